Context: an optimization exercise on an open-source flow, tuned for small area, a short achievable clock period and few clock cycles per item. The choices shown serve that exercise and are no tape-out recipe.
Where RTL was checked, it was by simulation tests only, not by an equivalence proof against the original.
Runs are listed by start time; runs that overlapped did not see each other's results, and the first one shown may already differ from the original design.
Not every run is shown, and edits may drop behaviour that the tests do not exercise.
For runs 6 to 10, 13, 14, 19 to 23, 29, 31 and 40, only the layout was checked, not whether the RTL still works.

**flow/run.sh**
```bash
#!/bin/bash
# synth_recipe.tcl (not shown) runs the flow's synth.tcl, then flattens the netlist and writes it again
# the make line also repeats each setting of config.mk as NAME=value (left out here)
make -C /OpenROAD-flow-scripts/flow DESIGN_CONFIG=/design/flow/config.mk WORK_HOME=/design/flow/orfs CLKGATE_MAP_FILE= SYNTH_SCRIPT=/design/flow/synth_recipe.tcl finish
```
**flow/config.mk**
```make
export PLATFORM = sky130hd
export DESIGN_NAME = roce_pkt_gen_top
export DESIGN_NICKNAME = roce_pkt_gen_top
export VERILOG_FILES = /design/flow/design.v
export SDC_FILE = /design/flow/constraint.sdc
export NUM_CORES = 4
export LEC_CHECK = 0
export CAP_MARGIN = 20
export CORE_AREA = 10 10 450 450
export DIE_AREA = 0 0 460 460
export SLEW_MARGIN = 20
```
**flow/constraint.sdc**
```tcl
create_clock -name core_clock -period 10.0 [get_ports {core_clk}]
set_input_delay 2.0000 -clock core_clock [delete_from_list [all_inputs] [get_ports {core_clk}]]
set_output_delay 2.0000 -clock core_clock [all_outputs]
set_load 0.01 [all_outputs]
```
**flow/design.v**
```verilog
package gen_ctrl_pkg;
  typedef struct packed {
    logic [47:0] dst_mac;
    logic [31:0] dst_ip;
    logic [23:0] base_psn;
  } qp_ctx_t;
  typedef enum logic [2:0] {
    IDLE,
    SEND,
    READ,
    WRITE,
    DONE
  } gen_phase_e;
endpackage
package roce_hdr_pkg;
  typedef enum logic [7:0] {
    SEND      = 8'h04,
    READ_RESP = 8'h10,
    ACK       = 8'h11
  } frame_kind_e;
  typedef struct packed {
    logic [47:0] dst_mac;
    logic [47:0] src_mac;
    logic [15:0] ethertype;
  } eth_hdr_t;
  typedef struct packed {
    logic [7:0]  ver_ihl;
    logic [7:0]  tos;
    logic [15:0] total_len;
    logic [15:0] ident;
    logic [15:0] flags_frag;
    logic [7:0]  ttl;
    logic [7:0]  protocol;
    logic [15:0] checksum;
    logic [31:0] src_ip;
    logic [31:0] dst_ip;
  } ipv4_hdr_t;
  typedef struct packed {
    logic [15:0] src_port;
    logic [15:0] dst_port;
    logic [15:0] length;
    logic [15:0] checksum;
  } udp_hdr_t;
  typedef struct packed {
    logic [7:0]  opcode;
    logic [7:0]  flags;
    logic [15:0] pkey;
    logic [7:0]  rsvd0;
    logic [23:0] dst_qp;
    logic [7:0]  rsvd1;
    logic [23:0] psn;
  } bth_t;
  typedef struct packed {
    eth_hdr_t    eth;
    ipv4_hdr_t   ipv4;
    udp_hdr_t    udp;
    bth_t        bth;
    logic [31:0] aeth;
  } roce_hdr_t;
endpackage
module qp_context_table (
  input  logic                  core_clk,
  input  logic                  core_aresetn,
  input  logic                  we_i,
  input  logic [2-1:0]  wr_idx_i,
  input  gen_ctrl_pkg::qp_ctx_t wr_ctx_i,
  input  logic [2-1:0]  rd_idx_i,
  output gen_ctrl_pkg::qp_ctx_t rd_ctx_o
);
  localparam int CTX_W = 104;   
  logic [4*CTX_W-1:0] ctx_q;
  for (genvar i = 0; i < 4; i++) begin : g_entry
    always_ff @(posedge core_clk or negedge core_aresetn) begin
      if (!core_aresetn) begin
        ctx_q[i*CTX_W +: CTX_W] <= '0;
      end else if (we_i && (wr_idx_i == 2'(i))) begin
        ctx_q[i*CTX_W +: CTX_W] <= wr_ctx_i;
      end
    end
  end
  assign rd_ctx_o = ctx_q[rd_idx_i*CTX_W +: CTX_W];
endmodule
module pkt_sequencer (
  input  logic                 core_clk,
  input  logic                 core_aresetn,
  input  logic                 start_i,
  input  logic [512-1:0]   wqe_tdata_i,
  input  logic                 wqe_tvalid_i,
  output logic                 req_o,
  output roce_hdr_pkg::frame_kind_e req_kind_o,
  output logic [23:0]          req_qp_o,
  output logic [23:0]          req_psn_o,
  output logic [7:0]           req_seq_o,
  input  logic                 frame_done_i,
  input  logic [23:0]          rd_base_psn_i,
  output logic [2-1:0] rd_idx_o,
  output logic                 post_rd_wqe_o,
  output logic                 post_wr_wqe_o,
  output logic                 send_done_o,
  output logic                 read_done_o,
  output logic                 write_done_o
);
  typedef enum logic [1:0] {
    STEP_NEXT,
    STEP_WQE,
    STEP_REQ,
    STEP_BUSY
  } step_e;
  localparam logic [7:0] SEND_CNT  = 8;
  localparam logic [7:0] READ_CNT  = 8;
  localparam logic [7:0] WRITE_CNT = 8;
  gen_ctrl_pkg::gen_phase_e phase_q;
  step_e                    step_q;
  logic [7:0]               cnt_q;
  logic [7:0]               phase_cnt;
  logic [23:0]              qp_q;
  logic [23:0]              psn_q;
  always_comb begin
    case (phase_q)
      gen_ctrl_pkg::SEND: phase_cnt = SEND_CNT;
      gen_ctrl_pkg::READ: phase_cnt = READ_CNT;
      default:            phase_cnt = WRITE_CNT;
    endcase
  end
  always_ff @(posedge core_clk or negedge core_aresetn) begin
    if (!core_aresetn) begin
      phase_q       <= gen_ctrl_pkg::IDLE;
      step_q        <= STEP_NEXT;
      cnt_q         <= '0;
      post_rd_wqe_o <= 1'b0;
      post_wr_wqe_o <= 1'b0;
      send_done_o   <= 1'b0;
      read_done_o   <= 1'b0;
      write_done_o  <= 1'b0;
    end else begin
      post_rd_wqe_o <= 1'b0;
      post_wr_wqe_o <= 1'b0;
      case (step_q)
        STEP_NEXT: begin
          if (phase_q == gen_ctrl_pkg::IDLE) begin
            if (start_i) begin
              phase_q <= gen_ctrl_pkg::SEND;
            end
          end else if (phase_q != gen_ctrl_pkg::DONE) begin
            if (cnt_q == phase_cnt) begin
              cnt_q <= '0;
              case (phase_q)
                gen_ctrl_pkg::SEND: begin
                  phase_q     <= gen_ctrl_pkg::READ;
                  send_done_o <= 1'b1;
                end
                gen_ctrl_pkg::READ: begin
                  phase_q     <= gen_ctrl_pkg::WRITE;
                  read_done_o <= 1'b1;
                end
                default: begin
                  phase_q      <= gen_ctrl_pkg::DONE;
                  write_done_o <= 1'b1;
                end
              endcase
            end else if (phase_q == gen_ctrl_pkg::SEND) begin
              step_q <= STEP_REQ;
            end else begin
              post_rd_wqe_o <= (phase_q == gen_ctrl_pkg::READ);
              post_wr_wqe_o <= (phase_q == gen_ctrl_pkg::WRITE);
              step_q        <= STEP_WQE;
            end
          end
        end
        STEP_WQE: begin
          if (wqe_tvalid_i) begin
            step_q <= STEP_REQ;
          end
        end
        STEP_REQ: step_q <= STEP_BUSY;
        default: begin
          if (frame_done_i) begin
            cnt_q  <= cnt_q + 8'd1;
            step_q <= STEP_NEXT;
          end
        end
      endcase
    end
  end
  always_ff @(posedge core_clk) begin
    if (step_q == STEP_NEXT) begin
      qp_q <= 24'(cnt_q[2-1:0]);
    end else if (step_q == STEP_WQE && wqe_tvalid_i) begin
      qp_q  <= {wqe_tdata_i[47*8 +: 8],
                wqe_tdata_i[(47+1)*8 +: 8],
                wqe_tdata_i[(47+2)*8 +: 8]};
      psn_q <= {wqe_tdata_i[51*8 +: 8],
                wqe_tdata_i[(51+1)*8 +: 8],
                wqe_tdata_i[(51+2)*8 +: 8]};
    end
  end
  always_comb begin
    case (phase_q)
      gen_ctrl_pkg::SEND: req_kind_o = roce_hdr_pkg::SEND;
      gen_ctrl_pkg::READ: req_kind_o = roce_hdr_pkg::READ_RESP;
      default:            req_kind_o = roce_hdr_pkg::ACK;
    endcase
  end
  assign req_o    = (step_q == STEP_REQ);
  assign req_qp_o = qp_q;
  assign req_seq_o = cnt_q;
  assign req_psn_o = (phase_q == gen_ctrl_pkg::SEND) ? rd_base_psn_i + 24'(cnt_q) : psn_q;
  assign rd_idx_o = qp_q[2-1:0];
endmodule
module roce_hdr_builder (
  input  logic                  core_clk,
  input  logic                  core_aresetn,
  input  logic                  req_i,
  input  roce_hdr_pkg::frame_kind_e req_kind_i,
  input  logic [23:0]           req_qp_i,
  input  logic [23:0]           req_psn_i,
  input  logic [7:0]            req_seq_i,
  input  logic [47:0]           src_mac_i,
  input  logic [31:0]           src_ip_i,
  input  gen_ctrl_pkg::qp_ctx_t ctx_i,
  output logic                  frame_valid_o,
  output logic [58*8-1:0] frame_hdr_o,
  output logic [6-1:0] frame_hdr_len_o,
  output logic [9-1:0] frame_pay_len_o,
  output logic [7:0]            frame_pay_byte_o,
  output logic [9-1:0] frame_frame_len_o
);
  localparam int LW = 9;
  localparam logic [6-1:0] SEND_HDR_LEN = 54;
  localparam logic [6-1:0] AETH_HDR_LEN = 58;
  localparam logic [LW-1:0]         SEND_PAY_LEN = 80;
  localparam logic [LW-1:0]         READ_PAY_LEN = 256;
  localparam logic [LW-1:0]         ICRC_LEN     = 4;
  roce_hdr_pkg::roce_hdr_t          hdr;
  logic [58*8-1:0]     hdr_swap;
  logic [6-1:0]            hdr_len;
  logic [LW-1:0]                    pay_len;
  logic [LW-1:0]                    icrc_len;
  logic [7:0]                       pay_byte;
  logic [15:0]                      ip_len;
  function automatic logic [15:0] ip_csum(input roce_hdr_pkg::ipv4_hdr_t ip);
    logic [159:0] words;
    logic [19:0]  sum;
    words = ip;
    sum   = '0;
    for (int i = 0; i < 10; i++) begin
      sum = sum + 20'(words[i*16 +: 16]);
    end
    sum = 20'(sum[15:0]) + 20'(sum[19:16]);
    sum = 20'(sum[15:0]) + 20'(sum[19:16]);
    ip_csum = ~sum[15:0];
  endfunction
  always_comb begin
    case (req_kind_i)
      roce_hdr_pkg::SEND: begin
        hdr_len  = SEND_HDR_LEN;
        pay_len  = SEND_PAY_LEN;
        icrc_len = '0;
        pay_byte = req_seq_i + 8'd1;
      end
      roce_hdr_pkg::READ_RESP: begin
        hdr_len  = AETH_HDR_LEN;
        pay_len  = READ_PAY_LEN;
        icrc_len = ICRC_LEN;
        pay_byte = {4'h1, req_seq_i[3:0] + 4'h1};
      end
      default: begin
        hdr_len  = AETH_HDR_LEN;
        pay_len  = '0;
        icrc_len = '0;
        pay_byte = 8'h00;
      end
    endcase
    ip_len = 16'(hdr_len) + 16'(pay_len) + 16'(4) - 16'(14);
    hdr.eth  = {ctx_i.dst_mac, src_mac_i, 16'h0800};
    hdr.ipv4 = {8'h45, 8'hb8, ip_len, 16'h5555, 16'h4000, 8'hba, 8'h11, 16'h0000,
                src_ip_i, ctx_i.dst_ip};
    hdr.ipv4.checksum = ip_csum(hdr.ipv4);
    hdr.udp  = {16'h6851, 16'h12b7, 16'(ip_len - 16'(20)), 16'h0000};
    hdr.bth  = {8'(req_kind_i), 8'h30, 16'h666f, 8'h05, req_qp_i, 8'h00, req_psn_i};
    hdr.aeth = 32'h0000_0000;
  end
  for (genvar b = 0; b < 58; b++) begin : g_swap
    assign hdr_swap[b*8 +: 8] = hdr[(58-1-b)*8 +: 8];
  end
  always_ff @(posedge core_clk or negedge core_aresetn) begin
    if (!core_aresetn) begin
      frame_valid_o<= 1'b0;
    end else begin
      frame_valid_o<= req_i;
    end
  end
  always_ff @(posedge core_clk) begin
    if (req_i) begin
      frame_hdr_o     <= hdr_swap;
      frame_hdr_len_o <= hdr_len;
      frame_pay_len_o <= pay_len;
      frame_pay_byte_o<= pay_byte;
      frame_frame_len_o<= LW'(hdr_len) + pay_len + icrc_len;
    end
  end
endmodule
module beat_serializer (
  input  logic                    core_clk,
  input  logic                    core_aresetn,
  input  logic                    frame_valid_i,
  input  logic [58*8-1:0] frame_hdr_i,
  input  logic [6-1:0]   frame_hdr_len_i,
  input  logic [9-1:0] frame_pay_len_i,
  input  logic [7:0]              frame_pay_byte_i,
  input  logic [9-1:0] frame_frame_len_i,
  output logic                    frame_done_o,
  input  logic                    tx_tready_i,
  output logic [512-1:0]      tx_tdata_o,
  output logic [64-1:0]  tx_tkeep_o,
  output logic                    tx_tvalid_o,
  output logic                    tx_tlast_o
);
  localparam logic [9-1:0] BEAT_LEN = 64;
  logic [3-1:0]         beat_q;
  logic [9-1:0]        rem_q;
  logic [58*8-1:0]   hdr_q;
  logic [6-1:0]          hdr_len_q;
  logic [9-1:0]        pay_end_q;
  logic [7:0]                     pay_byte_q;
  logic                           accept;
  assign accept     = tx_tvalid_o & tx_tready_i;
  assign tx_tlast_o = tx_tvalid_o & (rem_q <= BEAT_LEN);
  assign frame_done_o = accept & tx_tlast_o;
  always_ff @(posedge core_clk or negedge core_aresetn) begin
    if (!core_aresetn) begin
      tx_tvalid_o <= 1'b0;
      beat_q      <= '0;
      rem_q       <= '0;
    end else if (frame_valid_i) begin
      tx_tvalid_o <= 1'b1;
      beat_q      <= '0;
      rem_q       <= frame_frame_len_i;
    end else if (accept) begin
      tx_tvalid_o <= ~tx_tlast_o;
      beat_q      <= beat_q + 1'b1;
      rem_q       <= rem_q - BEAT_LEN;
    end
  end
  always_ff @(posedge core_clk) begin
    if (frame_valid_i) begin
      hdr_q      <= frame_hdr_i;
      hdr_len_q  <= frame_hdr_len_i;
      pay_end_q  <= 9'(frame_hdr_len_i) + frame_pay_len_i;
      pay_byte_q <= frame_pay_byte_i;
    end
  end
  for (genvar j = 0; j < 64; j++) begin : g_lane
    logic [9-1:0] pos;
    logic [7:0]              hdr_byte;
    assign pos = {beat_q, 6'(j)};
    if (j < 58) begin : g_hdr
      assign hdr_byte = hdr_q[j*8 +: 8];
    end else begin : g_no_hdr
      assign hdr_byte = 8'h00;
    end
    assign tx_tdata_o[j*8 +: 8] = (pos < 9'(hdr_len_q)) ? hdr_byte :
                                  (pos < pay_end_q)                ? pay_byte_q : 8'h00;
  end
  assign tx_tkeep_o = tx_tlast_o ? ~({64{1'b1}} << rem_q) : {64{1'b1}};
endmodule
module roce_pkt_gen_top (
  input  logic                    core_clk,
  input  logic                    core_aresetn,
  input  logic                    start_i,
  input  logic [47:0]             src_mac_i,
  input  logic [31:0]             src_ip_i,
  input  logic                    cfg_we_i,
  input  logic [2-1:0]    cfg_qp_i,
  input  logic [47:0]             cfg_mac_i,
  input  logic [31:0]             cfg_ip_i,
  input  logic [23:0]             cfg_psn_i,
  input  logic [512-1:0]      wqe_tdata_i,
  input  logic                    wqe_tvalid_i,
  input  logic                    tx_tready_i,
  output logic [512-1:0]      tx_tdata_o,
  output logic [64-1:0]  tx_tkeep_o,
  output logic                    tx_tvalid_o,
  output logic                    tx_tlast_o,
  output logic                    post_rd_wqe_o,
  output logic                    post_wr_wqe_o,
  output logic                    send_done_o,
  output logic                    read_done_o,
  output logic                    write_done_o
);
  logic                             hdr_req;
  roce_hdr_pkg::frame_kind_e        hdr_kind;
  logic [23:0]                      hdr_qp;
  logic [23:0]                      hdr_psn;
  logic [7:0]                       hdr_seq;
  logic                             frame_valid;
  logic [58*8-1:0]     frame_hdr;
  logic [6-1:0]            frame_hdr_len;
  logic [9-1:0]          frame_pay_len;
  logic [7:0]                       frame_pay_byte;
  logic [9-1:0]          frame_frame_len;
  logic                             frame_done;
  gen_ctrl_pkg::qp_ctx_t  cfg_ctx;
  gen_ctrl_pkg::qp_ctx_t  rd_ctx;
  logic [2-1:0]   rd_idx;
  assign cfg_ctx = {cfg_mac_i, cfg_ip_i, cfg_psn_i};
  qp_context_table i_qp_context_table (
    .core_clk     (core_clk),
    .core_aresetn (core_aresetn),
    .we_i         (cfg_we_i),
    .wr_idx_i     (cfg_qp_i),
    .wr_ctx_i     (cfg_ctx),
    .rd_idx_i     (rd_idx),
    .rd_ctx_o     (rd_ctx)
  );
  pkt_sequencer i_pkt_sequencer (
    .core_clk      (core_clk),
    .core_aresetn  (core_aresetn),
    .start_i       (start_i),
    .wqe_tdata_i   (wqe_tdata_i),
    .wqe_tvalid_i  (wqe_tvalid_i),
    .req_o         (hdr_req),
    .req_kind_o    (hdr_kind),
    .req_qp_o      (hdr_qp),
    .req_psn_o     (hdr_psn),
    .req_seq_o     (hdr_seq),
    .frame_done_i  (frame_done),
    .rd_base_psn_i (rd_ctx.base_psn),
    .rd_idx_o      (rd_idx),
    .post_rd_wqe_o (post_rd_wqe_o),
    .post_wr_wqe_o (post_wr_wqe_o),
    .send_done_o   (send_done_o),
    .read_done_o   (read_done_o),
    .write_done_o  (write_done_o)
  );
  roce_hdr_builder i_roce_hdr_builder (
    .core_clk     (core_clk),
    .core_aresetn (core_aresetn),
    .req_i        (hdr_req),
    .req_kind_i   (hdr_kind),
    .req_qp_i     (hdr_qp),
    .req_psn_i    (hdr_psn),
    .req_seq_i    (hdr_seq),
    .src_mac_i    (src_mac_i),
    .src_ip_i     (src_ip_i),
    .ctx_i        (rd_ctx),
    .frame_valid_o     (frame_valid),
    .frame_hdr_o       (frame_hdr),
    .frame_hdr_len_o   (frame_hdr_len),
    .frame_pay_len_o   (frame_pay_len),
    .frame_pay_byte_o  (frame_pay_byte),
    .frame_frame_len_o (frame_frame_len)
  );
  beat_serializer i_beat_serializer (
    .core_clk     (core_clk),
    .core_aresetn (core_aresetn),
    .frame_valid_i     (frame_valid),
    .frame_hdr_i       (frame_hdr),
    .frame_hdr_len_i   (frame_hdr_len),
    .frame_pay_len_i   (frame_pay_len),
    .frame_pay_byte_i  (frame_pay_byte),
    .frame_frame_len_i (frame_frame_len),
    .frame_done_o      (frame_done),
    .tx_tready_i  (tx_tready_i),
    .tx_tdata_o   (tx_tdata_o),
    .tx_tkeep_o   (tx_tkeep_o),
    .tx_tvalid_o  (tx_tvalid_o),
    .tx_tlast_o   (tx_tlast_o)
  );
endmodule
```
==> results.py, run 1 <==
metrics = {
    "cts": {
        "worst_skew_pair.late_latency_ns": 0.76,
        "cts_hold_repair.buffers": 0,
        "htree_num_levels": 3,
        "clock_sink_count": 991,
        "cts_inserted_buffers": 113,
        "clk_pin_slew_worst_paths_ns": 0.06,
        "cts_tree": "built",
        "clock-root-buffer": "clkbuf_16",
        "cts.path.max_buffers": 3,
    },
    "critical_path": {
        "crit_path_max_fanout": 9,
        "setup.worst_path.start_class": "flop",
        "worstSetupPathType": "flop to flop",
        "critical_path_arrival_ns": 9.92,
        "endpoint_class_of_the_critical_path": "flop",
        "reg2reg_from": "i_pkt_sequencer.qp_q[0]",
        "timing.reg2reg.setup_slack_ns": 0.58,
        "highest_cell_delay_on_the_worst_timing_path_ns": 0.57,
        "logic_depth_of_the_worst_register_to_register_path": 44,
        "timing.critical_path.required_ns": 10.50,
        "crit_slowest_cell": "mux4_2",
        "regToRegEndpoint": "i_roce_hdr_builder.frame_hdr_o[196]",
    },
    "sta": {
        "hold-worst-slack_ns": 0.367,
        "period_share_pct": 94.2,
        "fin_skew_ns": 0.0763,
        "setup-violations-final": 0,
        "layout_setup_ws_ns": 0.580,
        "timing.fmax_mhz": 106,
        "rsz0062_at_grt": "false",
        "finalHoldViolations": 0,
        "finalCriticalPeriod_ns": 9.42,
        "timing_worst_slew_pin_value_ns": 1.09,
        "timing_max_transition_violations_final": 0,
        "timing.slew.headroom_pct": 27.1,
    },
    "drt": {
        "drt.antenna.violating_nets": 0,
        "remaining_drc_errors": 0,
        "met1_length_mm": 72.7,
        "drt-pass1-iter-count": 6,
        "drt-wirelength-per-cell_um": 26.2,
        "max_layer_used": "met5",
        "dr_wl_met2_mm": 82.7,
        "vias": 29100,
        "avgViaCountPerCell": 4.42,
        "drt-total-wl_mm": 172,
        "met3RoutedLength_mm": 12.1,
        "initialDrtViolationCount": 2201,
    },
    "floorplan": {
        "design.die.area_um2": 212000,
        "floorplan.die.height_um": 460,
        "rows": 161,
        "initial_core_util_pct": 23.0,
        "die_width_um": 460,
        "io_pins": 1287,
        "core_area_um2": 193000,
    },
    "final_layout": {
        "final_layout_size_suffix_gt1_share_pct": 23.9,
        "final_cells": 6567,
        "syn2layout_area_growth_pct": 34.2,
        "ff_latch_area_um2": 27300,
        "most-common-layout-cells": "clkdlybuf4s50_1, edfxtp_1, dfrtp_1",
        "mostFrequentLayoutCell": "clkdlybuf4s50_1",
        "multi_input_comb_area_um2": 15100,
        "share_of_the_core_filled_with_cells_in_the_final_layout_pct": 30.9,
        "final.fill_count": 19200,
        "num-nets-final": 4741,
    },
    "global_routing": {
        "largest_net_degree_at_the_start_of_global_routing": 151,
        "first_global_vias": 29500,
        "grt.total_usage_pct": 15.7,
        "grt_pass1_wl_mm": 237,
        "antenna_found_initial": 64,
        "globalRouteOverflowTotal": 0,
    },
    "logic_synthesis": {
        "ys.warnings.count": 4,
        "avgSynthCellArea_um2": 14.1,
        "synth_cells": 3142,
        "postSynthRegisterBits": 991,
        "synth_edf_count": 524,
        "combined_area_of_all_synthesized_cells_um2": 44300,
        "portion_of_the_post_synthesis_area_used_by_sequential_elements_pct": 61.6,
        "yosys_most_used_dff": "edfxtp_1",
        "netlist-cell-type-count": 87,
        "synth_async_sr_flop_share_pct": 44.9,
    },
    "placed_design": {
        "port_buffers": 822,
        "dp_cells": 6328,
        "globalplace.congestion": 0.848,
        "dpl_worst_slack_ns": -0.0257,
        "hpwl_mm": 126,
    },
    "hold_path": {
        "cell_depth_of_the_worst_min_delay_path": 0,
        "holdPathEnd": "i_beat_serializer.hdr_q[94]",
        "min_path_type": "flop to flop",
        "timing.hold.worst.start": "i_roce_hdr_builder.frame_hdr_o[94]",
    },
    "outcome": {
        "status": "finished clean",
    },
    "run": {
        "timing.max_cap.violations": 0,
    },
}
synth_stat cells (all sizes together), types with 5 or more instances:
cell type	n	area share, %
a211oi	9	0.19
a21o	114	1.9
a21oi	46	0.53
a22o	38	0.75
and2	20	0.29
and3	66	0.94
buf	176	2.7
clkbuf	128	1.1
dfrtp	445	25
dfxtp	22	0.99
edfxtp	524	35
fa	33	1.5
ha	80	2.3
inv	117	0.99
mux2	423	11
mux4	104	5.3
nand2	408	3.5
nand2b	9	0.13
nand3	32	0.39
nor2	56	0.47
nor2b	8	0.11
nor3	18	0.20
nor4	9	0.17
o21a	7	0.12
o21ai	57	0.64
o21bai	6	0.10
o22ai	5	0.071
or2	47	0.66
or3	9	0.14
xnor2	47	0.95
xor2	23	0.47
per-layer routing:
layer	up-vias	GRT usage [%]
met4	28	4.56
met5	-	0
met3	235	3.74
met1	15000	20.2
li1	12800	-
met2	1031	26.0
worst max-delay path by stage:
stage                            startpoint                                   to  slack (ns)
CTS                 i_pkt_sequencer.qp_q[0]  i_roce_hdr_builder.frame_hdr_o[196]        0.08
global placement                src_ip_i[4]  i_roce_hdr_builder.frame_hdr_o[196]        0.04
floorplan           i_pkt_sequencer.qp_q[1]  i_roce_hdr_builder.frame_hdr_o[196]        0.05
detailed placement              src_ip_i[4]  i_roce_hdr_builder.frame_hdr_o[196]       -0.03
finish              i_pkt_sequencer.qp_q[0]  i_roce_hdr_builder.frame_hdr_o[196]        0.58
global route        i_pkt_sequencer.qp_q[0]  i_roce_hdr_builder.frame_hdr_o[196]        0.01
per-stage QoR:
step           instance area, um^2  TNS [ns]
6_report                     59500         0
5_1_grt                      59500         0
3_3_place_gp                 55200         0
3_5_place_dp                 55200   -0.0257
4_1_cts                      59300         0
2_1_floorplan                44400         0
registers in the layout, summed over array words and instances (netlist names), 3 cells and up:
register and count:
i_pkt_sequencer.psn_q 24, i_pkt_sequencer.cnt_q 8, i_beat_serializer.beat_q 3, i_pkt_sequencer.qp_q 24, i_roce_hdr_builder.frame_pay_byte_o 8, i_beat_serializer.rem_q 6
i_roce_hdr_builder.frame_hdr_o 239, i_beat_serializer.pay_byte_q 8, i_beat_serializer.hdr_q 239, i_pkt_sequencer.phase_q 3, i_qp_context_table.ctx_q 416
cell families (layout without fill, tap and decap cells):
logic type / Yosys count / after routing / share of synthesized area (%)
buffers and inverters: 421 / 1289 / 4.82
AND/OR/NAND/NOR: 698 / 698 / 7.28
AO/OA/AOI/OAI: 318 / 318 / 5.07
other: 2 / 33 / 0.0169
adder cells (fa/ha/maj): 114 / 114 / 3.77
multiplexers: 528 / 528 / 16.0
XOR/XNOR: 70 / 70 / 1.42
flip-flops: 991 / 991 / 61.6
area by class of cell:
| type | count | share of cell area, % |
|---|---|---|
| inverters | 117 | 0.738 |
| clock inverters | 56 | 1.21 |
| flip-flops and latches | 991 | 45.9 |
| well taps | 2526 | 5.31 |
| repair buffers | 956 | 15.7 |
| diodes | 16 | 0.0673 |
| clock buffers | 160 | 5.67 |
| multi-input cells | 1745 | 25.4 |
worst max-delay path, delay by kind of cell (launching register included):
kind | cells | cell delay (ns)
compound gates | 13 | 2.14
flops | 1 | 0.40
fa+ha+maj | 8 | 2.76
mux | 1 | 0.57
xor+xnor | 2 | 0.26
simple gates | 13 | 2.21
buf+inv | 7 | 0.79
timing repair:
action	4_1_cts	5_1_grt
resized for setup	1	21
pin swaps	0	7
cloned	0	0
setup buffers	0	6
endpoints found under the hold margin	0	0
endpoints found under the setup margin	1	9
Testbench counts, summed over its fixed seeds: cycles 6,420, frames 768.
Power of run 1 is left out: the tool's default activity adds up to more than one toggle a clock period on the data nets, which glitch-free logic cannot reach.
==> inputs of run 2 (changes only) <==
==> flow/design.v (replaced) <==
package gen_ctrl_pkg;
  typedef struct packed {
    logic [47:0] dst_mac;
    logic [31:0] dst_ip;
    logic [23:0] base_psn;
  } qp_ctx_t;
  typedef enum logic [2:0] {
    IDLE,
    SEND,
    READ,
    WRITE,
    DONE
  } gen_phase_e;
endpackage
package roce_hdr_pkg;
  typedef enum logic [7:0] {
    SEND      = 8'h04,
    READ_RESP = 8'h10,
    ACK       = 8'h11
  } frame_kind_e;
  typedef struct packed {
    logic [47:0] dst_mac;
    logic [47:0] src_mac;
    logic [15:0] ethertype;
  } eth_hdr_t;
  typedef struct packed {
    logic [7:0]  ver_ihl;
    logic [7:0]  tos;
    logic [15:0] total_len;
    logic [15:0] ident;
    logic [15:0] flags_frag;
    logic [7:0]  ttl;
    logic [7:0]  protocol;
    logic [15:0] checksum;
    logic [31:0] src_ip;
    logic [31:0] dst_ip;
  } ipv4_hdr_t;
  typedef struct packed {
    logic [15:0] src_port;
    logic [15:0] dst_port;
    logic [15:0] length;
    logic [15:0] checksum;
  } udp_hdr_t;
  typedef struct packed {
    logic [7:0]  opcode;
    logic [7:0]  flags;
    logic [15:0] pkey;
    logic [7:0]  rsvd0;
    logic [23:0] dst_qp;
    logic [7:0]  rsvd1;
    logic [23:0] psn;
  } bth_t;
  typedef struct packed {
    eth_hdr_t    eth;
    ipv4_hdr_t   ipv4;
    udp_hdr_t    udp;
    bth_t        bth;
    logic [31:0] aeth;
  } roce_hdr_t;
endpackage
module qp_context_table (
  input  logic                  core_clk,
  input  logic                  core_aresetn,
  input  logic                  we_i,
  input  logic [2-1:0]  wr_idx_i,
  input  gen_ctrl_pkg::qp_ctx_t wr_ctx_i,
  input  logic [2-1:0]  rd_idx_i,
  output gen_ctrl_pkg::qp_ctx_t rd_ctx_o
);
  localparam int CTX_W = 104;   
  logic [4*CTX_W-1:0] ctx_q;
  logic [4-1:0]       vld_q;
  for (genvar i = 0; i < 4; i++) begin : g_entry
    always_ff @(posedge core_clk) begin
      if (we_i && (wr_idx_i == 2'(i))) begin
        ctx_q[i*CTX_W +: CTX_W] <= wr_ctx_i;
      end
    end
    always_ff @(posedge core_clk or negedge core_aresetn) begin
      if (!core_aresetn) begin
        vld_q[i] <= 1'b0;
      end else if (we_i && (wr_idx_i == 2'(i))) begin
        vld_q[i] <= 1'b1;
      end
    end
  end
  assign rd_ctx_o = vld_q[rd_idx_i] ? ctx_q[rd_idx_i*CTX_W +: CTX_W] : '0;
endmodule
module roce_pkt_gen_top (
  input  logic                    core_clk,
  input  logic                    core_aresetn,
  input  logic                    start_i,
  input  logic [47:0]             src_mac_i,
  input  logic [31:0]             src_ip_i,
  input  logic                    cfg_we_i,
  input  logic [2-1:0]    cfg_qp_i,
  input  logic [47:0]             cfg_mac_i,
  input  logic [31:0]             cfg_ip_i,
  input  logic [23:0]             cfg_psn_i,
  input  logic [512-1:0]      wqe_tdata_i,
  input  logic                    wqe_tvalid_i,
  input  logic                    tx_tready_i,
  output logic [512-1:0]      tx_tdata_o,
  output logic [64-1:0]  tx_tkeep_o,
  output logic                    tx_tvalid_o,
  output logic                    tx_tlast_o,
  output logic                    post_rd_wqe_o,
  output logic                    post_wr_wqe_o,
  output logic                    send_done_o,
  output logic                    read_done_o,
  output logic                    write_done_o
);
  gen_ctrl_pkg::qp_ctx_t cfg_ctx;
  gen_ctrl_pkg::qp_ctx_t rd_ctx;
  logic [2-1:0]  rd_idx;
  assign cfg_ctx = {cfg_mac_i, cfg_ip_i, cfg_psn_i};
  qp_context_table i_qp_context_table (
    .core_clk     (core_clk),
    .core_aresetn (core_aresetn),
    .we_i         (cfg_we_i),
    .wr_idx_i     (cfg_qp_i),
    .wr_ctx_i     (cfg_ctx),
    .rd_idx_i     (rd_idx),
    .rd_ctx_o     (rd_ctx)
  );
  logic [47:0] src_mac_q;
  logic [31:0] src_ip_q;
  always_ff @(posedge core_clk) begin
    src_mac_q <= src_mac_i;
    src_ip_q  <= src_ip_i;
  end
  logic        started_q;
  logic [4:0]  fcnt_q;      
  logic [2:0]  beat_q;      
  logic        tvalid_q;
  logic [4:0]  hcnt_q;      
  logic        hfull_q;     
  logic [4:0]  rcnt_q;      
  logic        pend_q;      
  logic        dfull_q;     
  logic        post_rd_q;
  logic        post_wr_q;
  logic [23:0] dqp_q;
  logic [23:0] dpsn_q;
  logic [47:0] hmac_q;
  logic [31:0] hip_q;
  logic [23:0] hqp_q;
  logic [23:0] hpsn_q;
  logic [15:0] hcs_q;
  logic is_send, is_read, last, b0, accept;
  assign is_send = ~fcnt_q[4] & ~fcnt_q[3];
  assign is_read = ~fcnt_q[4] &  fcnt_q[3];
  assign b0      = (beat_q == 3'd0);
  assign last    = is_send ? (beat_q == 3'd2) : is_read ? (beat_q == 3'd4) : 1'b1;
  assign accept  = tvalid_q & tx_tready_i;
  logic go, hfree, h_send, h_read, hload;
  assign go     = started_q;
  assign hfree  = ~hfull_q | (accept & b0);
  assign h_send = ~hcnt_q[4] & ~hcnt_q[3];
  assign h_read = ~hcnt_q[4] &  hcnt_q[3];
  assign hload  = go & hfree & ~(hcnt_q[4] & hcnt_q[3]) & (h_send | dfull_q);
  logic       hfull_d;
  logic [4:0] hcnt_d;
  logic [4:0] fcnt_d;
  logic [2:0] beat_d;
  assign hfull_d = hload | (hfull_q & ~(accept & b0));
  assign hcnt_d  = hcnt_q + 5'(hload);
  always_comb begin
    fcnt_d = fcnt_q;
    beat_d = beat_q;
    if (accept) begin
      if (last) begin
        fcnt_d = fcnt_q + 5'd1;
        beat_d = 3'd0;
      end else begin
        beat_d = beat_q + 3'd1;
      end
    end
  end
  logic arrive, dfull_d, pend_n, can_req;
  assign arrive  = wqe_tvalid_i & pend_q;
  assign dfull_d = arrive | (dfull_q & ~(hload & ~h_send));
  assign pend_n  = pend_q & ~arrive;
  assign can_req = go & ~rcnt_q[4] & ~pend_n &
                   (~dfull_d | (~hfull_d & (hcnt_d[4] | hcnt_d[3])));
  always_ff @(posedge core_clk or negedge core_aresetn) begin
    if (!core_aresetn) begin
      started_q <= 1'b0;
      fcnt_q    <= '0;
      beat_q    <= '0;
      tvalid_q  <= 1'b0;
      hcnt_q    <= '0;
      hfull_q   <= 1'b0;
      rcnt_q    <= '0;
      pend_q    <= 1'b0;
      dfull_q   <= 1'b0;
      post_rd_q <= 1'b0;
      post_wr_q <= 1'b0;
    end else begin
      started_q <= started_q | start_i;
      fcnt_q    <= fcnt_d;
      beat_q    <= beat_d;
      tvalid_q  <= ~(fcnt_d[4] & fcnt_d[3]) & ((beat_d != 3'd0) | hfull_d);
      hcnt_q    <= hcnt_d;
      hfull_q   <= hfull_d;
      rcnt_q    <= rcnt_q + 5'(can_req);
      pend_q    <= pend_n | can_req;
      dfull_q   <= dfull_d;
      post_rd_q <= can_req & ~rcnt_q[3];
      post_wr_q <= can_req &  rcnt_q[3];
    end
  end
  always_ff @(posedge core_clk) begin
    if (arrive) begin
      dqp_q  <= {wqe_tdata_i[47*8 +: 8],
                 wqe_tdata_i[(47+1)*8 +: 8],
                 wqe_tdata_i[(47+2)*8 +: 8]};
      dpsn_q <= {wqe_tdata_i[51*8 +: 8],
                 wqe_tdata_i[(51+1)*8 +: 8],
                 wqe_tdata_i[(51+2)*8 +: 8]};
    end
  end
  assign rd_idx = h_send ? hcnt_q[1:0] : dqp_q[1:0];
  logic [15:0] csum_k;
  logic [18:0] csum_s;
  logic [16:0] csum_f;
  logic [15:0] csum;
  assign csum_k = h_send ? 16'h959b : h_read ? 16'h964f : 16'h954f;
  assign csum_s = 19'(csum_k) + 19'(src_ip_q[31:16]) + 19'(src_ip_q[15:0]) +
                  19'(rd_ctx.dst_ip[31:16]) + 19'(rd_ctx.dst_ip[15:0]);
  assign csum_f = 17'(csum_s[15:0]) + 17'(csum_s[18:16]);
  assign csum   = ~(csum_f[15:0] + 16'(csum_f[16]));
  always_ff @(posedge core_clk) begin
    if (hload) begin
      hmac_q <= rd_ctx.dst_mac;
      hip_q  <= rd_ctx.dst_ip;
      hcs_q  <= csum;
      hqp_q  <= h_send ? 24'(hcnt_q[1:0]) : dqp_q;
      hpsn_q <= h_send ? rd_ctx.base_psn + 24'(hcnt_q[2:0]) : dpsn_q;
    end
  end
  logic [15:0]  ip_len;
  logic [7:0]   opcode;
  logic [7:0]   pay;
  logic [431:0] hdr_be;    
  assign ip_len = is_send ? 16'd124 : is_read ? 16'd304 : 16'd48;
  assign opcode = is_send ? 8'h04 : is_read ? 8'h10 : 8'h11;
  assign pay    = {3'b000, is_read, 4'(fcnt_q[2:0]) + 4'd1};
  assign hdr_be = {hmac_q, src_mac_q, 16'h0800,
                   8'h45, 8'hb8, ip_len, 16'h5555, 16'h4000, 8'hba, 8'h11, hcs_q,
                   src_ip_q, hip_q,
                   16'h6851, 16'h12b7, 16'(ip_len - 16'd20), 16'h0000,
                   opcode, 8'h30, 16'h666f, 8'h05, hqp_q, 8'h00, hpsn_q};
  for (genvar j = 0; j < 64; j++) begin : g_lane
    if (j < 54) begin : g_hdr
      assign tx_tdata_o[j*8 +: 8] = b0 ? hdr_be[(53-j)*8 +: 8] : pay;
    end else if (j < 58) begin : g_aeth
      assign tx_tdata_o[j*8 +: 8] = (b0 & ~is_send) ? 8'h00 : pay;
    end else if (j < 62) begin : g_icrc
      assign tx_tdata_o[j*8 +: 8] = (is_read & (beat_q == 3'd4)) ? 8'h00 : pay;
    end else begin : g_pay
      assign tx_tdata_o[j*8 +: 8] = pay;
    end
  end
  assign tx_tkeep_o = {{2{~last}}, {4{~(last & ~is_read)}}, {52{~(last & is_send)}}, 6'h3f};
  assign tx_tlast_o = last;
  assign tx_tvalid_o = tvalid_q;
  assign post_rd_wqe_o = post_rd_q;
  assign post_wr_wqe_o = post_wr_q;
  assign send_done_o  = fcnt_q[4] | fcnt_q[3];
  assign read_done_o  = fcnt_q[4];
  assign write_done_o = fcnt_q[4] & fcnt_q[3];
endmodule
==> results.py, run 2 <==
metrics = {
    "outcome": {
        "status": "finished clean",
    },
    "logic_synthesis": {
        "synth_top_area_share_pct": 55.7,
        "combined_area_of_all_synthesized_cells_um2": 32800,
        "portion_of_the_post_synthesis_area_used_by_sequential_elements_pct": 62.8,
        "synth_top_cells_by_area": "edfxtp_1, buf_4, mux4_2",
        "postSynthRegisterBits": 717,
        "yosys_most_used_dff": "edfxtp_1",
        "synth_largest_area_cell": "edfxtp_1",
        "post_synth_most_frequent_cells": "edfxtp_1, buf_4, and2_1",
        "synth_async_sr_flop_share_pct": 4.04,
        "avgSynthCellArea_um2": 14.2,
        "synth_edf_count": 608,
        "synth_cells": 2303,
        "yosys.cell_count.top_type": "edfxtp_1",
        "ys.warnings.count": 2,
        "netlist-cell-type-count": 82,
    },
    "global_routing": {
        "largest_net_degree_at_the_start_of_global_routing": 106,
        "globalRouteOverflowTotal": 0,
        "grt.total_usage_pct": 10.7,
        "antenna_found_initial": 53,
        "grt_pass1_wl_mm": 160,
        "first_global_vias": 20600,
    },
    "floorplan": {
        "rows": 161,
        "core_area_um2": 193000,
        "design.die.area_um2": 212000,
        "floorplan.die.height_um": 460,
        "initial_core_util_pct": 17.0,
        "io_pins": 1287,
        "die_width_um": 460,
    },
    "drt": {
        "drt-wirelength-per-cell_um": 21.9,
        "drt.antenna.violating_nets": 0,
        "vias": 20000,
        "remaining_drc_errors": 0,
        "drt-total-wl_mm": 119,
        "initialDrtViolationCount": 1354,
        "avgViaCountPerCell": 3.66,
        "drt-pass1-iter-count": 6,
    },
    "critical_path": {
        "highest_cell_delay_on_the_worst_timing_path_ns": 0.79,
        "worstSetupPathType": "flop to flop",
        "worst_path_dominant_cell_family": "adder cells",
        "cp.buffers_inverters": 4,
        "crit_slowest_cell": "mux4_4",
        "endpoint_class_of_the_critical_path": "flop",
        "timing.critical_path.required_ns": 10.44,
        "crit_path_max_fanout": 9,
        "crit_path_frequent_cell": "fa_1",
        "setup.worst_path.start_class": "flop",
        "critical_path_arrival_ns": 9.87,
    },
    "final_layout": {
        "mostFrequentLayoutCell": "clkdlybuf4s50_1",
        "largest_register_ffs": 416,
        "share_of_the_core_filled_with_cells_in_the_final_layout_pct": 23.0,
        "num-nets-final": 3634,
        "most-common-layout-cells": "clkdlybuf4s50_1, edfxtp_1, and2_1",
        "final.fill_count": 20200,
        "final_layout_size_suffix_gt1_share_pct": 11.6,
        "registers.top_by_ff_count": "i_qp_context_table.ctx_q",
        "syn2layout_area_growth_pct": 35.0,
    },
    "cts": {
        "cts_tree": "built",
        "htree_num_levels": 3,
        "clock_sink_count": 717,
        "clock-root-buffer": "clkbuf_16",
        "cts_inserted_buffers": 84,
        "cts.path.max_buffers": 3,
        "worst_skew_pair.late_latency_ns": 0.73,
        "clk_pin_slew_worst_paths_ns": 0.06,
    },
    "placed_design": {
        "globalplace.congestion": 0.789,
        "port_buffers": 730,
        "dpl_worst_slack_ns": 0.177,
        "hpwl_mm": 86.2,
    },
    "sta": {
        "hold-worst-slack_ns": 0.493,
        "timing_worst_slew_pin_value_ns": 1.04,
        "fin_skew_ns": 0.0515,
        "timing_max_transition_violations_final": 0,
        "timing.fmax_mhz": 106,
        "finalHoldViolations": 0,
        "layout_setup_ws_ns": 0.569,
        "period_share_pct": 94.3,
        "finalCriticalPeriod_ns": 9.43,
        "setup-violations-final": 0,
        "timing.slew.headroom_pct": 29.8,
        "setup_total_negative_slack_ns": 0,
    },
    "run": {
        "timing.max_cap.violations": 0,
    },
    "hold_path": {
        "min_path_type": "flop to flop",
    },
}
run 2: final timing paths:
kind / to / start / cells after the start / slack [ns]
hold reg to reg: rcnt_q[2] / rcnt_q[2] / 1 / 0.49
hold / removal: rcnt_q[2] / rcnt_q[2] / 1 / 0.49
max in group asynchronous: hcnt_q[3] / core_aresetn / 2 / 7.89
setup reg to reg: hcs_q[15] / hcnt_q[4] / 36 / 0.57
min in group asynchronous: post_rd_q / core_aresetn / 2 / 1.77
setup / recovery: hcs_q[15] / hcnt_q[4] / 36 / 0.57
run 2: routing by layer:
metal | wire, um | track usage (%) | vias to the layer above
met3 | 11000 | 3.65 | 192
met4 | 5400 | 5.28 | 30
met1 | 43400 | 11.7 | 9918
met5 | 207 | 0 | -
li1 | - | - | 8972
met2 | 59500 | 18.3 | 844
run 2: kinds of logic after synthesis:
logic type / count (synthesis) / synth area share (%)
AO/OA/AOI/OAI: 311 / 6.73
XOR/XNOR: 65 / 1.78
adder cells (fa/ha/maj): 84 / 4.10
buffers and inverters: 533 / 9.86
flip-flops: 717 / 62.8
multiplexers: 95 / 6.31
other: 2 / 0.0229
AND/OR/NAND/NOR: 496 / 8.39
run 2: what timing repair did:
item,in CTS,in global routing
hold buffers,0,0
setup endpoints to repair,0,7
setup buffers,0,6
resized for setup,0,10
hold endpoints to repair,0,0
run 2: final cells by class:
| cell class | instances | area, um^2 | area share (%) |
|---|---|---|---|
| diodes | 21 | 52.6 | 0.119 |
| well taps | 2526 | 3160 | 7.14 |
| repair buffers | 788 | 7810 | 17.7 |
| inverters | 111 | 427 | 0.964 |
| flip-flops and latches | 717 | 20600 | 46.5 |
| multi-input cells | 1144 | 9440 | 21.3 |
| clock inverters | 55 | 623 | 1.41 |
| clock buffers | 97 | 2150 | 4.86 |
run 2: metrics by stage:
stage | area [um^2] | std cells
2_1_floorplan | 33100 | 2393
3_3_place_gp | 41300 | 5279
3_5_place_dp | 41300 | 5279
4_1_cts | 44100 | 5431
5_1_grt | 44200 | 5453
6_report | 44300 | 5459
Testbench counts for the RTL of run 2, summed over its fixed seeds: cycles 2,913, frames 768.
Power of run 2 is left out for the same reason.
==> inputs of run 3 (changes only) <==
==> flow/flow/run.sh (new file) <==
#!/bin/bash
# Standard ORFS layout with tighter optimisation targets and small port buffers.
set -euo pipefail
export SETUP_SLACK_MARGIN=6.5
export BUFFER_PORTS_ARGS="-buffer_cell sky130_fd_sc_hd__buf_1"
bash standard.sh > flow_standard.log 2>&1
==> flow/standard.sh (new file) <==
#!/bin/bash
# synth_recipe.tcl (not shown) runs the flow's synth.tcl, then flattens the netlist and writes it again
# the make line also repeats each setting of config.mk as NAME=value (left out here)
make -C /OpenROAD-flow-scripts/flow DESIGN_CONFIG=/design/flow/config.mk WORK_HOME=/design/flow/orfs CLKGATE_MAP_FILE= SYNTH_SCRIPT=/design/flow/synth_recipe.tcl "${@:-finish}"
--- a/flow/config.mk
+++ b/flow/config.mk
@@ -7,5 +7,5 @@
 export LEC_CHECK = 0
 export CAP_MARGIN = 20
-export CORE_AREA = 10 10 450 450
-export DIE_AREA = 0 0 460 460
+export CORE_AREA = 10 10 290 290
+export DIE_AREA = 0 0 300 300
 export SLEW_MARGIN = 20
removed: flow/run.sh
==> results.py, run 3 <==
metrics = {
    "logic_synthesis": {
        "synth_largest_area_cell": "edfxtp_1",
        "portion_of_the_post_synthesis_area_used_by_sequential_elements_pct": 62.8,
        "synth_async_sr_flop_share_pct": 4.04,
        "ys.warnings.count": 2,
        "post_synth_most_frequent_cells": "edfxtp_1, buf_4, and2_1",
        "synth_top_area_share_pct": 55.7,
        "yosys.cell_count.top_type": "edfxtp_1",
        "avgSynthCellArea_um2": 14.2,
        "synth_cells": 2303,
        "synth_top_cells_by_area": "edfxtp_1, buf_4, mux4_2",
        "combined_area_of_all_synthesized_cells_um2": 32800,
        "yosys_most_used_dff": "edfxtp_1",
        "postSynthRegisterBits": 717,
        "netlist-cell-type-count": 82,
        "synth_edf_count": 608,
    },
    "floorplan": {
        "floorplan.die.height_um": 300,
        "die_width_um": 300,
        "initial_core_util_pct": 42.2,
        "rows": 102,
    },
    "outcome": {
        "first-error": "[ERROR PPL-0024] Number of IO pins (1287) exceeds maximum number of available positions (1082). Increase the die perimeter from 1200.00um to 1750.32um.",
        "lastStage": "3_2_place_iop",
        "status": "aborted with a tool error",
    },
}
## run 3: cell counts after synthesis
No cell type changed its count.
## run 3: cell families after synthesis
group / Yosys count / share of synthesized area (%)
flops: 717 / 62.8
mux: 95 / 6.31
compound gates: 311 / 6.73
fa+ha+maj: 84 / 4.10
other cells: 2 / 0.0229
simple gates: 496 / 8.39
buf+inv: 533 / 9.86
xor+xnor: 65 / 1.78
==> inputs of run 4 (changes only) <==
==> flow/run.sh (new file) <==
#!/bin/bash
# synth_recipe.tcl (not shown) runs the flow's synth.tcl, then flattens the netlist and writes it again
# the make line also repeats each setting of config.mk as NAME=value (left out here)
make -C /OpenROAD-flow-scripts/flow DESIGN_CONFIG=/design/flow/config.mk WORK_HOME=/design/flow/orfs CLKGATE_MAP_FILE= SYNTH_SCRIPT=/design/flow/synth_recipe.tcl finish
--- a/flow/config.mk
+++ b/flow/config.mk
@@ -7,5 +7,6 @@
 export LEC_CHECK = 0
 export CAP_MARGIN = 20
-export CORE_AREA = 10 10 290 290
-export DIE_AREA = 0 0 300 300
+export CORE_AREA = 10 10 450 450
+export DIE_AREA = 0 0 460 460
+export SETUP_SLACK_MARGIN = 5
 export SLEW_MARGIN = 20
removed: flow/flow/run.sh
removed: flow/standard.sh
==> results.py, run 4 <==
metrics = {
    "final_layout": {
        "syn2layout_area_growth_pct": 41.9,
        "registers.top_by_ff_count": "i_qp_context_table.ctx_q",
        "most-common-layout-cells": "edfxtp_1, clkdlybuf4s50_1, and2_1",
        "final_layout_size_suffix_gt1_share_pct": 19.4,
        "final.fill_count": 20100,
        "share_of_the_core_filled_with_cells_in_the_final_layout_pct": 24.1,
        "largest_register_ffs": 416,
        "mostFrequentLayoutCell": "edfxtp_1",
        "num-nets-final": 3766,
    },
    "cts": {
        "cts_hold_repair.buffers": 0,
        "clock-root-buffer": "clkbuf_16",
        "clk_pin_slew_worst_paths_ns": 0.06,
        "clock_sink_count": 717,
        "cts_tree": "built",
        "cts_inserted_buffers": 84,
        "cts.path.max_buffers": 3,
        "htree_num_levels": 3,
        "worst_skew_pair.late_latency_ns": 0.70,
    },
    "logic_synthesis": {
        "post_synth_most_frequent_cells": "edfxtp_1, buf_4, and2_1",
        "largest_family_of_logic_cells_by_synthesized_area": "buffers and inverters",
        "synth_cells": 2303,
        "synth_edf_count": 608,
        "synth_async_sr_flop_share_pct": 4.04,
        "ys.warnings.count": 2,
        "yosys.area_share.xor_xnor_pct": 1.78,
        "synth_simple_gate_area_share_pct": 8.39,
        "synth_largest_area_cell": "edfxtp_1",
        "synth_compound_gate_area_share_pct": 6.73,
        "yosys.area_share.adder_pct": 4.10,
        "combined_area_of_all_synthesized_cells_um2": 32800,
        "avgSynthCellArea_um2": 14.2,
        "synth_top_area_share_pct": 55.7,
        "portion_of_the_post_synthesis_area_used_by_sequential_elements_pct": 62.8,
        "yosys_most_used_dff": "edfxtp_1",
        "post_synth_mux_area_share_pct": 6.31,
        "postSynthRegisterBits": 717,
        "yosys.cell_count.top_type": "edfxtp_1",
        "synth_top_cells_by_area": "edfxtp_1, buf_4, mux4_2",
        "netlist-cell-type-count": 82,
    },
    "drt": {
        "remaining_drc_errors": 0,
        "drt-pass1-iter-count": 5,
        "drt-total-wl_mm": 127,
        "avgViaCountPerCell": 3.70,
        "initialDrtViolationCount": 1240,
        "vias": 20700,
        "drt.antenna.violating_nets": 0,
        "drt-wirelength-per-cell_um": 22.7,
    },
    "sta": {
        "timing.slew.headroom_pct": 26.4,
        "setup_total_negative_slack_ns": 0,
        "timing_worst_slew_pin_value_ns": 1.10,
        "finalHoldViolations": 0,
        "timing_max_transition_violations_final": 0,
        "fin_skew_ns": 0.0789,
        "rsz0062_at_grt": "true",
        "period_share_pct": 89.6,
        "timing.fmax_mhz": 112,
        "setup-violations-final": 0,
        "finalCriticalPeriod_ns": 8.96,
    },
    "placed_design": {
        "port_buffers": 730,
        "globalplace.congestion": 0.790,
        "hpwl_mm": 85.7,
    },
    "floorplan": {
        "core_area_um2": 193000,
        "floorplan.die.height_um": 460,
        "rows": 161,
        "die_width_um": 460,
        "io_pins": 1287,
        "design.die.area_um2": 212000,
        "initial_core_util_pct": 17.0,
    },
    "critical_path": {
        "critical_path_arrival_ns": 9.45,
        "timing.reg2reg.setup_slack_ns": 1.04,
        "crit_slowest_cell": "mux4_4",
        "setup.worst_path.start_class": "flop",
        "reg2reg_from": "hcnt_q[3]",
        "timing.critical_path.required_ns": 10.48,
        "logic_depth_of_the_worst_register_to_register_path": 35,
        "highest_cell_delay_on_the_worst_timing_path_ns": 0.70,
        "endpoint_class_of_the_critical_path": "flop",
        "regToRegEndpoint": "hcs_q[15]",
        "worstSetupPathType": "flop to flop",
        "crit_path_frequent_cell": "fa_2",
        "crit_path_max_fanout": 7,
    },
    "global_routing": {
        "grt_pass1_wl_mm": 169,
        "largest_net_degree_at_the_start_of_global_routing": 106,
        "first_global_vias": 21200,
        "grt.total_usage_pct": 11.3,
        "globalRouteOverflowTotal": 0,
        "antenna_found_initial": 60,
    },
    "hold_path": {
        "holdPathEnd": "rcnt_q[4]",
        "cell_depth_of_the_worst_min_delay_path": 1,
        "min_path_type": "flop to flop",
        "timing.hold.worst.start": "rcnt_q[4]",
    },
    "run": {
        "timing.max_cap.violations": 0,
    },
    "outcome": {
        "status": "finished clean",
    },
}
==> run 4: cell counts after synthesis <==
Identical to the previous run, type by type.
==> run 4: routing by layer <==
| layer | share of wire (%) | GRT usage (%) | vias to the layer above | wire [um] |
|---|---|---|---|---|
| li1 | - | - | 9253 | - |
| met1 | 37 | 12.4 | 10300 | 46900 |
| met2 | 49 | 19.3 | 903 | 62000 |
| met3 | 8.9 | 3.88 | 212 | 11300 |
| met4 | 5.1 | 5.94 | 34 | 6450 |
| met5 | 0.17 | 0 | - | 220 |
==> run 4: per-stage QoR <==
stage                     hold slack [ns]  cell area (um^2)  cells  setup slack (ns)
after detailed placement            0.461             41500   5272             0.456
after CTS                           0.484             46100   5556              1.06
final                               0.488             46500   5599              1.04
after global routing                0.511             46500   5592             0.617
after global placement              0.468             41500   5271             0.509
after floorplan                     0.437             33600   2393              1.60
==> run 4: repair_timing <==
item                       CTS  global route
resized for setup          271           111
gates cloned                16             1
setup buffers              110            19
setup endpoints to repair  492           187
pin swaps                   34            41
==> run 4: worst max-delay path: cells and delay by family, from the launching register on <==
| family | cells | cell delay (ns) |
|---|---|---|
| compound gates | 11 | 2.19 |
| xor+xnor | 1 | 0.30 |
| fa+ha+maj | 6 | 2.40 |
| buf+inv | 3 | 0.39 |
| flops | 1 | 0.45 |
| mux | 2 | 1.06 |
| simple gates | 12 | 1.97 |
==> run 4: layout make-up <==
type | instances | area, um^2 | share of cell area [%]
timing repair buffer | 915 | 9410 | 20.2
sequential | 717 | 20600 | 44.3
clock inverter | 42 | 508 | 1.09
inverter | 111 | 453 | 0.974
clock buffer | 116 | 2290 | 4.93
tap | 2526 | 3160 | 6.80
timing repair inverter | 3 | 26.3 | 0.0565
multi-input combinational | 1146 | 9990 | 21.5
antenna | 23 | 57.6 | 0.124
==> run 4: worst max-delay path by stage <==
stage	startpoint	endpoint	slack, ns	cells after the start
floorplan	hcnt_q[3]	hcs_q[15]	1.60	40
global placement	hcnt_q[3]	hcs_q[15]	0.51	38
detailed placement	hcnt_q[3]	hcs_q[15]	0.46	38
CTS	hcnt_q[4]	hcs_q[15]	1.06	37
global route	hcnt_q[3]	hcs_q[15]	0.62	35
finish	hcnt_q[3]	hcs_q[15]	1.04	35
==> run 4: cell families (layout without fill, tap and decap cells) <==
group / after synthesis / in the layout
other: 2 / 115
XOR/XNOR: 65 / 65
flip-flops: 717 / 717
adder cells (fa/ha/maj): 84 / 84
AND/OR/NAND/NOR: 496 / 499
multiplexers: 95 / 95
AO/OA/AOI/OAI: 311 / 311
buffers and inverters: 533 / 1187
Power of run 4 is left out for the same reason.
==> inputs of run 5 (changes only) <==
==> flow/flow/run.sh (new file) <==
#!/bin/bash
# Standard ORFS layout with tighter optimisation targets and small port buffers.
set -euo pipefail
export SETUP_SLACK_MARGIN=6.5
export BUFFER_PORTS_ARGS="-buffer_cell sky130_fd_sc_hd__buf_1"
bash standard.sh > flow_standard.log 2>&1
==> flow/standard.sh (new file) <==
#!/bin/bash
# synth_recipe.tcl (not shown) runs the flow's synth.tcl, then flattens the netlist and writes it again
# the make line also repeats each setting of config.mk as NAME=value (left out here)
make -C /OpenROAD-flow-scripts/flow DESIGN_CONFIG=/design/flow/config.mk WORK_HOME=/design/flow/orfs CLKGATE_MAP_FILE= SYNTH_SCRIPT=/design/flow/synth_recipe.tcl "${@:-finish}"
--- a/flow/config.mk
+++ b/flow/config.mk
@@ -9,4 +9,3 @@
 export CORE_AREA = 10 10 450 450
 export DIE_AREA = 0 0 460 460
-export SETUP_SLACK_MARGIN = 5
 export SLEW_MARGIN = 20
removed: flow/run.sh
==> results.py, run 5 <==
metrics = {
    "logic_synthesis": {
        "yosys.area_share.xor_xnor_pct": 1.78,
        "avgSynthCellArea_um2": 14.2,
        "netlist-cell-type-count": 82,
        "largest_family_of_logic_cells_by_synthesized_area": "buffers and inverters",
        "yosys_most_used_dff": "edfxtp_1",
        "post_synth_most_frequent_cells": "edfxtp_1, buf_4, and2_1",
        "synth_top_area_share_pct": 55.7,
        "synth_edf_count": 608,
        "ys.warnings.count": 2,
        "postSynthRegisterBits": 717,
        "synth_cells": 2303,
        "synth_compound_gate_area_share_pct": 6.73,
        "synth_simple_gate_area_share_pct": 8.39,
        "combined_area_of_all_synthesized_cells_um2": 32800,
        "yosys.area_share.adder_pct": 4.10,
        "portion_of_the_post_synthesis_area_used_by_sequential_elements_pct": 62.8,
        "synth_top_cells_by_area": "edfxtp_1, buf_4, mux4_2",
        "yosys.cell_count.top_type": "edfxtp_1",
        "post_synth_mux_area_share_pct": 6.31,
        "synth_largest_area_cell": "edfxtp_1",
        "synth_async_sr_flop_share_pct": 4.04,
    },
    "critical_path": {
        "timing.reg2reg.setup_slack_ns": 0.72,
        "critical_path_arrival_ns": 9.75,
        "endpoint_class_of_the_critical_path": "flop",
        "crit_path_max_fanout": 8,
        "worst_path_dominant_cell_family": "buffers and inverters",
        "worstSetupPathType": "flop to flop",
        "crit_path_frequent_cell": "buf_4",
        "logic_depth_of_the_worst_register_to_register_path": 44,
        "reg2reg_from": "hcnt_q[3]",
        "regToRegEndpoint": "hcs_q[15]",
        "crit_slowest_cell": "dfrtp_4",
        "cp.buffers_inverters": 21,
        "highest_cell_delay_on_the_worst_timing_path_ns": 0.54,
        "setup.worst_path.start_class": "flop",
        "timing.critical_path.required_ns": 10.47,
    },
    "cts": {
        "cts.path.max_buffers": 3,
        "clk_pin_slew_worst_paths_ns": 0.06,
        "clock-root-buffer": "clkbuf_16",
        "clock_sink_count": 717,
        "htree_num_levels": 3,
        "worst_skew_pair.late_latency_ns": 0.71,
        "cts_hold_repair.buffers": 0,
        "cts_inserted_buffers": 85,
        "cts_tree": "built",
    },
    "drt": {
        "drt-pass1-iter-count": 5,
        "drt-wirelength-per-cell_um": 25.0,
        "vias": 22200,
        "initialDrtViolationCount": 1685,
        "remaining_drc_errors": 0,
        "drt-total-wl_mm": 144,
        "drt.antenna.violating_nets": 0,
        "avgViaCountPerCell": 3.85,
    },
    "sta": {
        "rsz0062_at_grt": "true",
        "timing.fmax_mhz": 108,
        "timing_worst_slew_pin_value_ns": 1.00,
        "finalHoldViolations": 0,
        "finalCriticalPeriod_ns": 9.28,
        "timing.slew.headroom_pct": 32.7,
        "timing_max_transition_violations_final": 0,
        "fin_skew_ns": 0.0321,
        "period_share_pct": 92.8,
        "setup-violations-final": 0,
        "setup_total_negative_slack_ns": 0,
    },
    "hold_path": {
        "timing.hold.worst.start": "rcnt_q[4]",
        "min_path_type": "flop to flop",
        "holdPathEnd": "rcnt_q[4]",
        "cell_depth_of_the_worst_min_delay_path": 1,
    },
    "floorplan": {
        "rows": 161,
        "die_width_um": 460,
        "core_area_um2": 193000,
        "initial_core_util_pct": 17.0,
        "design.die.area_um2": 212000,
        "io_pins": 1287,
        "floorplan.die.height_um": 460,
    },
    "outcome": {
        "status": "finished clean",
    },
    "final_layout": {
        "final_layout_size_suffix_gt1_share_pct": 43.8,
        "most-common-layout-cells": "edfxtp_1, buf_6, buf_1",
        "registers.top_by_ff_count": "i_qp_context_table.ctx_q",
        "final_cells": 5774,
        "syn2layout_area_growth_pct": 52.1,
        "largest_register_ffs": 416,
        "num-nets-final": 3955,
        "finalInstanceArea_um2": 49900,
        "mostFrequentLayoutCell": "edfxtp_1",
    },
    "global_routing": {
        "first_global_vias": 22600,
        "antenna_found_initial": 36,
        "grt.total_usage_pct": 12.7,
        "grt_pass1_wl_mm": 187,
        "globalRouteOverflowTotal": 0,
        "largest_net_degree_at_the_start_of_global_routing": 118,
    },
    "placed_design": {
        "dp_cells": 5270,
        "port_buffers": 730,
        "hpwl_mm": 81.7,
        "dpl-instance-area_um2": 37000,
        "globalplace.congestion": 0.840,
    },
    "run": {
        "timing.max_cap.violations": 0,
    },
}
-- run 5: cell count changes in the layout (fill, tap and decap cells not counted), sizes merged, moves of 2 or more --
| cell | before | now |
|---|---|---|
| inv | 119 | 124 |
| dlymetal6s2s | 25 | 0 |
| nand2 | 113 | 121 |
| clkdlybuf4s50 | 595 | 0 |
| clkinv | 26 | 31 |
| bufinv | 5 | 9 |
| and2 | 193 | 190 |
| diode | 23 | 9 |
| nor2 | 60 | 62 |
| dlygate4sd2 | 71 | 0 |
| buf | 180 | 1056 |
| bufbuf | 5 | 2 |
| clkdlybuf4s15 | 17 | 0 |
-- run 5: routing by layer --
metal	GRT usage (%)	vias up	part of all wire, %
li1	-	9662	-
met1	14.3	11200	37
met2	22.3	1063	50
met3	3.47	250	7.6
met4	5.65	28	4.9
met5	0	-	0.12
-- run 5: worst max-delay path by stage --
stage               startpoint        end  slack, ns  depth (start not counted)
floorplan            hcnt_q[3]  hcs_q[15]       1.60                         40
global placement     hcnt_q[3]  hcs_q[15]       0.47                         33
detailed placement   hcnt_q[3]  hcs_q[15]       0.49                         34
CTS                  hcnt_q[3]  hcs_q[15]       0.97                         37
global route         hcnt_q[3]  hcs_q[15]       0.39                         42
finish               hcnt_q[3]  hcs_q[15]       0.72                         44
-- run 5: logic make-up (layout without fill, tap and decap cells) --
family | Yosys count | count (layout)
flip-flops | 717 | 717
buffers and inverters | 533 | 1366
AND/OR/NAND/NOR | 496 | 508
AO/OA/AOI/OAI | 311 | 311
multiplexers | 95 | 96
adder cells (fa/ha/maj) | 84 | 84
XOR/XNOR | 65 | 65
other | 2 | 101
-- run 5: per-stage QoR --
stage | utilization (%) | setup WS (ns) | hold slack, ns
2_1_floorplan | - | 1.60 | 0.437
3_3_place_gp | 19.2 | 0.470 | 0.456
3_5_place_dp | 19.2 | 0.488 | 0.466
4_1_cts | 24.4 | 0.968 | 0.470
5_1_grt | 25.9 | 0.393 | 0.527
6_report | 25.9 | 0.723 | 0.506
-- run 5: layout make-up --
class | instances | area (um^2)
inverters | 111 | 475
well taps | 2526 | 3160
repair inverters | 13 | 297
multi-input cells | 1156 | 11100
clock inverters | 47 | 618
flip-flops and latches | 717 | 20600
diodes | 9 | 22.5
repair buffers | 1083 | 11200
fillers | 19400 | 143000
clock buffers | 112 | 2340
-- run 5: timing repair --
action	in CTS	in global routing
setup buffers	199	73
resized for setup	1128	585
endpoints found under the setup margin	823	572
pin swaps	122	102
cloned	60	4
Power of run 5 is left out for the same reason.
==> inputs of run 6 (changes only) <==
--- a/flow/design.v
+++ b/flow/design.v
@@ -124,16 +124,16 @@
     .rd_ctx_o     (rd_ctx)
   );
-  logic [47:0] src_mac_q;
-  logic [31:0] src_ip_q;
+  logic [15:0] sip_q;
+  logic [16:0] sip_s;
+  assign sip_s = 17'(src_ip_i[31:16]) + 17'(src_ip_i[15:0]);
   always_ff @(posedge core_clk) begin
-    src_mac_q <= src_mac_i;
-    src_ip_q  <= src_ip_i;
+    sip_q <= sip_s[15:0] + 16'(sip_s[16]);
   end
   logic        started_q;
+  logic        tvalid_q;
+  logic        last_q;      
   logic [4:0]  fcnt_q;      
   logic [2:0]  beat_q;      
-  logic        tvalid_q;
-  logic [4:0]  hcnt_q;      
-  logic        hfull_q;     
+  logic [4:0]  nf_q;        
   logic [4:0]  rcnt_q;      
   logic        pend_q;      
@@ -143,53 +143,41 @@
   logic [23:0] dqp_q;
   logic [23:0] dpsn_q;
-  logic [47:0] hmac_q;
-  logic [31:0] hip_q;
-  logic [23:0] hqp_q;
-  logic [23:0] hpsn_q;
-  logic [15:0] hcs_q;
-  logic is_send, is_read, last, b0, accept;
-  assign is_send = ~fcnt_q[4] & ~fcnt_q[3];
-  assign is_read = ~fcnt_q[4] &  fcnt_q[3];
-  assign b0      = (beat_q == 3'd0);
-  assign last    = is_send ? (beat_q == 3'd2) : is_read ? (beat_q == 3'd4) : 1'b1;
-  assign accept  = tvalid_q & tx_tready_i;
-  logic go, hfree, h_send, h_read, hload;
-  assign go     = started_q;
-  assign hfree  = ~hfull_q | (accept & b0);
-  assign h_send = ~hcnt_q[4] & ~hcnt_q[3];
-  assign h_read = ~hcnt_q[4] &  hcnt_q[3];
-  assign hload  = go & hfree & ~(hcnt_q[4] & hcnt_q[3]) & (h_send | dfull_q);
-  logic       hfull_d;
-  logic [4:0] hcnt_d;
-  logic [4:0] fcnt_d;
-  logic [2:0] beat_d;
-  assign hfull_d = hload | (hfull_q & ~(accept & b0));
-  assign hcnt_d  = hcnt_q + 5'(hload);
-  always_comb begin
-    fcnt_d = fcnt_q;
-    beat_d = beat_q;
-    if (accept) begin
-      if (last) begin
-        fcnt_d = fcnt_q + 5'd1;
-        beat_d = 3'd0;
-      end else begin
-        beat_d = beat_q + 3'd1;
-      end
-    end
-  end
+  logic cur_send, cur_read, accept, ld, same;
+  assign cur_send = ~fcnt_q[4] & ~fcnt_q[3];
+  assign cur_read = ~fcnt_q[4] &  fcnt_q[3];
+  assign accept   = tvalid_q & tx_tready_i;
+  assign ld       = ~tvalid_q | tx_tready_i;    
+  assign same     = tvalid_q & ~last_q;         
+  logic n_send, n_read, n_ok, start_frame;
+  assign n_send      = ~nf_q[4] & ~nf_q[3];
+  assign n_read      = ~nf_q[4] &  nf_q[3];
+  assign n_ok        = started_q & ~(nf_q[4] & nf_q[3]) & (n_send | dfull_q);
+  assign start_frame = ld & ~same & n_ok;
+  logic       tvalid_d;
+  logic [4:0] nf_d;
+  assign tvalid_d = ~ld | same | n_ok;
+  assign nf_d     = nf_q + 5'(start_frame);
   logic arrive, dfull_d, pend_n, can_req;
   assign arrive  = wqe_tvalid_i & pend_q;
-  assign dfull_d = arrive | (dfull_q & ~(hload & ~h_send));
+  assign dfull_d = arrive | (dfull_q & ~(start_frame & ~n_send));
   assign pend_n  = pend_q & ~arrive;
-  assign can_req = go & ~rcnt_q[4] & ~pend_n &
-                   (~dfull_d | (~hfull_d & (hcnt_d[4] | hcnt_d[3])));
+  assign can_req = started_q & ~rcnt_q[4] & ~pend_n &
+                   (~dfull_d | (~tvalid_d & (nf_d[4] | nf_d[3])));
+  logic       k_send, k_read, k_last;
+  logic [2:0] k_idx;
+  logic [2:0] k_beat;
+  assign k_send = same ? cur_send : n_send;
+  assign k_read = same ? cur_read : n_read;
+  assign k_idx  = same ? fcnt_q[2:0] : nf_q[2:0];
+  assign k_beat = same ? beat_q + 3'd1 : 3'd0;
+  assign k_last = same ? (cur_send ? (k_beat == 3'd2) : (k_beat == 3'd4)) : ~n_send & ~n_read;
   always_ff @(posedge core_clk or negedge core_aresetn) begin
     if (!core_aresetn) begin
       started_q <= 1'b0;
+      tvalid_q  <= 1'b0;
+      last_q    <= 1'b0;
       fcnt_q    <= '0;
       beat_q    <= '0;
-      tvalid_q  <= 1'b0;
-      hcnt_q    <= '0;
-      hfull_q   <= 1'b0;
+      nf_q      <= '0;
       rcnt_q    <= '0;
       pend_q    <= 1'b0;
@@ -199,9 +187,13 @@
     end else begin
       started_q <= started_q | start_i;
-      fcnt_q    <= fcnt_d;
-      beat_q    <= beat_d;
-      tvalid_q  <= ~(fcnt_d[4] & fcnt_d[3]) & ((beat_d != 3'd0) | hfull_d);
-      hcnt_q    <= hcnt_d;
-      hfull_q   <= hfull_d;
+      tvalid_q  <= tvalid_d;
+      if (ld) begin
+        last_q <= k_last;
+      end
+      if (accept) begin
+        fcnt_q <= fcnt_q + 5'(last_q);
+        beat_q <= last_q ? 3'd0 : beat_q + 3'd1;
+      end
+      nf_q      <= nf_d;
       rcnt_q    <= rcnt_q + 5'(can_req);
       pend_q    <= pend_n | can_req;
@@ -221,53 +213,59 @@
     end
   end
-  assign rd_idx = h_send ? hcnt_q[1:0] : dqp_q[1:0];
+  assign rd_idx = n_send ? nf_q[1:0] : dqp_q[1:0];
   logic [15:0] csum_k;
-  logic [18:0] csum_s;
+  logic [17:0] csum_s;
   logic [16:0] csum_f;
   logic [15:0] csum;
-  assign csum_k = h_send ? 16'h959b : h_read ? 16'h964f : 16'h954f;
-  assign csum_s = 19'(csum_k) + 19'(src_ip_q[31:16]) + 19'(src_ip_q[15:0]) +
-                  19'(rd_ctx.dst_ip[31:16]) + 19'(rd_ctx.dst_ip[15:0]);
-  assign csum_f = 17'(csum_s[15:0]) + 17'(csum_s[18:16]);
+  assign csum_k = n_send ? 16'h959b : n_read ? 16'h964f : 16'h954f;
+  assign csum_s = 18'(csum_k) + 18'(sip_q) + 18'(rd_ctx.dst_ip[31:16]) + 18'(rd_ctx.dst_ip[15:0]);
+  assign csum_f = 17'(csum_s[15:0]) + 17'(csum_s[17:16]);
   assign csum   = ~(csum_f[15:0] + 16'(csum_f[16]));
-  always_ff @(posedge core_clk) begin
-    if (hload) begin
-      hmac_q <= rd_ctx.dst_mac;
-      hip_q  <= rd_ctx.dst_ip;
-      hcs_q  <= csum;
-      hqp_q  <= h_send ? 24'(hcnt_q[1:0]) : dqp_q;
-      hpsn_q <= h_send ? rd_ctx.base_psn + 24'(hcnt_q[2:0]) : dpsn_q;
-    end
-  end
   logic [15:0]  ip_len;
   logic [7:0]   opcode;
-  logic [7:0]   pay;
+  logic [23:0]  h_qp;
+  logic [23:0]  h_psn;
   logic [431:0] hdr_be;    
-  assign ip_len = is_send ? 16'd124 : is_read ? 16'd304 : 16'd48;
-  assign opcode = is_send ? 8'h04 : is_read ? 8'h10 : 8'h11;
-  assign pay    = {3'b000, is_read, 4'(fcnt_q[2:0]) + 4'd1};
-  assign hdr_be = {hmac_q, src_mac_q, 16'h0800,
-                   8'h45, 8'hb8, ip_len, 16'h5555, 16'h4000, 8'hba, 8'h11, hcs_q,
-                   src_ip_q, hip_q,
+  assign ip_len = n_send ? 16'd124 : n_read ? 16'd304 : 16'd48;
+  assign opcode = n_send ? 8'h04 : n_read ? 8'h10 : 8'h11;
+  assign h_qp   = n_send ? 24'(nf_q[1:0]) : dqp_q;
+  assign h_psn  = n_send ? rd_ctx.base_psn + 24'(nf_q[2:0]) : dpsn_q;
+  assign hdr_be = {rd_ctx.dst_mac, src_mac_i, 16'h0800,
+                   8'h45, 8'hb8, ip_len, 16'h5555, 16'h4000, 8'hba, 8'h11, csum,
+                   src_ip_i, rd_ctx.dst_ip,
                    16'h6851, 16'h12b7, 16'(ip_len - 16'd20), 16'h0000,
-                   opcode, 8'h30, 16'h666f, 8'h05, hqp_q, 8'h00, hpsn_q};
+                   opcode, 8'h30, 16'h666f, 8'h05, h_qp, 8'h00, h_psn};
+  logic [7:0]           pay;
+  logic [512-1:0]   tdata_d;
+  logic [512-1:0]   tdata_q;
+  logic [2:0]           keep_d;
+  logic [2:0]           keep_q;
+  assign pay = {3'b000, k_read, 4'(k_idx) + 4'd1};
   for (genvar j = 0; j < 64; j++) begin : g_lane
     if (j < 54) begin : g_hdr
-      assign tx_tdata_o[j*8 +: 8] = b0 ? hdr_be[(53-j)*8 +: 8] : pay;
+      assign tdata_d[j*8 +: 8] = same ? pay : hdr_be[(53-j)*8 +: 8];
     end else if (j < 58) begin : g_aeth
-      assign tx_tdata_o[j*8 +: 8] = (b0 & ~is_send) ? 8'h00 : pay;
+      assign tdata_d[j*8 +: 8] = (~same & ~k_send) ? 8'h00 : pay;
     end else if (j < 62) begin : g_icrc
-      assign tx_tdata_o[j*8 +: 8] = (is_read & (beat_q == 3'd4)) ? 8'h00 : pay;
+      assign tdata_d[j*8 +: 8] = (k_read & (k_beat == 3'd4)) ? 8'h00 : pay;
     end else begin : g_pay
-      assign tx_tdata_o[j*8 +: 8] = pay;
-    end
-  end
-  assign tx_tkeep_o = {{2{~last}}, {4{~(last & ~is_read)}}, {52{~(last & is_send)}}, 6'h3f};
-  assign tx_tlast_o = last;
-  assign tx_tvalid_o = tvalid_q;
+      assign tdata_d[j*8 +: 8] = pay;
+    end
+  end
+  assign keep_d = {~k_last, ~(k_last & ~k_read), ~(k_last & k_send)};
+  always_ff @(posedge core_clk) begin
+    if (ld) begin
+      tdata_q <= tdata_d;
+      keep_q  <= keep_d;
+    end
+  end
+  assign tx_tdata_o    = tdata_q;
+  assign tx_tkeep_o    = {{2{keep_q[2]}}, {4{keep_q[1]}}, {52{keep_q[0]}}, 6'h3f};
+  assign tx_tlast_o    = last_q;
+  assign tx_tvalid_o   = tvalid_q;
   assign post_rd_wqe_o = post_rd_q;
   assign post_wr_wqe_o = post_wr_q;
-  assign send_done_o  = fcnt_q[4] | fcnt_q[3];
-  assign read_done_o  = fcnt_q[4];
-  assign write_done_o = fcnt_q[4] & fcnt_q[3];
+  assign send_done_o   = fcnt_q[4] | fcnt_q[3];
+  assign read_done_o   = fcnt_q[4];
+  assign write_done_o  = fcnt_q[4] & fcnt_q[3];
 endmodule
==> flow/run.sh (new file) <==
#!/bin/bash
# synth_recipe.tcl (not shown) runs the flow's synth.tcl, then flattens the netlist and writes it again
# the make line also repeats each setting of config.mk as NAME=value (left out here)
make -C /OpenROAD-flow-scripts/flow DESIGN_CONFIG=/design/flow/config.mk WORK_HOME=/design/flow/orfs CLKGATE_MAP_FILE= SYNTH_SCRIPT=/design/flow/synth_recipe.tcl finish
--- a/flow/config.mk
+++ b/flow/config.mk
@@ -9,3 +9,4 @@
 export CORE_AREA = 10 10 450 450
 export DIE_AREA = 0 0 460 460
+export SETUP_SLACK_MARGIN = 5
 export SLEW_MARGIN = 20
removed: flow/flow/run.sh
removed: flow/standard.sh
==> results.py, run 6 <==
metrics = {
    "outcome": {
        "status": "finished clean",
    },
    "critical_path": {
        "regToRegEndpoint": "tx_tdata_o[198]",
        "setup.worst_path.start_class": "flop",
        "highest_cell_delay_on_the_worst_timing_path_ns": 0.58,
        "crit_slowest_cell": "fa_2",
        "crit_path_frequent_cell": "and3_4",
        "logic_depth_of_the_worst_register_to_register_path": 36,
        "worstSetupPathType": "flop to flop",
        "critical_path_arrival_ns": 8.60,
        "endpoint_class_of_the_critical_path": "flop",
        "crit_path_max_fanout": 7,
        "reg2reg_from": "nf_q[3]",
        "timing.reg2reg.setup_slack_ns": 1.83,
        "timing.critical_path.required_ns": 10.42,
    },
    "sta": {
        "timing.fmax_mhz": 122,
        "setup_total_negative_slack_ns": 0,
        "timing_worst_slew_pin_value_ns": 1.01,
        "period_share_pct": 81.7,
        "hold-worst-slack_ns": 0.480,
        "finalHoldViolations": 0,
        "rsz0062_at_grt": "true",
        "timing.slew.headroom_pct": 32.5,
        "timing_max_transition_violations_final": 0,
        "setup-violations-final": 0,
        "fin_skew_ns": 0.0196,
        "finalCriticalPeriod_ns": 8.17,
    },
    "drt": {
        "initialDrtViolationCount": 1378,
        "met1_length_mm": 48.9,
        "drt.antenna.violating_nets": 0,
        "met3RoutedLength_mm": 12.3,
        "remaining_drc_errors": 0,
        "dr_wl_met2_mm": 63.0,
        "vias": 21800,
        "drt-total-wl_mm": 129,
        "max_layer_used": "met5",
        "avgViaCountPerCell": 3.82,
        "drt-wirelength-per-cell_um": 22.7,
        "drt-pass1-iter-count": 6,
    },
    "cts": {
        "clock-root-buffer": "clkbuf_16",
        "cts.path.max_buffers": 3,
        "htree_num_levels": 3,
        "clk_pin_slew_worst_paths_ns": 0.06,
        "cts_inserted_buffers": 90,
        "cts_tree": "built",
        "clock_sink_count": 771,
        "worst_skew_pair.late_latency_ns": 0.71,
    },
    "final_layout": {
        "syn2layout_area_growth_pct": 36.3,
        "most-common-layout-cells": "clkdlybuf4s50_1, edfxtp_1, nand2_1",
        "largest_register_ffs": 416,
        "num-nets-final": 3876,
        "final_layout_size_suffix_gt1_share_pct": 14.3,
        "registers.top_by_ff_count": "i_qp_context_table.ctx_q",
        "final.fill_count": 20000,
        "finalInstanceArea_um2": 47400,
        "share_of_the_core_filled_with_cells_in_the_final_layout_pct": 24.6,
        "multi_input_comb_area_um2": 9830,
        "mostFrequentLayoutCell": "clkdlybuf4s50_1",
        "ff_latch_area_um2": 22800,
    },
    "logic_synthesis": {
        "yosys.cell_count.top_type": "edfxtp_1",
        "ys.warnings.count": 2,
        "synth_edf_count": 726,
        "synth_top_area_share_pct": 62.6,
        "synth_async_sr_flop_share_pct": 3.76,
        "yosys_most_used_dff": "edfxtp_1",
        "synth_top_cells_by_area": "edfxtp_1, buf_4, mux4_2",
        "post_synth_most_frequent_cells": "edfxtp_1, nand2_1, buf_4",
        "netlist-cell-type-count": 86,
        "postSynthRegisterBits": 771,
        "synth_largest_area_cell": "edfxtp_1",
        "avgSynthCellArea_um2": 14.0,
        "synth_cells": 2489,
        "portion_of_the_post_synthesis_area_used_by_sequential_elements_pct": 65.6,
        "combined_area_of_all_synthesized_cells_um2": 34800,
    },
    "placed_design": {
        "port_buffers": 730,
        "globalplace.congestion": 0.819,
        "dpl-instance-area_um2": 43500,
        "hpwl_mm": 94.8,
    },
    "hold_path": {
        "holdPathEnd": "rcnt_q[4]",
        "timing.hold.worst.start": "rcnt_q[4]",
        "min_path_type": "flop to flop",
        "cell_depth_of_the_worst_min_delay_path": 1,
    },
    "global_routing": {
        "largest_net_degree_at_the_start_of_global_routing": 147,
        "globalRouteOverflowTotal": 0,
        "grt_pass1_wl_mm": 174,
        "antenna_found_initial": 45,
        "first_global_vias": 21900,
        "grt.total_usage_pct": 11.5,
    },
    "floorplan": {
        "design.die.area_um2": 212000,
        "floorplan.die.height_um": 460,
        "io_pins": 1287,
        "core_area_um2": 193000,
        "die_width_um": 460,
        "rows": 161,
        "initial_core_util_pct": 18.1,
    },
    "run": {
        "timing.max_cap.violations": 0,
    },
}
[run 6: cell types whose count changed after synthesis, sizes merged, moves of 31 or more]
cell | before | now
and3 | 22 | 58
and2 | 190 | 44
a21o | 124 | 27
dfxtp | 80 | 16
nor2 | 60 | 107
a21oi | 28 | 59
nand3 | 37 | 80
edfxtp | 608 | 726
nand2 | 113 | 326
[run 6: per-layer routing]
layer  track usage [%]  vias to the layer above
met4              4.35                       34
met5                 0                        -
met3              4.18                      220
met2              19.7                      904
met1              13.1                    10700
li1                  -                     9890
[run 6: stage by stage]
| stage | cells | worst slack (ns) |
|---|---|---|
| after detailed placement | 5474 | 0.701 |
| after global placement | 5474 | 0.801 |
| after floorplan | 2579 | 2.21 |
| final | 5699 | 1.83 |
| after CTS | 5670 | 1.80 |
| after global routing | 5687 | 1.43 |
[run 6: layout make-up]
class                   count  share of cell area (%)
repair buffers            821                    17.2
multi-input cells        1321                    20.7
flip-flops and latches    771                    48.2
diodes                     14                  0.0738
well taps                2526                    6.66
clock inverters            57                    1.45
inverters                  82                   0.659
clock buffers             107                    5.03
[run 6: critical path: cells and delay by family (launching register included)]
family / cells / cell delay [ns]
AND/OR/NAND/NOR: 12 / 2.47
adder cells (fa/ha/maj): 7 / 2.24
multiplexers: 1 / 0.55
buffers and inverters: 6 / 0.52
flip-flops: 1 / 0.44
AO/OA/AOI/OAI: 9 / 1.46
XOR/XNOR: 1 / 0.20
[run 6: how the worst max path moves through the flow]
| stage | from | endpoint | slack, ns |
|---|---|---|---|
| floorplan | nf_q[4] | tx_tdata_o[198] | 2.21 |
| finish | nf_q[3] | tx_tdata_o[198] | 1.83 |
| global placement | nf_q[4] | tx_tdata_o[198] | 0.80 |
| global route | nf_q[3] | tx_tdata_o[198] | 1.43 |
| CTS | nf_q[3] | tx_tdata_o[199] | 1.80 |
| detailed placement | nf_q[4] | tx_tdata_o[198] | 0.70 |
[run 6: cell families (layout without fill, tap and decap cells)]
kind of cell,Yosys count,count (layout),share of synthesized area (%)
buf+inv,487,1067,8.76
compound gates,249,249,4.78
xor+xnor,80,80,2.06
simple gates,730,730,10.0
other cells,2,106,0.0216
fa+ha+maj,85,85,3.59
flops,771,771,65.6
mux,85,85,5.16
[run 6: what timing repair did]
| action | CTS | global route |
|---|---|---|
| endpoints found under the setup margin | 40 | 28 |
| pin swaps | 27 | 17 |
| gates cloned | 3 | 1 |
| hold buffers | 0 | 0 |
| hold endpoints to repair | 0 | 0 |
| setup buffers | 29 | 13 |
| resized for setup | 63 | 27 |
Power of run 6 is left out for the same reason.
==> inputs of run 7 (changes only) <==
--- a/flow/design.v
+++ b/flow/design.v
@@ -60,30 +60,27 @@
 endpackage
 module qp_context_table (
-  input  logic                  core_clk,
-  input  logic                  core_aresetn,
-  input  logic                  we_i,
-  input  logic [2-1:0]  wr_idx_i,
-  input  gen_ctrl_pkg::qp_ctx_t wr_ctx_i,
-  input  logic [2-1:0]  rd_idx_i,
-  output gen_ctrl_pkg::qp_ctx_t rd_ctx_o
+  input  logic                     core_clk,
+  input  logic                     core_aresetn,
+  input  logic                     we_i,
+  input  logic [2-1:0]     wr_idx_i,
+  input  gen_ctrl_pkg::qp_ctx_t    wr_ctx_i,
+  output logic [4-1:0]     vld_o,
+  output logic [4*104-1:0] ctx_o
 );
   localparam int CTX_W = 104;   
-  logic [4*CTX_W-1:0] ctx_q;
-  logic [4-1:0]       vld_q;
   for (genvar i = 0; i < 4; i++) begin : g_entry
     always_ff @(posedge core_clk) begin
       if (we_i && (wr_idx_i == 2'(i))) begin
-        ctx_q[i*CTX_W +: CTX_W] <= wr_ctx_i;
+        ctx_o[i*CTX_W +: CTX_W] <= wr_ctx_i;
       end
     end
     always_ff @(posedge core_clk or negedge core_aresetn) begin
       if (!core_aresetn) begin
-        vld_q[i] <= 1'b0;
+        vld_o[i] <= 1'b0;
       end else if (we_i && (wr_idx_i == 2'(i))) begin
-        vld_q[i] <= 1'b1;
-      end
-    end
-  end
-  assign rd_ctx_o = vld_q[rd_idx_i] ? ctx_q[rd_idx_i*CTX_W +: CTX_W] : '0;
+        vld_o[i] <= 1'b1;
+      end
+    end
+  end
 endmodule
 module roce_pkt_gen_top (
@@ -111,7 +108,12 @@
   output logic                    write_done_o
 );
+  function automatic logic [15:0] oc_add(input logic [15:0] a, input logic [15:0] b);
+    logic [16:0] s;
+    s = 17'(a) + 17'(b);
+    oc_add = a + b + 16'(s[16]);
+  endfunction
+  logic [3:0]            tbl_vld;
+  logic [4*104-1:0]      tbl_ctx;
   gen_ctrl_pkg::qp_ctx_t cfg_ctx;
-  gen_ctrl_pkg::qp_ctx_t rd_ctx;
-  logic [2-1:0]  rd_idx;
   assign cfg_ctx = {cfg_mac_i, cfg_ip_i, cfg_psn_i};
   qp_context_table i_qp_context_table (
@@ -121,12 +123,10 @@
     .wr_idx_i     (cfg_qp_i),
     .wr_ctx_i     (cfg_ctx),
-    .rd_idx_i     (rd_idx),
-    .rd_ctx_o     (rd_ctx)
+    .vld_o        (tbl_vld),
+    .ctx_o        (tbl_ctx)
   );
   logic [15:0] sip_q;
-  logic [16:0] sip_s;
-  assign sip_s = 17'(src_ip_i[31:16]) + 17'(src_ip_i[15:0]);
-  always_ff @(posedge core_clk) begin
-    sip_q <= sip_s[15:0] + 16'(sip_s[16]);
+  always_ff @(posedge core_clk) begin
+    sip_q <= oc_add(src_ip_i[31:16], src_ip_i[15:0]);
   end
   logic        started_q;
@@ -213,13 +213,30 @@
     end
   end
-  assign rd_idx = n_send ? nf_q[1:0] : dqp_q[1:0];
-  logic [15:0] csum_k;
-  logic [17:0] csum_s;
-  logic [16:0] csum_f;
+  logic [1:0] dsel;
+  logic [1:0] sel0, sel1;
+  logic [3:0] soh_q;
+  assign dsel = arrive ? wqe_tdata_i[(47+2)*8 +: 2] : dqp_q[1:0];
+  assign sel0 = n_send ? nf_q[1:0] : dsel;
+  assign sel1 = (nf_q[4:3] == 2'b00 && nf_q[2:0] != 3'd7) ? nf_q[1:0] + 2'd1 : dsel;
+  always_ff @(posedge core_clk) begin
+    for (int e = 0; e < 4; e++) begin
+      soh_q[e] <= tbl_vld[e] & ((start_frame ? sel1 : sel0) == 2'(e));
+    end
+  end
+  gen_ctrl_pkg::qp_ctx_t rd_ctx;
+  always_comb begin
+    rd_ctx = '0;
+    for (int e = 0; e < 4; e++) begin
+      rd_ctx = rd_ctx | ({104{soh_q[e]}} & tbl_ctx[e*104 +: 104]);
+    end
+  end
+  logic [15:0] csum_k, csum_ks, cs_x, cs_c;
   logic [15:0] csum;
-  assign csum_k = n_send ? 16'h959b : n_read ? 16'h964f : 16'h954f;
-  assign csum_s = 18'(csum_k) + 18'(sip_q) + 18'(rd_ctx.dst_ip[31:16]) + 18'(rd_ctx.dst_ip[15:0]);
-  assign csum_f = 17'(csum_s[15:0]) + 17'(csum_s[17:16]);
-  assign csum   = ~(csum_f[15:0] + 16'(csum_f[16]));
+  assign csum_k  = n_send ? 16'h959b : n_read ? 16'h964f : 16'h954f;
+  assign csum_ks = oc_add(csum_k, sip_q);
+  assign cs_x = csum_ks ^ rd_ctx.dst_ip[31:16] ^ rd_ctx.dst_ip[15:0];
+  assign cs_c = (csum_ks & rd_ctx.dst_ip[31:16]) | (csum_ks & rd_ctx.dst_ip[15:0]) |
+                (rd_ctx.dst_ip[31:16] & rd_ctx.dst_ip[15:0]);
+  assign csum = ~oc_add(cs_x, {cs_c[14:0], cs_c[15]});
   logic [15:0]  ip_len;
   logic [7:0]   opcode;
==> results.py, run 7 <==
metrics = {
    "drt": {
        "drt-pass1-iter-count": 5,
        "drt-total-wl_mm": 138,
        "initialDrtViolationCount": 1432,
        "drt-wirelength-per-cell_um": 25.3,
        "drt.antenna.violating_nets": 0,
        "remaining_drc_errors": 0,
        "avgViaCountPerCell": 3.85,
        "vias": 21000,
    },
    "outcome": {
        "status": "finished clean",
    },
    "cts": {
        "clock_sink_count": 775,
        "clock-root-buffer": "clkbuf_16",
        "cts_tree": "built",
        "cts_inserted_buffers": 88,
        "htree_num_levels": 3,
        "clk_pin_slew_worst_paths_ns": 0.06,
        "cts_hold_repair.buffers": 0,
        "worst_skew_pair.late_latency_ns": 0.74,
        "cts.path.max_buffers": 3,
    },
    "logic_synthesis": {
        "portion_of_the_post_synthesis_area_used_by_sequential_elements_pct": 69.9,
        "netlist-cell-type-count": 70,
        "combined_area_of_all_synthesized_cells_um2": 32800,
        "synth_cells": 2280,
        "synth_top_area_share_pct": 66.5,
        "ys.warnings.count": 2,
        "postSynthRegisterBits": 775,
        "synth_edf_count": 726,
        "yosys_most_used_dff": "edfxtp_1",
        "avgSynthCellArea_um2": 14.4,
        "synth_async_sr_flop_share_pct": 3.74,
        "post_synth_most_frequent_cells": "edfxtp_1, buf_4, nand2_1",
        "synth_top_cells_by_area": "edfxtp_1, buf_4, a22oi_1",
        "synth_largest_area_cell": "edfxtp_1",
        "yosys.cell_count.top_type": "edfxtp_1",
    },
    "critical_path": {
        "worstSetupPathType": "flop to flop",
        "critical_path_arrival_ns": 7.86,
        "crit_path_frequent_cell": "a21o_1",
        "worst_path_dominant_cell_family": "compound AO/OA/AOI/OAI gates",
        "endpoint_class_of_the_critical_path": "flop",
        "highest_cell_delay_on_the_worst_timing_path_ns": 0.55,
        "crit_path_max_fanout": 5,
        "timing.critical_path.required_ns": 10.46,
        "crit_slowest_cell": "fa_1",
        "cp.buffers_inverters": 4,
        "setup.worst_path.start_class": "flop",
    },
    "floorplan": {
        "core_area_um2": 193000,
        "io_pins": 1287,
        "design.die.area_um2": 212000,
        "die_width_um": 460,
        "floorplan.die.height_um": 460,
        "rows": 161,
        "initial_core_util_pct": 17.0,
    },
    "placed_design": {
        "globalplace.congestion": 0.831,
        "port_buffers": 730,
        "hpwl_mm": 102,
    },
    "final_layout": {
        "largest_register_ffs": 416,
        "registers.top_by_ff_count": "i_qp_context_table.ctx_o",
        "num-nets-final": 3625,
        "syn2layout_area_growth_pct": 38.6,
        "mostFrequentLayoutCell": "edfxtp_1",
        "final_layout_size_suffix_gt1_share_pct": 12.2,
        "most-common-layout-cells": "edfxtp_1, clkdlybuf4s50_1, nand2_1",
    },
    "sta": {
        "finalHoldViolations": 0,
        "period_share_pct": 74.0,
        "rsz0062_at_grt": "true",
        "timing.fmax_mhz": 135,
        "timing.slew.headroom_pct": 29.4,
        "setup-violations-final": 0,
        "timing_max_transition_violations_final": 0,
        "finalCriticalPeriod_ns": 7.40,
        "fin_skew_ns": 0.0639,
        "setup_total_negative_slack_ns": 0,
        "timing_worst_slew_pin_value_ns": 1.06,
    },
    "global_routing": {
        "antenna_found_initial": 85,
        "grt_pass1_wl_mm": 180,
        "largest_net_degree_at_the_start_of_global_routing": 118,
        "first_global_vias": 20900,
        "globalRouteOverflowTotal": 0,
        "grt.total_usage_pct": 12.3,
    },
    "hold_path": {
        "min_path_type": "flop to flop",
    },
    "run": {
        "timing.max_cap.violations": 0,
    },
}
## run 7: cell types whose count changed after synthesis, moves of 38 or more
cell      delta
mux4_2      -75
a22oi_1    +154
nand3_1     -62
inv_1       -42
a21oi_1     +41
a221oi_1    +38
and3_1      -43
nand2_1    -127
## run 7: layout make-up
class / count / area (um^2)
fillers: 20000 / 147000
flip-flops and latches: 775 / 22900
multi-input cells: 1140 / 7990
repair buffers: 800 / 7920
well taps: 2526 / 3160
clock buffers: 106 / 2320
clock inverters: 59 / 881
inverters: 45 / 186
diodes: 17 / 42.5
repair inverters: 1 / 8.76
## run 7: cell families (layout without fill, tap and decap cells)
kind of cell | count (synthesis) | after routing | share of synthesized area [%]
AO/OA/AOI/OAI | 470 | 470 | 9.92
XOR/XNOR | 70 | 70 | 1.87
adder cells (fa/ha/maj) | 72 | 72 | 3.21
buffers and inverters | 455 | 1011 | 8.83
flip-flops | 775 | 775 | 69.9
multiplexers | 8 | 8 | 0.252
other | 2 | 109 | 0.0229
AND/OR/NAND/NOR | 428 | 428 | 5.96
## run 7: layer usage
metal | wire length [um] | track usage (%) | vias up
li1 | - | - | 9292
met1 | 49900 | 13.3 | 10400
met2 | 67700 | 21.3 | 1018
met3 | 13200 | 4.57 | 288
met4 | 7030 | 5.72 | 56
met5 | 373 | 0 | -
## run 7: worst reg2reg max path, delay by kind of cell (launching register included)
kind / cells / cell delay, ns
compound gates: 20 / 3.42
buf+inv: 4 / 0.35
xor+xnor: 2 / 0.31
simple gates: 3 / 0.42
fa+ha+maj: 7 / 2.12
flops: 1 / 0.54
## run 7: path summary, 6_finish.rpt
kind	start	endpoint	slack, ns	cells past startpoint
max in group asynchronous	core_aresetn	nf_q[4]	7.97	2
worst min register to register	i_qp_context_table.vld_o[1]	i_qp_context_table.vld_o[1]	0.47	1
min in group asynchronous	core_aresetn	nf_q[0]	1.67	2
worst max-delay path	nf_q[4]	tx_tdata_o[196]	2.60	36
worst max register to register	nf_q[4]	tx_tdata_o[196]	2.60	36
worst min-delay path	i_qp_context_table.vld_o[1]	i_qp_context_table.vld_o[1]	0.47	1
## run 7: per-stage QoR
step                      cell area, um^2  utilization [%]  instances  hold slack (ns)  worst slack [ns]
after floorplan                     33400                -       2370            0.430              3.28
after global placement              41400             21.5       5244            0.445              1.89
after detailed placement            41400             21.5       5244            0.454              1.87
after CTS                           45100             23.4       5441            0.467              2.52
after global routing                45400             23.6       5460            0.483              2.22
final                               45500             23.6       5469            0.467              2.60
## run 7: timing repair
item	in CTS	in global routing
setup buffers	31	10
gates resized for setup	120	46
setup endpoints to repair	33	21
gates cloned	1	0
pin swaps	42	43
Power of run 7 is not shown: the default activity estimate is doubtful for this run.
==> inputs of run 8 (changes only) <==
--- a/flow/design.v
+++ b/flow/design.v
@@ -109,7 +109,43 @@
 );
   function automatic logic [15:0] oc_add(input logic [15:0] a, input logic [15:0] b);
-    logic [16:0] s;
-    s = 17'(a) + 17'(b);
-    oc_add = a + b + 16'(s[16]);
+    logic [15:0] p, g, gp, pp, gn, pn;
+    logic [15:0] c;
+    p  = a ^ b;
+    g  = a & b;
+    gp = g;
+    pp = p;
+    for (int d = 1; d < 16; d = d * 2) begin
+      gn = gp;
+      pn = pp;
+      for (int i = d; i < 16; i++) begin
+        gn[i] = gp[i] | (pp[i] & gp[i-d]);
+        pn[i] = pp[i] & pp[i-d];
+      end
+      gp = gn;
+      pp = pn;
+    end
+    c[0] = gp[15];
+    for (int i = 1; i < 16; i++) begin
+      c[i] = gp[i-1] | (pp[i-1] & gp[15]);
+    end
+    oc_add = p ^ c;
+  endfunction
+  function automatic logic [23:0] add24(input logic [23:0] a, input logic [23:0] b);
+    logic [23:0] p, g, gp, pp, gn, pn;
+    p  = a ^ b;
+    g  = a & b;
+    gp = g;
+    pp = p;
+    for (int d = 1; d < 24; d = d * 2) begin
+      gn = gp;
+      pn = pp;
+      for (int i = d; i < 24; i++) begin
+        gn[i] = gp[i] | (pp[i] & gp[i-d]);
+        pn[i] = pp[i] & pp[i-d];
+      end
+      gp = gn;
+      pp = pn;
+    end
+    add24 = p ^ {gp[22:0], 1'b0};
   endfunction
   logic [3:0]            tbl_vld;
@@ -247,5 +283,5 @@
   assign opcode = n_send ? 8'h04 : n_read ? 8'h10 : 8'h11;
   assign h_qp   = n_send ? 24'(nf_q[1:0]) : dqp_q;
-  assign h_psn  = n_send ? rd_ctx.base_psn + 24'(nf_q[2:0]) : dpsn_q;
+  assign h_psn  = n_send ? add24(rd_ctx.base_psn, 24'(nf_q[2:0])) : dpsn_q;
   assign hdr_be = {rd_ctx.dst_mac, src_mac_i, 16'h0800,
                    8'h45, 8'hb8, ip_len, 16'h5555, 16'h4000, 8'hba, 8'h11, csum,
==> results.py, run 8 <==
metrics = {
    "final_layout": {
        "final_layout_size_suffix_gt1_share_pct": 10.9,
        "largest_register_ffs": 416,
        "num-nets-final": 3696,
        "mostFrequentLayoutCell": "clkdlybuf4s50_1",
        "registers.top_by_ff_count": "i_qp_context_table.ctx_o",
        "most-common-layout-cells": "clkdlybuf4s50_1, edfxtp_1, nand2_1",
        "syn2layout_area_growth_pct": 37.0,
    },
    "global_routing": {
        "antenna_found_initial": 75,
        "grt_pass1_wl_mm": 182,
        "globalRouteOverflowTotal": 0,
        "first_global_vias": 21700,
        "largest_net_degree_at_the_start_of_global_routing": 85,
        "grt.total_usage_pct": 12.3,
    },
    "cts": {
        "cts_hold_repair.buffers": 0,
        "cts.path.max_buffers": 3,
        "worst_skew_pair.late_latency_ns": 0.74,
        "cts_inserted_buffers": 91,
        "clock_sink_count": 775,
        "clk_pin_slew_worst_paths_ns": 0.06,
        "htree_num_levels": 3,
        "cts_tree": "built",
        "clock-root-buffer": "clkbuf_16",
    },
    "logic_synthesis": {
        "synth_cells": 2361,
        "synth_top_cells_by_area": "edfxtp_1, buf_4, a22oi_1",
        "synth_largest_area_cell": "edfxtp_1",
        "netlist-cell-type-count": 75,
        "portion_of_the_post_synthesis_area_used_by_sequential_elements_pct": 69.0,
        "post_synth_most_frequent_cells": "edfxtp_1, buf_4, nand2_1",
        "synth_async_sr_flop_share_pct": 3.74,
        "avgSynthCellArea_um2": 14.1,
        "postSynthRegisterBits": 775,
        "yosys.cell_count.top_type": "edfxtp_1",
        "combined_area_of_all_synthesized_cells_um2": 33200,
        "synth_edf_count": 726,
        "yosys_most_used_dff": "edfxtp_1",
        "synth_top_area_share_pct": 65.6,
        "ys.warnings.count": 2,
    },
    "sta": {
        "timing.slew.headroom_pct": 33.1,
        "timing_max_transition_violations_final": 0,
        "fin_skew_ns": 0.0517,
        "setup-violations-final": 0,
        "timing_worst_slew_pin_value_ns": 1.00,
        "rsz0062_at_grt": "true",
        "finalCriticalPeriod_ns": 5.19,
        "timing.fmax_mhz": 193,
        "finalHoldViolations": 0,
        "setup_total_negative_slack_ns": 0,
        "period_share_pct": 51.9,
    },
    "critical_path": {
        "endpoint_class_of_the_critical_path": "flop",
        "crit_slowest_cell": "fa_2",
        "cp.depth": 20,
        "critical_path_arrival_ns": 5.68,
        "highest_cell_delay_on_the_worst_timing_path_ns": 0.59,
        "timing.critical_path.required_ns": 10.49,
        "cp.buffers_inverters": 3,
        "worstSetupPathType": "flop to flop",
        "setup.worst_path.start_class": "flop",
        "worst_path_dominant_cell_family": "compound AO/OA/AOI/OAI gates",
        "crit_path_cells": "buf_12 > nor2b_4 > ha_4 > a211oi_2 > o21ai_1 > a211o_1 > a211o_4 > buf_6 > maj3_2 > xnor2_4 > fa_2 > ha_4 > and4_4 > and3_4 > a32o_2 > a21o_1 > buf_6 > o211ai_1 > nand2_1 > o311a_1",
        "crit_path_max_fanout": 7,
        "logic_depth_of_the_worst_register_to_register_path": 20,
    },
    "floorplan": {
        "floorplan.die.height_um": 460,
        "rows": 161,
        "design.die.area_um2": 212000,
        "io_pins": 1287,
        "core_area_um2": 193000,
        "die_width_um": 460,
        "initial_core_util_pct": 17.3,
    },
    "outcome": {
        "status": "finished clean",
    },
    "drt": {
        "drt-total-wl_mm": 138,
        "remaining_drc_errors": 0,
        "drt-wirelength-per-cell_um": 25.0,
        "avgViaCountPerCell": 3.92,
        "vias": 21700,
        "drt-pass1-iter-count": 5,
        "drt.antenna.violating_nets": 0,
        "initialDrtViolationCount": 1608,
    },
    "placed_design": {
        "hpwl_mm": 102,
        "port_buffers": 730,
        "globalplace.congestion": 0.811,
    },
    "hold_path": {
        "cell_depth_of_the_worst_min_delay_path": 1,
        "min_path_type": "flop to flop",
    },
    "run": {
        "timing.max_cap.violations": 0,
    },
}
==> run 8: cell types whose count changed in the layout (fill, tap and decap cells not counted), moves of 13 or more <==
cell | previous run | this run
a21o_1 | 38 | 25
nor2_1 | 79 | 57
nand2_1 | 195 | 215
a21oi_1 | 88 | 108
clkdlybuf4s50_1 | 701 | 730
==> run 8: worst register-to-register path, cell delays in order (launching register included) <==
cell,delay [ns]
dfrtp_1,0.41
buf_12,0.15
nor2b_4,0.18
ha_4,0.23
a211oi_2,0.20
o21ai_1,0.12
a211o_1,0.35
a211o_4,0.41
buf_6,0.13
maj3_2,0.35
xnor2_4,0.16
fa_2,0.59
ha_4,0.21
and4_4,0.18
and3_4,0.18
a32o_2,0.28
a21o_1,0.19
buf_6,0.13
o211ai_1,0.27
nand2_1,0.09
o311a_1,0.13
==> run 8: cells by family after synthesis <==
family	share of synthesized area, %
xor+xnor	1.61
fa+ha+maj	2.94
flops	69.0
buf+inv	8.81
compound gates	10.7
other cells	0.0226
simple gates	6.60
mux	0.309
==> run 8: final cells by class <==
type	instances	area, um^2
Sequential cell	775	22900
Fill cell	20100	147000
Inverter	41	159
Antenna cell	23	57.6
Tap cell	2526	3160
Multi-Input combinational cell	1219	8470
Clock inverter	52	552
Timing Repair Buffer	798	7860
Clock buffer	110	2350
==> run 8: path summary, 6_finish.rpt <==
path,start,endpoint,slack [ns]
max reg2reg,nf_q[4],tx_tdata_o[193],4.81
max in group asynchronous,core_aresetn,i_qp_context_table.vld_o[3],8.05
min reg2reg,i_qp_context_table.vld_o[2],i_qp_context_table.vld_o[2],0.47
min in group asynchronous,core_aresetn,beat_q[1],1.65
max,nf_q[4],tx_tdata_o[193],4.81
min,i_qp_context_table.vld_o[2],i_qp_context_table.vld_o[2],0.47
==> run 8: metal layers <==
metal / global-route usage (%) / routed length, um / part of all wire (%) / vias to the layer above
met5: 0 / 300 / 0.22 / -
met1: 13.4 / 50700 / 37 / 10700
li1: - / - / - / 9628
met2: 20.6 / 65900 / 48 / 1027
met3: 4.99 / 14300 / 10 / 285
met4: 6.24 / 7240 / 5.2 / 48
==> run 8: repair_timing <==
item                       CTS  global route
gates cloned                 1             1
hold endpoints to repair     0             0
gates resized for setup     77            30
pin swaps                   45            40
setup endpoints to repair   17            17
setup buffers               25             6
==> run 8: metrics by stage <==
step	hold slack [ns]	cells	setup slack [ns]	util (%)	instance area [um^2]
finish	0.467	5544	4.81	23.7	45500
global route	0.471	5535	4.67	23.6	45500
CTS	0.464	5514	4.87	23.5	45300
detailed placement	0.449	5326	3.73	21.7	41700
global placement	0.444	5326	3.73	21.7	41700
floorplan	0.427	2451	3.78	-	33700
Power of run 8 is not shown: the default activity estimate is doubtful for this run.
==> inputs of run 9 (changes only) <==
--- a/flow/design.v
+++ b/flow/design.v
@@ -162,8 +162,4 @@
     .ctx_o        (tbl_ctx)
   );
-  logic [15:0] sip_q;
-  always_ff @(posedge core_clk) begin
-    sip_q <= oc_add(src_ip_i[31:16], src_ip_i[15:0]);
-  end
   logic        started_q;
   logic        tvalid_q;
@@ -267,10 +263,16 @@
     end
   end
-  logic [15:0] csum_k, csum_ks, cs_x, cs_c;
+  logic [15:0] csum_k, ks_x, ks_c, cs_x, cs_c;
+  logic [15:0] ks_q;
   logic [15:0] csum;
-  assign csum_k  = n_send ? 16'h959b : n_read ? 16'h964f : 16'h954f;
-  assign csum_ks = oc_add(csum_k, sip_q);
-  assign cs_x = csum_ks ^ rd_ctx.dst_ip[31:16] ^ rd_ctx.dst_ip[15:0];
-  assign cs_c = (csum_ks & rd_ctx.dst_ip[31:16]) | (csum_ks & rd_ctx.dst_ip[15:0]) |
+  assign csum_k = n_send ? 16'h959b : n_read ? 16'h964f : 16'h954f;
+  assign ks_x = csum_k ^ src_ip_i[31:16] ^ src_ip_i[15:0];
+  assign ks_c = (csum_k & src_ip_i[31:16]) | (csum_k & src_ip_i[15:0]) |
+                (src_ip_i[31:16] & src_ip_i[15:0]);
+  always_ff @(posedge core_clk) begin
+    ks_q <= oc_add(ks_x, {ks_c[14:0], ks_c[15]});
+  end
+  assign cs_x = ks_q ^ rd_ctx.dst_ip[31:16] ^ rd_ctx.dst_ip[15:0];
+  assign cs_c = (ks_q & rd_ctx.dst_ip[31:16]) | (ks_q & rd_ctx.dst_ip[15:0]) |
                 (rd_ctx.dst_ip[31:16] & rd_ctx.dst_ip[15:0]);
   assign csum = ~oc_add(cs_x, {cs_c[14:0], cs_c[15]});
==> results.py, run 9 <==
metrics = {
    "final_layout": {
        "registers.top_by_ff_count": "i_qp_context_table.ctx_o",
        "mostFrequentLayoutCell": "clkdlybuf4s50_1",
        "ff_latch_area_um2": 22900,
        "num-nets-final": 3562,
        "final_layout_size_suffix_gt1_share_pct": 8.23,
        "syn2layout_area_growth_pct": 36.4,
        "largest_register_ffs": 416,
        "final.fill_count": 20100,
        "multi_input_comb_area_um2": 7110,
        "most-common-layout-cells": "clkdlybuf4s50_1, edfxtp_1, nand2_1",
    },
    "cts": {
        "cts_hold_repair.buffers": 0,
        "worst_skew_pair.late_latency_ns": 0.73,
        "cts_tree": "built",
        "htree_num_levels": 3,
        "clock-root-buffer": "clkbuf_16",
        "cts.path.max_buffers": 3,
        "clock_sink_count": 775,
        "clk_pin_slew_worst_paths_ns": 0.06,
        "cts_inserted_buffers": 91,
    },
    "logic_synthesis": {
        "netlist-cell-type-count": 58,
        "synth_top_area_share_pct": 67.0,
        "postSynthRegisterBits": 775,
        "synth_edf_count": 726,
        "combined_area_of_all_synthesized_cells_um2": 32500,
        "yosys.cell_count.top_type": "edfxtp_1",
        "synth_simple_gate_area_share_pct": 4.98,
        "yosys_most_used_dff": "edfxtp_1",
        "synth_top_cells_by_area": "edfxtp_1, buf_4, a22oi_1",
        "portion_of_the_post_synthesis_area_used_by_sequential_elements_pct": 70.5,
        "synth_largest_area_cell": "edfxtp_1",
        "yosys.area_share.adder_pct": 3.59,
        "yosys.area_share.xor_xnor_pct": 1.45,
        "ys.warnings.count": 2,
        "largest_family_of_logic_cells_by_synthesized_area": "compound AO/OA/AOI/OAI gates",
        "synth_async_sr_flop_share_pct": 3.74,
        "synth_cells": 2231,
        "avgSynthCellArea_um2": 14.6,
        "synth_compound_gate_area_share_pct": 9.76,
        "post_synth_mux_area_share_pct": 0.192,
        "post_synth_most_frequent_cells": "edfxtp_1, buf_4, nand2_1",
    },
    "sta": {
        "fin_skew_ns": 0.0208,
        "setup_total_negative_slack_ns": 0,
        "timing_max_transition_violations_final": 0,
        "timing.slew.headroom_pct": 30.2,
        "layout_setup_ws_ns": 5.11,
        "timing.fmax_mhz": 204,
        "rsz0062_at_grt": "false",
        "timing_worst_slew_pin_value_ns": 1.05,
        "finalHoldViolations": 0,
        "period_share_pct": 48.9,
        "setup-violations-final": 0,
        "finalCriticalPeriod_ns": 4.89,
    },
    "critical_path": {
        "reg2reg_from": "soh_q[1]",
        "highest_cell_delay_on_the_worst_timing_path_ns": 0.54,
        "crit_slowest_cell": "fa_1",
        "crit_path_cells": "clkdlybuf4s50_1 > inv_1 > fa_1 > inv_1 > ha_4 > nand4_1 > or2_2 > o22ai_1 > o211ai_1 > a21oi_2 > o21ai_2 > o21ai_2 > a31oi_1 > xnor2_2",
        "setup.worst_path.start_class": "input pin",
        "crit_path_max_fanout": 5,
        "logic_depth_of_the_worst_register_to_register_path": 15,
        "worstSetupPathType": "input pin to flop",
        "regToRegEndpoint": "tx_tdata_o[199]",
        "timing.reg2reg.setup_slack_ns": 5.27,
        "timing.critical_path.required_ns": 10.57,
        "endpoint_class_of_the_critical_path": "flop",
        "critical_path_arrival_ns": 5.46,
    },
    "global_routing": {
        "largest_net_degree_at_the_start_of_global_routing": 101,
        "grt.total_usage_pct": 12.3,
        "globalRouteOverflowTotal": 0,
        "grt_pass1_wl_mm": 179,
        "antenna_found_initial": 100,
        "first_global_vias": 20600,
    },
    "drt": {
        "drt-wirelength-per-cell_um": 25.4,
        "drt.antenna.violating_nets": 0,
        "initialDrtViolationCount": 1272,
        "vias": 20400,
        "avgViaCountPerCell": 3.77,
        "remaining_drc_errors": 0,
        "drt-pass1-iter-count": 6,
        "drt-total-wl_mm": 137,
    },
    "floorplan": {
        "io_pins": 1287,
        "design.die.area_um2": 212000,
        "die_width_um": 460,
        "initial_core_util_pct": 16.9,
        "floorplan.die.height_um": 460,
        "rows": 161,
        "core_area_um2": 193000,
    },
    "placed_design": {
        "dpl_worst_slack_ns": 3.70,
        "globalplace.congestion": 0.805,
        "hpwl_mm": 104,
        "port_buffers": 730,
    },
    "run": {
        "timing.max_cap.violations": 0,
    },
    "hold_path": {
        "timing.hold.worst.start": "i_qp_context_table.vld_o[0]",
        "min_path_type": "flop to flop",
        "holdPathEnd": "i_qp_context_table.vld_o[0]",
        "cell_depth_of_the_worst_min_delay_path": 1,
    },
    "outcome": {
        "status": "finished clean",
    },
}
-- run 9: cell types whose count changed after synthesis, sizes merged, moves of 11 or more --
cell    before  now
nor3        25    5
a22oi      158  112
inv         41  101
a31oi       34   13
nand2      217  147
a22o        17   43
nor2        68   79
a221oi      41   61
-- run 9: cell type report --
type,instances,share of cell area [%]
diodes,25,0.141
inverters,104,0.885
repair buffers,769,17.4
multi-input cells,1038,16.0
flip-flops and latches,775,51.7
clock buffers,110,5.39
well taps,2526,7.12
clock inverters,60,1.33
-- run 9: timing repair --
action,CTS,global route
resized for setup,18,11
pin swaps,2,5
setup buffers,1,4
setup endpoints to repair,22,19
-- run 9: kinds of logic after synthesis --
kind of cell               Yosys count
adders and majority gates           79
xor gates and xnor gates            54
buffers and inverters              508
DFF                                775
AOI/OAI and AO/OA                  461
other                                2
and+or+nand+nor                    346
muxes                                6
-- run 9: through the flow --
| stage | hold slack [ns] | util, % | cell area (um^2) | instances |
|---|---|---|---|---|
| CTS | 0.458 | 22.9 | 44200 | 5378 |
| detailed placement | 0.443 | 21.3 | 41100 | 5207 |
| global route | 0.490 | 23.0 | 44400 | 5402 |
| global placement | 0.446 | 21.3 | 41100 | 5206 |
| floorplan | 0.427 | - | 33000 | 2321 |
| finish | 0.461 | 23.0 | 44400 | 5407 |
-- run 9: worst max path at each step --
stage / depth (start not counted) / from / slack [ns] / to
finish: 14 / src_ip_i[8] / 5.11 / ks_q[14]
global route: 14 / src_ip_i[8] / 4.99 / ks_q[13]
CTS: 14 / soh_q[2] / 5.00 / tx_tdata_o[193]
detailed placement: 14 / src_ip_i[8] / 3.70 / ks_q[15]
global placement: 14 / src_ip_i[8] / 3.74 / ks_q[15]
floorplan: 15 / tx_tready_i / 4.02 / rcnt_q[4]
-- run 9: layer usage --
| metal | track usage (%) | part of all wire, % | vias up |
|---|---|---|---|
| met3 | 6.72 | 13 | 322 |
| met2 | 20.8 | 48 | 984 |
| li1 | - | - | 9027 |
| met5 | 0 | 0.42 | - |
| met4 | 7.52 | 6.5 | 88 |
| met1 | 11.7 | 32 | 9980 |
-- run 9: worst max-delay path: cells and delay by family --
kind / cells / cell delay [ns]
AO/OA/AOI/OAI: 6 / 1.05
XOR/XNOR: 1 / 0.46
adder cells (fa/ha/maj): 2 / 0.83
buffers and inverters: 3 / 0.61
AND/OR/NAND/NOR: 2 / 0.49
Power of run 9 is not shown: the default activity estimate is doubtful for this run.
==> inputs of run 10 (changes only) <==
==> flow/flow/run.sh (new file) <==
#!/bin/bash
# Standard ORFS layout, with a larger setup margin for repair_timing and
# the smallest buffer on the ports.
set -euo pipefail
export SETUP_SLACK_MARGIN=6.5
export BUFFER_PORTS_ARGS="-buffer_cell sky130_fd_sc_hd__buf_1"
bash standard.sh > flow_standard.log 2>&1
==> flow/standard.sh (new file) <==
#!/bin/bash
# synth_recipe.tcl (not shown) runs the flow's synth.tcl, then flattens the netlist and writes it again
# the make line also repeats each setting of config.mk as NAME=value (left out here)
make -C /OpenROAD-flow-scripts/flow DESIGN_CONFIG=/design/flow/config.mk WORK_HOME=/design/flow/orfs CLKGATE_MAP_FILE= SYNTH_SCRIPT=/design/flow/synth_recipe.tcl "${@:-finish}"
--- a/flow/config.mk
+++ b/flow/config.mk
@@ -9,4 +9,3 @@
 export CORE_AREA = 10 10 450 450
 export DIE_AREA = 0 0 460 460
-export SETUP_SLACK_MARGIN = 5
 export SLEW_MARGIN = 20
removed: flow/run.sh
==> results.py, run 10 <==
metrics = {
    "critical_path": {
        "endpoint_class_of_the_critical_path": "flop",
        "crit_path_max_fanout": 5,
        "critical_path_arrival_ns": 4.98,
        "setup.worst_path.start_class": "input pin",
        "worstSetupPathType": "input pin to flop",
        "timing.critical_path.required_ns": 10.56,
    },
    "logic_synthesis": {
        "synth_edf_count": 726,
        "synth_top_area_share_pct": 67.0,
        "combined_area_of_all_synthesized_cells_um2": 32500,
        "yosys_most_used_dff": "edfxtp_1",
        "synth_async_sr_flop_share_pct": 3.74,
        "yosys.cell_count.top_type": "edfxtp_1",
        "synth_top_cells_by_area": "edfxtp_1, buf_4, a22oi_1",
        "synth_largest_area_cell": "edfxtp_1",
        "synth_cells": 2231,
        "avgSynthCellArea_um2": 14.6,
        "netlist-cell-type-count": 58,
        "ys.warnings.count": 2,
        "portion_of_the_post_synthesis_area_used_by_sequential_elements_pct": 70.5,
        "postSynthRegisterBits": 775,
        "post_synth_most_frequent_cells": "edfxtp_1, buf_4, nand2_1",
    },
    "floorplan": {
        "io_pins": 1287,
        "floorplan.die.height_um": 460,
        "initial_core_util_pct": 16.9,
        "die_width_um": 460,
        "rows": 161,
        "core_area_um2": 193000,
        "design.die.area_um2": 212000,
    },
    "global_routing": {
        "grt_pass1_wl_mm": 188,
        "largest_net_degree_at_the_start_of_global_routing": 106,
        "grt.total_usage_pct": 13.0,
        "globalRouteOverflowTotal": 0,
        "first_global_vias": 21300,
        "antenna_found_initial": 105,
    },
    "final_layout": {
        "final_layout_size_suffix_gt1_share_pct": 22.7,
        "most-common-layout-cells": "edfxtp_1, buf_1, nand2_1",
        "num-nets-final": 3707,
        "largest_register_ffs": 416,
        "registers.top_by_ff_count": "i_qp_context_table.ctx_o",
        "syn2layout_area_growth_pct": 34.9,
        "mostFrequentLayoutCell": "edfxtp_1",
    },
    "drt": {
        "vias": 21300,
        "drt-total-wl_mm": 146,
        "drt.antenna.violating_nets": 0,
        "drt-wirelength-per-cell_um": 26.4,
        "drt-pass1-iter-count": 5,
        "remaining_drc_errors": 0,
        "initialDrtViolationCount": 1759,
        "avgViaCountPerCell": 3.84,
    },
    "sta": {
        "fin_skew_ns": 0.0681,
        "rsz0062_at_grt": "true",
        "timing_max_transition_violations_final": 0,
        "finalCriticalPeriod_ns": 4.42,
        "period_share_pct": 44.2,
        "timing.slew.headroom_pct": 26.3,
        "setup_total_negative_slack_ns": 0,
        "timing_worst_slew_pin_value_ns": 1.10,
        "setup-violations-final": 0,
        "timing.fmax_mhz": 226,
        "finalHoldViolations": 0,
    },
    "cts": {
        "clk_pin_slew_worst_paths_ns": 0.06,
        "cts_inserted_buffers": 88,
        "clock_sink_count": 775,
        "htree_num_levels": 3,
        "cts_hold_repair.buffers": 0,
        "cts.path.max_buffers": 3,
        "cts_tree": "built",
        "clock-root-buffer": "clkbuf_16",
        "worst_skew_pair.late_latency_ns": 0.75,
    },
    "placed_design": {
        "hpwl_mm": 103,
        "globalplace.congestion": 0.807,
        "port_buffers": 730,
    },
    "outcome": {
        "status": "finished clean",
    },
    "hold_path": {
        "min_path_type": "flop to flop",
    },
    "run": {
        "timing.max_cap.violations": 0,
    },
}
[run 10: what timing repair did]
item                                    CTS  global route
pin swaps                                63            72
cloned                                   17             5
endpoints found under the setup margin  536           269
hold endpoints to repair                  0             0
setup buffers                            88            42
resized for setup                       296           302
[run 10: worst max-delay path, cell delays in order]
cell	delay [ns]
buf_4	0.16
fa_1	0.53
ha_4	0.32
nand4_1	0.15
or2_4	0.27
o22ai_2	0.11
o211ai_1	0.11
buf_4	0.18
a21oi_4	0.20
buf_12	0.13
o21ai_4	0.08
buf_4	0.16
nand2b_4	0.06
a21oi_2	0.06
xnor2_2	0.44
[run 10: kinds of logic (layout without fill, tap and decap cells)]
group | Yosys count | after routing | synth area share [%]
compound gates | 461 | 461 | 9.76
xor+xnor | 54 | 54 | 1.45
fa+ha+maj | 79 | 79 | 3.59
buf+inv | 508 | 1176 | 9.53
flops | 775 | 775 | 70.5
mux | 6 | 6 | 0.192
other cells | 2 | 125 | 0.0231
simple gates | 346 | 350 | 4.98
[run 10: worst paths after layout]
check | slack (ns) | cells past startpoint | endpoint | from
hold / removal | 0.47 | 1 | i_qp_context_table.vld_o[0] | i_qp_context_table.vld_o[0]
max in group asynchronous | 8.06 | 1 | nf_q[3] | core_aresetn
setup reg to reg | 5.83 | 18 | ks_q[9] | nf_q[4]
setup / recovery | 5.58 | 15 | ks_q[9] | src_ip_i[25]
hold reg to reg | 0.47 | 1 | i_qp_context_table.vld_o[0] | i_qp_context_table.vld_o[0]
min in group asynchronous | 1.35 | 1 | last_q | core_aresetn
[run 10: stage by stage]
step	util (%)	hold WS [ns]	worst slack, ns	cells	instance area [um^2]
6_report	22.8	0.466	5.58	5552	43900
5_1_grt	22.8	0.483	5.56	5538	43900
4_1_cts	22.0	0.467	5.65	5472	42400
3_5_place_dp	19.1	0.442	4.11	5208	36900
3_3_place_gp	19.1	0.442	4.10	5208	36900
2_1_floorplan	-	0.427	4.03	2321	33500
[run 10: final cells by class]
cell class	count	area, um^2
antenna	33	82.6
clock buffer	99	2260
clock inverter	60	709
fill	20200	149000
inverter	104	429
multi-input combinational	1042	8360
sequential	775	22900
tap	2526	3160
timing repair buffer	913	5950
[run 10: routing by layer]
metal  part of all wire [%]  track usage, %  vias up  wire, um
li1                       -               -     9320         -
met1                     34            13.7    10600     50200
met2                     47            21.6     1096     69400
met3                     10            5.14      305     15300
met4                    7.6            8.49       58     11100
met5                   0.26               0        -       378
Power of run 10 is not shown: the default activity estimate is doubtful for this run.
==> inputs of run 11 (changes only) <==
--- a/flow/design.v
+++ b/flow/design.v
@@ -184,5 +184,5 @@
   assign n_send      = ~nf_q[4] & ~nf_q[3];
   assign n_read      = ~nf_q[4] &  nf_q[3];
-  assign n_ok        = started_q & ~(nf_q[4] & nf_q[3]) & (n_send | dfull_q);
+  assign n_ok        = started_q & ks_ok_q & ~(nf_q[4] & nf_q[3]) & (n_send | dfull_q);
   assign start_frame = ld & ~same & n_ok;
   logic       tvalid_d;
@@ -263,13 +263,21 @@
     end
   end
-  logic [15:0] csum_k, ks_x, ks_c, cs_x, cs_c;
-  logic [15:0] ks_q;
+  logic [15:0] csum_k, cs_x, cs_c;
+  logic [15:0] sip_q, ks_q;
+  logic        sip_ok_q, ks_ok_q;
   logic [15:0] csum;
   assign csum_k = n_send ? 16'h959b : n_read ? 16'h964f : 16'h954f;
-  assign ks_x = csum_k ^ src_ip_i[31:16] ^ src_ip_i[15:0];
-  assign ks_c = (csum_k & src_ip_i[31:16]) | (csum_k & src_ip_i[15:0]) |
-                (src_ip_i[31:16] & src_ip_i[15:0]);
   always_ff @(posedge core_clk) begin
-    ks_q <= oc_add(ks_x, {ks_c[14:0], ks_c[15]});
+    sip_q <= oc_add(src_ip_i[31:16], src_ip_i[15:0]);
+    ks_q  <= oc_add(csum_k, sip_q);
+  end
+  always_ff @(posedge core_clk or negedge core_aresetn) begin
+    if (!core_aresetn) begin
+      sip_ok_q <= 1'b0;
+      ks_ok_q  <= 1'b0;
+    end else begin
+      sip_ok_q <= 1'b1;
+      ks_ok_q  <= sip_ok_q;
+    end
   end
   assign cs_x = ks_q ^ rd_ctx.dst_ip[31:16] ^ rd_ctx.dst_ip[15:0];
==> results.py, run 11 <==
metrics = {
    "critical_path": {
        "critical_path_arrival_ns": 4.56,
        "worstSetupPathType": "flop to flop",
        "regToRegEndpoint": "tx_tdata_o[195]",
        "endpoint_class_of_the_critical_path": "flop",
        "timing.critical_path.required_ns": 10.59,
        "setup.worst_path.start_class": "flop",
        "timing.reg2reg.setup_slack_ns": 6.03,
        "reg2reg_from": "soh_q[0]",
        "crit_path_cells": "buf_16 > a22o_4 > a221oi_4 > fa_1 > inv_2 > ha_4 > nand4_4 > nor4_4 > a2111oi_4 > a211oi_4 > nor3_2 > buf_4 > o21ai_2 > or4_1 > nand3_2",
        "crit_path_max_fanout": 7,
        "logic_depth_of_the_worst_register_to_register_path": 15,
        "crit_slowest_cell": "fa_1",
        "cp.buffers_inverters": 3,
        "highest_cell_delay_on_the_worst_timing_path_ns": 0.51,
        "worst_path_dominant_cell_family": "compound AO/OA/AOI/OAI gates",
    },
    "drt": {
        "avgViaCountPerCell": 3.87,
        "max_layer_used": "met5",
        "met1_length_mm": 49.0,
        "met3RoutedLength_mm": 13.1,
        "drt.antenna.violating_nets": 0,
        "drt-pass1-iter-count": 5,
        "initialDrtViolationCount": 1812,
        "drt-total-wl_mm": 141,
        "dr_wl_met2_mm": 71.2,
        "vias": 21700,
        "drt-wirelength-per-cell_um": 25.2,
        "remaining_drc_errors": 0,
    },
    "final_layout": {
        "ff_latch_area_um2": 23300,
        "registers.top_by_ff_count": "i_qp_context_table.ctx_o",
        "most-common-layout-cells": "edfxtp_1, buf_1, nand2_1",
        "mostFrequentLayoutCell": "edfxtp_1",
        "final_layout_size_suffix_gt1_share_pct": 21.3,
        "syn2layout_area_growth_pct": 33.5,
        "share_of_the_core_filled_with_cells_in_the_final_layout_pct": 23.0,
        "largest_register_ffs": 416,
        "multi_input_comb_area_um2": 8860,
        "final_cells": 5609,
        "num-nets-final": 3741,
        "final.fill_count": 20200,
    },
    "logic_synthesis": {
        "synth_top_cells_by_area": "edfxtp_1, buf_4, a22oi_1",
        "synth_edf_count": 726,
        "yosys.cell_count.top_type": "edfxtp_1",
        "synth_cells": 2305,
        "yosys_most_used_dff": "edfxtp_1",
        "post_synth_most_frequent_cells": "edfxtp_1, buf_4, nand2_1",
        "synth_largest_area_cell": "edfxtp_1",
        "avgSynthCellArea_um2": 14.4,
        "netlist-cell-type-count": 74,
        "synth_async_sr_flop_share_pct": 3.91,
        "portion_of_the_post_synthesis_area_used_by_sequential_elements_pct": 70.2,
        "ys.warnings.count": 2,
        "synth_top_area_share_pct": 65.7,
        "postSynthRegisterBits": 793,
        "combined_area_of_all_synthesized_cells_um2": 33200,
    },
    "global_routing": {
        "grt_pass1_wl_mm": 183,
        "antenna_found_initial": 90,
        "globalRouteOverflowTotal": 0,
        "largest_net_degree_at_the_start_of_global_routing": 132,
        "first_global_vias": 21500,
        "grt.total_usage_pct": 12.5,
    },
    "run": {
        "timing.max_cap.violations": 0,
    },
    "sta": {
        "fin_skew_ns": 0.0559,
        "setup_total_negative_slack_ns": 0,
        "timing.slew.headroom_pct": 28.7,
        "setup-violations-final": 0,
        "rsz0062_at_grt": "true",
        "timing_worst_slew_pin_value_ns": 1.07,
        "period_share_pct": 39.7,
        "timing.fmax_mhz": 252,
        "hold-worst-slack_ns": 0.352,
        "timing_max_transition_violations_final": 0,
        "finalHoldViolations": 0,
        "finalCriticalPeriod_ns": 3.97,
    },
    "cts": {
        "cts_hold_repair.buffers": 0,
        "htree_num_levels": 3,
        "clk_pin_slew_worst_paths_ns": 0.06,
        "cts.path.max_buffers": 3,
        "clock-root-buffer": "clkbuf_16",
        "worst_skew_pair.late_latency_ns": 0.73,
        "cts_inserted_buffers": 94,
        "cts_tree": "built",
        "clock_sink_count": 793,
    },
    "floorplan": {
        "design.die.area_um2": 212000,
        "io_pins": 1287,
        "floorplan.die.height_um": 460,
        "core_area_um2": 193000,
        "rows": 161,
        "initial_core_util_pct": 17.2,
        "die_width_um": 460,
    },
    "placed_design": {
        "hpwl_mm": 101,
        "port_buffers": 730,
        "globalplace.congestion": 0.813,
        "dp_cells": 5274,
    },
    "hold_path": {
        "holdPathEnd": "ks_ok_q",
        "timing.hold.worst.start": "sip_ok_q",
        "cell_depth_of_the_worst_min_delay_path": 0,
        "min_path_type": "flop to flop",
    },
    "outcome": {
        "status": "finished clean",
    },
}
## run 11: layout make-up
class | count | area share [%]
sequential | 793 | 52.6
clock buffer | 119 | 5.68
multi-input combinational | 1118 | 20.0
inverter | 81 | 0.703
timing repair buffer | 879 | 12.2
clock inverter | 55 | 1.45
tap | 2526 | 7.13
antenna | 38 | 0.215
## run 11: worst max path at each step
stage,startpoint,to,slack [ns],cells past startpoint
final,soh_q[0],tx_tdata_o[195],6.03,15
after global routing,soh_q[0],tx_tdata_o[206],5.91,16
after CTS,soh_q[0],tx_tdata_o[199],6.05,15
after detailed placement,tx_tready_i,rcnt_q[4],4.83,14
after global placement,tx_tready_i,rcnt_q[4],4.85,14
after floorplan,tx_tready_i,rcnt_q[4],3.74,13
## run 11: repair_timing
item | CTS | global route
gates resized for setup | 212 | 337
cloned | 12 | 7
pin swaps | 62 | 45
setup buffers | 76 | 28
endpoints found under the setup margin | 364 | 279
## run 11: cells by family after synthesis
group	Yosys count	synth area share, %
AO/OA/AOI/OAI	470	9.83
flip-flops	793	70.2
buffers and inverters	487	9.11
multiplexers	8	0.249
XOR/XNOR	64	1.69
other	2	0.0226
AND/OR/NAND/NOR	410	5.85
adder cells (fa/ha/maj)	71	3.08
## run 11: stage by stage
step,cell area (um^2),setup slack (ns)
6_report,44300,6.03
5_1_grt,44300,5.91
4_1_cts,42900,6.05
3_5_place_dp,37900,4.83
3_3_place_gp,37900,4.85
2_1_floorplan,34600,3.74
## run 11: metal layers
layer  vias up  GRT usage, %
met4        44          6.11
met5         -             0
met2      1024          22.2
met1     10800          13.2
li1       9568             -
met3       283          4.25
Testbench counts for the RTL of run 11, summed over its fixed seeds: cycles 2,987, frames 768.
Power of run 11 is not shown: the default activity estimate is doubtful for this run.
==> inputs of run 12 (changes only) <==
--- a/flow/config.mk
+++ b/flow/config.mk
@@ -8,4 +8,6 @@
 export CAP_MARGIN = 20
 export CORE_AREA = 10 10 450 450
+export CTS_BUF_LIST = sky130_fd_sc_hd__clkbuf_8
+export CTS_CLUSTER_SIZE = 24
 export DIE_AREA = 0 0 460 460
 export SLEW_MARGIN = 20
==> results.py, run 12 <==
metrics = {
    "outcome": {
        "status": "finished clean",
    },
    "logic_synthesis": {
        "netlist-cell-type-count": 74,
        "portion_of_the_post_synthesis_area_used_by_sequential_elements_pct": 70.2,
        "synth_async_sr_flop_share_pct": 3.91,
        "postSynthRegisterBits": 793,
        "post_synth_most_frequent_cells": "edfxtp_1, buf_4, nand2_1",
        "yosys.cell_count.top_type": "edfxtp_1",
        "synth_cells": 2305,
        "avgSynthCellArea_um2": 14.4,
        "ys.warnings.count": 2,
        "synth_top_area_share_pct": 65.7,
        "synth_top_cells_by_area": "edfxtp_1, buf_4, a22oi_1",
        "synth_edf_count": 726,
        "yosys_most_used_dff": "edfxtp_1",
        "combined_area_of_all_synthesized_cells_um2": 33200,
        "synth_largest_area_cell": "edfxtp_1",
    },
    "critical_path": {
        "setup.worst_path.start_class": "flop",
        "worstSetupPathType": "flop to flop",
        "timing.reg2reg.setup_slack_ns": 5.98,
        "critical_path_arrival_ns": 4.62,
        "reg2reg_from": "soh_q[0]",
        "crit_path_max_fanout": 7,
        "endpoint_class_of_the_critical_path": "flop",
        "crit_start": "soh_q[0]",
        "timing.critical_path.required_ns": 10.60,
    },
    "floorplan": {
        "floorplan.die.height_um": 460,
        "design.die.area_um2": 212000,
        "rows": 161,
        "initial_core_util_pct": 17.2,
        "io_pins": 1287,
        "core_area_um2": 193000,
        "die_width_um": 460,
    },
    "final_layout": {
        "largest_register_ffs": 416,
        "final_layout_size_suffix_gt1_share_pct": 29.3,
        "num-nets-final": 3794,
        "registers.top_by_ff_count": "i_qp_context_table.ctx_o",
        "mostFrequentLayoutCell": "edfxtp_1",
        "share_of_the_core_filled_with_cells_in_the_final_layout_pct": 23.2,
        "most-common-layout-cells": "edfxtp_1, buf_1, buf_6",
        "syn2layout_area_growth_pct": 34.8,
    },
    "run": {
        "timing.max_cap.violations": 0,
    },
    "global_routing": {
        "grt.total_usage_pct": 12.5,
        "largest_net_degree_at_the_start_of_global_routing": 132,
        "globalRouteOverflowTotal": 0,
        "antenna_found_initial": 92,
        "first_global_vias": 21900,
        "grt_pass1_wl_mm": 183,
    },
    "cts": {
        "htree_num_levels": 4,
        "clock-root-buffer": "clkbuf_8",
        "clk_pin_slew_worst_paths_ns": 0.06,
        "cts_inserted_buffers": 149,
        "worst_skew_pair.late_latency_ns": 0.89,
        "clock_sink_count": 793,
        "cts.path.max_buffers": 3,
        "cts_tree": "built",
    },
    "sta": {
        "timing.slew.headroom_pct": 28.4,
        "timing.fmax_mhz": 249,
        "timing_worst_slew_pin_value_ns": 1.07,
        "setup_total_negative_slack_ns": 0,
        "rsz0062_at_grt": "true",
        "finalHoldViolations": 0,
        "timing_max_transition_violations_final": 0,
        "period_share_pct": 40.2,
        "fin_skew_ns": 0.0418,
        "layout_setup_ws_ns": 5.98,
        "setup-violations-final": 0,
        "finalCriticalPeriod_ns": 4.02,
        "hold-worst-slack_ns": 0.354,
    },
    "placed_design": {
        "globalplace.congestion": 0.813,
        "hpwl_mm": 101,
        "dpl_worst_slack_ns": 4.83,
        "port_buffers": 730,
    },
    "drt": {
        "initialDrtViolationCount": 1776,
        "avgViaCountPerCell": 3.86,
        "drt-pass1-iter-count": 5,
        "remaining_drc_errors": 0,
        "vias": 22000,
        "drt-wirelength-per-cell_um": 25.0,
        "drt-total-wl_mm": 142,
        "drt.antenna.violating_nets": 0,
    },
    "hold_path": {
        "timing.hold.worst.start": "sip_ok_q",
        "min_path_type": "flop to flop",
    },
}
[run 12: cell types whose count changed in the layout (fill, tap and decap cells not counted), sizes merged, moves of 2 or more]
cell and delta:
buf -151, clkbuf +188, clkinv +14, clkinvlp -4, diode -2, inv +42
[run 12: worst max-delay path, cell delays in order, from the launching register on]
cell	delay [ns]
dfxtp_4	0.44
buf_16	0.20
a22o_4	0.25
a221oi_4	0.30
fa_1	0.51
inv_2	0.08
ha_4	0.20
nand4_4	0.13
nor4_4	0.05
a2111oi_4	0.42
a211oi_2	0.13
buf_4	0.18
nor3_4	0.25
buf_6	0.15
o21bai_4	0.06
xor2_2	0.23
a21oi_1	0.11
[run 12: worst paths after layout]
path | endpoint | depth (start not counted)
max | tx_tdata_o[193] | 16
min | ks_ok_q | 0
max reg2reg | tx_tdata_o[193] | 16
min reg2reg | ks_ok_q | 0
max in group asynchronous | tvalid_q | 1
min in group asynchronous | post_wr_q | 1
[run 12: timing repair]
item / 4_1_cts / 5_1_grt
gates resized for setup: 395 / 487
hold buffers: 0 / 0
gates cloned: 12 / 7
setup endpoints to repair: 621 / 451
pin swaps: 43 / 39
setup buffers: 71 / 31
[run 12: logic make-up (layout without fill, tap and decap cells)]
family	count (synthesis)	count (layout)	synth area share [%]
flops	793	793	70.2
buf+inv	487	1222	9.11
compound gates	470	470	9.83
simple gates	410	411	5.85
fa+ha+maj	71	71	3.08
xor+xnor	64	64	1.69
mux	8	8	0.249
other cells	2	129	0.0226
[run 12: layer usage]
metal | vias to the layer above | GRT usage, % | wire [um]
met4 | 42 | 7.37 | 7570
met2 | 1190 | 21.7 | 71700
li1 | 9687 | - | -
met1 | 10800 | 13.1 | 48900
met3 | 294 | 4.45 | 13700
met5 | - | 0 | 259
[run 12: area by class of cell]
type,instances,area [um^2]
clock buffer,156,2150
antenna,36,90.1
fill,20300,148000
timing repair buffer,878,6170
tap,2526,3160
clock inverter,107,805
sequential,793,23300
multi-input combinational,1117,8750
inverter,81,312
[run 12: metrics by stage]
stage	cell area [um^2]	cells
after floorplan	34600	2396
after global placement	37900	5274
after global routing	44700	5682
after CTS	43100	5620
after detailed placement	37900	5274
final	44800	5694
Power of run 12 is not shown: the default activity estimate is doubtful for this run.
==> inputs of run 13 (changes only) <==
--- a/flow/design.v
+++ b/flow/design.v
@@ -245,15 +245,25 @@
     end
   end
-  logic [1:0] dsel;
-  logic [1:0] sel0, sel1;
-  logic [3:0] soh_q;
-  assign dsel = arrive ? wqe_tdata_i[(47+2)*8 +: 2] : dqp_q[1:0];
-  assign sel0 = n_send ? nf_q[1:0] : dsel;
-  assign sel1 = (nf_q[4:3] == 2'b00 && nf_q[2:0] != 3'd7) ? nf_q[1:0] + 2'd1 : dsel;
-  always_ff @(posedge core_clk) begin
+  logic [1:0]  dsel;
+  logic [1:0]  sel0, sel1, sel_d;
+  logic [3:0]  soh_d;
+  logic [3:0]  soh_q;
+  logic [31:0] dip_d;
+  logic [31:0] dip_q;
+  assign dsel  = arrive ? wqe_tdata_i[(47+2)*8 +: 2] : dqp_q[1:0];
+  assign sel0  = n_send ? nf_q[1:0] : dsel;
+  assign sel1  = (nf_q[4:3] == 2'b00 && nf_q[2:0] != 3'd7) ? nf_q[1:0] + 2'd1 : dsel;
+  assign sel_d = start_frame ? sel1 : sel0;
+  always_comb begin
+    dip_d = '0;
     for (int e = 0; e < 4; e++) begin
-      soh_q[e] <= tbl_vld[e] & ((start_frame ? sel1 : sel0) == 2'(e));
+      soh_d[e] = tbl_vld[e] & (sel_d == 2'(e));
+      dip_d    = dip_d | ({32{soh_d[e]}} & tbl_ctx[e*104 + 24 +: 32]);
     end
   end
+  always_ff @(posedge core_clk) begin
+    soh_q <= soh_d;
+    dip_q <= dip_d;
+  end
   gen_ctrl_pkg::qp_ctx_t rd_ctx;
   always_comb begin
@@ -263,12 +273,15 @@
     end
   end
-  logic [15:0] csum_k, cs_x, cs_c;
-  logic [15:0] sip_q, ks_q;
+  logic [15:0] csum_k, ks_x, ks_c, cs_x, cs_c;
+  logic [31:0] sip_q;
+  logic [15:0] ks_q;
   logic        sip_ok_q, ks_ok_q;
   logic [15:0] csum;
   assign csum_k = n_send ? 16'h959b : n_read ? 16'h964f : 16'h954f;
+  assign ks_x = csum_k ^ sip_q[31:16] ^ sip_q[15:0];
+  assign ks_c = (csum_k & sip_q[31:16]) | (csum_k & sip_q[15:0]) | (sip_q[31:16] & sip_q[15:0]);
   always_ff @(posedge core_clk) begin
-    sip_q <= oc_add(src_ip_i[31:16], src_ip_i[15:0]);
-    ks_q  <= oc_add(csum_k, sip_q);
+    sip_q <= src_ip_i;
+    ks_q  <= oc_add(ks_x, {ks_c[14:0], ks_c[15]});
   end
   always_ff @(posedge core_clk or negedge core_aresetn) begin
@@ -281,7 +294,6 @@
     end
   end
-  assign cs_x = ks_q ^ rd_ctx.dst_ip[31:16] ^ rd_ctx.dst_ip[15:0];
-  assign cs_c = (ks_q & rd_ctx.dst_ip[31:16]) | (ks_q & rd_ctx.dst_ip[15:0]) |
-                (rd_ctx.dst_ip[31:16] & rd_ctx.dst_ip[15:0]);
+  assign cs_x = ks_q ^ dip_q[31:16] ^ dip_q[15:0];
+  assign cs_c = (ks_q & dip_q[31:16]) | (ks_q & dip_q[15:0]) | (dip_q[31:16] & dip_q[15:0]);
   assign csum = ~oc_add(cs_x, {cs_c[14:0], cs_c[15]});
   logic [15:0]  ip_len;
--- a/flow/config.mk
+++ b/flow/config.mk
@@ -8,6 +8,4 @@
 export CAP_MARGIN = 20
 export CORE_AREA = 10 10 450 450
-export CTS_BUF_LIST = sky130_fd_sc_hd__clkbuf_8
-export CTS_CLUSTER_SIZE = 24
 export DIE_AREA = 0 0 460 460
 export SLEW_MARGIN = 20
==> results.py, run 13 <==
metrics = {
    "logic_synthesis": {
        "synth_top_area_share_pct": 63.1,
        "synth_largest_area_cell": "edfxtp_1",
        "avgSynthCellArea_um2": 14.5,
        "yosys.cell_count.top_type": "edfxtp_1",
        "synth_cells": 2392,
        "postSynthRegisterBits": 841,
        "netlist-cell-type-count": 69,
        "synth_top_cells_by_area": "edfxtp_1, buf_4, dfxtp_1",
        "synth_async_sr_flop_share_pct": 3.69,
        "ys.warnings.count": 2,
        "combined_area_of_all_synthesized_cells_um2": 34600,
        "portion_of_the_post_synthesis_area_used_by_sequential_elements_pct": 70.2,
        "synth_edf_count": 726,
        "post_synth_most_frequent_cells": "edfxtp_1, buf_4, a22oi_1",
        "yosys_most_used_dff": "edfxtp_1",
    },
    "critical_path": {
        "setup.worst_path.start_class": "flop",
        "timing.critical_path.required_ns": 8.00,
        "critical_path_arrival_ns": 1.61,
        "crit_path_max_fanout": 26,
        "reg2reg_from": "dip_q[25]",
        "endpoint_class_of_the_critical_path": "output pin",
        "crit_start": "keep_q[0]",
        "worstSetupPathType": "flop to output pin",
    },
    "sta": {
        "setup_total_negative_slack_ns": 0,
        "timing.fmax_mhz": 277,
        "timing_worst_slew_pin_value_ns": 1.06,
        "finalHoldViolations": 0,
        "finalCriticalPeriod_ns": 3.61,
        "timing.slew.headroom_pct": 29.3,
        "period_share_pct": 36.1,
        "setup-violations-final": 0,
        "fin_skew_ns": 0.0570,
        "rsz0062_at_grt": "true",
        "timing_max_transition_violations_final": 0,
        "hold-worst-slack_ns": 0.351,
    },
    "cts": {
        "cts.path.max_buffers": 3,
        "clk_pin_slew_worst_paths_ns": 0.06,
        "htree_num_levels": 3,
        "clock-root-buffer": "clkbuf_16",
        "worst_skew_pair.late_latency_ns": 0.75,
        "cts_inserted_buffers": 94,
        "cts_tree": "built",
        "clock_sink_count": 841,
    },
    "floorplan": {
        "die_width_um": 460,
        "design.die.area_um2": 212000,
        "rows": 161,
        "io_pins": 1287,
        "initial_core_util_pct": 18.0,
        "floorplan.die.height_um": 460,
        "core_area_um2": 193000,
    },
    "drt": {
        "drt-total-wl_mm": 140,
        "drt-pass1-iter-count": 5,
        "avgViaCountPerCell": 3.91,
        "initialDrtViolationCount": 1691,
        "vias": 21900,
        "remaining_drc_errors": 0,
        "drt-wirelength-per-cell_um": 24.9,
        "drt.antenna.violating_nets": 0,
    },
    "global_routing": {
        "grt_pass1_wl_mm": 183,
        "first_global_vias": 22000,
        "grt.total_usage_pct": 12.4,
        "largest_net_degree_at_the_start_of_global_routing": 70,
        "antenna_found_initial": 75,
        "globalRouteOverflowTotal": 0,
    },
    "placed_design": {
        "port_buffers": 730,
        "hpwl_mm": 102,
        "dp_cells": 5353,
        "globalplace.congestion": 0.827,
    },
    "final_layout": {
        "registers.top_by_ff_count": "i_qp_context_table.ctx_o",
        "num-nets-final": 3759,
        "final_layout_size_suffix_gt1_share_pct": 15.6,
        "share_of_the_core_filled_with_cells_in_the_final_layout_pct": 22.3,
        "syn2layout_area_growth_pct": 24.4,
        "final_cells": 5612,
        "mostFrequentLayoutCell": "edfxtp_1",
        "largest_register_ffs": 416,
        "most-common-layout-cells": "edfxtp_1, buf_1, a22oi_1",
    },
    "hold_path": {
        "min_path_type": "flop to flop",
        "timing.hold.worst.start": "sip_ok_q",
    },
    "run": {
        "timing.max_cap.violations": 0,
    },
    "outcome": {
        "status": "finished clean",
    },
}
-- run 13: cell count changes after synthesis, moves of 6 or more --
cell / change
a22oi_1: +85
o21ai_1: -14
o21ai_0: +6
o211ai_1: -9
nor2_1: -7
inv_1: -15
a221oi_1: -6
xor2_1: -9
buf_1: +9
dfxtp_1: +48
buf_6: +8
a22o_1: -15
nand2_1: +10
-- run 13: worst paths after layout --
| check | end | slack (ns) | cells after the start |
|---|---|---|---|
| min | ks_ok_q | 0.35 | 0 |
| max | tx_tkeep_o[31] | 6.39 | 3 |
| min in group asynchronous | i_qp_context_table.vld_o[0] | 1.40 | 1 |
| max reg2reg | tx_tdata_o[194] | 6.63 | 12 |
| min reg2reg | ks_ok_q | 0.35 | 0 |
| max in group asynchronous | last_q | 7.97 | 1 |
-- run 13: kinds of logic (layout without fill, tap and decap cells) --
family / after synthesis / after routing / synth area share (%)
flops: 841 / 841 / 70.2
other cells: 2 / 117 / 0.0217
simple gates: 398 / 400 / 5.39
fa+ha+maj: 80 / 80 / 3.32
compound gates: 513 / 513 / 10.4
xor+xnor: 60 / 60 / 1.52
mux: 8 / 8 / 0.239
buf+inv: 490 / 1067 / 8.95
-- run 13: metrics by stage --
stage | cell area, um^2 | setup WS (ns)
floorplan | 35100 | 4.89
global placement | 38500 | 4.92
detailed placement | 38500 | 4.88
CTS | 42600 | 6.27
global route | 43000 | 6.27
finish | 43000 | 6.39
-- run 13: critical path, stage by stage, from the launching register on --
cell and delay [ns]:
edfxtp_1 0.34, buf_6 0.16, buf_12 0.18, buf_1 0.17
-- run 13: per-layer routing --
metal	wire, um	track usage (%)
met5	258	0
met4	7490	7.08
met3	13800	4.88
met2	65500	19.8
met1	52700	14.0
-- run 13: timing repair --
item                       4_1_cts  5_1_grt
cloned                           3        2
hold buffers                     0        0
gates resized for setup        153      110
setup endpoints to repair      480      236
pin swaps                       11       12
setup buffers                   36       16
-- run 13: layout make-up --
type                       instances  area (um^2)
inverter                          65          251
fill                           20400       150000
timing repair buffer             824         4070
clock inverter                    66          801
sequential                       841        24300
clock buffer                     112         2450
tap                             2526         3160
antenna                           24         60.1
multi-input combinational       1154         7920
Power of run 13 is not shown: the default activity estimate is doubtful for this run.
==> inputs of run 14 (changes only) <==
==> flow/flow/run.sh (replaced) <==
#!/bin/bash
# Standard ORFS layout, with a larger setup margin for repair_timing and
# the smallest buffer on the ports.
set -euo pipefail
export SETUP_SLACK_MARGIN=7.0
export BUFFER_PORTS_ARGS="-buffer_cell sky130_fd_sc_hd__buf_1"
bash standard.sh > flow_standard.log 2>&1
==> results.py, run 14 <==
metrics = {
    "global_routing": {
        "largest_net_degree_at_the_start_of_global_routing": 106,
        "first_global_vias": 23100,
        "antenna_found_initial": 93,
        "grt.total_usage_pct": 13.5,
        "globalRouteOverflowTotal": 0,
        "grt_pass1_wl_mm": 198,
    },
    "sta": {
        "finalCriticalPeriod_ns": 3.59,
        "period_share_pct": 35.9,
        "rsz0062_at_grt": "true",
        "setup_total_negative_slack_ns": 0,
        "timing.slew.headroom_pct": 36.9,
        "timing.fmax_mhz": 279,
        "finalHoldViolations": 0,
        "fin_skew_ns": 0.0494,
        "timing_worst_slew_pin_value_ns": 0.947,
        "timing_max_transition_violations_final": 0,
        "setup-violations-final": 0,
    },
    "critical_path": {
        "crit_path_max_fanout": 7,
        "endpoint_class_of_the_critical_path": "output pin",
        "setup.worst_path.start_class": "flop",
        "regToRegEndpoint": "rcnt_q[4]",
        "reg2reg_from": "nf_q[4]",
        "timing.critical_path.required_ns": 8.00,
        "worstSetupPathType": "flop to output pin",
        "critical_path_arrival_ns": 1.59,
        "timing.reg2reg.setup_slack_ns": 6.93,
        "logic_depth_of_the_worst_register_to_register_path": 14,
    },
    "logic_synthesis": {
        "synth_cells": 2392,
        "synth_async_sr_flop_share_pct": 3.69,
        "netlist-cell-type-count": 69,
        "synth_edf_count": 726,
        "portion_of_the_post_synthesis_area_used_by_sequential_elements_pct": 70.2,
        "post_synth_most_frequent_cells": "edfxtp_1, buf_4, a22oi_1",
        "synth_top_area_share_pct": 63.1,
        "combined_area_of_all_synthesized_cells_um2": 34600,
        "ys.warnings.count": 2,
        "synth_top_cells_by_area": "edfxtp_1, buf_4, dfxtp_1",
        "yosys.cell_count.top_type": "edfxtp_1",
        "yosys_most_used_dff": "edfxtp_1",
        "avgSynthCellArea_um2": 14.5,
        "postSynthRegisterBits": 841,
        "synth_largest_area_cell": "edfxtp_1",
    },
    "placed_design": {
        "port_buffers": 730,
        "globalplace.congestion": 0.834,
        "hpwl_mm": 101,
    },
    "final_layout": {
        "syn2layout_area_growth_pct": 36.0,
        "most-common-layout-cells": "edfxtp_1, buf_1, clkbuf_2",
        "mostFrequentLayoutCell": "edfxtp_1",
        "final.fill_count": 19900,
        "registers.top_by_ff_count": "i_qp_context_table.ctx_o",
        "final_layout_size_suffix_gt1_share_pct": 34.2,
        "largest_register_ffs": 416,
        "num-nets-final": 3865,
    },
    "cts": {
        "cts_tree": "built",
        "worst_skew_pair.late_latency_ns": 0.76,
        "cts_inserted_buffers": 98,
        "clk_pin_slew_worst_paths_ns": 0.06,
        "clock-root-buffer": "clkbuf_16",
        "cts.path.max_buffers": 3,
        "clock_sink_count": 841,
        "htree_num_levels": 3,
    },
    "drt": {
        "drt-pass1-iter-count": 5,
        "drt-wirelength-per-cell_um": 26.6,
        "drt-total-wl_mm": 152,
        "remaining_drc_errors": 0,
        "avgViaCountPerCell": 3.98,
        "initialDrtViolationCount": 1881,
        "drt.antenna.violating_nets": 0,
        "vias": 22800,
    },
    "floorplan": {
        "die_width_um": 460,
        "core_area_um2": 193000,
        "initial_core_util_pct": 18.0,
        "floorplan.die.height_um": 460,
        "rows": 161,
        "design.die.area_um2": 212000,
        "io_pins": 1287,
    },
    "hold_path": {
        "min_path_type": "flop to flop",
        "timing.hold.worst.start": "sip_ok_q",
        "cell_depth_of_the_worst_min_delay_path": 0,
        "holdPathEnd": "ks_ok_q",
    },
    "outcome": {
        "status": "finished clean",
    },
    "run": {
        "timing.max_cap.violations": 0,
    },
}
## run 14: cell counts after synthesis
No cell type changed its count.
## run 14: per-stage QoR
step,setup WS [ns],utilization [%],cell area (um^2),cells,hold slack (ns)
2_1_floorplan,4.89,-,35500,2483,0.331
3_3_place_gp,5.10,20.1,38700,5349,0.332
3_5_place_dp,5.07,20.1,38700,5349,0.336
4_1_cts,6.29,23.6,45500,5658,0.348
5_1_grt,6.31,24.4,47000,5711,0.353
6_report,6.41,24.4,47000,5722,0.348
## run 14: area by class of cell
type,count,area [um^2],share of cell area [%]
multi-input cells,1155,9040,19.2
well taps,2526,3160,6.72
clock buffers,122,2610,5.56
flip-flops and latches,841,24300,51.7
repair buffers,925,6840,14.5
diodes,26,65.1,0.138
inverters,65,267,0.567
clock inverters,62,732,1.56
## run 14: timing repair
item,4_1_cts,5_1_grt
endpoints found under the hold margin,0,0
setup buffers,104,34
hold buffers,0,0
resized for setup,562,473
cloned,21,4
endpoints found under the setup margin,1011,604
pin swaps,87,76
## run 14: cells by family (layout without fill, tap and decap cells)
kind of cell,count (synthesis),after routing,share of synthesized area [%]
AOI/OAI and AO/OA,513,513,10.4
buffers and inverters,490,1174,8.95
muxes,8,8,0.239
adders and majority gates,80,80,3.32
and+or+nand+nor,398,401,5.39
other,2,119,0.0217
DFF,841,841,70.2
xor gates and xnor gates,60,60,1.52
## run 14: critical path, stage by stage (launching register included)
cell and delay, ns:
edfxtp_1 0.37, buf_6 0.16, clkbuf_16 0.17, buf_6 0.12
## run 14: layer usage
metal,track usage [%],up-vias,routed length [um]
met5,0,-,240
met2,22.7,1205,72400
met4,7.08,36,9020
li1,-,9955,-
met3,4.89,299,14900
met1,14.9,11300,55800
## run 14: how the worst max path moves through the flow
stage | endpoint | start | slack [ns]
3_3_place_gp | rcnt_q[4] | tx_tready_i | 5.10
5_1_grt | tx_tkeep_o[30] | keep_q[0] | 6.31
3_5_place_dp | rcnt_q[4] | tx_tready_i | 5.07
4_1_cts | send_done_o | fcnt_q[4] | 6.29
2_1_floorplan | i_qp_context_table.ctx_o[0] | cfg_we_i | 4.89
6_report | tx_tkeep_o[30] | keep_q[0] | 6.41
Power of run 14 is not shown: the default activity estimate is doubtful for this run.
==> inputs of run 15 (changes only) <==
--- a/flow/design.v
+++ b/flow/design.v
@@ -266,9 +266,12 @@
     dip_q <= dip_d;
   end
-  gen_ctrl_pkg::qp_ctx_t rd_ctx;
+  logic [47:0] rd_mac;
+  logic [23:0] rd_psn;
   always_comb begin
-    rd_ctx = '0;
+    rd_mac = '0;
+    rd_psn = '0;
     for (int e = 0; e < 4; e++) begin
-      rd_ctx = rd_ctx | ({104{soh_q[e]}} & tbl_ctx[e*104 +: 104]);
+      rd_mac = rd_mac | ({48{soh_q[e]}} & tbl_ctx[e*104 + 56 +: 48]);
+      rd_psn = rd_psn | ({24{soh_q[e]}} & tbl_ctx[e*104 +: 24]);
     end
   end
@@ -305,8 +308,8 @@
   assign opcode = n_send ? 8'h04 : n_read ? 8'h10 : 8'h11;
   assign h_qp   = n_send ? 24'(nf_q[1:0]) : dqp_q;
-  assign h_psn  = n_send ? add24(rd_ctx.base_psn, 24'(nf_q[2:0])) : dpsn_q;
-  assign hdr_be = {rd_ctx.dst_mac, src_mac_i, 16'h0800,
+  assign h_psn  = n_send ? add24(rd_psn, 24'(nf_q[2:0])) : dpsn_q;
+  assign hdr_be = {rd_mac, src_mac_i, 16'h0800,
                    8'h45, 8'hb8, ip_len, 16'h5555, 16'h4000, 8'hba, 8'h11, csum,
-                   src_ip_i, rd_ctx.dst_ip,
+                   src_ip_i, dip_q,
                    16'h6851, 16'h12b7, 16'(ip_len - 16'd20), 16'h0000,
                    opcode, 8'h30, 16'h666f, 8'h05, h_qp, 8'h00, h_psn};
==> flow/flow/run.sh (replaced) <==
#!/bin/bash
# Standard ORFS layout, with a larger setup margin for repair_timing and
# the smallest buffer on the ports.
set -euo pipefail
export SETUP_SLACK_MARGIN=6.2
export BUFFER_PORTS_ARGS="-buffer_cell sky130_fd_sc_hd__buf_1"
bash standard.sh > flow_standard.log 2>&1
==> results.py, run 15 <==
metrics = {
    "drt": {
        "avgViaCountPerCell": 3.79,
        "drt-wirelength-per-cell_um": 24.6,
        "initialDrtViolationCount": 1585,
        "drt.antenna.violating_nets": 0,
        "remaining_drc_errors": 0,
        "drt-total-wl_mm": 136,
        "vias": 21000,
        "drt-pass1-iter-count": 7,
    },
    "logic_synthesis": {
        "synth_simple_gate_area_share_pct": 6.19,
        "netlist-cell-type-count": 69,
        "synth_compound_gate_area_share_pct": 8.75,
        "synth_cells": 2335,
        "post_synth_mux_area_share_pct": 0.271,
        "yosys_most_used_dff": "edfxtp_1",
        "avgSynthCellArea_um2": 14.6,
        "yosys.cell_count.top_type": "edfxtp_1",
        "ys.warnings.count": 2,
        "yosys.area_share.adder_pct": 3.36,
        "combined_area_of_all_synthesized_cells_um2": 34200,
        "synth_top_cells_by_area": "edfxtp_1, buf_4, dfxtp_1",
        "postSynthRegisterBits": 841,
        "synth_edf_count": 726,
        "post_synth_most_frequent_cells": "edfxtp_1, buf_4, nand2_1",
        "largest_family_of_logic_cells_by_synthesized_area": "buffers and inverters",
        "synth_async_sr_flop_share_pct": 3.69,
        "yosys.area_share.xor_xnor_pct": 1.49,
        "portion_of_the_post_synthesis_area_used_by_sequential_elements_pct": 70.9,
        "synth_top_area_share_pct": 63.8,
        "synth_largest_area_cell": "edfxtp_1",
    },
    "floorplan": {
        "io_pins": 1287,
        "floorplan.die.height_um": 460,
        "initial_core_util_pct": 17.8,
        "core_area_um2": 193000,
        "die_width_um": 460,
        "design.die.area_um2": 212000,
        "rows": 161,
    },
    "cts": {
        "cts_tree": "built",
        "cts.path.max_buffers": 3,
        "cts_inserted_buffers": 98,
        "clk_pin_slew_worst_paths_ns": 0.07,
        "clock-root-buffer": "clkbuf_16",
        "clock_sink_count": 841,
        "worst_skew_pair.late_latency_ns": 0.76,
        "htree_num_levels": 3,
        "cts_hold_repair.buffers": 0,
    },
    "global_routing": {
        "antenna_found_initial": 77,
        "grt.total_usage_pct": 12.2,
        "largest_net_degree_at_the_start_of_global_routing": 113,
        "grt_pass1_wl_mm": 180,
        "first_global_vias": 21400,
        "globalRouteOverflowTotal": 0,
    },
    "critical_path": {
        "crit_start": "cfg_qp_i[1]",
        "timing.reg2reg.setup_slack_ns": 6.42,
        "cp.depth": 5,
        "endpoint": "i_qp_context_table.ctx_o[229]",
        "regToRegEndpoint": "ks_q[15]",
        "crit_path_cells": "buf_1 > nand2_8 > nor2_4 > buf_4 > buf_4",
        "crit_slowest_cell": "buf_4",
        "highest_cell_delay_on_the_worst_timing_path_ns": 0.78,
        "critical_path_arrival_ns": 4.07,
        "timing.critical_path.required_ns": 10.37,
        "crit_path_max_fanout": 54,
        "reg2reg_from": "nf_q[3]",
        "cp.buffers_inverters": 3,
        "worstSetupPathType": "input pin to flop",
        "crit_path_frequent_cell": "buf_4",
        "endpoint_class_of_the_critical_path": "flop",
        "setup.worst_path.start_class": "input pin",
        "worst_path_dominant_cell_family": "buffers and inverters",
        "logic_depth_of_the_worst_register_to_register_path": 12,
    },
    "run": {
        "timing.max_cap.violations": 0,
    },
    "final_layout": {
        "share_of_the_core_filled_with_cells_in_the_final_layout_pct": 21.7,
        "registers.top_by_ff_count": "i_qp_context_table.ctx_o",
        "largest_register_ffs": 416,
        "multi_input_comb_area_um2": 7480,
        "final_layout_size_suffix_gt1_share_pct": 9.79,
        "num-nets-final": 3678,
        "most-common-layout-cells": "buf_1, edfxtp_1, nand2_1",
        "ff_latch_area_um2": 24300,
        "final.fill_count": 20500,
        "finalInstanceArea_um2": 41900,
        "syn2layout_area_growth_pct": 22.4,
        "mostFrequentLayoutCell": "buf_1",
    },
    "sta": {
        "timing.slew.headroom_pct": 34.3,
        "period_share_pct": 37.0,
        "timing_worst_slew_pin_value_ns": 0.983,
        "timing.fmax_mhz": 270,
        "timing_max_transition_violations_final": 0,
        "rsz0062_at_grt": "false",
        "setup_total_negative_slack_ns": 0,
        "finalHoldViolations": 0,
        "fin_skew_ns": 0.0741,
        "finalCriticalPeriod_ns": 3.70,
        "setup-violations-final": 0,
    },
    "hold_path": {
        "min_path_type": "flop to flop",
    },
    "placed_design": {
        "port_buffers": 730,
        "globalplace.congestion": 0.803,
        "hpwl_mm": 100,
        "dpl-instance-area_um2": 38100,
    },
    "outcome": {
        "status": "finished clean",
    },
}
run 15: changes by cell type after synthesis, sizes merged, moves of 6 or more:
cell	previous run	this run
a21oi	126	83
clkbuf	66	57
a221oi	53	35
a22oi	205	167
and2	36	50
nand2	191	225
a22o	21	15
nand3	19	13
run 15: cells by family after synthesis:
family / after synthesis
AO/OA/AOI/OAI: 413
XOR/XNOR: 58
adder cells (fa/ha/maj): 80
buffers and inverters: 478
flip-flops: 841
multiplexers: 9
other: 2
AND/OR/NAND/NOR: 454
run 15: area by class of cell:
| cell class | instances | share of cell area [%] |
|---|---|---|
| Sequential cell | 841 | 58.0 |
| Multi-Input combinational cell | 1107 | 17.9 |
| Timing Repair Buffer | 786 | 7.91 |
| Tap cell | 2526 | 7.55 |
| Clock buffer | 124 | 6.26 |
| Clock inverter | 61 | 1.72 |
| Inverter | 65 | 0.595 |
| Antenna cell | 22 | 0.131 |
run 15: routing by layer:
layer / up-vias / share of wire (%) / wire, um / track usage (%)
li1: 9339 / - / - / -
met2: 961 / 48 / 65300 / 20.6
met5: - / 0.18 / 240 / 0
met1: 10400 / 37 / 50100 / 13.3
met4: 38 / 5.4 / 7390 / 6.12
met3: 266 / 9.5 / 12900 / 4.71
run 15: how the worst min path moves through the flow:
stage,startpoint,to,slack [ns],depth (start not counted)
after detailed placement,sip_ok_q,ks_ok_q,0.34,0
final,sip_ok_q,ks_ok_q,0.35,0
after CTS,sip_ok_q,ks_ok_q,0.35,0
after global routing,sip_ok_q,ks_ok_q,0.36,0
after global placement,sip_ok_q,ks_ok_q,0.33,0
after floorplan,sip_ok_q,ks_ok_q,0.33,0
run 15: through the flow:
step,worst slack [ns],hold WS [ns],instances
2_1_floorplan,4.89,0.331,2426
3_3_place_gp,5.10,0.335,5305
3_5_place_dp,5.07,0.338,5305
4_1_cts,6.18,0.352,5508
5_1_grt,6.21,0.355,5516
6_report,6.30,0.353,5532
run 15: repair_timing:
action	4_1_cts	5_1_grt
pin swaps	6	6
setup buffers	18	2
resized for setup	27	19
setup endpoints to repair	191	203
Testbench counts for the RTL of run 15, summed over its fixed seeds: cycles 2,987, frames 768.
Power of run 15 is not shown: the default activity estimate is doubtful for this run.
==> inputs of run 16 (changes only) <==
==> flow/flow/run.sh (replaced) <==
#!/bin/bash
set -euo pipefail
export SETUP_SLACK_MARGIN=6.5
export BUFFER_PORTS_ARGS="-buffer_cell sky130_fd_sc_hd__buf_1"
export CTS_ARGS="-sink_clustering_enable -repair_clock_nets -dont_use_dummy_load"
bash standard.sh > flow_standard.log 2>&1
==> results.py, run 16 <==
metrics = {
    "floorplan": {
        "die_width_um": 460,
        "design.die.area_um2": 212000,
        "floorplan.die.height_um": 460,
        "initial_core_util_pct": 17.8,
        "rows": 161,
        "core_area_um2": 193000,
        "io_pins": 1287,
    },
    "logic_synthesis": {
        "postSynthRegisterBits": 841,
        "post_synth_most_frequent_cells": "edfxtp_1, buf_4, nand2_1",
        "portion_of_the_post_synthesis_area_used_by_sequential_elements_pct": 70.9,
        "synth_top_area_share_pct": 63.8,
        "yosys.cell_count.top_type": "edfxtp_1",
        "synth_top_cells_by_area": "edfxtp_1, buf_4, dfxtp_1",
        "yosys_most_used_dff": "edfxtp_1",
        "synth_cells": 2335,
        "combined_area_of_all_synthesized_cells_um2": 34200,
        "ys.warnings.count": 2,
        "avgSynthCellArea_um2": 14.6,
        "netlist-cell-type-count": 69,
        "synth_largest_area_cell": "edfxtp_1",
        "synth_async_sr_flop_share_pct": 3.69,
        "synth_edf_count": 726,
    },
    "final_layout": {
        "mostFrequentLayoutCell": "edfxtp_1",
        "most-common-layout-cells": "edfxtp_1, buf_1, nand2_1",
        "largest_register_ffs": 416,
        "registers.top_by_ff_count": "i_qp_context_table.ctx_o",
        "syn2layout_area_growth_pct": 24.8,
        "num-nets-final": 3735,
        "final.fill_count": 20400,
        "final_layout_size_suffix_gt1_share_pct": 15.0,
    },
    "sta": {
        "setup_total_negative_slack_ns": 0,
        "fin_skew_ns": 0.0913,
        "rsz0062_at_grt": "true",
        "finalHoldViolations": 0,
        "timing_max_transition_violations_final": 0,
        "setup-violations-final": 0,
        "timing.slew.headroom_pct": 32.0,
        "period_share_pct": 36.3,
        "timing_worst_slew_pin_value_ns": 1.02,
        "finalCriticalPeriod_ns": 3.63,
        "timing.fmax_mhz": 275,
    },
    "placed_design": {
        "port_buffers": 730,
        "hpwl_mm": 100,
        "globalplace.congestion": 0.791,
    },
    "critical_path": {
        "endpoint_class_of_the_critical_path": "flop",
        "setup.worst_path.start_class": "flop",
        "worstSetupPathType": "flop to flop",
        "crit_path_max_fanout": 5,
        "timing.reg2reg.setup_slack_ns": 6.37,
        "timing.critical_path.required_ns": 10.58,
        "critical_path_arrival_ns": 4.22,
        "reg2reg_from": "nf_q[4]",
        "crit_start": "nf_q[4]",
    },
    "cts": {
        "htree_num_levels": 3,
        "cts_hold_repair.buffers": 0,
        "clk_pin_slew_worst_paths_ns": 0.05,
        "cts_tree": "built",
        "cts_inserted_buffers": 98,
        "cts.path.max_buffers": 3,
        "clock_sink_count": 841,
        "clock-root-buffer": "clkbuf_16",
        "worst_skew_pair.late_latency_ns": 0.76,
    },
    "drt": {
        "remaining_drc_errors": 0,
        "initialDrtViolationCount": 1910,
        "drt-wirelength-per-cell_um": 25.1,
        "drt-pass1-iter-count": 5,
        "drt.antenna.violating_nets": 0,
        "avgViaCountPerCell": 3.82,
        "vias": 21000,
        "drt-total-wl_mm": 138,
    },
    "global_routing": {
        "largest_net_degree_at_the_start_of_global_routing": 105,
        "first_global_vias": 20900,
        "grt_pass1_wl_mm": 179,
        "globalRouteOverflowTotal": 0,
        "antenna_found_initial": 78,
        "grt.total_usage_pct": 12.2,
    },
    "hold_path": {
        "timing.hold.worst.start": "sip_ok_q",
        "min_path_type": "flop to flop",
    },
    "outcome": {
        "status": "finished clean",
    },
    "run": {
        "timing.max_cap.violations": 0,
    },
}
[run 16: logic make-up (layout without fill, tap and decap cells)]
group	count (synthesis)	count (layout)	synth area share, %
DFF	841	841	70.9
buffers and inverters	478	1005	8.98
and+or+nand+nor	454	455	6.19
AOI/OAI and AO/OA	413	413	8.75
adders and majority gates	80	80	3.36
xor gates and xnor gates	58	58	1.49
muxes	9	9	0.271
other	2	117	0.0220
[run 16: what timing repair did]
action	in CTS	in global routing
gates resized for setup	126	256
setup buffers	51	14
setup endpoints to repair	544	240
gates cloned	2	9
pin swaps	27	31
[run 16: worst paths after layout]
path	cells past startpoint	endpoint
setup reg to reg	12	ks_q[13]
setup / recovery	12	ks_q[13]
min in group asynchronous	1	started_q
hold reg to reg	0	ks_ok_q
hold / removal	0	ks_ok_q
max in group asynchronous	1	tvalid_q
[run 16: final cells by class]
type / instances / area [um^2] / area share, %
Multi-Input combinational cell: 1108 / 7800 / 18.3
Timing Repair Buffer: 842 / 4660 / 10.9
Antenna cell: 24 / 60.1 / 0.141
Clock buffer: 98 / 2450 / 5.75
Tap cell: 2526 / 3160 / 7.40
Sequential cell: 841 / 24300 / 56.9
Inverter: 65 / 255 / 0.598
[run 16: stage by stage]
step / worst slack [ns] / cells / hold WS [ns] / util [%] / cell area [um^2]
3_5_place_dp: 5.12 / 5306 / 0.340 / 19.8 / 38100
5_1_grt: 6.19 / 5488 / 0.352 / 22.1 / 42600
6_report: 6.37 / 5504 / 0.350 / 22.2 / 42700
3_3_place_gp: 5.15 / 5306 / 0.332 / 19.8 / 38100
4_1_cts: 6.37 / 5457 / 0.351 / 21.6 / 41600
2_1_floorplan: 4.89 / 2426 / 0.331 / - / 34700
[run 16: critical path, cell delays in order, from the launching register on]
cell and delay [ns]:
dfrtp_2 0.48, or2_4 0.34, buf_4 0.17, xnor2_1 0.14, ha_1 0.38, and2_1 0.22
a221oi_1 0.10, nor2_1 0.21, nor4_2 0.07, o41a_1 0.45, o31a_1 0.41, o21bai_2 0.26
xor2_4 0.24
[run 16: per-layer routing]
metal	part of all wire (%)	vias up	GRT usage (%)
met4	4.5	28	4.48
met5	0.13	-	0
met3	10	257	4.47
met1	36	10400	13.5
li1	-	9390	-
met2	49	985	21.3
Power of run 16 is not shown: the default activity estimate is doubtful for this run.
==> inputs of run 17 (changes only) <==
==> flow/flow/run.sh (replaced) <==
#!/bin/bash
set -euo pipefail
export SETUP_SLACK_MARGIN=6.5
export BUFFER_PORTS_ARGS="-buffer_cell sky130_fd_sc_hd__buf_1"
export CTS_ARGS="-sink_clustering_enable -repair_clock_nets -dont_use_dummy_load -sink_clustering_size 20 -buf_list {sky130_fd_sc_hd__clkbuf_4 sky130_fd_sc_hd__clkbuf_8 sky130_fd_sc_hd__clkbuf_16}"
bash standard.sh > flow_standard.log 2>&1
==> results.py, run 17 <==
metrics = {
    "cts": {
        "worst_skew_pair.late_latency_ns": 0.76,
        "clock-root-buffer": "clkbuf_16",
        "cts.path.max_buffers": 3,
        "cts_inserted_buffers": 98,
        "clk_pin_slew_worst_paths_ns": 0.05,
        "cts_hold_repair.buffers": 0,
        "htree_num_levels": 3,
        "cts_tree": "built",
        "clock_sink_count": 841,
    },
    "logic_synthesis": {
        "synth_cells": 2335,
        "synth_largest_area_cell": "edfxtp_1",
        "yosys.area_share.adder_pct": 3.36,
        "yosys.area_share.xor_xnor_pct": 1.49,
        "synth_edf_count": 726,
        "post_synth_mux_area_share_pct": 0.271,
        "avgSynthCellArea_um2": 14.6,
        "postSynthRegisterBits": 841,
        "yosys_most_used_dff": "edfxtp_1",
        "synth_compound_gate_area_share_pct": 8.75,
        "combined_area_of_all_synthesized_cells_um2": 34200,
        "largest_family_of_logic_cells_by_synthesized_area": "buffers and inverters",
        "portion_of_the_post_synthesis_area_used_by_sequential_elements_pct": 70.9,
        "synth_top_cells_by_area": "edfxtp_1, buf_4, dfxtp_1",
        "post_synth_most_frequent_cells": "edfxtp_1, buf_4, nand2_1",
        "yosys.cell_count.top_type": "edfxtp_1",
        "synth_async_sr_flop_share_pct": 3.69,
        "synth_top_area_share_pct": 63.8,
        "synth_simple_gate_area_share_pct": 6.19,
        "ys.warnings.count": 2,
        "netlist-cell-type-count": 69,
    },
    "global_routing": {
        "gr-usage-met3_pct": 4.47,
        "largest_net_degree_at_the_start_of_global_routing": 105,
        "first_global_vias": 20900,
        "global_route.usage.met2_pct": 21.3,
        "grt_pass1_wl_mm": 179,
        "grt.total_usage_pct": 12.2,
        "met1_usage_pct": 13.5,
        "antenna_found_initial": 78,
        "globalRouteOverflowTotal": 0,
        "grt_most_used_layer": "met2",
    },
    "final_layout": {
        "final_layout_size_suffix_gt1_share_pct": 15.0,
        "finalInstanceArea_um2": 42700,
        "num-nets-final": 3735,
        "syn2layout_area_growth_pct": 24.8,
        "largest_register_ffs": 416,
        "mostFrequentLayoutCell": "edfxtp_1",
        "final.fill_count": 20400,
        "most-common-layout-cells": "edfxtp_1, buf_1, nand2_1",
        "registers.top_by_ff_count": "i_qp_context_table.ctx_o",
    },
    "hold_path": {
        "min_path_type": "flop to flop",
    },
    "placed_design": {
        "port_buffers": 730,
        "dpl-instance-area_um2": 38100,
        "hpwl_mm": 100,
        "globalplace.congestion": 0.791,
    },
    "sta": {
        "timing_max_transition_violations_final": 0,
        "finalCriticalPeriod_ns": 3.63,
        "fin_skew_ns": 0.0913,
        "period_share_pct": 36.3,
        "finalHoldViolations": 0,
        "setup-violations-final": 0,
        "timing_worst_slew_pin_value_ns": 1.02,
        "setup_total_negative_slack_ns": 0,
        "rsz0062_at_grt": "true",
        "timing.fmax_mhz": 275,
        "timing.slew.headroom_pct": 32.0,
    },
    "run": {
        "timing.max_cap.violations": 0,
    },
    "critical_path": {
        "worstSetupPathType": "flop to flop",
        "setup.worst_path.start_class": "flop",
        "endpoint_class_of_the_critical_path": "flop",
        "critical_path_arrival_ns": 4.22,
        "timing.critical_path.required_ns": 10.58,
        "crit_path_max_fanout": 5,
    },
    "floorplan": {
        "floorplan.die.height_um": 460,
        "rows": 161,
        "die_width_um": 460,
        "io_pins": 1287,
        "core_area_um2": 193000,
        "initial_core_util_pct": 17.8,
        "design.die.area_um2": 212000,
    },
    "drt": {
        "remaining_drc_errors": 0,
        "avgViaCountPerCell": 3.82,
        "drt-total-wl_mm": 138,
        "drt-pass1-iter-count": 5,
        "drt.antenna.violating_nets": 0,
        "vias": 21000,
        "initialDrtViolationCount": 1910,
        "drt-wirelength-per-cell_um": 25.1,
    },
    "outcome": {
        "status": "finished clean",
    },
}
run 17: cell counts after synthesis:
No cell type changed its count.
run 17: critical path, stage by stage (launching register included):
cell      delay (ns)
dfrtp_2         0.48
or2_4           0.34
buf_4           0.17
xnor2_1         0.14
ha_1            0.38
and2_1          0.22
a221oi_1        0.10
nor2_1          0.21
nor4_2          0.07
o41a_1          0.45
o31a_1          0.41
o21bai_2        0.26
xor2_4          0.24
run 17: cells by family (layout without fill, tap and decap cells):
| logic type | after synthesis | count (layout) |
|---|---|---|
| flip-flops | 841 | 841 |
| buffers and inverters | 478 | 1005 |
| AND/OR/NAND/NOR | 454 | 455 |
| AO/OA/AOI/OAI | 413 | 413 |
| adder cells (fa/ha/maj) | 80 | 80 |
| XOR/XNOR | 58 | 58 |
| multiplexers | 9 | 9 |
| other | 2 | 117 |
run 17: layout make-up:
class | instances | area [um^2] | area share (%)
flip-flops and latches | 841 | 24300 | 56.9
multi-input cells | 1108 | 7800 | 18.3
repair buffers | 842 | 4660 | 10.9
well taps | 2526 | 3160 | 7.40
clock buffers | 98 | 2450 | 5.75
inverters | 65 | 255 | 0.598
diodes | 24 | 60.1 | 0.141
run 17: worst paths after layout:
path | startpoint | cells past startpoint | to | slack (ns)
max | nf_q[4] | 12 | ks_q[13] | 6.37
min | sip_ok_q | 0 | ks_ok_q | 0.35
max reg2reg | nf_q[4] | 12 | ks_q[13] | 6.37
min reg2reg | sip_ok_q | 0 | ks_ok_q | 0.35
max in group asynchronous | core_aresetn | 1 | tvalid_q | 7.87
min in group asynchronous | core_aresetn | 1 | started_q | 1.39
run 17: timing repair:
action | CTS | global route
setup endpoints to repair | 544 | 240
resized for setup | 126 | 256
setup buffers | 51 | 14
gates cloned | 2 | 9
pin swaps | 27 | 31
run 17: metal layers:
metal	up-vias	part of all wire (%)
met1	10400	36
met3	257	10
met5	-	0.13
met4	28	4.5
li1	9390	-
met2	985	49
run 17: metrics by stage:
step / utilization, % / std cells / hold WS [ns] / setup WS, ns
CTS: 21.6 / 5457 / 0.351 / 6.37
global placement: 19.8 / 5306 / 0.332 / 5.15
floorplan: - / 2426 / 0.331 / 4.89
global route: 22.1 / 5488 / 0.352 / 6.19
detailed placement: 19.8 / 5306 / 0.340 / 5.12
finish: 22.2 / 5504 / 0.350 / 6.37
Power of run 17 is not shown: the default activity estimate is doubtful for this run.
==> inputs of run 18 (changes only) <==
==> flow/flow/run.sh (replaced) <==
#!/bin/bash
# Standard ORFS layout, with a larger setup margin for repair_timing and
# the smallest buffer on the ports.
set -euo pipefail
export SETUP_SLACK_MARGIN=6.5
export BUFFER_PORTS_ARGS="-buffer_cell sky130_fd_sc_hd__buf_1"
bash standard.sh > flow_standard.log 2>&1
==> results.py, run 18 <==
metrics = {
    "final_layout": {
        "registers.top_by_ff_count": "i_qp_context_table.ctx_o",
        "final_cells": 5587,
        "finalInstanceArea_um2": 43700,
        "most-common-layout-cells": "edfxtp_1, buf_1, nand2_1",
        "largest_register_ffs": 416,
        "final_layout_size_suffix_gt1_share_pct": 17.5,
        "num-nets-final": 3733,
        "syn2layout_area_growth_pct": 27.8,
        "mostFrequentLayoutCell": "edfxtp_1",
    },
    "global_routing": {
        "first_global_vias": 21000,
        "largest_net_degree_at_the_start_of_global_routing": 105,
        "grt.total_usage_pct": 12.3,
        "grt_pass1_wl_mm": 180,
        "globalRouteOverflowTotal": 0,
        "antenna_found_initial": 78,
    },
    "critical_path": {
        "highest_cell_delay_on_the_worst_timing_path_ns": 0.41,
        "crit_path_cells": "buf_12 > clkbuf_16 > clkbuf_2",
        "worstSetupPathType": "flop to output pin",
        "endpoint_class_of_the_critical_path": "output pin",
        "timing.critical_path.required_ns": 8.00,
        "crit_path_max_fanout": 13,
        "crit_slowest_cell": "edfxtp_1",
        "setup.worst_path.start_class": "flop",
        "critical_path_arrival_ns": 1.61,
    },
    "logic_synthesis": {
        "netlist-cell-type-count": 69,
        "postSynthRegisterBits": 841,
        "synth_top_cells_by_area": "edfxtp_1, buf_4, dfxtp_1",
        "combined_area_of_all_synthesized_cells_um2": 34200,
        "synth_async_sr_flop_share_pct": 3.69,
        "avgSynthCellArea_um2": 14.6,
        "synth_cells": 2335,
        "post_synth_most_frequent_cells": "edfxtp_1, buf_4, nand2_1",
        "synth_largest_area_cell": "edfxtp_1",
        "synth_edf_count": 726,
        "yosys.cell_count.top_type": "edfxtp_1",
        "ys.warnings.count": 2,
        "portion_of_the_post_synthesis_area_used_by_sequential_elements_pct": 70.9,
        "yosys_most_used_dff": "edfxtp_1",
        "synth_top_area_share_pct": 63.8,
    },
    "drt": {
        "drt-total-wl_mm": 138,
        "drt.antenna.violating_nets": 0,
        "vias": 21200,
        "initialDrtViolationCount": 2077,
        "remaining_drc_errors": 0,
        "avgViaCountPerCell": 3.79,
        "drt-wirelength-per-cell_um": 24.8,
        "drt-pass1-iter-count": 5,
    },
    "sta": {
        "setup-violations-final": 0,
        "timing_worst_slew_pin_value_ns": 0.976,
        "rsz0062_at_grt": "true",
        "layout_setup_ws_ns": 6.39,
        "period_share_pct": 36.1,
        "timing.fmax_mhz": 277,
        "finalHoldViolations": 0,
        "timing.slew.headroom_pct": 34.9,
        "finalCriticalPeriod_ns": 3.61,
        "fin_skew_ns": 0.0531,
        "timing_max_transition_violations_final": 0,
        "setup_total_negative_slack_ns": 0,
    },
    "cts": {
        "cts_tree": "built",
        "cts_inserted_buffers": 98,
        "cts.path.max_buffers": 3,
        "clock_sink_count": 841,
        "clock-root-buffer": "clkbuf_16",
        "worst_skew_pair.late_latency_ns": 0.77,
        "htree_num_levels": 3,
        "clk_pin_slew_worst_paths_ns": 0.06,
    },
    "placed_design": {
        "hpwl_mm": 100,
        "globalplace.congestion": 0.791,
        "dpl_worst_slack_ns": 5.12,
        "dpl-instance-area_um2": 38100,
        "dp_cells": 5306,
        "port_buffers": 730,
    },
    "floorplan": {
        "initial_core_util_pct": 17.8,
        "core_area_um2": 193000,
        "design.die.area_um2": 212000,
        "rows": 161,
        "floorplan.die.height_um": 460,
        "die_width_um": 460,
        "io_pins": 1287,
    },
    "run": {
        "timing.max_cap.violations": 0,
    },
    "outcome": {
        "status": "finished clean",
    },
    "hold_path": {
        "min_path_type": "flop to flop",
    },
}
-- run 18: worst paths after layout --
path / start / endpoint / slack, ns / cells past startpoint
max: keep_q[0] / tx_tkeep_o[12] / 6.39 / 3
min: sip_ok_q / ks_ok_q / 0.35 / 0
max reg2reg: nf_q[3] / ks_q[14] / 6.45 / 15
min reg2reg: sip_ok_q / ks_ok_q / 0.35 / 0
max in group asynchronous: core_aresetn / tvalid_q / 7.92 / 1
min in group asynchronous: core_aresetn / started_q / 1.37 / 1
-- run 18: worst max-delay path, delay by kind of cell (launching register included) --
family   cells  cell delay [ns]
buf+inv      3             0.48
flops        1             0.41
-- run 18: layer usage --
layer	vias up	track usage, %	share of wire [%]
met1	10400	13.7	36
met3	254	4.31	10
li1	9466	-	-
met2	1019	21.4	49
met4	26	4.51	4.0
met5	-	0	0.12
-- run 18: cell type report --
class,count,area [um^2]
Clock buffer,126,2690
Timing Repair Buffer,840,4660
Inverter,65,253
Multi-Input combinational cell,1108,7750
Antenna cell,23,57.6
Fill cell,20300,149000
Clock inverter,58,840
Tap cell,2526,3160
Sequential cell,841,24300
-- run 18: cells by family (layout without fill, tap and decap cells) --
kind of cell / after synthesis / in the layout / share of synthesized area (%)
buffers and inverters: 478 / 1089 / 8.98
DFF: 841 / 841 / 70.9
muxes: 9 / 9 / 0.271
and+or+nand+nor: 454 / 455 / 6.19
adders and majority gates: 80 / 80 / 3.36
xor gates and xnor gates: 58 / 58 / 1.49
other: 2 / 116 / 0.0220
AOI/OAI and AO/OA: 413 / 413 / 8.75
-- run 18: what timing repair did --
item	CTS	global route
hold buffers	0	0
cloned	2	8
setup buffers	54	10
endpoints found under the setup margin	560	234
hold endpoints to repair	0	0
pin swaps	29	25
resized for setup	171	211
-- run 18: through the flow --
step	hold slack (ns)	utilization, %
after floorplan	0.331	-
after global placement	0.332	19.8
after detailed placement	0.340	19.8
after CTS	0.353	22.3
after global routing	0.354	22.7
final	0.351	22.7
Power of run 18 is not shown: the default activity estimate is doubtful for this run.
==> inputs of run 19 (changes only) <==
--- a/flow/design.v
+++ b/flow/design.v
@@ -276,15 +276,13 @@
     end
   end
-  logic [15:0] csum_k, ks_x, ks_c, cs_x, cs_c;
-  logic [31:0] sip_q;
+  logic [15:0] csum_k, cs_x, cs_c;
+  logic [15:0] sip_q;
   logic [15:0] ks_q;
   logic        sip_ok_q, ks_ok_q;
   logic [15:0] csum;
   assign csum_k = n_send ? 16'h959b : n_read ? 16'h964f : 16'h954f;
-  assign ks_x = csum_k ^ sip_q[31:16] ^ sip_q[15:0];
-  assign ks_c = (csum_k & sip_q[31:16]) | (csum_k & sip_q[15:0]) | (sip_q[31:16] & sip_q[15:0]);
   always_ff @(posedge core_clk) begin
-    sip_q <= src_ip_i;
-    ks_q  <= oc_add(ks_x, {ks_c[14:0], ks_c[15]});
+    sip_q <= oc_add(src_ip_i[31:16], src_ip_i[15:0]);
+    ks_q  <= oc_add(csum_k, sip_q);
   end
   always_ff @(posedge core_clk or negedge core_aresetn) begin
@@ -314,27 +312,54 @@
                    16'h6851, 16'h12b7, 16'(ip_len - 16'd20), 16'h0000,
                    opcode, 8'h30, 16'h666f, 8'h05, h_qp, 8'h00, h_psn};
-  logic [7:0]           pay;
-  logic [512-1:0]   tdata_d;
-  logic [512-1:0]   tdata_q;
-  logic [2:0]           keep_d;
-  logic [2:0]           keep_q;
-  assign pay = {3'b000, k_read, 4'(k_idx) + 4'd1};
+  logic [7:0]         pay, cur_pay, e_pay;
+  logic               e_b0, e_send, e_read, e_last;
+  logic [2:0]         e_beat;
+  logic [15:0]        e_ip_len;
+  logic [7:0]         e_opcode;
+  logic [431:0]       hdr_s_be;
+  logic [512-1:0] tdata_q;
+  logic [2:0]         keep_q;
+  assign pay     = {3'b000, k_read, 4'(k_idx) + 4'd1};
+  assign cur_pay = {3'b000, cur_read, 4'(fcnt_q[2:0]) + 4'd1};
+  assign e_b0    = ld ? ~same  : (beat_q == 3'd0);
+  assign e_send  = ld ? k_send : cur_send;
+  assign e_read  = ld ? k_read : cur_read;
+  assign e_beat  = ld ? k_beat : beat_q;
+  assign e_last  = ld ? k_last : last_q;
+  assign e_pay   = ld ? pay    : cur_pay;
+  assign e_ip_len = e_send ? 16'd124 : e_read ? 16'd304 : 16'd48;
+  assign e_opcode = e_send ? 8'h04 : e_read ? 8'h10 : 8'h11;
+  assign hdr_s_be = {48'h0, src_mac_i, 16'h0800,
+                     8'h45, 8'hb8, e_ip_len, 16'h5555, 16'h4000, 8'hba, 8'h11, 16'h0000,
+                     src_ip_i, 32'h0,
+                     16'h6851, 16'h12b7, 16'(e_ip_len - 16'd20), 16'h0000,
+                     e_opcode, 8'h30, 16'h666f, 8'h05, 24'h0, 8'h00, 24'h0};
   for (genvar j = 0; j < 64; j++) begin : g_lane
-    if (j < 54) begin : g_hdr
-      assign tdata_d[j*8 +: 8] = same ? pay : hdr_be[(53-j)*8 +: 8];
+    if (j < 6 || (j >= 24 && j < 26) || (j >= 30 && j < 34) || (j >= 47 && j < 54 && j != 50)) begin : g_data
+      always_ff @(posedge core_clk) begin
+        if (ld) begin
+          tdata_q[j*8 +: 8] <= same ? pay : hdr_be[(53-j)*8 +: 8];
+        end
+      end
+    end else if (j < 54) begin : g_hdr
+      always_ff @(posedge core_clk) begin
+        tdata_q[j*8 +: 8] <= e_b0 ? hdr_s_be[(53-j)*8 +: 8] : e_pay;
+      end
     end else if (j < 58) begin : g_aeth
-      assign tdata_d[j*8 +: 8] = (~same & ~k_send) ? 8'h00 : pay;
+      always_ff @(posedge core_clk) begin
+        tdata_q[j*8 +: 8] <= (e_b0 & ~e_send) ? 8'h00 : e_pay;
+      end
     end else if (j < 62) begin : g_icrc
-      assign tdata_d[j*8 +: 8] = (k_read & (k_beat == 3'd4)) ? 8'h00 : pay;
+      always_ff @(posedge core_clk) begin
+        tdata_q[j*8 +: 8] <= (e_read & (e_beat == 3'd4)) ? 8'h00 : e_pay;
+      end
     end else begin : g_pay
-      assign tdata_d[j*8 +: 8] = pay;
+      always_ff @(posedge core_clk) begin
+        tdata_q[j*8 +: 8] <= e_pay;
+      end
     end
   end
-  assign keep_d = {~k_last, ~(k_last & ~k_read), ~(k_last & k_send)};
   always_ff @(posedge core_clk) begin
-    if (ld) begin
-      tdata_q <= tdata_d;
-      keep_q  <= keep_d;
-    end
+    keep_q <= {~e_last, ~(e_last & ~e_read), ~(e_last & e_send)};
   end
   assign tx_tdata_o    = tdata_q;
==> results.py, run 19 <==
metrics = {
    "floorplan": {
        "die_width_um": 460,
        "initial_core_util_pct": 17.0,
        "design.die.area_um2": 212000,
        "io_pins": 1287,
        "core_area_um2": 193000,
        "rows": 161,
        "floorplan.die.height_um": 460,
    },
    "global_routing": {
        "grt_pass1_wl_mm": 189,
        "antenna_found_initial": 92,
        "grt.total_usage_pct": 13.1,
        "globalRouteOverflowTotal": 0,
        "largest_net_degree_at_the_start_of_global_routing": 104,
        "first_global_vias": 21200,
    },
    "cts": {
        "cts.path.max_buffers": 3,
        "cts_tree": "built",
        "worst_skew_pair.late_latency_ns": 0.75,
        "clock-root-buffer": "clkbuf_16",
        "htree_num_levels": 3,
        "clk_pin_slew_worst_paths_ns": 0.06,
        "cts_inserted_buffers": 95,
        "cts_hold_repair.buffers": 0,
        "clock_sink_count": 825,
    },
    "logic_synthesis": {
        "synth_top_cells_by_area": "edfxtp_1, dfxtp_1, buf_4",
        "post_synth_most_frequent_cells": "edfxtp_1, buf_4, nand2_1",
        "combined_area_of_all_synthesized_cells_um2": 32800,
        "yosys_most_used_dff": "edfxtp_1",
        "portion_of_the_post_synthesis_area_used_by_sequential_elements_pct": 69.4,
        "postSynthRegisterBits": 825,
        "yosys.cell_count.top_type": "edfxtp_1",
        "synth_largest_area_cell": "edfxtp_1",
        "synth_edf_count": 608,
        "synth_top_area_share_pct": 55.7,
        "synth_cells": 2338,
        "netlist-cell-type-count": 74,
        "avgSynthCellArea_um2": 14.0,
        "synth_async_sr_flop_share_pct": 3.76,
        "ys.warnings.count": 2,
    },
    "final_layout": {
        "registers.top_by_ff_count": "i_qp_context_table.ctx_o",
        "final_layout_size_suffix_gt1_share_pct": 22.0,
        "num-nets-final": 3755,
        "finalInstanceArea_um2": 42600,
        "share_of_the_core_filled_with_cells_in_the_final_layout_pct": 22.1,
        "multi_input_comb_area_um2": 8070,
        "final.fill_count": 20400,
        "mostFrequentLayoutCell": "edfxtp_1",
        "largest_register_ffs": 416,
        "most-common-layout-cells": "edfxtp_1, buf_1, nand2_1",
        "ff_latch_area_um2": 22800,
        "syn2layout_area_growth_pct": 30.1,
    },
    "outcome": {
        "status": "finished clean",
    },
    "critical_path": {
        "crit_path_max_fanout": 7,
        "critical_path_arrival_ns": 1.64,
        "crit_path_frequent_cell": "buf_6",
        "setup.worst_path.start_class": "flop",
        "highest_cell_delay_on_the_worst_timing_path_ns": 0.41,
        "timing.critical_path.required_ns": 8.00,
        "cp.buffers_inverters": 4,
        "endpoint_class_of_the_critical_path": "output pin",
        "worst_path_dominant_cell_family": "buffers and inverters",
        "crit_path_cells": "buf_12 > buf_6 > buf_16 > buf_6",
        "crit_slowest_cell": "dfxtp_4",
        "worstSetupPathType": "flop to output pin",
    },
    "drt": {
        "drt-wirelength-per-cell_um": 26.1,
        "vias": 21500,
        "drt-total-wl_mm": 146,
        "initialDrtViolationCount": 1759,
        "drt-pass1-iter-count": 6,
        "remaining_drc_errors": 0,
        "drt.antenna.violating_nets": 0,
        "avgViaCountPerCell": 3.83,
    },
    "placed_design": {
        "port_buffers": 730,
        "hpwl_mm": 106,
        "dpl-instance-area_um2": 36900,
        "globalplace.congestion": 0.846,
    },
    "sta": {
        "setup-violations-final": 0,
        "period_share_pct": 36.4,
        "fin_skew_ns": 0.0364,
        "finalHoldViolations": 0,
        "timing.fmax_mhz": 274,
        "timing_worst_slew_pin_value_ns": 1.02,
        "rsz0062_at_grt": "true",
        "finalCriticalPeriod_ns": 3.64,
        "timing_max_transition_violations_final": 0,
        "timing.slew.headroom_pct": 31.8,
        "setup_total_negative_slack_ns": 0,
    },
    "hold_path": {
        "min_path_type": "flop to flop",
    },
    "run": {
        "timing.max_cap.violations": 0,
    },
}
run 19: cell types whose count changed after synthesis, moves of 9 or more:
cell | previous run | this run
dfxtp_1 | 84 | 186
edfxtp_1 | 726 | 608
and2_1 | 50 | 60
inv_1 | 65 | 34
buf_6 | 10 | 0
o21a_1 | 2 | 41
nand3_1 | 13 | 22
nor2_1 | 73 | 89
a22oi_2 | 13 | 0
nand2_1 | 225 | 190
o21ai_0 | 36 | 60
run 19: worst paths after layout:
| check | start | endpoint | slack (ns) | cells after the start |
|---|---|---|---|---|
| setup / recovery | keep_q[0] | tx_tkeep_o[30] | 6.36 | 4 |
| min in group asynchronous | core_aresetn | fcnt_q[1] | 1.37 | 1 |
| max in group asynchronous | core_aresetn | last_q | 8.01 | 1 |
| hold / removal | sip_ok_q | ks_ok_q | 0.36 | 0 |
| hold reg to reg | sip_ok_q | ks_ok_q | 0.36 | 0 |
| setup reg to reg | dip_q[23] | tx_tdata_o[199] | 6.62 | 12 |
run 19: per-layer routing:
metal / vias up / wire length [um] / global-route usage, %
li1: 9480 / - / -
met1: 10600 / 55600 / 16.0
met2: 1155 / 65500 / 20.5
met3: 233 / 19000 / 5.34
met4: 34 / 6130 / 4.94
met5: - / 191 / 0
run 19: layout make-up:
cell class	count	area share, %
clock buffers	125	6.03
well taps	2526	7.41
diodes	28	0.164
multi-input cells	1162	18.9
repair buffers	859	11.8
flip-flops and latches	825	53.6
clock inverters	51	1.78
inverters	36	0.340
run 19: cell families after synthesis:
logic type               after synthesis  synth area share [%]
flip-flops                           825                  69.4
AND/OR/NAND/NOR                      441                  6.32
multiplexers                           6                 0.191
other                                  2                0.0229
XOR/XNOR                              68                  1.82
AO/OA/AOI/OAI                        479                  10.2
buffers and inverters                444                  8.76
adder cells (fa/ha/maj)               73                  3.22
run 19: stage by stage:
stage / setup slack (ns) / std cells / hold slack (ns)
finish: 6.36 / 5612 / 0.360
global route: 6.25 / 5586 / 0.386
CTS: 6.13 / 5546 / 0.364
detailed placement: 4.75 / 5310 / 0.351
global placement: 4.82 / 5310 / 0.337
floorplan: 4.51 / 2429 / 0.331
run 19: timing repair:
item | CTS | global route
pin swaps | 31 | 31
cloned | 8 | 0
setup buffers | 52 | 38
setup endpoints to repair | 462 | 299
gates resized for setup | 378 | 97
Power of run 19 is not shown: the default activity estimate is doubtful for this run.
==> inputs of run 20 (changes only) <==
==> flow/flow/run.sh (replaced) <==
#!/bin/bash
set -euo pipefail
export SETUP_SLACK_MARGIN=6.5
export BUFFER_PORTS_ARGS="-buffer_cell sky130_fd_sc_hd__buf_1"
export CTS_ARGS="-sink_clustering_enable -repair_clock_nets -dont_use_dummy_load -sink_clustering_size 12 -buf_list {sky130_fd_sc_hd__clkbuf_8} -root_buf sky130_fd_sc_hd__clkbuf_16"
bash standard.sh > flow_standard.log 2>&1
==> results.py, run 20 <==
metrics = {
    "placed_design": {
        "port_buffers": 730,
        "hpwl_mm": 106,
        "globalplace.congestion": 0.846,
    },
    "drt": {
        "drt-wirelength-per-cell_um": 26.4,
        "met3RoutedLength_mm": 18.6,
        "avgViaCountPerCell": 3.88,
        "drt-total-wl_mm": 148,
        "dr_wl_met2_mm": 65.7,
        "remaining_drc_errors": 0,
        "initialDrtViolationCount": 2010,
        "max_layer_used": "met5",
        "drt.antenna.violating_nets": 0,
        "met1_length_mm": 56.8,
        "vias": 21700,
        "drt-pass1-iter-count": 5,
    },
    "cts": {
        "clk_pin_slew_worst_paths_ns": 0.05,
        "htree_num_levels": 4,
        "cts_inserted_buffers": 154,
        "clock_sink_count": 825,
        "worst_skew_pair.late_latency_ns": 0.76,
        "clock-root-buffer": "clkbuf_16",
        "cts.path.max_buffers": 3,
        "cts_hold_repair.buffers": 0,
        "cts_tree": "built",
    },
    "logic_synthesis": {
        "postSynthRegisterBits": 825,
        "synth_largest_area_cell": "edfxtp_1",
        "yosys.cell_count.top_type": "edfxtp_1",
        "synth_top_cells_by_area": "edfxtp_1, dfxtp_1, buf_4",
        "netlist-cell-type-count": 74,
        "synth_edf_count": 608,
        "portion_of_the_post_synthesis_area_used_by_sequential_elements_pct": 69.4,
        "avgSynthCellArea_um2": 14.0,
        "synth_top_area_share_pct": 55.7,
        "synth_async_sr_flop_share_pct": 3.76,
        "combined_area_of_all_synthesized_cells_um2": 32800,
        "yosys_most_used_dff": "edfxtp_1",
        "ys.warnings.count": 2,
        "post_synth_most_frequent_cells": "edfxtp_1, buf_4, nand2_1",
        "synth_cells": 2338,
    },
    "critical_path": {
        "crit_path_cells": "buf_4 > ha_4 > nand4_1 > nor3_2 > a22oi_2 > a21oi_2 > o21ai_2 > buf_4 > o21ai_2 > a22o_1 > a221oi_2 > xnor2_2",
        "setup.worst_path.start_class": "input pin",
        "critical_path_arrival_ns": 4.24,
        "regToRegEndpoint": "tx_tdata_o[199]",
        "highest_cell_delay_on_the_worst_timing_path_ns": 0.29,
        "timing.critical_path.required_ns": 10.62,
        "worstSetupPathType": "input pin to flop",
        "logic_depth_of_the_worst_register_to_register_path": 12,
        "worst_path_dominant_cell_family": "compound AO/OA/AOI/OAI gates",
        "crit_path_max_fanout": 6,
        "endpoint_class_of_the_critical_path": "flop",
        "reg2reg_from": "dip_q[23]",
        "cp.buffers_inverters": 2,
        "timing.reg2reg.setup_slack_ns": 6.62,
        "crit_slowest_cell": "ha_4",
    },
    "sta": {
        "rsz0062_at_grt": "true",
        "timing.fmax_mhz": 276,
        "timing_worst_slew_pin_value_ns": 1.15,
        "setup-violations-final": 0,
        "timing.slew.headroom_pct": 23.6,
        "finalHoldViolations": 0,
        "timing_max_transition_violations_final": 0,
        "finalCriticalPeriod_ns": 3.62,
        "period_share_pct": 36.2,
        "setup_total_negative_slack_ns": 0,
        "fin_skew_ns": 0.0875,
    },
    "global_routing": {
        "grt_pass1_wl_mm": 189,
        "antenna_found_initial": 96,
        "grt.total_usage_pct": 13.1,
        "largest_net_degree_at_the_start_of_global_routing": 104,
        "globalRouteOverflowTotal": 0,
        "first_global_vias": 21400,
    },
    "floorplan": {
        "die_width_um": 460,
        "core_area_um2": 193000,
        "design.die.area_um2": 212000,
        "rows": 161,
        "floorplan.die.height_um": 460,
        "io_pins": 1287,
        "initial_core_util_pct": 17.0,
    },
    "final_layout": {
        "mostFrequentLayoutCell": "edfxtp_1",
        "largest_register_ffs": 416,
        "most-common-layout-cells": "edfxtp_1, buf_1, nand2_1",
        "ff_latch_area_um2": 22800,
        "registers.top_by_ff_count": "i_qp_context_table.ctx_o",
        "final.fill_count": 20500,
        "syn2layout_area_growth_pct": 25.7,
        "final_layout_size_suffix_gt1_share_pct": 19.5,
        "multi_input_comb_area_um2": 8110,
        "num-nets-final": 3817,
    },
    "hold_path": {
        "holdPathEnd": "ks_ok_q",
        "min_path_type": "flop to flop",
        "cell_depth_of_the_worst_min_delay_path": 0,
        "timing.hold.worst.start": "sip_ok_q",
    },
    "run": {
        "timing.max_cap.violations": 0,
    },
    "outcome": {
        "status": "finished clean",
    },
}
[run 20: worst max-delay path by stage]
stage / startpoint / endpoint / slack, ns / cells past startpoint
2_1_floorplan: tx_tready_i / tx_tdata_o[208] / 4.51 / 7
3_3_place_gp: tx_tready_i / rcnt_q[4] / 4.82 / 15
3_5_place_dp: tx_tready_i / rcnt_q[4] / 4.75 / 15
4_1_cts: keep_q[0] / tx_tkeep_o[57] / 6.32 / 4
5_1_grt: tx_tready_i / rcnt_q[4] / 6.32 / 15
6_report: src_ip_i[27] / sip_q[15] / 6.38 / 12
[run 20: per-stage QoR]
stage          hold slack (ns)  setup WS (ns)  area [um^2]  cells  utilization [%]
3_3_place_gp             0.337           4.82        36900   5310             19.2
5_1_grt                  0.383           6.32        41100   5566             21.3
2_1_floorplan            0.331           4.51        33500   2429                -
6_report                 0.368           6.38        41200   5596             21.4
4_1_cts                  0.362           6.32        40400   5523             21.0
3_5_place_dp             0.351           4.75        36900   5310             19.2
[run 20: kinds of logic (layout without fill, tap and decap cells)]
| kind of cell | count (synthesis) | count (layout) | synth area share, % |
|---|---|---|---|
| DFF | 825 | 825 | 69.4 |
| AOI/OAI and AO/OA | 479 | 479 | 10.2 |
| buffers and inverters | 444 | 1050 | 8.76 |
| and+or+nand+nor | 441 | 445 | 6.32 |
| adders and majority gates | 73 | 73 | 3.22 |
| xor gates and xnor gates | 68 | 68 | 1.82 |
| muxes | 6 | 6 | 0.191 |
| other | 2 | 124 | 0.0229 |
[run 20: worst reg2reg max path: stages (launching register included)]
cell and delay (ns):
dfxtp_2 0.40, fa_1 0.46, ha_1 0.40, or2_2 0.30, o311a_1 0.12, and4b_1 0.18, a211o_1 0.31, a41oi_2 0.22
buf_4 0.16, o21ai_2 0.08, o31ai_2 0.20, xnor2_1 0.17, nor2_1 0.08
[run 20: layout make-up]
type / instances / share of cell area, %
diodes: 31 / 0.188
clock buffers: 154 / 5.17
inverters: 36 / 0.352
multi-input cells: 1164 / 19.7
flip-flops and latches: 825 / 55.5
well taps: 2526 / 7.68
repair buffers: 860 / 11.5
[run 20: repair_timing]
action | in CTS | in global routing
gates resized for setup | 251 | 123
setup buffers | 53 | 40
endpoints found under the hold margin | 0 | 0
setup endpoints to repair | 445 | 243
pin swaps | 30 | 30
cloned | 6 | 2
[run 20: per-layer routing]
metal | GRT usage, % | vias up
met3 | 5.33 | 265
met4 | 5.17 | 36
met5 | 0 | -
met1 | 16.1 | 10700
li1 | - | 9517
met2 | 20.4 | 1230
Power of run 20 is not shown: the default activity estimate is doubtful for this run.
==> inputs of run 21 (changes only) <==
==> flow/flow/run.sh (replaced) <==
#!/bin/bash
set -euo pipefail
export SETUP_SLACK_MARGIN=6.5
export BUFFER_PORTS_ARGS="-buffer_cell sky130_fd_sc_hd__buf_1"
export CTS_ARGS="-sink_clustering_enable -repair_clock_nets -dont_use_dummy_load -sink_clustering_size 10 -buf_list {sky130_fd_sc_hd__clkbuf_4 sky130_fd_sc_hd__clkbuf_8} -root_buf sky130_fd_sc_hd__clkbuf_16"
bash standard.sh > flow_standard.log 2>&1
==> results.py, run 21 <==
metrics = {
    "logic_synthesis": {
        "yosys_most_used_dff": "edfxtp_1",
        "portion_of_the_post_synthesis_area_used_by_sequential_elements_pct": 69.4,
        "synth_compound_gate_area_share_pct": 10.2,
        "post_synth_mux_area_share_pct": 0.191,
        "post_synth_most_frequent_cells": "edfxtp_1, buf_4, nand2_1",
        "synth_edf_count": 608,
        "synth_top_cells_by_area": "edfxtp_1, dfxtp_1, buf_4",
        "combined_area_of_all_synthesized_cells_um2": 32800,
        "yosys.area_share.adder_pct": 3.22,
        "postSynthRegisterBits": 825,
        "synth_simple_gate_area_share_pct": 6.32,
        "largest_family_of_logic_cells_by_synthesized_area": "compound AO/OA/AOI/OAI gates",
        "netlist-cell-type-count": 74,
        "synth_largest_area_cell": "edfxtp_1",
        "synth_async_sr_flop_share_pct": 3.76,
        "yosys.area_share.xor_xnor_pct": 1.82,
        "ys.warnings.count": 2,
        "synth_top_area_share_pct": 55.7,
        "yosys.cell_count.top_type": "edfxtp_1",
        "avgSynthCellArea_um2": 14.0,
        "synth_cells": 2338,
    },
    "placed_design": {
        "dpl-instance-area_um2": 36900,
        "hpwl_mm": 106,
        "globalplace.congestion": 0.846,
        "port_buffers": 730,
    },
    "global_routing": {
        "antenna_found_initial": 96,
        "first_global_vias": 21400,
        "globalRouteOverflowTotal": 0,
        "largest_net_degree_at_the_start_of_global_routing": 104,
        "grt_pass1_wl_mm": 189,
        "grt.total_usage_pct": 13.1,
    },
    "sta": {
        "timing.fmax_mhz": 276,
        "timing.slew.headroom_pct": 23.6,
        "rsz0062_at_grt": "true",
        "setup_total_negative_slack_ns": 0,
        "period_share_pct": 36.2,
        "finalHoldViolations": 0,
        "fin_skew_ns": 0.0875,
        "timing_worst_slew_pin_value_ns": 1.15,
        "setup-violations-final": 0,
        "finalCriticalPeriod_ns": 3.62,
        "timing_max_transition_violations_final": 0,
    },
    "floorplan": {
        "floorplan.die.height_um": 460,
        "initial_core_util_pct": 17.0,
        "io_pins": 1287,
        "core_area_um2": 193000,
        "rows": 161,
        "design.die.area_um2": 212000,
        "die_width_um": 460,
    },
    "drt": {
        "vias": 21700,
        "avgViaCountPerCell": 3.88,
        "drt-total-wl_mm": 148,
        "remaining_drc_errors": 0,
        "drt-pass1-iter-count": 5,
        "drt.antenna.violating_nets": 0,
        "initialDrtViolationCount": 2010,
        "drt-wirelength-per-cell_um": 26.4,
    },
    "critical_path": {
        "setup.worst_path.start_class": "input pin",
        "crit_start": "src_ip_i[27]",
        "critical_path_arrival_ns": 4.24,
        "worstSetupPathType": "input pin to flop",
        "crit_path_max_fanout": 6,
        "logic_depth_of_the_worst_register_to_register_path": 12,
        "timing.critical_path.required_ns": 10.62,
        "timing.reg2reg.setup_slack_ns": 6.62,
        "endpoint_class_of_the_critical_path": "flop",
        "regToRegEndpoint": "tx_tdata_o[199]",
        "reg2reg_from": "dip_q[23]",
        "endpoint": "sip_q[15]",
    },
    "final_layout": {
        "syn2layout_area_growth_pct": 25.7,
        "num-nets-final": 3817,
        "share_of_the_core_filled_with_cells_in_the_final_layout_pct": 21.4,
        "most-common-layout-cells": "edfxtp_1, buf_1, nand2_1",
        "mostFrequentLayoutCell": "edfxtp_1",
        "final.fill_count": 20500,
        "finalInstanceArea_um2": 41200,
        "registers.top_by_ff_count": "i_qp_context_table.ctx_o",
        "largest_register_ffs": 416,
        "final_layout_size_suffix_gt1_share_pct": 19.5,
    },
    "cts": {
        "cts_hold_repair.buffers": 0,
        "clock_sink_count": 825,
        "clock-root-buffer": "clkbuf_16",
        "worst_skew_pair.late_latency_ns": 0.76,
        "cts_tree": "built",
        "htree_num_levels": 4,
        "cts.path.max_buffers": 3,
        "clk_pin_slew_worst_paths_ns": 0.05,
        "cts_inserted_buffers": 154,
    },
    "run": {
        "timing.max_cap.violations": 0,
    },
    "hold_path": {
        "min_path_type": "flop to flop",
    },
    "outcome": {
        "status": "finished clean",
    },
}
==> run 21: cell counts in the layout (fill, tap and decap cells not counted) <==
Identical to the previous run, type by type.
==> run 21: area by class of cell <==
type	count	area, um^2	share of cell area (%)
Tap cell	2526	3160	7.68
Multi-Input combinational cell	1164	8110	19.7
Sequential cell	825	22800	55.5
Clock buffer	154	2130	5.17
Timing Repair Buffer	860	4720	11.5
Antenna cell	31	77.6	0.188
Inverter	36	145	0.352
==> run 21: worst min path at each step <==
| stage | from | endpoint | slack [ns] | cells after the start |
|---|---|---|---|---|
| after global placement | sip_ok_q | ks_ok_q | 0.34 | 0 |
| after floorplan | sip_ok_q | ks_ok_q | 0.33 | 0 |
| after CTS | sip_ok_q | ks_ok_q | 0.36 | 0 |
| after global routing | sip_ok_q | ks_ok_q | 0.38 | 0 |
| after detailed placement | sip_ok_q | ks_ok_q | 0.35 | 0 |
| final | sip_ok_q | ks_ok_q | 0.37 | 0 |
==> run 21: timing repair <==
item	CTS	global route
setup endpoints to repair	445	243
setup buffers	53	40
gates resized for setup	251	123
pin swaps	30	30
cloned	6	2
==> run 21: metrics by stage <==
stage	std cells	setup WS, ns	hold slack, ns
3_5_place_dp	5310	4.75	0.351
6_report	5596	6.38	0.368
3_3_place_gp	5310	4.82	0.337
2_1_floorplan	2429	4.51	0.331
5_1_grt	5566	6.32	0.383
4_1_cts	5523	6.32	0.362
==> run 21: metal layers <==
metal | GRT usage (%) | vias to the layer above | share of wire [%]
met3 | 5.33 | 265 | 13
met2 | 20.4 | 1230 | 45
li1 | - | 9517 | -
met1 | 16.1 | 10700 | 38
met5 | 0 | - | 0.15
met4 | 5.17 | 36 | 4.3
==> run 21: logic make-up after synthesis <==
logic type	count (synthesis)
other cells	2
flops	825
xor+xnor	68
fa+ha+maj	73
compound gates	479
mux	6
simple gates	441
buf+inv	444
==> run 21: critical path, stage by stage <==
cell      delay [ns]
buf_4           0.14
ha_4            0.29
nand4_1         0.15
nor3_2          0.29
a22oi_2         0.10
a21oi_2         0.23
o21ai_2         0.09
buf_4           0.14
o21ai_2         0.19
a22o_1          0.26
a221oi_2        0.11
xnor2_2         0.24
Power of run 21 is not shown: the default activity estimate is doubtful for this run.
==> inputs of run 22 (changes only) <==
--- a/flow/design.v
+++ b/flow/design.v
@@ -189,5 +189,5 @@
   logic [4:0] nf_d;
   assign tvalid_d = ~ld | same | n_ok;
-  assign nf_d     = nf_q + 5'(start_frame);
+  assign nf_d     = start_frame ? nf_q + 5'd1 : nf_q;
   logic arrive, dfull_d, pend_n, can_req;
   assign arrive  = wqe_tvalid_i & pend_q;
@@ -195,5 +195,5 @@
   assign pend_n  = pend_q & ~arrive;
   assign can_req = started_q & ~rcnt_q[4] & ~pend_n &
-                   (~dfull_d | (~tvalid_d & (nf_d[4] | nf_d[3])));
+                   (~dfull_d | (~tvalid_d & (nf_q[4] | nf_q[3] | (start_frame & (nf_q[2:0] == 3'd7)))));
   logic       k_send, k_read, k_last;
   logic [2:0] k_idx;
@@ -228,5 +228,5 @@
       end
       nf_q      <= nf_d;
-      rcnt_q    <= rcnt_q + 5'(can_req);
+      rcnt_q    <= can_req ? rcnt_q + 5'd1 : rcnt_q;
       pend_q    <= pend_n | can_req;
       dfull_q   <= dfull_d;
==> flow/flow/run.sh (replaced) <==
#!/bin/bash
set -euo pipefail
export SETUP_SLACK_MARGIN=6.5
export BUFFER_PORTS_ARGS="-buffer_cell sky130_fd_sc_hd__buf_1"
export CTS_ARGS="-sink_clustering_enable -repair_clock_nets -dont_use_dummy_load -sink_clustering_size 12 -buf_list {sky130_fd_sc_hd__clkbuf_8} -root_buf sky130_fd_sc_hd__clkbuf_16"
bash standard.sh > flow_standard.log 2>&1
==> results.py, run 22 <==
metrics = {
    "global_routing": {
        "grt.total_usage_pct": 13.0,
        "antenna_found_initial": 83,
        "largest_net_degree_at_the_start_of_global_routing": 106,
        "globalRouteOverflowTotal": 0,
        "first_global_vias": 21600,
        "grt_pass1_wl_mm": 188,
    },
    "sta": {
        "timing_worst_slew_pin_value_ns": 1.11,
        "fin_skew_ns": 0.0885,
        "setup-violations-final": 0,
        "timing.fmax_mhz": 279,
        "timing.slew.headroom_pct": 26.3,
        "finalCriticalPeriod_ns": 3.59,
        "finalHoldViolations": 0,
        "setup_total_negative_slack_ns": 0,
        "timing_max_transition_violations_final": 0,
        "rsz0062_at_grt": "true",
        "period_share_pct": 35.9,
    },
    "final_layout": {
        "registers.top_by_ff_count": "i_qp_context_table.ctx_o",
        "ff_latch_area_um2": 22800,
        "largest_register_ffs": 416,
        "most-common-layout-cells": "edfxtp_1, buf_1, nand2_1",
        "multi_input_comb_area_um2": 8300,
        "num-nets-final": 3774,
        "mostFrequentLayoutCell": "edfxtp_1",
        "final_layout_size_suffix_gt1_share_pct": 19.0,
        "final.fill_count": 20500,
        "syn2layout_area_growth_pct": 25.7,
    },
    "floorplan": {
        "rows": 161,
        "die_width_um": 460,
        "floorplan.die.height_um": 460,
        "design.die.area_um2": 212000,
        "initial_core_util_pct": 17.2,
        "io_pins": 1287,
        "core_area_um2": 193000,
    },
    "drt": {
        "drt-total-wl_mm": 147,
        "drt-wirelength-per-cell_um": 26.4,
        "vias": 21700,
        "drt-pass1-iter-count": 5,
        "drt.antenna.violating_nets": 0,
        "initialDrtViolationCount": 1760,
        "avgViaCountPerCell": 3.91,
        "remaining_drc_errors": 0,
    },
    "critical_path": {
        "logic_depth_of_the_worst_register_to_register_path": 10,
        "crit_slowest_cell": "dfxtp_4",
        "crit_path_cells": "buf_12 > buf_2",
        "timing.critical_path.required_ns": 8.00,
        "timing.reg2reg.setup_slack_ns": 6.55,
        "worstSetupPathType": "flop to output pin",
        "setup.worst_path.start_class": "flop",
        "crit_start": "tx_tdata_o[369]",
        "regToRegEndpoint": "tx_tdata_o[198]",
        "endpoint_class_of_the_critical_path": "output pin",
        "crit_path_max_fanout": 6,
        "reg2reg_from": "dip_q[5]",
        "highest_cell_delay_on_the_worst_timing_path_ns": 0.48,
        "critical_path_arrival_ns": 1.59,
    },
    "hold_path": {
        "holdPathEnd": "ks_ok_q",
        "cell_depth_of_the_worst_min_delay_path": 0,
        "timing.hold.worst.start": "sip_ok_q",
        "min_path_type": "flop to flop",
    },
    "logic_synthesis": {
        "yosys_most_used_dff": "edfxtp_1",
        "combined_area_of_all_synthesized_cells_um2": 33100,
        "post_synth_most_frequent_cells": "edfxtp_1, buf_4, nand2_1",
        "portion_of_the_post_synthesis_area_used_by_sequential_elements_pct": 68.8,
        "ys.warnings.count": 2,
        "synth_largest_area_cell": "edfxtp_1",
        "avgSynthCellArea_um2": 14.1,
        "synth_cells": 2340,
        "synth_top_cells_by_area": "edfxtp_1, dfxtp_1, buf_4",
        "synth_top_area_share_pct": 55.2,
        "synth_edf_count": 608,
        "synth_async_sr_flop_share_pct": 3.76,
        "netlist-cell-type-count": 78,
        "yosys.cell_count.top_type": "edfxtp_1",
        "postSynthRegisterBits": 825,
    },
    "cts": {
        "cts_inserted_buffers": 153,
        "worst_skew_pair.late_latency_ns": 0.76,
        "cts_tree": "built",
        "htree_num_levels": 4,
        "clock_sink_count": 825,
        "clk_pin_slew_worst_paths_ns": 0.06,
        "clock-root-buffer": "clkbuf_16",
        "cts.path.max_buffers": 3,
        "cts_hold_repair.buffers": 0,
    },
    "placed_design": {
        "globalplace.congestion": 0.826,
        "hpwl_mm": 105,
        "port_buffers": 730,
    },
    "run": {
        "timing.max_cap.violations": 0,
    },
    "outcome": {
        "status": "finished clean",
    },
}
## run 22: cell count changes in the layout (fill, tap and decap cells not counted), sizes merged, moves of 5 or more
cell | previous run | this run
o21ai | 65 | 59
and3 | 11 | 22
o21a | 41 | 46
a22oi | 159 | 148
buf | 841 | 812
a221oi | 32 | 37
inv | 33 | 27
clkbuf | 172 | 167
and2 | 62 | 52
nor2 | 90 | 59
## run 22: per-stage QoR
step                      utilization, %  cell area (um^2)  hold slack, ns  std cells  worst slack [ns]
after floorplan                        -             33700           0.331       2431              4.45
after global placement              19.3             37100           0.333       5307              3.97
after detailed placement            19.3             37100           0.338       5307              3.95
after CTS                           21.1             40600           0.350       5503              6.27
after global routing                21.5             41500           0.378       5531              6.33
final                               21.6             41500           0.349       5555              6.41
## run 22: area by class of cell
type                            instances  share of cell area (%)
Antenna cell                           31                   0.187
Sequential cell                       825                    55.0
Clock buffer                          153                    5.10
Timing Repair Buffer                  827                    11.8
Multi-Input combinational cell       1163                    20.0
Inverter                               29                   0.286
Timing Repair inverter                  1                  0.0120
Tap cell                             2526                    7.61
## run 22: how the worst max path moves through the flow
stage	to	slack (ns)	cells past startpoint
after floorplan	tx_tdata_o[216]	4.45	8
after global placement	tx_tdata_o[72]	3.97	8
after detailed placement	tx_tdata_o[72]	3.95	8
after CTS	tx_tkeep_o[46]	6.27	4
after global routing	tx_tkeep_o[50]	6.33	4
final	tx_tdata_o[329]	6.41	2
## run 22: critical path: cells and delay by family (launching register included)
kind	cells	cell delay, ns
DFF	1	0.48
buffers and inverters	2	0.36
## run 22: kinds of logic after synthesis
group / count (synthesis) / synth area share, %
flip-flops: 825 / 68.8
AO/OA/AOI/OAI: 498 / 10.8
buffers and inverters: 444 / 8.97
AND/OR/NAND/NOR: 423 / 6.19
adder cells (fa/ha/maj): 71 / 3.11
XOR/XNOR: 68 / 1.80
multiplexers: 9 / 0.288
other: 2 / 0.0227
## run 22: per-layer routing
| metal | part of all wire [%] | global-route usage (%) | vias up |
|---|---|---|---|
| li1 | - | - | 9516 |
| met5 | 0.26 | 0 | - |
| met2 | 45 | 20.0 | 1101 |
| met1 | 40 | 15.9 | 10800 |
| met3 | 11 | 5.86 | 268 |
| met4 | 3.8 | 4.78 | 60 |
## run 22: what timing repair did
| item | in CTS | in global routing |
|---|---|---|
| gates resized for setup | 298 | 136 |
| gates cloned | 9 | 5 |
| setup buffers | 34 | 15 |
| endpoints found under the setup margin | 602 | 176 |
| pin swaps | 7 | 17 |
Power of run 22 is not shown: the default activity estimate is doubtful for this run.
==> inputs of run 23 (changes only) <==
--- a/flow/config.mk
+++ b/flow/config.mk
@@ -9,3 +9,4 @@
 export CORE_AREA = 10 10 450 450
 export DIE_AREA = 0 0 460 460
+export PLACE_DENSITY = 0.75
 export SLEW_MARGIN = 20
==> results.py, run 23 <==
metrics = {
    "final_layout": {
        "syn2layout_area_growth_pct": 23.1,
        "registers.top_by_ff_count": "i_qp_context_table.ctx_o",
        "finalInstanceArea_um2": 40700,
        "ff_latch_area_um2": 22800,
        "most-common-layout-cells": "edfxtp_1, buf_1, nand2_1",
        "mostFrequentLayoutCell": "edfxtp_1",
        "multi_input_comb_area_um2": 8200,
        "largest_register_ffs": 416,
        "share_of_the_core_filled_with_cells_in_the_final_layout_pct": 21.1,
        "final.fill_count": 20500,
        "num-nets-final": 3781,
        "final_layout_size_suffix_gt1_share_pct": 18.6,
    },
    "sta": {
        "setup_total_negative_slack_ns": 0,
        "fin_skew_ns": 0.110,
        "timing_worst_slew_pin_value_ns": 1.24,
        "timing.slew.headroom_pct": 17.2,
        "finalHoldViolations": 0,
        "rsz0062_at_grt": "true",
        "setup-violations-final": 0,
        "timing.fmax_mhz": 280,
        "period_share_pct": 35.7,
        "layout_setup_ws_ns": 6.43,
        "timing_max_transition_violations_final": 0,
        "finalCriticalPeriod_ns": 3.57,
    },
    "cts": {
        "worst_skew_pair.late_latency_ns": 0.77,
        "cts_inserted_buffers": 149,
        "clock_sink_count": 825,
        "cts_tree": "built",
        "cts.path.max_buffers": 3,
        "cts_hold_repair.buffers": 0,
        "clock-root-buffer": "clkbuf_16",
        "htree_num_levels": 4,
        "clk_pin_slew_worst_paths_ns": 0.06,
    },
    "floorplan": {
        "core_area_um2": 193000,
        "io_pins": 1287,
        "rows": 161,
        "initial_core_util_pct": 17.2,
        "design.die.area_um2": 212000,
        "die_width_um": 460,
        "floorplan.die.height_um": 460,
    },
    "logic_synthesis": {
        "synth_cells": 2340,
        "postSynthRegisterBits": 825,
        "synth_async_sr_flop_share_pct": 3.76,
        "synth_edf_count": 608,
        "synth_largest_area_cell": "edfxtp_1",
        "combined_area_of_all_synthesized_cells_um2": 33100,
        "portion_of_the_post_synthesis_area_used_by_sequential_elements_pct": 68.8,
        "post_synth_most_frequent_cells": "edfxtp_1, buf_4, nand2_1",
        "netlist-cell-type-count": 78,
        "avgSynthCellArea_um2": 14.1,
        "synth_top_cells_by_area": "edfxtp_1, dfxtp_1, buf_4",
        "synth_top_area_share_pct": 55.2,
        "yosys.cell_count.top_type": "edfxtp_1",
        "ys.warnings.count": 2,
        "yosys_most_used_dff": "edfxtp_1",
    },
    "placed_design": {
        "port_buffers": 730,
        "dpl_worst_slack_ns": 3.87,
        "hpwl_mm": 108,
        "globalplace.congestion": 0.849,
        "dpl-instance-area_um2": 37100,
    },
    "global_routing": {
        "largest_net_degree_at_the_start_of_global_routing": 106,
        "first_global_vias": 22000,
        "grt_pass1_wl_mm": 193,
        "grt.total_usage_pct": 13.5,
        "antenna_found_initial": 89,
        "globalRouteOverflowTotal": 0,
    },
    "outcome": {
        "status": "finished clean",
    },
    "drt": {
        "drt.antenna.violating_nets": 0,
        "drt-wirelength-per-cell_um": 27.3,
        "vias": 22200,
        "dr_wl_met2_mm": 68.5,
        "drt-total-wl_mm": 152,
        "avgViaCountPerCell": 3.99,
        "initialDrtViolationCount": 2295,
        "remaining_drc_errors": 0,
        "met1_length_mm": 55.9,
        "met3RoutedLength_mm": 18.8,
        "max_layer_used": "met5",
        "drt-pass1-iter-count": 5,
    },
    "critical_path": {
        "setup.worst_path.start_class": "input pin",
        "timing.critical_path.required_ns": 10.61,
        "crit_path_max_fanout": 5,
        "critical_path_arrival_ns": 4.17,
        "worstSetupPathType": "input pin to flop",
        "endpoint_class_of_the_critical_path": "flop",
    },
    "hold_path": {
        "min_path_type": "flop to flop",
    },
    "run": {
        "timing.max_cap.violations": 0,
    },
}
## run 23: timing repair
action / 4_1_cts / 5_1_grt
pin swaps: 13 / 12
gates resized for setup: 252 / 44
setup buffers: 51 / 17
endpoints found under the setup margin: 621 / 140
cloned: 5 / 3
## run 23: final cells by class
class                      count  area share [%]
antenna                       20           0.123
clock buffer                 149            5.07
inverter                      29           0.304
multi-input combinational   1165            20.1
sequential                   825            56.1
tap                         2526            7.76
timing repair buffer         835            10.5
timing repair inverter         2          0.0307
## run 23: per-layer routing
metal / vias to the layer above / global-route usage (%)
met5: - / 0
met4: 58 / 6.94
li1: 9515 / -
met3: 316 / 6.33
met2: 1303 / 21.1
met1: 11000 / 15.3
## run 23: logic make-up (layout without fill, tap and decap cells)
| kind of cell | Yosys count | after routing | share of synthesized area (%) |
|---|---|---|---|
| buf+inv | 444 | 1015 | 8.97 |
| flops | 825 | 825 | 68.8 |
| other cells | 2 | 113 | 0.0227 |
| mux | 9 | 9 | 0.288 |
| xor+xnor | 68 | 68 | 1.80 |
| simple gates | 423 | 426 | 6.19 |
| compound gates | 498 | 498 | 10.8 |
| fa+ha+maj | 71 | 71 | 3.11 |
## run 23: critical path, stage by stage
cell and delay (ns):
buf_1 0.23, ha_1 0.36, a21oi_1 0.18, o21ai_1 0.10
a21oi_2 0.32, a21boi_0 0.17, a311oi_2 0.35, inv_1 0.10
a21oi_2 0.16, xnor2_1 0.19
## run 23: path summary, 6_finish.rpt
check | startpoint | end | slack (ns) | cells past startpoint
setup / recovery | src_ip_i[5] | sip_q[14] | 6.43 | 10
hold / removal | sip_ok_q | ks_ok_q | 0.36 | 0
setup reg to reg | nf_q[3] | ks_q[15] | 6.60 | 12
hold reg to reg | sip_ok_q | ks_ok_q | 0.36 | 0
max in group asynchronous | core_aresetn | last_q | 8.04 | 1
min in group asynchronous | core_aresetn | i_qp_context_table.vld_o[0] | 1.32 | 1
## run 23: stage by stage
| stage | hold WS, ns | cells |
|---|---|---|
| floorplan | 0.331 | 2431 |
| detailed placement | 0.356 | 5306 |
| finish | 0.362 | 5551 |
| global placement | 0.332 | 5306 |
| CTS | 0.366 | 5511 |
| global route | 0.378 | 5537 |
Power of run 23 is not shown: the default activity estimate is doubtful for this run.
==> inputs of run 24 (changes only) <==
--- a/flow/design.v
+++ b/flow/design.v
@@ -276,13 +276,15 @@
     end
   end
-  logic [15:0] csum_k, cs_x, cs_c;
-  logic [15:0] sip_q;
+  logic [15:0] csum_k, ks_x, ks_c, cs_x, cs_c;
+  logic [31:0] sip_q;
   logic [15:0] ks_q;
   logic        sip_ok_q, ks_ok_q;
   logic [15:0] csum;
   assign csum_k = n_send ? 16'h959b : n_read ? 16'h964f : 16'h954f;
+  assign ks_x = csum_k ^ sip_q[31:16] ^ sip_q[15:0];
+  assign ks_c = (csum_k & sip_q[31:16]) | (csum_k & sip_q[15:0]) | (sip_q[31:16] & sip_q[15:0]);
   always_ff @(posedge core_clk) begin
-    sip_q <= oc_add(src_ip_i[31:16], src_ip_i[15:0]);
-    ks_q  <= oc_add(csum_k, sip_q);
+    sip_q <= src_ip_i;
+    ks_q  <= oc_add(ks_x, {ks_c[14:0], ks_c[15]});
   end
   always_ff @(posedge core_clk or negedge core_aresetn) begin
--- a/flow/config.mk
+++ b/flow/config.mk
@@ -9,4 +9,3 @@
 export CORE_AREA = 10 10 450 450
 export DIE_AREA = 0 0 460 460
-export PLACE_DENSITY = 0.75
 export SLEW_MARGIN = 20
==> results.py, run 24 <==
metrics = {
    "outcome": {
        "status": "finished clean",
    },
    "floorplan": {
        "rows": 161,
        "initial_core_util_pct": 17.3,
        "design.die.area_um2": 212000,
        "io_pins": 1287,
        "die_width_um": 460,
        "floorplan.die.height_um": 460,
        "core_area_um2": 193000,
    },
    "drt": {
        "avgViaCountPerCell": 3.86,
        "remaining_drc_errors": 0,
        "drt-pass1-iter-count": 5,
        "drt-total-wl_mm": 140,
        "initialDrtViolationCount": 1591,
        "vias": 21500,
        "drt-wirelength-per-cell_um": 25.0,
        "drt.antenna.violating_nets": 0,
    },
    "final_layout": {
        "most-common-layout-cells": "buf_1, edfxtp_1, dfxtp_1",
        "num-nets-final": 3796,
        "largest_register_ffs": 416,
        "share_of_the_core_filled_with_cells_in_the_final_layout_pct": 21.4,
        "registers.top_by_ff_count": "i_qp_context_table.ctx_o",
        "mostFrequentLayoutCell": "buf_1",
        "final_layout_size_suffix_gt1_share_pct": 16.7,
        "final.fill_count": 20500,
        "syn2layout_area_growth_pct": 23.8,
    },
    "global_routing": {
        "first_global_vias": 21500,
        "largest_net_degree_at_the_start_of_global_routing": 68,
        "grt.total_usage_pct": 12.4,
        "globalRouteOverflowTotal": 0,
        "grt_pass1_wl_mm": 181,
        "antenna_found_initial": 94,
    },
    "hold_path": {
        "timing.hold.worst.start": "sip_ok_q",
        "min_path_type": "flop to flop",
    },
    "cts": {
        "htree_num_levels": 4,
        "cts.path.max_buffers": 3,
        "clk_pin_slew_worst_paths_ns": 0.06,
        "clock_sink_count": 841,
        "cts_inserted_buffers": 152,
        "clock-root-buffer": "clkbuf_16",
        "cts_tree": "built",
        "worst_skew_pair.late_latency_ns": 0.77,
    },
    "critical_path": {
        "timing.reg2reg.setup_slack_ns": 6.61,
        "critical_path_arrival_ns": 3.93,
        "crit_path_max_fanout": 48,
        "crit_start": "cfg_qp_i[1]",
        "timing.critical_path.required_ns": 10.35,
        "reg2reg_from": "soh_q[2]",
        "logic_depth_of_the_worst_register_to_register_path": 14,
        "regToRegEndpoint": "tx_tdata_o[410]",
        "worstSetupPathType": "input pin to flop",
        "setup.worst_path.start_class": "input pin",
        "endpoint_class_of_the_critical_path": "flop",
        "endpoint": "i_qp_context_table.ctx_o[374]",
    },
    "logic_synthesis": {
        "avgSynthCellArea_um2": 14.1,
        "synth_cells": 2360,
        "synth_async_sr_flop_share_pct": 3.69,
        "portion_of_the_post_synthesis_area_used_by_sequential_elements_pct": 69.4,
        "post_synth_most_frequent_cells": "edfxtp_1, buf_4, dfxtp_1",
        "postSynthRegisterBits": 841,
        "yosys.cell_count.top_type": "edfxtp_1",
        "synth_edf_count": 608,
        "ys.warnings.count": 2,
        "synth_largest_area_cell": "edfxtp_1",
        "combined_area_of_all_synthesized_cells_um2": 33200,
        "yosys_most_used_dff": "edfxtp_1",
        "synth_top_area_share_pct": 54.9,
        "synth_top_cells_by_area": "edfxtp_1, dfxtp_1, buf_4",
        "netlist-cell-type-count": 64,
    },
    "sta": {
        "timing_worst_slew_pin_value_ns": 1.19,
        "setup-violations-final": 0,
        "layout_setup_ws_ns": 6.41,
        "timing_max_transition_violations_final": 0,
        "timing.slew.headroom_pct": 20.7,
        "fin_skew_ns": 0.103,
        "setup_total_negative_slack_ns": 0,
        "timing.fmax_mhz": 279,
        "period_share_pct": 35.9,
        "rsz0062_at_grt": "true",
        "finalCriticalPeriod_ns": 3.59,
        "finalHoldViolations": 0,
    },
    "placed_design": {
        "hpwl_mm": 101,
        "dpl_worst_slack_ns": 4.45,
        "port_buffers": 730,
        "globalplace.congestion": 0.861,
    },
    "run": {
        "timing.max_cap.violations": 0,
    },
}
## run 24: layer usage
metal | global-route usage (%) | share of wire [%] | up-vias
li1 | - | - | 9507
met4 | 7.95 | 6.4 | 66
met3 | 4.37 | 8.7 | 278
met5 | 0 | 0.29 | -
met2 | 20.5 | 48 | 1067
met1 | 13.6 | 37 | 10600
## run 24: cell families after synthesis
kind of cell | Yosys count | share of synthesized area [%]
flip-flops | 841 | 69.4
AO/OA/AOI/OAI | 492 | 10.3
buffers and inverters | 479 | 9.19
AND/OR/NAND/NOR | 395 | 5.66
adder cells (fa/ha/maj) | 80 | 3.45
XOR/XNOR | 64 | 1.69
multiplexers | 7 | 0.226
other | 2 | 0.0226
## run 24: worst min-delay path by stage
stage / endpoint / slack [ns] / depth (start not counted)
2_1_floorplan: ks_ok_q / 0.33 / 0
3_3_place_gp: ks_ok_q / 0.33 / 0
3_5_place_dp: ks_ok_q / 0.35 / 0
4_1_cts: ks_ok_q / 0.36 / 0
5_1_grt: ks_ok_q / 0.38 / 0
6_report: ks_ok_q / 0.36 / 0
## run 24: repair_timing
| item | CTS | global route |
|---|---|---|
| gates resized for setup | 196 | 68 |
| hold buffers | 0 | 0 |
| cloned | 9 | 3 |
| pin swaps | 6 | 16 |
| setup buffers | 38 | 10 |
| setup endpoints to repair | 673 | 263 |
## run 24: through the flow
step,hold slack (ns),cells,instance area (um^2)
after floorplan,0.331,2451,34100
after global placement,0.332,5328,37400
after detailed placement,0.346,5329,37400
after CTS,0.361,5528,40700
after global routing,0.378,5561,41100
final,0.355,5576,41100
## run 24: cell type report
| type | count | area (um^2) | area share [%] |
|---|---|---|---|
| flip-flops and latches | 841 | 23100 | 56.2 |
| well taps | 2526 | 3160 | 7.68 |
| diodes | 35 | 87.6 | 0.213 |
| inverters | 61 | 253 | 0.614 |
| multi-input cells | 1133 | 8130 | 19.8 |
| repair buffers | 828 | 4270 | 10.4 |
| clock buffers | 152 | 2100 | 5.11 |
## run 24: worst max-delay path: stages
cell and delay (ns):
buf_1 0.42, and3_4 0.54, buf_6 0.43, buf_8 0.45
Testbench counts for the RTL of run 24, summed over its fixed seeds: cycles 2,987, frames 768.
Power of run 24 is not shown: the default activity estimate is doubtful for this run.
==> inputs of run 25 (changes only) <==
--- a/flow/config.mk
+++ b/flow/config.mk
@@ -9,3 +9,4 @@
 export CORE_AREA = 10 10 450 450
 export DIE_AREA = 0 0 460 460
+export PLACE_DENSITY = 0.75
 export SLEW_MARGIN = 20
==> results.py, run 25 <==
metrics = {
    "outcome": {
        "status": "finished clean",
    },
    "final_layout": {
        "num-nets-final": 3774,
        "mostFrequentLayoutCell": "buf_1",
        "final_cells": 5558,
        "most-common-layout-cells": "buf_1, edfxtp_1, dfxtp_1",
        "final_layout_size_suffix_gt1_share_pct": 15.0,
        "final.fill_count": 20400,
        "finalInstanceArea_um2": 40600,
        "largest_register_ffs": 416,
        "registers.top_by_ff_count": "i_qp_context_table.ctx_o",
        "syn2layout_area_growth_pct": 22.1,
    },
    "drt": {
        "avgViaCountPerCell": 3.94,
        "drt-wirelength-per-cell_um": 25.0,
        "initialDrtViolationCount": 2029,
        "drt.antenna.violating_nets": 0,
        "drt-total-wl_mm": 139,
        "vias": 21900,
        "remaining_drc_errors": 0,
        "drt-pass1-iter-count": 7,
    },
    "critical_path": {
        "highest_cell_delay_on_the_worst_timing_path_ns": 0.30,
        "timing.reg2reg.setup_slack_ns": 6.58,
        "timing.critical_path.required_ns": 10.61,
        "critical_path_arrival_ns": 4.08,
        "endpoint_class_of_the_critical_path": "flop",
        "setup.worst_path.start_class": "input pin",
        "crit_path_cells": "clkbuf_4 > a21boi_4 > a2111oi_4 > buf_4 > nand2b_1 > o21ai_1 > o2bb2ai_2 > and3_2 > buf_8 > a22oi_2 > nand2_1",
        "crit_slowest_cell": "a21boi_4",
        "worstSetupPathType": "input pin to flop",
        "crit_path_max_fanout": 33,
    },
    "hold_path": {
        "min_path_type": "flop to flop",
    },
    "sta": {
        "timing_max_transition_violations_final": 0,
        "timing.fmax_mhz": 288,
        "setup-violations-final": 0,
        "fin_skew_ns": 0.0907,
        "timing_worst_slew_pin_value_ns": 0.985,
        "setup_total_negative_slack_ns": 0,
        "rsz0062_at_grt": "true",
        "finalCriticalPeriod_ns": 3.47,
        "layout_setup_ws_ns": 6.53,
        "finalHoldViolations": 0,
        "period_share_pct": 34.7,
        "timing.slew.headroom_pct": 34.2,
    },
    "placed_design": {
        "dpl-instance-area_um2": 37400,
        "port_buffers": 730,
        "dpl_worst_slack_ns": 3.90,
        "dp_cells": 5328,
        "hpwl_mm": 102,
        "globalplace.congestion": 0.850,
    },
    "logic_synthesis": {
        "synth_cells": 2360,
        "synth_edf_count": 608,
        "synth_async_sr_flop_share_pct": 3.69,
        "yosys.cell_count.top_type": "edfxtp_1",
        "yosys_most_used_dff": "edfxtp_1",
        "avgSynthCellArea_um2": 14.1,
        "synth_largest_area_cell": "edfxtp_1",
        "combined_area_of_all_synthesized_cells_um2": 33200,
        "post_synth_most_frequent_cells": "edfxtp_1, buf_4, dfxtp_1",
        "synth_top_area_share_pct": 54.9,
        "synth_top_cells_by_area": "edfxtp_1, dfxtp_1, buf_4",
        "ys.warnings.count": 2,
        "netlist-cell-type-count": 64,
        "postSynthRegisterBits": 841,
        "portion_of_the_post_synthesis_area_used_by_sequential_elements_pct": 69.4,
    },
    "cts": {
        "htree_num_levels": 4,
        "clock-root-buffer": "clkbuf_16",
        "cts_tree": "built",
        "clock_sink_count": 841,
        "worst_skew_pair.late_latency_ns": 0.73,
        "clk_pin_slew_worst_paths_ns": 0.05,
        "cts.path.max_buffers": 3,
        "cts_inserted_buffers": 141,
    },
    "global_routing": {
        "first_global_vias": 21300,
        "grt.total_usage_pct": 12.3,
        "grt_pass1_wl_mm": 179,
        "globalRouteOverflowTotal": 0,
        "antenna_found_initial": 101,
        "largest_net_degree_at_the_start_of_global_routing": 64,
    },
    "floorplan": {
        "floorplan.die.height_um": 460,
        "initial_core_util_pct": 17.3,
        "die_width_um": 460,
        "io_pins": 1287,
        "design.die.area_um2": 212000,
        "rows": 161,
        "core_area_um2": 193000,
    },
    "run": {
        "timing.max_cap.violations": 0,
    },
}
run 25: timing repair:
item | 4_1_cts | 5_1_grt
endpoints found under the setup margin | 578 | 123
setup buffers | 27 | 13
hold endpoints to repair | 0 | 0
gates resized for setup | 160 | 26
hold buffers | 0 | 0
gates cloned | 7 | 3
pin swaps | 6 | 8
run 25: through the flow:
step | util (%) | hold slack, ns
floorplan | - | 0.331
global placement | 19.4 | 0.332
detailed placement | 19.4 | 0.336
CTS | 20.9 | 0.345
global route | 21.1 | 0.362
finish | 21.1 | 0.351
run 25: kinds of logic (layout without fill, tap and decap cells):
family / count (synthesis) / in the layout / synth area share (%)
buffers and inverters: 479 / 1020 / 9.19
multiplexers: 7 / 7 / 0.226
AND/OR/NAND/NOR: 395 / 396 / 5.66
XOR/XNOR: 64 / 64 / 1.69
other: 2 / 132 / 0.0226
AO/OA/AOI/OAI: 492 / 492 / 10.3
adder cells (fa/ha/maj): 80 / 80 / 3.45
flip-flops: 841 / 841 / 69.4
run 25: final timing paths:
| kind | start | to | cells after the start |
|---|---|---|---|
| hold / removal | sip_ok_q | ks_ok_q | 0 |
| setup / recovery | tx_tready_i | dip_q[2] | 11 |
| min in group asynchronous | core_aresetn | post_wr_q | 1 |
| setup reg to reg | soh_q[3] | tx_tdata_o[410] | 13 |
| max in group asynchronous | core_aresetn | nf_q[4] | 1 |
| hold reg to reg | sip_ok_q | ks_ok_q | 0 |
run 25: area by class of cell:
cell class                 count  area [um^2]  area share [%]
clock buffer                 141         1950            4.81
tap                         2526         3160            7.79
inverter                      61          238           0.586
timing repair buffer         818         3970            9.78
antenna                       39         97.6           0.240
multi-input combinational   1132         8040            19.8
sequential                   841        23100            57.0
run 25: worst max-delay path: cells and delay by family:
kind | cells | cell delay (ns)
AOI/OAI and AO/OA | 5 | 0.75
buffers and inverters | 3 | 0.64
and+or+nand+nor | 3 | 0.62
run 25: layer usage:
metal | wire length (um) | track usage (%)
met5 | 422 | 0
met4 | 8920 | 7.99
met3 | 14400 | 4.97
met2 | 67300 | 20.5
met1 | 47900 | 12.7
Power of run 25 is not shown: the default activity estimate is doubtful for this run.
==> inputs of run 26 (changes only) <==
--- a/flow/config.mk
+++ b/flow/config.mk
@@ -9,4 +9,4 @@
 export CORE_AREA = 10 10 450 450
 export DIE_AREA = 0 0 460 460
-export PLACE_DENSITY = 0.75
+export PLACE_DENSITY = 0.88
 export SLEW_MARGIN = 20
==> results.py, run 26 <==
metrics = {
    "outcome": {
        "status": "finished clean",
    },
    "cts": {
        "cts_tree": "built",
        "clock-root-buffer": "clkbuf_16",
        "cts_inserted_buffers": 136,
        "htree_num_levels": 4,
        "clock_sink_count": 841,
        "worst_skew_pair.late_latency_ns": 0.74,
        "cts_hold_repair.buffers": 0,
        "cts.path.max_buffers": 3,
        "clk_pin_slew_worst_paths_ns": 0.06,
    },
    "sta": {
        "setup_total_negative_slack_ns": 0,
        "timing_worst_slew_pin_value_ns": 1.07,
        "setup-violations-final": 0,
        "timing_max_transition_violations_final": 0,
        "fin_skew_ns": 0.0942,
        "timing.fmax_mhz": 285,
        "finalHoldViolations": 0,
        "finalCriticalPeriod_ns": 3.51,
        "period_share_pct": 35.1,
        "timing.slew.headroom_pct": 28.3,
        "rsz0062_at_grt": "true",
    },
    "final_layout": {
        "registers.top_by_ff_count": "i_qp_context_table.ctx_o",
        "final.fill_count": 20100,
        "final_layout_size_suffix_gt1_share_pct": 15.9,
        "largest_register_ffs": 416,
        "most-common-layout-cells": "buf_1, edfxtp_1, nand2_1",
        "syn2layout_area_growth_pct": 24.4,
        "ff_latch_area_um2": 23100,
        "mostFrequentLayoutCell": "buf_1",
        "num-nets-final": 3786,
        "multi_input_comb_area_um2": 8190,
        "final_cells": 5578,
    },
    "critical_path": {
        "crit_slowest_cell": "dfrtp_2",
        "critical_path_arrival_ns": 1.51,
        "crit_path_max_fanout": 4,
        "worst_path_dominant_cell_family": "flip-flops",
        "highest_cell_delay_on_the_worst_timing_path_ns": 0.45,
        "crit_path_cells": "and2_4 > buf_12",
        "worstSetupPathType": "flop to output pin",
        "endpoint_class_of_the_critical_path": "output pin",
        "setup.worst_path.start_class": "flop",
        "cp.buffers_inverters": 1,
        "timing.critical_path.required_ns": 8.00,
    },
    "placed_design": {
        "port_buffers": 730,
        "dp_cells": 5327,
        "hpwl_mm": 105,
        "globalplace.congestion": 0.886,
    },
    "drt": {
        "drt-wirelength-per-cell_um": 25.9,
        "remaining_drc_errors": 0,
        "vias": 22600,
        "drt-total-wl_mm": 144,
        "initialDrtViolationCount": 2156,
        "drt-pass1-iter-count": 5,
        "drt.antenna.violating_nets": 0,
        "avgViaCountPerCell": 4.05,
    },
    "global_routing": {
        "grt_pass1_wl_mm": 185,
        "grt.total_usage_pct": 12.7,
        "globalRouteOverflowTotal": 0,
        "first_global_vias": 22300,
        "antenna_found_initial": 124,
        "largest_net_degree_at_the_start_of_global_routing": 62,
    },
    "floorplan": {
        "core_area_um2": 193000,
        "design.die.area_um2": 212000,
        "initial_core_util_pct": 17.3,
        "rows": 161,
        "floorplan.die.height_um": 460,
        "io_pins": 1287,
        "die_width_um": 460,
    },
    "logic_synthesis": {
        "postSynthRegisterBits": 841,
        "synth_cells": 2360,
        "portion_of_the_post_synthesis_area_used_by_sequential_elements_pct": 69.4,
        "netlist-cell-type-count": 64,
        "synth_top_area_share_pct": 54.9,
        "combined_area_of_all_synthesized_cells_um2": 33200,
        "synth_largest_area_cell": "edfxtp_1",
        "avgSynthCellArea_um2": 14.1,
        "ys.warnings.count": 2,
        "synth_async_sr_flop_share_pct": 3.69,
        "synth_top_cells_by_area": "edfxtp_1, dfxtp_1, buf_4",
        "post_synth_most_frequent_cells": "edfxtp_1, buf_4, dfxtp_1",
        "synth_edf_count": 608,
        "yosys_most_used_dff": "edfxtp_1",
        "yosys.cell_count.top_type": "edfxtp_1",
    },
    "hold_path": {
        "min_path_type": "flop to flop",
    },
    "run": {
        "timing.max_cap.violations": 0,
    },
}
-- run 26: cell count changes in the layout (fill, tap and decap cells not counted), sizes merged --
cell / previous run / this run
a21boi: 4 / 5
and3: 17 / 18
and3b: 1 / 3
buf: 806 / 818
bufbuf: 6 / 5
clkbuf: 147 / 144
diode: 39 / 47
-- run 26: kinds of logic (layout without fill, tap and decap cells) --
family | count (synthesis) | count (layout) | share of synthesized area, %
buffers and inverters | 479 | 1028 | 9.19
AO/OA/AOI/OAI | 492 | 493 | 10.3
other | 2 | 140 | 0.0226
multiplexers | 7 | 7 | 0.226
XOR/XNOR | 64 | 64 | 1.69
adder cells (fa/ha/maj) | 80 | 80 | 3.45
flip-flops | 841 | 841 | 69.4
AND/OR/NAND/NOR | 395 | 399 | 5.66
-- run 26: through the flow --
| step | util, % | setup WS [ns] | hold slack [ns] | area [um^2] |
|---|---|---|---|---|
| 6_report | 21.5 | 6.49 | 0.362 | 41300 |
| 4_1_cts | 21.0 | 6.33 | 0.362 | 40500 |
| 2_1_floorplan | - | 4.46 | 0.331 | 34100 |
| 3_3_place_gp | 19.4 | 3.96 | 0.333 | 37400 |
| 5_1_grt | 21.5 | 6.41 | 0.369 | 41300 |
| 3_5_place_dp | 19.4 | 4.91 | 0.348 | 37400 |
-- run 26: layer usage --
metal	track usage [%]	share of wire (%)	vias up
li1	-	-	9498
met1	12.2	31	11000
met2	20.4	47	1579
met3	5.27	11	453
met4	12.1	11	90
met5	0	0.38	-
-- run 26: worst reg2reg max path: stages (launching register included) --
cell	delay (ns)
dfrtp_2	0.46
or2_4	0.29
buf_6	0.19
maj3_1	0.45
ha_4	0.28
a21oi_2	0.19
o211ai_1	0.11
a31oi_1	0.21
o21ai_2	0.14
buf_4	0.16
a31oi_4	0.21
o21ai_1	0.17
a31oi_1	0.25
xnor2_1	0.16
-- run 26: final timing paths --
kind / endpoint / slack (ns) / startpoint / cells after the start
worst max-delay path: write_done_o / 6.49 / fcnt_q[4] / 2
worst min-delay path: ks_ok_q / 0.36 / sip_ok_q / 0
worst max register to register: ks_q[15] / 6.59 / nf_q[4] / 13
worst min register to register: ks_ok_q / 0.36 / sip_ok_q / 0
max in group asynchronous: last_q / 7.98 / core_aresetn / 1
min in group asynchronous: beat_q[2] / 1.37 / core_aresetn / 1
-- run 26: repair_timing --
action                     CTS  global route
setup endpoints to repair  553           151
pin swaps                    8            13
gates resized for setup    193           105
gates cloned                12             6
setup buffers               28            21
-- run 26: cell type report --
type                    count  share of cell area (%)
inverters                  61                   0.584
multi-input cells        1136                    19.8
well taps                2526                    7.64
diodes                     47                   0.284
flip-flops and latches    841                    56.0
clock buffers             136                    4.55
repair buffers            831                    11.1
Power of run 26 is not shown: the default activity estimate is doubtful for this run.
==> inputs of run 27 (changes only) <==
==> flow/flow/run.sh (replaced) <==
#!/bin/bash
set -euo pipefail
export SETUP_SLACK_MARGIN=6.8
export BUFFER_PORTS_ARGS="-buffer_cell sky130_fd_sc_hd__buf_1"
export CTS_ARGS="-sink_clustering_enable -repair_clock_nets -dont_use_dummy_load -sink_clustering_size 12 -buf_list {sky130_fd_sc_hd__clkbuf_8} -root_buf sky130_fd_sc_hd__clkbuf_16"
bash standard.sh > flow_standard.log 2>&1
--- a/flow/config.mk
+++ b/flow/config.mk
@@ -9,4 +9,4 @@
 export CORE_AREA = 10 10 450 450
 export DIE_AREA = 0 0 460 460
-export PLACE_DENSITY = 0.88
+export PLACE_DENSITY = 0.75
 export SLEW_MARGIN = 20
==> results.py, run 27 <==
metrics = {
    "cts": {
        "cts_hold_repair.buffers": 0,
        "cts_inserted_buffers": 148,
        "cts.path.max_buffers": 3,
        "worst_skew_pair.late_latency_ns": 0.79,
        "clk_pin_slew_worst_paths_ns": 0.06,
        "cts_tree": "built",
        "clock_sink_count": 841,
        "clock-root-buffer": "clkbuf_16",
        "htree_num_levels": 4,
    },
    "critical_path": {
        "timing.reg2reg.setup_slack_ns": 6.76,
        "worst_path_dominant_cell_family": "flip-flops",
        "crit_slowest_cell": "dfrtp_2",
        "crit_path_max_fanout": 4,
        "worstSetupPathType": "flop to output pin",
        "regToRegEndpoint": "tx_tdata_o[410]",
        "crit_start": "fcnt_q[4]",
        "setup.worst_path.start_class": "flop",
        "reg2reg_from": "soh_q[0]",
        "critical_path_arrival_ns": 1.53,
        "timing.critical_path.required_ns": 8.00,
        "cp.depth": 2,
        "cp.buffers_inverters": 1,
        "endpoint": "write_done_o",
        "crit_path_cells": "and2_4 > buf_8",
        "highest_cell_delay_on_the_worst_timing_path_ns": 0.44,
        "endpoint_class_of_the_critical_path": "output pin",
        "logic_depth_of_the_worst_register_to_register_path": 14,
    },
    "hold_path": {
        "min_path_type": "flop to flop",
        "cell_depth_of_the_worst_min_delay_path": 0,
    },
    "drt": {
        "initialDrtViolationCount": 1873,
        "avgViaCountPerCell": 4.01,
        "remaining_drc_errors": 0,
        "vias": 22600,
        "drt-total-wl_mm": 145,
        "drt-pass1-iter-count": 6,
        "drt.antenna.violating_nets": 0,
        "drt-wirelength-per-cell_um": 25.7,
    },
    "logic_synthesis": {
        "netlist-cell-type-count": 64,
        "synth_edf_count": 608,
        "post_synth_most_frequent_cells": "edfxtp_1, buf_4, dfxtp_1",
        "yosys_most_used_dff": "edfxtp_1",
        "synth_cells": 2360,
        "synth_async_sr_flop_share_pct": 3.69,
        "ys.warnings.count": 2,
        "postSynthRegisterBits": 841,
        "synth_top_area_share_pct": 54.9,
        "portion_of_the_post_synthesis_area_used_by_sequential_elements_pct": 69.4,
        "yosys.cell_count.top_type": "edfxtp_1",
        "combined_area_of_all_synthesized_cells_um2": 33200,
        "synth_top_cells_by_area": "edfxtp_1, dfxtp_1, buf_4",
        "avgSynthCellArea_um2": 14.1,
        "synth_largest_area_cell": "edfxtp_1",
    },
    "final_layout": {
        "finalInstanceArea_um2": 45200,
        "registers.top_by_ff_count": "i_qp_context_table.ctx_o",
        "largest_register_ffs": 416,
        "syn2layout_area_growth_pct": 36.0,
        "most-common-layout-cells": "edfxtp_1, buf_6, buf_1",
        "num-nets-final": 3864,
        "mostFrequentLayoutCell": "edfxtp_1",
        "final_layout_size_suffix_gt1_share_pct": 36.6,
    },
    "floorplan": {
        "core_area_um2": 193000,
        "rows": 161,
        "die_width_um": 460,
        "design.die.area_um2": 212000,
        "floorplan.die.height_um": 460,
        "initial_core_util_pct": 17.3,
        "io_pins": 1287,
    },
    "run": {
        "timing.max_cap.violations": 0,
    },
    "sta": {
        "rsz0062_at_grt": "true",
        "finalCriticalPeriod_ns": 3.53,
        "setup_total_negative_slack_ns": 0,
        "period_share_pct": 35.3,
        "finalHoldViolations": 0,
        "timing.slew.headroom_pct": 37.5,
        "setup-violations-final": 0,
        "timing.fmax_mhz": 283,
        "timing_worst_slew_pin_value_ns": 0.937,
        "fin_skew_ns": 0.119,
        "timing_max_transition_violations_final": 0,
    },
    "global_routing": {
        "globalRouteOverflowTotal": 0,
        "first_global_vias": 22400,
        "antenna_found_initial": 93,
        "grt.total_usage_pct": 12.8,
        "largest_net_degree_at_the_start_of_global_routing": 64,
        "grt_pass1_wl_mm": 187,
    },
    "placed_design": {
        "hpwl_mm": 99.0,
        "globalplace.congestion": 0.836,
        "dpl-instance-area_um2": 37500,
        "port_buffers": 730,
    },
    "outcome": {
        "status": "finished clean",
    },
}
[run 27: cell count changes in the layout (fill, tap and decap cells not counted), moves of 20 or more]
cell      previous run  this run
dfxtp_2              8        58
buf_12              17        43
clkbuf_2             2        59
dfxtp_4             15        41
dfxtp_1            179       103
buf_6               59       318
buf_2               12       129
diode_2             47        27
buf_1              660       236
buf_4               57        79
[run 27: cell type report]
cell class,instances,area (um^2)
multi-input cells,1133,8600
diodes,27,67.6
flip-flops and latches,841,23300
well taps,2526,3160
fillers,19800,147000
inverters,61,263
repair buffers,900,7760
clock buffers,148,2050
[run 27: worst min path at each step]
stage                         end  startpoint
after detailed placement  ks_ok_q    sip_ok_q
after floorplan           ks_ok_q    sip_ok_q
after CTS                 ks_ok_q    sip_ok_q
final                     ks_ok_q    sip_ok_q
after global routing      ks_ok_q    sip_ok_q
after global placement    ks_ok_q    sip_ok_q
[run 27: timing repair]
| item | in CTS | in global routing |
|---|---|---|
| setup endpoints to repair | 1013 | 550 |
| pin swaps | 37 | 83 |
| gates resized for setup | 1043 | 233 |
| gates cloned | 19 | 5 |
| setup buffers | 78 | 33 |
[run 27: logic make-up (layout without fill, tap and decap cells)]
group           count (synthesis)  in the layout  synth area share, %
compound gates                492            492                 10.3
xor+xnor                       64             64                 1.69
fa+ha+maj                      80             80                 3.45
buf+inv                       479           1109                 9.19
flops                         841            841                 69.4
mux                             7              7                0.226
other cells                     2            120               0.0226
simple gates                  395            397                 5.66
[run 27: per-stage QoR]
step	hold slack (ns)	std cells	setup slack, ns	util [%]
2_1_floorplan	0.331	2451	4.46	-
3_3_place_gp	0.332	5326	3.99	19.5
3_5_place_dp	0.346	5326	3.97	19.5
4_1_cts	0.339	5571	6.37	22.8
5_1_grt	0.348	5625	6.40	23.5
6_report	0.337	5636	6.47	23.5
[run 27: metal layers]
| layer | wire [um] | track usage [%] | vias to the layer above |
|---|---|---|---|
| met5 | 375 | 0 | - |
| met4 | 9460 | 7.78 | 62 |
| met3 | 14400 | 4.53 | 376 |
| met2 | 69300 | 21.3 | 1382 |
| met1 | 51100 | 13.9 | 11100 |
| li1 | - | - | 9633 |
Power of run 27 is not shown: the default activity estimate is doubtful for this run.
==> inputs of run 28 (changes only) <==
==> flow/flow/run.sh (replaced) <==
#!/bin/bash
set -euo pipefail
export SETUP_SLACK_MARGIN=6.3
export BUFFER_PORTS_ARGS="-buffer_cell sky130_fd_sc_hd__buf_1"
export CTS_ARGS="-sink_clustering_enable -repair_clock_nets -dont_use_dummy_load -sink_clustering_size 12 -buf_list {sky130_fd_sc_hd__clkbuf_8} -root_buf sky130_fd_sc_hd__clkbuf_16"
bash standard.sh > flow_standard.log 2>&1
==> results.py, run 28 <==
metrics = {
    "final_layout": {
        "largest_register_ffs": 416,
        "finalInstanceArea_um2": 39600,
        "registers.top_by_ff_count": "i_qp_context_table.ctx_o",
        "mostFrequentLayoutCell": "buf_1",
        "most-common-layout-cells": "buf_1, edfxtp_1, dfxtp_1",
        "num-nets-final": 3743,
        "final_layout_size_suffix_gt1_share_pct": 10.1,
        "final_cells": 5524,
        "syn2layout_area_growth_pct": 19.1,
    },
    "global_routing": {
        "grt_pass1_wl_mm": 174,
        "globalRouteOverflowTotal": 0,
        "first_global_vias": 21300,
        "largest_net_degree_at_the_start_of_global_routing": 71,
        "grt.total_usage_pct": 11.9,
        "antenna_found_initial": 106,
    },
    "placed_design": {
        "hpwl_mm": 101,
        "dpl-instance-area_um2": 37200,
        "globalplace.congestion": 0.823,
        "dp_cells": 5327,
        "port_buffers": 730,
        "dpl_worst_slack_ns": 4.13,
    },
    "sta": {
        "rsz0062_at_grt": "true",
        "fin_skew_ns": 0.0911,
        "timing.slew.headroom_pct": 18.6,
        "timing_max_transition_violations_final": 0,
        "finalCriticalPeriod_ns": 3.62,
        "layout_setup_ws_ns": 6.38,
        "timing.fmax_mhz": 276,
        "timing_worst_slew_pin_value_ns": 1.21,
        "finalHoldViolations": 0,
        "setup-violations-final": 0,
        "period_share_pct": 36.2,
        "setup_total_negative_slack_ns": 0,
    },
    "logic_synthesis": {
        "yosys.cell_count.top_type": "edfxtp_1",
        "netlist-cell-type-count": 64,
        "synth_top_cells_by_area": "edfxtp_1, dfxtp_1, buf_4",
        "postSynthRegisterBits": 841,
        "ys.warnings.count": 2,
        "synth_edf_count": 608,
        "synth_async_sr_flop_share_pct": 3.69,
        "portion_of_the_post_synthesis_area_used_by_sequential_elements_pct": 69.4,
        "post_synth_most_frequent_cells": "edfxtp_1, buf_4, dfxtp_1",
        "combined_area_of_all_synthesized_cells_um2": 33200,
        "synth_top_area_share_pct": 54.9,
        "avgSynthCellArea_um2": 14.1,
        "synth_cells": 2360,
        "yosys_most_used_dff": "edfxtp_1",
        "synth_largest_area_cell": "edfxtp_1",
    },
    "drt": {
        "avgViaCountPerCell": 3.88,
        "drt-pass1-iter-count": 5,
        "vias": 21400,
        "drt.antenna.violating_nets": 0,
        "remaining_drc_errors": 0,
        "drt-wirelength-per-cell_um": 24.0,
        "drt-total-wl_mm": 133,
        "initialDrtViolationCount": 1738,
    },
    "cts": {
        "cts_tree": "built",
        "clk_pin_slew_worst_paths_ns": 0.05,
        "cts.path.max_buffers": 3,
        "htree_num_levels": 4,
        "worst_skew_pair.late_latency_ns": 0.78,
        "clock_sink_count": 841,
        "cts_inserted_buffers": 149,
        "clock-root-buffer": "clkbuf_16",
    },
    "critical_path": {
        "endpoint_class_of_the_critical_path": "flop",
        "worstSetupPathType": "input pin to flop",
        "logic_depth_of_the_worst_register_to_register_path": 11,
        "timing.critical_path.required_ns": 10.58,
        "crit_path_cells": "clkbuf_2 > nor2b_4 > clkinvlp_4 > buf_4 > a31oi_2 > buf_4 > nand2_1 > o21a_1",
        "critical_path_arrival_ns": 4.19,
        "reg2reg_from": "nf_q[0]",
        "timing.reg2reg.setup_slack_ns": 6.45,
        "worst_path_dominant_cell_family": "buffers and inverters",
        "crit_slowest_cell": "nand2_1",
        "cp.buffers_inverters": 4,
        "crit_path_frequent_cell": "buf_4",
        "crit_path_max_fanout": 15,
        "setup.worst_path.start_class": "input pin",
        "highest_cell_delay_on_the_worst_timing_path_ns": 0.36,
        "regToRegEndpoint": "tx_tdata_o[410]",
    },
    "floorplan": {
        "floorplan.die.height_um": 460,
        "die_width_um": 460,
        "initial_core_util_pct": 17.3,
        "io_pins": 1287,
        "design.die.area_um2": 212000,
        "rows": 161,
        "core_area_um2": 193000,
    },
    "hold_path": {
        "holdPathEnd": "ks_ok_q",
        "timing.hold.worst.start": "sip_ok_q",
        "min_path_type": "flop to flop",
        "cell_depth_of_the_worst_min_delay_path": 0,
    },
    "outcome": {
        "status": "finished clean",
    },
    "run": {
        "timing.max_cap.violations": 0,
    },
}
[run 28: layout make-up]
type	count	area, um^2
repair buffers	778	3160
diodes	36	90.1
clock buffers	149	2060
fillers	20600	153000
flip-flops and latches	841	23100
well taps	2526	3160
inverters	61	236
multi-input cells	1132	7790
repair inverters	1	5.00
[run 28: cells by family after synthesis]
kind of cell               after synthesis  share of synthesized area [%]
buffers and inverters                  479                           9.19
xor gates and xnor gates                64                           1.69
DFF                                    841                           69.4
muxes                                    7                          0.226
AOI/OAI and AO/OA                      492                           10.3
other                                    2                         0.0226
adders and majority gates               80                           3.45
and+or+nand+nor                        395                           5.66
[run 28: how the worst max path moves through the flow]
| stage | from | end | slack, ns | cells after the start |
|---|---|---|---|---|
| floorplan | tx_tready_i | tx_tdata_o[211] | 4.46 | 7 |
| global placement | tx_tready_i | tx_tdata_o[138] | 4.09 | 10 |
| detailed placement | tx_tready_i | tx_tdata_o[138] | 4.13 | 10 |
| CTS | tvalid_q | tx_tvalid_o | 6.28 | 1 |
| global route | nf_q[3] | ks_q[14] | 6.21 | 11 |
| finish | tx_tready_i | tx_tdata_o[59] | 6.38 | 8 |
[run 28: stage by stage]
| step | util [%] | hold slack, ns |
|---|---|---|
| 3_3_place_gp | 19.3 | 0.332 |
| 6_report | 20.6 | 0.344 |
| 3_5_place_dp | 19.3 | 0.343 |
| 2_1_floorplan | - | 0.331 |
| 4_1_cts | 20.5 | 0.349 |
| 5_1_grt | 20.6 | 0.348 |
[run 28: timing repair]
action                                  in CTS  in global routing
endpoints found under the setup margin     553                 92
hold buffers                                 0                  0
pin swaps                                    4                  1
gates resized for setup                     42                 21
gates cloned                                 2                  0
setup buffers                                9                  1
[run 28: routing by layer]
layer | global-route usage, % | part of all wire (%) | vias up
met2 | 19.4 | 48 | 1240
met1 | 12.3 | 34 | 10400
li1 | - | - | 9374
met5 | 0 | 0.33 | -
met4 | 9.08 | 7.5 | 72
met3 | 4.73 | 11 | 324
Power of run 28 is not shown: the default activity estimate is doubtful for this run.
==> inputs of run 29 (changes only) <==
--- a/flow/design.v
+++ b/flow/design.v
@@ -170,9 +170,11 @@
   logic [4:0]  rcnt_q;      
   logic        pend_q;      
-  logic        dfull_q;     
+  logic [1:0]  dcnt_q;      
   logic        post_rd_q;
   logic        post_wr_q;
   logic [23:0] dqp_q;
   logic [23:0] dpsn_q;
+  logic [23:0] dqp1_q;
+  logic [23:0] dpsn1_q;
   logic cur_send, cur_read, accept, ld, same;
   assign cur_send = ~fcnt_q[4] & ~fcnt_q[3];
@@ -184,5 +186,5 @@
   assign n_send      = ~nf_q[4] & ~nf_q[3];
   assign n_read      = ~nf_q[4] &  nf_q[3];
-  assign n_ok        = started_q & ks_ok_q & ~(nf_q[4] & nf_q[3]) & (n_send | dfull_q);
+  assign n_ok        = started_q & ks_ok_q & ~(nf_q[4] & nf_q[3]) & (n_send | (dcnt_q != 2'd0));
   assign start_frame = ld & ~same & n_ok;
   logic       tvalid_d;
@@ -190,10 +192,19 @@
   assign tvalid_d = ~ld | same | n_ok;
   assign nf_d     = start_frame ? nf_q + 5'd1 : nf_q;
-  logic arrive, dfull_d, pend_n, can_req;
+  logic       arrive, consume, pend_n, can_req;
+  logic [1:0] dcnt_d;
+  logic [23:0] wqe_qp, wqe_psn;
   assign arrive  = wqe_tvalid_i & pend_q;
-  assign dfull_d = arrive | (dfull_q & ~(start_frame & ~n_send));
+  assign consume = start_frame & ~n_send;
+  assign dcnt_d  = dcnt_q + 2'(arrive) - 2'(consume);
   assign pend_n  = pend_q & ~arrive;
+  assign wqe_qp  = {wqe_tdata_i[47*8 +: 8],
+                    wqe_tdata_i[(47+1)*8 +: 8],
+                    wqe_tdata_i[(47+2)*8 +: 8]};
+  assign wqe_psn = {wqe_tdata_i[51*8 +: 8],
+                    wqe_tdata_i[(51+1)*8 +: 8],
+                    wqe_tdata_i[(51+2)*8 +: 8]};
   assign can_req = started_q & ~rcnt_q[4] & ~pend_n &
-                   (~dfull_d | (~tvalid_d & (nf_q[4] | nf_q[3] | (start_frame & (nf_q[2:0] == 3'd7)))));
+                   (~dcnt_d[1] | (~tvalid_d & (nf_q[4] | nf_q[3] | (start_frame & (nf_q[2:0] == 3'd7)))));
   logic       k_send, k_read, k_last;
   logic [2:0] k_idx;
@@ -214,5 +225,5 @@
       rcnt_q    <= '0;
       pend_q    <= 1'b0;
-      dfull_q   <= 1'b0;
+      dcnt_q    <= '0;
       post_rd_q <= 1'b0;
       post_wr_q <= 1'b0;
@@ -230,5 +241,5 @@
       rcnt_q    <= can_req ? rcnt_q + 5'd1 : rcnt_q;
       pend_q    <= pend_n | can_req;
-      dfull_q   <= dfull_d;
+      dcnt_q    <= dcnt_d;
       post_rd_q <= can_req & ~rcnt_q[3];
       post_wr_q <= can_req &  rcnt_q[3];
@@ -236,11 +247,19 @@
   end
   always_ff @(posedge core_clk) begin
-    if (arrive) begin
-      dqp_q  <= {wqe_tdata_i[47*8 +: 8],
-                 wqe_tdata_i[(47+1)*8 +: 8],
-                 wqe_tdata_i[(47+2)*8 +: 8]};
-      dpsn_q <= {wqe_tdata_i[51*8 +: 8],
-                 wqe_tdata_i[(51+1)*8 +: 8],
-                 wqe_tdata_i[(51+2)*8 +: 8]};
+    if (consume) begin
+      if (dcnt_q == 2'd2) begin
+        dqp_q  <= dqp1_q;
+        dpsn_q <= dpsn1_q;
+      end else begin
+        dqp_q  <= wqe_qp;
+        dpsn_q <= wqe_psn;
+      end
+    end else if (arrive && dcnt_q == 2'd0) begin
+      dqp_q  <= wqe_qp;
+      dpsn_q <= wqe_psn;
+    end
+    if (arrive && dcnt_q != 2'd0) begin
+      dqp1_q  <= wqe_qp;
+      dpsn1_q <= wqe_psn;
     end
   end
@@ -251,7 +270,10 @@
   logic [31:0] dip_d;
   logic [31:0] dip_q;
-  assign dsel  = arrive ? wqe_tdata_i[(47+2)*8 +: 2] : dqp_q[1:0];
+  logic [1:0] dsel_c;
+  assign dsel   = (arrive && dcnt_q == 2'd0) ? wqe_qp[1:0] : dqp_q[1:0];
+  assign dsel_c = (dcnt_q == 2'd2) ? dqp1_q[1:0] : wqe_qp[1:0];
   assign sel0  = n_send ? nf_q[1:0] : dsel;
-  assign sel1  = (nf_q[4:3] == 2'b00 && nf_q[2:0] != 3'd7) ? nf_q[1:0] + 2'd1 : dsel;
+  assign sel1  = (nf_q[4:3] == 2'b00 && nf_q[2:0] != 3'd7) ? nf_q[1:0] + 2'd1 :
+                 n_send ? dsel : dsel_c;
   assign sel_d = start_frame ? sel1 : sel0;
   always_comb begin
==> flow/flow/run.sh (replaced) <==
#!/bin/bash
set -euo pipefail
export SETUP_SLACK_MARGIN=6.5
export BUFFER_PORTS_ARGS="-buffer_cell sky130_fd_sc_hd__buf_1"
export CTS_ARGS="-sink_clustering_enable -repair_clock_nets -dont_use_dummy_load -sink_clustering_size 12 -buf_list {sky130_fd_sc_hd__clkbuf_8} -root_buf sky130_fd_sc_hd__clkbuf_16"
bash standard.sh > flow_standard.log 2>&1
==> results.py, run 29 <==
metrics = {
    "sta": {
        "setup_total_negative_slack_ns": 0,
        "rsz0062_at_grt": "true",
        "timing_max_transition_violations_final": 0,
        "fin_skew_ns": 0.0951,
        "timing.slew.headroom_pct": 23.0,
        "setup-violations-final": 0,
        "period_share_pct": 38.0,
        "finalCriticalPeriod_ns": 3.80,
        "timing_worst_slew_pin_value_ns": 1.15,
        "finalHoldViolations": 0,
        "timing.fmax_mhz": 263,
    },
    "outcome": {
        "status": "finished clean",
    },
    "logic_synthesis": {
        "synth_top_area_share_pct": 55.9,
        "postSynthRegisterBits": 890,
        "yosys.cell_count.top_type": "edfxtp_1",
        "yosys_most_used_dff": "edfxtp_1",
        "avgSynthCellArea_um2": 14.3,
        "synth_largest_area_cell": "edfxtp_1",
        "synth_async_sr_flop_share_pct": 3.60,
        "synth_top_cells_by_area": "edfxtp_1, dfxtp_1, buf_4",
        "post_synth_most_frequent_cells": "edfxtp_1, buf_4, dfxtp_1",
        "synth_edf_count": 656,
        "ys.warnings.count": 2,
        "synth_cells": 2457,
        "netlist-cell-type-count": 66,
        "combined_area_of_all_synthesized_cells_um2": 35300,
        "portion_of_the_post_synthesis_area_used_by_sequential_elements_pct": 69.6,
    },
    "global_routing": {
        "antenna_found_initial": 76,
        "grt.total_usage_pct": 12.8,
        "grt_pass1_wl_mm": 189,
        "largest_net_degree_at_the_start_of_global_routing": 106,
        "globalRouteOverflowTotal": 0,
        "first_global_vias": 22700,
    },
    "drt": {
        "drt.antenna.violating_nets": 0,
        "remaining_drc_errors": 0,
        "drt-pass1-iter-count": 6,
        "vias": 23100,
        "drt-total-wl_mm": 147,
        "drt-wirelength-per-cell_um": 25.8,
        "initialDrtViolationCount": 2234,
        "avgViaCountPerCell": 4.04,
    },
    "hold_path": {
        "cell_depth_of_the_worst_min_delay_path": 0,
        "timing.hold.worst.start": "sip_ok_q",
        "holdPathEnd": "ks_ok_q",
        "min_path_type": "flop to flop",
    },
    "final_layout": {
        "finalInstanceArea_um2": 44600,
        "final_cells": 5706,
        "syn2layout_area_growth_pct": 26.4,
        "most-common-layout-cells": "edfxtp_1, buf_1, nand2_1",
        "num-nets-final": 3938,
        "largest_register_ffs": 416,
        "registers.top_by_ff_count": "i_qp_context_table.ctx_o",
        "ff_latch_area_um2": 24600,
        "final.fill_count": 20100,
        "multi_input_comb_area_um2": 9180,
        "final_layout_size_suffix_gt1_share_pct": 22.3,
        "mostFrequentLayoutCell": "edfxtp_1",
    },
    "critical_path": {
        "timing.critical_path.required_ns": 10.63,
        "timing.reg2reg.setup_slack_ns": 6.58,
        "regToRegEndpoint": "tx_tdata_o[194]",
        "logic_depth_of_the_worst_register_to_register_path": 10,
        "setup.worst_path.start_class": "input pin",
        "endpoint_class_of_the_critical_path": "flop",
        "reg2reg_from": "dip_q[13]",
        "crit_path_max_fanout": 8,
        "worstSetupPathType": "input pin to flop",
        "critical_path_arrival_ns": 4.43,
    },
    "cts": {
        "clock-root-buffer": "clkbuf_16",
        "clk_pin_slew_worst_paths_ns": 0.05,
        "cts_inserted_buffers": 159,
        "worst_skew_pair.late_latency_ns": 0.75,
        "cts.path.max_buffers": 3,
        "htree_num_levels": 4,
        "clock_sink_count": 890,
        "cts_hold_repair.buffers": 0,
        "cts_tree": "built",
    },
    "floorplan": {
        "core_area_um2": 193000,
        "io_pins": 1287,
        "design.die.area_um2": 212000,
        "initial_core_util_pct": 18.3,
        "rows": 161,
        "die_width_um": 460,
        "floorplan.die.height_um": 460,
    },
    "placed_design": {
        "globalplace.congestion": 0.856,
        "hpwl_mm": 100,
        "dp_cells": 5421,
        "dpl-instance-area_um2": 39700,
        "port_buffers": 730,
    },
    "run": {
        "timing.max_cap.violations": 0,
    },
}
-- run 29: kinds of logic after synthesis --
logic type / share of synthesized area (%)
DFF: 69.6
buffers and inverters: 8.49
muxes: 1.98
AOI/OAI and AO/OA: 9.42
other: 0.0213
and+or+nand+nor: 5.49
adders and majority gates: 3.29
xor gates and xnor gates: 1.69
-- run 29: worst max-delay path by stage --
stage            startpoint                           to  slack, ns  cells after the start
2_1_floorplan      cfg_we_i  i_qp_context_table.ctx_o[0]       4.89                      1
3_3_place_gp    tx_tready_i                    dip_q[31]       3.94                     10
3_5_place_dp    tx_tready_i                    dip_q[31]       3.87                     10
4_1_cts        wqe_tvalid_i                     dip_q[2]       6.21                     11
5_1_grt        wqe_tvalid_i                     dip_q[4]       6.17                     12
6_report       wqe_tvalid_i                    dip_q[12]       6.20                     12
-- run 29: cell type report --
class                           count  share of cell area, %
Timing Repair Buffer              855                   11.4
Clock buffer                      159                   4.94
Antenna cell                       25                  0.140
Sequential cell                   890                   55.3
Multi-Input combinational cell   1190                   20.6
Tap cell                         2526                   7.09
Timing Repair inverter              3                 0.0590
Inverter                           58                  0.553
-- run 29: worst max-delay path: stages --
cell and delay (ns):
buf_6 0.07, nor4bb_4 0.26, mux2_4 0.34, mux2_4 0.26
mux4_2 0.54, buf_6 0.16, nor3b_4 0.22, buf_12 0.18
buf_12 0.13, buf_16 0.15, a22oi_2 0.06, nand2_1 0.06
-- run 29: routing by layer --
| metal | part of all wire [%] | track usage (%) |
|---|---|---|
| met5 | 0.25 | 0 |
| met4 | 3.8 | 4.89 |
| met3 | 12 | 5.87 |
| met2 | 46 | 20.4 |
| met1 | 38 | 15.0 |
-- run 29: per-stage QoR --
step	setup WS (ns)	util, %	hold WS, ns
2_1_floorplan	4.89	-	0.331
5_1_grt	6.17	23.1	0.353
6_report	6.20	23.1	0.346
3_5_place_dp	3.87	20.6	0.336
4_1_cts	6.21	22.5	0.351
3_3_place_gp	3.94	20.6	0.333
-- run 29: repair_timing --
item	4_1_cts	5_1_grt
resized for setup	246	209
cloned	13	13
hold endpoints to repair	0	0
setup buffers	54	21
endpoints found under the setup margin	585	181
pin swaps	34	55
Power of run 29 is not shown: the default activity estimate is doubtful for this run.
==> inputs of run 30 (changes only) <==
==> flow/design.v: back to that of run 24 <==
==> flow/flow/run.sh (replaced) <==
#!/bin/bash
set -euo pipefail
export SETUP_SLACK_MARGIN=6.5
export BUFFER_PORTS_ARGS="-buffer_cell sky130_fd_sc_hd__buf_1"
export CTS_ARGS="-sink_clustering_enable -repair_clock_nets -dont_use_dummy_load -sink_clustering_size 12 -buf_list {sky130_fd_sc_hd__clkbuf_4} -root_buf sky130_fd_sc_hd__clkbuf_16"
bash standard.sh > flow_standard.log 2>&1
==> results.py, run 30 <==
metrics = {
    "cts": {
        "cts_tree": "built",
        "htree_num_levels": 4,
        "worst_skew_pair.late_latency_ns": 0.86,
        "clock_sink_count": 841,
        "clk_pin_slew_worst_paths_ns": 0.05,
        "cts_inserted_buffers": 209,
        "cts_hold_repair.buffers": 0,
        "clock-root-buffer": "clkbuf_16",
        "cts.path.max_buffers": 3,
    },
    "critical_path": {
        "crit_path_cells": "buf_12 > buf_12 > buf_2",
        "endpoint_class_of_the_critical_path": "output pin",
        "crit_slowest_cell": "dfxtp_4",
        "highest_cell_delay_on_the_worst_timing_path_ns": 0.36,
        "worstSetupPathType": "flop to output pin",
        "timing.critical_path.required_ns": 8.00,
        "crit_path_frequent_cell": "buf_12",
        "critical_path_arrival_ns": 1.53,
        "crit_path_max_fanout": 11,
        "setup.worst_path.start_class": "flop",
    },
    "logic_synthesis": {
        "synth_top_area_share_pct": 54.9,
        "synth_cells": 2360,
        "portion_of_the_post_synthesis_area_used_by_sequential_elements_pct": 69.4,
        "synth_largest_area_cell": "edfxtp_1",
        "netlist-cell-type-count": 64,
        "synth_async_sr_flop_share_pct": 3.69,
        "post_synth_most_frequent_cells": "edfxtp_1, buf_4, dfxtp_1",
        "synth_top_cells_by_area": "edfxtp_1, dfxtp_1, buf_4",
        "postSynthRegisterBits": 841,
        "yosys_most_used_dff": "edfxtp_1",
        "yosys.cell_count.top_type": "edfxtp_1",
        "ys.warnings.count": 2,
        "avgSynthCellArea_um2": 14.1,
        "synth_edf_count": 608,
        "combined_area_of_all_synthesized_cells_um2": 33200,
    },
    "final_layout": {
        "final.fill_count": 20400,
        "mostFrequentLayoutCell": "edfxtp_1",
        "final_cells": 5659,
        "registers.top_by_ff_count": "i_qp_context_table.ctx_o",
        "final_layout_size_suffix_gt1_share_pct": 22.7,
        "most-common-layout-cells": "edfxtp_1, buf_1, clkbuf_4",
        "syn2layout_area_growth_pct": 24.9,
        "num-nets-final": 3872,
        "largest_register_ffs": 416,
    },
    "sta": {
        "layout_setup_ws_ns": 6.47,
        "timing.slew.headroom_pct": 32.1,
        "fin_skew_ns": 0.176,
        "rsz0062_at_grt": "true",
        "timing_max_transition_violations_final": 0,
        "timing.fmax_mhz": 284,
        "finalCriticalPeriod_ns": 3.53,
        "setup-violations-final": 0,
        "period_share_pct": 35.3,
        "setup_total_negative_slack_ns": 0,
        "finalHoldViolations": 0,
        "timing_worst_slew_pin_value_ns": 1.02,
    },
    "floorplan": {
        "floorplan.die.height_um": 460,
        "design.die.area_um2": 212000,
        "die_width_um": 460,
        "initial_core_util_pct": 17.3,
        "rows": 161,
        "core_area_um2": 193000,
        "io_pins": 1287,
    },
    "drt": {
        "initialDrtViolationCount": 2038,
        "vias": 22400,
        "avgViaCountPerCell": 3.97,
        "drt-wirelength-per-cell_um": 25.0,
        "drt-total-wl_mm": 141,
        "drt.antenna.violating_nets": 0,
        "remaining_drc_errors": 0,
        "drt-pass1-iter-count": 5,
    },
    "placed_design": {
        "dp_cells": 5328,
        "hpwl_mm": 102,
        "globalplace.congestion": 0.850,
        "dpl_worst_slack_ns": 3.90,
        "port_buffers": 730,
    },
    "outcome": {
        "status": "finished clean",
    },
    "global_routing": {
        "grt.total_usage_pct": 12.4,
        "globalRouteOverflowTotal": 0,
        "grt_pass1_wl_mm": 182,
        "largest_net_degree_at_the_start_of_global_routing": 72,
        "first_global_vias": 22100,
        "antenna_found_initial": 100,
    },
    "hold_path": {
        "min_path_type": "flop to flop",
    },
    "run": {
        "timing.max_cap.violations": 0,
    },
}
==> run 30: changes by cell type after synthesis, sizes merged, moves of 7 or more <==
cell / before / now
mux2: 57 / 4
o21a: 41 / 33
a21oi: 78 / 86
buf: 348 / 356
edfxtp: 656 / 608
nor2: 66 / 59
==> run 30: worst max-delay path, delay by kind of cell (launching register included) <==
family                 cells  cell delay [ns]
buffers and inverters      3             0.41
DFF                        1             0.36
==> run 30: repair_timing <==
action,CTS,global route
cloned,8,8
setup buffers,48,16
setup endpoints to repair,575,155
pin swaps,8,13
gates resized for setup,381,89
==> run 30: layout make-up <==
cell class	count	area, um^2	area share [%]
clock buffer	209	1590	3.82
multi-input combinational	1132	8130	19.6
antenna	42	105	0.253
inverter	61	238	0.573
sequential	841	23100	55.8
timing repair buffer	848	5150	12.4
tap	2526	3160	7.61
==> run 30: layer usage <==
metal  up-vias  global-route usage, %  wire length [um]
met5         -                      0               413
met4        66                   7.64              8820
met3       343                   4.64             15000
met2      1304                   21.2             69100
met1     11000                   12.9             48200
li1       9741                      -                 -
==> run 30: kinds of logic (layout without fill, tap and decap cells) <==
kind of cell,after synthesis,after routing,share of synthesized area [%]
DFF,841,841,69.4
AOI/OAI and AO/OA,492,492,10.3
buffers and inverters,479,1118,9.19
and+or+nand+nor,395,396,5.66
adders and majority gates,80,80,3.45
xor gates and xnor gates,64,64,1.69
muxes,7,7,0.226
other,2,135,0.0226
==> run 30: final timing paths <==
| path | startpoint | endpoint | slack (ns) | cells past startpoint |
|---|---|---|---|---|
| min | sip_ok_q | ks_ok_q | 0.35 | 0 |
| min reg2reg | sip_ok_q | ks_ok_q | 0.35 | 0 |
| min in group asynchronous | core_aresetn | post_wr_q | 1.33 | 1 |
| max | tx_tdata_o[97] | tx_tdata_o[97] | 6.47 | 3 |
| max reg2reg | soh_q[1] | tx_tdata_o[410] | 6.60 | 13 |
| max in group asynchronous | core_aresetn | nf_q[4] | 8.06 | 1 |
==> run 30: metrics by stage <==
stage | utilization, % | area [um^2] | hold slack, ns
floorplan | - | 34100 | 0.331
global placement | 19.4 | 37400 | 0.332
detailed placement | 19.4 | 37400 | 0.336
CTS | 21.2 | 40800 | 0.349
global route | 21.5 | 41500 | 0.365
finish | 21.6 | 41500 | 0.348
Testbench counts for the RTL of run 30, summed over its fixed seeds: cycles 2,987, frames 768.
Power of run 30 is not shown: the default activity estimate is doubtful for this run.
==> inputs of run 31 (changes only) <==
--- a/flow/design.v
+++ b/flow/design.v
@@ -175,4 +175,6 @@
   logic [23:0] dqp_q;
   logic [23:0] dpsn_q;
+  logic        sip_ok_q;    
+  logic        ks_ok_q;
   logic cur_send, cur_read, accept, ld, same;
   assign cur_send = ~fcnt_q[4] & ~fcnt_q[3];
@@ -246,20 +248,24 @@
   end
   logic [1:0]  dsel;
-  logic [1:0]  sel0, sel1, sel_d;
-  logic [3:0]  soh_d;
+  logic [1:0]  sel0, sel1;
+  logic [3:0]  soh0, soh1, soh_d;
   logic [3:0]  soh_q;
-  logic [31:0] dip_d;
+  logic [31:0] dip0, dip1, dip_d;
   logic [31:0] dip_q;
   assign dsel  = arrive ? wqe_tdata_i[(47+2)*8 +: 2] : dqp_q[1:0];
   assign sel0  = n_send ? nf_q[1:0] : dsel;
   assign sel1  = (nf_q[4:3] == 2'b00 && nf_q[2:0] != 3'd7) ? nf_q[1:0] + 2'd1 : dsel;
-  assign sel_d = start_frame ? sel1 : sel0;
   always_comb begin
-    dip_d = '0;
+    dip0 = '0;
+    dip1 = '0;
     for (int e = 0; e < 4; e++) begin
-      soh_d[e] = tbl_vld[e] & (sel_d == 2'(e));
-      dip_d    = dip_d | ({32{soh_d[e]}} & tbl_ctx[e*104 + 24 +: 32]);
+      soh0[e] = tbl_vld[e] & (sel0 == 2'(e));
+      soh1[e] = tbl_vld[e] & (sel1 == 2'(e));
+      dip0    = dip0 | ({32{soh0[e]}} & tbl_ctx[e*104 + 24 +: 32]);
+      dip1    = dip1 | ({32{soh1[e]}} & tbl_ctx[e*104 + 24 +: 32]);
     end
   end
+  assign soh_d = start_frame ? soh1 : soh0;
+  assign dip_d = start_frame ? dip1 : dip0;
   always_ff @(posedge core_clk) begin
     soh_q <= soh_d;
@@ -279,5 +285,4 @@
   logic [31:0] sip_q;
   logic [15:0] ks_q;
-  logic        sip_ok_q, ks_ok_q;
   logic [15:0] csum;
   assign csum_k = n_send ? 16'h959b : n_read ? 16'h964f : 16'h954f;
==> flow/flow/run.sh (replaced) <==
#!/bin/bash
set -euo pipefail
export SETUP_SLACK_MARGIN=6.5
export BUFFER_PORTS_ARGS="-buffer_cell sky130_fd_sc_hd__buf_1"
export CTS_ARGS="-sink_clustering_enable -repair_clock_nets -dont_use_dummy_load -sink_clustering_size 12 -buf_list {sky130_fd_sc_hd__clkbuf_8} -root_buf sky130_fd_sc_hd__clkbuf_16"
bash standard.sh > flow_standard.log 2>&1
==> results.py, run 31 <==
metrics = {
    "logic_synthesis": {
        "synth_async_sr_flop_share_pct": 3.69,
        "avgSynthCellArea_um2": 13.9,
        "post_synth_mux_area_share_pct": 0.232,
        "yosys.area_share.xor_xnor_pct": 1.44,
        "synth_simple_gate_area_share_pct": 6.45,
        "synth_top_cells_by_area": "edfxtp_1, dfxtp_1, buf_4",
        "synth_largest_area_cell": "edfxtp_1",
        "portion_of_the_post_synthesis_area_used_by_sequential_elements_pct": 68.9,
        "largest_family_of_logic_cells_by_synthesized_area": "compound AO/OA/AOI/OAI gates",
        "ys.warnings.count": 2,
        "post_synth_most_frequent_cells": "edfxtp_1, buf_4, nand2_1",
        "yosys.cell_count.top_type": "edfxtp_1",
        "netlist-cell-type-count": 81,
        "combined_area_of_all_synthesized_cells_um2": 33500,
        "synth_cells": 2417,
        "synth_top_area_share_pct": 54.5,
        "synth_compound_gate_area_share_pct": 10.5,
        "postSynthRegisterBits": 841,
        "synth_edf_count": 608,
        "yosys_most_used_dff": "edfxtp_1",
        "yosys.area_share.adder_pct": 3.39,
    },
    "drt": {
        "drt-pass1-iter-count": 11,
        "remaining_drc_errors": 0,
        "vias": 22400,
        "drt-total-wl_mm": 139,
        "avgViaCountPerCell": 4.00,
        "initialDrtViolationCount": 2362,
        "drt-wirelength-per-cell_um": 24.9,
        "drt.antenna.violating_nets": 0,
    },
    "outcome": {
        "status": "finished clean",
    },
    "final_layout": {
        "syn2layout_area_growth_pct": 21.3,
        "mostFrequentLayoutCell": "buf_1",
        "largest_register_ffs": 416,
        "most-common-layout-cells": "buf_1, edfxtp_1, nand2_1",
        "registers.top_by_ff_count": "i_qp_context_table.ctx_o",
        "num-nets-final": 3833,
        "final_layout_size_suffix_gt1_share_pct": 14.2,
        "finalInstanceArea_um2": 40600,
    },
    "critical_path": {
        "timing.critical_path.required_ns": 10.30,
        "endpoint_class_of_the_critical_path": "flop",
        "critical_path_arrival_ns": 3.90,
        "crit_path_max_fanout": 61,
        "crit_start": "cfg_qp_i[0]",
        "worstSetupPathType": "input pin to flop",
        "setup.worst_path.start_class": "input pin",
        "reg2reg_from": "dip_q[0]",
    },
    "cts": {
        "htree_num_levels": 4,
        "cts.path.max_buffers": 3,
        "cts_inserted_buffers": 148,
        "clk_pin_slew_worst_paths_ns": 0.05,
        "clock-root-buffer": "clkbuf_16",
        "clock_sink_count": 841,
        "cts_tree": "built",
        "worst_skew_pair.late_latency_ns": 0.72,
    },
    "floorplan": {
        "die_width_um": 460,
        "floorplan.die.height_um": 460,
        "rows": 161,
        "core_area_um2": 193000,
        "initial_core_util_pct": 17.4,
        "io_pins": 1287,
        "design.die.area_um2": 212000,
    },
    "global_routing": {
        "grt.total_usage_pct": 12.1,
        "grt_pass1_wl_mm": 179,
        "antenna_found_initial": 84,
        "globalRouteOverflowTotal": 0,
        "largest_net_degree_at_the_start_of_global_routing": 62,
        "first_global_vias": 21800,
    },
    "sta": {
        "timing_max_transition_violations_final": 0,
        "finalHoldViolations": 0,
        "period_share_pct": 36.0,
        "setup-violations-final": 0,
        "timing.fmax_mhz": 278,
        "timing.slew.headroom_pct": 11.1,
        "layout_setup_ws_ns": 6.40,
        "timing_worst_slew_pin_value_ns": 1.33,
        "finalCriticalPeriod_ns": 3.60,
        "rsz0062_at_grt": "true",
        "setup_total_negative_slack_ns": 0,
        "fin_skew_ns": 0.0710,
    },
    "run": {
        "timing.max_cap.violations": 0,
    },
    "placed_design": {
        "port_buffers": 730,
        "dpl_worst_slack_ns": 4.69,
        "dpl-instance-area_um2": 37400,
        "globalplace.congestion": 0.910,
        "hpwl_mm": 100,
    },
    "hold_path": {
        "min_path_type": "flop to flop",
        "timing.hold.worst.start": "sip_ok_q",
    },
}
## run 31: changes by cell type after synthesis, moves of 6 or more
| cell | previous run | this run |
|---|---|---|
| nor2b_1 | 10 | 20 |
| o211ai_1 | 4 | 10 |
| buf_6 | 6 | 0 |
| a222oi_1 | 0 | 32 |
| nor2_1 | 59 | 66 |
| a21oi_1 | 86 | 92 |
| a22oi_1 | 158 | 100 |
| nand2_1 | 187 | 223 |
| nand3_1 | 16 | 35 |
| and3_1 | 16 | 5 |
| a22o_1 | 27 | 20 |
| inv_1 | 60 | 69 |
| o21ai_0 | 59 | 52 |
## run 31: logic make-up (layout without fill, tap and decap cells)
group,after synthesis,after routing
mux,7,7
fa+ha+maj,79,79
flops,841,841
compound gates,486,486
buf+inv,483,1022
xor+xnor,55,55
simple gates,464,469
other cells,2,118
## run 31: final cells by class
type / instances / area (um^2)
sequential: 841 / 23100
inverter: 70 / 273
clock buffer: 148 / 2050
fill: 20500 / 152000
timing repair buffer: 804 / 3820
multi-input combinational: 1189 / 8100
tap: 2526 / 3160
antenna: 25 / 62.6
## run 31: worst paths after layout
kind	to	cells past startpoint	slack, ns
max in group asynchronous	fcnt_q[3]	1	8.07
worst min-delay path	ks_ok_q	0	0.36
worst max register to register	tx_tdata_o[196]	9	6.61
worst min register to register	ks_ok_q	0	0.36
min in group asynchronous	started_q	1	1.36
worst max-delay path	i_qp_context_table.ctx_o[168]	3	6.40
## run 31: worst max-delay path, cell delays in order
cell and delay (ns):
buf_1 0.56, and3b_4 0.72, buf_8 0.53
## run 31: timing repair
| item | in CTS | in global routing |
|---|---|---|
| pin swaps | 5 | 8 |
| gates resized for setup | 128 | 92 |
| setup buffers | 30 | 10 |
| endpoints found under the setup margin | 734 | 314 |
| hold buffers | 0 | 0 |
| cloned | 4 | 5 |
## run 31: through the flow
| stage | utilization, % | hold slack (ns) | cells |
|---|---|---|---|
| CTS | 20.9 | 0.365 | 5563 |
| global placement | 19.4 | 0.334 | 5381 |
| floorplan | - | 0.331 | 2508 |
| finish | 21.1 | 0.357 | 5603 |
| detailed placement | 19.4 | 0.353 | 5381 |
| global route | 21.1 | 0.382 | 5588 |
## run 31: metal layers
layer	wire (um)	vias to the layer above	GRT usage, %	part of all wire (%)
met2	63300	1263	18.9	45
li1	-	9692	-	-
met3	14600	293	4.59	10
met4	7260	48	6.55	5.2
met1	54000	11100	14.4	39
met5	311	-	0	0.22
Power of run 31 is not shown: the default activity estimate is doubtful for this run.
==> inputs of run 32 (changes only) <==
--- a/flow/design.v
+++ b/flow/design.v
@@ -175,6 +175,4 @@
   logic [23:0] dqp_q;
   logic [23:0] dpsn_q;
-  logic        sip_ok_q;    
-  logic        ks_ok_q;
   logic cur_send, cur_read, accept, ld, same;
   assign cur_send = ~fcnt_q[4] & ~fcnt_q[3];
@@ -248,24 +246,20 @@
   end
   logic [1:0]  dsel;
-  logic [1:0]  sel0, sel1;
-  logic [3:0]  soh0, soh1, soh_d;
+  logic [1:0]  sel0, sel1, sel_d;
+  logic [3:0]  soh_d;
   logic [3:0]  soh_q;
-  logic [31:0] dip0, dip1, dip_d;
+  logic [31:0] dip_d;
   logic [31:0] dip_q;
   assign dsel  = arrive ? wqe_tdata_i[(47+2)*8 +: 2] : dqp_q[1:0];
   assign sel0  = n_send ? nf_q[1:0] : dsel;
   assign sel1  = (nf_q[4:3] == 2'b00 && nf_q[2:0] != 3'd7) ? nf_q[1:0] + 2'd1 : dsel;
+  assign sel_d = start_frame ? sel1 : sel0;
   always_comb begin
-    dip0 = '0;
-    dip1 = '0;
+    dip_d = '0;
     for (int e = 0; e < 4; e++) begin
-      soh0[e] = tbl_vld[e] & (sel0 == 2'(e));
-      soh1[e] = tbl_vld[e] & (sel1 == 2'(e));
-      dip0    = dip0 | ({32{soh0[e]}} & tbl_ctx[e*104 + 24 +: 32]);
-      dip1    = dip1 | ({32{soh1[e]}} & tbl_ctx[e*104 + 24 +: 32]);
+      soh_d[e] = tbl_vld[e] & (sel_d == 2'(e));
+      dip_d    = dip_d | ({32{soh_d[e]}} & tbl_ctx[e*104 + 24 +: 32]);
     end
   end
-  assign soh_d = start_frame ? soh1 : soh0;
-  assign dip_d = start_frame ? dip1 : dip0;
   always_ff @(posedge core_clk) begin
     soh_q <= soh_d;
@@ -285,4 +279,5 @@
   logic [31:0] sip_q;
   logic [15:0] ks_q;
+  logic        sip_ok_q, ks_ok_q;
   logic [15:0] csum;
   assign csum_k = n_send ? 16'h959b : n_read ? 16'h964f : 16'h954f;
==> flow/flow/run.sh (replaced) <==
#!/bin/bash
set -euo pipefail
export SETUP_SLACK_MARGIN=6.5
export BUFFER_PORTS_ARGS="-buffer_cell sky130_fd_sc_hd__buf_1"
export CTS_ARGS="-sink_clustering_enable -repair_clock_nets -dont_use_dummy_load -sink_buffer_max_cap_derate 1.0 -buf_list {sky130_fd_sc_hd__clkbuf_8} -root_buf sky130_fd_sc_hd__clkbuf_16"
bash standard.sh > flow_standard.log 2>&1
==> results.py, run 32 <==
metrics = {
    "outcome": {
        "status": "finished clean",
    },
    "sta": {
        "hold-worst-slack_ns": 0.351,
        "setup_total_negative_slack_ns": 0,
        "setup-violations-final": 0,
        "fin_skew_ns": 0.0947,
        "finalCriticalPeriod_ns": 3.47,
        "timing_worst_slew_pin_value_ns": 0.990,
        "timing.fmax_mhz": 288,
        "rsz0062_at_grt": "true",
        "timing_max_transition_violations_final": 0,
        "timing.slew.headroom_pct": 33.8,
        "finalHoldViolations": 0,
        "period_share_pct": 34.7,
        "layout_setup_ws_ns": 6.53,
    },
    "global_routing": {
        "grt.total_usage_pct": 12.3,
        "globalRouteOverflowTotal": 0,
        "antenna_found_initial": 102,
        "grt_pass1_wl_mm": 180,
        "largest_net_degree_at_the_start_of_global_routing": 64,
        "first_global_vias": 21300,
    },
    "floorplan": {
        "die_width_um": 460,
        "design.die.area_um2": 212000,
        "io_pins": 1287,
        "initial_core_util_pct": 17.3,
        "rows": 161,
        "floorplan.die.height_um": 460,
        "core_area_um2": 193000,
    },
    "final_layout": {
        "mostFrequentLayoutCell": "buf_1",
        "syn2layout_area_growth_pct": 22.1,
        "most-common-layout-cells": "buf_1, edfxtp_1, dfxtp_1",
        "final_layout_size_suffix_gt1_share_pct": 14.1,
        "num-nets-final": 3776,
        "registers.top_by_ff_count": "i_qp_context_table.ctx_o",
        "largest_register_ffs": 416,
    },
    "drt": {
        "vias": 21900,
        "drt.antenna.violating_nets": 0,
        "drt-wirelength-per-cell_um": 25.0,
        "drt-total-wl_mm": 139,
        "drt-pass1-iter-count": 5,
        "remaining_drc_errors": 0,
        "initialDrtViolationCount": 1980,
        "avgViaCountPerCell": 3.93,
    },
    "critical_path": {
        "timing.critical_path.required_ns": 10.61,
        "crit_path_cells": "clkbuf_4 > a21boi_4 > a2111oi_4 > buf_4 > nand2b_1 > o21ai_1 > o2bb2ai_2 > and3_2 > buf_8 > a22oi_2 > nand2_1",
        "timing.reg2reg.setup_slack_ns": 6.56,
        "worstSetupPathType": "input pin to flop",
        "critical_path_arrival_ns": 4.08,
        "crit_slowest_cell": "a21boi_4",
        "crit_path_max_fanout": 33,
        "setup.worst_path.start_class": "input pin",
        "endpoint_class_of_the_critical_path": "flop",
        "highest_cell_delay_on_the_worst_timing_path_ns": 0.30,
    },
    "logic_synthesis": {
        "synth_top_cells_by_area": "edfxtp_1, dfxtp_1, buf_4",
        "combined_area_of_all_synthesized_cells_um2": 33200,
        "netlist-cell-type-count": 64,
        "postSynthRegisterBits": 841,
        "synth_edf_count": 608,
        "ys.warnings.count": 2,
        "post_synth_most_frequent_cells": "edfxtp_1, buf_4, dfxtp_1",
        "synth_largest_area_cell": "edfxtp_1",
        "synth_async_sr_flop_share_pct": 3.69,
        "synth_cells": 2360,
        "synth_top_area_share_pct": 54.9,
        "avgSynthCellArea_um2": 14.1,
        "portion_of_the_post_synthesis_area_used_by_sequential_elements_pct": 69.4,
        "yosys_most_used_dff": "edfxtp_1",
        "yosys.cell_count.top_type": "edfxtp_1",
    },
    "cts": {
        "cts_hold_repair.buffers": 0,
        "clk_pin_slew_worst_paths_ns": 0.05,
        "clock_sink_count": 841,
        "cts_tree": "built",
        "cts_inserted_buffers": 141,
        "cts.path.max_buffers": 3,
        "htree_num_levels": 4,
        "worst_skew_pair.late_latency_ns": 0.75,
        "clock-root-buffer": "clkbuf_16",
    },
    "placed_design": {
        "hpwl_mm": 102,
        "globalplace.congestion": 0.850,
        "dpl_worst_slack_ns": 3.90,
        "port_buffers": 730,
    },
    "hold_path": {
        "min_path_type": "flop to flop",
    },
    "run": {
        "timing.max_cap.violations": 0,
    },
}
[run 32: cell types whose count changed after synthesis, sizes merged, moves of 7 or more]
cell,previous run,this run
a222oi,32,0
a22o,20,27
a22oi,100,158
and3,6,16
buf,347,356
inv,69,60
nand2,223,187
nand3,35,16
nor2,66,59
nor2b,20,10
[run 32: cell families (layout without fill, tap and decap cells)]
family	Yosys count	count (layout)	synth area share, %
flip-flops	841	841	69.4
AO/OA/AOI/OAI	492	492	10.3
buffers and inverters	479	1022	9.19
AND/OR/NAND/NOR	395	396	5.66
adder cells (fa/ha/maj)	80	80	3.45
XOR/XNOR	64	64	1.69
multiplexers	7	7	0.226
other	2	134	0.0226
[run 32: per-stage QoR]
step | cells | util [%] | cell area, um^2
2_1_floorplan | 2451 | - | 34100
3_3_place_gp | 5328 | 19.4 | 37400
3_5_place_dp | 5328 | 19.4 | 37400
4_1_cts | 5504 | 20.9 | 40200
5_1_grt | 5544 | 21.1 | 40600
6_report | 5562 | 21.1 | 40600
[run 32: cell type report]
class	instances	area (um^2)
Antenna cell	41	103
Clock buffer	141	1950
Fill cell	20400	152000
Inverter	61	238
Multi-Input combinational cell	1132	8050
Sequential cell	841	23100
Tap cell	2526	3160
Timing Repair Buffer	820	3960
[run 32: final timing paths]
check,startpoint,cells after the start,end
max in group asynchronous,core_aresetn,1,nf_q[4]
min in group asynchronous,core_aresetn,1,post_wr_q
worst min-delay path,sip_ok_q,0,ks_ok_q
worst max-delay path,tx_tready_i,11,dip_q[2]
worst max register to register,soh_q[3],13,tx_tdata_o[410]
worst min register to register,sip_ok_q,0,ks_ok_q
[run 32: worst max-delay path, delay by kind of cell]
family          cells  cell delay [ns]
simple gates        3             0.62
compound gates      5             0.75
buf+inv             3             0.63
[run 32: layer usage]
layer  vias up  share of wire (%)  track usage (%)
met2      1287                 49             20.7
met1     10700                 34             12.6
met4        64                6.2             7.80
met5         -               0.31                0
met3       308                 11             5.16
li1       9472                  -                -
[run 32: repair_timing]
action / in CTS / in global routing
gates resized for setup: 123 / 37
gates cloned: 8 / 2
endpoints found under the setup margin: 575 / 73
pin swaps: 6 / 8
setup buffers: 27 / 15
Testbench counts for the RTL of run 32, summed over its fixed seeds: cycles 2,987, frames 768.
Power of run 32 is not shown: the default activity estimate is doubtful for this run.
==> inputs of run 33 (changes only) <==
==> flow/flow/run.sh (replaced) <==
#!/bin/bash
set -euo pipefail
export SETUP_SLACK_MARGIN=6.5
export BUFFER_PORTS_ARGS="-buffer_cell sky130_fd_sc_hd__buf_1"
export CTS_ARGS="-sink_clustering_enable -repair_clock_nets -dont_use_dummy_load -sink_clustering_size 16 -sink_clustering_max_diameter 80 -buf_list {sky130_fd_sc_hd__clkbuf_8} -root_buf sky130_fd_sc_hd__clkbuf_16"
bash standard.sh > flow_standard.log 2>&1
==> results.py, run 33 <==
metrics = {
    "final_layout": {
        "largest_register_ffs": 416,
        "num-nets-final": 3710,
        "syn2layout_area_growth_pct": 19.5,
        "final_layout_size_suffix_gt1_share_pct": 11.5,
        "registers.top_by_ff_count": "i_qp_context_table.ctx_o",
        "mostFrequentLayoutCell": "buf_1",
        "most-common-layout-cells": "buf_1, edfxtp_1, dfxtp_1",
        "final.fill_count": 20500,
    },
    "sta": {
        "setup-violations-final": 0,
        "finalCriticalPeriod_ns": 3.50,
        "fin_skew_ns": 0.104,
        "timing.slew.headroom_pct": 34.5,
        "timing_max_transition_violations_final": 0,
        "hold-worst-slack_ns": 0.361,
        "rsz0062_at_grt": "true",
        "setup_total_negative_slack_ns": 0,
        "period_share_pct": 35.0,
        "timing_worst_slew_pin_value_ns": 0.982,
        "finalHoldViolations": 0,
        "timing.fmax_mhz": 286,
    },
    "logic_synthesis": {
        "avgSynthCellArea_um2": 14.1,
        "synth_largest_area_cell": "edfxtp_1",
        "synth_edf_count": 608,
        "synth_cells": 2360,
        "synth_top_cells_by_area": "edfxtp_1, dfxtp_1, buf_4",
        "portion_of_the_post_synthesis_area_used_by_sequential_elements_pct": 69.4,
        "post_synth_most_frequent_cells": "edfxtp_1, buf_4, dfxtp_1",
        "synth_async_sr_flop_share_pct": 3.69,
        "ys.warnings.count": 2,
        "combined_area_of_all_synthesized_cells_um2": 33200,
        "netlist-cell-type-count": 64,
        "yosys.cell_count.top_type": "edfxtp_1",
        "yosys_most_used_dff": "edfxtp_1",
        "synth_top_area_share_pct": 54.9,
        "postSynthRegisterBits": 841,
    },
    "global_routing": {
        "antenna_found_initial": 100,
        "largest_net_degree_at_the_start_of_global_routing": 64,
        "gr-usage-met3_pct": 4.58,
        "globalRouteOverflowTotal": 0,
        "grt_pass1_wl_mm": 177,
        "met1_usage_pct": 12.7,
        "grt_most_used_layer": "met2",
        "grt.total_usage_pct": 12.1,
        "first_global_vias": 20600,
        "global_route.usage.met2_pct": 20.6,
    },
    "critical_path": {
        "crit_slowest_cell": "dfrtp_1",
        "crit_path_cells": "buf_6 > and2_4 > buf_6",
        "critical_path_arrival_ns": 1.50,
        "crit_path_max_fanout": 3,
        "highest_cell_delay_on_the_worst_timing_path_ns": 0.43,
        "endpoint_class_of_the_critical_path": "output pin",
        "crit_path_frequent_cell": "buf_6",
        "timing.critical_path.required_ns": 8.00,
        "setup.worst_path.start_class": "flop",
        "worstSetupPathType": "flop to output pin",
    },
    "drt": {
        "remaining_drc_errors": 0,
        "initialDrtViolationCount": 1954,
        "drt-total-wl_mm": 138,
        "drt-wirelength-per-cell_um": 25.2,
        "drt-pass1-iter-count": 6,
        "drt.antenna.violating_nets": 0,
        "vias": 21500,
        "avgViaCountPerCell": 3.92,
    },
    "placed_design": {
        "hpwl_mm": 102,
        "port_buffers": 730,
        "globalplace.congestion": 0.850,
    },
    "floorplan": {
        "floorplan.die.height_um": 460,
        "design.die.area_um2": 212000,
        "initial_core_util_pct": 17.3,
        "core_area_um2": 193000,
        "die_width_um": 460,
        "rows": 161,
        "io_pins": 1287,
    },
    "cts": {
        "htree_num_levels": 3,
        "clk_pin_slew_worst_paths_ns": 0.10,
        "cts_tree": "built",
        "cts.path.max_buffers": 3,
        "worst_skew_pair.late_latency_ns": 0.68,
        "cts_hold_repair.buffers": 0,
        "cts_inserted_buffers": 72,
        "clock_sink_count": 841,
        "clock-root-buffer": "clkbuf_16",
    },
    "outcome": {
        "status": "finished clean",
    },
    "run": {
        "timing.max_cap.violations": 0,
    },
    "hold_path": {
        "min_path_type": "flop to flop",
    },
}
-- run 33: cell counts after synthesis --
Identical to the previous run, type by type.
-- run 33: kinds of logic (layout without fill, tap and decap cells) --
| logic type | after synthesis | after routing | share of synthesized area, % |
|---|---|---|---|
| other | 2 | 131 | 0.0226 |
| and+or+nand+nor | 395 | 396 | 5.66 |
| xor gates and xnor gates | 64 | 64 | 1.69 |
| DFF | 841 | 841 | 69.4 |
| buffers and inverters | 479 | 956 | 9.19 |
| muxes | 7 | 7 | 0.226 |
| AOI/OAI and AO/OA | 492 | 492 | 10.3 |
| adders and majority gates | 80 | 80 | 3.45 |
-- run 33: worst paths after layout --
check | startpoint | end | slack [ns] | cells after the start
max | fcnt_q[4] | write_done_o | 6.50 | 3
min | sip_ok_q | ks_ok_q | 0.36 | 0
max reg2reg | soh_q[1] | tx_tdata_o[410] | 6.59 | 13
min reg2reg | sip_ok_q | ks_ok_q | 0.36 | 0
max in group asynchronous | core_aresetn | nf_q[4] | 7.95 | 1
min in group asynchronous | core_aresetn | started_q | 1.43 | 1
-- run 33: final cells by class --
| class | count | area [um^2] | share of cell area [%] |
|---|---|---|---|
| Tap cell | 2526 | 3160 | 7.95 |
| Timing Repair Buffer | 823 | 3920 | 9.87 |
| Antenna cell | 38 | 95.1 | 0.239 |
| Clock buffer | 72 | 1090 | 2.75 |
| Inverter | 61 | 238 | 0.598 |
| Sequential cell | 841 | 23100 | 58.2 |
| Multi-Input combinational cell | 1132 | 8110 | 20.4 |
-- run 33: critical path, delay by kind of cell, from the launching register on --
family,cells,cell delay (ns)
buf+inv,2,0.27
flops,1,0.43
simple gates,1,0.15
-- run 33: layer usage --
layer	share of wire [%]	vias up
li1	-	9339
met1	34	10700
met2	49	1174
met3	11	260
met4	5.8	66
met5	0.32	-
-- run 33: per-stage QoR --
stage | instance area [um^2] | setup slack (ns) | utilization [%] | instances
2_1_floorplan | 34100 | 4.46 | - | 2451
3_3_place_gp | 37400 | 3.99 | 19.4 | 5328
3_5_place_dp | 37400 | 3.90 | 19.4 | 5328
4_1_cts | 39200 | 6.40 | 20.4 | 5432
5_1_grt | 39700 | 6.42 | 20.6 | 5475
6_report | 39700 | 6.50 | 20.6 | 5493
-- run 33: timing repair --
action / in CTS / in global routing
resized for setup: 101 / 38
cloned: 7 / 3
setup buffers: 25 / 20
endpoints found under the setup margin: 569 / 135
pin swaps: 7 / 13
Power of run 33 is not shown: the default activity estimate is doubtful for this run.
==> inputs of run 34 (changes only) <==
==> flow/flow/run.sh (replaced) <==
#!/bin/bash
set -euo pipefail
export SETUP_SLACK_MARGIN=6.5
export BUFFER_PORTS_ARGS="-buffer_cell sky130_fd_sc_hd__buf_1"
export CTS_ARGS="-sink_clustering_enable -repair_clock_nets -dont_use_dummy_load -sink_clustering_size 24 -sink_clustering_max_diameter 120 -buf_list {sky130_fd_sc_hd__clkbuf_16} -root_buf sky130_fd_sc_hd__clkbuf_16"
bash standard.sh > flow_standard.log 2>&1
==> results.py, run 34 <==
metrics = {
    "logic_synthesis": {
        "synth_top_cells_by_area": "edfxtp_1, dfxtp_1, buf_4",
        "post_synth_most_frequent_cells": "edfxtp_1, buf_4, dfxtp_1",
        "synth_largest_area_cell": "edfxtp_1",
        "synth_edf_count": 608,
        "synth_top_area_share_pct": 54.9,
        "combined_area_of_all_synthesized_cells_um2": 33200,
        "yosys_most_used_dff": "edfxtp_1",
        "yosys.cell_count.top_type": "edfxtp_1",
        "synth_async_sr_flop_share_pct": 3.69,
        "synth_cells": 2360,
        "portion_of_the_post_synthesis_area_used_by_sequential_elements_pct": 69.4,
        "postSynthRegisterBits": 841,
        "avgSynthCellArea_um2": 14.1,
        "ys.warnings.count": 2,
        "netlist-cell-type-count": 64,
    },
    "sta": {
        "timing.slew.headroom_pct": 30.0,
        "setup_total_negative_slack_ns": 0,
        "finalCriticalPeriod_ns": 3.53,
        "fin_skew_ns": 0.104,
        "timing_worst_slew_pin_value_ns": 1.05,
        "rsz0062_at_grt": "true",
        "timing_max_transition_violations_final": 0,
        "timing.fmax_mhz": 283,
        "period_share_pct": 35.3,
        "finalHoldViolations": 0,
        "setup-violations-final": 0,
    },
    "critical_path": {
        "critical_path_arrival_ns": 1.53,
        "timing.critical_path.required_ns": 8.00,
        "cp.buffers_inverters": 2,
        "endpoint_class_of_the_critical_path": "output pin",
        "setup.worst_path.start_class": "flop",
        "highest_cell_delay_on_the_worst_timing_path_ns": 0.43,
        "worst_path_dominant_cell_family": "flip-flops",
        "worstSetupPathType": "flop to output pin",
        "crit_slowest_cell": "dfrtp_1",
        "crit_path_cells": "buf_6 > and2_4 > buf_8",
        "crit_path_max_fanout": 3,
    },
    "cts": {
        "cts.path.max_buffers": 3,
        "htree_num_levels": 2,
        "cts_hold_repair.buffers": 0,
        "clock_sink_count": 841,
        "clk_pin_slew_worst_paths_ns": 0.10,
        "cts_inserted_buffers": 48,
        "cts_tree": "built",
        "clock-root-buffer": "clkbuf_16",
        "worst_skew_pair.late_latency_ns": 0.67,
    },
    "final_layout": {
        "registers.top_by_ff_count": "i_qp_context_table.ctx_o",
        "largest_register_ffs": 416,
        "most-common-layout-cells": "buf_1, edfxtp_1, dfxtp_1",
        "mostFrequentLayoutCell": "buf_1",
        "num-nets-final": 3682,
        "final_layout_size_suffix_gt1_share_pct": 10.7,
        "syn2layout_area_growth_pct": 19.6,
    },
    "drt": {
        "drt-wirelength-per-cell_um": 25.2,
        "drt-pass1-iter-count": 5,
        "vias": 21400,
        "drt.antenna.violating_nets": 0,
        "initialDrtViolationCount": 2156,
        "avgViaCountPerCell": 3.91,
        "drt-total-wl_mm": 138,
        "remaining_drc_errors": 0,
    },
    "placed_design": {
        "hpwl_mm": 102,
        "globalplace.congestion": 0.850,
        "port_buffers": 730,
    },
    "global_routing": {
        "globalRouteOverflowTotal": 0,
        "antenna_found_initial": 99,
        "largest_net_degree_at_the_start_of_global_routing": 64,
        "grt_pass1_wl_mm": 177,
        "first_global_vias": 20400,
        "grt.total_usage_pct": 12.0,
    },
    "outcome": {
        "status": "finished clean",
    },
    "hold_path": {
        "min_path_type": "flop to flop",
    },
    "floorplan": {
        "floorplan.die.height_um": 460,
        "core_area_um2": 193000,
        "initial_core_util_pct": 17.3,
        "io_pins": 1287,
        "design.die.area_um2": 212000,
        "die_width_um": 460,
        "rows": 161,
    },
    "run": {
        "timing.max_cap.violations": 0,
    },
}
run 34: layer usage:
layer	part of all wire (%)	wire (um)	up-vias	track usage (%)
li1	-	-	9297	-
met1	35	47400	10600	12.9
met2	48	66200	1177	20.3
met3	11	14500	246	4.26
met4	6.5	8880	66	7.17
met5	0.32	438	-	0
run 34: worst register-to-register path, stage by stage, from the launching register on:
cell	delay, ns
dfrtp_2	0.49
or2_4	0.34
maj3_1	0.38
ha_1	0.37
a21oi_2	0.21
o211ai_1	0.12
a31oi_1	0.23
o21ai_2	0.14
buf_4	0.16
a31oi_4	0.23
o21ai_1	0.16
a31oi_1	0.26
xnor2_1	0.18
run 34: timing repair:
item,4_1_cts,5_1_grt
setup endpoints to repair,569,103
pin swaps,9,8
resized for setup,100,39
gates cloned,7,3
setup buffers,27,14
run 34: final timing paths:
path | end | from | cells after the start | slack (ns)
setup / recovery | write_done_o | fcnt_q[4] | 3 | 6.47
hold / removal | ks_ok_q | sip_ok_q | 0 | 0.36
setup reg to reg | ks_q[15] | nf_q[3] | 12 | 6.55
hold reg to reg | ks_ok_q | sip_ok_q | 0 | 0.36
max in group asynchronous | nf_q[4] | core_aresetn | 1 | 7.94
min in group asynchronous | fcnt_q[3] | core_aresetn | 1 | 1.43
run 34: final cells by class:
type | count | area, um^2
multi-input combinational | 1132 | 8090
timing repair buffer | 819 | 3870
antenna | 38 | 95.1
fill | 20500 | 153000
clock buffer | 48 | 1200
sequential | 841 | 23100
tap | 2526 | 3160
inverter | 61 | 238
run 34: cell families (layout without fill, tap and decap cells):
logic type | count (synthesis) | in the layout | share of synthesized area, %
AOI/OAI and AO/OA | 492 | 492 | 10.3
xor gates and xnor gates | 64 | 64 | 1.69
adders and majority gates | 80 | 80 | 3.45
buffers and inverters | 479 | 928 | 9.19
DFF | 841 | 841 | 69.4
muxes | 7 | 7 | 0.226
other | 2 | 131 | 0.0226
and+or+nand+nor | 395 | 396 | 5.66
run 34: stage by stage:
stage / instance area, um^2 / instances / hold slack [ns] / worst slack (ns) / utilization, %
2_1_floorplan: 34100 / 2451 / 0.331 / 4.46 / -
3_3_place_gp: 37400 / 5328 / 0.332 / 3.99 / 19.4
3_5_place_dp: 37400 / 5328 / 0.336 / 3.90 / 19.4
4_1_cts: 39400 / 5410 / 0.360 / 6.40 / 20.4
5_1_grt: 39700 / 5446 / 0.378 / 6.39 / 20.6
6_report: 39800 / 5465 / 0.361 / 6.47 / 20.7
Power of run 34 is not shown: the default activity estimate is doubtful for this run.
==> inputs of run 35 (changes only) <==
--- a/flow/config.mk
+++ b/flow/config.mk
@@ -6,4 +6,5 @@
 export NUM_CORES = 4
 export LEC_CHECK = 0
+export ABC_AREA = 1
 export CAP_MARGIN = 20
 export CORE_AREA = 10 10 450 450
==> results.py, run 35 <==
metrics = {
    "outcome": {
        "status": "finished clean",
    },
    "sta": {
        "timing.fmax_mhz": 286,
        "period_share_pct": 35.0,
        "timing.slew.headroom_pct": 35.0,
        "finalHoldViolations": 0,
        "setup_total_negative_slack_ns": 0,
        "layout_setup_ws_ns": 6.50,
        "fin_skew_ns": 0.0959,
        "timing_worst_slew_pin_value_ns": 0.970,
        "rsz0062_at_grt": "true",
        "timing_max_transition_violations_final": 0,
        "setup-violations-final": 0,
        "finalCriticalPeriod_ns": 3.50,
    },
    "drt": {
        "initialDrtViolationCount": 1952,
        "remaining_drc_errors": 0,
        "drt-pass1-iter-count": 5,
        "drt-wirelength-per-cell_um": 22.9,
        "avgViaCountPerCell": 3.85,
        "drt-total-wl_mm": 144,
        "vias": 24200,
        "drt.antenna.violating_nets": 0,
    },
    "logic_synthesis": {
        "synth_async_sr_flop_share_pct": 3.69,
        "netlist-cell-type-count": 50,
        "post_synth_most_frequent_cells": "nand2_1, edfxtp_1, buf_4",
        "avgSynthCellArea_um2": 11.0,
        "synth_top_area_share_pct": 51.9,
        "synth_top_cells_by_area": "edfxtp_1, dfxtp_1, nand2_1",
        "yosys.cell_count.top_type": "nand2_1",
        "portion_of_the_post_synthesis_area_used_by_sequential_elements_pct": 65.5,
        "synth_cells": 3204,
        "synth_largest_area_cell": "edfxtp_1",
        "combined_area_of_all_synthesized_cells_um2": 35200,
        "postSynthRegisterBits": 841,
        "synth_edf_count": 608,
        "ys.warnings.count": 2,
        "yosys_most_used_dff": "edfxtp_1",
    },
    "placed_design": {
        "dpl_worst_slack_ns": 3.28,
        "port_buffers": 730,
        "globalplace.congestion": 0.875,
        "dp_cells": 6172,
        "hpwl_mm": 110,
    },
    "global_routing": {
        "antenna_found_initial": 80,
        "grt.total_usage_pct": 12.7,
        "grt_pass1_wl_mm": 189,
        "globalRouteOverflowTotal": 0,
        "largest_net_degree_at_the_start_of_global_routing": 106,
        "first_global_vias": 23600,
    },
    "final_layout": {
        "multi_input_comb_area_um2": 8790,
        "syn2layout_area_growth_pct": 16.6,
        "largest_register_ffs": 416,
        "registers.top_by_ff_count": "i_qp_context_table.ctx_o",
        "final_layout_size_suffix_gt1_share_pct": 6.75,
        "final.fill_count": 20700,
        "num-nets-final": 4514,
        "mostFrequentLayoutCell": "nand2_1",
        "most-common-layout-cells": "nand2_1, buf_1, edfxtp_1",
        "final_cells": 6290,
        "ff_latch_area_um2": 23100,
    },
    "cts": {
        "cts_tree": "built",
        "clock_sink_count": 841,
        "clock-root-buffer": "clkbuf_16",
        "worst_skew_pair.late_latency_ns": 0.68,
        "cts.path.max_buffers": 3,
        "htree_num_levels": 2,
        "clk_pin_slew_worst_paths_ns": 0.10,
        "cts_inserted_buffers": 46,
        "cts_hold_repair.buffers": 0,
    },
    "critical_path": {
        "critical_path_arrival_ns": 3.99,
        "logic_depth_of_the_worst_register_to_register_path": 15,
        "endpoint_class_of_the_critical_path": "flop",
        "timing.critical_path.required_ns": 10.49,
        "crit_path_max_fanout": 11,
        "setup.worst_path.start_class": "input pin",
        "worstSetupPathType": "input pin to flop",
    },
    "hold_path": {
        "cell_depth_of_the_worst_min_delay_path": 0,
        "min_path_type": "flop to flop",
    },
    "floorplan": {
        "core_area_um2": 193000,
        "io_pins": 1287,
        "floorplan.die.height_um": 460,
        "initial_core_util_pct": 18.3,
        "rows": 161,
        "die_width_um": 460,
        "design.die.area_um2": 212000,
    },
    "run": {
        "timing.max_cap.violations": 0,
    },
}
## run 35: cell count changes in the layout (fill, tap and decap cells not counted), moves of 32 or more
| cell | change |
|---|---|
| nand2_1 | +659 |
| inv_1 | +245 |
| nor2_1 | +187 |
| a22oi_1 | -104 |
| nand3_1 | +102 |
| a22oi_2 | -54 |
| and2_1 | -47 |
| buf_1 | -41 |
| xnor2_1 | -39 |
| a22o_1 | +37 |
| a21o_1 | -35 |
| a221oi_1 | -32 |
## run 35: per-layer routing
metal	vias up	part of all wire, %	GRT usage [%]	wire length (um)
met2	1167	47	21.4	67500
met3	255	9.9	4.19	14200
met1	11500	36	13.8	51400
li1	11200	-	-	-
met5	-	0.21	0	301
met4	48	7.4	8.18	10700
## run 35: kinds of logic after synthesis
family | share of synthesized area [%]
buffers and inverters | 11.3
flip-flops | 65.5
XOR/XNOR | 0.348
adder cells (fa/ha/maj) | 3.11
other | 0.0213
AO/OA/AOI/OAI | 4.48
AND/OR/NAND/NOR | 15.2
## run 35: layout make-up
type,instances,share of cell area (%)
sequential,841,56.3
multi-input combinational,1738,21.4
timing repair buffer,788,8.59
tap,2526,7.70
inverter,316,2.94
clock buffer,46,2.80
antenna,31,0.189
timing repair inverter,4,0.0548
## run 35: worst max-delay path: stages
cell	delay (ns)
buf_1	0.13
nor2_4	0.28
clkinvlp_4	0.29
o21ai_4	0.38
clkinvlp_4	0.15
buf_4	0.20
nor2_4	0.30
nor2_1	0.21
## run 35: path summary, 6_finish.rpt
check                      slack, ns    startpoint              to
min                             0.36      sip_ok_q         ks_ok_q
max reg2reg                     6.67      tvalid_q  tx_tdata_o[49]
min reg2reg                     0.36      sip_ok_q         ks_ok_q
max                             6.50   tx_tready_i  tx_tdata_o[49]
max in group asynchronous       7.87  core_aresetn         nf_q[3]
min in group asynchronous       1.45  core_aresetn       started_q
## run 35: metrics by stage
stage / area [um^2] / hold slack [ns] / util, %
floorplan: 35700 / 0.331 / -
global placement: 39000 / 0.332 / 20.3
detailed placement: 39000 / 0.343 / 20.3
CTS: 40800 / 0.367 / 21.2
global route: 41000 / 0.386 / 21.3
finish: 41100 / 0.364 / 21.3
## run 35: repair_timing
action	in CTS	in global routing
resized for setup	105	44
setup buffers	22	8
gates cloned	9	1
setup endpoints to repair	634	292
pin swaps	6	6
Power of run 35 is not shown: the default activity estimate is doubtful for this run.
==> inputs of run 36 (changes only) <==
==> flow/flow/run.sh (replaced) <==
#!/bin/bash
set -euo pipefail
export SETUP_SLACK_MARGIN=6.6
export BUFFER_PORTS_ARGS="-buffer_cell sky130_fd_sc_hd__buf_1"
export CTS_ARGS="-sink_clustering_enable -repair_clock_nets -dont_use_dummy_load -sink_clustering_size 24 -sink_clustering_max_diameter 120 -buf_list {sky130_fd_sc_hd__clkbuf_16} -root_buf sky130_fd_sc_hd__clkbuf_16"
bash standard.sh > flow_standard.log 2>&1
--- a/flow/config.mk
+++ b/flow/config.mk
@@ -6,5 +6,4 @@
 export NUM_CORES = 4
 export LEC_CHECK = 0
-export ABC_AREA = 1
 export CAP_MARGIN = 20
 export CORE_AREA = 10 10 450 450
==> results.py, run 36 <==
metrics = {
    "outcome": {
        "status": "finished clean",
    },
    "logic_synthesis": {
        "synth_edf_count": 608,
        "ys.warnings.count": 2,
        "synth_top_area_share_pct": 54.9,
        "netlist-cell-type-count": 64,
        "postSynthRegisterBits": 841,
        "synth_top_cells_by_area": "edfxtp_1, dfxtp_1, buf_4",
        "yosys.cell_count.top_type": "edfxtp_1",
        "portion_of_the_post_synthesis_area_used_by_sequential_elements_pct": 69.4,
        "avgSynthCellArea_um2": 14.1,
        "synth_async_sr_flop_share_pct": 3.69,
        "post_synth_most_frequent_cells": "edfxtp_1, buf_4, dfxtp_1",
        "synth_cells": 2360,
        "combined_area_of_all_synthesized_cells_um2": 33200,
        "synth_largest_area_cell": "edfxtp_1",
        "yosys_most_used_dff": "edfxtp_1",
    },
    "sta": {
        "period_share_pct": 34.3,
        "setup-violations-final": 0,
        "timing.slew.headroom_pct": 26.7,
        "rsz0062_at_grt": "true",
        "timing_worst_slew_pin_value_ns": 1.10,
        "timing.fmax_mhz": 291,
        "timing_max_transition_violations_final": 0,
        "fin_skew_ns": 0.110,
        "finalCriticalPeriod_ns": 3.43,
        "finalHoldViolations": 0,
        "setup_total_negative_slack_ns": 0,
    },
    "placed_design": {
        "hpwl_mm": 99.3,
        "globalplace.congestion": 0.834,
        "dp_cells": 5323,
        "port_buffers": 730,
    },
    "drt": {
        "drt-total-wl_mm": 138,
        "initialDrtViolationCount": 1956,
        "vias": 21600,
        "remaining_drc_errors": 0,
        "avgViaCountPerCell": 3.93,
        "drt.antenna.violating_nets": 0,
        "drt-wirelength-per-cell_um": 25.2,
        "drt-pass1-iter-count": 5,
    },
    "critical_path": {
        "crit_path_max_fanout": 4,
        "endpoint_class_of_the_critical_path": "output pin",
        "crit_slowest_cell": "dfrtp_1",
        "cp.buffers_inverters": 2,
        "cp.depth": 3,
        "logic_depth_of_the_worst_register_to_register_path": 10,
        "highest_cell_delay_on_the_worst_timing_path_ns": 0.43,
        "setup.worst_path.start_class": "flop",
        "crit_path_cells": "nor2_2 > inv_2 > buf_6",
        "worst_path_dominant_cell_family": "flip-flops",
        "timing.critical_path.required_ns": 8.00,
        "critical_path_arrival_ns": 1.43,
        "worstSetupPathType": "flop to output pin",
    },
    "hold_path": {
        "min_path_type": "flop to flop",
        "cell_depth_of_the_worst_min_delay_path": 0,
    },
    "global_routing": {
        "largest_net_degree_at_the_start_of_global_routing": 70,
        "globalRouteOverflowTotal": 0,
        "antenna_found_initial": 105,
        "grt.total_usage_pct": 12.1,
        "grt_pass1_wl_mm": 178,
        "first_global_vias": 20800,
    },
    "floorplan": {
        "die_width_um": 460,
        "initial_core_util_pct": 17.3,
        "design.die.area_um2": 212000,
        "rows": 161,
        "floorplan.die.height_um": 460,
        "core_area_um2": 193000,
        "io_pins": 1287,
    },
    "cts": {
        "clock-root-buffer": "clkbuf_16",
        "cts.path.max_buffers": 3,
        "cts_hold_repair.buffers": 0,
        "cts_tree": "built",
        "clock_sink_count": 841,
        "clk_pin_slew_worst_paths_ns": 0.11,
        "worst_skew_pair.late_latency_ns": 0.66,
        "cts_inserted_buffers": 47,
        "htree_num_levels": 2,
    },
    "final_layout": {
        "largest_register_ffs": 416,
        "registers.top_by_ff_count": "i_qp_context_table.ctx_o",
        "num-nets-final": 3705,
        "final.fill_count": 20400,
        "syn2layout_area_growth_pct": 21.3,
        "final_cells": 5486,
        "final_layout_size_suffix_gt1_share_pct": 14.1,
        "most-common-layout-cells": "buf_1, edfxtp_1, dfxtp_1",
        "mostFrequentLayoutCell": "buf_1",
    },
    "run": {
        "timing.max_cap.violations": 0,
    },
}
## run 36: layout make-up
type                       instances  area, um^2  share of cell area [%]
sequential                       841       23200                    57.4
clock buffer                      47        1180                    2.92
inverter                          61         249                   0.618
timing repair buffer             837        4210                    10.4
tap                             2526        3160                    7.84
antenna                           36        90.1                   0.223
multi-input combinational       1136        8280                    20.5
timing repair inverter             2        12.5                  0.0310
## run 36: what timing repair did
item	4_1_cts	5_1_grt
endpoints found under the setup margin	653	148
setup buffers	38	21
pin swaps	11	26
gates cloned	14	7
gates resized for setup	166	70
## run 36: worst paths after layout
check / end / from / slack [ns]
max: send_done_o / fcnt_q[3] / 6.57
min: ks_ok_q / sip_ok_q / 0.36
max reg2reg: tx_tdata_o[194] / dip_q[2] / 6.68
min reg2reg: ks_ok_q / sip_ok_q / 0.36
max in group asynchronous: tvalid_q / core_aresetn / 7.95
min in group asynchronous: dfull_q / core_aresetn / 1.44
## run 36: logic make-up (layout without fill, tap and decap cells)
kind of cell | Yosys count | count (layout) | share of synthesized area, %
muxes | 7 | 7 | 0.226
AOI/OAI and AO/OA | 492 | 492 | 10.3
DFF | 841 | 841 | 69.4
buffers and inverters | 479 | 947 | 9.19
and+or+nand+nor | 395 | 400 | 5.66
xor gates and xnor gates | 64 | 64 | 1.69
other | 2 | 129 | 0.0226
adders and majority gates | 80 | 80 | 3.45
## run 36: metrics by stage
step	worst slack [ns]	instance area, um^2	hold WS [ns]	util (%)
detailed placement	3.44	37400	0.335	19.4
floorplan	4.46	34200	0.331	-
finish	6.57	40300	0.357	20.9
global placement	3.53	37400	0.332	19.4
global route	6.51	40300	0.371	20.9
CTS	6.51	39700	0.361	20.6
## run 36: layer usage
| metal | vias up | wire length, um | share of wire [%] | global-route usage (%) |
|---|---|---|---|---|
| met5 | - | 325 | 0.24 | 0 |
| met2 | 1240 | 67200 | 49 | 20.6 |
| met4 | 54 | 8550 | 6.2 | 6.89 |
| li1 | 9326 | - | - | - |
| met3 | 246 | 14300 | 10 | 3.80 |
| met1 | 10700 | 47900 | 35 | 13.2 |
Power of run 36 is not shown: the default activity estimate is doubtful for this run.
==> inputs of run 37 (changes only) <==
==> flow/flow/run.sh (replaced) <==
#!/bin/bash
set -euo pipefail
export SETUP_SLACK_MARGIN=6.7
export BUFFER_PORTS_ARGS="-buffer_cell sky130_fd_sc_hd__buf_1"
export CTS_ARGS="-sink_clustering_enable -repair_clock_nets -dont_use_dummy_load -sink_clustering_size 24 -sink_clustering_max_diameter 120 -buf_list {sky130_fd_sc_hd__clkbuf_16} -root_buf sky130_fd_sc_hd__clkbuf_16"
bash standard.sh > flow_standard.log 2>&1
==> results.py, run 37 <==
metrics = {
    "global_routing": {
        "first_global_vias": 21200,
        "grt.total_usage_pct": 12.3,
        "met1_usage_pct": 13.1,
        "largest_net_degree_at_the_start_of_global_routing": 106,
        "grt_most_used_layer": "met2",
        "gr-usage-met3_pct": 4.30,
        "grt_pass1_wl_mm": 180,
        "global_route.usage.met2_pct": 20.4,
        "globalRouteOverflowTotal": 0,
        "antenna_found_initial": 110,
    },
    "floorplan": {
        "core_area_um2": 193000,
        "io_pins": 1287,
        "rows": 161,
        "die_width_um": 460,
        "initial_core_util_pct": 17.3,
        "floorplan.die.height_um": 460,
        "design.die.area_um2": 212000,
    },
    "sta": {
        "timing.fmax_mhz": 284,
        "timing_worst_slew_pin_value_ns": 1.15,
        "finalHoldViolations": 0,
        "timing.slew.headroom_pct": 22.8,
        "setup-violations-final": 0,
        "hold-worst-slack_ns": 0.359,
        "timing_max_transition_violations_final": 0,
        "rsz0062_at_grt": "true",
        "finalCriticalPeriod_ns": 3.52,
        "setup_total_negative_slack_ns": 0,
        "fin_skew_ns": 0.111,
        "period_share_pct": 35.2,
    },
    "final_layout": {
        "num-nets-final": 3760,
        "syn2layout_area_growth_pct": 29.1,
        "registers.top_by_ff_count": "i_qp_context_table.ctx_o",
        "final_layout_size_suffix_gt1_share_pct": 24.3,
        "largest_register_ffs": 416,
        "mostFrequentLayoutCell": "edfxtp_1",
        "most-common-layout-cells": "edfxtp_1, buf_1, buf_6",
        "finalInstanceArea_um2": 42900,
    },
    "logic_synthesis": {
        "netlist-cell-type-count": 64,
        "combined_area_of_all_synthesized_cells_um2": 33200,
        "post_synth_most_frequent_cells": "edfxtp_1, buf_4, dfxtp_1",
        "synth_async_sr_flop_share_pct": 3.69,
        "synth_largest_area_cell": "edfxtp_1",
        "portion_of_the_post_synthesis_area_used_by_sequential_elements_pct": 69.4,
        "avgSynthCellArea_um2": 14.1,
        "synth_top_area_share_pct": 54.9,
        "ys.warnings.count": 2,
        "synth_edf_count": 608,
        "yosys_most_used_dff": "edfxtp_1",
        "synth_top_cells_by_area": "edfxtp_1, dfxtp_1, buf_4",
        "synth_cells": 2360,
        "yosys.cell_count.top_type": "edfxtp_1",
        "postSynthRegisterBits": 841,
    },
    "hold_path": {
        "holdPathEnd": "ks_ok_q",
        "min_path_type": "flop to flop",
        "cell_depth_of_the_worst_min_delay_path": 0,
        "timing.hold.worst.start": "sip_ok_q",
    },
    "run": {
        "timing.max_cap.violations": 0,
    },
    "critical_path": {
        "timing.critical_path.required_ns": 8.00,
        "worstSetupPathType": "flop to output pin",
        "reg2reg_from": "nf_q[4]",
        "setup.worst_path.start_class": "flop",
        "endpoint_class_of_the_critical_path": "output pin",
        "critical_path_arrival_ns": 1.52,
        "logic_depth_of_the_worst_register_to_register_path": 13,
        "regToRegEndpoint": "ks_q[14]",
        "timing.reg2reg.setup_slack_ns": 6.74,
        "crit_path_max_fanout": 7,
    },
    "drt": {
        "drt-wirelength-per-cell_um": 25.6,
        "drt-pass1-iter-count": 5,
        "remaining_drc_errors": 0,
        "vias": 21800,
        "drt.antenna.violating_nets": 0,
        "avgViaCountPerCell": 3.94,
        "initialDrtViolationCount": 2060,
        "drt-total-wl_mm": 142,
    },
    "cts": {
        "clock-root-buffer": "clkbuf_16",
        "htree_num_levels": 2,
        "cts_tree": "built",
        "worst_skew_pair.late_latency_ns": 0.70,
        "cts_hold_repair.buffers": 0,
        "cts_inserted_buffers": 47,
        "clk_pin_slew_worst_paths_ns": 0.09,
        "cts.path.max_buffers": 3,
        "clock_sink_count": 841,
    },
    "outcome": {
        "status": "finished clean",
    },
    "placed_design": {
        "hpwl_mm": 101,
        "port_buffers": 730,
        "globalplace.congestion": 0.854,
        "dpl-instance-area_um2": 37400,
    },
}
-- run 37: cell counts after synthesis --
No cell type changed its count.
-- run 37: cells by family (layout without fill, tap and decap cells) --
| group | count (synthesis) | in the layout | share of synthesized area (%) |
|---|---|---|---|
| flops | 841 | 841 | 69.4 |
| compound gates | 492 | 492 | 10.3 |
| buf+inv | 479 | 1004 | 9.19 |
| simple gates | 395 | 398 | 5.66 |
| fa+ha+maj | 80 | 80 | 3.45 |
| xor+xnor | 64 | 64 | 1.69 |
| mux | 7 | 7 | 0.226 |
| other cells | 2 | 122 | 0.0226 |
-- run 37: what timing repair did --
item / in CTS / in global routing
setup buffers: 69 / 38
gates cloned: 20 / 8
endpoints found under the setup margin: 787 / 302
gates resized for setup: 618 / 168
pin swaps: 16 / 70
-- run 37: how the worst max path moves through the flow --
stage                      from               to  slack (ns)  depth (start not counted)
finish                keep_q[0]   tx_tkeep_o[11]        6.48                          3
global route          keep_q[0]   tx_tkeep_o[11]        6.40                          3
CTS                   keep_q[0]   tx_tkeep_o[37]        6.43                          3
detailed placement  tx_tready_i  tx_tdata_o[138]        3.90                         11
global placement    tx_tready_i  tx_tdata_o[138]        4.00                         11
floorplan           tx_tready_i  tx_tdata_o[211]        4.46                          7
-- run 37: worst max-delay path, stage by stage, from the launching register on --
cell	delay, ns
dfxtp_4	0.46
buf_12	0.14
clkbuf_16	0.15
buf_6	0.10
-- run 37: area by class of cell --
type | count | area [um^2]
Sequential cell | 841 | 23200
Fill cell | 20200 | 150000
Clock buffer | 47 | 1180
Antenna cell | 29 | 72.6
Inverter | 61 | 241
Tap cell | 2526 | 3160
Timing Repair Buffer | 896 | 6740
Multi-Input combinational cell | 1134 | 8360
-- run 37: routing by layer --
metal / wire length, um / vias to the layer above
met5: 505 / -
met4: 11000 / 84
met3: 15000 / 336
met2: 66700 / 1210
met1: 48700 / 10700
li1: - / 9433
-- run 37: through the flow --
step	std cells	setup WS (ns)	utilization (%)
after floorplan	2451	4.46	-
after global placement	5322	4.00	19.4
after detailed placement	5323	3.90	19.4
after CTS	5459	6.43	21.7
after global routing	5530	6.40	22.3
final	5534	6.48	22.3
Power of run 37 is not shown: the default activity estimate is doubtful for this run.
==> inputs of run 38 (changes only) <==
==> flow/flow/run.sh (replaced) <==
#!/bin/bash
set -euo pipefail
export SETUP_SLACK_MARGIN=6.8
export BUFFER_PORTS_ARGS="-buffer_cell sky130_fd_sc_hd__buf_1"
export CTS_ARGS="-sink_clustering_enable -repair_clock_nets -dont_use_dummy_load -sink_clustering_size 24 -sink_clustering_max_diameter 120 -buf_list {sky130_fd_sc_hd__clkbuf_16} -root_buf sky130_fd_sc_hd__clkbuf_16"
bash standard.sh > flow_standard.log 2>&1
==> results.py, run 38 <==
metrics = {
    "global_routing": {
        "grt_pass1_wl_mm": 184,
        "grt.total_usage_pct": 12.5,
        "globalRouteOverflowTotal": 0,
        "first_global_vias": 21500,
        "largest_net_degree_at_the_start_of_global_routing": 64,
        "antenna_found_initial": 93,
    },
    "sta": {
        "finalHoldViolations": 0,
        "finalCriticalPeriod_ns": 3.49,
        "timing_worst_slew_pin_value_ns": 0.982,
        "rsz0062_at_grt": "true",
        "timing.slew.headroom_pct": 34.6,
        "timing_max_transition_violations_final": 0,
        "layout_setup_ws_ns": 6.51,
        "fin_skew_ns": 0.129,
        "timing.fmax_mhz": 286,
        "setup-violations-final": 0,
        "period_share_pct": 34.9,
        "setup_total_negative_slack_ns": 0,
    },
    "floorplan": {
        "floorplan.die.height_um": 460,
        "core_area_um2": 193000,
        "die_width_um": 460,
        "initial_core_util_pct": 17.3,
        "io_pins": 1287,
        "design.die.area_um2": 212000,
        "rows": 161,
    },
    "logic_synthesis": {
        "synth_top_cells_by_area": "edfxtp_1, dfxtp_1, buf_4",
        "yosys_most_used_dff": "edfxtp_1",
        "portion_of_the_post_synthesis_area_used_by_sequential_elements_pct": 69.4,
        "post_synth_most_frequent_cells": "edfxtp_1, buf_4, dfxtp_1",
        "netlist-cell-type-count": 64,
        "synth_largest_area_cell": "edfxtp_1",
        "ys.warnings.count": 2,
        "synth_top_area_share_pct": 54.9,
        "synth_async_sr_flop_share_pct": 3.69,
        "avgSynthCellArea_um2": 14.1,
        "postSynthRegisterBits": 841,
        "combined_area_of_all_synthesized_cells_um2": 33200,
        "synth_edf_count": 608,
        "yosys.cell_count.top_type": "edfxtp_1",
        "synth_cells": 2360,
    },
    "final_layout": {
        "final.fill_count": 19900,
        "most-common-layout-cells": "edfxtp_1, buf_6, buf_1",
        "multi_input_comb_area_um2": 8630,
        "syn2layout_area_growth_pct": 34.2,
        "finalInstanceArea_um2": 44600,
        "largest_register_ffs": 416,
        "registers.top_by_ff_count": "i_qp_context_table.ctx_o",
        "ff_latch_area_um2": 23300,
        "num-nets-final": 3797,
        "final_layout_size_suffix_gt1_share_pct": 32.6,
        "mostFrequentLayoutCell": "edfxtp_1",
    },
    "critical_path": {
        "critical_path_arrival_ns": 1.49,
        "reg2reg_from": "soh_q[2]",
        "setup.worst_path.start_class": "flop",
        "regToRegEndpoint": "tx_tdata_o[410]",
        "logic_depth_of_the_worst_register_to_register_path": 9,
        "endpoint_class_of_the_critical_path": "output pin",
        "worstSetupPathType": "flop to output pin",
        "timing.reg2reg.setup_slack_ns": 6.68,
        "crit_path_max_fanout": 4,
        "timing.critical_path.required_ns": 8.00,
    },
    "hold_path": {
        "holdPathEnd": "ks_ok_q",
        "timing.hold.worst.start": "sip_ok_q",
        "cell_depth_of_the_worst_min_delay_path": 0,
        "min_path_type": "flop to flop",
    },
    "drt": {
        "drt-pass1-iter-count": 5,
        "remaining_drc_errors": 0,
        "drt-total-wl_mm": 146,
        "initialDrtViolationCount": 2156,
        "drt.antenna.violating_nets": 0,
        "vias": 22200,
        "drt-wirelength-per-cell_um": 26.1,
        "avgViaCountPerCell": 3.98,
    },
    "placed_design": {
        "port_buffers": 730,
        "dpl_worst_slack_ns": 3.97,
        "globalplace.congestion": 0.836,
        "dpl-instance-area_um2": 37500,
        "hpwl_mm": 99.0,
    },
    "outcome": {
        "status": "finished clean",
    },
    "cts": {
        "clock_sink_count": 841,
        "clock-root-buffer": "clkbuf_16",
        "clk_pin_slew_worst_paths_ns": 0.10,
        "worst_skew_pair.late_latency_ns": 0.71,
        "cts.path.max_buffers": 3,
        "cts_tree": "built",
        "htree_num_levels": 2,
        "cts_inserted_buffers": 47,
    },
    "run": {
        "timing.max_cap.violations": 0,
    },
}
run 38: cell counts after synthesis:
Identical to the previous run, type by type.
run 38: critical path, cell delays in order, from the launching register on:
cell	delay, ns
dfrtp_2	0.46
and2_4	0.18
buf_12	0.13
run 38: worst max path at each step:
stage | start | end | slack [ns]
6_report | fcnt_q[3] | write_done_o | 6.51
5_1_grt | fcnt_q[3] | send_done_o | 6.45
4_1_cts | fcnt_q[3] | write_done_o | 6.44
3_5_place_dp | tx_tready_i | tx_tdata_o[56] | 3.97
3_3_place_gp | tx_tready_i | tx_tdata_o[56] | 3.99
2_1_floorplan | tx_tready_i | tx_tdata_o[211] | 4.46
run 38: per-stage QoR:
stage	instances	utilization, %	hold WS [ns]
floorplan	2451	-	0.331
detailed placement	5326	19.5	0.346
global placement	5326	19.5	0.332
CTS	5475	22.3	0.374
finish	5574	23.2	0.371
global route	5561	23.2	0.386
run 38: logic make-up (layout without fill, tap and decap cells):
family | Yosys count | count (layout) | synth area share [%]
fa+ha+maj | 80 | 80 | 3.45
xor+xnor | 64 | 64 | 1.69
simple gates | 395 | 397 | 5.66
flops | 841 | 841 | 69.4
mux | 7 | 7 | 0.226
other cells | 2 | 125 | 0.0226
buf+inv | 479 | 1042 | 9.19
compound gates | 492 | 492 | 10.3
run 38: area by class of cell:
| cell class | instances | area share (%) |
|---|---|---|
| Inverter | 61 | 0.589 |
| Multi-Input combinational cell | 1133 | 19.3 |
| Clock buffer | 47 | 2.64 |
| Timing Repair Buffer | 934 | 18.0 |
| Antenna cell | 32 | 0.179 |
| Tap cell | 2526 | 7.08 |
| Sequential cell | 841 | 52.1 |
run 38: timing repair:
action / 4_1_cts / 5_1_grt
gates cloned: 19 / 10
hold endpoints to repair: 0 / 0
setup buffers: 83 / 57
resized for setup: 952 / 236
endpoints found under the setup margin: 975 / 508
hold buffers: 0 / 0
pin swaps: 35 / 68
run 38: routing by layer:
layer | up-vias | part of all wire (%) | GRT usage, %
met5 | - | 0.26 | 0
met3 | 309 | 9.3 | 3.81
li1 | 9527 | - | -
met1 | 11100 | 35 | 13.8
met4 | 62 | 6.4 | 7.16
met2 | 1204 | 49 | 21.2
Power of run 38 is not shown: the default activity estimate is doubtful for this run.
==> inputs of run 39 (changes only) <==
==> flow/flow/run.sh (replaced) <==
#!/bin/bash
# The standard ORFS layout (standard.sh: standard synthesis, floorplan,
# placement, CTS, routing, finish), run with different optimisation settings:
#  - repair_timing aims for 6.6 ns of setup slack at the 10 ns clock, so that
#    the layout is sized for a short achieved period;
#  - every port still gets its own buffer, but the smallest one (buf_1);
#  - CTS clusters up to 24 sinks per clkbuf_16 leaf, without dummy loads.
# Each tool's full log is under orfs/logs/; the make output goes to
# flow_standard.log in this folder.
set -euo pipefail
export SETUP_SLACK_MARGIN=6.6
export BUFFER_PORTS_ARGS="-buffer_cell sky130_fd_sc_hd__buf_1"
export CTS_ARGS="-sink_clustering_enable -repair_clock_nets -dont_use_dummy_load -sink_clustering_size 24 -sink_clustering_max_diameter 120 -buf_list {sky130_fd_sc_hd__clkbuf_16} -root_buf sky130_fd_sc_hd__clkbuf_16"
bash standard.sh > flow_standard.log 2>&1
==> results.py, run 39 <==
metrics = {
    "cts": {
        "htree_num_levels": 2,
        "clk_pin_slew_worst_paths_ns": 0.11,
        "cts_tree": "built",
        "worst_skew_pair.late_latency_ns": 0.66,
        "cts.path.max_buffers": 3,
        "cts_hold_repair.buffers": 0,
        "clock-root-buffer": "clkbuf_16",
        "clock_sink_count": 841,
        "cts_inserted_buffers": 47,
    },
    "critical_path": {
        "crit_slowest_cell": "dfrtp_1",
        "worst_path_dominant_cell_family": "flip-flops",
        "timing.reg2reg.setup_slack_ns": 6.68,
        "cp.depth": 3,
        "setup.worst_path.start_class": "flop",
        "timing.critical_path.required_ns": 8.00,
        "reg2reg_from": "dip_q[2]",
        "critical_path_arrival_ns": 1.43,
        "endpoint_class_of_the_critical_path": "output pin",
        "regToRegEndpoint": "tx_tdata_o[194]",
        "highest_cell_delay_on_the_worst_timing_path_ns": 0.43,
        "worstSetupPathType": "flop to output pin",
        "logic_depth_of_the_worst_register_to_register_path": 10,
        "crit_path_max_fanout": 4,
        "crit_path_cells": "nor2_2 > inv_2 > buf_6",
        "cp.buffers_inverters": 2,
    },
    "floorplan": {
        "die_width_um": 460,
        "initial_core_util_pct": 17.3,
        "rows": 161,
        "floorplan.die.height_um": 460,
        "io_pins": 1287,
        "design.die.area_um2": 212000,
        "core_area_um2": 193000,
    },
    "outcome": {
        "status": "finished clean",
    },
    "logic_synthesis": {
        "synth_top_cells_by_area": "edfxtp_1, dfxtp_1, buf_4",
        "largest_family_of_logic_cells_by_synthesized_area": "compound AO/OA/AOI/OAI gates",
        "yosys.cell_count.top_type": "edfxtp_1",
        "synth_cells": 2360,
        "synth_top_area_share_pct": 54.9,
        "synth_async_sr_flop_share_pct": 3.69,
        "yosys.area_share.xor_xnor_pct": 1.69,
        "synth_largest_area_cell": "edfxtp_1",
        "ys.warnings.count": 2,
        "post_synth_most_frequent_cells": "edfxtp_1, buf_4, dfxtp_1",
        "avgSynthCellArea_um2": 14.1,
        "synth_edf_count": 608,
        "synth_compound_gate_area_share_pct": 10.3,
        "post_synth_mux_area_share_pct": 0.226,
        "combined_area_of_all_synthesized_cells_um2": 33200,
        "synth_simple_gate_area_share_pct": 5.66,
        "postSynthRegisterBits": 841,
        "yosys_most_used_dff": "edfxtp_1",
        "yosys.area_share.adder_pct": 3.45,
        "portion_of_the_post_synthesis_area_used_by_sequential_elements_pct": 69.4,
        "netlist-cell-type-count": 64,
    },
    "global_routing": {
        "grt_pass1_wl_mm": 178,
        "largest_net_degree_at_the_start_of_global_routing": 70,
        "first_global_vias": 20800,
        "globalRouteOverflowTotal": 0,
        "grt.total_usage_pct": 12.1,
        "antenna_found_initial": 105,
    },
    "sta": {
        "period_share_pct": 34.3,
        "fin_skew_ns": 0.110,
        "setup-violations-final": 0,
        "finalCriticalPeriod_ns": 3.43,
        "finalHoldViolations": 0,
        "timing_max_transition_violations_final": 0,
        "setup_total_negative_slack_ns": 0,
        "timing.fmax_mhz": 291,
        "timing.slew.headroom_pct": 26.7,
        "rsz0062_at_grt": "true",
        "timing_worst_slew_pin_value_ns": 1.10,
    },
    "final_layout": {
        "share_of_the_core_filled_with_cells_in_the_final_layout_pct": 20.9,
        "largest_register_ffs": 416,
        "mostFrequentLayoutCell": "buf_1",
        "num-nets-final": 3705,
        "most-common-layout-cells": "buf_1, edfxtp_1, dfxtp_1",
        "final_layout_size_suffix_gt1_share_pct": 14.1,
        "syn2layout_area_growth_pct": 21.3,
        "registers.top_by_ff_count": "i_qp_context_table.ctx_o",
    },
    "drt": {
        "vias": 21600,
        "initialDrtViolationCount": 1956,
        "avgViaCountPerCell": 3.93,
        "drt-pass1-iter-count": 5,
        "drt.antenna.violating_nets": 0,
        "remaining_drc_errors": 0,
        "drt-wirelength-per-cell_um": 25.2,
        "drt-total-wl_mm": 138,
    },
    "placed_design": {
        "globalplace.congestion": 0.834,
        "port_buffers": 730,
        "hpwl_mm": 99.3,
    },
    "run": {
        "timing.max_cap.violations": 0,
    },
    "hold_path": {
        "timing.hold.worst.start": "sip_ok_q",
        "holdPathEnd": "ks_ok_q",
        "min_path_type": "flop to flop",
        "cell_depth_of_the_worst_min_delay_path": 0,
    },
}
[run 39: cell counts after synthesis]
Identical to the previous run, type by type.
[run 39: metrics by stage]
| step | cells | setup slack, ns | cell area, um^2 | hold WS [ns] |
|---|---|---|---|---|
| final | 5486 | 6.57 | 40300 | 0.357 |
| after CTS | 5422 | 6.51 | 39700 | 0.361 |
| after floorplan | 2451 | 4.46 | 34200 | 0.331 |
| after detailed placement | 5323 | 3.44 | 37400 | 0.335 |
| after global routing | 5469 | 6.51 | 40300 | 0.371 |
| after global placement | 5323 | 3.53 | 37400 | 0.332 |
[run 39: kinds of logic after synthesis]
kind of cell / after synthesis
buf+inv: 479
flops: 841
mux: 7
simple gates: 395
fa+ha+maj: 80
compound gates: 492
xor+xnor: 64
other cells: 2
[run 39: worst reg2reg max path, stage by stage, from the launching register on]
cell and delay, ns:
dfxtp_1 0.51, fa_1 0.47, ha_1 0.38, o21ai_0 0.20, o211ai_1 0.14, a31oi_4 0.27, o21ai_4 0.15, a2111oi_4 0.41
o31ai_2 0.14, or4_1 0.42, nand3_1 0.11
[run 39: cell type report]
cell class,instances,area (um^2)
multi-input combinational,1136,8280
antenna,36,90.1
timing repair inverter,2,12.5
tap,2526,3160
clock buffer,47,1180
sequential,841,23200
timing repair buffer,837,4210
inverter,61,249
fill,20400,152000
[run 39: worst max path at each step]
stage / start / to / slack (ns)
final: fcnt_q[3] / send_done_o / 6.57
after CTS: fcnt_q[4] / send_done_o / 6.51
after floorplan: tx_tready_i / tx_tdata_o[211] / 4.46
after detailed placement: tx_tready_i / tx_tdata_o[138] / 3.44
after global routing: fcnt_q[3] / send_done_o / 6.51
after global placement: tx_tready_i / tx_tdata_o[138] / 3.53
[run 39: repair_timing]
item,in CTS,in global routing
cloned,14,7
gates resized for setup,166,70
hold endpoints to repair,0,0
setup endpoints to repair,653,148
setup buffers,38,21
pin swaps,11,26
[run 39: routing by layer]
metal | GRT usage, % | share of wire, %
met1 | 13.2 | 35
met2 | 20.6 | 49
met3 | 3.80 | 10
met4 | 6.89 | 6.2
met5 | 0 | 0.24
Power of run 39 is not shown: the default activity estimate is doubtful for this run.
==> inputs of run 40 (changes only) <==
--- a/flow/design.v
+++ b/flow/design.v
@@ -175,4 +175,6 @@
   logic [23:0] dqp_q;
   logic [23:0] dpsn_q;
+  logic        sip_ok_q;    
+  logic        ks_ok_q;
   logic cur_send, cur_read, accept, ld, same;
   assign cur_send = ~fcnt_q[4] & ~fcnt_q[3];
@@ -246,20 +248,24 @@
   end
   logic [1:0]  dsel;
-  logic [1:0]  sel0, sel1, sel_d;
-  logic [3:0]  soh_d;
+  logic [1:0]  sel0, sel1;
+  logic [3:0]  soh0, soh1, soh_d;
   logic [3:0]  soh_q;
-  logic [31:0] dip_d;
+  logic [31:0] dip0, dip1, dip_d;
   logic [31:0] dip_q;
   assign dsel  = arrive ? wqe_tdata_i[(47+2)*8 +: 2] : dqp_q[1:0];
   assign sel0  = n_send ? nf_q[1:0] : dsel;
   assign sel1  = (nf_q[4:3] == 2'b00 && nf_q[2:0] != 3'd7) ? nf_q[1:0] + 2'd1 : dsel;
-  assign sel_d = start_frame ? sel1 : sel0;
   always_comb begin
-    dip_d = '0;
+    dip0 = '0;
+    dip1 = '0;
     for (int e = 0; e < 4; e++) begin
-      soh_d[e] = tbl_vld[e] & (sel_d == 2'(e));
-      dip_d    = dip_d | ({32{soh_d[e]}} & tbl_ctx[e*104 + 24 +: 32]);
+      soh0[e] = tbl_vld[e] & (sel0 == 2'(e));
+      soh1[e] = tbl_vld[e] & (sel1 == 2'(e));
+      dip0    = dip0 | ({32{soh0[e]}} & tbl_ctx[e*104 + 24 +: 32]);
+      dip1    = dip1 | ({32{soh1[e]}} & tbl_ctx[e*104 + 24 +: 32]);
     end
   end
+  assign soh_d = start_frame ? soh1 : soh0;
+  assign dip_d = start_frame ? dip1 : dip0;
   always_ff @(posedge core_clk) begin
     soh_q <= soh_d;
@@ -279,5 +285,4 @@
   logic [31:0] sip_q;
   logic [15:0] ks_q;
-  logic        sip_ok_q, ks_ok_q;
   logic [15:0] csum;
   assign csum_k = n_send ? 16'h959b : n_read ? 16'h964f : 16'h954f;
==> results.py, run 40 <==
metrics = {
    "cts": {
        "cts_tree": "built",
        "clock-root-buffer": "clkbuf_16",
        "htree_num_levels": 2,
        "clk_pin_slew_worst_paths_ns": 0.10,
        "cts_inserted_buffers": 45,
        "worst_skew_pair.late_latency_ns": 0.70,
        "cts.path.max_buffers": 3,
        "clock_sink_count": 841,
    },
    "sta": {
        "timing.fmax_mhz": 284,
        "finalCriticalPeriod_ns": 3.52,
        "finalHoldViolations": 0,
        "timing_max_transition_violations_final": 0,
        "fin_skew_ns": 0.0958,
        "setup_total_negative_slack_ns": 0,
        "setup-violations-final": 0,
        "rsz0062_at_grt": "true",
        "timing_worst_slew_pin_value_ns": 1.08,
        "timing.slew.headroom_pct": 27.6,
        "period_share_pct": 35.2,
    },
    "hold_path": {
        "holdPathEnd": "ks_ok_q",
        "cell_depth_of_the_worst_min_delay_path": 0,
        "timing.hold.worst.start": "sip_ok_q",
        "min_path_type": "flop to flop",
    },
    "logic_synthesis": {
        "yosys.cell_count.top_type": "edfxtp_1",
        "synth_top_area_share_pct": 54.5,
        "ys.warnings.count": 2,
        "synth_top_cells_by_area": "edfxtp_1, dfxtp_1, buf_4",
        "post_synth_most_frequent_cells": "edfxtp_1, buf_4, nand2_1",
        "synth_largest_area_cell": "edfxtp_1",
        "netlist-cell-type-count": 81,
        "postSynthRegisterBits": 841,
        "portion_of_the_post_synthesis_area_used_by_sequential_elements_pct": 68.9,
        "avgSynthCellArea_um2": 13.9,
        "yosys_most_used_dff": "edfxtp_1",
        "synth_cells": 2417,
        "synth_edf_count": 608,
        "combined_area_of_all_synthesized_cells_um2": 33500,
        "synth_async_sr_flop_share_pct": 3.69,
    },
    "global_routing": {
        "globalRouteOverflowTotal": 0,
        "antenna_found_initial": 75,
        "grt_pass1_wl_mm": 173,
        "first_global_vias": 21200,
        "grt.total_usage_pct": 11.6,
        "largest_net_degree_at_the_start_of_global_routing": 118,
    },
    "floorplan": {
        "core_area_um2": 193000,
        "floorplan.die.height_um": 460,
        "io_pins": 1287,
        "die_width_um": 460,
        "design.die.area_um2": 212000,
        "initial_core_util_pct": 17.4,
        "rows": 161,
    },
    "critical_path": {
        "worstSetupPathType": "flop to output pin",
        "reg2reg_from": "dip_q[10]",
        "logic_depth_of_the_worst_register_to_register_path": 10,
        "setup.worst_path.start_class": "flop",
        "critical_path_arrival_ns": 1.52,
        "timing.reg2reg.setup_slack_ns": 6.62,
        "endpoint_class_of_the_critical_path": "output pin",
        "crit_path_max_fanout": 7,
        "timing.critical_path.required_ns": 8.00,
        "regToRegEndpoint": "tx_tdata_o[201]",
    },
    "drt": {
        "drt-wirelength-per-cell_um": 24.2,
        "avgViaCountPerCell": 4.00,
        "initialDrtViolationCount": 2413,
        "drt-pass1-iter-count": 6,
        "drt.antenna.violating_nets": 0,
        "drt-total-wl_mm": 133,
        "remaining_drc_errors": 0,
        "vias": 22000,
    },
    "final_layout": {
        "registers.top_by_ff_count": "i_qp_context_table.ctx_o",
        "largest_register_ffs": 416,
        "num-nets-final": 3739,
        "syn2layout_area_growth_pct": 20.5,
        "final_layout_size_suffix_gt1_share_pct": 14.7,
        "most-common-layout-cells": "edfxtp_1, buf_1, nand2_1",
        "mostFrequentLayoutCell": "edfxtp_1",
    },
    "placed_design": {
        "port_buffers": 730,
        "globalplace.congestion": 0.976,
        "hpwl_mm": 97.0,
    },
    "run": {
        "timing.max_cap.violations": 0,
    },
    "outcome": {
        "status": "finished clean",
    },
}
run 40: per-layer routing:
metal  global-route usage, %  wire [um]  part of all wire, %
met1                    13.9      50700                   38
met2                    18.1      60500                   45
met3                    4.46      15200                   11
met4                    5.69       6400                  4.8
met5                       0        205                 0.15
run 40: cell type report:
| class | count | area, um^2 |
|---|---|---|
| timing repair inverter | 1 | 5.00 |
| inverter | 70 | 283 |
| clock buffer | 45 | 1130 |
| tap | 2526 | 3160 |
| fill | 20300 | 152000 |
| antenna | 18 | 45.0 |
| timing repair buffer | 811 | 4390 |
| sequential | 841 | 23100 |
| multi-input combinational | 1190 | 8200 |
run 40: what timing repair did:
item,CTS,global route
endpoints found under the setup margin,709,179
cloned,8,3
resized for setup,269,130
setup buffers,35,12
pin swaps,9,9
hold buffers,0,0
run 40: metrics by stage:
stage                     instances  cell area [um^2]  hold WS, ns  setup slack [ns]  utilization, %
final                          5502             40300        0.385              6.48            21.0
after global routing           5491             40300        0.382              6.41            20.9
after CTS                      5469             39800        0.377              6.43            20.7
after detailed placement       5381             37400        0.338              4.52            19.4
after global placement         5380             37400        0.335              4.26            19.4
after floorplan                2508             34100        0.331              4.89               -
run 40: cells by family (layout without fill, tap and decap cells):
logic type | count (synthesis) | count (layout) | synth area share [%]
compound gates | 486 | 488 | 10.5
xor+xnor | 55 | 55 | 1.44
fa+ha+maj | 79 | 79 | 3.39
buf+inv | 483 | 927 | 9.01
flops | 841 | 841 | 68.9
mux | 7 | 7 | 0.232
other cells | 2 | 111 | 0.0224
simple gates | 464 | 468 | 6.45
run 40: worst max-delay path, stage by stage (launching register included):
cell and delay (ns):
dfxtp_4 0.37, buf_6 0.12, buf_12 0.12, buf_16 0.13, buf_6 0.12
run 40: how the worst max path moves through the flow:
stage / start / end / slack [ns] / cells past startpoint
6_report: keep_q[0] / tx_tkeep_o[11] / 6.48 / 4
5_1_grt: keep_q[0] / tx_tkeep_o[32] / 6.41 / 4
4_1_cts: keep_q[0] / tx_tkeep_o[29] / 6.43 / 4
3_5_place_dp: tx_tready_i / tx_tdata_o[64] / 4.52 / 7
3_3_place_gp: tx_tready_i / tx_tdata_o[64] / 4.26 / 7
2_1_floorplan: cfg_we_i / i_qp_context_table.ctx_o[0] / 4.89 / 1
Power of run 40 is not shown: the default activity estimate is doubtful for this run.

==> port drivers added, routing unchanged <==
No port has a modelled driver above. Below, the same layouts with a new extraction and two added sets of constraints. Step 1 sets driving cells, clkbuf_16 on the clock port and buf_2 on the other inputs (assumed; they add their load-dependent delay and slew). Step 2 moves the port delays by t, midway between the first and last clock arrival at a register: inputs arrive t later, outputs are due t later. That takes back most of the time a late clock gives input paths. a / b / c = no drivers / after step 1 / after step 2; a / b = the first two.
run | t, ns | slack for setup (ns) | hold WS [ns] | worst setup path at the end | worst slew at a driven data input, ns
run 1 | 0.804 | 0.580 / 0.580 / 0.427 | 0.367 / 0.367 / 0.367 | input to register | 0.25
run 2 | 0.766 | 0.569 / 0.569 / 0.569 | 0.493 / 0.493 / 0.493 | register to register | 0.27
run 4 | 0.739 | 1.035 / 1.035 / 1.035 | 0.488 / 0.488 / 0.488 | register to register | 0.27
run 5 | 0.758 | 0.723 / 0.723 / 0.723 | 0.506 / 0.506 / 0.506 | register to register | 0.27
run 6 | 0.774 | 1.826 / 1.826 / 1.826 | 0.480 / 0.480 / 0.480 | register to register | 0.25
run 7 | 0.792 | 2.595 / 2.595 / 2.595 | 0.467 / 0.467 / 0.467 | register to register | 0.31
run 8 | 0.785 | 4.813 / 4.813 / 4.578 | 0.467 / 0.467 / 0.467 | input to register | 0.33
run 9 | 0.782 | 5.107 / 5.092 / 4.309 | 0.461 / 0.461 / 0.461 | input to register | 0.34
run 10 | 0.784 | 5.580 / 5.566 / 4.781 | 0.466 / 0.466 / 0.466 | input to register | 0.31
run 11 | 0.773 | 6.032 / 6.032 / 5.616 | 0.352 / 0.352 / 0.352 | input to register | 0.34
run 12 | 0.931 | 5.978 / 5.978 / 5.551 | 0.354 / 0.354 / 0.354 | input to register | 0.31
run 13 | 0.784 | 6.391 / 6.324 / 5.659 | 0.351 / 0.351 / 0.351 | input to register | 0.27
run 14 | 0.800 | 6.414 / 6.344 / 5.817 | 0.348 / 0.348 / 0.348 | input to register | 0.28
run 15 | 0.794 | 6.302 / 6.291 / 5.536 | 0.353 / 0.353 / 0.353 | input to register | 0.33
run 16 | 0.782 | 6.366 / 6.350 / 5.672 | 0.350 / 0.350 / 0.350 | input to register | 0.29
run 17 | 0.782 | 6.366 / 6.350 / 5.672 | 0.350 / 0.350 / 0.350 | input to register | 0.29
run 18 | 0.813 | 6.386 / 6.313 / 5.680 | 0.351 / 0.351 / 0.351 | input to register | 0.30
run 19 | 0.792 | 6.355 / 6.293 / 5.546 | 0.360 / 0.360 / 0.360 | input to register | 0.25
run 20 | 0.773 | 6.379 / 6.323 / 5.550 | 0.368 / 0.368 / 0.368 | input to register | 0.25
run 21 | 0.773 | 6.379 / 6.323 / 5.550 | 0.368 / 0.368 / 0.368 | input to register | 0.25
run 22 | 0.777 | 6.410 / 6.344 / 5.686 | 0.349 / 0.349 / 0.349 | input to register | 0.28
run 23 | 0.783 | 6.434 / 6.427 / 5.666 | 0.362 / 0.362 / 0.362 | input to register | 0.25
run 24 | 0.775 | 6.411 / 6.391 / 5.660 | 0.355 / 0.355 / 0.355 | input to register | 0.26
run 25 | 0.756 | 6.532 / 6.461 / 5.705 | 0.351 / 0.351 / 0.351 | input to register | 0.31
run 26 | 0.762 | 6.485 / 6.417 / 5.682 | 0.362 / 0.362 / 0.362 | input to register | 0.32
run 27 | 0.793 | 6.471 / 6.404 / 5.772 | 0.337 / 0.337 / 0.337 | input to register | 0.27
run 28 | 0.782 | 6.381 / 6.344 / 5.576 | 0.344 / 0.344 / 0.344 | input to register | 0.33
run 29 | 0.760 | 6.198 / 6.075 / 5.315 | 0.346 / 0.346 / 0.346 | input to register | 0.25
run 30 | 0.833 | 6.474 / 6.405 / 5.702 | 0.348 / 0.348 / 0.348 | input to register | 0.29
run 31 | 0.762 | 6.404 / 6.376 / 5.614 | 0.357 / 0.357 / 0.357 | input to register | 0.28
run 32 | 0.760 | 6.531 / 6.484 / 5.724 | 0.351 / 0.351 / 0.351 | input to register | 0.30
run 33 | 0.692 | 6.500 / 6.432 / 5.822 | 0.361 / 0.361 / 0.361 | input to register | 0.30
run 34 | 0.693 | 6.466 / 6.395 / 5.792 | 0.361 / 0.361 / 0.361 | input to register | 0.31
run 35 | 0.704 | 6.504 / 6.506 / 5.821 | 0.364 / 0.364 / 0.364 | input to register | 0.31
run 36 | 0.688 | 6.569 / 6.490 / 5.917 | 0.357 / 0.357 / 0.357 | input to register | 0.37
run 37 | 0.705 | 6.476 / 6.418 / 5.853 | 0.359 / 0.359 / 0.359 | input to register | 0.27
run 38 | 0.718 | 6.509 / 6.438 / 5.817 | 0.371 / 0.371 / 0.371 | input to register | 0.31
run 39 | 0.688 | 6.569 / 6.490 / 5.917 | 0.357 / 0.357 / 0.357 | input to register | 0.37
run 40 | 0.717 | 6.476 / 6.412 / 5.811 | 0.385 / 0.385 / 0.385 | input to register | 0.26
After both steps every run listed still meets setup and hold. The setup slack of run 29, which loses most, moves by -0.123 ns with the drivers and by -0.883 ns with both steps.
